Source: an optimization exercise on an open RTL-to-GDS flow (aim: small area, a short achievable clock period and few clock cycles per item). Production flows keep margins and buffers that such runs may drop. The RTL was checked by simulation tests, not by an equivalence proof against the original design. Runs are listed by start time; runs that overlapped did not see each other's results, and the first one shown may already differ from the original design. Some runs may be left out. An edit can pass the tests and still lose a function that they never use. Power is estimated from default activity; no workload was simulated.

File: design.v
package sub_pipelined_pkg;
   localparam int unsigned SUB_W = 128;
   localparam int unsigned SUB_S = 4;
   localparam logic CARRY_NO_BORROW = 1'b1;
endpackage
module sub_segment #(
   parameter int unsigned SEG = 32
) (
   input  logic [SEG-1:0] a,
   input  logic [SEG-1:0] b,
   input  logic           cin,
   output logic [SEG-1:0] diff,
   output logic           cout
);
   assign {cout, diff} = {1'b0, a} + {1'b0, ~b} + {{SEG{1'b0}}, cin};
endmodule
module sub_pipelined #(
   parameter int unsigned w = sub_pipelined_pkg::SUB_W,
   parameter int unsigned s = sub_pipelined_pkg::SUB_S
) (
   input  logic         clk,
   input  logic         rstn,
   input  logic [w-1:0] op1,
   input  logic [w-1:0] op2,
   input  logic         valid_op1,
   input  logic         valid_op2,
   output logic         op_ready,
   output logic [w-1:0] res,
   output logic         valid,
   output logic         borrow,
   output logic         zero,
   input  logic         res_ready
);
   localparam int unsigned SEG = w / s;
   logic         adv;
   logic         accept;
   logic [w-1:0] res_q;
   logic         valid_q;
   logic [s*w-1:0] sdiff_q;
   logic [s*w-1:0] sop1_q;
   logic [s*w-1:0] sop2_q;
   logic [s-1:0]   scarry_q;
   logic [s-1:0]   svalid_q;
   assign adv      = ~valid_q | res_ready;
   assign op_ready = adv;
   assign accept   = valid_op1 & valid_op2 & adv;
   for (genvar k = 0; k < s; k++) begin : g_stage
      logic [SEG-1:0] a_seg;
      logic [SEG-1:0] b_seg;
      logic           cin;
      logic [SEG-1:0] diff_seg;
      logic           cout_seg;
      logic [w-1:0]   diff_d;
      logic [w-1:0]   op1_d;
      logic [w-1:0]   op2_d;
      logic           carry_d;
      logic           valid_d;
      if (k == 0) begin : g_head
         assign a_seg = op1[SEG-1:0];
         assign b_seg = op2[SEG-1:0];
         assign cin   = sub_pipelined_pkg::CARRY_NO_BORROW;
         always_comb begin
            diff_d          = '0;
            diff_d[SEG-1:0] = diff_seg;
            op1_d           = op1;
            op2_d           = op2;
            carry_d         = cout_seg;
            valid_d         = accept;
         end
      end else begin : g_body
         assign a_seg = sop1_q[(k-1)*w + k*SEG +: SEG];
         assign b_seg = sop2_q[(k-1)*w + k*SEG +: SEG];
         assign cin   = scarry_q[k-1];
         always_comb begin
            diff_d              = sdiff_q[(k-1)*w +: w];
            diff_d[k*SEG +: SEG] = diff_seg;
            op1_d               = sop1_q[(k-1)*w +: w];
            op2_d               = sop2_q[(k-1)*w +: w];
            carry_d             = cout_seg;
            valid_d             = svalid_q[k-1];
         end
      end
      sub_segment #(
         .SEG (SEG)
      ) u_seg (
         .a    (a_seg),
         .b    (b_seg),
         .cin  (cin),
         .diff (diff_seg),
         .cout (cout_seg)
      );
      always_ff @(posedge clk or negedge rstn) begin
         if (!rstn) begin
            sdiff_q[k*w +: w] <= '0;
            sop1_q[k*w +: w]  <= '0;
            sop2_q[k*w +: w]  <= '0;
            scarry_q[k]       <= 1'b0;
            svalid_q[k]       <= 1'b0;
         end else if (adv) begin
            sdiff_q[k*w +: w] <= diff_d;
            sop1_q[k*w +: w]  <= op1_d;
            sop2_q[k*w +: w]  <= op2_d;
            scarry_q[k]       <= carry_d;
            svalid_q[k]       <= valid_d;
         end
      end
   end
   always_ff @(posedge clk or negedge rstn) begin
      if (!rstn) begin
         res_q   <= '0;
         valid_q <= 1'b0;
      end else if (adv) begin
         res_q   <= sdiff_q[(s-1)*w +: w];
         valid_q <= svalid_q[s-1];
      end
   end
   assign res   = res_q;
   assign valid = valid_q;
   logic borrow_q;
   logic zero_q;
   always_ff @(posedge clk or negedge rstn) begin
      if (!rstn) begin
         borrow_q <= 1'b0;
         zero_q   <= 1'b0;
      end else if (adv) begin
         borrow_q <= svalid_q[s-1] & (scarry_q[s-1] != sub_pipelined_pkg::CARRY_NO_BORROW);
         zero_q   <= svalid_q[s-1] & (sdiff_q[(s-1)*w +: w] == '0);
      end
   end
   assign borrow = borrow_q;
   assign zero   = zero_q;
endmodule
File: run.sh
#!/bin/bash
# synth_recipe.tcl (not shown) runs the flow's synth.tcl, then flattens the netlist and writes it again
# the make line also repeats each setting of config.mk as NAME=value (left out here)
make -C /OpenROAD-flow-scripts/flow DESIGN_CONFIG=/design/flow/config.mk WORK_HOME=/design/flow/orfs CLKGATE_MAP_FILE= SYNTH_SCRIPT=/design/flow/synth_recipe.tcl finish
File: config.mk
export PLATFORM = sky130hd
export DESIGN_NAME = sub_pipelined
export DESIGN_NICKNAME = sub_pipelined
export VERILOG_FILES = /design/flow/design.v
export SDC_FILE = /design/flow/constraint.sdc
export NUM_CORES = 4
export LEC_CHECK = 0
export CAP_MARGIN = 20
export CORE_MARGIN = 2
export CORE_UTILIZATION = 40
export PLACE_DENSITY = 0.6
export SLEW_MARGIN = 20
File: constraint.sdc
create_clock -name core_clock -period 3.5 [get_ports {clk}]
set_input_delay 0.7000 -clock core_clock [delete_from_list [all_inputs] [get_ports {clk}]]
set_output_delay 0.7000 -clock core_clock [all_outputs]
set_load 0.01 [all_outputs]
==> metrics.cfg, run 1 <==
[final_layout]
multiInputGateArea_mm2 = 0.01558
area_growth_syn_to_layout_pct = 22.95
n_antenna_cell = 0
stdcell_count = 6117
stdcell_area_mm2 = 0.04681
final_common_cell = nand2_1
layout-drive-gt1-share_pct = 5.297
fin_util_pct = 49.41
final_cell_mix = nand2_1, dfrtp_1, clkdlybuf4s50_1
nFillCells = 9139
nets = 5168
seqCellArea_mm2 = 0.02110

[min_path]
hold_class = primary input to async pin

[sta]
skew_ns = 0.03478
hold_violations = 0
tightest_slew_ns = 0.9929
clock.fmax_ghz = 0.3092
finalSetupViolations = 0
hold_ws_ns = 0.05939
period_share_pct = 92.40
rsz0062_at_grt = false
drv_slew = 0
relSlewSlack_pct = 33.81
min_period_ns = 3.234

[clock_tree]
clock-sinks = 843
hold_buffers = 0
clkTransAtPathRegs_ns = 0.06
cts_buffers = 91
cts_tree = done
clk_path_buf_depth = 3
htree_levels = 3
worstSkewPairLatency_ns = 0.67
root_buffer = clkbuf_16

[detailed_routing]
first_pass_iters = 5
vias = 29790
wl_met1_um = 48650
drt-initial-drc-count = 2270
routed_wl_um = 98310
viasPerCell = 4.869
top_layer_used = met5
route.met2.wl_um = 42880
final_antenna_net_count = 0
dr_wl_met3_um = 4720
drc = 0
avgRoutedWirePerCell_um = 16.07

[synthesis]
synth-edff-count = 0
yosys.area.top_type = dfrtp_1
synth_cell_types = 70
synth-async-reset-ratio_pct = 100.0
synth_flop_cell = dfrtp_1
synth_top_area_share_pct = 55.41
yosysWarnings = 1
synth_nets = 4810
avgSynthCellArea_um2 = 8.619
synthesis.instances = 4417
synth.ff_latch_count = 843
ys_top_cells_by_area = dfrtp_1, nand2_1, ha_1
synth_area_mm2 = 0.03807
yosysSeqAreaShare_pct = 55.41

[run]
max_cap_viol_count = 0

[floorplanning]
die_area_mm2 = 0.09766
rows = 113
coreArea_mm2 = 0.09473
die_y_um = 312.5
start_util_pct = 40.19
ioPinCount = 393
die_x_um = 312.5

[power_and_ir_drop]
p_leak_nw = 23.30
total_power_mw = 44.16
power_density_mw_per_mm2 = 943.4
ir_worst_vdd_mv = 0.4205

[global_routing]
grt_max_degree = 192
antenna_found_initial = 3
grt.total_usage_pct = 20.06
grt_overflow_total = 0
grt_pass1_wl_um = 158100
grt_pass1_vias = 29000

[critical_path]
crit_arrival_ns = 3.76
start_kind = flop
cp_max_fo = 4
worstSetupEndpointType = flop
critPathKind = flop to flop
worst_ep_required_time_ns = 4.03

[place]
placed_area_mm2 = 0.04370
dp_cells = 5947
port_buffers = 392
dpl.hpwl_um = 68820
gp_congestion = 0.9022

[outcome]
outcome = timing/DRC/antenna clean

[layer usage]
metal  GRT usage (%)  vias to the layer above
li1                -                    14930
met5               0                        -
met2           30.10                      543
met3           3.703                      124
met1           29.78                    14180
met4           5.437                        4
[synthesized netlist by cell type (3+ instances only)]
cell and count:
o41ai_2 3, a211oi_1 20, buf_1 14, a31o_2 4, xor2_1 43, o21ai_0 207, nor4_1 34, dfrtp_1 843
or3_1 13, nor3_1 23, a21oi_1 170, buf_2 3, fa_1 7, nand2b_1 19, o211ai_1 13, nand4_1 32
a21boi_0 6, a21o_1 50, o31a_1 4, and2_1 5, or2_2 3, a31oi_1 13, o21ai_1 7, a211o_1 4
nor2_1 128, inv_1 160, nand2_1 2048, a221oi_1 7, ha_1 125, o31ai_1 20, xnor2_1 48, nand4b_1 3
nand3_1 22, o21a_1 32, a221o_1 3, and3_1 15, clkbuf_1 196, o21bai_1 14, nor2b_1 14
[layout make-up]
cell class	count	share of cell area (%)
Clock buffer	134	5.683
Clock inverter	36	0.9435
Inverter	161	1.307
Multi-Input combinational cell	3200	33.29
Sequential cell	843	45.07
Tap cell	1265	3.381
Timing Repair Buffer	478	10.33
[power breakdown]
group / leakage [nW] / internal, mW / switching (mW)
registers: 10.0 / 14.0 / 2.69
logic: 11.7 / 7.40 / 10.1
clock network: 1.52 / 5.88 / 4.06
[worst max-delay path, cell delays in order (launching register included)]
cell	delay, ns
dfrtp_1	0.32
inv_1	0.06
fa_1	0.48
fa_1	0.43
nor2b_1	0.16
o31a_1	0.18
o31a_1	0.26
o41ai_2	0.14
o311a_1	0.36
o211ai_1	0.20
o21a_1	0.24
mux2i_1	0.20
a21oi_1	0.08
[registers in the layout, indices dropped and copies added (netlist names)]
signal / flops
borrow_q: 1
g_stage.op1_d: 192
g_stage.op2_d: 192
res_q: 128
scarry_q: 4
sdiff_q: 320
svalid_q: 4
valid_q: 1
zero_q: 1
[kinds of logic (layout without fill, tap and decap cells)]
kind of cell    count (synthesis)  in the layout  synth area share [%]
buf+inv                       374            809                 3.697
mux                             4              4                0.1117
compound gates                603            603                 9.642
xor+xnor                       91             91                 2.093
fa+ha+maj                     132            132                 4.476
simple gates                 2370           2370                 24.57
flops                         843            843                 55.41
[what timing repair did]
item | 4_1_cts | 5_1_grt
setup endpoints to repair | 0 | 1
setup buffers | 0 | 0
gates resized for setup | 0 | 1
[stage by stage]
stage                     TNS, ns  worst slack, ns
final                           0           0.2661
after global routing            0          0.03721
after CTS                       0           0.1273
after detailed placement   -1.766          -0.2442
after global placement     -1.761          -0.3133
after floorplan                 0           0.5084
[final timing paths]
kind / startpoint / end / slack, ns / depth (start not counted)
hold reg to reg: sdiff_q[351] / sdiff_q[479] / 0.45 / 2
setup reg to reg: g_stage[3].op1_d[96] / sdiff_q[510] / 0.27 / 12
min in group core_clock: sdiff_q[351] / sdiff_q[479] / 0.45 / 2
hold / removal: rstn / g_stage[1].op1_d[45] / 0.06 / 1
max in group asynchronous: rstn / res_q[4] / 2.37 / 2
setup / recovery: g_stage[3].op1_d[96] / sdiff_q[510] / 0.27 / 12
Testbench counts, summed over its fixed seeds: cycles 3,240, items 3,200.
==> run 2: changes to the inputs <==
==> design.v (replaced) <==
package sub_pipelined_pkg;
   localparam int unsigned SUB_W = 128;
   localparam int unsigned SUB_S = 4;
   localparam logic CARRY_NO_BORROW = 1'b1;
endpackage
module sub_pipelined #(
   parameter int unsigned w = sub_pipelined_pkg::SUB_W,
   parameter int unsigned s = sub_pipelined_pkg::SUB_S
) (
   input  logic         clk,
   input  logic         rstn,
   input  logic [w-1:0] op1,
   input  logic [w-1:0] op2,
   input  logic         valid_op1,
   input  logic         valid_op2,
   output logic         op_ready,
   output logic [w-1:0] res,
   output logic         valid,
   output logic         borrow,
   output logic         zero,
   input  logic         res_ready
);
   logic adv;
   logic valid_q;
   assign adv      = ~valid_q | res_ready;
   assign op_ready = adv;
   assign valid    = valid_q;
   always_ff @(posedge clk or negedge rstn) begin
      if (!rstn)    valid_q <= 1'b0;
      else if (adv) valid_q <= valid_op1 & valid_op2;
   end
   wire p_0 = ~(op1[0] ^ op2[0]);
   wire g_0 = op1[0] | ~op2[0];
   wire p_1 = ~(op1[1] ^ op2[1]);
   wire g_1 = op1[1] & ~op2[1];
   wire p_2 = ~(op1[2] ^ op2[2]);
   wire g_2 = op1[2] & ~op2[2];
   wire p_3 = ~(op1[3] ^ op2[3]);
   wire g_3 = op1[3] & ~op2[3];
   wire p_4 = ~(op1[4] ^ op2[4]);
   wire g_4 = op1[4] & ~op2[4];
   wire p_5 = ~(op1[5] ^ op2[5]);
   wire g_5 = op1[5] & ~op2[5];
   wire p_6 = ~(op1[6] ^ op2[6]);
   wire g_6 = op1[6] & ~op2[6];
   wire p_7 = ~(op1[7] ^ op2[7]);
   wire g_7 = op1[7] & ~op2[7];
   wire p_8 = ~(op1[8] ^ op2[8]);
   wire g_8 = op1[8] & ~op2[8];
   wire p_9 = ~(op1[9] ^ op2[9]);
   wire g_9 = op1[9] & ~op2[9];
   wire p_10 = ~(op1[10] ^ op2[10]);
   wire g_10 = op1[10] & ~op2[10];
   wire p_11 = ~(op1[11] ^ op2[11]);
   wire g_11 = op1[11] & ~op2[11];
   wire p_12 = ~(op1[12] ^ op2[12]);
   wire g_12 = op1[12] & ~op2[12];
   wire p_13 = ~(op1[13] ^ op2[13]);
   wire g_13 = op1[13] & ~op2[13];
   wire p_14 = ~(op1[14] ^ op2[14]);
   wire g_14 = op1[14] & ~op2[14];
   wire p_15 = ~(op1[15] ^ op2[15]);
   wire g_15 = op1[15] & ~op2[15];
   wire n0 = g_1 | (p_1 & g_0);
   wire n1 = g_3 | (p_3 & g_2);
   wire n2 = p_3 & p_2;
   wire n3 = g_5 | (p_5 & g_4);
   wire n4 = p_5 & p_4;
   wire n5 = g_7 | (p_7 & g_6);
   wire n6 = p_7 & p_6;
   wire n7 = g_9 | (p_9 & g_8);
   wire n8 = p_9 & p_8;
   wire n9 = g_11 | (p_11 & g_10);
   wire n10 = p_11 & p_10;
   wire n11 = g_13 | (p_13 & g_12);
   wire n12 = p_13 & p_12;
   wire n13 = g_15 | (p_15 & g_14);
   wire n14 = p_15 & p_14;
   wire n15 = g_2 | (p_2 & n0);
   wire n16 = n1 | (n2 & n0);
   wire n17 = g_6 | (p_6 & n3);
   wire n18 = p_6 & n4;
   wire n19 = n5 | (n6 & n3);
   wire n20 = n6 & n4;
   wire n21 = g_10 | (p_10 & n7);
   wire n22 = p_10 & n8;
   wire n23 = n9 | (n10 & n7);
   wire n24 = n10 & n8;
   wire n25 = g_14 | (p_14 & n11);
   wire n26 = p_14 & n12;
   wire n27 = n13 | (n14 & n11);
   wire n28 = n14 & n12;
   wire n29 = g_4 | (p_4 & n16);
   wire n30 = n3 | (n4 & n16);
   wire n31 = n17 | (n18 & n16);
   wire n32 = n19 | (n20 & n16);
   wire n33 = g_12 | (p_12 & n23);
   wire n34 = p_12 & n24;
   wire n35 = n11 | (n12 & n23);
   wire n36 = n12 & n24;
   wire n37 = n25 | (n26 & n23);
   wire n38 = n26 & n24;
   wire n39 = n27 | (n28 & n23);
   wire n40 = n28 & n24;
   wire n41 = g_8 | (p_8 & n32);
   wire n42 = n7 | (n8 & n32);
   wire n43 = n21 | (n22 & n32);
   wire n44 = n23 | (n24 & n32);
   wire n45 = n33 | (n34 & n32);
   wire n46 = n35 | (n36 & n32);
   wire n47 = n37 | (n38 & n32);
   wire n48 = n39 | (n40 & n32);
   wire p_16 = ~(op1[16] ^ op2[16]);
   wire g_16 = op1[16] & ~op2[16];
   wire p_17 = ~(op1[17] ^ op2[17]);
   wire g_17 = op1[17] & ~op2[17];
   wire p_18 = ~(op1[18] ^ op2[18]);
   wire g_18 = op1[18] & ~op2[18];
   wire p_19 = ~(op1[19] ^ op2[19]);
   wire g_19 = op1[19] & ~op2[19];
   wire p_20 = ~(op1[20] ^ op2[20]);
   wire g_20 = op1[20] & ~op2[20];
   wire p_21 = ~(op1[21] ^ op2[21]);
   wire g_21 = op1[21] & ~op2[21];
   wire p_22 = ~(op1[22] ^ op2[22]);
   wire g_22 = op1[22] & ~op2[22];
   wire p_23 = ~(op1[23] ^ op2[23]);
   wire g_23 = op1[23] & ~op2[23];
   wire p_24 = ~(op1[24] ^ op2[24]);
   wire g_24 = op1[24] & ~op2[24];
   wire p_25 = ~(op1[25] ^ op2[25]);
   wire g_25 = op1[25] & ~op2[25];
   wire p_26 = ~(op1[26] ^ op2[26]);
   wire g_26 = op1[26] & ~op2[26];
   wire p_27 = ~(op1[27] ^ op2[27]);
   wire g_27 = op1[27] & ~op2[27];
   wire p_28 = ~(op1[28] ^ op2[28]);
   wire g_28 = op1[28] & ~op2[28];
   wire p_29 = ~(op1[29] ^ op2[29]);
   wire g_29 = op1[29] & ~op2[29];
   wire p_30 = ~(op1[30] ^ op2[30]);
   wire g_30 = op1[30] & ~op2[30];
   wire p_31 = ~(op1[31] ^ op2[31]);
   wire g_31 = op1[31] & ~op2[31];
   wire n49 = g_17 | (p_17 & g_16);
   wire n50 = p_17 & p_16;
   wire n51 = g_19 | (p_19 & g_18);
   wire n52 = p_19 & p_18;
   wire n53 = g_21 | (p_21 & g_20);
   wire n54 = p_21 & p_20;
   wire n55 = g_23 | (p_23 & g_22);
   wire n56 = p_23 & p_22;
   wire n57 = g_25 | (p_25 & g_24);
   wire n58 = p_25 & p_24;
   wire n59 = g_27 | (p_27 & g_26);
   wire n60 = p_27 & p_26;
   wire n61 = g_29 | (p_29 & g_28);
   wire n62 = p_29 & p_28;
   wire n63 = g_31 | (p_31 & g_30);
   wire n64 = p_31 & p_30;
   wire n65 = g_18 | (p_18 & n49);
   wire n66 = p_18 & n50;
   wire n67 = n51 | (n52 & n49);
   wire n68 = n52 & n50;
   wire n69 = g_22 | (p_22 & n53);
   wire n70 = p_22 & n54;
   wire n71 = n55 | (n56 & n53);
   wire n72 = n56 & n54;
   wire n73 = g_26 | (p_26 & n57);
   wire n74 = p_26 & n58;
   wire n75 = n59 | (n60 & n57);
   wire n76 = n60 & n58;
   wire n77 = g_30 | (p_30 & n61);
   wire n78 = p_30 & n62;
   wire n79 = n63 | (n64 & n61);
   wire n80 = n64 & n62;
   wire n81 = g_20 | (p_20 & n67);
   wire n82 = p_20 & n68;
   wire n83 = n53 | (n54 & n67);
   wire n84 = n54 & n68;
   wire n85 = n69 | (n70 & n67);
   wire n86 = n70 & n68;
   wire n87 = n71 | (n72 & n67);
   wire n88 = n72 & n68;
   wire n89 = g_28 | (p_28 & n75);
   wire n90 = p_28 & n76;
   wire n91 = n61 | (n62 & n75);
   wire n92 = n62 & n76;
   wire n93 = n77 | (n78 & n75);
   wire n94 = n78 & n76;
   wire n95 = n79 | (n80 & n75);
   wire n96 = n80 & n76;
   wire n97 = g_24 | (p_24 & n87);
   wire n98 = p_24 & n88;
   wire n99 = n57 | (n58 & n87);
   wire n100 = n58 & n88;
   wire n101 = n73 | (n74 & n87);
   wire n102 = n74 & n88;
   wire n103 = n75 | (n76 & n87);
   wire n104 = n76 & n88;
   wire n105 = n89 | (n90 & n87);
   wire n106 = n90 & n88;
   wire n107 = n91 | (n92 & n87);
   wire n108 = n92 & n88;
   wire n109 = n93 | (n94 & n87);
   wire n110 = n94 & n88;
   wire n111 = n95 | (n96 & n87);
   wire n112 = n96 & n88;
   wire p_32 = ~(op1[32] ^ op2[32]);
   wire g_32 = op1[32] & ~op2[32];
   wire p_33 = ~(op1[33] ^ op2[33]);
   wire g_33 = op1[33] & ~op2[33];
   wire p_34 = ~(op1[34] ^ op2[34]);
   wire g_34 = op1[34] & ~op2[34];
   wire p_35 = ~(op1[35] ^ op2[35]);
   wire g_35 = op1[35] & ~op2[35];
   wire p_36 = ~(op1[36] ^ op2[36]);
   wire g_36 = op1[36] & ~op2[36];
   wire p_37 = ~(op1[37] ^ op2[37]);
   wire g_37 = op1[37] & ~op2[37];
   wire p_38 = ~(op1[38] ^ op2[38]);
   wire g_38 = op1[38] & ~op2[38];
   wire p_39 = ~(op1[39] ^ op2[39]);
   wire g_39 = op1[39] & ~op2[39];
   wire p_40 = ~(op1[40] ^ op2[40]);
   wire g_40 = op1[40] & ~op2[40];
   wire p_41 = ~(op1[41] ^ op2[41]);
   wire g_41 = op1[41] & ~op2[41];
   wire p_42 = ~(op1[42] ^ op2[42]);
   wire g_42 = op1[42] & ~op2[42];
   wire p_43 = ~(op1[43] ^ op2[43]);
   wire g_43 = op1[43] & ~op2[43];
   wire p_44 = ~(op1[44] ^ op2[44]);
   wire g_44 = op1[44] & ~op2[44];
   wire p_45 = ~(op1[45] ^ op2[45]);
   wire g_45 = op1[45] & ~op2[45];
   wire p_46 = ~(op1[46] ^ op2[46]);
   wire g_46 = op1[46] & ~op2[46];
   wire p_47 = ~(op1[47] ^ op2[47]);
   wire g_47 = op1[47] & ~op2[47];
   wire n113 = g_33 | (p_33 & g_32);
   wire n114 = p_33 & p_32;
   wire n115 = g_35 | (p_35 & g_34);
   wire n116 = p_35 & p_34;
   wire n117 = g_37 | (p_37 & g_36);
   wire n118 = p_37 & p_36;
   wire n119 = g_39 | (p_39 & g_38);
   wire n120 = p_39 & p_38;
   wire n121 = g_41 | (p_41 & g_40);
   wire n122 = p_41 & p_40;
   wire n123 = g_43 | (p_43 & g_42);
   wire n124 = p_43 & p_42;
   wire n125 = g_45 | (p_45 & g_44);
   wire n126 = p_45 & p_44;
   wire n127 = g_47 | (p_47 & g_46);
   wire n128 = p_47 & p_46;
   wire n129 = g_34 | (p_34 & n113);
   wire n130 = p_34 & n114;
   wire n131 = n115 | (n116 & n113);
   wire n132 = n116 & n114;
   wire n133 = g_38 | (p_38 & n117);
   wire n134 = p_38 & n118;
   wire n135 = n119 | (n120 & n117);
   wire n136 = n120 & n118;
   wire n137 = g_42 | (p_42 & n121);
   wire n138 = p_42 & n122;
   wire n139 = n123 | (n124 & n121);
   wire n140 = n124 & n122;
   wire n141 = g_46 | (p_46 & n125);
   wire n142 = p_46 & n126;
   wire n143 = n127 | (n128 & n125);
   wire n144 = n128 & n126;
   wire n145 = g_36 | (p_36 & n131);
   wire n146 = p_36 & n132;
   wire n147 = n117 | (n118 & n131);
   wire n148 = n118 & n132;
   wire n149 = n133 | (n134 & n131);
   wire n150 = n134 & n132;
   wire n151 = n135 | (n136 & n131);
   wire n152 = n136 & n132;
   wire n153 = g_44 | (p_44 & n139);
   wire n154 = p_44 & n140;
   wire n155 = n125 | (n126 & n139);
   wire n156 = n126 & n140;
   wire n157 = n141 | (n142 & n139);
   wire n158 = n142 & n140;
   wire n159 = n143 | (n144 & n139);
   wire n160 = n144 & n140;
   wire n161 = g_40 | (p_40 & n151);
   wire n162 = p_40 & n152;
   wire n163 = n121 | (n122 & n151);
   wire n164 = n122 & n152;
   wire n165 = n137 | (n138 & n151);
   wire n166 = n138 & n152;
   wire n167 = n139 | (n140 & n151);
   wire n168 = n140 & n152;
   wire n169 = n153 | (n154 & n151);
   wire n170 = n154 & n152;
   wire n171 = n155 | (n156 & n151);
   wire n172 = n156 & n152;
   wire n173 = n157 | (n158 & n151);
   wire n174 = n158 & n152;
   wire n175 = n159 | (n160 & n151);
   wire n176 = n160 & n152;
   wire p_48 = ~(op1[48] ^ op2[48]);
   wire g_48 = op1[48] & ~op2[48];
   wire p_49 = ~(op1[49] ^ op2[49]);
   wire g_49 = op1[49] & ~op2[49];
   wire p_50 = ~(op1[50] ^ op2[50]);
   wire g_50 = op1[50] & ~op2[50];
   wire p_51 = ~(op1[51] ^ op2[51]);
   wire g_51 = op1[51] & ~op2[51];
   wire p_52 = ~(op1[52] ^ op2[52]);
   wire g_52 = op1[52] & ~op2[52];
   wire p_53 = ~(op1[53] ^ op2[53]);
   wire g_53 = op1[53] & ~op2[53];
   wire p_54 = ~(op1[54] ^ op2[54]);
   wire g_54 = op1[54] & ~op2[54];
   wire p_55 = ~(op1[55] ^ op2[55]);
   wire g_55 = op1[55] & ~op2[55];
   wire p_56 = ~(op1[56] ^ op2[56]);
   wire g_56 = op1[56] & ~op2[56];
   wire p_57 = ~(op1[57] ^ op2[57]);
   wire g_57 = op1[57] & ~op2[57];
   wire p_58 = ~(op1[58] ^ op2[58]);
   wire g_58 = op1[58] & ~op2[58];
   wire p_59 = ~(op1[59] ^ op2[59]);
   wire g_59 = op1[59] & ~op2[59];
   wire p_60 = ~(op1[60] ^ op2[60]);
   wire g_60 = op1[60] & ~op2[60];
   wire p_61 = ~(op1[61] ^ op2[61]);
   wire g_61 = op1[61] & ~op2[61];
   wire p_62 = ~(op1[62] ^ op2[62]);
   wire g_62 = op1[62] & ~op2[62];
   wire p_63 = ~(op1[63] ^ op2[63]);
   wire g_63 = op1[63] & ~op2[63];
   wire n177 = g_49 | (p_49 & g_48);
   wire n178 = p_49 & p_48;
   wire n179 = g_51 | (p_51 & g_50);
   wire n180 = p_51 & p_50;
   wire n181 = g_53 | (p_53 & g_52);
   wire n182 = p_53 & p_52;
   wire n183 = g_55 | (p_55 & g_54);
   wire n184 = p_55 & p_54;
   wire n185 = g_57 | (p_57 & g_56);
   wire n186 = p_57 & p_56;
   wire n187 = g_59 | (p_59 & g_58);
   wire n188 = p_59 & p_58;
   wire n189 = g_61 | (p_61 & g_60);
   wire n190 = p_61 & p_60;
   wire n191 = g_63 | (p_63 & g_62);
   wire n192 = p_63 & p_62;
   wire n193 = g_50 | (p_50 & n177);
   wire n194 = p_50 & n178;
   wire n195 = n179 | (n180 & n177);
   wire n196 = n180 & n178;
   wire n197 = g_54 | (p_54 & n181);
   wire n198 = p_54 & n182;
   wire n199 = n183 | (n184 & n181);
   wire n200 = n184 & n182;
   wire n201 = g_58 | (p_58 & n185);
   wire n202 = p_58 & n186;
   wire n203 = n187 | (n188 & n185);
   wire n204 = n188 & n186;
   wire n205 = g_62 | (p_62 & n189);
   wire n206 = p_62 & n190;
   wire n207 = n191 | (n192 & n189);
   wire n208 = n192 & n190;
   wire n209 = g_52 | (p_52 & n195);
   wire n210 = p_52 & n196;
   wire n211 = n181 | (n182 & n195);
   wire n212 = n182 & n196;
   wire n213 = n197 | (n198 & n195);
   wire n214 = n198 & n196;
   wire n215 = n199 | (n200 & n195);
   wire n216 = n200 & n196;
   wire n217 = g_60 | (p_60 & n203);
   wire n218 = p_60 & n204;
   wire n219 = n189 | (n190 & n203);
   wire n220 = n190 & n204;
   wire n221 = n205 | (n206 & n203);
   wire n222 = n206 & n204;
   wire n223 = n207 | (n208 & n203);
   wire n224 = n208 & n204;
   wire n225 = g_56 | (p_56 & n215);
   wire n226 = p_56 & n216;
   wire n227 = n185 | (n186 & n215);
   wire n228 = n186 & n216;
   wire n229 = n201 | (n202 & n215);
   wire n230 = n202 & n216;
   wire n231 = n203 | (n204 & n215);
   wire n232 = n204 & n216;
   wire n233 = n217 | (n218 & n215);
   wire n234 = n218 & n216;
   wire n235 = n219 | (n220 & n215);
   wire n236 = n220 & n216;
   wire n237 = n221 | (n222 & n215);
   wire n238 = n222 & n216;
   wire n239 = n223 | (n224 & n215);
   wire n240 = n224 & n216;
   wire p_64 = ~(op1[64] ^ op2[64]);
   wire g_64 = op1[64] & ~op2[64];
   wire p_65 = ~(op1[65] ^ op2[65]);
   wire g_65 = op1[65] & ~op2[65];
   wire p_66 = ~(op1[66] ^ op2[66]);
   wire g_66 = op1[66] & ~op2[66];
   wire p_67 = ~(op1[67] ^ op2[67]);
   wire g_67 = op1[67] & ~op2[67];
   wire p_68 = ~(op1[68] ^ op2[68]);
   wire g_68 = op1[68] & ~op2[68];
   wire p_69 = ~(op1[69] ^ op2[69]);
   wire g_69 = op1[69] & ~op2[69];
   wire p_70 = ~(op1[70] ^ op2[70]);
   wire g_70 = op1[70] & ~op2[70];
   wire p_71 = ~(op1[71] ^ op2[71]);
   wire g_71 = op1[71] & ~op2[71];
   wire p_72 = ~(op1[72] ^ op2[72]);
   wire g_72 = op1[72] & ~op2[72];
   wire p_73 = ~(op1[73] ^ op2[73]);
   wire g_73 = op1[73] & ~op2[73];
   wire p_74 = ~(op1[74] ^ op2[74]);
   wire g_74 = op1[74] & ~op2[74];
   wire p_75 = ~(op1[75] ^ op2[75]);
   wire g_75 = op1[75] & ~op2[75];
   wire p_76 = ~(op1[76] ^ op2[76]);
   wire g_76 = op1[76] & ~op2[76];
   wire p_77 = ~(op1[77] ^ op2[77]);
   wire g_77 = op1[77] & ~op2[77];
   wire p_78 = ~(op1[78] ^ op2[78]);
   wire g_78 = op1[78] & ~op2[78];
   wire p_79 = ~(op1[79] ^ op2[79]);
   wire g_79 = op1[79] & ~op2[79];
   wire n241 = g_65 | (p_65 & g_64);
   wire n242 = p_65 & p_64;
   wire n243 = g_67 | (p_67 & g_66);
   wire n244 = p_67 & p_66;
   wire n245 = g_69 | (p_69 & g_68);
   wire n246 = p_69 & p_68;
   wire n247 = g_71 | (p_71 & g_70);
   wire n248 = p_71 & p_70;
   wire n249 = g_73 | (p_73 & g_72);
   wire n250 = p_73 & p_72;
   wire n251 = g_75 | (p_75 & g_74);
   wire n252 = p_75 & p_74;
   wire n253 = g_77 | (p_77 & g_76);
   wire n254 = p_77 & p_76;
   wire n255 = g_79 | (p_79 & g_78);
   wire n256 = p_79 & p_78;
   wire n257 = g_66 | (p_66 & n241);
   wire n258 = p_66 & n242;
   wire n259 = n243 | (n244 & n241);
   wire n260 = n244 & n242;
   wire n261 = g_70 | (p_70 & n245);
   wire n262 = p_70 & n246;
   wire n263 = n247 | (n248 & n245);
   wire n264 = n248 & n246;
   wire n265 = g_74 | (p_74 & n249);
   wire n266 = p_74 & n250;
   wire n267 = n251 | (n252 & n249);
   wire n268 = n252 & n250;
   wire n269 = g_78 | (p_78 & n253);
   wire n270 = p_78 & n254;
   wire n271 = n255 | (n256 & n253);
   wire n272 = n256 & n254;
   wire n273 = g_68 | (p_68 & n259);
   wire n274 = p_68 & n260;
   wire n275 = n245 | (n246 & n259);
   wire n276 = n246 & n260;
   wire n277 = n261 | (n262 & n259);
   wire n278 = n262 & n260;
   wire n279 = n263 | (n264 & n259);
   wire n280 = n264 & n260;
   wire n281 = g_76 | (p_76 & n267);
   wire n282 = p_76 & n268;
   wire n283 = n253 | (n254 & n267);
   wire n284 = n254 & n268;
   wire n285 = n269 | (n270 & n267);
   wire n286 = n270 & n268;
   wire n287 = n271 | (n272 & n267);
   wire n288 = n272 & n268;
   wire n289 = g_72 | (p_72 & n279);
   wire n290 = p_72 & n280;
   wire n291 = n249 | (n250 & n279);
   wire n292 = n250 & n280;
   wire n293 = n265 | (n266 & n279);
   wire n294 = n266 & n280;
   wire n295 = n267 | (n268 & n279);
   wire n296 = n268 & n280;
   wire n297 = n281 | (n282 & n279);
   wire n298 = n282 & n280;
   wire n299 = n283 | (n284 & n279);
   wire n300 = n284 & n280;
   wire n301 = n285 | (n286 & n279);
   wire n302 = n286 & n280;
   wire n303 = n287 | (n288 & n279);
   wire n304 = n288 & n280;
   wire p_80 = ~(op1[80] ^ op2[80]);
   wire g_80 = op1[80] & ~op2[80];
   wire p_81 = ~(op1[81] ^ op2[81]);
   wire g_81 = op1[81] & ~op2[81];
   wire p_82 = ~(op1[82] ^ op2[82]);
   wire g_82 = op1[82] & ~op2[82];
   wire p_83 = ~(op1[83] ^ op2[83]);
   wire g_83 = op1[83] & ~op2[83];
   wire p_84 = ~(op1[84] ^ op2[84]);
   wire g_84 = op1[84] & ~op2[84];
   wire p_85 = ~(op1[85] ^ op2[85]);
   wire g_85 = op1[85] & ~op2[85];
   wire p_86 = ~(op1[86] ^ op2[86]);
   wire g_86 = op1[86] & ~op2[86];
   wire p_87 = ~(op1[87] ^ op2[87]);
   wire g_87 = op1[87] & ~op2[87];
   wire p_88 = ~(op1[88] ^ op2[88]);
   wire g_88 = op1[88] & ~op2[88];
   wire p_89 = ~(op1[89] ^ op2[89]);
   wire g_89 = op1[89] & ~op2[89];
   wire p_90 = ~(op1[90] ^ op2[90]);
   wire g_90 = op1[90] & ~op2[90];
   wire p_91 = ~(op1[91] ^ op2[91]);
   wire g_91 = op1[91] & ~op2[91];
   wire p_92 = ~(op1[92] ^ op2[92]);
   wire g_92 = op1[92] & ~op2[92];
   wire p_93 = ~(op1[93] ^ op2[93]);
   wire g_93 = op1[93] & ~op2[93];
   wire p_94 = ~(op1[94] ^ op2[94]);
   wire g_94 = op1[94] & ~op2[94];
   wire p_95 = ~(op1[95] ^ op2[95]);
   wire g_95 = op1[95] & ~op2[95];
   wire n305 = g_81 | (p_81 & g_80);
   wire n306 = p_81 & p_80;
   wire n307 = g_83 | (p_83 & g_82);
   wire n308 = p_83 & p_82;
   wire n309 = g_85 | (p_85 & g_84);
   wire n310 = p_85 & p_84;
   wire n311 = g_87 | (p_87 & g_86);
   wire n312 = p_87 & p_86;
   wire n313 = g_89 | (p_89 & g_88);
   wire n314 = p_89 & p_88;
   wire n315 = g_91 | (p_91 & g_90);
   wire n316 = p_91 & p_90;
   wire n317 = g_93 | (p_93 & g_92);
   wire n318 = p_93 & p_92;
   wire n319 = g_95 | (p_95 & g_94);
   wire n320 = p_95 & p_94;
   wire n321 = g_82 | (p_82 & n305);
   wire n322 = p_82 & n306;
   wire n323 = n307 | (n308 & n305);
   wire n324 = n308 & n306;
   wire n325 = g_86 | (p_86 & n309);
   wire n326 = p_86 & n310;
   wire n327 = n311 | (n312 & n309);
   wire n328 = n312 & n310;
   wire n329 = g_90 | (p_90 & n313);
   wire n330 = p_90 & n314;
   wire n331 = n315 | (n316 & n313);
   wire n332 = n316 & n314;
   wire n333 = g_94 | (p_94 & n317);
   wire n334 = p_94 & n318;
   wire n335 = n319 | (n320 & n317);
   wire n336 = n320 & n318;
   wire n337 = g_84 | (p_84 & n323);
   wire n338 = p_84 & n324;
   wire n339 = n309 | (n310 & n323);
   wire n340 = n310 & n324;
   wire n341 = n325 | (n326 & n323);
   wire n342 = n326 & n324;
   wire n343 = n327 | (n328 & n323);
   wire n344 = n328 & n324;
   wire n345 = g_92 | (p_92 & n331);
   wire n346 = p_92 & n332;
   wire n347 = n317 | (n318 & n331);
   wire n348 = n318 & n332;
   wire n349 = n333 | (n334 & n331);
   wire n350 = n334 & n332;
   wire n351 = n335 | (n336 & n331);
   wire n352 = n336 & n332;
   wire n353 = g_88 | (p_88 & n343);
   wire n354 = p_88 & n344;
   wire n355 = n313 | (n314 & n343);
   wire n356 = n314 & n344;
   wire n357 = n329 | (n330 & n343);
   wire n358 = n330 & n344;
   wire n359 = n331 | (n332 & n343);
   wire n360 = n332 & n344;
   wire n361 = n345 | (n346 & n343);
   wire n362 = n346 & n344;
   wire n363 = n347 | (n348 & n343);
   wire n364 = n348 & n344;
   wire n365 = n349 | (n350 & n343);
   wire n366 = n350 & n344;
   wire n367 = n351 | (n352 & n343);
   wire n368 = n352 & n344;
   wire p_96 = ~(op1[96] ^ op2[96]);
   wire g_96 = op1[96] & ~op2[96];
   wire p_97 = ~(op1[97] ^ op2[97]);
   wire g_97 = op1[97] & ~op2[97];
   wire p_98 = ~(op1[98] ^ op2[98]);
   wire g_98 = op1[98] & ~op2[98];
   wire p_99 = ~(op1[99] ^ op2[99]);
   wire g_99 = op1[99] & ~op2[99];
   wire p_100 = ~(op1[100] ^ op2[100]);
   wire g_100 = op1[100] & ~op2[100];
   wire p_101 = ~(op1[101] ^ op2[101]);
   wire g_101 = op1[101] & ~op2[101];
   wire p_102 = ~(op1[102] ^ op2[102]);
   wire g_102 = op1[102] & ~op2[102];
   wire p_103 = ~(op1[103] ^ op2[103]);
   wire g_103 = op1[103] & ~op2[103];
   wire p_104 = ~(op1[104] ^ op2[104]);
   wire g_104 = op1[104] & ~op2[104];
   wire p_105 = ~(op1[105] ^ op2[105]);
   wire g_105 = op1[105] & ~op2[105];
   wire p_106 = ~(op1[106] ^ op2[106]);
   wire g_106 = op1[106] & ~op2[106];
   wire p_107 = ~(op1[107] ^ op2[107]);
   wire g_107 = op1[107] & ~op2[107];
   wire p_108 = ~(op1[108] ^ op2[108]);
   wire g_108 = op1[108] & ~op2[108];
   wire p_109 = ~(op1[109] ^ op2[109]);
   wire g_109 = op1[109] & ~op2[109];
   wire p_110 = ~(op1[110] ^ op2[110]);
   wire g_110 = op1[110] & ~op2[110];
   wire p_111 = ~(op1[111] ^ op2[111]);
   wire g_111 = op1[111] & ~op2[111];
   wire n369 = g_97 | (p_97 & g_96);
   wire n370 = p_97 & p_96;
   wire n371 = g_99 | (p_99 & g_98);
   wire n372 = p_99 & p_98;
   wire n373 = g_101 | (p_101 & g_100);
   wire n374 = p_101 & p_100;
   wire n375 = g_103 | (p_103 & g_102);
   wire n376 = p_103 & p_102;
   wire n377 = g_105 | (p_105 & g_104);
   wire n378 = p_105 & p_104;
   wire n379 = g_107 | (p_107 & g_106);
   wire n380 = p_107 & p_106;
   wire n381 = g_109 | (p_109 & g_108);
   wire n382 = p_109 & p_108;
   wire n383 = g_111 | (p_111 & g_110);
   wire n384 = p_111 & p_110;
   wire n385 = g_98 | (p_98 & n369);
   wire n386 = p_98 & n370;
   wire n387 = n371 | (n372 & n369);
   wire n388 = n372 & n370;
   wire n389 = g_102 | (p_102 & n373);
   wire n390 = p_102 & n374;
   wire n391 = n375 | (n376 & n373);
   wire n392 = n376 & n374;
   wire n393 = g_106 | (p_106 & n377);
   wire n394 = p_106 & n378;
   wire n395 = n379 | (n380 & n377);
   wire n396 = n380 & n378;
   wire n397 = g_110 | (p_110 & n381);
   wire n398 = p_110 & n382;
   wire n399 = n383 | (n384 & n381);
   wire n400 = n384 & n382;
   wire n401 = g_100 | (p_100 & n387);
   wire n402 = p_100 & n388;
   wire n403 = n373 | (n374 & n387);
   wire n404 = n374 & n388;
   wire n405 = n389 | (n390 & n387);
   wire n406 = n390 & n388;
   wire n407 = n391 | (n392 & n387);
   wire n408 = n392 & n388;
   wire n409 = g_108 | (p_108 & n395);
   wire n410 = p_108 & n396;
   wire n411 = n381 | (n382 & n395);
   wire n412 = n382 & n396;
   wire n413 = n397 | (n398 & n395);
   wire n414 = n398 & n396;
   wire n415 = n399 | (n400 & n395);
   wire n416 = n400 & n396;
   wire n417 = g_104 | (p_104 & n407);
   wire n418 = p_104 & n408;
   wire n419 = n377 | (n378 & n407);
   wire n420 = n378 & n408;
   wire n421 = n393 | (n394 & n407);
   wire n422 = n394 & n408;
   wire n423 = n395 | (n396 & n407);
   wire n424 = n396 & n408;
   wire n425 = n409 | (n410 & n407);
   wire n426 = n410 & n408;
   wire n427 = n411 | (n412 & n407);
   wire n428 = n412 & n408;
   wire n429 = n413 | (n414 & n407);
   wire n430 = n414 & n408;
   wire n431 = n415 | (n416 & n407);
   wire n432 = n416 & n408;
   wire p_112 = ~(op1[112] ^ op2[112]);
   wire g_112 = op1[112] & ~op2[112];
   wire p_113 = ~(op1[113] ^ op2[113]);
   wire g_113 = op1[113] & ~op2[113];
   wire p_114 = ~(op1[114] ^ op2[114]);
   wire g_114 = op1[114] & ~op2[114];
   wire p_115 = ~(op1[115] ^ op2[115]);
   wire g_115 = op1[115] & ~op2[115];
   wire p_116 = ~(op1[116] ^ op2[116]);
   wire g_116 = op1[116] & ~op2[116];
   wire p_117 = ~(op1[117] ^ op2[117]);
   wire g_117 = op1[117] & ~op2[117];
   wire p_118 = ~(op1[118] ^ op2[118]);
   wire g_118 = op1[118] & ~op2[118];
   wire p_119 = ~(op1[119] ^ op2[119]);
   wire g_119 = op1[119] & ~op2[119];
   wire p_120 = ~(op1[120] ^ op2[120]);
   wire g_120 = op1[120] & ~op2[120];
   wire p_121 = ~(op1[121] ^ op2[121]);
   wire g_121 = op1[121] & ~op2[121];
   wire p_122 = ~(op1[122] ^ op2[122]);
   wire g_122 = op1[122] & ~op2[122];
   wire p_123 = ~(op1[123] ^ op2[123]);
   wire g_123 = op1[123] & ~op2[123];
   wire p_124 = ~(op1[124] ^ op2[124]);
   wire g_124 = op1[124] & ~op2[124];
   wire p_125 = ~(op1[125] ^ op2[125]);
   wire g_125 = op1[125] & ~op2[125];
   wire p_126 = ~(op1[126] ^ op2[126]);
   wire g_126 = op1[126] & ~op2[126];
   wire p_127 = ~(op1[127] ^ op2[127]);
   wire g_127 = op1[127] & ~op2[127];
   wire n433 = g_113 | (p_113 & g_112);
   wire n434 = p_113 & p_112;
   wire n435 = g_115 | (p_115 & g_114);
   wire n436 = p_115 & p_114;
   wire n437 = g_117 | (p_117 & g_116);
   wire n438 = p_117 & p_116;
   wire n439 = g_119 | (p_119 & g_118);
   wire n440 = p_119 & p_118;
   wire n441 = g_121 | (p_121 & g_120);
   wire n442 = p_121 & p_120;
   wire n443 = g_123 | (p_123 & g_122);
   wire n444 = p_123 & p_122;
   wire n445 = g_125 | (p_125 & g_124);
   wire n446 = p_125 & p_124;
   wire n447 = g_127 | (p_127 & g_126);
   wire n448 = p_127 & p_126;
   wire n449 = g_114 | (p_114 & n433);
   wire n450 = p_114 & n434;
   wire n451 = n435 | (n436 & n433);
   wire n452 = n436 & n434;
   wire n453 = g_118 | (p_118 & n437);
   wire n454 = p_118 & n438;
   wire n455 = n439 | (n440 & n437);
   wire n456 = n440 & n438;
   wire n457 = g_122 | (p_122 & n441);
   wire n458 = p_122 & n442;
   wire n459 = n443 | (n444 & n441);
   wire n460 = n444 & n442;
   wire n461 = g_126 | (p_126 & n445);
   wire n462 = p_126 & n446;
   wire n463 = n447 | (n448 & n445);
   wire n464 = n448 & n446;
   wire n465 = g_116 | (p_116 & n451);
   wire n466 = p_116 & n452;
   wire n467 = n437 | (n438 & n451);
   wire n468 = n438 & n452;
   wire n469 = n453 | (n454 & n451);
   wire n470 = n454 & n452;
   wire n471 = n455 | (n456 & n451);
   wire n472 = n456 & n452;
   wire n473 = g_124 | (p_124 & n459);
   wire n474 = p_124 & n460;
   wire n475 = n445 | (n446 & n459);
   wire n476 = n446 & n460;
   wire n477 = n461 | (n462 & n459);
   wire n478 = n462 & n460;
   wire n479 = n463 | (n464 & n459);
   wire n480 = n464 & n460;
   wire n481 = g_120 | (p_120 & n471);
   wire n482 = p_120 & n472;
   wire n483 = n441 | (n442 & n471);
   wire n484 = n442 & n472;
   wire n485 = n457 | (n458 & n471);
   wire n486 = n458 & n472;
   wire n487 = n459 | (n460 & n471);
   wire n488 = n460 & n472;
   wire n489 = n473 | (n474 & n471);
   wire n490 = n474 & n472;
   wire n491 = n475 | (n476 & n471);
   wire n492 = n476 & n472;
   wire n493 = n477 | (n478 & n471);
   wire n494 = n478 & n472;
   wire n495 = n479 | (n480 & n471);
   wire n496 = n480 & n472;
   logic [127:0] d_q;
   logic [7:0] g_q;
   logic [7:1] p_q;
   always_ff @(posedge clk) begin
      if (adv) begin
         d_q[0] <= ~p_0;
         d_q[1] <= p_1 ^ g_0;
         d_q[2] <= p_2 ^ n0;
         d_q[3] <= p_3 ^ n15;
         d_q[4] <= p_4 ^ n16;
         d_q[5] <= p_5 ^ n29;
         d_q[6] <= p_6 ^ n30;
         d_q[7] <= p_7 ^ n31;
         d_q[8] <= p_8 ^ n32;
         d_q[9] <= p_9 ^ n41;
         d_q[10] <= p_10 ^ n42;
         d_q[11] <= p_11 ^ n43;
         d_q[12] <= p_12 ^ n44;
         d_q[13] <= p_13 ^ n45;
         d_q[14] <= p_14 ^ n46;
         d_q[15] <= p_15 ^ n47;
         d_q[16] <= p_16;
         d_q[17] <= p_17 ^ g_16;
         d_q[18] <= p_18 ^ n49;
         d_q[19] <= p_19 ^ n65;
         d_q[20] <= p_20 ^ n67;
         d_q[21] <= p_21 ^ n81;
         d_q[22] <= p_22 ^ n83;
         d_q[23] <= p_23 ^ n85;
         d_q[24] <= p_24 ^ n87;
         d_q[25] <= p_25 ^ n97;
         d_q[26] <= p_26 ^ n99;
         d_q[27] <= p_27 ^ n101;
         d_q[28] <= p_28 ^ n103;
         d_q[29] <= p_29 ^ n105;
         d_q[30] <= p_30 ^ n107;
         d_q[31] <= p_31 ^ n109;
         d_q[32] <= p_32;
         d_q[33] <= p_33 ^ g_32;
         d_q[34] <= p_34 ^ n113;
         d_q[35] <= p_35 ^ n129;
         d_q[36] <= p_36 ^ n131;
         d_q[37] <= p_37 ^ n145;
         d_q[38] <= p_38 ^ n147;
         d_q[39] <= p_39 ^ n149;
         d_q[40] <= p_40 ^ n151;
         d_q[41] <= p_41 ^ n161;
         d_q[42] <= p_42 ^ n163;
         d_q[43] <= p_43 ^ n165;
         d_q[44] <= p_44 ^ n167;
         d_q[45] <= p_45 ^ n169;
         d_q[46] <= p_46 ^ n171;
         d_q[47] <= p_47 ^ n173;
         d_q[48] <= p_48;
         d_q[49] <= p_49 ^ g_48;
         d_q[50] <= p_50 ^ n177;
         d_q[51] <= p_51 ^ n193;
         d_q[52] <= p_52 ^ n195;
         d_q[53] <= p_53 ^ n209;
         d_q[54] <= p_54 ^ n211;
         d_q[55] <= p_55 ^ n213;
         d_q[56] <= p_56 ^ n215;
         d_q[57] <= p_57 ^ n225;
         d_q[58] <= p_58 ^ n227;
         d_q[59] <= p_59 ^ n229;
         d_q[60] <= p_60 ^ n231;
         d_q[61] <= p_61 ^ n233;
         d_q[62] <= p_62 ^ n235;
         d_q[63] <= p_63 ^ n237;
         d_q[64] <= p_64;
         d_q[65] <= p_65 ^ g_64;
         d_q[66] <= p_66 ^ n241;
         d_q[67] <= p_67 ^ n257;
         d_q[68] <= p_68 ^ n259;
         d_q[69] <= p_69 ^ n273;
         d_q[70] <= p_70 ^ n275;
         d_q[71] <= p_71 ^ n277;
         d_q[72] <= p_72 ^ n279;
         d_q[73] <= p_73 ^ n289;
         d_q[74] <= p_74 ^ n291;
         d_q[75] <= p_75 ^ n293;
         d_q[76] <= p_76 ^ n295;
         d_q[77] <= p_77 ^ n297;
         d_q[78] <= p_78 ^ n299;
         d_q[79] <= p_79 ^ n301;
         d_q[80] <= p_80;
         d_q[81] <= p_81 ^ g_80;
         d_q[82] <= p_82 ^ n305;
         d_q[83] <= p_83 ^ n321;
         d_q[84] <= p_84 ^ n323;
         d_q[85] <= p_85 ^ n337;
         d_q[86] <= p_86 ^ n339;
         d_q[87] <= p_87 ^ n341;
         d_q[88] <= p_88 ^ n343;
         d_q[89] <= p_89 ^ n353;
         d_q[90] <= p_90 ^ n355;
         d_q[91] <= p_91 ^ n357;
         d_q[92] <= p_92 ^ n359;
         d_q[93] <= p_93 ^ n361;
         d_q[94] <= p_94 ^ n363;
         d_q[95] <= p_95 ^ n365;
         d_q[96] <= p_96;
         d_q[97] <= p_97 ^ g_96;
         d_q[98] <= p_98 ^ n369;
         d_q[99] <= p_99 ^ n385;
         d_q[100] <= p_100 ^ n387;
         d_q[101] <= p_101 ^ n401;
         d_q[102] <= p_102 ^ n403;
         d_q[103] <= p_103 ^ n405;
         d_q[104] <= p_104 ^ n407;
         d_q[105] <= p_105 ^ n417;
         d_q[106] <= p_106 ^ n419;
         d_q[107] <= p_107 ^ n421;
         d_q[108] <= p_108 ^ n423;
         d_q[109] <= p_109 ^ n425;
         d_q[110] <= p_110 ^ n427;
         d_q[111] <= p_111 ^ n429;
         d_q[112] <= p_112;
         d_q[113] <= p_113 ^ g_112;
         d_q[114] <= p_114 ^ n433;
         d_q[115] <= p_115 ^ n449;
         d_q[116] <= p_116 ^ n451;
         d_q[117] <= p_117 ^ n465;
         d_q[118] <= p_118 ^ n467;
         d_q[119] <= p_119 ^ n469;
         d_q[120] <= p_120 ^ n471;
         d_q[121] <= p_121 ^ n481;
         d_q[122] <= p_122 ^ n483;
         d_q[123] <= p_123 ^ n485;
         d_q[124] <= p_124 ^ n487;
         d_q[125] <= p_125 ^ n489;
         d_q[126] <= p_126 ^ n491;
         d_q[127] <= p_127 ^ n493;
         g_q[0] <= n48;
         g_q[1] <= n111;
         g_q[2] <= n175;
         g_q[3] <= n239;
         g_q[4] <= n303;
         g_q[5] <= n367;
         g_q[6] <= n431;
         g_q[7] <= n495;
         p_q[1] <= n112;
         p_q[2] <= n176;
         p_q[3] <= n240;
         p_q[4] <= n304;
         p_q[5] <= n368;
         p_q[6] <= n432;
         p_q[7] <= n496;
      end
   end
   wire n497 = d_q[1] & d_q[0];
   wire n498 = d_q[3] & d_q[2];
   wire n499 = d_q[5] & d_q[4];
   wire n500 = d_q[7] & d_q[6];
   wire n501 = d_q[9] & d_q[8];
   wire n502 = d_q[11] & d_q[10];
   wire n503 = d_q[13] & d_q[12];
   wire n504 = d_q[15] & d_q[14];
   wire n505 = d_q[2] & n497;
   wire n506 = n498 & n497;
   wire n507 = d_q[6] & n499;
   wire n508 = n500 & n499;
   wire n509 = d_q[10] & n501;
   wire n510 = n502 & n501;
   wire n511 = d_q[14] & n503;
   wire n512 = n504 & n503;
   wire n513 = d_q[4] & n506;
   wire n514 = n499 & n506;
   wire n515 = n507 & n506;
   wire n516 = n508 & n506;
   wire n517 = d_q[12] & n510;
   wire n518 = n503 & n510;
   wire n519 = n511 & n510;
   wire n520 = n512 & n510;
   wire n521 = d_q[8] & n516;
   wire n522 = n501 & n516;
   wire n523 = n509 & n516;
   wire n524 = n510 & n516;
   wire n525 = n517 & n516;
   wire n526 = n518 & n516;
   wire n527 = n519 & n516;
   wire n528 = n520 & n516;
   wire n529 = d_q[17] & d_q[16];
   wire n530 = d_q[19] & d_q[18];
   wire n531 = d_q[21] & d_q[20];
   wire n532 = d_q[23] & d_q[22];
   wire n533 = d_q[25] & d_q[24];
   wire n534 = d_q[27] & d_q[26];
   wire n535 = d_q[29] & d_q[28];
   wire n536 = d_q[31] & d_q[30];
   wire n537 = d_q[18] & n529;
   wire n538 = n530 & n529;
   wire n539 = d_q[22] & n531;
   wire n540 = n532 & n531;
   wire n541 = d_q[26] & n533;
   wire n542 = n534 & n533;
   wire n543 = d_q[30] & n535;
   wire n544 = n536 & n535;
   wire n545 = d_q[20] & n538;
   wire n546 = n531 & n538;
   wire n547 = n539 & n538;
   wire n548 = n540 & n538;
   wire n549 = d_q[28] & n542;
   wire n550 = n535 & n542;
   wire n551 = n543 & n542;
   wire n552 = n544 & n542;
   wire n553 = d_q[24] & n548;
   wire n554 = n533 & n548;
   wire n555 = n541 & n548;
   wire n556 = n542 & n548;
   wire n557 = n549 & n548;
   wire n558 = n550 & n548;
   wire n559 = n551 & n548;
   wire n560 = n552 & n548;
   wire n561 = d_q[33] & d_q[32];
   wire n562 = d_q[35] & d_q[34];
   wire n563 = d_q[37] & d_q[36];
   wire n564 = d_q[39] & d_q[38];
   wire n565 = d_q[41] & d_q[40];
   wire n566 = d_q[43] & d_q[42];
   wire n567 = d_q[45] & d_q[44];
   wire n568 = d_q[47] & d_q[46];
   wire n569 = d_q[34] & n561;
   wire n570 = n562 & n561;
   wire n571 = d_q[38] & n563;
   wire n572 = n564 & n563;
   wire n573 = d_q[42] & n565;
   wire n574 = n566 & n565;
   wire n575 = d_q[46] & n567;
   wire n576 = n568 & n567;
   wire n577 = d_q[36] & n570;
   wire n578 = n563 & n570;
   wire n579 = n571 & n570;
   wire n580 = n572 & n570;
   wire n581 = d_q[44] & n574;
   wire n582 = n567 & n574;
   wire n583 = n575 & n574;
   wire n584 = n576 & n574;
   wire n585 = d_q[40] & n580;
   wire n586 = n565 & n580;
   wire n587 = n573 & n580;
   wire n588 = n574 & n580;
   wire n589 = n581 & n580;
   wire n590 = n582 & n580;
   wire n591 = n583 & n580;
   wire n592 = n584 & n580;
   wire n593 = d_q[49] & d_q[48];
   wire n594 = d_q[51] & d_q[50];
   wire n595 = d_q[53] & d_q[52];
   wire n596 = d_q[55] & d_q[54];
   wire n597 = d_q[57] & d_q[56];
   wire n598 = d_q[59] & d_q[58];
   wire n599 = d_q[61] & d_q[60];
   wire n600 = d_q[63] & d_q[62];
   wire n601 = d_q[50] & n593;
   wire n602 = n594 & n593;
   wire n603 = d_q[54] & n595;
   wire n604 = n596 & n595;
   wire n605 = d_q[58] & n597;
   wire n606 = n598 & n597;
   wire n607 = d_q[62] & n599;
   wire n608 = n600 & n599;
   wire n609 = d_q[52] & n602;
   wire n610 = n595 & n602;
   wire n611 = n603 & n602;
   wire n612 = n604 & n602;
   wire n613 = d_q[60] & n606;
   wire n614 = n599 & n606;
   wire n615 = n607 & n606;
   wire n616 = n608 & n606;
   wire n617 = d_q[56] & n612;
   wire n618 = n597 & n612;
   wire n619 = n605 & n612;
   wire n620 = n606 & n612;
   wire n621 = n613 & n612;
   wire n622 = n614 & n612;
   wire n623 = n615 & n612;
   wire n624 = n616 & n612;
   wire n625 = d_q[65] & d_q[64];
   wire n626 = d_q[67] & d_q[66];
   wire n627 = d_q[69] & d_q[68];
   wire n628 = d_q[71] & d_q[70];
   wire n629 = d_q[73] & d_q[72];
   wire n630 = d_q[75] & d_q[74];
   wire n631 = d_q[77] & d_q[76];
   wire n632 = d_q[79] & d_q[78];
   wire n633 = d_q[66] & n625;
   wire n634 = n626 & n625;
   wire n635 = d_q[70] & n627;
   wire n636 = n628 & n627;
   wire n637 = d_q[74] & n629;
   wire n638 = n630 & n629;
   wire n639 = d_q[78] & n631;
   wire n640 = n632 & n631;
   wire n641 = d_q[68] & n634;
   wire n642 = n627 & n634;
   wire n643 = n635 & n634;
   wire n644 = n636 & n634;
   wire n645 = d_q[76] & n638;
   wire n646 = n631 & n638;
   wire n647 = n639 & n638;
   wire n648 = n640 & n638;
   wire n649 = d_q[72] & n644;
   wire n650 = n629 & n644;
   wire n651 = n637 & n644;
   wire n652 = n638 & n644;
   wire n653 = n645 & n644;
   wire n654 = n646 & n644;
   wire n655 = n647 & n644;
   wire n656 = n648 & n644;
   wire n657 = d_q[81] & d_q[80];
   wire n658 = d_q[83] & d_q[82];
   wire n659 = d_q[85] & d_q[84];
   wire n660 = d_q[87] & d_q[86];
   wire n661 = d_q[89] & d_q[88];
   wire n662 = d_q[91] & d_q[90];
   wire n663 = d_q[93] & d_q[92];
   wire n664 = d_q[95] & d_q[94];
   wire n665 = d_q[82] & n657;
   wire n666 = n658 & n657;
   wire n667 = d_q[86] & n659;
   wire n668 = n660 & n659;
   wire n669 = d_q[90] & n661;
   wire n670 = n662 & n661;
   wire n671 = d_q[94] & n663;
   wire n672 = n664 & n663;
   wire n673 = d_q[84] & n666;
   wire n674 = n659 & n666;
   wire n675 = n667 & n666;
   wire n676 = n668 & n666;
   wire n677 = d_q[92] & n670;
   wire n678 = n663 & n670;
   wire n679 = n671 & n670;
   wire n680 = n672 & n670;
   wire n681 = d_q[88] & n676;
   wire n682 = n661 & n676;
   wire n683 = n669 & n676;
   wire n684 = n670 & n676;
   wire n685 = n677 & n676;
   wire n686 = n678 & n676;
   wire n687 = n679 & n676;
   wire n688 = n680 & n676;
   wire n689 = d_q[97] & d_q[96];
   wire n690 = d_q[99] & d_q[98];
   wire n691 = d_q[101] & d_q[100];
   wire n692 = d_q[103] & d_q[102];
   wire n693 = d_q[105] & d_q[104];
   wire n694 = d_q[107] & d_q[106];
   wire n695 = d_q[109] & d_q[108];
   wire n696 = d_q[111] & d_q[110];
   wire n697 = d_q[98] & n689;
   wire n698 = n690 & n689;
   wire n699 = d_q[102] & n691;
   wire n700 = n692 & n691;
   wire n701 = d_q[106] & n693;
   wire n702 = n694 & n693;
   wire n703 = d_q[110] & n695;
   wire n704 = n696 & n695;
   wire n705 = d_q[100] & n698;
   wire n706 = n691 & n698;
   wire n707 = n699 & n698;
   wire n708 = n700 & n698;
   wire n709 = d_q[108] & n702;
   wire n710 = n695 & n702;
   wire n711 = n703 & n702;
   wire n712 = n704 & n702;
   wire n713 = d_q[104] & n708;
   wire n714 = n693 & n708;
   wire n715 = n701 & n708;
   wire n716 = n702 & n708;
   wire n717 = n709 & n708;
   wire n718 = n710 & n708;
   wire n719 = n711 & n708;
   wire n720 = n712 & n708;
   wire n721 = d_q[113] & d_q[112];
   wire n722 = d_q[115] & d_q[114];
   wire n723 = d_q[117] & d_q[116];
   wire n724 = d_q[119] & d_q[118];
   wire n725 = d_q[121] & d_q[120];
   wire n726 = d_q[123] & d_q[122];
   wire n727 = d_q[125] & d_q[124];
   wire n728 = d_q[127] & d_q[126];
   wire n729 = d_q[114] & n721;
   wire n730 = n722 & n721;
   wire n731 = d_q[118] & n723;
   wire n732 = n724 & n723;
   wire n733 = d_q[122] & n725;
   wire n734 = n726 & n725;
   wire n735 = d_q[126] & n727;
   wire n736 = n728 & n727;
   wire n737 = d_q[116] & n730;
   wire n738 = n723 & n730;
   wire n739 = n731 & n730;
   wire n740 = n732 & n730;
   wire n741 = d_q[124] & n734;
   wire n742 = n727 & n734;
   wire n743 = n735 & n734;
   wire n744 = n736 & n734;
   wire n745 = d_q[120] & n740;
   wire n746 = n725 & n740;
   wire n747 = n733 & n740;
   wire n748 = n734 & n740;
   wire n749 = n741 & n740;
   wire n750 = n742 & n740;
   wire n751 = n743 & n740;
   wire n752 = n744 & n740;
   wire n753 = g_q[1] | (p_q[1] & g_q[0]);
   wire n754 = g_q[3] | (p_q[3] & g_q[2]);
   wire n755 = p_q[3] & p_q[2];
   wire n756 = g_q[5] | (p_q[5] & g_q[4]);
   wire n757 = p_q[5] & p_q[4];
   wire n758 = g_q[7] | (p_q[7] & g_q[6]);
   wire n759 = p_q[7] & p_q[6];
   wire n760 = g_q[2] | (p_q[2] & n753);
   wire n761 = n754 | (n755 & n753);
   wire n762 = g_q[6] | (p_q[6] & n756);
   wire n763 = p_q[6] & n757;
   wire n764 = n758 | (n759 & n756);
   wire n765 = n759 & n757;
   wire n766 = g_q[4] | (p_q[4] & n761);
   wire n767 = n756 | (n757 & n761);
   wire n768 = n762 | (n763 & n761);
   wire n769 = n764 | (n765 & n761);
   assign res[0] = d_q[0];
   assign res[1] = d_q[1];
   assign res[2] = d_q[2];
   assign res[3] = d_q[3];
   assign res[4] = d_q[4];
   assign res[5] = d_q[5];
   assign res[6] = d_q[6];
   assign res[7] = d_q[7];
   assign res[8] = d_q[8];
   assign res[9] = d_q[9];
   assign res[10] = d_q[10];
   assign res[11] = d_q[11];
   assign res[12] = d_q[12];
   assign res[13] = d_q[13];
   assign res[14] = d_q[14];
   assign res[15] = d_q[15];
   assign res[16] = d_q[16] ^ g_q[0];
   assign res[17] = d_q[17] ^ (g_q[0] & d_q[16]);
   assign res[18] = d_q[18] ^ (g_q[0] & n529);
   assign res[19] = d_q[19] ^ (g_q[0] & n537);
   assign res[20] = d_q[20] ^ (g_q[0] & n538);
   assign res[21] = d_q[21] ^ (g_q[0] & n545);
   assign res[22] = d_q[22] ^ (g_q[0] & n546);
   assign res[23] = d_q[23] ^ (g_q[0] & n547);
   assign res[24] = d_q[24] ^ (g_q[0] & n548);
   assign res[25] = d_q[25] ^ (g_q[0] & n553);
   assign res[26] = d_q[26] ^ (g_q[0] & n554);
   assign res[27] = d_q[27] ^ (g_q[0] & n555);
   assign res[28] = d_q[28] ^ (g_q[0] & n556);
   assign res[29] = d_q[29] ^ (g_q[0] & n557);
   assign res[30] = d_q[30] ^ (g_q[0] & n558);
   assign res[31] = d_q[31] ^ (g_q[0] & n559);
   assign res[32] = d_q[32] ^ n753;
   assign res[33] = d_q[33] ^ (n753 & d_q[32]);
   assign res[34] = d_q[34] ^ (n753 & n561);
   assign res[35] = d_q[35] ^ (n753 & n569);
   assign res[36] = d_q[36] ^ (n753 & n570);
   assign res[37] = d_q[37] ^ (n753 & n577);
   assign res[38] = d_q[38] ^ (n753 & n578);
   assign res[39] = d_q[39] ^ (n753 & n579);
   assign res[40] = d_q[40] ^ (n753 & n580);
   assign res[41] = d_q[41] ^ (n753 & n585);
   assign res[42] = d_q[42] ^ (n753 & n586);
   assign res[43] = d_q[43] ^ (n753 & n587);
   assign res[44] = d_q[44] ^ (n753 & n588);
   assign res[45] = d_q[45] ^ (n753 & n589);
   assign res[46] = d_q[46] ^ (n753 & n590);
   assign res[47] = d_q[47] ^ (n753 & n591);
   assign res[48] = d_q[48] ^ n760;
   assign res[49] = d_q[49] ^ (n760 & d_q[48]);
   assign res[50] = d_q[50] ^ (n760 & n593);
   assign res[51] = d_q[51] ^ (n760 & n601);
   assign res[52] = d_q[52] ^ (n760 & n602);
   assign res[53] = d_q[53] ^ (n760 & n609);
   assign res[54] = d_q[54] ^ (n760 & n610);
   assign res[55] = d_q[55] ^ (n760 & n611);
   assign res[56] = d_q[56] ^ (n760 & n612);
   assign res[57] = d_q[57] ^ (n760 & n617);
   assign res[58] = d_q[58] ^ (n760 & n618);
   assign res[59] = d_q[59] ^ (n760 & n619);
   assign res[60] = d_q[60] ^ (n760 & n620);
   assign res[61] = d_q[61] ^ (n760 & n621);
   assign res[62] = d_q[62] ^ (n760 & n622);
   assign res[63] = d_q[63] ^ (n760 & n623);
   assign res[64] = d_q[64] ^ n761;
   assign res[65] = d_q[65] ^ (n761 & d_q[64]);
   assign res[66] = d_q[66] ^ (n761 & n625);
   assign res[67] = d_q[67] ^ (n761 & n633);
   assign res[68] = d_q[68] ^ (n761 & n634);
   assign res[69] = d_q[69] ^ (n761 & n641);
   assign res[70] = d_q[70] ^ (n761 & n642);
   assign res[71] = d_q[71] ^ (n761 & n643);
   assign res[72] = d_q[72] ^ (n761 & n644);
   assign res[73] = d_q[73] ^ (n761 & n649);
   assign res[74] = d_q[74] ^ (n761 & n650);
   assign res[75] = d_q[75] ^ (n761 & n651);
   assign res[76] = d_q[76] ^ (n761 & n652);
   assign res[77] = d_q[77] ^ (n761 & n653);
   assign res[78] = d_q[78] ^ (n761 & n654);
   assign res[79] = d_q[79] ^ (n761 & n655);
   assign res[80] = d_q[80] ^ n766;
   assign res[81] = d_q[81] ^ (n766 & d_q[80]);
   assign res[82] = d_q[82] ^ (n766 & n657);
   assign res[83] = d_q[83] ^ (n766 & n665);
   assign res[84] = d_q[84] ^ (n766 & n666);
   assign res[85] = d_q[85] ^ (n766 & n673);
   assign res[86] = d_q[86] ^ (n766 & n674);
   assign res[87] = d_q[87] ^ (n766 & n675);
   assign res[88] = d_q[88] ^ (n766 & n676);
   assign res[89] = d_q[89] ^ (n766 & n681);
   assign res[90] = d_q[90] ^ (n766 & n682);
   assign res[91] = d_q[91] ^ (n766 & n683);
   assign res[92] = d_q[92] ^ (n766 & n684);
   assign res[93] = d_q[93] ^ (n766 & n685);
   assign res[94] = d_q[94] ^ (n766 & n686);
   assign res[95] = d_q[95] ^ (n766 & n687);
   assign res[96] = d_q[96] ^ n767;
   assign res[97] = d_q[97] ^ (n767 & d_q[96]);
   assign res[98] = d_q[98] ^ (n767 & n689);
   assign res[99] = d_q[99] ^ (n767 & n697);
   assign res[100] = d_q[100] ^ (n767 & n698);
   assign res[101] = d_q[101] ^ (n767 & n705);
   assign res[102] = d_q[102] ^ (n767 & n706);
   assign res[103] = d_q[103] ^ (n767 & n707);
   assign res[104] = d_q[104] ^ (n767 & n708);
   assign res[105] = d_q[105] ^ (n767 & n713);
   assign res[106] = d_q[106] ^ (n767 & n714);
   assign res[107] = d_q[107] ^ (n767 & n715);
   assign res[108] = d_q[108] ^ (n767 & n716);
   assign res[109] = d_q[109] ^ (n767 & n717);
   assign res[110] = d_q[110] ^ (n767 & n718);
   assign res[111] = d_q[111] ^ (n767 & n719);
   assign res[112] = d_q[112] ^ n768;
   assign res[113] = d_q[113] ^ (n768 & d_q[112]);
   assign res[114] = d_q[114] ^ (n768 & n721);
   assign res[115] = d_q[115] ^ (n768 & n729);
   assign res[116] = d_q[116] ^ (n768 & n730);
   assign res[117] = d_q[117] ^ (n768 & n737);
   assign res[118] = d_q[118] ^ (n768 & n738);
   assign res[119] = d_q[119] ^ (n768 & n739);
   assign res[120] = d_q[120] ^ (n768 & n740);
   assign res[121] = d_q[121] ^ (n768 & n745);
   assign res[122] = d_q[122] ^ (n768 & n746);
   assign res[123] = d_q[123] ^ (n768 & n747);
   assign res[124] = d_q[124] ^ (n768 & n748);
   assign res[125] = d_q[125] ^ (n768 & n749);
   assign res[126] = d_q[126] ^ (n768 & n750);
   assign res[127] = d_q[127] ^ (n768 & n751);
   assign borrow = ~n769;
   assign zero   = ~|d_q[15:0] & p_q[1] & p_q[2] & p_q[3] & p_q[4] & p_q[5] & p_q[6] & p_q[7];
endmodule
==> run 2 against run 1 <==
Via count is 68% lower; clock power down 82%; synthesized cell count shrank 74%; non-clock buffer count is 45 lower; clock skew shrank 0.022 ns; sequential power is 84% lower; utilization rose by 9.2 points; register-to-register slack improved by 1.7 ns; first-iteration DRC count is 80% lower; worst hold slack better by 0.36 ns.
==> metrics.cfg, run 2 <==
[floorplanning]
rows = 62
coreArea_mm2 = 0.02863
die_x_um = 174.1
start_util_pct = 40.41
ioPinCount = 393
die_area_mm2 = 0.03030
die_y_um = 174.1

[global_routing]
antenna_found_initial = 1
grt_max_degree = 113
grt_pass1_wl_um = 50760
grt_overflow_total = 0
grt.total_usage_pct = 21.75
grt_pass1_vias = 9556

[sta]
finalSetupTns_ns = 0
fin_ws_ns = 0.1072
hold_violations = 0
drv_slew = 0
min_period_ns = 3.393
finalSetupViolations = 0
rsz0062_at_grt = true
hold_ws_ns = 0.4198
clock.fmax_ghz = 0.2947
period_share_pct = 96.94
tightest_slew_ns = 0.7065
skew_ns = 0.01277
relSlewSlack_pct = 52.90

[power_and_ir_drop]
total_power_mw = 6.885
power_density_mw_per_mm2 = 410.5
p_leak_nw = 7.448
ir_worst_vdd_mv = 0.2715

[final_layout]
largest_register = d_q
nets = 1996
stdcell_count = 1967
stdcell_area_mm2 = 0.01677
layout-drive-gt1-share_pct = 6.321
final_cell_mix = clkdlybuf4s50_1, inv_1, edfxtp_1
largest_register_ffs = 128
fin_util_pct = 58.60
area_growth_syn_to_layout_pct = 45.02
final_common_cell = clkdlybuf4s50_1

[critical_path]
worst_ep_required_time_ns = 2.80
cp_num_cells = 8
worstSetupEndpointType = output port
cpPeakStageDelay_ns = 0.59
crit_arrival_ns = 2.69
start_kind = flop
critPathKind = flop to output port
cp_max_fo = 6
r2r_cells = 2
crit_slowest_cell = clkdlybuf4s50_1
crit_path_cell_trace = buf_4 -> a21oi_1 -> o22ai_1 -> and3_4 -> and4_1 -> nand3_1 -> xnor2_1 -> clkdlybuf4s50_1
crit_family = buffers and inverters
critical_path_buf_inv_count = 2

[clock_tree]
clk_path_buf_depth = 2
clkTransAtPathRegs_ns = 0.06
root_buffer = clkbuf_16
cts_tree = done
hold_buffers = 0
cts_buffers = 17
worstSkewPairLatency_ns = 0.42
htree_levels = 4
clock-sinks = 144

[detailed_routing]
drt-initial-drc-count = 449
avgRoutedWirePerCell_um = 16.76
final_antenna_net_count = 0
viasPerCell = 4.815
vias = 9471
routed_wl_um = 32970
drc = 0
first_pass_iters = 5

[min_path]
hold_class = primary input to async pin

[synthesis]
synth_area_mm2 = 0.01157
ys_top_cells_by_area = edfxtp_1, ha_1, xnor2_1
synth_most_common_cell = inv_1
avgSynthCellArea_um2 = 10.18
yosysSeqAreaShare_pct = 37.34
synth-edff-count = 143
synthesis.instances = 1136
netlist_top_cells_count = inv_1, edfxtp_1, ha_1
synth_top_area_share_pct = 37.12
synth_flop_cell = edfxtp_1
synth_cell_types = 51
synth-async-reset-ratio_pct = 0.6944
yosysWarnings = 1
yosys.area.top_type = edfxtp_1
synth.ff_latch_count = 144
synth_nets = 1563

[place]
port_buffers = 392
dp_cells = 1922
gp_congestion = 0.8719
dpl.hpwl_um = 27890
dp_slack_ns = 0.03318
placed_area_mm2 = 0.01608

[outcome]
outcome = timing/DRC/antenna clean

[run]
max_cap_viol_count = 0

==> run 2: changes by cell type in the layout (fill, tap and decap cells not counted), sizes merged, moves of 109 or more <==
cell    change
a21oi     -111
clkbuf    -109
dfrtp     -842
edfxtp    +143
nand2    -1987
o21ai     -185
==> run 2: final timing paths <==
check                          start      end  slack, ns
min reg2reg                  valid_q  valid_q       1.02
max                           g_q[4]  res[95]       0.11
max in group asynchronous       rstn  valid_q       2.98
max reg2reg                  valid_q  d_q[91]       2.01
min in group core_clock    valid_op2  valid_q       0.88
min                             rstn  valid_q       0.42
==> run 2: cell families (layout without fill, tap and decap cells) <==
logic type	Yosys count	after routing	synth area share, %
xor+xnor	186	186	14.08
fa+ha+maj	166	166	20.03
flops	144	144	37.34
other cells	0	1	0
compound gates	151	151	8.545
buf+inv	203	649	7.117
simple gates	286	286	12.88
==> run 2: layer usage <==
metal / part of all wire (%) / GRT usage [%] / routed length [um] / up-vias
met2: 49 / 37.68 / 16040 / 313
li1: - / - / - / 4774
met5: 0 / 0 / 0 / -
met1: 40 / 24.97 / 13200 / 4336
met4: 3.1 / 7.318 / 1008 / 0
met3: 8.3 / 7.677 / 2722 / 48
==> run 2: area by class of cell <==
class	instances	area, um^2
Antenna cell	1	2.502
Clock buffer	18	429.2
Clock inverter	14	142.6
Fill cell	2513	11850
Inverter	184	690.7
Multi-Input combinational cell	789	6492
Sequential cell	144	4319
Tap cell	384	480.5
Timing Repair Buffer	433	4218
==> run 2: timing repair <==
| item | in CTS | in global routing |
|---|---|---|
| gates resized for setup | 49 | 38 |
| pin swaps | 4 | 1 |
| endpoints found under the setup margin | 62 | 34 |
| setup buffers | 6 | 6 |
==> run 2: power breakdown <==
part	internal [mW]	switching, mW
logic	1.38	1.13
registers	2.33	0.265
clock network	1.05	0.733
total	4.75	2.13
Testbench counts for the RTL of run 2, summed over its fixed seeds: cycles 3,208, items 3,200.
--- run 3: outline of the changes from run 2 ---
design.v: 1338 -> 2604 lines; modules unchanged: 0
  sp_inv: new, 3 lines
  sp_nand2: new, 3 lines
  sp_nor2: new, 3 lines
  sp_nand2b: new, 3 lines
  sp_nor2b: new, 3 lines
  sp_aoi21: new, 3 lines
  sp_oai21: new, 3 lines
  sp_xor2: new, 3 lines
  sp_xnor2: new, 3 lines
  sub_pipelined: edited, 1333 -> 2572 lines, shown in part
==> module sp_inv as of run 3 <==
module sp_inv (input logic a, output logic y);
   assign y = ~a;
endmodule
==> module sp_nand2 as of run 3 <==
module sp_nand2 (input logic a, input logic b, output logic y);
   assign y = ~(a & b);
endmodule
==> module sp_nor2 as of run 3 <==
module sp_nor2 (input logic a, input logic b, output logic y);
   assign y = ~(a | b);
endmodule
==> module sp_nand2b as of run 3 <==
module sp_nand2b (input logic a, input logic bn, output logic y);
   assign y = ~(a & ~bn);
endmodule
==> module sp_nor2b as of run 3 <==
module sp_nor2b (input logic a, input logic bn, output logic y);
   assign y = ~(a | ~bn);
endmodule
==> module sp_aoi21 as of run 3 <==
module sp_aoi21 (input logic a1, input logic a2, input logic b1, output logic y);
   assign y = ~((a1 & a2) | b1);
endmodule
==> module sp_oai21 as of run 3 <==
module sp_oai21 (input logic a1, input logic a2, input logic b1, output logic y);
   assign y = ~((a1 | a2) & b1);
endmodule
==> module sp_xor2 as of run 3 <==
module sp_xor2 (input logic a, input logic b, output logic y);
   assign y = a ^ b;
endmodule
==> module sp_xnor2 as of run 3 <==
module sp_xnor2 (input logic a, input logic b, output logic y);
   assign y = ~(a ^ b);
endmodule
==> module sub_pipelined, changes in run 3, first 58 of 3860 lines <==
@@ -17,4 +17,10 @@
 );
-   logic adv;
-   logic valid_q;
+   logic         adv;
+   logic         valid_q;
+   logic [w-1:0] res_q;
+   logic         borrow_q;
+   logic         zero_q;
+   logic [w-1:0] dnext;
+   logic [w-1:0] pn;
+   logic         bnext;
    assign adv      = ~valid_q | res_ready;
@@ -22,2 +28,5 @@
    assign valid    = valid_q;
+   assign res      = res_q;
+   assign borrow   = borrow_q;
+   assign zero     = zero_q;
    always_ff @(posedge clk or negedge rstn) begin
@@ -26,1308 +35,2538 @@
    end
-   wire p_0 = ~(op1[0] ^ op2[0]);
-   wire g_0 = op1[0] | ~op2[0];
-   wire p_1 = ~(op1[1] ^ op2[1]);
-   wire g_1 = op1[1] & ~op2[1];
-   wire p_2 = ~(op1[2] ^ op2[2]);
-   wire g_2 = op1[2] & ~op2[2];
-   wire p_3 = ~(op1[3] ^ op2[3]);
-   wire g_3 = op1[3] & ~op2[3];
-   wire p_4 = ~(op1[4] ^ op2[4]);
-   wire g_4 = op1[4] & ~op2[4];
-   wire p_5 = ~(op1[5] ^ op2[5]);
-   wire g_5 = op1[5] & ~op2[5];
-   wire p_6 = ~(op1[6] ^ op2[6]);
-   wire g_6 = op1[6] & ~op2[6];
-   wire p_7 = ~(op1[7] ^ op2[7]);
-   wire g_7 = op1[7] & ~op2[7];
-   wire p_8 = ~(op1[8] ^ op2[8]);
-   wire g_8 = op1[8] & ~op2[8];
-   wire p_9 = ~(op1[9] ^ op2[9]);
-   wire g_9 = op1[9] & ~op2[9];
-   wire p_10 = ~(op1[10] ^ op2[10]);
-   wire g_10 = op1[10] & ~op2[10];
-   wire p_11 = ~(op1[11] ^ op2[11]);
-   wire g_11 = op1[11] & ~op2[11];
-   wire p_12 = ~(op1[12] ^ op2[12]);
-   wire g_12 = op1[12] & ~op2[12];
-   wire p_13 = ~(op1[13] ^ op2[13]);
-   wire g_13 = op1[13] & ~op2[13];
-   wire p_14 = ~(op1[14] ^ op2[14]);
-   wire g_14 = op1[14] & ~op2[14];
-   wire p_15 = ~(op1[15] ^ op2[15]);
-   wire g_15 = op1[15] & ~op2[15];
-   wire n0 = g_1 | (p_1 & g_0);
-   wire n1 = g_3 | (p_3 & g_2);
-   wire n2 = p_3 & p_2;
-   wire n3 = g_5 | (p_5 & g_4);
-   wire n4 = p_5 & p_4;
removed: run.sh
==> flow/run.sh (new file) <==
#!/bin/bash
# Layout flow: the standard flow (standard.sh, unchanged synthesis),
# with each I/O port buffered by a plain sky130_fd_sc_hd__buf_1 instead of
# the buffer cell buffer_ports would pick by itself.
set -o pipefail
export BUFFER_PORTS_ARGS="-buffer_cell sky130_fd_sc_hd__buf_1"
bash standard.sh > standard.log 2>&1
==> standard.sh (new file) <==
#!/bin/bash
# synth_recipe.tcl (not shown) runs the flow's synth.tcl, then flattens the netlist and writes it again
# the make line also repeats each setting of config.mk as NAME=value (left out here)
make -C /OpenROAD-flow-scripts/flow DESIGN_CONFIG=/design/flow/config.mk WORK_HOME=/design/flow/orfs CLKGATE_MAP_FILE= SYNTH_SCRIPT=/design/flow/synth_recipe.tcl "${@:-finish}"
--- a/config.mk
+++ b/config.mk
@@ -12 +12,3 @@
 export SLEW_MARGIN = 20
+export SYNTH_HIERARCHICAL = 1
+export SYNTH_MINIMUM_KEEP_SIZE = 0
==> run 3 against run 2 <==
Still clean on timing, DRC and antenna; non-clock buffer count decreased by 16; setup slack improved by 0.37 ns; sequential share of layout area increased by 0.57 points; combinational power decreased by 15%; die area increased by 4.9%; first-iteration DRC count increased by 6.0%; synthesized cell count increased by 16%; wire length increased by 8.6%; largest cell class unchanged; largest power group unchanged; highest routed layer is now met5.
==> metrics.cfg, run 3 <==
[power_and_ir_drop]
pwr-share-seq_pct = 37.0
p_int_mw = 4.041
p_sw_mw = 2.166
p_leak_nw = 5.953
total_power_mw = 6.207
p_sw_share_pct = 34.90
power_density_mw_per_mm2 = 415.8
p_clk_share_pct = 28.7
ir_worst_vdd_mv = 0.3178
comb_power_share_pct = 34.3

[final_layout]
final_common_cell = buf_1
multiInputGateArea_mm2 = 0.007659
area_growth_syn_to_layout_pct = 22.88
fin_util_pct = 50.09
layout-drive-gt1-share_pct = 16.56
final_cell_mix = buf_1, o21ai_1, xor2_1
largest_register = res_q
stdcell_area_mm2 = 0.01493
largest_register_ffs = 128
nFillCells = 2946
seqCellArea_mm2 = 0.003929
nets = 2011
stdcell_count = 2160

[synthesis]
synth-edff-count = 130
yosysWarnings = 7
yosys.area.top_type = edfxtp_1
synth.ff_latch_count = 131
synth_flop_cell = edfxtp_1
synth_most_common_cell = o21ai_1
synth-async-reset-ratio_pct = 0.7634
synth_cell_types = 15
synth_area_mm2 = 0.01215
synthesis.instances = 1314
synth_top_area_share_pct = 32.14
yosysSeqAreaShare_pct = 32.34
ys_top_cells_by_area = edfxtp_1, nor2b_4, xor2_1
netlist_top_cells_count = o21ai_1, xor2_1, inv_1
avgSynthCellArea_um2 = 9.244
synth_nets = 1575

[clock_tree]
hold_buffers = 0
root_buffer = clkbuf_16
cts_buffers = 17
clkTransAtPathRegs_ns = 0.06
clk_path_buf_depth = 2
cts_tree = done
post_cts_buffers = 0
worstSkewPairLatency_ns = 0.44
cts_resized = 0
htree_levels = 4
clock-sinks = 131

[place]
placed_area_mm2 = 0.01434
dpl.hpwl_um = 30380
port_buffers = 392
gp_congestion = 0.8861
dp_cells = 2121
dp_slack_ns = -0.05336

[sta]
finalSetupTns_ns = 0
tightest_slew_ns = 0.6290
min_period_ns = 3.023
finalSetupViolations = 0
relSlewSlack_pct = 57.68
skew_ns = 0.01424
clock.fmax_ghz = 0.3308
rsz0062_at_grt = false
drv_slew = 0
fin_ws_ns = 0.4773
period_share_pct = 86.36
hold_violations = 0
hold_ws_ns = 0.02349

[global_routing]
grt_pass1_wl_um = 54040
grt.total_usage_pct = 22.36
grt_pass1_vias = 10450
grt_max_degree = 88
grt_overflow_total = 0
antenna_found_initial = 8

[detailed_routing]
avgRoutedWirePerCell_um = 16.58
final_antenna_net_count = 0
routed_wl_um = 35820
vias = 10430
viasPerCell = 4.826
first_pass_iters = 5
drt-initial-drc-count = 476
drc = 0

[critical_path]
worstSetupEndpointType = flop
start_kind = primary input
r2r_cells = 2
critPathKind = primary input to flop
cp-endpoint = res_q[62]
worstReg2RegEnd = res_q[30]
reg2reg_from = valid_q
worstSetupStartpoint = op1[0]
worst_ep_required_time_ns = 3.67
r2r_slack_ns = 1.86
crit_arrival_ns = 3.19
cp_max_fo = 8

[floorplanning]
die_x_um = 178.3
start_util_pct = 40.77
ioPinCount = 393
die_y_um = 178.3
coreArea_mm2 = 0.02980
die_area_mm2 = 0.03178
rows = 63

[run]
max_cap_viol_count = 0

[outcome]
outcome = timing/DRC/antenna clean

[min_path]
hold_class = primary input to async pin

run 3: metal layers:
layer	vias to the layer above	track usage, %	share of wire, %
met5	-	0	0.075
met4	4	8.198	2.4
met3	47	6.777	8.0
met2	325	40.00	50
met1	4801	24.98	40
li1	5248	-	-
run 3: final cells by class:
| class | count | area share [%] |
|---|---|---|
| antenna | 7 | 0.1174 |
| clock inverter | 15 | 0.9389 |
| multi-input combinational | 1031 | 51.31 |
| tap | 390 | 3.269 |
| clock buffer | 17 | 2.850 |
| inverter | 152 | 3.823 |
| sequential | 131 | 26.32 |
| timing repair buffer | 417 | 11.37 |
run 3: logic make-up after synthesis:
kind of cell           synth area share [%]
AND/OR/NAND/NOR                       28.80
AO/OA/AOI/OAI                         15.77
XOR/XNOR                              18.39
buffers and inverters                 4.697
flip-flops                            32.34
run 3: worst min-delay path by stage:
stage	slack, ns	start	end	depth (start not counted)
6_report	0.02	rstn	valid_q	1
5_1_grt	0.01	rstn	valid_q	1
4_1_cts	0.002	rstn	valid_q	1
3_5_place_dp	0.47	rstn	valid_q	1
3_3_place_gp	0.46	rstn	valid_q	1
2_1_floorplan	0.40	rstn	valid_q	0
run 3: worst max-delay path: stages:
cell and delay (ns):
buf_1 0.24, nor2b_4 0.07, o21ai_1 0.47, buf_4 0.23, a21oi_2 0.06, o21ai_1 0.23
a21oi_2 0.11, o21ai_2 0.19, buf_4 0.22, inv_1 0.11, o21ai_1 0.16, buf_4 0.17
a21oi_2 0.06, xor2_1 0.17
run 3: modules after synthesis, one instance, submodules excluded, excerpt:
module         flip-flops and latches  times used  cell area [um^2]  cells
sp_inv                              0         151             3.754      1
sub_pipelined                     131           1              4222    178
sp_xnor2                            0          65             8.758      1
sp_nor2b                            0         128             13.76      1
sp_oai21                            0         192             5.005      1
sp_aoi21                            0         109             8.758      1
sp_nand2                            0          48             3.754      1
sp_nor2                             0         126             3.754      1
run 3: power by group through the flow:
stage / Sequential, mW / Clock, mW / Combinational, mW
after global placement: 2.33 / 0 / 2.11
final: 2.30 / 1.78 / 2.13
after CTS: 2.30 / 1.83 / 2.15
after global routing: 2.33 / 1.89 / 2.35
after floorplan: 2.49 / 0 / 1.12
after detailed placement: 2.33 / 0 / 2.14
Testbench counts for the RTL of run 3, summed over its fixed seeds: cycles 3,208, items 3,200.
==> run 4: too many edits to list; what changed since run 3 <==
design.v: 2604 -> 2350 lines; modules unchanged: 9
  sub_pipelined: edited, 2572 -> 2318 lines, shown in part
==> module sub_pipelined as of run 4, first 85 of 2318 lines <==
module sub_pipelined #(
   parameter int unsigned w = sub_pipelined_pkg::SUB_W,
   parameter int unsigned s = sub_pipelined_pkg::SUB_S
) (
   input  logic         clk,
   input  logic         rstn,
   input  logic [w-1:0] op1,
   input  logic [w-1:0] op2,
   input  logic         valid_op1,
   input  logic         valid_op2,
   output logic         op_ready,
   output logic [w-1:0] res,
   output logic         valid,
   output logic         borrow,
   output logic         zero,
   input  logic         res_ready
);
   logic         adv;
   logic         valid_q;
   logic [w-1:0] res_q;
   logic         borrow_q;
   logic         zero_q;
   logic [w-1:0] dnext;
   logic [w-1:0] pn;
   logic         bnext;
   assign adv      = ~valid_q | res_ready;
   assign op_ready = adv;
   assign valid    = valid_q;
   assign res      = res_q;
   assign borrow   = borrow_q;
   assign zero     = zero_q;
   always_ff @(posedge clk or negedge rstn) begin
      if (!rstn)    valid_q <= 1'b0;
      else if (adv) valid_q <= valid_op1 & valid_op2;
   end
   always_ff @(posedge clk) begin
      if (adv) begin
         res_q    <= dnext;
         borrow_q <= bnext;
         zero_q   <= ~|pn;
      end
   end
   logic w0;
   logic w1;
   logic w2;
   logic w3;
   logic w4;
   logic w5;
   logic w6;
   logic w7;
   logic w8;
   logic w9;
   logic w10;
   logic w11;
   logic w12;
   logic w13;
   logic w14;
   logic w15;
   logic w16;
   logic w17;
   logic w18;
   logic w19;
   logic w20;
   logic w21;
   logic w22;
   logic w23;
   logic w24;
   logic w25;
   logic w26;
   logic w27;
   logic w28;
   logic w29;
   logic w30;
   logic w31;
   logic w32;
   logic w33;
   logic w34;
   logic w35;
   logic w36;
   logic w37;
   logic w38;
   logic w39;
   logic w40;
   logic w41;
   logic w42;
==> run 4 against run 3 <==
Still clean on timing, DRC and antenna; die area fell by 14%; clock power rose by 7%; non-clock buffer count rose by 17; cell area fell by 11%; sequential cell count did not move; sequential power barely moved; count of clock-buffer cells in the layout rose by 1; global-route usage rose by 0.19 points; setup slack got worse by 0.0043 ns; clock skew fell by 0.0039 ns; worst hold slack improved by 0.0090 ns; critical endpoint is now res_q[113]; largest cell class unchanged; highest routed layer unchanged.
==> metrics.cfg, run 4 <==
[power_and_ir_drop]
p_sw_mw = 2.072
total_power_mw = 6.138
p_int_mw = 4.067
comb_power_share_pct = 31.8
pwr-share-seq_pct = 37.1
ir_worst_vdd_mv = 0.2265
power_density_mw_per_mm2 = 463.6
p_sw_share_pct = 33.75
p_leak_nw = 4.829
p_clk_share_pct = 31.0

[critical_path]
cp_max_fo = 8
reg2reg_from = valid_q
worstReg2RegEnd = res_q[58]
r2r_slack_ns = 1.97
critical_path_buf_inv_count = 3
crit_slowest_cell = a21oi_2
cpPeakStageDelay_ns = 0.36
worst_ep_required_time_ns = 3.66
crit_family = compound AO/OA/AOI/OAI gates
crit_path_cell_trace = buf_1 -> xor2_1 -> o21ai_1 -> buf_4 -> a21oi_2 -> o21ai_1 -> a21oi_2 -> o21ai_2 -> a21oi_2 -> inv_1 -> a21oi_2 -> o21ai_1 -> xnor2_1
cpMostUsedCell = a21oi_2
start_kind = primary input
worstSetupEndpointType = flop
crit_arrival_ns = 3.18
r2r_cells = 2
critPathKind = primary input to flop

[sta]
rsz0062_at_grt = false
min_period_ns = 3.027
skew_ns = 0.01030
relSlewSlack_pct = 56.06
hold_ws_ns = 0.03251
tightest_slew_ns = 0.6592
finalSetupViolations = 0
hold_violations = 0
finalSetupTns_ns = 0
clock.fmax_ghz = 0.3304
period_share_pct = 86.49
drv_slew = 0
fin_ws_ns = 0.4730

[final_layout]
n_antenna_cell = 0
final_cell_mix = buf_1, o21ai_1, xor2_1
final_common_cell = buf_1
area_growth_syn_to_layout_pct = 27.33
largest_register = res_q
layout-drive-gt1-share_pct = 11.08
largest_register_ffs = 128
nets = 1901

[clock_tree]
root_buffer = clkbuf_16
cts_resized = 0
post_cts_buffers = 0
worstSkewPairLatency_ns = 0.41
clk_path_buf_depth = 2
cts_tree = done
htree_levels = 4
hold_buffers = 0
clock-sinks = 131
clkTransAtPathRegs_ns = 0.06
cts_buffers = 17

[synthesis]
avgSynthCellArea_um2 = 8.761
synth_nets = 1448
synth-edff-count = 130
ys_top_cells_by_area = edfxtp_1, xor2_1, o21ai_1
synth-async-reset-ratio_pct = 0.7634
synth_area_mm2 = 0.01040
synthesis.instances = 1187
synth_top_area_share_pct = 37.54
yosys.area.top_type = edfxtp_1
synth_cell_types = 15
synth_flop_cell = edfxtp_1
netlist_top_cells_count = o21ai_1, xor2_1, inv_1
yosysWarnings = 7
synth_most_common_cell = o21ai_1
yosysSeqAreaShare_pct = 37.78
synth.ff_latch_count = 131

[detailed_routing]
viasPerCell = 4.863
routed_wl_um = 31900
avgRoutedWirePerCell_um = 16.05
vias = 9663
first_pass_iters = 5
drc = 0
drt-initial-drc-count = 509
final_antenna_net_count = 0

[floorplanning]
die_area_mm2 = 0.02730
coreArea_mm2 = 0.02576
start_util_pct = 40.36
die_y_um = 165.2
rows = 59
die_x_um = 165.2
ioPinCount = 393

[global_routing]
antenna_found_initial = 1
grt_overflow_total = 0
grt_pass1_vias = 9216
grt_max_degree = 83
grt_pass1_wl_um = 46750
grt.total_usage_pct = 22.55

[min_path]
hold_class = primary input to async pin

[place]
dp_slack_ns = 0.04718
port_buffers = 392
gp_congestion = 0.8909
dpl.hpwl_um = 26430

[outcome]
outcome = timing/DRC/antenna clean

[run]
max_cap_viol_count = 0

[run 4: Yosys stat by module (local to each module, per instance)]
module,cells,copies in the design,flip-flops and latches,area (um^2)
sp_inv,1,151,0,3.754
sp_aoi21,1,109,0,8.758
sp_oai21,1,192,0,5.005
sp_nand2b,1,127,0,6.256
sp_nor2b,1,1,0,13.76
sp_nor2,1,126,0,3.754
sub_pipelined,178,1,131,4222
sp_nand2,1,48,0,3.754
sp_xnor2,1,65,0,8.758
sp_xor2,1,190,0,8.758
[run 4: layer usage]
metal  global-route usage (%)  vias to the layer above  part of all wire [%]
li1                         -                     4893                     -
met1                    25.56                     4388                    39
met2                    41.16                      344                    51
met3                    6.069                       36                   7.9
met4                    6.996                        2                   2.3
met5                        0                        -                 0.034
[run 4: final cells by class]
| class | count | area (um^2) |
|---|---|---|
| clock inverter | 13 | 182.7 |
| timing repair buffer | 434 | 1799 |
| clock buffer | 18 | 429.2 |
| multi-input combinational | 904 | 5911 |
| tap | 335 | 419.2 |
| sequential | 131 | 3929 |
| inverter | 152 | 570.5 |
| fill | 2524 | 12520 |
[run 4: power groups by stage]
stage                     sequential, mW  combinational, mW  clock, mW
final                               2.28               1.95       1.90
after global routing                2.31               2.16       2.01
after CTS                           2.29               1.96       1.94
after detailed placement            2.31               1.95          0
after global placement              2.31               1.93          0
after floorplan                     2.47               1.02          0
[run 4: through the flow]
| step | instances | util, % | cell area, um^2 |
|---|---|---|---|
| 2_1_floorplan | 1187 | - | 10410 |
| 3_5_place_dp | 1956 | 49.02 | 12630 |
| 5_1_grt | 1987 | 51.39 | 13240 |
| 6_report | 1987 | 51.39 | 13240 |
| 3_3_place_gp | 1956 | 49.02 | 12630 |
| 4_1_cts | 1987 | 51.39 | 13240 |
[run 4: kinds of logic (layout without fill, tap and decap cells)]
family,count (synthesis),after routing,synth area share [%]
buffers and inverters,152,617,5.487
and+or+nand+nor,348,348,16.83
AOI/OAI and AO/OA,301,301,18.42
DFF,131,131,37.78
xor gates and xnor gates,255,255,21.48
[run 4: worst register-to-register path, stage by stage (launching register included)]
cell      delay (ns)
dfrtp_1         0.40
nand2b_4        0.15
buf_4           0.58
[run 4: worst max path at each step]
stage,start,depth (start not counted),to,slack (ns)
4_1_cts,op1[1],13,res_q[114],0.48
5_1_grt,op1[1],13,res_q[77],0.24
2_1_floorplan,op2[1],11,res_q[97],0.03
6_report,op1[1],13,res_q[113],0.47
3_5_place_dp,op1[1],13,res_q[114],0.05
3_3_place_gp,op1[1],13,res_q[114],0.05
Testbench counts for the RTL of run 4, summed over its fixed seeds: cycles 3,208, items 3,200.
==> run 5: changes to the inputs <==
==> design.v: back to that of run 3 <==
==> flow/run.sh (replaced) <==
#!/bin/bash
# Layout flow: the standard flow (standard.sh, synthesis unchanged) with
#  - each I/O port buffered by a plain sky130_fd_sc_hd__buf_1 instead of the
#    buffer cell buffer_ports would pick by itself;
#  - after floorplan, every combinational cell reset to its _1 size
#    (flow/downsize.tcl), so that timing repair sizes up only what it needs;
#  - timing repair asked for extra setup margin (SETUP_SLACK_MARGIN below).
# Each step's full output goes to its own log file in this folder.
set -eo pipefail
ARGS=("BUFFER_PORTS_ARGS=-buffer_cell sky130_fd_sc_hd__buf_1"
      "SETUP_SLACK_MARGIN=0.8")
bash standard.sh "${ARGS[@]}" floorplan > standard_floorplan.log 2>&1
F=$PWD/orfs/results/sky130hd/sub_pipelined/base/2_floorplan.odb
ODB_IN=$F ODB_OUT=$F openroad -no_init -exit flow/downsize.tcl > downsize.log 2>&1
bash standard.sh "${ARGS[@]}" finish > standard_finish.log 2>&1
==> flow/downsize.tcl (new file) <==
# Reset every combinational cell that synthesis upsized to its _1 size, so
# that timing repair later sizes up only the gates that need it.
read_db $::env(ODB_IN)
set db [ord::get_db]
set n 0
foreach inst [[ord::get_db_block] getInsts] {
  set m [[$inst getMaster] getName]
  if {![regexp {^(sky130_fd_sc_hd__)([a-z0-9]+)_([0-9]+)$} $m -> pfx base sz]} { continue }
  if {[regexp {^(e?df|dl|sdf|tap|fill|decap|conb|clk)} $base]} { continue }
  if {$sz == 1} { continue }
  set new [$db findMaster ${pfx}${base}_1]
  if {$new == "NULL" || $new == ""} { continue }
  $inst swapMaster $new
  incr n
}
puts "downsized $n cells"
write_db $::env(ODB_OUT)
==> run 5 against run 4 <==
Still clean on timing, DRC and antenna; critical path depth increased by 1; first-iteration DRC count decreased by 7.9%; cell count increased by 9.1%; sequential power about the same; count of clock-buffer cells in the layout increased by 2; total power decreased by 3.6%; cell area increased by 5.8%; sequential share of layout area decreased by 1.6 points; largest power group unchanged; highest routed layer unchanged.
==> metrics.cfg, run 5 <==
[global_routing]
antenna_found_initial = 7
grt_overflow_total = 0
grt_pass1_vias = 9731
grt.total_usage_pct = 19.87
grt_max_degree = 132
grt_pass1_wl_um = 48490

[clock_tree]
worstSkewPairLatency_ns = 0.43
cts_tree = done
clkTransAtPathRegs_ns = 0.06
clk_path_buf_depth = 2
hold_buffers = 0
root_buffer = clkbuf_16
cts_buffers = 17
clock-sinks = 131
htree_levels = 4

[power_and_ir_drop]
p_sw_share_pct = 33.98
comb_power_share_pct = 34.1
p_int_mw = 3.906
p_clk_share_pct = 27.3
p_leak_nw = 5.462
power_density_mw_per_mm2 = 422.4
p_sw_mw = 2.011
pwr-share-seq_pct = 38.6
ir_worst_vdd_mv = 0.3205

[detailed_routing]
final_antenna_net_count = 0
avgRoutedWirePerCell_um = 15.21
first_pass_iters = 5
vias = 10270
drt-initial-drc-count = 469
drc = 0
viasPerCell = 4.738
routed_wl_um = 32970

[sta]
hold_violations = 0
tightest_slew_ns = 0.7525
clock.fmax_ghz = 0.3787
drv_slew = 0
min_period_ns = 2.640
rsz0062_at_grt = true
skew_ns = 0.005127
finalSetupTns_ns = 0
period_share_pct = 75.44
finalSetupViolations = 0
relSlewSlack_pct = 49.83

[floorplanning]
coreArea_mm2 = 0.02980
die_x_um = 178.3
die_area_mm2 = 0.03178
ioPinCount = 393
rows = 63
start_util_pct = 40.77
die_y_um = 178.3

[critical_path]
r2r_cells = 2
critPathKind = primary input to flop
cp_max_fo = 6
r2r_slack_ns = 1.93
worst_ep_required_time_ns = 3.68
cpPeakStageDelay_ns = 0.25
start_kind = primary input
worstSetupEndpointType = flop
crit_arrival_ns = 2.82
crit_path_cell_trace = buf_1 -> nor2b_1 -> o21ai_1 -> a21oi_2 -> o21ai_4 -> a21oi_4 -> o21ai_4 -> a21oi_4 -> buf_12 -> inv_2 -> buf_4 -> a21oi_4 -> o21ai_1 -> xnor2_1
crit_slowest_cell = a21oi_2
reg2reg_from = valid_q
worstReg2RegEnd = borrow_q
cpMostUsedCell = a21oi_4

[synthesis]
synth_nets = 1575
synth_flop_cell = edfxtp_1
yosys.area.top_type = edfxtp_1
synth_area_mm2 = 0.01215
yosysSeqAreaShare_pct = 32.34
avgSynthCellArea_um2 = 9.244
yosysWarnings = 7
synth-async-reset-ratio_pct = 0.7634
synth_cell_types = 15
synthesis.instances = 1314
ys_top_cells_by_area = edfxtp_1, nor2b_4, xor2_1
synth.ff_latch_count = 131
synth_top_area_share_pct = 32.14
synth-edff-count = 130
netlist_top_cells_count = o21ai_1, xor2_1, inv_1
synth_most_common_cell = o21ai_1

[final_layout]
nets = 2026
largest_register_ffs = 128
final_cell_mix = buf_1, xor2_1, o21ai_1
area_growth_syn_to_layout_pct = 15.34
largest_register = res_q
fin_util_pct = 47.02
stdcell_count = 2168
final_common_cell = buf_1
layout-drive-gt1-share_pct = 7.831

[min_path]
hold_class = primary input to async pin

[place]
gp_congestion = 0.8806
dpl.hpwl_um = 27030
port_buffers = 392
dp_cells = 2126

[run]
max_cap_viol_count = 0

[outcome]
outcome = timing/DRC/antenna clean

run 5: changes by cell type in the layout (fill, tap and decap cells not counted), sizes merged:
cell      before  now
nor2b          1  128
clkinvlp       2    1
diode          0    3
clkinv         5    7
clkbuf        18   21
inv          154  152
buf          434  430
bufinv         4    1
bufbuf         0    1
run 5: worst max-delay path by stage:
stage / depth (start not counted) / slack (ns) / start / to
finish: 14 / 0.86 / op2[5] / res_q[77]
global route: 14 / 0.74 / op2[10] / res_q[70]
CTS: 15 / 0.80 / op2[0] / res_q[125]
detailed placement: 15 / -0.25 / op2[0] / res_q[123]
global placement: 15 / -0.18 / op2[0] / res_q[73]
floorplan: 10 / 0.66 / op2[2] / res_q[70]
run 5: layer usage:
metal | GRT usage [%] | up-vias | wire length, um
met5 | 0 | - | 44
met4 | 7.690 | 6 | 980
met3 | 4.859 | 60 | 2018
met2 | 33.53 | 297 | 15840
met1 | 24.42 | 4647 | 14090
li1 | - | 5263 | -
run 5: kinds of logic after synthesis:
kind of cell           after synthesis  synth area share, %
buffers and inverters              152                4.697
AND/OR/NAND/NOR                    475                28.80
XOR/XNOR                           255                18.39
flip-flops                         131                32.34
AO/OA/AOI/OAI                      301                15.77
run 5: Yosys stat by module (local to each module, per instance):
module / cells inside / copies in the design / area [um^2] / flip-flops and latches
sp_xor2: 1 / 190 / 8.758 / 0
sp_nor2b: 1 / 128 / 13.76 / 0
sp_aoi21: 1 / 109 / 8.758 / 0
sp_oai21: 1 / 192 / 5.005 / 0
sp_nor2: 1 / 126 / 3.754 / 0
sp_nand2: 1 / 48 / 3.754 / 0
sp_nand2b: 1 / 127 / 6.256 / 0
sp_inv: 1 / 151 / 3.754 / 0
sub_pipelined: 178 / 1 / 4222 / 131
sp_xnor2: 1 / 65 / 8.758 / 0
run 5: power by group through the flow:
stage / combinational, mW / clock, mW / sequential, mW
floorplan: 1.17 / 0 / 2.49
global placement: 1.87 / 0 / 2.31
detailed placement: 1.90 / 0 / 2.32
CTS: 1.98 / 1.65 / 2.29
global route: 2.22 / 1.72 / 2.32
finish: 2.02 / 1.62 / 2.28
run 5: cell type report:
cell class              instances  area [um^2]
diodes                          3        7.507
clock buffers                  20        436.7
clock inverters                 9        67.56
fillers                      3026        15790
inverters                     152        570.5
multi-input cells            1031         6659
flip-flops and latches        131         3929
well taps                     390        488.0
repair buffers                432         1852
run 5: stage by stage:
| step | power, mW | hold WS [ns] | cell area (um^2) | setup WS [ns] |
|---|---|---|---|---|
| global route | 6.260 | 0.01150 | 14000 | 0.7406 |
| finish | 5.917 | 0.02634 | 14010 | 0.8595 |
| CTS | 5.924 | 0.009381 | 13790 | 0.7994 |
| global placement | 4.185 | 0.4636 | 13000 | -0.1769 |
| detailed placement | 4.214 | 0.4646 | 13000 | -0.2535 |
| floorplan | 3.654 | 0.4044 | 12340 | 0.6597 |
run 5: what timing repair did:
action                     in CTS  in global routing
resized for setup              45                 56
pin swaps                      12                 19
setup endpoints to repair      95                 79
setup buffers                   5                  4
gates cloned                    1                  0
run 5: critical path: cells and delay by family:
family / cells / cell delay (ns)
xor gates and xnor gates: 1 / 0.13
buffers and inverters: 4 / 0.47
and+or+nand+nor: 1 / 0.19
AOI/OAI and AO/OA: 8 / 1.31
Testbench counts for the RTL of run 5, summed over its fixed seeds: cycles 3,208, items 3,200.
==> run 6: changes to the inputs <==
--- a/design.v
+++ b/design.v
@@ -32,2 +32,8 @@
 endmodule
+module sp_nand3 (input logic a, input logic b, input logic c, output logic y);
+   assign y = ~(a & b & c);
+endmodule
+module sp_nand4 (input logic a, input logic b, input logic c, input logic d, output logic y);
+   assign y = ~(a & b & c & d);
+endmodule
 module sub_pipelined #(
@@ -49,10 +55,13 @@
 );
-   logic         adv;
-   logic         valid_q;
-   logic [w-1:0] res_q;
-   logic         borrow_q;
-   logic         zero_q;
-   logic [w-1:0] dnext;
-   logic [w-1:0] pn;
-   logic         bnext;
+   localparam int unsigned NG = 32;
+   logic          adv;
+   logic          valid_q;
+   logic [w-1:0]  d_q;
+   logic [NG-1:1] c_q;
+   logic          borrow_q;
+   logic          zero_q;
+   logic [w-1:0]  dnext;
+   logic [NG-1:1] cnext;
+   logic [w-1:0]  pn;
+   logic          bnext;
    assign adv      = ~valid_q | res_ready;
@@ -60,3 +69,2 @@
    assign valid    = valid_q;
-   assign res      = res_q;
    assign borrow   = borrow_q;
@@ -69,3 +77,4 @@
       if (adv) begin
-         res_q    <= dnext;
+         d_q      <= dnext;
+         c_q      <= cnext;
          borrow_q <= bnext;
@@ -1024,188 +1033,2 @@
    logic w949;
-   logic w950;
-   logic w951;
-   logic w952;
-   logic w953;
-   logic w954;
-   logic w955;
-   logic w956;
-   logic w957;
-   logic w958;
-   logic w959;
-   logic w960;
-   logic w961;
-   logic w962;
-   logic w963;
-   logic w964;
-   logic w965;
-   logic w966;
-   logic w967;
-   logic w968;
-   logic w969;
-   logic w970;
-   logic w971;
-   logic w972;
-   logic w973;
-   logic w974;
-   logic w975;
-   logic w976;
-   logic w977;
-   logic w978;
-   logic w979;
-   logic w980;
-   logic w981;
-   logic w982;
-   logic w983;
-   logic w984;
-   logic w985;
-   logic w986;
-   logic w987;
-   logic w988;
-   logic w989;
-   logic w990;
-   logic w991;
-   logic w992;
-   logic w993;
-   logic w994;
-   logic w995;
-   logic w996;
-   logic w997;
-   logic w998;
-   logic w999;
-   logic w1000;
-   logic w1001;
-   logic w1002;
-   logic w1003;
-   logic w1004;
-   logic w1005;
-   logic w1006;
-   logic w1007;
-   logic w1008;
-   logic w1009;
-   logic w1010;
-   logic w1011;
-   logic w1012;
-   logic w1013;
-   logic w1014;
-   logic w1015;
-   logic w1016;
-   logic w1017;
-   logic w1018;
-   logic w1019;
-   logic w1020;
-   logic w1021;
-   logic w1022;
-   logic w1023;
-   logic w1024;
-   logic w1025;
-   logic w1026;
-   logic w1027;
-   logic w1028;
-   logic w1029;
-   logic w1030;
-   logic w1031;
-   logic w1032;
-   logic w1033;
-   logic w1034;
-   logic w1035;
-   logic w1036;
-   logic w1037;
-   logic w1038;
-   logic w1039;
-   logic w1040;
-   logic w1041;
-   logic w1042;
-   logic w1043;
-   logic w1044;
-   logic w1045;
-   logic w1046;
-   logic w1047;
-   logic w1048;
-   logic w1049;
-   logic w1050;
-   logic w1051;
-   logic w1052;
-   logic w1053;
-   logic w1054;
-   logic w1055;
-   logic w1056;
-   logic w1057;
-   logic w1058;
-   logic w1059;
-   logic w1060;
-   logic w1061;
-   logic w1062;
-   logic w1063;
-   logic w1064;
-   logic w1065;
-   logic w1066;
-   logic w1067;
-   logic w1068;
-   logic w1069;
-   logic w1070;
-   logic w1071;
-   logic w1072;
-   logic w1073;
-   logic w1074;
-   logic w1075;
-   logic w1076;
-   logic w1077;
-   logic w1078;
-   logic w1079;
-   logic w1080;
-   logic w1081;
-   logic w1082;
-   logic w1083;
-   logic w1084;
-   logic w1085;
-   logic w1086;
-   logic w1087;
-   logic w1088;
-   logic w1089;
-   logic w1090;
-   logic w1091;
-   logic w1092;
-   logic w1093;
-   logic w1094;
-   logic w1095;
-   logic w1096;
-   logic w1097;
-   logic w1098;
-   logic w1099;
-   logic w1100;
-   logic w1101;
-   logic w1102;
-   logic w1103;
-   logic w1104;
-   logic w1105;
-   logic w1106;
-   logic w1107;
-   logic w1108;
-   logic w1109;
-   logic w1110;
-   logic w1111;
-   logic w1112;
-   logic w1113;
-   logic w1114;
-   logic w1115;
-   logic w1116;
-   logic w1117;
-   logic w1118;
-   logic w1119;
-   logic w1120;
-   logic w1121;
-   logic w1122;
-   logic w1123;
-   logic w1124;
-   logic w1125;
-   logic w1126;
-   logic w1127;
-   logic w1128;
-   logic w1129;
-   logic w1130;
-   logic w1131;
-   logic w1132;
-   logic w1133;
-   logic w1134;
-   logic w1135;
    sp_xor2 u_w0 (.a(op1[0]), .b(op2[0]), .y(w0));
@@ -2064,284 +1887,98 @@
    sp_oai21 u_w853 (.a1(w836), .a2(w818), .b1(w835), .y(w853));
-   sp_oai21 u_w854 (.a1(w13), .a2(w388), .b1(w12), .y(w854));
-   sp_oai21 u_w855 (.a1(w394), .a2(w388), .b1(w393), .y(w855));
-   sp_inv u_w856 (.a(w395), .y(w856));
-   sp_inv u_w857 (.a(w396), .y(w857));
-   sp_oai21 u_w858 (.a1(w857), .a2(w388), .b1(w856), .y(w858));
-   sp_inv u_w859 (.a(w24), .y(w859));
-   sp_inv u_w860 (.a(w25), .y(w860));
-   sp_aoi21 u_w861 (.a1(w860), .a2(w699), .b1(w859), .y(w861));
-   sp_aoi21 u_w862 (.a1(w400), .a2(w699), .b1(w399), .y(w862));
-   sp_aoi21 u_w863 (.a1(w406), .a2(w699), .b1(w405), .y(w863));
-   sp_inv u_w864 (.a(w36), .y(w864));
-   sp_inv u_w865 (.a(w37), .y(w865));
-   sp_aoi21 u_w866 (.a1(w865), .a2(w731), .b1(w864), .y(w866));
-   sp_aoi21 u_w867 (.a1(w410), .a2(w731), .b1(w409), .y(w867));
-   sp_aoi21 u_w868 (.a1(w416), .a2(w731), .b1(w415), .y(w868));
-   sp_oai21 u_w869 (.a1(w49), .a2(w732), .b1(w48), .y(w869));
-   sp_oai21 u_w870 (.a1(w424), .a2(w732), .b1(w423), .y(w870));
-   sp_inv u_w871 (.a(w425), .y(w871));
-   sp_inv u_w872 (.a(w426), .y(w872));
-   sp_oai21 u_w873 (.a1(w872), .a2(w732), .b1(w871), .y(w873));
-   sp_inv u_w874 (.a(w60), .y(w874));
-   sp_inv u_w875 (.a(w61), .y(w875));
-   sp_aoi21 u_w876 (.a1(w875), .a2(w775), .b1(w874), .y(w876));
-   sp_aoi21 u_w877 (.a1(w430), .a2(w775), .b1(w429), .y(w877));
-   sp_aoi21 u_w878 (.a1(w436), .a2(w775), .b1(w435), .y(w878));
-   sp_oai21 u_w879 (.a1(w73), .a2(w777), .b1(w72), .y(w879));
-   sp_oai21 u_w880 (.a1(w444), .a2(w777), .b1(w443), .y(w880));
-   sp_inv u_w881 (.a(w445), .y(w881));
-   sp_inv u_w882 (.a(w446), .y(w882));
-   sp_oai21 u_w883 (.a1(w882), .a2(w777), .b1(w881), .y(w883));
-   sp_oai21 u_w884 (.a1(w85), .a2(w778), .b1(w84), .y(w884));
-   sp_oai21 u_w885 (.a1(w454), .a2(w778), .b1(w453), .y(w885));
-   sp_inv u_w886 (.a(w455), .y(w886));
-   sp_inv u_w887 (.a(w456), .y(w887));
-   sp_oai21 u_w888 (.a1(w887), .a2(w778), .b1(w886), .y(w888));
-   sp_inv u_w889 (.a(w96), .y(w889));
-   sp_inv u_w890 (.a(w97), .y(w890));
-   sp_aoi21 u_w891 (.a1(w890), .a2(w779), .b1(w889), .y(w891));
-   sp_aoi21 u_w892 (.a1(w460), .a2(w779), .b1(w459), .y(w892));
-   sp_aoi21 u_w893 (.a1(w466), .a2(w779), .b1(w465), .y(w893));
-   sp_inv u_w894 (.a(w108), .y(w894));
-   sp_inv u_w895 (.a(w109), .y(w895));
-   sp_aoi21 u_w896 (.a1(w895), .a2(w811), .b1(w894), .y(w896));
-   sp_aoi21 u_w897 (.a1(w470), .a2(w811), .b1(w469), .y(w897));
-   sp_aoi21 u_w898 (.a1(w476), .a2(w811), .b1(w475), .y(w898));
-   sp_oai21 u_w899 (.a1(w121), .a2(w812), .b1(w120), .y(w899));
-   sp_oai21 u_w900 (.a1(w484), .a2(w812), .b1(w483), .y(w900));
-   sp_inv u_w901 (.a(w485), .y(w901));
-   sp_inv u_w902 (.a(w486), .y(w902));
-   sp_oai21 u_w903 (.a1(w902), .a2(w812), .b1(w901), .y(w903));
-   sp_oai21 u_w904 (.a1(w133), .a2(w813), .b1(w132), .y(w904));
-   sp_oai21 u_w905 (.a1(w494), .a2(w813), .b1(w493), .y(w905));
-   sp_inv u_w906 (.a(w495), .y(w906));
-   sp_inv u_w907 (.a(w496), .y(w907));
-   sp_oai21 u_w908 (.a1(w907), .a2(w813), .b1(w906), .y(w908));
-   sp_inv u_w909 (.a(w144), .y(w909));
-   sp_inv u_w910 (.a(w145), .y(w910));
-   sp_aoi21 u_w911 (.a1(w910), .a2(w814), .b1(w909), .y(w911));
-   sp_aoi21 u_w912 (.a1(w500), .a2(w814), .b1(w499), .y(w912));
-   sp_aoi21 u_w913 (.a1(w506), .a2(w814), .b1(w505), .y(w913));
-   sp_oai21 u_w914 (.a1(w157), .a2(w815), .b1(w156), .y(w914));
-   sp_oai21 u_w915 (.a1(w514), .a2(w815), .b1(w513), .y(w915));
-   sp_inv u_w916 (.a(w515), .y(w916));
-   sp_inv u_w917 (.a(w516), .y(w917));
-   sp_oai21 u_w918 (.a1(w917), .a2(w815), .b1(w916), .y(w918));
-   sp_inv u_w919 (.a(w168), .y(w919));
-   sp_inv u_w920 (.a(w169), .y(w920));
-   sp_aoi21 u_w921 (.a1(w920), .a2(w816), .b1(w919), .y(w921));
-   sp_aoi21 u_w922 (.a1(w520), .a2(w816), .b1(w519), .y(w922));
-   sp_aoi21 u_w923 (.a1(w526), .a2(w816), .b1(w525), .y(w923));
-   sp_inv u_w924 (.a(w180), .y(w924));
-   sp_inv u_w925 (.a(w181), .y(w925));
-   sp_aoi21 u_w926 (.a1(w925), .a2(w817), .b1(w924), .y(w926));
-   sp_aoi21 u_w927 (.a1(w530), .a2(w817), .b1(w529), .y(w927));
-   sp_aoi21 u_w928 (.a1(w536), .a2(w817), .b1(w535), .y(w928));
-   sp_oai21 u_w929 (.a1(w193), .a2(w818), .b1(w192), .y(w929));
-   sp_oai21 u_w930 (.a1(w544), .a2(w818), .b1(w543), .y(w930));
-   sp_inv u_w931 (.a(w545), .y(w931));
-   sp_inv u_w932 (.a(w546), .y(w932));
-   sp_oai21 u_w933 (.a1(w932), .a2(w818), .b1(w931), .y(w933));
-   sp_inv u_w934 (.a(w204), .y(w934));
-   sp_inv u_w935 (.a(w205), .y(w935));
-   sp_aoi21 u_w936 (.a1(w935), .a2(w837), .b1(w934), .y(w936));
-   sp_aoi21 u_w937 (.a1(w550), .a2(w837), .b1(w549), .y(w937));
-   sp_aoi21 u_w938 (.a1(w556), .a2(w837), .b1(w555), .y(w938));
-   sp_oai21 u_w939 (.a1(w217), .a2(w839), .b1(w216), .y(w939));
-   sp_oai21 u_w940 (.a1(w564), .a2(w839), .b1(w563), .y(w940));
-   sp_inv u_w941 (.a(w565), .y(w941));
-   sp_inv u_w942 (.a(w566), .y(w942));
-   sp_oai21 u_w943 (.a1(w942), .a2(w839), .b1(w941), .y(w943));
-   sp_oai21 u_w944 (.a1(w229), .a2(w840), .b1(w228), .y(w944));
-   sp_oai21 u_w945 (.a1(w574), .a2(w840), .b1(w573), .y(w945));
-   sp_inv u_w946 (.a(w575), .y(w946));
-   sp_inv u_w947 (.a(w576), .y(w947));
-   sp_oai21 u_w948 (.a1(w947), .a2(w840), .b1(w946), .y(w948));
-   sp_inv u_w949 (.a(w240), .y(w949));
-   sp_inv u_w950 (.a(w241), .y(w950));
-   sp_aoi21 u_w951 (.a1(w950), .a2(w841), .b1(w949), .y(w951));
-   sp_aoi21 u_w952 (.a1(w580), .a2(w841), .b1(w579), .y(w952));
-   sp_aoi21 u_w953 (.a1(w586), .a2(w841), .b1(w585), .y(w953));
-   sp_oai21 u_w954 (.a1(w253), .a2(w842), .b1(w252), .y(w954));
-   sp_oai21 u_w955 (.a1(w594), .a2(w842), .b1(w593), .y(w955));
-   sp_inv u_w956 (.a(w595), .y(w956));
-   sp_inv u_w957 (.a(w596), .y(w957));
-   sp_oai21 u_w958 (.a1(w957), .a2(w842), .b1(w956), .y(w958));
-   sp_inv u_w959 (.a(w264), .y(w959));
-   sp_inv u_w960 (.a(w265), .y(w960));
-   sp_aoi21 u_w961 (.a1(w960), .a2(w843), .b1(w959), .y(w961));
-   sp_aoi21 u_w962 (.a1(w600), .a2(w843), .b1(w599), .y(w962));
-   sp_aoi21 u_w963 (.a1(w606), .a2(w843), .b1(w605), .y(w963));
-   sp_inv u_w964 (.a(w276), .y(w964));
-   sp_inv u_w965 (.a(w277), .y(w965));
-   sp_aoi21 u_w966 (.a1(w965), .a2(w844), .b1(w964), .y(w966));
-   sp_aoi21 u_w967 (.a1(w610), .a2(w844), .b1(w609), .y(w967));
-   sp_aoi21 u_w968 (.a1(w616), .a2(w844), .b1(w615), .y(w968));
-   sp_oai21 u_w969 (.a1(w289), .a2(w845), .b1(w288), .y(w969));
-   sp_oai21 u_w970 (.a1(w624), .a2(w845), .b1(w623), .y(w970));
-   sp_inv u_w971 (.a(w625), .y(w971));
-   sp_inv u_w972 (.a(w626), .y(w972));
-   sp_oai21 u_w973 (.a1(w972), .a2(w845), .b1(w971), .y(w973));
-   sp_oai21 u_w974 (.a1(w301), .a2(w846), .b1(w300), .y(w974));
-   sp_oai21 u_w975 (.a1(w634), .a2(w846), .b1(w633), .y(w975));
-   sp_inv u_w976 (.a(w635), .y(w976));
-   sp_inv u_w977 (.a(w636), .y(w977));
-   sp_oai21 u_w978 (.a1(w977), .a2(w846), .b1(w976), .y(w978));
-   sp_inv u_w979 (.a(w312), .y(w979));
-   sp_inv u_w980 (.a(w313), .y(w980));
-   sp_aoi21 u_w981 (.a1(w980), .a2(w847), .b1(w979), .y(w981));
-   sp_aoi21 u_w982 (.a1(w640), .a2(w847), .b1(w639), .y(w982));
-   sp_aoi21 u_w983 (.a1(w646), .a2(w847), .b1(w645), .y(w983));
-   sp_inv u_w984 (.a(w324), .y(w984));
-   sp_inv u_w985 (.a(w325), .y(w985));
-   sp_aoi21 u_w986 (.a1(w985), .a2(w848), .b1(w984), .y(w986));
-   sp_aoi21 u_w987 (.a1(w650), .a2(w848), .b1(w649), .y(w987));
-   sp_aoi21 u_w988 (.a1(w656), .a2(w848), .b1(w655), .y(w988));
-   sp_oai21 u_w989 (.a1(w337), .a2(w849), .b1(w336), .y(w989));
-   sp_oai21 u_w990 (.a1(w664), .a2(w849), .b1(w663), .y(w990));
-   sp_inv u_w991 (.a(w665), .y(w991));
-   sp_inv u_w992 (.a(w666), .y(w992));
-   sp_oai21 u_w993 (.a1(w992), .a2(w849), .b1(w991), .y(w993));
-   sp_inv u_w994 (.a(w348), .y(w994));
-   sp_inv u_w995 (.a(w349), .y(w995));
-   sp_aoi21 u_w996 (.a1(w995), .a2(w850), .b1(w994), .y(w996));
-   sp_aoi21 u_w997 (.a1(w670), .a2(w850), .b1(w669), .y(w997));
-   sp_aoi21 u_w998 (.a1(w676), .a2(w850), .b1(w675), .y(w998));
-   sp_oai21 u_w999 (.a1(w361), .a2(w851), .b1(w360), .y(w999));
-   sp_oai21 u_w1000 (.a1(w684), .a2(w851), .b1(w683), .y(w1000));
-   sp_inv u_w1001 (.a(w685), .y(w1001));
-   sp_inv u_w1002 (.a(w686), .y(w1002));
-   sp_oai21 u_w1003 (.a1(w1002), .a2(w851), .b1(w1001), .y(w1003));
-   sp_oai21 u_w1004 (.a1(w373), .a2(w852), .b1(w372), .y(w1004));
-   sp_oai21 u_w1005 (.a1(w694), .a2(w852), .b1(w693), .y(w1005));
-   sp_inv u_w1006 (.a(w695), .y(w1006));
-   sp_inv u_w1007 (.a(w696), .y(w1007));
-   sp_oai21 u_w1008 (.a1(w1007), .a2(w852), .b1(w1006), .y(w1008));
-   sp_xor2 u_w1009 (.a(w2), .b(w1), .y(w1009));
-   sp_xnor2 u_w1010 (.a(w5), .b(w383), .y(w1010));
-   sp_xnor2 u_w1011 (.a(w8), .b(w387), .y(w1011));
-   sp_xor2 u_w1012 (.a(w11), .b(w388), .y(w1012));
-   sp_xnor2 u_w1013 (.a(w14), .b(w854), .y(w1013));
-   sp_xnor2 u_w1014 (.a(w17), .b(w855), .y(w1014));
-   sp_xnor2 u_w1015 (.a(w20), .b(w858), .y(w1015));
-   sp_xnor2 u_w1016 (.a(w23), .b(w699), .y(w1016));
-   sp_xor2 u_w1017 (.a(w26), .b(w861), .y(w1017));
-   sp_xor2 u_w1018 (.a(w29), .b(w862), .y(w1018));
-   sp_xor2 u_w1019 (.a(w32), .b(w863), .y(w1019));
-   sp_xnor2 u_w1020 (.a(w35), .b(w731), .y(w1020));
-   sp_xor2 u_w1021 (.a(w38), .b(w866), .y(w1021));
-   sp_xor2 u_w1022 (.a(w41), .b(w867), .y(w1022));
-   sp_xor2 u_w1023 (.a(w44), .b(w868), .y(w1023));
-   sp_xor2 u_w1024 (.a(w47), .b(w732), .y(w1024));
-   sp_xnor2 u_w1025 (.a(w50), .b(w869), .y(w1025));
-   sp_xnor2 u_w1026 (.a(w53), .b(w870), .y(w1026));
-   sp_xnor2 u_w1027 (.a(w56), .b(w873), .y(w1027));
-   sp_xnor2 u_w1028 (.a(w59), .b(w775), .y(w1028));
-   sp_xor2 u_w1029 (.a(w62), .b(w876), .y(w1029));
-   sp_xor2 u_w1030 (.a(w65), .b(w877), .y(w1030));
-   sp_xor2 u_w1031 (.a(w68), .b(w878), .y(w1031));
-   sp_xor2 u_w1032 (.a(w71), .b(w777), .y(w1032));
-   sp_xnor2 u_w1033 (.a(w74), .b(w879), .y(w1033));
-   sp_xnor2 u_w1034 (.a(w77), .b(w880), .y(w1034));
-   sp_xnor2 u_w1035 (.a(w80), .b(w883), .y(w1035));
-   sp_xor2 u_w1036 (.a(w83), .b(w778), .y(w1036));
-   sp_xnor2 u_w1037 (.a(w86), .b(w884), .y(w1037));
-   sp_xnor2 u_w1038 (.a(w89), .b(w885), .y(w1038));
-   sp_xnor2 u_w1039 (.a(w92), .b(w888), .y(w1039));
-   sp_xnor2 u_w1040 (.a(w95), .b(w779), .y(w1040));
-   sp_xor2 u_w1041 (.a(w98), .b(w891), .y(w1041));
-   sp_xor2 u_w1042 (.a(w101), .b(w892), .y(w1042));
-   sp_xor2 u_w1043 (.a(w104), .b(w893), .y(w1043));
-   sp_xnor2 u_w1044 (.a(w107), .b(w811), .y(w1044));
-   sp_xor2 u_w1045 (.a(w110), .b(w896), .y(w1045));
-   sp_xor2 u_w1046 (.a(w113), .b(w897), .y(w1046));
-   sp_xor2 u_w1047 (.a(w116), .b(w898), .y(w1047));
-   sp_xor2 u_w1048 (.a(w119), .b(w812), .y(w1048));
-   sp_xnor2 u_w1049 (.a(w122), .b(w899), .y(w1049));
-   sp_xnor2 u_w1050 (.a(w125), .b(w900), .y(w1050));
-   sp_xnor2 u_w1051 (.a(w128), .b(w903), .y(w1051));
-   sp_xor2 u_w1052 (.a(w131), .b(w813), .y(w1052));
-   sp_xnor2 u_w1053 (.a(w134), .b(w904), .y(w1053));
-   sp_xnor2 u_w1054 (.a(w137), .b(w905), .y(w1054));
-   sp_xnor2 u_w1055 (.a(w140), .b(w908), .y(w1055));
-   sp_xnor2 u_w1056 (.a(w143), .b(w814), .y(w1056));
-   sp_xor2 u_w1057 (.a(w146), .b(w911), .y(w1057));
-   sp_xor2 u_w1058 (.a(w149), .b(w912), .y(w1058));
-   sp_xor2 u_w1059 (.a(w152), .b(w913), .y(w1059));
-   sp_xor2 u_w1060 (.a(w155), .b(w815), .y(w1060));
-   sp_xnor2 u_w1061 (.a(w158), .b(w914), .y(w1061));
-   sp_xnor2 u_w1062 (.a(w161), .b(w915), .y(w1062));
-   sp_xnor2 u_w1063 (.a(w164), .b(w918), .y(w1063));
-   sp_xnor2 u_w1064 (.a(w167), .b(w816), .y(w1064));
-   sp_xor2 u_w1065 (.a(w170), .b(w921), .y(w1065));
-   sp_xor2 u_w1066 (.a(w173), .b(w922), .y(w1066));
-   sp_xor2 u_w1067 (.a(w176), .b(w923), .y(w1067));
-   sp_xnor2 u_w1068 (.a(w179), .b(w817), .y(w1068));
-   sp_xor2 u_w1069 (.a(w182), .b(w926), .y(w1069));
-   sp_xor2 u_w1070 (.a(w185), .b(w927), .y(w1070));
-   sp_xor2 u_w1071 (.a(w188), .b(w928), .y(w1071));
-   sp_xor2 u_w1072 (.a(w191), .b(w818), .y(w1072));
-   sp_xnor2 u_w1073 (.a(w194), .b(w929), .y(w1073));
-   sp_xnor2 u_w1074 (.a(w197), .b(w930), .y(w1074));
-   sp_xnor2 u_w1075 (.a(w200), .b(w933), .y(w1075));
-   sp_xnor2 u_w1076 (.a(w203), .b(w837), .y(w1076));
-   sp_xor2 u_w1077 (.a(w206), .b(w936), .y(w1077));
-   sp_xor2 u_w1078 (.a(w209), .b(w937), .y(w1078));
-   sp_xor2 u_w1079 (.a(w212), .b(w938), .y(w1079));
-   sp_xor2 u_w1080 (.a(w215), .b(w839), .y(w1080));
-   sp_xnor2 u_w1081 (.a(w218), .b(w939), .y(w1081));
-   sp_xnor2 u_w1082 (.a(w221), .b(w940), .y(w1082));
-   sp_xnor2 u_w1083 (.a(w224), .b(w943), .y(w1083));
-   sp_xor2 u_w1084 (.a(w227), .b(w840), .y(w1084));
-   sp_xnor2 u_w1085 (.a(w230), .b(w944), .y(w1085));
-   sp_xnor2 u_w1086 (.a(w233), .b(w945), .y(w1086));
-   sp_xnor2 u_w1087 (.a(w236), .b(w948), .y(w1087));
-   sp_xnor2 u_w1088 (.a(w239), .b(w841), .y(w1088));
-   sp_xor2 u_w1089 (.a(w242), .b(w951), .y(w1089));
-   sp_xor2 u_w1090 (.a(w245), .b(w952), .y(w1090));
-   sp_xor2 u_w1091 (.a(w248), .b(w953), .y(w1091));
-   sp_xor2 u_w1092 (.a(w251), .b(w842), .y(w1092));
-   sp_xnor2 u_w1093 (.a(w254), .b(w954), .y(w1093));
-   sp_xnor2 u_w1094 (.a(w257), .b(w955), .y(w1094));
-   sp_xnor2 u_w1095 (.a(w260), .b(w958), .y(w1095));
-   sp_xnor2 u_w1096 (.a(w263), .b(w843), .y(w1096));
-   sp_xor2 u_w1097 (.a(w266), .b(w961), .y(w1097));
-   sp_xor2 u_w1098 (.a(w269), .b(w962), .y(w1098));
-   sp_xor2 u_w1099 (.a(w272), .b(w963), .y(w1099));
-   sp_xnor2 u_w1100 (.a(w275), .b(w844), .y(w1100));
-   sp_xor2 u_w1101 (.a(w278), .b(w966), .y(w1101));
-   sp_xor2 u_w1102 (.a(w281), .b(w967), .y(w1102));
-   sp_xor2 u_w1103 (.a(w284), .b(w968), .y(w1103));
-   sp_xor2 u_w1104 (.a(w287), .b(w845), .y(w1104));
-   sp_xnor2 u_w1105 (.a(w290), .b(w969), .y(w1105));
-   sp_xnor2 u_w1106 (.a(w293), .b(w970), .y(w1106));
-   sp_xnor2 u_w1107 (.a(w296), .b(w973), .y(w1107));
-   sp_xor2 u_w1108 (.a(w299), .b(w846), .y(w1108));
-   sp_xnor2 u_w1109 (.a(w302), .b(w974), .y(w1109));
-   sp_xnor2 u_w1110 (.a(w305), .b(w975), .y(w1110));
-   sp_xnor2 u_w1111 (.a(w308), .b(w978), .y(w1111));
-   sp_xnor2 u_w1112 (.a(w311), .b(w847), .y(w1112));
-   sp_xor2 u_w1113 (.a(w314), .b(w981), .y(w1113));
-   sp_xor2 u_w1114 (.a(w317), .b(w982), .y(w1114));
-   sp_xor2 u_w1115 (.a(w320), .b(w983), .y(w1115));
-   sp_xnor2 u_w1116 (.a(w323), .b(w848), .y(w1116));
-   sp_xor2 u_w1117 (.a(w326), .b(w986), .y(w1117));
-   sp_xor2 u_w1118 (.a(w329), .b(w987), .y(w1118));
-   sp_xor2 u_w1119 (.a(w332), .b(w988), .y(w1119));
-   sp_xor2 u_w1120 (.a(w335), .b(w849), .y(w1120));
-   sp_xnor2 u_w1121 (.a(w338), .b(w989), .y(w1121));
-   sp_xnor2 u_w1122 (.a(w341), .b(w990), .y(w1122));
-   sp_xnor2 u_w1123 (.a(w344), .b(w993), .y(w1123));
-   sp_xnor2 u_w1124 (.a(w347), .b(w850), .y(w1124));
-   sp_xor2 u_w1125 (.a(w350), .b(w996), .y(w1125));
-   sp_xor2 u_w1126 (.a(w353), .b(w997), .y(w1126));
-   sp_xor2 u_w1127 (.a(w356), .b(w998), .y(w1127));
-   sp_xor2 u_w1128 (.a(w359), .b(w851), .y(w1128));
-   sp_xnor2 u_w1129 (.a(w362), .b(w999), .y(w1129));
-   sp_xnor2 u_w1130 (.a(w365), .b(w1000), .y(w1130));
-   sp_xnor2 u_w1131 (.a(w368), .b(w1003), .y(w1131));
-   sp_xor2 u_w1132 (.a(w371), .b(w852), .y(w1132));
-   sp_xnor2 u_w1133 (.a(w374), .b(w1004), .y(w1133));
-   sp_xnor2 u_w1134 (.a(w377), .b(w1005), .y(w1134));
-   sp_xnor2 u_w1135 (.a(w380), .b(w1008), .y(w1135));
+   sp_xor2 u_w854 (.a(w2), .b(w1), .y(w854));
+   sp_xnor2 u_w855 (.a(w5), .b(w383), .y(w855));
+   sp_xnor2 u_w856 (.a(w8), .b(w387), .y(w856));
+   sp_xor2 u_w857 (.a(w14), .b(w12), .y(w857));
+   sp_xnor2 u_w858 (.a(w17), .b(w389), .y(w858));
+   sp_xnor2 u_w859 (.a(w20), .b(w395), .y(w859));
+   sp_xor2 u_w860 (.a(w26), .b(w24), .y(w860));
+   sp_xnor2 u_w861 (.a(w29), .b(w399), .y(w861));
+   sp_xnor2 u_w862 (.a(w32), .b(w405), .y(w862));
+   sp_xor2 u_w863 (.a(w38), .b(w36), .y(w863));
+   sp_xnor2 u_w864 (.a(w41), .b(w409), .y(w864));
+   sp_xnor2 u_w865 (.a(w44), .b(w415), .y(w865));
+   sp_xor2 u_w866 (.a(w50), .b(w48), .y(w866));
+   sp_xnor2 u_w867 (.a(w53), .b(w419), .y(w867));
+   sp_xnor2 u_w868 (.a(w56), .b(w425), .y(w868));
+   sp_xor2 u_w869 (.a(w62), .b(w60), .y(w869));
+   sp_xnor2 u_w870 (.a(w65), .b(w429), .y(w870));
+   sp_xnor2 u_w871 (.a(w68), .b(w435), .y(w871));
+   sp_xor2 u_w872 (.a(w74), .b(w72), .y(w872));
+   sp_xnor2 u_w873 (.a(w77), .b(w439), .y(w873));
+   sp_xnor2 u_w874 (.a(w80), .b(w445), .y(w874));
+   sp_xor2 u_w875 (.a(w86), .b(w84), .y(w875));
+   sp_xnor2 u_w876 (.a(w89), .b(w449), .y(w876));
+   sp_xnor2 u_w877 (.a(w92), .b(w455), .y(w877));
+   sp_xor2 u_w878 (.a(w98), .b(w96), .y(w878));
+   sp_xnor2 u_w879 (.a(w101), .b(w459), .y(w879));
+   sp_xnor2 u_w880 (.a(w104), .b(w465), .y(w880));
+   sp_xor2 u_w881 (.a(w110), .b(w108), .y(w881));
+   sp_xnor2 u_w882 (.a(w113), .b(w469), .y(w882));
+   sp_xnor2 u_w883 (.a(w116), .b(w475), .y(w883));
+   sp_xor2 u_w884 (.a(w122), .b(w120), .y(w884));
+   sp_xnor2 u_w885 (.a(w125), .b(w479), .y(w885));
+   sp_xnor2 u_w886 (.a(w128), .b(w485), .y(w886));
+   sp_xor2 u_w887 (.a(w134), .b(w132), .y(w887));
+   sp_xnor2 u_w888 (.a(w137), .b(w489), .y(w888));
+   sp_xnor2 u_w889 (.a(w140), .b(w495), .y(w889));
+   sp_xor2 u_w890 (.a(w146), .b(w144), .y(w890));
+   sp_xnor2 u_w891 (.a(w149), .b(w499), .y(w891));
+   sp_xnor2 u_w892 (.a(w152), .b(w505), .y(w892));
+   sp_xor2 u_w893 (.a(w158), .b(w156), .y(w893));
+   sp_xnor2 u_w894 (.a(w161), .b(w509), .y(w894));
+   sp_xnor2 u_w895 (.a(w164), .b(w515), .y(w895));
+   sp_xor2 u_w896 (.a(w170), .b(w168), .y(w896));
+   sp_xnor2 u_w897 (.a(w173), .b(w519), .y(w897));
+   sp_xnor2 u_w898 (.a(w176), .b(w525), .y(w898));
+   sp_xor2 u_w899 (.a(w182), .b(w180), .y(w899));
+   sp_xnor2 u_w900 (.a(w185), .b(w529), .y(w900));
+   sp_xnor2 u_w901 (.a(w188), .b(w535), .y(w901));
+   sp_xor2 u_w902 (.a(w194), .b(w192), .y(w902));
+   sp_xnor2 u_w903 (.a(w197), .b(w539), .y(w903));
+   sp_xnor2 u_w904 (.a(w200), .b(w545), .y(w904));
+   sp_xor2 u_w905 (.a(w206), .b(w204), .y(w905));
+   sp_xnor2 u_w906 (.a(w209), .b(w549), .y(w906));
+   sp_xnor2 u_w907 (.a(w212), .b(w555), .y(w907));
+   sp_xor2 u_w908 (.a(w218), .b(w216), .y(w908));
+   sp_xnor2 u_w909 (.a(w221), .b(w559), .y(w909));
+   sp_xnor2 u_w910 (.a(w224), .b(w565), .y(w910));
+   sp_xor2 u_w911 (.a(w230), .b(w228), .y(w911));
+   sp_xnor2 u_w912 (.a(w233), .b(w569), .y(w912));
+   sp_xnor2 u_w913 (.a(w236), .b(w575), .y(w913));
+   sp_xor2 u_w914 (.a(w242), .b(w240), .y(w914));
+   sp_xnor2 u_w915 (.a(w245), .b(w579), .y(w915));
+   sp_xnor2 u_w916 (.a(w248), .b(w585), .y(w916));
+   sp_xor2 u_w917 (.a(w254), .b(w252), .y(w917));
+   sp_xnor2 u_w918 (.a(w257), .b(w589), .y(w918));
+   sp_xnor2 u_w919 (.a(w260), .b(w595), .y(w919));
+   sp_xor2 u_w920 (.a(w266), .b(w264), .y(w920));
+   sp_xnor2 u_w921 (.a(w269), .b(w599), .y(w921));
+   sp_xnor2 u_w922 (.a(w272), .b(w605), .y(w922));
+   sp_xor2 u_w923 (.a(w278), .b(w276), .y(w923));
+   sp_xnor2 u_w924 (.a(w281), .b(w609), .y(w924));
+   sp_xnor2 u_w925 (.a(w284), .b(w615), .y(w925));
+   sp_xor2 u_w926 (.a(w290), .b(w288), .y(w926));
+   sp_xnor2 u_w927 (.a(w293), .b(w619), .y(w927));
+   sp_xnor2 u_w928 (.a(w296), .b(w625), .y(w928));
+   sp_xor2 u_w929 (.a(w302), .b(w300), .y(w929));
+   sp_xnor2 u_w930 (.a(w305), .b(w629), .y(w930));
+   sp_xnor2 u_w931 (.a(w308), .b(w635), .y(w931));
+   sp_xor2 u_w932 (.a(w314), .b(w312), .y(w932));
+   sp_xnor2 u_w933 (.a(w317), .b(w639), .y(w933));
+   sp_xnor2 u_w934 (.a(w320), .b(w645), .y(w934));
+   sp_xor2 u_w935 (.a(w326), .b(w324), .y(w935));
+   sp_xnor2 u_w936 (.a(w329), .b(w649), .y(w936));
+   sp_xnor2 u_w937 (.a(w332), .b(w655), .y(w937));
+   sp_xor2 u_w938 (.a(w338), .b(w336), .y(w938));
+   sp_xnor2 u_w939 (.a(w341), .b(w659), .y(w939));
+   sp_xnor2 u_w940 (.a(w344), .b(w665), .y(w940));
+   sp_xor2 u_w941 (.a(w350), .b(w348), .y(w941));
+   sp_xnor2 u_w942 (.a(w353), .b(w669), .y(w942));
+   sp_xnor2 u_w943 (.a(w356), .b(w675), .y(w943));
+   sp_xor2 u_w944 (.a(w362), .b(w360), .y(w944));
+   sp_xnor2 u_w945 (.a(w365), .b(w679), .y(w945));
+   sp_xnor2 u_w946 (.a(w368), .b(w685), .y(w946));
+   sp_xor2 u_w947 (.a(w374), .b(w372), .y(w947));
+   sp_xnor2 u_w948 (.a(w377), .b(w689), .y(w948));
+   sp_xnor2 u_w949 (.a(w380), .b(w695), .y(w949));
    assign pn[0] = w0;
@@ -2349,256 +1986,849 @@
    assign pn[1] = w2;
-   assign dnext[1] = w1009;
+   assign dnext[1] = w854;
    assign pn[2] = w5;
-   assign dnext[2] = w1010;
+   assign dnext[2] = w855;
    assign pn[3] = w8;
-   assign dnext[3] = w1011;
+   assign dnext[3] = w856;
    assign pn[4] = w11;
-   assign dnext[4] = w1012;
+   assign dnext[4] = ~w11;
    assign pn[5] = w14;
-   assign dnext[5] = w1013;
+   assign dnext[5] = w857;
    assign pn[6] = w17;
-   assign dnext[6] = w1014;
+   assign dnext[6] = w858;
    assign pn[7] = w20;
-   assign dnext[7] = w1015;
+   assign dnext[7] = w859;
    assign pn[8] = w23;
-   assign dnext[8] = w1016;
+   assign dnext[8] = ~w23;
    assign pn[9] = w26;
-   assign dnext[9] = w1017;
+   assign dnext[9] = w860;
    assign pn[10] = w29;
-   assign dnext[10] = w1018;
+   assign dnext[10] = w861;
    assign pn[11] = w32;
-   assign dnext[11] = w1019;
+   assign dnext[11] = w862;
    assign pn[12] = w35;
-   assign dnext[12] = w1020;
+   assign dnext[12] = ~w35;
    assign pn[13] = w38;
-   assign dnext[13] = w1021;
+   assign dnext[13] = w863;
    assign pn[14] = w41;
-   assign dnext[14] = w1022;
+   assign dnext[14] = w864;
    assign pn[15] = w44;
-   assign dnext[15] = w1023;
+   assign dnext[15] = w865;
    assign pn[16] = w47;
-   assign dnext[16] = w1024;
+   assign dnext[16] = ~w47;
    assign pn[17] = w50;
-   assign dnext[17] = w1025;
+   assign dnext[17] = w866;
    assign pn[18] = w53;
-   assign dnext[18] = w1026;
+   assign dnext[18] = w867;
    assign pn[19] = w56;
-   assign dnext[19] = w1027;
+   assign dnext[19] = w868;
    assign pn[20] = w59;
-   assign dnext[20] = w1028;
+   assign dnext[20] = ~w59;
    assign pn[21] = w62;
-   assign dnext[21] = w1029;
+   assign dnext[21] = w869;
    assign pn[22] = w65;
-   assign dnext[22] = w1030;
+   assign dnext[22] = w870;
    assign pn[23] = w68;
-   assign dnext[23] = w1031;
+   assign dnext[23] = w871;
    assign pn[24] = w71;
-   assign dnext[24] = w1032;
+   assign dnext[24] = ~w71;
    assign pn[25] = w74;
-   assign dnext[25] = w1033;
+   assign dnext[25] = w872;
    assign pn[26] = w77;
-   assign dnext[26] = w1034;
+   assign dnext[26] = w873;
    assign pn[27] = w80;
-   assign dnext[27] = w1035;
+   assign dnext[27] = w874;
    assign pn[28] = w83;
-   assign dnext[28] = w1036;
+   assign dnext[28] = ~w83;
    assign pn[29] = w86;
-   assign dnext[29] = w1037;
+   assign dnext[29] = w875;
    assign pn[30] = w89;
-   assign dnext[30] = w1038;
+   assign dnext[30] = w876;
    assign pn[31] = w92;
-   assign dnext[31] = w1039;
+   assign dnext[31] = w877;
    assign pn[32] = w95;
-   assign dnext[32] = w1040;
+   assign dnext[32] = ~w95;
    assign pn[33] = w98;
-   assign dnext[33] = w1041;
+   assign dnext[33] = w878;
    assign pn[34] = w101;
-   assign dnext[34] = w1042;
+   assign dnext[34] = w879;
    assign pn[35] = w104;
-   assign dnext[35] = w1043;
+   assign dnext[35] = w880;
    assign pn[36] = w107;
-   assign dnext[36] = w1044;
+   assign dnext[36] = ~w107;
    assign pn[37] = w110;
-   assign dnext[37] = w1045;
+   assign dnext[37] = w881;
    assign pn[38] = w113;
-   assign dnext[38] = w1046;
+   assign dnext[38] = w882;
    assign pn[39] = w116;
-   assign dnext[39] = w1047;
+   assign dnext[39] = w883;
    assign pn[40] = w119;
-   assign dnext[40] = w1048;
+   assign dnext[40] = ~w119;
    assign pn[41] = w122;
-   assign dnext[41] = w1049;
+   assign dnext[41] = w884;
    assign pn[42] = w125;
-   assign dnext[42] = w1050;
+   assign dnext[42] = w885;
    assign pn[43] = w128;
-   assign dnext[43] = w1051;
+   assign dnext[43] = w886;
    assign pn[44] = w131;
-   assign dnext[44] = w1052;
+   assign dnext[44] = ~w131;
    assign pn[45] = w134;
-   assign dnext[45] = w1053;
+   assign dnext[45] = w887;
    assign pn[46] = w137;
-   assign dnext[46] = w1054;
+   assign dnext[46] = w888;
    assign pn[47] = w140;
-   assign dnext[47] = w1055;
+   assign dnext[47] = w889;
    assign pn[48] = w143;
-   assign dnext[48] = w1056;
+   assign dnext[48] = ~w143;
    assign pn[49] = w146;
-   assign dnext[49] = w1057;
+   assign dnext[49] = w890;
    assign pn[50] = w149;
-   assign dnext[50] = w1058;
+   assign dnext[50] = w891;
    assign pn[51] = w152;
-   assign dnext[51] = w1059;
+   assign dnext[51] = w892;
    assign pn[52] = w155;
-   assign dnext[52] = w1060;
+   assign dnext[52] = ~w155;
    assign pn[53] = w158;
-   assign dnext[53] = w1061;
+   assign dnext[53] = w893;
    assign pn[54] = w161;
-   assign dnext[54] = w1062;
+   assign dnext[54] = w894;
    assign pn[55] = w164;
-   assign dnext[55] = w1063;
+   assign dnext[55] = w895;
    assign pn[56] = w167;
-   assign dnext[56] = w1064;
+   assign dnext[56] = ~w167;
    assign pn[57] = w170;
-   assign dnext[57] = w1065;
+   assign dnext[57] = w896;
    assign pn[58] = w173;
-   assign dnext[58] = w1066;
+   assign dnext[58] = w897;
    assign pn[59] = w176;
-   assign dnext[59] = w1067;
+   assign dnext[59] = w898;
    assign pn[60] = w179;
-   assign dnext[60] = w1068;
+   assign dnext[60] = ~w179;
    assign pn[61] = w182;
-   assign dnext[61] = w1069;
+   assign dnext[61] = w899;
    assign pn[62] = w185;
-   assign dnext[62] = w1070;
+   assign dnext[62] = w900;
    assign pn[63] = w188;
-   assign dnext[63] = w1071;
+   assign dnext[63] = w901;
    assign pn[64] = w191;
-   assign dnext[64] = w1072;
+   assign dnext[64] = ~w191;
    assign pn[65] = w194;
-   assign dnext[65] = w1073;
+   assign dnext[65] = w902;
    assign pn[66] = w197;
-   assign dnext[66] = w1074;
+   assign dnext[66] = w903;
    assign pn[67] = w200;
-   assign dnext[67] = w1075;
+   assign dnext[67] = w904;
    assign pn[68] = w203;
-   assign dnext[68] = w1076;
+   assign dnext[68] = ~w203;
    assign pn[69] = w206;
-   assign dnext[69] = w1077;
+   assign dnext[69] = w905;
    assign pn[70] = w209;
-   assign dnext[70] = w1078;
+   assign dnext[70] = w906;
    assign pn[71] = w212;
-   assign dnext[71] = w1079;
+   assign dnext[71] = w907;
    assign pn[72] = w215;
-   assign dnext[72] = w1080;
+   assign dnext[72] = ~w215;
    assign pn[73] = w218;
-   assign dnext[73] = w1081;
+   assign dnext[73] = w908;
    assign pn[74] = w221;
-   assign dnext[74] = w1082;
+   assign dnext[74] = w909;
    assign pn[75] = w224;
-   assign dnext[75] = w1083;
+   assign dnext[75] = w910;
    assign pn[76] = w227;
-   assign dnext[76] = w1084;
+   assign dnext[76] = ~w227;
    assign pn[77] = w230;
-   assign dnext[77] = w1085;
+   assign dnext[77] = w911;
    assign pn[78] = w233;
-   assign dnext[78] = w1086;
+   assign dnext[78] = w912;
    assign pn[79] = w236;
-   assign dnext[79] = w1087;
+   assign dnext[79] = w913;
    assign pn[80] = w239;
-   assign dnext[80] = w1088;
+   assign dnext[80] = ~w239;
    assign pn[81] = w242;
-   assign dnext[81] = w1089;
+   assign dnext[81] = w914;
    assign pn[82] = w245;
-   assign dnext[82] = w1090;
+   assign dnext[82] = w915;
    assign pn[83] = w248;
-   assign dnext[83] = w1091;
+   assign dnext[83] = w916;
    assign pn[84] = w251;
-   assign dnext[84] = w1092;
+   assign dnext[84] = ~w251;
    assign pn[85] = w254;
-   assign dnext[85] = w1093;
+   assign dnext[85] = w917;
    assign pn[86] = w257;
-   assign dnext[86] = w1094;
+   assign dnext[86] = w918;
    assign pn[87] = w260;
-   assign dnext[87] = w1095;
+   assign dnext[87] = w919;
    assign pn[88] = w263;
-   assign dnext[88] = w1096;
+   assign dnext[88] = ~w263;
    assign pn[89] = w266;
-   assign dnext[89] = w1097;
+   assign dnext[89] = w920;
    assign pn[90] = w269;
-   assign dnext[90] = w1098;
+   assign dnext[90] = w921;
    assign pn[91] = w272;
-   assign dnext[91] = w1099;
+   assign dnext[91] = w922;
    assign pn[92] = w275;
-   assign dnext[92] = w1100;
+   assign dnext[92] = ~w275;
    assign pn[93] = w278;
-   assign dnext[93] = w1101;
+   assign dnext[93] = w923;
    assign pn[94] = w281;
-   assign dnext[94] = w1102;
+   assign dnext[94] = w924;
    assign pn[95] = w284;
-   assign dnext[95] = w1103;
+   assign dnext[95] = w925;
    assign pn[96] = w287;
-   assign dnext[96] = w1104;
+   assign dnext[96] = ~w287;
    assign pn[97] = w290;
-   assign dnext[97] = w1105;
+   assign dnext[97] = w926;
    assign pn[98] = w293;
-   assign dnext[98] = w1106;
+   assign dnext[98] = w927;
    assign pn[99] = w296;
-   assign dnext[99] = w1107;
+   assign dnext[99] = w928;
    assign pn[100] = w299;
-   assign dnext[100] = w1108;
+   assign dnext[100] = ~w299;
    assign pn[101] = w302;
-   assign dnext[101] = w1109;
+   assign dnext[101] = w929;
    assign pn[102] = w305;
-   assign dnext[102] = w1110;
+   assign dnext[102] = w930;
    assign pn[103] = w308;
-   assign dnext[103] = w1111;
+   assign dnext[103] = w931;
    assign pn[104] = w311;
-   assign dnext[104] = w1112;
+   assign dnext[104] = ~w311;
    assign pn[105] = w314;
-   assign dnext[105] = w1113;
+   assign dnext[105] = w932;
    assign pn[106] = w317;
-   assign dnext[106] = w1114;
+   assign dnext[106] = w933;
    assign pn[107] = w320;
-   assign dnext[107] = w1115;
+   assign dnext[107] = w934;
    assign pn[108] = w323;
-   assign dnext[108] = w1116;
+   assign dnext[108] = ~w323;
    assign pn[109] = w326;
-   assign dnext[109] = w1117;
+   assign dnext[109] = w935;
    assign pn[110] = w329;
-   assign dnext[110] = w1118;
+   assign dnext[110] = w936;
    assign pn[111] = w332;
-   assign dnext[111] = w1119;
+   assign dnext[111] = w937;
    assign pn[112] = w335;
-   assign dnext[112] = w1120;
+   assign dnext[112] = ~w335;
    assign pn[113] = w338;
-   assign dnext[113] = w1121;
+   assign dnext[113] = w938;
    assign pn[114] = w341;
-   assign dnext[114] = w1122;
+   assign dnext[114] = w939;
    assign pn[115] = w344;
-   assign dnext[115] = w1123;
+   assign dnext[115] = w940;
    assign pn[116] = w347;
-   assign dnext[116] = w1124;
+   assign dnext[116] = ~w347;
    assign pn[117] = w350;
-   assign dnext[117] = w1125;
+   assign dnext[117] = w941;
    assign pn[118] = w353;
-   assign dnext[118] = w1126;
+   assign dnext[118] = w942;
    assign pn[119] = w356;
-   assign dnext[119] = w1127;
+   assign dnext[119] = w943;
    assign pn[120] = w359;
-   assign dnext[120] = w1128;
+   assign dnext[120] = ~w359;
    assign pn[121] = w362;
-   assign dnext[121] = w1129;
+   assign dnext[121] = w944;
    assign pn[122] = w365;
-   assign dnext[122] = w1130;
+   assign dnext[122] = w945;
    assign pn[123] = w368;
-   assign dnext[123] = w1131;
+   assign dnext[123] = w946;
    assign pn[124] = w371;
-   assign dnext[124] = w1132;
+   assign dnext[124] = ~w371;
    assign pn[125] = w374;
-   assign dnext[125] = w1133;
+   assign dnext[125] = w947;
    assign pn[126] = w377;
-   assign dnext[126] = w1134;
+   assign dnext[126] = w948;
    assign pn[127] = w380;
-   assign dnext[127] = w1135;
+   assign dnext[127] = w949;
+   assign cnext[1] = ~w388;
+   assign cnext[2] = w699;
+   assign cnext[3] = w731;
+   assign cnext[4] = ~w732;
+   assign cnext[5] = w775;
+   assign cnext[6] = ~w777;
+   assign cnext[7] = ~w778;
+   assign cnext[8] = w779;
+   assign cnext[9] = w811;
+   assign cnext[10] = ~w812;
+   assign cnext[11] = ~w813;
+   assign cnext[12] = w814;
+   assign cnext[13] = ~w815;
+   assign cnext[14] = w816;
+   assign cnext[15] = w817;
+   assign cnext[16] = ~w818;
+   assign cnext[17] = w837;
+   assign cnext[18] = ~w839;
+   assign cnext[19] = ~w840;
+   assign cnext[20] = w841;
+   assign cnext[21] = ~w842;
+   assign cnext[22] = w843;
+   assign cnext[23] = w844;
+   assign cnext[24] = ~w845;
+   assign cnext[25] = ~w846;
+   assign cnext[26] = w847;
+   assign cnext[27] = w848;
+   assign cnext[28] = ~w849;
+   assign cnext[29] = w850;
+   assign cnext[30] = ~w851;
+   assign cnext[31] = ~w852;
    assign bnext = ~w853;
+   logic w100000;
+   logic w100001;
+   logic w100002;
+   logic w100003;
+   logic w100004;
+   logic w100005;
+   logic w100006;
+   logic w100007;
+   logic w100008;
+   logic w100009;
+   logic w100010;
+   logic w100011;
+   logic w100012;
+   logic w100013;
+   logic w100014;
+   logic w100015;
+   logic w100016;
+   logic w100017;
+   logic w100018;
+   logic w100019;
+   logic w100020;
+   logic w100021;
+   logic w100022;
+   logic w100023;
+   logic w100024;
+   logic w100025;
+   logic w100026;
+   logic w100027;
+   logic w100028;
+   logic w100029;
+   logic w100030;
+   logic w100031;
+   logic w100032;
+   logic w100033;
+   logic w100034;
+   logic w100035;
+   logic w100036;
+   logic w100037;
+   logic w100038;
+   logic w100039;
+   logic w100040;
+   logic w100041;
+   logic w100042;
+   logic w100043;
+   logic w100044;
+   logic w100045;
+   logic w100046;
+   logic w100047;
+   logic w100048;
+   logic w100049;
+   logic w100050;
+   logic w100051;
+   logic w100052;
+   logic w100053;
+   logic w100054;
+   logic w100055;
+   logic w100056;
+   logic w100057;
+   logic w100058;
+   logic w100059;
+   logic w100060;
+   logic w100061;
+   logic w100062;
+   logic w100063;
+   logic w100064;
+   logic w100065;
+   logic w100066;
+   logic w100067;
+   logic w100068;
+   logic w100069;
+   logic w100070;
+   logic w100071;
+   logic w100072;
+   logic w100073;
+   logic w100074;
+   logic w100075;
+   logic w100076;
+   logic w100077;
+   logic w100078;
+   logic w100079;
+   logic w100080;
+   logic w100081;
+   logic w100082;
+   logic w100083;
+   logic w100084;
+   logic w100085;
+   logic w100086;
+   logic w100087;
+   logic w100088;
+   logic w100089;
+   logic w100090;
+   logic w100091;
+   logic w100092;
+   logic w100093;
+   logic w100094;
+   logic w100095;
+   logic w100096;
+   logic w100097;
+   logic w100098;
+   logic w100099;
+   logic w100100;
+   logic w100101;
+   logic w100102;
+   logic w100103;
+   logic w100104;
+   logic w100105;
+   logic w100106;
+   logic w100107;
+   logic w100108;
+   logic w100109;
+   logic w100110;
+   logic w100111;
+   logic w100112;
+   logic w100113;
+   logic w100114;
+   logic w100115;
+   logic w100116;
+   logic w100117;
+   logic w100118;
+   logic w100119;
+   logic w100120;
+   logic w100121;
+   logic w100122;
+   logic w100123;
+   logic w100124;
+   logic w100125;
+   logic w100126;
+   logic w100127;
+   logic w100128;
+   logic w100129;
+   logic w100130;
+   logic w100131;
+   logic w100132;
+   logic w100133;
+   logic w100134;
+   logic w100135;
+   logic w100136;
+   logic w100137;
+   logic w100138;
+   logic w100139;
+   logic w100140;
+   logic w100141;
+   logic w100142;
+   logic w100143;
+   logic w100144;
+   logic w100145;
+   logic w100146;
+   logic w100147;
+   logic w100148;
+   logic w100149;
+   logic w100150;
+   logic w100151;
+   logic w100152;
+   logic w100153;
+   logic w100154;
+   logic w100155;
+   logic w100156;
+   logic w100157;
+   logic w100158;
+   logic w100159;
+   logic w100160;
+   logic w100161;
+   logic w100162;
+   logic w100163;
+   logic w100164;
+   logic w100165;
+   logic w100166;
+   logic w100167;
+   logic w100168;
+   logic w100169;
+   logic w100170;
+   logic w100171;
+   logic w100172;
+   logic w100173;
+   logic w100174;
+   logic w100175;
+   logic w100176;
+   logic w100177;
+   logic w100178;
+   logic w100179;
+   logic w100180;
+   logic w100181;
+   logic w100182;
+   logic w100183;
+   logic w100184;
+   logic w100185;
+   logic w100186;
+   logic w100187;
+   logic w100188;
+   logic w100189;
+   logic w100190;
+   logic w100191;
+   logic w100192;
+   logic w100193;
+   logic w100194;
+   logic w100195;
+   logic w100196;
+   logic w100197;
+   logic w100198;
+   logic w100199;
+   logic w100200;
+   logic w100201;
+   logic w100202;
+   logic w100203;
+   logic w100204;
+   logic w100205;
+   logic w100206;
+   logic w100207;
+   logic w100208;
+   logic w100209;
+   logic w100210;
+   logic w100211;
+   logic w100212;
+   logic w100213;
+   logic w100214;
+   logic w100215;
+   logic w100216;
+   sp_xor2 u_w100000 (.a(d_q[4]), .b(c_q[1]), .y(w100000));
+   sp_nand2 u_w100001 (.a(c_q[1]), .b(d_q[4]), .y(w100001));
+   sp_xnor2 u_w100002 (.a(d_q[5]), .b(w100001), .y(w100002));
+   sp_nand3 u_w100003 (.a(c_q[1]), .b(d_q[4]), .c(d_q[5]), .y(w100003));
+   sp_xnor2 u_w100004 (.a(d_q[6]), .b(w100003), .y(w100004));
+   sp_nand4 u_w100005 (.a(c_q[1]), .b(d_q[4]), .c(d_q[5]), .d(d_q[6]), .y(w100005));
+   sp_xnor2 u_w100006 (.a(d_q[7]), .b(w100005), .y(w100006));
+   sp_xor2 u_w100007 (.a(d_q[8]), .b(c_q[2]), .y(w100007));
+   sp_nand2 u_w100008 (.a(c_q[2]), .b(d_q[8]), .y(w100008));
+   sp_xnor2 u_w100009 (.a(d_q[9]), .b(w100008), .y(w100009));
+   sp_nand3 u_w100010 (.a(c_q[2]), .b(d_q[8]), .c(d_q[9]), .y(w100010));
+   sp_xnor2 u_w100011 (.a(d_q[10]), .b(w100010), .y(w100011));
+   sp_nand4 u_w100012 (.a(c_q[2]), .b(d_q[8]), .c(d_q[9]), .d(d_q[10]), .y(w100012));
+   sp_xnor2 u_w100013 (.a(d_q[11]), .b(w100012), .y(w100013));
+   sp_xor2 u_w100014 (.a(d_q[12]), .b(c_q[3]), .y(w100014));
+   sp_nand2 u_w100015 (.a(c_q[3]), .b(d_q[12]), .y(w100015));
+   sp_xnor2 u_w100016 (.a(d_q[13]), .b(w100015), .y(w100016));
+   sp_nand3 u_w100017 (.a(c_q[3]), .b(d_q[12]), .c(d_q[13]), .y(w100017));
+   sp_xnor2 u_w100018 (.a(d_q[14]), .b(w100017), .y(w100018));
+   sp_nand4 u_w100019 (.a(c_q[3]), .b(d_q[12]), .c(d_q[13]), .d(d_q[14]), .y(w100019));
+   sp_xnor2 u_w100020 (.a(d_q[15]), .b(w100019), .y(w100020));
+   sp_xor2 u_w100021 (.a(d_q[16]), .b(c_q[4]), .y(w100021));
+   sp_nand2 u_w100022 (.a(c_q[4]), .b(d_q[16]), .y(w100022));
+   sp_xnor2 u_w100023 (.a(d_q[17]), .b(w100022), .y(w100023));
+   sp_nand3 u_w100024 (.a(c_q[4]), .b(d_q[16]), .c(d_q[17]), .y(w100024));
+   sp_xnor2 u_w100025 (.a(d_q[18]), .b(w100024), .y(w100025));
+   sp_nand4 u_w100026 (.a(c_q[4]), .b(d_q[16]), .c(d_q[17]), .d(d_q[18]), .y(w100026));
+   sp_xnor2 u_w100027 (.a(d_q[19]), .b(w100026), .y(w100027));
+   sp_xor2 u_w100028 (.a(d_q[20]), .b(c_q[5]), .y(w100028));
+   sp_nand2 u_w100029 (.a(c_q[5]), .b(d_q[20]), .y(w100029));
+   sp_xnor2 u_w100030 (.a(d_q[21]), .b(w100029), .y(w100030));
+   sp_nand3 u_w100031 (.a(c_q[5]), .b(d_q[20]), .c(d_q[21]), .y(w100031));
+   sp_xnor2 u_w100032 (.a(d_q[22]), .b(w100031), .y(w100032));
+   sp_nand4 u_w100033 (.a(c_q[5]), .b(d_q[20]), .c(d_q[21]), .d(d_q[22]), .y(w100033));
+   sp_xnor2 u_w100034 (.a(d_q[23]), .b(w100033), .y(w100034));
+   sp_xor2 u_w100035 (.a(d_q[24]), .b(c_q[6]), .y(w100035));
+   sp_nand2 u_w100036 (.a(c_q[6]), .b(d_q[24]), .y(w100036));
+   sp_xnor2 u_w100037 (.a(d_q[25]), .b(w100036), .y(w100037));
+   sp_nand3 u_w100038 (.a(c_q[6]), .b(d_q[24]), .c(d_q[25]), .y(w100038));
+   sp_xnor2 u_w100039 (.a(d_q[26]), .b(w100038), .y(w100039));
+   sp_nand4 u_w100040 (.a(c_q[6]), .b(d_q[24]), .c(d_q[25]), .d(d_q[26]), .y(w100040));
+   sp_xnor2 u_w100041 (.a(d_q[27]), .b(w100040), .y(w100041));
+   sp_xor2 u_w100042 (.a(d_q[28]), .b(c_q[7]), .y(w100042));
+   sp_nand2 u_w100043 (.a(c_q[7]), .b(d_q[28]), .y(w100043));
+   sp_xnor2 u_w100044 (.a(d_q[29]), .b(w100043), .y(w100044));
+   sp_nand3 u_w100045 (.a(c_q[7]), .b(d_q[28]), .c(d_q[29]), .y(w100045));
+   sp_xnor2 u_w100046 (.a(d_q[30]), .b(w100045), .y(w100046));
+   sp_nand4 u_w100047 (.a(c_q[7]), .b(d_q[28]), .c(d_q[29]), .d(d_q[30]), .y(w100047));
+   sp_xnor2 u_w100048 (.a(d_q[31]), .b(w100047), .y(w100048));
+   sp_xor2 u_w100049 (.a(d_q[32]), .b(c_q[8]), .y(w100049));
+   sp_nand2 u_w100050 (.a(c_q[8]), .b(d_q[32]), .y(w100050));
+   sp_xnor2 u_w100051 (.a(d_q[33]), .b(w100050), .y(w100051));
+   sp_nand3 u_w100052 (.a(c_q[8]), .b(d_q[32]), .c(d_q[33]), .y(w100052));
+   sp_xnor2 u_w100053 (.a(d_q[34]), .b(w100052), .y(w100053));
+   sp_nand4 u_w100054 (.a(c_q[8]), .b(d_q[32]), .c(d_q[33]), .d(d_q[34]), .y(w100054));
+   sp_xnor2 u_w100055 (.a(d_q[35]), .b(w100054), .y(w100055));
+   sp_xor2 u_w100056 (.a(d_q[36]), .b(c_q[9]), .y(w100056));
+   sp_nand2 u_w100057 (.a(c_q[9]), .b(d_q[36]), .y(w100057));
+   sp_xnor2 u_w100058 (.a(d_q[37]), .b(w100057), .y(w100058));
+   sp_nand3 u_w100059 (.a(c_q[9]), .b(d_q[36]), .c(d_q[37]), .y(w100059));
+   sp_xnor2 u_w100060 (.a(d_q[38]), .b(w100059), .y(w100060));
+   sp_nand4 u_w100061 (.a(c_q[9]), .b(d_q[36]), .c(d_q[37]), .d(d_q[38]), .y(w100061));
+   sp_xnor2 u_w100062 (.a(d_q[39]), .b(w100061), .y(w100062));
+   sp_xor2 u_w100063 (.a(d_q[40]), .b(c_q[10]), .y(w100063));
+   sp_nand2 u_w100064 (.a(c_q[10]), .b(d_q[40]), .y(w100064));
+   sp_xnor2 u_w100065 (.a(d_q[41]), .b(w100064), .y(w100065));
+   sp_nand3 u_w100066 (.a(c_q[10]), .b(d_q[40]), .c(d_q[41]), .y(w100066));
+   sp_xnor2 u_w100067 (.a(d_q[42]), .b(w100066), .y(w100067));
+   sp_nand4 u_w100068 (.a(c_q[10]), .b(d_q[40]), .c(d_q[41]), .d(d_q[42]), .y(w100068));
+   sp_xnor2 u_w100069 (.a(d_q[43]), .b(w100068), .y(w100069));
+   sp_xor2 u_w100070 (.a(d_q[44]), .b(c_q[11]), .y(w100070));
+   sp_nand2 u_w100071 (.a(c_q[11]), .b(d_q[44]), .y(w100071));
+   sp_xnor2 u_w100072 (.a(d_q[45]), .b(w100071), .y(w100072));
+   sp_nand3 u_w100073 (.a(c_q[11]), .b(d_q[44]), .c(d_q[45]), .y(w100073));
+   sp_xnor2 u_w100074 (.a(d_q[46]), .b(w100073), .y(w100074));
+   sp_nand4 u_w100075 (.a(c_q[11]), .b(d_q[44]), .c(d_q[45]), .d(d_q[46]), .y(w100075));
+   sp_xnor2 u_w100076 (.a(d_q[47]), .b(w100075), .y(w100076));
+   sp_xor2 u_w100077 (.a(d_q[48]), .b(c_q[12]), .y(w100077));
+   sp_nand2 u_w100078 (.a(c_q[12]), .b(d_q[48]), .y(w100078));
+   sp_xnor2 u_w100079 (.a(d_q[49]), .b(w100078), .y(w100079));
+   sp_nand3 u_w100080 (.a(c_q[12]), .b(d_q[48]), .c(d_q[49]), .y(w100080));
+   sp_xnor2 u_w100081 (.a(d_q[50]), .b(w100080), .y(w100081));
+   sp_nand4 u_w100082 (.a(c_q[12]), .b(d_q[48]), .c(d_q[49]), .d(d_q[50]), .y(w100082));
+   sp_xnor2 u_w100083 (.a(d_q[51]), .b(w100082), .y(w100083));
+   sp_xor2 u_w100084 (.a(d_q[52]), .b(c_q[13]), .y(w100084));
+   sp_nand2 u_w100085 (.a(c_q[13]), .b(d_q[52]), .y(w100085));
+   sp_xnor2 u_w100086 (.a(d_q[53]), .b(w100085), .y(w100086));
+   sp_nand3 u_w100087 (.a(c_q[13]), .b(d_q[52]), .c(d_q[53]), .y(w100087));
+   sp_xnor2 u_w100088 (.a(d_q[54]), .b(w100087), .y(w100088));
+   sp_nand4 u_w100089 (.a(c_q[13]), .b(d_q[52]), .c(d_q[53]), .d(d_q[54]), .y(w100089));
+   sp_xnor2 u_w100090 (.a(d_q[55]), .b(w100089), .y(w100090));
+   sp_xor2 u_w100091 (.a(d_q[56]), .b(c_q[14]), .y(w100091));
+   sp_nand2 u_w100092 (.a(c_q[14]), .b(d_q[56]), .y(w100092));
+   sp_xnor2 u_w100093 (.a(d_q[57]), .b(w100092), .y(w100093));
+   sp_nand3 u_w100094 (.a(c_q[14]), .b(d_q[56]), .c(d_q[57]), .y(w100094));
+   sp_xnor2 u_w100095 (.a(d_q[58]), .b(w100094), .y(w100095));
+   sp_nand4 u_w100096 (.a(c_q[14]), .b(d_q[56]), .c(d_q[57]), .d(d_q[58]), .y(w100096));
+   sp_xnor2 u_w100097 (.a(d_q[59]), .b(w100096), .y(w100097));
+   sp_xor2 u_w100098 (.a(d_q[60]), .b(c_q[15]), .y(w100098));
+   sp_nand2 u_w100099 (.a(c_q[15]), .b(d_q[60]), .y(w100099));
+   sp_xnor2 u_w100100 (.a(d_q[61]), .b(w100099), .y(w100100));
+   sp_nand3 u_w100101 (.a(c_q[15]), .b(d_q[60]), .c(d_q[61]), .y(w100101));
+   sp_xnor2 u_w100102 (.a(d_q[62]), .b(w100101), .y(w100102));
+   sp_nand4 u_w100103 (.a(c_q[15]), .b(d_q[60]), .c(d_q[61]), .d(d_q[62]), .y(w100103));
+   sp_xnor2 u_w100104 (.a(d_q[63]), .b(w100103), .y(w100104));
+   sp_xor2 u_w100105 (.a(d_q[64]), .b(c_q[16]), .y(w100105));
+   sp_nand2 u_w100106 (.a(c_q[16]), .b(d_q[64]), .y(w100106));
+   sp_xnor2 u_w100107 (.a(d_q[65]), .b(w100106), .y(w100107));
+   sp_nand3 u_w100108 (.a(c_q[16]), .b(d_q[64]), .c(d_q[65]), .y(w100108));
+   sp_xnor2 u_w100109 (.a(d_q[66]), .b(w100108), .y(w100109));
+   sp_nand4 u_w100110 (.a(c_q[16]), .b(d_q[64]), .c(d_q[65]), .d(d_q[66]), .y(w100110));
+   sp_xnor2 u_w100111 (.a(d_q[67]), .b(w100110), .y(w100111));
+   sp_xor2 u_w100112 (.a(d_q[68]), .b(c_q[17]), .y(w100112));
+   sp_nand2 u_w100113 (.a(c_q[17]), .b(d_q[68]), .y(w100113));
+   sp_xnor2 u_w100114 (.a(d_q[69]), .b(w100113), .y(w100114));
+   sp_nand3 u_w100115 (.a(c_q[17]), .b(d_q[68]), .c(d_q[69]), .y(w100115));
+   sp_xnor2 u_w100116 (.a(d_q[70]), .b(w100115), .y(w100116));
+   sp_nand4 u_w100117 (.a(c_q[17]), .b(d_q[68]), .c(d_q[69]), .d(d_q[70]), .y(w100117));
+   sp_xnor2 u_w100118 (.a(d_q[71]), .b(w100117), .y(w100118));
+   sp_xor2 u_w100119 (.a(d_q[72]), .b(c_q[18]), .y(w100119));
+   sp_nand2 u_w100120 (.a(c_q[18]), .b(d_q[72]), .y(w100120));
+   sp_xnor2 u_w100121 (.a(d_q[73]), .b(w100120), .y(w100121));
+   sp_nand3 u_w100122 (.a(c_q[18]), .b(d_q[72]), .c(d_q[73]), .y(w100122));
+   sp_xnor2 u_w100123 (.a(d_q[74]), .b(w100122), .y(w100123));
+   sp_nand4 u_w100124 (.a(c_q[18]), .b(d_q[72]), .c(d_q[73]), .d(d_q[74]), .y(w100124));
+   sp_xnor2 u_w100125 (.a(d_q[75]), .b(w100124), .y(w100125));
+   sp_xor2 u_w100126 (.a(d_q[76]), .b(c_q[19]), .y(w100126));
+   sp_nand2 u_w100127 (.a(c_q[19]), .b(d_q[76]), .y(w100127));
+   sp_xnor2 u_w100128 (.a(d_q[77]), .b(w100127), .y(w100128));
+   sp_nand3 u_w100129 (.a(c_q[19]), .b(d_q[76]), .c(d_q[77]), .y(w100129));
+   sp_xnor2 u_w100130 (.a(d_q[78]), .b(w100129), .y(w100130));
+   sp_nand4 u_w100131 (.a(c_q[19]), .b(d_q[76]), .c(d_q[77]), .d(d_q[78]), .y(w100131));
+   sp_xnor2 u_w100132 (.a(d_q[79]), .b(w100131), .y(w100132));
+   sp_xor2 u_w100133 (.a(d_q[80]), .b(c_q[20]), .y(w100133));
+   sp_nand2 u_w100134 (.a(c_q[20]), .b(d_q[80]), .y(w100134));
+   sp_xnor2 u_w100135 (.a(d_q[81]), .b(w100134), .y(w100135));
+   sp_nand3 u_w100136 (.a(c_q[20]), .b(d_q[80]), .c(d_q[81]), .y(w100136));
+   sp_xnor2 u_w100137 (.a(d_q[82]), .b(w100136), .y(w100137));
+   sp_nand4 u_w100138 (.a(c_q[20]), .b(d_q[80]), .c(d_q[81]), .d(d_q[82]), .y(w100138));
+   sp_xnor2 u_w100139 (.a(d_q[83]), .b(w100138), .y(w100139));
+   sp_xor2 u_w100140 (.a(d_q[84]), .b(c_q[21]), .y(w100140));
+   sp_nand2 u_w100141 (.a(c_q[21]), .b(d_q[84]), .y(w100141));
+   sp_xnor2 u_w100142 (.a(d_q[85]), .b(w100141), .y(w100142));
+   sp_nand3 u_w100143 (.a(c_q[21]), .b(d_q[84]), .c(d_q[85]), .y(w100143));
+   sp_xnor2 u_w100144 (.a(d_q[86]), .b(w100143), .y(w100144));
+   sp_nand4 u_w100145 (.a(c_q[21]), .b(d_q[84]), .c(d_q[85]), .d(d_q[86]), .y(w100145));
+   sp_xnor2 u_w100146 (.a(d_q[87]), .b(w100145), .y(w100146));
+   sp_xor2 u_w100147 (.a(d_q[88]), .b(c_q[22]), .y(w100147));
+   sp_nand2 u_w100148 (.a(c_q[22]), .b(d_q[88]), .y(w100148));
+   sp_xnor2 u_w100149 (.a(d_q[89]), .b(w100148), .y(w100149));
+   sp_nand3 u_w100150 (.a(c_q[22]), .b(d_q[88]), .c(d_q[89]), .y(w100150));
+   sp_xnor2 u_w100151 (.a(d_q[90]), .b(w100150), .y(w100151));
+   sp_nand4 u_w100152 (.a(c_q[22]), .b(d_q[88]), .c(d_q[89]), .d(d_q[90]), .y(w100152));
+   sp_xnor2 u_w100153 (.a(d_q[91]), .b(w100152), .y(w100153));
+   sp_xor2 u_w100154 (.a(d_q[92]), .b(c_q[23]), .y(w100154));
+   sp_nand2 u_w100155 (.a(c_q[23]), .b(d_q[92]), .y(w100155));
+   sp_xnor2 u_w100156 (.a(d_q[93]), .b(w100155), .y(w100156));
+   sp_nand3 u_w100157 (.a(c_q[23]), .b(d_q[92]), .c(d_q[93]), .y(w100157));
+   sp_xnor2 u_w100158 (.a(d_q[94]), .b(w100157), .y(w100158));
+   sp_nand4 u_w100159 (.a(c_q[23]), .b(d_q[92]), .c(d_q[93]), .d(d_q[94]), .y(w100159));
+   sp_xnor2 u_w100160 (.a(d_q[95]), .b(w100159), .y(w100160));
+   sp_xor2 u_w100161 (.a(d_q[96]), .b(c_q[24]), .y(w100161));
+   sp_nand2 u_w100162 (.a(c_q[24]), .b(d_q[96]), .y(w100162));
+   sp_xnor2 u_w100163 (.a(d_q[97]), .b(w100162), .y(w100163));
+   sp_nand3 u_w100164 (.a(c_q[24]), .b(d_q[96]), .c(d_q[97]), .y(w100164));
+   sp_xnor2 u_w100165 (.a(d_q[98]), .b(w100164), .y(w100165));
+   sp_nand4 u_w100166 (.a(c_q[24]), .b(d_q[96]), .c(d_q[97]), .d(d_q[98]), .y(w100166));
+   sp_xnor2 u_w100167 (.a(d_q[99]), .b(w100166), .y(w100167));
+   sp_xor2 u_w100168 (.a(d_q[100]), .b(c_q[25]), .y(w100168));
+   sp_nand2 u_w100169 (.a(c_q[25]), .b(d_q[100]), .y(w100169));
+   sp_xnor2 u_w100170 (.a(d_q[101]), .b(w100169), .y(w100170));
+   sp_nand3 u_w100171 (.a(c_q[25]), .b(d_q[100]), .c(d_q[101]), .y(w100171));
+   sp_xnor2 u_w100172 (.a(d_q[102]), .b(w100171), .y(w100172));
+   sp_nand4 u_w100173 (.a(c_q[25]), .b(d_q[100]), .c(d_q[101]), .d(d_q[102]), .y(w100173));
+   sp_xnor2 u_w100174 (.a(d_q[103]), .b(w100173), .y(w100174));
+   sp_xor2 u_w100175 (.a(d_q[104]), .b(c_q[26]), .y(w100175));
+   sp_nand2 u_w100176 (.a(c_q[26]), .b(d_q[104]), .y(w100176));
+   sp_xnor2 u_w100177 (.a(d_q[105]), .b(w100176), .y(w100177));
+   sp_nand3 u_w100178 (.a(c_q[26]), .b(d_q[104]), .c(d_q[105]), .y(w100178));
+   sp_xnor2 u_w100179 (.a(d_q[106]), .b(w100178), .y(w100179));
+   sp_nand4 u_w100180 (.a(c_q[26]), .b(d_q[104]), .c(d_q[105]), .d(d_q[106]), .y(w100180));
+   sp_xnor2 u_w100181 (.a(d_q[107]), .b(w100180), .y(w100181));
+   sp_xor2 u_w100182 (.a(d_q[108]), .b(c_q[27]), .y(w100182));
+   sp_nand2 u_w100183 (.a(c_q[27]), .b(d_q[108]), .y(w100183));
+   sp_xnor2 u_w100184 (.a(d_q[109]), .b(w100183), .y(w100184));
+   sp_nand3 u_w100185 (.a(c_q[27]), .b(d_q[108]), .c(d_q[109]), .y(w100185));
+   sp_xnor2 u_w100186 (.a(d_q[110]), .b(w100185), .y(w100186));
+   sp_nand4 u_w100187 (.a(c_q[27]), .b(d_q[108]), .c(d_q[109]), .d(d_q[110]), .y(w100187));
+   sp_xnor2 u_w100188 (.a(d_q[111]), .b(w100187), .y(w100188));
+   sp_xor2 u_w100189 (.a(d_q[112]), .b(c_q[28]), .y(w100189));
+   sp_nand2 u_w100190 (.a(c_q[28]), .b(d_q[112]), .y(w100190));
+   sp_xnor2 u_w100191 (.a(d_q[113]), .b(w100190), .y(w100191));
+   sp_nand3 u_w100192 (.a(c_q[28]), .b(d_q[112]), .c(d_q[113]), .y(w100192));
+   sp_xnor2 u_w100193 (.a(d_q[114]), .b(w100192), .y(w100193));
+   sp_nand4 u_w100194 (.a(c_q[28]), .b(d_q[112]), .c(d_q[113]), .d(d_q[114]), .y(w100194));
+   sp_xnor2 u_w100195 (.a(d_q[115]), .b(w100194), .y(w100195));
+   sp_xor2 u_w100196 (.a(d_q[116]), .b(c_q[29]), .y(w100196));
+   sp_nand2 u_w100197 (.a(c_q[29]), .b(d_q[116]), .y(w100197));
+   sp_xnor2 u_w100198 (.a(d_q[117]), .b(w100197), .y(w100198));
+   sp_nand3 u_w100199 (.a(c_q[29]), .b(d_q[116]), .c(d_q[117]), .y(w100199));
+   sp_xnor2 u_w100200 (.a(d_q[118]), .b(w100199), .y(w100200));
+   sp_nand4 u_w100201 (.a(c_q[29]), .b(d_q[116]), .c(d_q[117]), .d(d_q[118]), .y(w100201));
+   sp_xnor2 u_w100202 (.a(d_q[119]), .b(w100201), .y(w100202));
+   sp_xor2 u_w100203 (.a(d_q[120]), .b(c_q[30]), .y(w100203));
+   sp_nand2 u_w100204 (.a(c_q[30]), .b(d_q[120]), .y(w100204));
+   sp_xnor2 u_w100205 (.a(d_q[121]), .b(w100204), .y(w100205));
+   sp_nand3 u_w100206 (.a(c_q[30]), .b(d_q[120]), .c(d_q[121]), .y(w100206));
+   sp_xnor2 u_w100207 (.a(d_q[122]), .b(w100206), .y(w100207));
+   sp_nand4 u_w100208 (.a(c_q[30]), .b(d_q[120]), .c(d_q[121]), .d(d_q[122]), .y(w100208));
+   sp_xnor2 u_w100209 (.a(d_q[123]), .b(w100208), .y(w100209));
+   sp_xor2 u_w100210 (.a(d_q[124]), .b(c_q[31]), .y(w100210));
+   sp_nand2 u_w100211 (.a(c_q[31]), .b(d_q[124]), .y(w100211));
+   sp_xnor2 u_w100212 (.a(d_q[125]), .b(w100211), .y(w100212));
+   sp_nand3 u_w100213 (.a(c_q[31]), .b(d_q[124]), .c(d_q[125]), .y(w100213));
+   sp_xnor2 u_w100214 (.a(d_q[126]), .b(w100213), .y(w100214));
+   sp_nand4 u_w100215 (.a(c_q[31]), .b(d_q[124]), .c(d_q[125]), .d(d_q[126]), .y(w100215));
+   sp_xnor2 u_w100216 (.a(d_q[127]), .b(w100215), .y(w100216));
+   assign res[0] = d_q[0];
+   assign res[1] = d_q[1];
+   assign res[2] = d_q[2];
+   assign res[3] = d_q[3];
+   assign res[4] = w100000;
+   assign res[5] = w100002;
+   assign res[6] = w100004;
+   assign res[7] = w100006;
+   assign res[8] = w100007;
+   assign res[9] = w100009;
+   assign res[10] = w100011;
+   assign res[11] = w100013;
+   assign res[12] = w100014;
+   assign res[13] = w100016;
+   assign res[14] = w100018;
+   assign res[15] = w100020;
+   assign res[16] = w100021;
+   assign res[17] = w100023;
+   assign res[18] = w100025;
+   assign res[19] = w100027;
+   assign res[20] = w100028;
+   assign res[21] = w100030;
+   assign res[22] = w100032;
+   assign res[23] = w100034;
+   assign res[24] = w100035;
+   assign res[25] = w100037;
+   assign res[26] = w100039;
+   assign res[27] = w100041;
+   assign res[28] = w100042;
+   assign res[29] = w100044;
+   assign res[30] = w100046;
+   assign res[31] = w100048;
+   assign res[32] = w100049;
+   assign res[33] = w100051;
+   assign res[34] = w100053;
+   assign res[35] = w100055;
+   assign res[36] = w100056;
+   assign res[37] = w100058;
+   assign res[38] = w100060;
+   assign res[39] = w100062;
+   assign res[40] = w100063;
+   assign res[41] = w100065;
+   assign res[42] = w100067;
+   assign res[43] = w100069;
+   assign res[44] = w100070;
+   assign res[45] = w100072;
+   assign res[46] = w100074;
+   assign res[47] = w100076;
+   assign res[48] = w100077;
+   assign res[49] = w100079;
+   assign res[50] = w100081;
+   assign res[51] = w100083;
+   assign res[52] = w100084;
+   assign res[53] = w100086;
+   assign res[54] = w100088;
+   assign res[55] = w100090;
+   assign res[56] = w100091;
+   assign res[57] = w100093;
+   assign res[58] = w100095;
+   assign res[59] = w100097;
+   assign res[60] = w100098;
+   assign res[61] = w100100;
+   assign res[62] = w100102;
+   assign res[63] = w100104;
+   assign res[64] = w100105;
+   assign res[65] = w100107;
+   assign res[66] = w100109;
+   assign res[67] = w100111;
+   assign res[68] = w100112;
+   assign res[69] = w100114;
+   assign res[70] = w100116;
+   assign res[71] = w100118;
+   assign res[72] = w100119;
+   assign res[73] = w100121;
+   assign res[74] = w100123;
+   assign res[75] = w100125;
+   assign res[76] = w100126;
+   assign res[77] = w100128;
+   assign res[78] = w100130;
+   assign res[79] = w100132;
+   assign res[80] = w100133;
+   assign res[81] = w100135;
+   assign res[82] = w100137;
+   assign res[83] = w100139;
+   assign res[84] = w100140;
+   assign res[85] = w100142;
+   assign res[86] = w100144;
+   assign res[87] = w100146;
+   assign res[88] = w100147;
+   assign res[89] = w100149;
+   assign res[90] = w100151;
+   assign res[91] = w100153;
+   assign res[92] = w100154;
+   assign res[93] = w100156;
+   assign res[94] = w100158;
+   assign res[95] = w100160;
+   assign res[96] = w100161;
+   assign res[97] = w100163;
+   assign res[98] = w100165;
+   assign res[99] = w100167;
+   assign res[100] = w100168;
+   assign res[101] = w100170;
+   assign res[102] = w100172;
+   assign res[103] = w100174;
+   assign res[104] = w100175;
+   assign res[105] = w100177;
+   assign res[106] = w100179;
+   assign res[107] = w100181;
+   assign res[108] = w100182;
+   assign res[109] = w100184;
+   assign res[110] = w100186;
+   assign res[111] = w100188;
+   assign res[112] = w100189;
+   assign res[113] = w100191;
+   assign res[114] = w100193;
+   assign res[115] = w100195;
+   assign res[116] = w100196;
+   assign res[117] = w100198;
+   assign res[118] = w100200;
+   assign res[119] = w100202;
+   assign res[120] = w100203;
+   assign res[121] = w100205;
+   assign res[122] = w100207;
+   assign res[123] = w100209;
+   assign res[124] = w100210;
+   assign res[125] = w100212;
+   assign res[126] = w100214;
+   assign res[127] = w100216;
 endmodule
--- a/flow/run.sh
+++ b/flow/run.sh
@@ -6,3 +6,4 @@
 #    (flow/downsize.tcl), so that timing repair sizes up only what it needs;
-#  - timing repair asked for extra setup margin (SETUP_SLACK_MARGIN below).
+#  - timing repair asked for extra setup margin (SETUP_SLACK_MARGIN below);
+#  - the clock tree built from clkbuf_8 cells instead of clkbuf_16.
 # Each step's full output goes to its own log file in this folder.
@@ -10,3 +11,4 @@
 ARGS=("BUFFER_PORTS_ARGS=-buffer_cell sky130_fd_sc_hd__buf_1"
-      "SETUP_SLACK_MARGIN=0.8")
+      "SETUP_SLACK_MARGIN=1.25"
+      "CTS_BUF_LIST=sky130_fd_sc_hd__clkbuf_8")
 bash standard.sh "${ARGS[@]}" floorplan > standard_floorplan.log 2>&1
==> run 6 against run 5 <==
Combinational power rose by 9%; count of clock-buffer cells in the layout fell by 3; critical endpoint is now borrow_q; via count rose by 4.5%; wire length rose by 5.3%; non-clock buffer count fell by 21; clock skew rose by 0.0034 ns; clock power fell by 7%; highest routed layer unchanged; sequential share of layout area rose by 4.0 points; still clean on timing, DRC and antenna; worst hold slack improved by 0.40 ns.
==> metrics.cfg, run 6 <==
[detailed_routing]
routed_wl_um = 34730
final_antenna_net_count = 0
drt-initial-drc-count = 373
avgRoutedWirePerCell_um = 15.31
vias = 10730
viasPerCell = 4.729
first_pass_iters = 5
drc = 0

[floorplanning]
rows = 69
ioPinCount = 393
die_area_mm2 = 0.03752
die_x_um = 193.7
coreArea_mm2 = 0.03548
die_y_um = 193.7
start_util_pct = 40.57

[outcome]
outcome = timing/DRC/antenna clean

[synthesis]
synth_nets = 1750
ys_top_cells_by_area = edfxtp_1, nor2b_4, xor2_1
synth_cell_types = 17
avgSynthCellArea_um2 = 9.668
synth-async-reset-ratio_pct = 0.6173
yosysWarnings = 7
yosys.area.top_type = edfxtp_1
synth_area_mm2 = 0.01440
synth_top_area_share_pct = 33.59
netlist_top_cells_count = xor2_1, edfxtp_1, xnor2_1
synth-edff-count = 161
synth_most_common_cell = xor2_1
yosysSeqAreaShare_pct = 33.76
synthesis.instances = 1489
synth.ff_latch_count = 162
synth_flop_cell = edfxtp_1

[final_layout]
final_cell_mix = buf_1, xor2_1, edfxtp_1
multiInputGateArea_mm2 = 0.007208
fin_util_pct = 42.71
seqCellArea_mm2 = 0.004860
largest_register = d_q
nets = 2052
largest_register_ffs = 128
layout-drive-gt1-share_pct = 5.990
final_common_cell = buf_1
area_growth_syn_to_layout_pct = 5.267
nFillCells = 3563

[critical_path]
crit_arrival_ns = 2.50
worstSetupEndpointType = flop
worstReg2RegEnd = d_q[71]
crit_path_cell_trace = buf_1 -> nor2b_2 -> o21ai_4 -> a21oi_4 -> o21ai_2 -> a21oi_2 -> o21ai_2 -> a21oi_4 -> buf_4 -> o21ai_1 -> inv_1
worst_ep_required_time_ns = 3.72
r2r_slack_ns = 1.77
worstSetupStartpoint = op2[1]
crit_slowest_cell = o21ai_4
critPathKind = primary input to flop
crit_family = compound AO/OA/AOI/OAI gates
cp-endpoint = borrow_q
reg2reg_from = valid_q
cpPeakStageDelay_ns = 0.28
start_kind = primary input
cp_max_fo = 4
r2r_cells = 3
critical_path_buf_inv_count = 3
cp_num_cells = 11

[power_and_ir_drop]
pwr-share-seq_pct = 42.8
ir_worst_vdd_mv = 0.2145
p_int_mw = 4.212
total_power_mw = 6.506
p_clk_share_pct = 23.2
p_sw_share_pct = 35.26
power_density_mw_per_mm2 = 429.3
comb_power_share_pct = 34.0
p_leak_nw = 5.455
p_sw_mw = 2.294

[sta]
clock.fmax_ghz = 0.4386
drv_slew = 0
finalSetupViolations = 0
hold_violations = 0
relSlewSlack_pct = 50.10
skew_ns = 0.008532
finalSetupTns_ns = 0
period_share_pct = 65.14
min_period_ns = 2.280
rsz0062_at_grt = true
hold_ws_ns = 0.4219
tightest_slew_ns = 0.7417

[min_path]
hold_class = primary input to flop

[clock_tree]
clk_path_buf_depth = 2
worstSkewPairLatency_ns = 0.48
cts_tree = done
clkTransAtPathRegs_ns = 0.09
clock-sinks = 162
root_buffer = clkbuf_8
htree_levels = 4
cts_buffers = 17

[global_routing]
grt_max_degree = 59
grt.total_usage_pct = 18.17
antenna_found_initial = 9
grt_overflow_total = 0
grt_pass1_wl_um = 53570
grt_pass1_vias = 10720

[run]
max_cap_viol_count = 0

[place]
port_buffers = 392
gp_congestion = 0.8866
dpl.hpwl_um = 29160

[run 6: changes by cell type in the layout (fill, tap and decap cells not counted), moves of 31 or more]
cell | previous run | this run
nand4_1 | 8 | 39
inv_1 | 151 | 107
xnor2_1 | 65 | 151
a21oi_1 | 90 | 49
o21ai_1 | 169 | 132
edfxtp_1 | 130 | 161
nand2_1 | 49 | 81
[run 6: cell type report]
cell class                      instances  area share (%)
Multi-Input combinational cell       1093           47.57
Inverter                              106           2.642
Antenna cell                            5         0.08257
Clock inverter                         14           1.255
Clock buffer                           17           1.544
Tap cell                              461           3.806
Sequential cell                       162           32.07
Timing Repair Buffer                  411           11.03
[run 6: power groups by stage]
stage	registers (mW)	clock network, mW	logic (mW)
6_report	2.79	1.51	2.21
5_1_grt	2.83	1.63	2.43
4_1_cts	2.79	1.56	2.18
3_5_place_dp	2.83	0	2.13
3_3_place_gp	2.82	0	2.11
2_1_floorplan	2.77	0	2.02
[run 6: worst min path at each step]
stage	from	end	cells past startpoint
2_1_floorplan	rstn	valid_q	0
3_3_place_gp	rstn	valid_q	1
3_5_place_dp	rstn	valid_q	1
4_1_cts	valid_op2	valid_q	3
5_1_grt	valid_op2	valid_q	3
6_report	valid_op2	valid_q	3
[run 6: kinds of logic (layout without fill, tap and decap cells)]
| group | count (synthesis) | in the layout | synth area share, % |
|---|---|---|---|
| AOI/OAI and AO/OA | 208 | 208 | 8.900 |
| xor gates and xnor gates | 348 | 348 | 21.17 |
| buffers and inverters | 234 | 548 | 9.439 |
| other | 0 | 5 | 0 |
| DFF | 162 | 162 | 33.76 |
| and+or+nand+nor | 537 | 537 | 26.73 |
[run 6: Yosys stat by module, one instance, submodules excluded, excerpt]
module | flops+latches | cells | cell area (um^2) | copies in the design
sp_nand2 | 0 | 1 | 3.754 | 79
sp_nand2b | 0 | 1 | 6.256 | 127
sp_nand4 | 0 | 1 | 6.256 | 31
sp_nor2b | 0 | 1 | 13.76 | 128
sp_oai21 | 0 | 1 | 5.005 | 144
sp_xor2 | 0 | 1 | 8.758 | 191
sub_pipelined | 162 | 384 | 6290 | 1
[run 6: timing repair]
item | in CTS | in global routing
resized for setup | 18 | 49
hold endpoints to repair | 1 | 0
hold buffers | 1 | 0
setup buffers | 6 | 5
pin swaps | 4 | 15
endpoints found under the setup margin | 28 | 44
gates cloned | 0 | 0
[run 6: stage by stage]
stage | std cells | worst slack [ns] | cell area, um^2
after floorplan | 1489 | 0.9136 | 14450
after global placement | 2221 | 0.01833 | 14380
after detailed placement | 2221 | -0.1615 | 14380
after CTS | 2259 | 1.250 | 14920
after global routing | 2267 | 1.188 | 15150
final | 2269 | 1.220 | 15150
[run 6: worst min-delay path, cell delays in order]
cell and delay (ns):
buf_1 0.07, nand2_1 0.04, nand2_1 0.05
[run 6: layer usage]
layer  global-route usage, %  part of all wire, %  up-vias
met2                   30.42                   47      317
li1                        -                    -     5457
met3                   4.209                  5.7       76
met4                   8.764                  3.9        6
met1                   22.04                   43     4875
met5                       0                 0.10        -
Testbench counts for the RTL of run 6, summed over its fixed seeds: cycles 3,208, items 3,200.
==> run 7: too many edits to list; what changed since run 6 <==
design.v: 2834 -> 2580 lines; modules unchanged: 11
  sub_pipelined: edited, 2796 -> 2542 lines, shown in part
==> module sub_pipelined as of run 7, first 81 of 2542 lines <==
module sub_pipelined #(
   parameter int unsigned w = sub_pipelined_pkg::SUB_W,
   parameter int unsigned s = sub_pipelined_pkg::SUB_S
) (
   input  logic         clk,
   input  logic         rstn,
   input  logic [w-1:0] op1,
   input  logic [w-1:0] op2,
   input  logic         valid_op1,
   input  logic         valid_op2,
   output logic         op_ready,
   output logic [w-1:0] res,
   output logic         valid,
   output logic         borrow,
   output logic         zero,
   input  logic         res_ready
);
   localparam int unsigned NG = 32;
   logic          adv;
   logic          valid_q;
   logic [w-1:0]  d_q;
   logic [NG-1:1] c_q;
   logic          borrow_q;
   logic          zero_q;
   logic [w-1:0]  dnext;
   logic [NG-1:1] cnext;
   logic [w-1:0]  pn;
   logic          bnext;
   assign adv      = ~valid_q | res_ready;
   assign op_ready = adv;
   assign valid    = valid_q;
   assign borrow   = borrow_q;
   assign zero     = zero_q;
   always_ff @(posedge clk or negedge rstn) begin
      if (!rstn)    valid_q <= 1'b0;
      else if (adv) valid_q <= valid_op1 & valid_op2;
   end
   always_ff @(posedge clk) begin
      if (adv) begin
         d_q      <= dnext;
         c_q      <= cnext;
         borrow_q <= bnext;
         zero_q   <= ~|pn;
      end
   end
   logic w0;
   logic w1;
   logic w2;
   logic w3;
   logic w4;
   logic w5;
   logic w6;
   logic w7;
   logic w8;
   logic w9;
   logic w10;
   logic w11;
   logic w12;
   logic w13;
   logic w14;
   logic w15;
   logic w16;
   logic w17;
   logic w18;
   logic w19;
   logic w20;
   logic w21;
   logic w22;
   logic w23;
   logic w24;
   logic w25;
   logic w26;
   logic w27;
   logic w28;
   logic w29;
   logic w30;
   logic w31;
   logic w32;
   logic w33;
   logic w34;
   logic w35;
--- a/flow/run.sh
+++ b/flow/run.sh
@@ -11,3 +11,3 @@
 ARGS=("BUFFER_PORTS_ARGS=-buffer_cell sky130_fd_sc_hd__buf_1"
-      "SETUP_SLACK_MARGIN=1.25"
+      "SETUP_SLACK_MARGIN=1.1"
       "CTS_BUF_LIST=sky130_fd_sc_hd__clkbuf_8")
==> run 7 against run 6 <==
Still clean; clock skew rose by 0.0047 ns; die area fell by 12%; utilization rose by 3.2 points; critical path type unchanged.
==> metrics.cfg, run 7 <==
[outcome]
outcome = timing/DRC/antenna clean

[power_and_ir_drop]
ir_worst_vdd_mv = 0.1821
p_clk_share_pct = 20.7
p_sw_mw = 2.240
comb_power_share_pct = 33.9
total_power_mw = 6.155
p_leak_nw = 5.031
p_sw_share_pct = 36.40
p_int_mw = 3.914
pwr-share-seq_pct = 45.4
power_density_mw_per_mm2 = 428.0

[synthesis]
ys_top_cells_by_area = edfxtp_1, xor2_1, xnor2_1
synth_cell_types = 17
synth-edff-count = 161
netlist_top_cells_count = xor2_1, edfxtp_1, xnor2_1
synth_most_common_cell = xor2_1
yosys.area.top_type = edfxtp_1
synth.ff_latch_count = 162
synth-async-reset-ratio_pct = 0.6173
avgSynthCellArea_um2 = 9.286
synth_area_mm2 = 0.01265
yosysSeqAreaShare_pct = 38.43
synthesis.instances = 1362
synth_top_area_share_pct = 38.23
synth_flop_cell = edfxtp_1
synth_nets = 1623
yosysWarnings = 7

[clock_tree]
htree_levels = 4
clk_path_buf_depth = 2
cts_buffers = 17
root_buffer = clkbuf_8
clkTransAtPathRegs_ns = 0.10
worstSkewPairLatency_ns = 0.47
cts_tree = done
clock-sinks = 162

[final_layout]
nets = 1933
final_common_cell = buf_1
fin_util_pct = 45.93
n_antenna_cell = 0
layout-drive-gt1-share_pct = 6.888
largest_register = d_q
largest_register_ffs = 128
area_growth_syn_to_layout_pct = 13.70
final_cell_mix = buf_1, edfxtp_1, xnor2_1

[sta]
min_period_ns = 2.278
clock.fmax_ghz = 0.4391
finalSetupViolations = 0
skew_ns = 0.01322
drv_slew = 0
hold_violations = 0
relSlewSlack_pct = 53.45
rsz0062_at_grt = false
period_share_pct = 65.08
fin_ws_ns = 1.222
tightest_slew_ns = 0.6919
finalSetupTns_ns = 0

[run]
max_cap_viol_count = 0

[global_routing]
grt_pass1_vias = 9626
grt_max_degree = 91
grt.total_usage_pct = 19.18
grt_pass1_wl_um = 49310
antenna_found_initial = 0
grt_overflow_total = 0

[critical_path]
r2r_slack_ns = 1.95
worstReg2RegEnd = d_q[57]
start_kind = primary input
reg2reg_from = valid_q
cp_max_fo = 4
critPathKind = primary input to flop
worstSetupEndpointType = flop
crit_arrival_ns = 2.60
crit_path_cell_trace = buf_1 -> xor2_2 -> nor4_1 -> nand4_1 -> or4_1 -> nor2_1
worst_ep_required_time_ns = 3.83
worstSetupStartpoint = op2[69]
cpPeakStageDelay_ns = 0.64
cp-endpoint = zero_q
crit_slowest_cell = nor4_1
r2r_cells = 2

[floorplanning]
ioPinCount = 393
die_x_um = 181.8
coreArea_mm2 = 0.03131
die_area_mm2 = 0.03306
rows = 65
die_y_um = 181.8
start_util_pct = 40.39

[detailed_routing]
vias = 9961
routed_wl_um = 32830
final_antenna_net_count = 0
drc = 0
drt-initial-drc-count = 490
viasPerCell = 4.775
avgRoutedWirePerCell_um = 15.74
first_pass_iters = 5

[place]
gp_congestion = 0.8809
dp_slack_ns = 0.1808
dpl.hpwl_um = 26960
port_buffers = 392

[min_path]
hold_class = primary input to flop

run 7: cell types whose count changed in the layout (fill, tap and decap cells not counted), sizes merged:
cell,before,now
buf,400,418
bufinv,4,1
clkbuf,27,17
clkinv,4,6
clkinvlp,3,4
diode,5,0
nor2b,128,1
run 7: through the flow:
| step | area (um^2) | hold slack (ns) | instances |
|---|---|---|---|
| 6_report | 14380 | 0.4523 | 2086 |
| 5_1_grt | 14380 | 0.4262 | 2086 |
| 4_1_cts | 13990 | 0.4113 | 2076 |
| 3_5_place_dp | 13540 | 0.4664 | 2043 |
| 3_3_place_gp | 13540 | 0.4651 | 2043 |
| 2_1_floorplan | 12810 | 0.4044 | 1362 |
run 7: how the worst min path moves through the flow:
stage | start | endpoint | slack [ns] | cells past startpoint
floorplan | rstn | valid_q | 0.40 | 0
global placement | rstn | valid_q | 0.47 | 1
detailed placement | rstn | valid_q | 0.47 | 1
CTS | valid_op1 | valid_q | 0.41 | 3
global route | valid_op1 | valid_q | 0.43 | 3
finish | valid_op1 | valid_q | 0.45 | 3
run 7: power by group through the flow:
stage	clock network, mW	registers, mW	logic (mW)
final	1.27	2.79	2.09
after detailed placement	0	2.84	2.03
after global routing	1.37	2.84	2.30
after global placement	0	2.83	2.01
after CTS	1.31	2.80	2.05
after floorplan	0	2.78	1.85
run 7: Yosys stat by module, one instance, submodules excluded, a selection:
module / flops+latches / copies in the design / cell area (um^2)
sp_aoi21: 0 / 64 / 8.758
sp_nand2: 0 / 79 / 3.754
sp_nand2b: 0 / 127 / 6.256
sp_nand3: 0 / 31 / 5.005
sp_nand4: 0 / 31 / 6.256
sp_nor2: 0 / 95 / 3.754
sp_nor2b: 0 / 1 / 13.76
sp_oai21: 0 / 144 / 5.005
sp_xnor2: 0 / 157 / 8.758
sub_pipelined: 162 / 1 / 6290
run 7: per-layer routing:
metal / track usage [%] / routed length, um / vias up
met4: 4.683 / 320 / 0
met1: 21.85 / 13130 / 4598
met3: 4.112 / 2335 / 21
met5: 0 / 0 / -
met2: 36.29 / 17040 / 310
li1: - / - / 5032
run 7: area by class of cell:
type	count	area, um^2
Sequential cell	162	4860
Clock buffer	17	234.0
Timing Repair Buffer	419	1689
Fill cell	3070	16930
Tap cell	402	503.0
Inverter	106	397.9
Clock inverter	14	102.6
Multi-Input combinational cell	966	6594
run 7: cells by family (layout without fill, tap and decap cells):
group / Yosys count / count (layout) / share of synthesized area (%)
DFF: 162 / 162 / 38.43
buffers and inverters: 234 / 556 / 10.74
AOI/OAI and AO/OA: 208 / 208 / 10.13
and+or+nand+nor: 410 / 410 / 16.60
xor gates and xnor gates: 348 / 348 / 24.10
run 7: worst max-delay path, delay by kind of cell:
kind	cells	cell delay (ns)
simple gates	4	1.57
xor+xnor	1	0.21
buf+inv	1	0.12
run 7: timing repair:
action	CTS	global route
setup endpoints to repair	24	17
resized for setup	16	48
hold buffers	1	0
pin swaps	1	13
endpoints found under the hold margin	1	0
setup buffers	1	10
Testbench counts for the RTL of run 7, summed over its fixed seeds: cycles 3,208, items 3,200.
==> run 8: changes to the inputs <==
--- a/design.v
+++ b/design.v
@@ -59,3 +59,3 @@
    logic [w-1:0]  d_q;
-   logic [NG-1:1] c_q;
+   logic [NG-1:8] c_q;
    logic          borrow_q;
@@ -63,5 +63,6 @@
    logic [w-1:0]  dnext;
-   logic [NG-1:1] cnext;
+   logic [NG-1:8] cnext;
    logic [w-1:0]  pn;
    logic          bnext;
+   logic          znext;
    assign adv      = ~valid_q | res_ready;
@@ -80,3 +81,3 @@
          borrow_q <= bnext;
-         zero_q   <= ~|pn;
+         zero_q   <= znext;
       end
@@ -906,2 +907,135 @@
    logic w822;
+   logic w823;
+   logic w824;
+   logic w825;
+   logic w826;
+   logic w827;
+   logic w828;
+   logic w829;
+   logic w830;
+   logic w831;
+   logic w832;
+   logic w833;
+   logic w834;
+   logic w835;
+   logic w836;
+   logic w837;
+   logic w838;
+   logic w839;
+   logic w840;
+   logic w841;
+   logic w842;
+   logic w843;
+   logic w844;
+   logic w845;
+   logic w846;
+   logic w847;
+   logic w848;
+   logic w849;
+   logic w850;
+   logic w851;
+   logic w852;
+   logic w853;
+   logic w854;
+   logic w855;
+   logic w856;
+   logic w857;
+   logic w858;
+   logic w859;
+   logic w860;
+   logic w861;
+   logic w862;
+   logic w863;
+   logic w864;
+   logic w865;
+   logic w866;
+   logic w867;
+   logic w868;
+   logic w869;
+   logic w870;
+   logic w871;
+   logic w872;
+   logic w873;
+   logic w874;
+   logic w875;
+   logic w876;
+   logic w877;
+   logic w878;
+   logic w879;
+   logic w880;
+   logic w881;
+   logic w882;
+   logic w883;
+   logic w884;
+   logic w885;
+   logic w886;
+   logic w887;
+   logic w888;
+   logic w889;
+   logic w890;
+   logic w891;
+   logic w892;
+   logic w893;
+   logic w894;
+   logic w895;
+   logic w896;
+   logic w897;
+   logic w898;
+   logic w899;
+   logic w900;
+   logic w901;
+   logic w902;
+   logic w903;
+   logic w904;
+   logic w905;
+   logic w906;
+   logic w907;
+   logic w908;
+   logic w909;
+   logic w910;
+   logic w911;
+   logic w912;
+   logic w913;
+   logic w914;
+   logic w915;
+   logic w916;
+   logic w917;
+   logic w918;
+   logic w919;
+   logic w920;
+   logic w921;
+   logic w922;
+   logic w923;
+   logic w924;
+   logic w925;
+   logic w926;
+   logic w927;
+   logic w928;
+   logic w929;
+   logic w930;
+   logic w931;
+   logic w932;
+   logic w933;
+   logic w934;
+   logic w935;
+   logic w936;
+   logic w937;
+   logic w938;
+   logic w939;
+   logic w940;
+   logic w941;
+   logic w942;
+   logic w943;
+   logic w944;
+   logic w945;
+   logic w946;
+   logic w947;
+   logic w948;
+   logic w949;
+   logic w950;
+   logic w951;
+   logic w952;
+   logic w953;
+   logic w954;
+   logic w955;
    sp_xor2 u_w0 (.a(op1[0]), .b(op2[0]), .y(w0));
@@ -1636,95 +1770,228 @@
    sp_xnor2 u_w729 (.a(w6), .b(w260), .y(w729));
-   sp_xor2 u_w730 (.a(w10), .b(w9), .y(w730));
-   sp_xnor2 u_w731 (.a(w12), .b(w262), .y(w731));
-   sp_xnor2 u_w732 (.a(w14), .b(w268), .y(w732));
-   sp_xor2 u_w733 (.a(w18), .b(w17), .y(w733));
-   sp_xnor2 u_w734 (.a(w20), .b(w272), .y(w734));
-   sp_xnor2 u_w735 (.a(w22), .b(w278), .y(w735));
-   sp_xor2 u_w736 (.a(w26), .b(w25), .y(w736));
-   sp_xnor2 u_w737 (.a(w28), .b(w282), .y(w737));
-   sp_xnor2 u_w738 (.a(w30), .b(w288), .y(w738));
-   sp_xor2 u_w739 (.a(w34), .b(w33), .y(w739));
-   sp_xnor2 u_w740 (.a(w36), .b(w292), .y(w740));
-   sp_xnor2 u_w741 (.a(w38), .b(w298), .y(w741));
-   sp_xor2 u_w742 (.a(w42), .b(w41), .y(w742));
-   sp_xnor2 u_w743 (.a(w44), .b(w302), .y(w743));
-   sp_xnor2 u_w744 (.a(w46), .b(w308), .y(w744));
-   sp_xor2 u_w745 (.a(w50), .b(w49), .y(w745));
-   sp_xnor2 u_w746 (.a(w52), .b(w312), .y(w746));
-   sp_xnor2 u_w747 (.a(w54), .b(w318), .y(w747));
-   sp_xor2 u_w748 (.a(w58), .b(w57), .y(w748));
-   sp_xnor2 u_w749 (.a(w60), .b(w322), .y(w749));
-   sp_xnor2 u_w750 (.a(w62), .b(w328), .y(w750));
-   sp_xor2 u_w751 (.a(w66), .b(w65), .y(w751));
-   sp_xnor2 u_w752 (.a(w68), .b(w332), .y(w752));
-   sp_xnor2 u_w753 (.a(w70), .b(w338), .y(w753));
-   sp_xor2 u_w754 (.a(w74), .b(w73), .y(w754));
-   sp_xnor2 u_w755 (.a(w76), .b(w342), .y(w755));
-   sp_xnor2 u_w756 (.a(w78), .b(w348), .y(w756));
-   sp_xor2 u_w757 (.a(w82), .b(w81), .y(w757));
-   sp_xnor2 u_w758 (.a(w84), .b(w352), .y(w758));
-   sp_xnor2 u_w759 (.a(w86), .b(w358), .y(w759));
-   sp_xor2 u_w760 (.a(w90), .b(w89), .y(w760));
-   sp_xnor2 u_w761 (.a(w92), .b(w362), .y(w761));
-   sp_xnor2 u_w762 (.a(w94), .b(w368), .y(w762));
-   sp_xor2 u_w763 (.a(w98), .b(w97), .y(w763));
-   sp_xnor2 u_w764 (.a(w100), .b(w372), .y(w764));
-   sp_xnor2 u_w765 (.a(w102), .b(w378), .y(w765));
-   sp_xor2 u_w766 (.a(w106), .b(w105), .y(w766));
-   sp_xnor2 u_w767 (.a(w108), .b(w382), .y(w767));
-   sp_xnor2 u_w768 (.a(w110), .b(w388), .y(w768));
-   sp_xor2 u_w769 (.a(w114), .b(w113), .y(w769));
-   sp_xnor2 u_w770 (.a(w116), .b(w392), .y(w770));
-   sp_xnor2 u_w771 (.a(w118), .b(w398), .y(w771));
-   sp_xor2 u_w772 (.a(w122), .b(w121), .y(w772));
-   sp_xnor2 u_w773 (.a(w124), .b(w402), .y(w773));
-   sp_xnor2 u_w774 (.a(w126), .b(w408), .y(w774));
-   sp_xor2 u_w775 (.a(w130), .b(w129), .y(w775));
-   sp_xnor2 u_w776 (.a(w132), .b(w412), .y(w776));
-   sp_xnor2 u_w777 (.a(w134), .b(w418), .y(w777));
-   sp_xor2 u_w778 (.a(w138), .b(w137), .y(w778));
-   sp_xnor2 u_w779 (.a(w140), .b(w422), .y(w779));
-   sp_xnor2 u_w780 (.a(w142), .b(w428), .y(w780));
-   sp_xor2 u_w781 (.a(w146), .b(w145), .y(w781));
-   sp_xnor2 u_w782 (.a(w148), .b(w432), .y(w782));
-   sp_xnor2 u_w783 (.a(w150), .b(w438), .y(w783));
-   sp_xor2 u_w784 (.a(w154), .b(w153), .y(w784));
-   sp_xnor2 u_w785 (.a(w156), .b(w442), .y(w785));
-   sp_xnor2 u_w786 (.a(w158), .b(w448), .y(w786));
-   sp_xor2 u_w787 (.a(w162), .b(w161), .y(w787));
-   sp_xnor2 u_w788 (.a(w164), .b(w452), .y(w788));
-   sp_xnor2 u_w789 (.a(w166), .b(w458), .y(w789));
-   sp_xor2 u_w790 (.a(w170), .b(w169), .y(w790));
-   sp_xnor2 u_w791 (.a(w172), .b(w462), .y(w791));
-   sp_xnor2 u_w792 (.a(w174), .b(w468), .y(w792));
-   sp_xor2 u_w793 (.a(w178), .b(w177), .y(w793));
-   sp_xnor2 u_w794 (.a(w180), .b(w472), .y(w794));
-   sp_xnor2 u_w795 (.a(w182), .b(w478), .y(w795));
-   sp_xor2 u_w796 (.a(w186), .b(w185), .y(w796));
-   sp_xnor2 u_w797 (.a(w188), .b(w482), .y(w797));
-   sp_xnor2 u_w798 (.a(w190), .b(w488), .y(w798));
-   sp_xor2 u_w799 (.a(w194), .b(w193), .y(w799));
-   sp_xnor2 u_w800 (.a(w196), .b(w492), .y(w800));
-   sp_xnor2 u_w801 (.a(w198), .b(w498), .y(w801));
-   sp_xor2 u_w802 (.a(w202), .b(w201), .y(w802));
-   sp_xnor2 u_w803 (.a(w204), .b(w502), .y(w803));
-   sp_xnor2 u_w804 (.a(w206), .b(w508), .y(w804));
-   sp_xor2 u_w805 (.a(w210), .b(w209), .y(w805));
-   sp_xnor2 u_w806 (.a(w212), .b(w512), .y(w806));
-   sp_xnor2 u_w807 (.a(w214), .b(w518), .y(w807));
-   sp_xor2 u_w808 (.a(w218), .b(w217), .y(w808));
-   sp_xnor2 u_w809 (.a(w220), .b(w522), .y(w809));
-   sp_xnor2 u_w810 (.a(w222), .b(w528), .y(w810));
-   sp_xor2 u_w811 (.a(w226), .b(w225), .y(w811));
-   sp_xnor2 u_w812 (.a(w228), .b(w532), .y(w812));
-   sp_xnor2 u_w813 (.a(w230), .b(w538), .y(w813));
-   sp_xor2 u_w814 (.a(w234), .b(w233), .y(w814));
-   sp_xnor2 u_w815 (.a(w236), .b(w542), .y(w815));
-   sp_xnor2 u_w816 (.a(w238), .b(w548), .y(w816));
-   sp_xor2 u_w817 (.a(w242), .b(w241), .y(w817));
-   sp_xnor2 u_w818 (.a(w244), .b(w552), .y(w818));
-   sp_xnor2 u_w819 (.a(w246), .b(w558), .y(w819));
-   sp_xor2 u_w820 (.a(w250), .b(w249), .y(w820));
-   sp_xnor2 u_w821 (.a(w252), .b(w562), .y(w821));
-   sp_xnor2 u_w822 (.a(w254), .b(w568), .y(w822));
+   sp_xor2 u_w730 (.a(w8), .b(w261), .y(w730));
+   sp_oai21 u_w731 (.a1(w8), .a2(w261), .b1(w9), .y(w731));
+   sp_xnor2 u_w732 (.a(w10), .b(w731), .y(w732));
+   sp_oai21 u_w733 (.a1(w267), .a2(w261), .b1(w266), .y(w733));
+   sp_xnor2 u_w734 (.a(w12), .b(w733), .y(w734));
+   sp_inv u_w735 (.a(w268), .y(w735));
+   sp_inv u_w736 (.a(w269), .y(w736));
+   sp_oai21 u_w737 (.a1(w736), .a2(w261), .b1(w735), .y(w737));
+   sp_xnor2 u_w738 (.a(w14), .b(w737), .y(w738));
+   sp_xnor2 u_w739 (.a(w16), .b(w572), .y(w739));
+   sp_inv u_w740 (.a(w17), .y(w740));
+   sp_inv u_w741 (.a(w16), .y(w741));
+   sp_aoi21 u_w742 (.a1(w741), .a2(w572), .b1(w740), .y(w742));
+   sp_xor2 u_w743 (.a(w18), .b(w742), .y(w743));
+   sp_aoi21 u_w744 (.a1(w273), .a2(w572), .b1(w272), .y(w744));
+   sp_xor2 u_w745 (.a(w20), .b(w744), .y(w745));
+   sp_aoi21 u_w746 (.a1(w279), .a2(w572), .b1(w278), .y(w746));
+   sp_xor2 u_w747 (.a(w22), .b(w746), .y(w747));
+   sp_xnor2 u_w748 (.a(w24), .b(w604), .y(w748));
+   sp_inv u_w749 (.a(w25), .y(w749));
+   sp_inv u_w750 (.a(w24), .y(w750));
+   sp_aoi21 u_w751 (.a1(w750), .a2(w604), .b1(w749), .y(w751));
+   sp_xor2 u_w752 (.a(w26), .b(w751), .y(w752));
+   sp_aoi21 u_w753 (.a1(w283), .a2(w604), .b1(w282), .y(w753));
+   sp_xor2 u_w754 (.a(w28), .b(w753), .y(w754));
+   sp_aoi21 u_w755 (.a1(w289), .a2(w604), .b1(w288), .y(w755));
+   sp_xor2 u_w756 (.a(w30), .b(w755), .y(w756));
+   sp_xor2 u_w757 (.a(w32), .b(w605), .y(w757));
+   sp_oai21 u_w758 (.a1(w32), .a2(w605), .b1(w33), .y(w758));
+   sp_xnor2 u_w759 (.a(w34), .b(w758), .y(w759));
+   sp_oai21 u_w760 (.a1(w297), .a2(w605), .b1(w296), .y(w760));
+   sp_xnor2 u_w761 (.a(w36), .b(w760), .y(w761));
+   sp_inv u_w762 (.a(w298), .y(w762));
+   sp_inv u_w763 (.a(w299), .y(w763));
+   sp_oai21 u_w764 (.a1(w763), .a2(w605), .b1(w762), .y(w764));
+   sp_xnor2 u_w765 (.a(w38), .b(w764), .y(w765));
+   sp_xnor2 u_w766 (.a(w40), .b(w648), .y(w766));
+   sp_inv u_w767 (.a(w41), .y(w767));
+   sp_inv u_w768 (.a(w40), .y(w768));
+   sp_aoi21 u_w769 (.a1(w768), .a2(w648), .b1(w767), .y(w769));
+   sp_xor2 u_w770 (.a(w42), .b(w769), .y(w770));
+   sp_aoi21 u_w771 (.a1(w303), .a2(w648), .b1(w302), .y(w771));
+   sp_xor2 u_w772 (.a(w44), .b(w771), .y(w772));
+   sp_aoi21 u_w773 (.a1(w309), .a2(w648), .b1(w308), .y(w773));
+   sp_xor2 u_w774 (.a(w46), .b(w773), .y(w774));
+   sp_xor2 u_w775 (.a(w48), .b(w650), .y(w775));
+   sp_oai21 u_w776 (.a1(w48), .a2(w650), .b1(w49), .y(w776));
+   sp_xnor2 u_w777 (.a(w50), .b(w776), .y(w777));
+   sp_oai21 u_w778 (.a1(w317), .a2(w650), .b1(w316), .y(w778));
+   sp_xnor2 u_w779 (.a(w52), .b(w778), .y(w779));
+   sp_inv u_w780 (.a(w318), .y(w780));
+   sp_inv u_w781 (.a(w319), .y(w781));
+   sp_oai21 u_w782 (.a1(w781), .a2(w650), .b1(w780), .y(w782));
+   sp_xnor2 u_w783 (.a(w54), .b(w782), .y(w783));
+   sp_xor2 u_w784 (.a(w56), .b(w651), .y(w784));
+   sp_oai21 u_w785 (.a1(w56), .a2(w651), .b1(w57), .y(w785));
+   sp_xnor2 u_w786 (.a(w58), .b(w785), .y(w786));
+   sp_oai21 u_w787 (.a1(w327), .a2(w651), .b1(w326), .y(w787));
+   sp_xnor2 u_w788 (.a(w60), .b(w787), .y(w788));
+   sp_inv u_w789 (.a(w328), .y(w789));
+   sp_inv u_w790 (.a(w329), .y(w790));
+   sp_oai21 u_w791 (.a1(w790), .a2(w651), .b1(w789), .y(w791));
+   sp_xnor2 u_w792 (.a(w62), .b(w791), .y(w792));
+   sp_xor2 u_w793 (.a(w66), .b(w65), .y(w793));
+   sp_xnor2 u_w794 (.a(w68), .b(w332), .y(w794));
+   sp_xnor2 u_w795 (.a(w70), .b(w338), .y(w795));
+   sp_xor2 u_w796 (.a(w74), .b(w73), .y(w796));
+   sp_xnor2 u_w797 (.a(w76), .b(w342), .y(w797));
+   sp_xnor2 u_w798 (.a(w78), .b(w348), .y(w798));
+   sp_xor2 u_w799 (.a(w82), .b(w81), .y(w799));
+   sp_xnor2 u_w800 (.a(w84), .b(w352), .y(w800));
+   sp_xnor2 u_w801 (.a(w86), .b(w358), .y(w801));
+   sp_xor2 u_w802 (.a(w90), .b(w89), .y(w802));
+   sp_xnor2 u_w803 (.a(w92), .b(w362), .y(w803));
+   sp_xnor2 u_w804 (.a(w94), .b(w368), .y(w804));
+   sp_xor2 u_w805 (.a(w98), .b(w97), .y(w805));
+   sp_xnor2 u_w806 (.a(w100), .b(w372), .y(w806));
+   sp_xnor2 u_w807 (.a(w102), .b(w378), .y(w807));
+   sp_xor2 u_w808 (.a(w106), .b(w105), .y(w808));
+   sp_xnor2 u_w809 (.a(w108), .b(w382), .y(w809));
+   sp_xnor2 u_w810 (.a(w110), .b(w388), .y(w810));
+   sp_xor2 u_w811 (.a(w114), .b(w113), .y(w811));
+   sp_xnor2 u_w812 (.a(w116), .b(w392), .y(w812));
+   sp_xnor2 u_w813 (.a(w118), .b(w398), .y(w813));
+   sp_xor2 u_w814 (.a(w122), .b(w121), .y(w814));
+   sp_xnor2 u_w815 (.a(w124), .b(w402), .y(w815));
+   sp_xnor2 u_w816 (.a(w126), .b(w408), .y(w816));
+   sp_xor2 u_w817 (.a(w130), .b(w129), .y(w817));
+   sp_xnor2 u_w818 (.a(w132), .b(w412), .y(w818));
+   sp_xnor2 u_w819 (.a(w134), .b(w418), .y(w819));
+   sp_xor2 u_w820 (.a(w138), .b(w137), .y(w820));
+   sp_xnor2 u_w821 (.a(w140), .b(w422), .y(w821));
+   sp_xnor2 u_w822 (.a(w142), .b(w428), .y(w822));
+   sp_xor2 u_w823 (.a(w146), .b(w145), .y(w823));
+   sp_xnor2 u_w824 (.a(w148), .b(w432), .y(w824));
+   sp_xnor2 u_w825 (.a(w150), .b(w438), .y(w825));
+   sp_xor2 u_w826 (.a(w154), .b(w153), .y(w826));
+   sp_xnor2 u_w827 (.a(w156), .b(w442), .y(w827));
+   sp_xnor2 u_w828 (.a(w158), .b(w448), .y(w828));
+   sp_xor2 u_w829 (.a(w162), .b(w161), .y(w829));
+   sp_xnor2 u_w830 (.a(w164), .b(w452), .y(w830));
+   sp_xnor2 u_w831 (.a(w166), .b(w458), .y(w831));
+   sp_xor2 u_w832 (.a(w170), .b(w169), .y(w832));
+   sp_xnor2 u_w833 (.a(w172), .b(w462), .y(w833));
+   sp_xnor2 u_w834 (.a(w174), .b(w468), .y(w834));
+   sp_xor2 u_w835 (.a(w178), .b(w177), .y(w835));
+   sp_xnor2 u_w836 (.a(w180), .b(w472), .y(w836));
+   sp_xnor2 u_w837 (.a(w182), .b(w478), .y(w837));
+   sp_xor2 u_w838 (.a(w186), .b(w185), .y(w838));
+   sp_xnor2 u_w839 (.a(w188), .b(w482), .y(w839));
+   sp_xnor2 u_w840 (.a(w190), .b(w488), .y(w840));
+   sp_xor2 u_w841 (.a(w194), .b(w193), .y(w841));
+   sp_xnor2 u_w842 (.a(w196), .b(w492), .y(w842));
+   sp_xnor2 u_w843 (.a(w198), .b(w498), .y(w843));
+   sp_xor2 u_w844 (.a(w202), .b(w201), .y(w844));
+   sp_xnor2 u_w845 (.a(w204), .b(w502), .y(w845));
+   sp_xnor2 u_w846 (.a(w206), .b(w508), .y(w846));
+   sp_xor2 u_w847 (.a(w210), .b(w209), .y(w847));
+   sp_xnor2 u_w848 (.a(w212), .b(w512), .y(w848));
+   sp_xnor2 u_w849 (.a(w214), .b(w518), .y(w849));
+   sp_xor2 u_w850 (.a(w218), .b(w217), .y(w850));
+   sp_xnor2 u_w851 (.a(w220), .b(w522), .y(w851));
+   sp_xnor2 u_w852 (.a(w222), .b(w528), .y(w852));
+   sp_xor2 u_w853 (.a(w226), .b(w225), .y(w853));
+   sp_xnor2 u_w854 (.a(w228), .b(w532), .y(w854));
+   sp_xnor2 u_w855 (.a(w230), .b(w538), .y(w855));
+   sp_xor2 u_w856 (.a(w234), .b(w233), .y(w856));
+   sp_xnor2 u_w857 (.a(w236), .b(w542), .y(w857));
+   sp_xnor2 u_w858 (.a(w238), .b(w548), .y(w858));
+   sp_xor2 u_w859 (.a(w242), .b(w241), .y(w859));
+   sp_xnor2 u_w860 (.a(w244), .b(w552), .y(w860));
+   sp_xnor2 u_w861 (.a(w246), .b(w558), .y(w861));
+   sp_xor2 u_w862 (.a(w250), .b(w249), .y(w862));
+   sp_xnor2 u_w863 (.a(w252), .b(w562), .y(w863));
+   sp_xnor2 u_w864 (.a(w254), .b(w568), .y(w864));
+   sp_nor2 u_w865 (.a(w0), .b(w2), .y(w865));
+   sp_nor2 u_w866 (.a(w4), .b(w6), .y(w866));
+   sp_nor2 u_w867 (.a(w8), .b(w10), .y(w867));
+   sp_nor2 u_w868 (.a(w12), .b(w14), .y(w868));
+   sp_nor2 u_w869 (.a(w16), .b(w18), .y(w869));
+   sp_nor2 u_w870 (.a(w20), .b(w22), .y(w870));
+   sp_nor2 u_w871 (.a(w24), .b(w26), .y(w871));
+   sp_nor2 u_w872 (.a(w28), .b(w30), .y(w872));
+   sp_nor2 u_w873 (.a(w32), .b(w34), .y(w873));
+   sp_nor2 u_w874 (.a(w36), .b(w38), .y(w874));
+   sp_nor2 u_w875 (.a(w40), .b(w42), .y(w875));
+   sp_nor2 u_w876 (.a(w44), .b(w46), .y(w876));
+   sp_nor2 u_w877 (.a(w48), .b(w50), .y(w877));
+   sp_nor2 u_w878 (.a(w52), .b(w54), .y(w878));
+   sp_nor2 u_w879 (.a(w56), .b(w58), .y(w879));
+   sp_nor2 u_w880 (.a(w60), .b(w62), .y(w880));
+   sp_nor2 u_w881 (.a(w64), .b(w66), .y(w881));
+   sp_nor2 u_w882 (.a(w68), .b(w70), .y(w882));
+   sp_nor2 u_w883 (.a(w72), .b(w74), .y(w883));
+   sp_nor2 u_w884 (.a(w76), .b(w78), .y(w884));
+   sp_nor2 u_w885 (.a(w80), .b(w82), .y(w885));
+   sp_nor2 u_w886 (.a(w84), .b(w86), .y(w886));
+   sp_nor2 u_w887 (.a(w88), .b(w90), .y(w887));
+   sp_nor2 u_w888 (.a(w92), .b(w94), .y(w888));
+   sp_nor2 u_w889 (.a(w96), .b(w98), .y(w889));
+   sp_nor2 u_w890 (.a(w100), .b(w102), .y(w890));
+   sp_nor2 u_w891 (.a(w104), .b(w106), .y(w891));
+   sp_nor2 u_w892 (.a(w108), .b(w110), .y(w892));
+   sp_nor2 u_w893 (.a(w112), .b(w114), .y(w893));
+   sp_nor2 u_w894 (.a(w116), .b(w118), .y(w894));
+   sp_nor2 u_w895 (.a(w120), .b(w122), .y(w895));
+   sp_nor2 u_w896 (.a(w124), .b(w126), .y(w896));
+   sp_nor2 u_w897 (.a(w128), .b(w130), .y(w897));
+   sp_nor2 u_w898 (.a(w132), .b(w134), .y(w898));
+   sp_nor2 u_w899 (.a(w136), .b(w138), .y(w899));
+   sp_nor2 u_w900 (.a(w140), .b(w142), .y(w900));
+   sp_nor2 u_w901 (.a(w144), .b(w146), .y(w901));
+   sp_nor2 u_w902 (.a(w148), .b(w150), .y(w902));
+   sp_nor2 u_w903 (.a(w152), .b(w154), .y(w903));
+   sp_nor2 u_w904 (.a(w156), .b(w158), .y(w904));
+   sp_nor2 u_w905 (.a(w160), .b(w162), .y(w905));
+   sp_nor2 u_w906 (.a(w164), .b(w166), .y(w906));
+   sp_nor2 u_w907 (.a(w168), .b(w170), .y(w907));
+   sp_nor2 u_w908 (.a(w172), .b(w174), .y(w908));
+   sp_nor2 u_w909 (.a(w176), .b(w178), .y(w909));
+   sp_nor2 u_w910 (.a(w180), .b(w182), .y(w910));
+   sp_nor2 u_w911 (.a(w184), .b(w186), .y(w911));
+   sp_nor2 u_w912 (.a(w188), .b(w190), .y(w912));
+   sp_nor2 u_w913 (.a(w192), .b(w194), .y(w913));
+   sp_nor2 u_w914 (.a(w196), .b(w198), .y(w914));
+   sp_nor2 u_w915 (.a(w200), .b(w202), .y(w915));
+   sp_nor2 u_w916 (.a(w204), .b(w206), .y(w916));
+   sp_nor2 u_w917 (.a(w208), .b(w210), .y(w917));
+   sp_nor2 u_w918 (.a(w212), .b(w214), .y(w918));
+   sp_nor2 u_w919 (.a(w216), .b(w218), .y(w919));
+   sp_nor2 u_w920 (.a(w220), .b(w222), .y(w920));
+   sp_nor2 u_w921 (.a(w224), .b(w226), .y(w921));
+   sp_nor2 u_w922 (.a(w228), .b(w230), .y(w922));
+   sp_nor2 u_w923 (.a(w232), .b(w234), .y(w923));
+   sp_nor2 u_w924 (.a(w236), .b(w238), .y(w924));
+   sp_nor2 u_w925 (.a(w240), .b(w242), .y(w925));
+   sp_nor2 u_w926 (.a(w244), .b(w246), .y(w926));
+   sp_nor2 u_w927 (.a(w248), .b(w250), .y(w927));
+   sp_nor2 u_w928 (.a(w252), .b(w254), .y(w928));
+   sp_nand4 u_w929 (.a(w865), .b(w866), .c(w867), .d(w868), .y(w929));
+   sp_nand4 u_w930 (.a(w869), .b(w870), .c(w871), .d(w872), .y(w930));
+   sp_nand4 u_w931 (.a(w873), .b(w874), .c(w875), .d(w876), .y(w931));
+   sp_nand4 u_w932 (.a(w877), .b(w878), .c(w879), .d(w880), .y(w932));
+   sp_nand4 u_w933 (.a(w881), .b(w882), .c(w883), .d(w884), .y(w933));
+   sp_nand4 u_w934 (.a(w885), .b(w886), .c(w887), .d(w888), .y(w934));
+   sp_nand4 u_w935 (.a(w889), .b(w890), .c(w891), .d(w892), .y(w935));
+   sp_nand4 u_w936 (.a(w893), .b(w894), .c(w895), .d(w896), .y(w936));
+   sp_nand4 u_w937 (.a(w897), .b(w898), .c(w899), .d(w900), .y(w937));
+   sp_nand4 u_w938 (.a(w901), .b(w902), .c(w903), .d(w904), .y(w938));
+   sp_nand4 u_w939 (.a(w905), .b(w906), .c(w907), .d(w908), .y(w939));
+   sp_nand4 u_w940 (.a(w909), .b(w910), .c(w911), .d(w912), .y(w940));
+   sp_nand4 u_w941 (.a(w913), .b(w914), .c(w915), .d(w916), .y(w941));
+   sp_nand4 u_w942 (.a(w917), .b(w918), .c(w919), .d(w920), .y(w942));
+   sp_nand4 u_w943 (.a(w921), .b(w922), .c(w923), .d(w924), .y(w943));
+   sp_nand4 u_w944 (.a(w925), .b(w926), .c(w927), .d(w928), .y(w944));
+   sp_nor2 u_w945 (.a(w929), .b(w930), .y(w945));
+   sp_nor2 u_w946 (.a(w931), .b(w932), .y(w946));
+   sp_nor2 u_w947 (.a(w933), .b(w934), .y(w947));
+   sp_nor2 u_w948 (.a(w935), .b(w936), .y(w948));
+   sp_nor2 u_w949 (.a(w937), .b(w938), .y(w949));
+   sp_nor2 u_w950 (.a(w939), .b(w940), .y(w950));
+   sp_nor2 u_w951 (.a(w941), .b(w942), .y(w951));
+   sp_nor2 u_w952 (.a(w943), .b(w944), .y(w952));
+   sp_nand4 u_w953 (.a(w945), .b(w946), .c(w947), .d(w948), .y(w953));
+   sp_nand4 u_w954 (.a(w949), .b(w950), .c(w951), .d(w952), .y(w954));
+   sp_nor2 u_w955 (.a(w953), .b(w954), .y(w955));
    assign pn[0] = w0;
@@ -1738,57 +2005,57 @@
    assign pn[4] = w8;
-   assign dnext[4] = ~w8;
+   assign dnext[4] = w730;
    assign pn[5] = w10;
-   assign dnext[5] = w730;
+   assign dnext[5] = w732;
    assign pn[6] = w12;
-   assign dnext[6] = w731;
+   assign dnext[6] = w734;
    assign pn[7] = w14;
-   assign dnext[7] = w732;
+   assign dnext[7] = w738;
    assign pn[8] = w16;
-   assign dnext[8] = ~w16;
+   assign dnext[8] = w739;
    assign pn[9] = w18;
-   assign dnext[9] = w733;
+   assign dnext[9] = w743;
    assign pn[10] = w20;
-   assign dnext[10] = w734;
+   assign dnext[10] = w745;
    assign pn[11] = w22;
-   assign dnext[11] = w735;
+   assign dnext[11] = w747;
    assign pn[12] = w24;
-   assign dnext[12] = ~w24;
+   assign dnext[12] = w748;
    assign pn[13] = w26;
-   assign dnext[13] = w736;
+   assign dnext[13] = w752;
    assign pn[14] = w28;
-   assign dnext[14] = w737;
+   assign dnext[14] = w754;
    assign pn[15] = w30;
-   assign dnext[15] = w738;
+   assign dnext[15] = w756;
    assign pn[16] = w32;
-   assign dnext[16] = ~w32;
+   assign dnext[16] = w757;
    assign pn[17] = w34;
-   assign dnext[17] = w739;
+   assign dnext[17] = w759;
    assign pn[18] = w36;
-   assign dnext[18] = w740;
+   assign dnext[18] = w761;
    assign pn[19] = w38;
-   assign dnext[19] = w741;
+   assign dnext[19] = w765;
    assign pn[20] = w40;
-   assign dnext[20] = ~w40;
+   assign dnext[20] = w766;
    assign pn[21] = w42;
-   assign dnext[21] = w742;
+   assign dnext[21] = w770;
    assign pn[22] = w44;
-   assign dnext[22] = w743;
+   assign dnext[22] = w772;
    assign pn[23] = w46;
-   assign dnext[23] = w744;
+   assign dnext[23] = w774;
    assign pn[24] = w48;
-   assign dnext[24] = ~w48;
+   assign dnext[24] = w775;
    assign pn[25] = w50;
-   assign dnext[25] = w745;
+   assign dnext[25] = w777;
    assign pn[26] = w52;
-   assign dnext[26] = w746;
+   assign dnext[26] = w779;
    assign pn[27] = w54;
-   assign dnext[27] = w747;
+   assign dnext[27] = w783;
    assign pn[28] = w56;
-   assign dnext[28] = ~w56;
+   assign dnext[28] = w784;
    assign pn[29] = w58;
-   assign dnext[29] = w748;
+   assign dnext[29] = w786;
    assign pn[30] = w60;
-   assign dnext[30] = w749;
+   assign dnext[30] = w788;
    assign pn[31] = w62;
-   assign dnext[31] = w750;
+   assign dnext[31] = w792;
    assign pn[32] = w64;
@@ -1796,7 +2063,7 @@
    assign pn[33] = w66;
-   assign dnext[33] = w751;
+   assign dnext[33] = w793;
    assign pn[34] = w68;
-   assign dnext[34] = w752;
+   assign dnext[34] = w794;
    assign pn[35] = w70;
-   assign dnext[35] = w753;
+   assign dnext[35] = w795;
    assign pn[36] = w72;
@@ -1804,7 +2071,7 @@
    assign pn[37] = w74;
-   assign dnext[37] = w754;
+   assign dnext[37] = w796;
    assign pn[38] = w76;
-   assign dnext[38] = w755;
+   assign dnext[38] = w797;
    assign pn[39] = w78;
-   assign dnext[39] = w756;
+   assign dnext[39] = w798;
    assign pn[40] = w80;
@@ -1812,7 +2079,7 @@
    assign pn[41] = w82;
-   assign dnext[41] = w757;
+   assign dnext[41] = w799;
    assign pn[42] = w84;
-   assign dnext[42] = w758;
+   assign dnext[42] = w800;
    assign pn[43] = w86;
-   assign dnext[43] = w759;
+   assign dnext[43] = w801;
    assign pn[44] = w88;
@@ -1820,7 +2087,7 @@
    assign pn[45] = w90;
-   assign dnext[45] = w760;
+   assign dnext[45] = w802;
    assign pn[46] = w92;
-   assign dnext[46] = w761;
+   assign dnext[46] = w803;
    assign pn[47] = w94;
-   assign dnext[47] = w762;
+   assign dnext[47] = w804;
    assign pn[48] = w96;
@@ -1828,7 +2095,7 @@
    assign pn[49] = w98;
-   assign dnext[49] = w763;
+   assign dnext[49] = w805;
    assign pn[50] = w100;
-   assign dnext[50] = w764;
+   assign dnext[50] = w806;
    assign pn[51] = w102;
-   assign dnext[51] = w765;
+   assign dnext[51] = w807;
    assign pn[52] = w104;
@@ -1836,7 +2103,7 @@
    assign pn[53] = w106;
-   assign dnext[53] = w766;
+   assign dnext[53] = w808;
    assign pn[54] = w108;
-   assign dnext[54] = w767;
+   assign dnext[54] = w809;
    assign pn[55] = w110;
-   assign dnext[55] = w768;
+   assign dnext[55] = w810;
    assign pn[56] = w112;
@@ -1844,7 +2111,7 @@
    assign pn[57] = w114;
-   assign dnext[57] = w769;
+   assign dnext[57] = w811;
    assign pn[58] = w116;
-   assign dnext[58] = w770;
+   assign dnext[58] = w812;
    assign pn[59] = w118;
-   assign dnext[59] = w771;
+   assign dnext[59] = w813;
    assign pn[60] = w120;
@@ -1852,7 +2119,7 @@
    assign pn[61] = w122;
-   assign dnext[61] = w772;
+   assign dnext[61] = w814;
    assign pn[62] = w124;
-   assign dnext[62] = w773;
+   assign dnext[62] = w815;
    assign pn[63] = w126;
-   assign dnext[63] = w774;
+   assign dnext[63] = w816;
    assign pn[64] = w128;
@@ -1860,7 +2127,7 @@
    assign pn[65] = w130;
-   assign dnext[65] = w775;
+   assign dnext[65] = w817;
    assign pn[66] = w132;
-   assign dnext[66] = w776;
+   assign dnext[66] = w818;
    assign pn[67] = w134;
-   assign dnext[67] = w777;
+   assign dnext[67] = w819;
    assign pn[68] = w136;
@@ -1868,7 +2135,7 @@
    assign pn[69] = w138;
-   assign dnext[69] = w778;
+   assign dnext[69] = w820;
    assign pn[70] = w140;
-   assign dnext[70] = w779;
+   assign dnext[70] = w821;
    assign pn[71] = w142;
-   assign dnext[71] = w780;
+   assign dnext[71] = w822;
    assign pn[72] = w144;
@@ -1876,7 +2143,7 @@
    assign pn[73] = w146;
-   assign dnext[73] = w781;
+   assign dnext[73] = w823;
    assign pn[74] = w148;
-   assign dnext[74] = w782;
+   assign dnext[74] = w824;
    assign pn[75] = w150;
-   assign dnext[75] = w783;
+   assign dnext[75] = w825;
    assign pn[76] = w152;
@@ -1884,7 +2151,7 @@
    assign pn[77] = w154;
-   assign dnext[77] = w784;
+   assign dnext[77] = w826;
    assign pn[78] = w156;
-   assign dnext[78] = w785;
+   assign dnext[78] = w827;
    assign pn[79] = w158;
-   assign dnext[79] = w786;
+   assign dnext[79] = w828;
    assign pn[80] = w160;
@@ -1892,7 +2159,7 @@
    assign pn[81] = w162;
-   assign dnext[81] = w787;
+   assign dnext[81] = w829;
    assign pn[82] = w164;
-   assign dnext[82] = w788;
+   assign dnext[82] = w830;
    assign pn[83] = w166;
-   assign dnext[83] = w789;
+   assign dnext[83] = w831;
    assign pn[84] = w168;
@@ -1900,7 +2167,7 @@
    assign pn[85] = w170;
-   assign dnext[85] = w790;
+   assign dnext[85] = w832;
    assign pn[86] = w172;
-   assign dnext[86] = w791;
+   assign dnext[86] = w833;
    assign pn[87] = w174;
-   assign dnext[87] = w792;
+   assign dnext[87] = w834;
    assign pn[88] = w176;
@@ -1908,7 +2175,7 @@
    assign pn[89] = w178;
-   assign dnext[89] = w793;
+   assign dnext[89] = w835;
    assign pn[90] = w180;
-   assign dnext[90] = w794;
+   assign dnext[90] = w836;
    assign pn[91] = w182;
-   assign dnext[91] = w795;
+   assign dnext[91] = w837;
    assign pn[92] = w184;
@@ -1916,7 +2183,7 @@
    assign pn[93] = w186;
-   assign dnext[93] = w796;
+   assign dnext[93] = w838;
    assign pn[94] = w188;
-   assign dnext[94] = w797;
+   assign dnext[94] = w839;
    assign pn[95] = w190;
-   assign dnext[95] = w798;
+   assign dnext[95] = w840;
    assign pn[96] = w192;
@@ -1924,7 +2191,7 @@
    assign pn[97] = w194;
-   assign dnext[97] = w799;
+   assign dnext[97] = w841;
    assign pn[98] = w196;
-   assign dnext[98] = w800;
+   assign dnext[98] = w842;
    assign pn[99] = w198;
-   assign dnext[99] = w801;
+   assign dnext[99] = w843;
    assign pn[100] = w200;
@@ -1932,7 +2199,7 @@
    assign pn[101] = w202;
-   assign dnext[101] = w802;
+   assign dnext[101] = w844;
    assign pn[102] = w204;
-   assign dnext[102] = w803;
+   assign dnext[102] = w845;
    assign pn[103] = w206;
-   assign dnext[103] = w804;
+   assign dnext[103] = w846;
    assign pn[104] = w208;
@@ -1940,7 +2207,7 @@
    assign pn[105] = w210;
-   assign dnext[105] = w805;
+   assign dnext[105] = w847;
    assign pn[106] = w212;
-   assign dnext[106] = w806;
+   assign dnext[106] = w848;
    assign pn[107] = w214;
-   assign dnext[107] = w807;
+   assign dnext[107] = w849;
    assign pn[108] = w216;
@@ -1948,7 +2215,7 @@
    assign pn[109] = w218;
-   assign dnext[109] = w808;
+   assign dnext[109] = w850;
    assign pn[110] = w220;
-   assign dnext[110] = w809;
+   assign dnext[110] = w851;
    assign pn[111] = w222;
-   assign dnext[111] = w810;
+   assign dnext[111] = w852;
    assign pn[112] = w224;
@@ -1956,7 +2223,7 @@
    assign pn[113] = w226;
-   assign dnext[113] = w811;
+   assign dnext[113] = w853;
    assign pn[114] = w228;
-   assign dnext[114] = w812;
+   assign dnext[114] = w854;
    assign pn[115] = w230;
-   assign dnext[115] = w813;
+   assign dnext[115] = w855;
    assign pn[116] = w232;
@@ -1964,7 +2231,7 @@
    assign pn[117] = w234;
-   assign dnext[117] = w814;
+   assign dnext[117] = w856;
    assign pn[118] = w236;
-   assign dnext[118] = w815;
+   assign dnext[118] = w857;
    assign pn[119] = w238;
-   assign dnext[119] = w816;
+   assign dnext[119] = w858;
    assign pn[120] = w240;
@@ -1972,7 +2239,7 @@
    assign pn[121] = w242;
-   assign dnext[121] = w817;
+   assign dnext[121] = w859;
    assign pn[122] = w244;
-   assign dnext[122] = w818;
+   assign dnext[122] = w860;
    assign pn[123] = w246;
-   assign dnext[123] = w819;
+   assign dnext[123] = w861;
    assign pn[124] = w248;
@@ -1980,14 +2247,7 @@
    assign pn[125] = w250;
-   assign dnext[125] = w820;
+   assign dnext[125] = w862;
    assign pn[126] = w252;
-   assign dnext[126] = w821;
+   assign dnext[126] = w863;
    assign pn[127] = w254;
-   assign dnext[127] = w822;
-   assign cnext[1] = ~w261;
-   assign cnext[2] = w572;
-   assign cnext[3] = w604;
-   assign cnext[4] = ~w605;
-   assign cnext[5] = w648;
-   assign cnext[6] = ~w650;
-   assign cnext[7] = ~w651;
+   assign dnext[127] = w864;
    assign cnext[8] = w652;
@@ -2017,2 +2277,3 @@
    assign bnext = ~w726;
+   assign znext = w955;
    logic w100000;
@@ -2185,268 +2446,170 @@
    logic w100167;
-   logic w100168;
-   logic w100169;
-   logic w100170;
-   logic w100171;
-   logic w100172;
-   logic w100173;
-   logic w100174;
-   logic w100175;
-   logic w100176;
-   logic w100177;
-   logic w100178;
-   logic w100179;
-   logic w100180;
-   logic w100181;
-   logic w100182;
-   logic w100183;
-   logic w100184;
-   logic w100185;
-   logic w100186;
-   logic w100187;
-   logic w100188;
-   logic w100189;
-   logic w100190;
-   logic w100191;
-   logic w100192;
-   logic w100193;
-   logic w100194;
-   logic w100195;
-   logic w100196;
-   logic w100197;
-   logic w100198;
-   logic w100199;
-   logic w100200;
-   logic w100201;
-   logic w100202;
-   logic w100203;
-   logic w100204;
-   logic w100205;
-   logic w100206;
-   logic w100207;
-   logic w100208;
-   logic w100209;
-   logic w100210;
-   logic w100211;
-   logic w100212;
-   logic w100213;
-   logic w100214;
-   logic w100215;
-   logic w100216;
-   sp_xor2 u_w100000 (.a(d_q[4]), .b(c_q[1]), .y(w100000));
-   sp_nand2 u_w100001 (.a(c_q[1]), .b(d_q[4]), .y(w100001));
-   sp_xnor2 u_w100002 (.a(d_q[5]), .b(w100001), .y(w100002));
-   sp_nand3 u_w100003 (.a(c_q[1]), .b(d_q[4]), .c(d_q[5]), .y(w100003));
-   sp_xnor2 u_w100004 (.a(d_q[6]), .b(w100003), .y(w100004));
-   sp_nand4 u_w100005 (.a(c_q[1]), .b(d_q[4]), .c(d_q[5]), .d(d_q[6]), .y(w100005));
-   sp_xnor2 u_w100006 (.a(d_q[7]), .b(w100005), .y(w100006));
-   sp_xor2 u_w100007 (.a(d_q[8]), .b(c_q[2]), .y(w100007));
-   sp_nand2 u_w100008 (.a(c_q[2]), .b(d_q[8]), .y(w100008));
-   sp_xnor2 u_w100009 (.a(d_q[9]), .b(w100008), .y(w100009));
-   sp_nand3 u_w100010 (.a(c_q[2]), .b(d_q[8]), .c(d_q[9]), .y(w100010));
-   sp_xnor2 u_w100011 (.a(d_q[10]), .b(w100010), .y(w100011));
-   sp_nand4 u_w100012 (.a(c_q[2]), .b(d_q[8]), .c(d_q[9]), .d(d_q[10]), .y(w100012));
-   sp_xnor2 u_w100013 (.a(d_q[11]), .b(w100012), .y(w100013));
-   sp_xor2 u_w100014 (.a(d_q[12]), .b(c_q[3]), .y(w100014));
-   sp_nand2 u_w100015 (.a(c_q[3]), .b(d_q[12]), .y(w100015));
-   sp_xnor2 u_w100016 (.a(d_q[13]), .b(w100015), .y(w100016));
-   sp_nand3 u_w100017 (.a(c_q[3]), .b(d_q[12]), .c(d_q[13]), .y(w100017));
-   sp_xnor2 u_w100018 (.a(d_q[14]), .b(w100017), .y(w100018));
-   sp_nand4 u_w100019 (.a(c_q[3]), .b(d_q[12]), .c(d_q[13]), .d(d_q[14]), .y(w100019));
-   sp_xnor2 u_w100020 (.a(d_q[15]), .b(w100019), .y(w100020));
-   sp_xor2 u_w100021 (.a(d_q[16]), .b(c_q[4]), .y(w100021));
-   sp_nand2 u_w100022 (.a(c_q[4]), .b(d_q[16]), .y(w100022));
-   sp_xnor2 u_w100023 (.a(d_q[17]), .b(w100022), .y(w100023));
-   sp_nand3 u_w100024 (.a(c_q[4]), .b(d_q[16]), .c(d_q[17]), .y(w100024));
-   sp_xnor2 u_w100025 (.a(d_q[18]), .b(w100024), .y(w100025));
-   sp_nand4 u_w100026 (.a(c_q[4]), .b(d_q[16]), .c(d_q[17]), .d(d_q[18]), .y(w100026));
-   sp_xnor2 u_w100027 (.a(d_q[19]), .b(w100026), .y(w100027));
-   sp_xor2 u_w100028 (.a(d_q[20]), .b(c_q[5]), .y(w100028));
-   sp_nand2 u_w100029 (.a(c_q[5]), .b(d_q[20]), .y(w100029));
-   sp_xnor2 u_w100030 (.a(d_q[21]), .b(w100029), .y(w100030));
-   sp_nand3 u_w100031 (.a(c_q[5]), .b(d_q[20]), .c(d_q[21]), .y(w100031));
-   sp_xnor2 u_w100032 (.a(d_q[22]), .b(w100031), .y(w100032));
-   sp_nand4 u_w100033 (.a(c_q[5]), .b(d_q[20]), .c(d_q[21]), .d(d_q[22]), .y(w100033));
-   sp_xnor2 u_w100034 (.a(d_q[23]), .b(w100033), .y(w100034));
-   sp_xor2 u_w100035 (.a(d_q[24]), .b(c_q[6]), .y(w100035));
-   sp_nand2 u_w100036 (.a(c_q[6]), .b(d_q[24]), .y(w100036));
-   sp_xnor2 u_w100037 (.a(d_q[25]), .b(w100036), .y(w100037));
-   sp_nand3 u_w100038 (.a(c_q[6]), .b(d_q[24]), .c(d_q[25]), .y(w100038));
-   sp_xnor2 u_w100039 (.a(d_q[26]), .b(w100038), .y(w100039));
-   sp_nand4 u_w100040 (.a(c_q[6]), .b(d_q[24]), .c(d_q[25]), .d(d_q[26]), .y(w100040));
-   sp_xnor2 u_w100041 (.a(d_q[27]), .b(w100040), .y(w100041));
-   sp_xor2 u_w100042 (.a(d_q[28]), .b(c_q[7]), .y(w100042));
-   sp_nand2 u_w100043 (.a(c_q[7]), .b(d_q[28]), .y(w100043));
-   sp_xnor2 u_w100044 (.a(d_q[29]), .b(w100043), .y(w100044));
-   sp_nand3 u_w100045 (.a(c_q[7]), .b(d_q[28]), .c(d_q[29]), .y(w100045));
-   sp_xnor2 u_w100046 (.a(d_q[30]), .b(w100045), .y(w100046));
-   sp_nand4 u_w100047 (.a(c_q[7]), .b(d_q[28]), .c(d_q[29]), .d(d_q[30]), .y(w100047));
-   sp_xnor2 u_w100048 (.a(d_q[31]), .b(w100047), .y(w100048));
-   sp_xor2 u_w100049 (.a(d_q[32]), .b(c_q[8]), .y(w100049));
-   sp_nand2 u_w100050 (.a(c_q[8]), .b(d_q[32]), .y(w100050));
-   sp_xnor2 u_w100051 (.a(d_q[33]), .b(w100050), .y(w100051));
-   sp_nand3 u_w100052 (.a(c_q[8]), .b(d_q[32]), .c(d_q[33]), .y(w100052));
-   sp_xnor2 u_w100053 (.a(d_q[34]), .b(w100052), .y(w100053));
-   sp_nand4 u_w100054 (.a(c_q[8]), .b(d_q[32]), .c(d_q[33]), .d(d_q[34]), .y(w100054));
-   sp_xnor2 u_w100055 (.a(d_q[35]), .b(w100054), .y(w100055));
-   sp_xor2 u_w100056 (.a(d_q[36]), .b(c_q[9]), .y(w100056));
-   sp_nand2 u_w100057 (.a(c_q[9]), .b(d_q[36]), .y(w100057));
-   sp_xnor2 u_w100058 (.a(d_q[37]), .b(w100057), .y(w100058));
-   sp_nand3 u_w100059 (.a(c_q[9]), .b(d_q[36]), .c(d_q[37]), .y(w100059));
-   sp_xnor2 u_w100060 (.a(d_q[38]), .b(w100059), .y(w100060));
-   sp_nand4 u_w100061 (.a(c_q[9]), .b(d_q[36]), .c(d_q[37]), .d(d_q[38]), .y(w100061));
-   sp_xnor2 u_w100062 (.a(d_q[39]), .b(w100061), .y(w100062));
-   sp_xor2 u_w100063 (.a(d_q[40]), .b(c_q[10]), .y(w100063));
-   sp_nand2 u_w100064 (.a(c_q[10]), .b(d_q[40]), .y(w100064));
-   sp_xnor2 u_w100065 (.a(d_q[41]), .b(w100064), .y(w100065));
-   sp_nand3 u_w100066 (.a(c_q[10]), .b(d_q[40]), .c(d_q[41]), .y(w100066));
-   sp_xnor2 u_w100067 (.a(d_q[42]), .b(w100066), .y(w100067));
-   sp_nand4 u_w100068 (.a(c_q[10]), .b(d_q[40]), .c(d_q[41]), .d(d_q[42]), .y(w100068));
-   sp_xnor2 u_w100069 (.a(d_q[43]), .b(w100068), .y(w100069));
-   sp_xor2 u_w100070 (.a(d_q[44]), .b(c_q[11]), .y(w100070));
-   sp_nand2 u_w100071 (.a(c_q[11]), .b(d_q[44]), .y(w100071));
-   sp_xnor2 u_w100072 (.a(d_q[45]), .b(w100071), .y(w100072));
-   sp_nand3 u_w100073 (.a(c_q[11]), .b(d_q[44]), .c(d_q[45]), .y(w100073));
-   sp_xnor2 u_w100074 (.a(d_q[46]), .b(w100073), .y(w100074));
-   sp_nand4 u_w100075 (.a(c_q[11]), .b(d_q[44]), .c(d_q[45]), .d(d_q[46]), .y(w100075));
-   sp_xnor2 u_w100076 (.a(d_q[47]), .b(w100075), .y(w100076));
-   sp_xor2 u_w100077 (.a(d_q[48]), .b(c_q[12]), .y(w100077));
-   sp_nand2 u_w100078 (.a(c_q[12]), .b(d_q[48]), .y(w100078));
-   sp_xnor2 u_w100079 (.a(d_q[49]), .b(w100078), .y(w100079));
-   sp_nand3 u_w100080 (.a(c_q[12]), .b(d_q[48]), .c(d_q[49]), .y(w100080));
-   sp_xnor2 u_w100081 (.a(d_q[50]), .b(w100080), .y(w100081));
-   sp_nand4 u_w100082 (.a(c_q[12]), .b(d_q[48]), .c(d_q[49]), .d(d_q[50]), .y(w100082));
-   sp_xnor2 u_w100083 (.a(d_q[51]), .b(w100082), .y(w100083));
-   sp_xor2 u_w100084 (.a(d_q[52]), .b(c_q[13]), .y(w100084));
-   sp_nand2 u_w100085 (.a(c_q[13]), .b(d_q[52]), .y(w100085));
-   sp_xnor2 u_w100086 (.a(d_q[53]), .b(w100085), .y(w100086));
-   sp_nand3 u_w100087 (.a(c_q[13]), .b(d_q[52]), .c(d_q[53]), .y(w100087));
-   sp_xnor2 u_w100088 (.a(d_q[54]), .b(w100087), .y(w100088));
-   sp_nand4 u_w100089 (.a(c_q[13]), .b(d_q[52]), .c(d_q[53]), .d(d_q[54]), .y(w100089));
-   sp_xnor2 u_w100090 (.a(d_q[55]), .b(w100089), .y(w100090));
-   sp_xor2 u_w100091 (.a(d_q[56]), .b(c_q[14]), .y(w100091));
-   sp_nand2 u_w100092 (.a(c_q[14]), .b(d_q[56]), .y(w100092));
-   sp_xnor2 u_w100093 (.a(d_q[57]), .b(w100092), .y(w100093));
-   sp_nand3 u_w100094 (.a(c_q[14]), .b(d_q[56]), .c(d_q[57]), .y(w100094));
-   sp_xnor2 u_w100095 (.a(d_q[58]), .b(w100094), .y(w100095));
-   sp_nand4 u_w100096 (.a(c_q[14]), .b(d_q[56]), .c(d_q[57]), .d(d_q[58]), .y(w100096));
-   sp_xnor2 u_w100097 (.a(d_q[59]), .b(w100096), .y(w100097));
-   sp_xor2 u_w100098 (.a(d_q[60]), .b(c_q[15]), .y(w100098));
-   sp_nand2 u_w100099 (.a(c_q[15]), .b(d_q[60]), .y(w100099));
-   sp_xnor2 u_w100100 (.a(d_q[61]), .b(w100099), .y(w100100));
-   sp_nand3 u_w100101 (.a(c_q[15]), .b(d_q[60]), .c(d_q[61]), .y(w100101));
-   sp_xnor2 u_w100102 (.a(d_q[62]), .b(w100101), .y(w100102));
-   sp_nand4 u_w100103 (.a(c_q[15]), .b(d_q[60]), .c(d_q[61]), .d(d_q[62]), .y(w100103));
-   sp_xnor2 u_w100104 (.a(d_q[63]), .b(w100103), .y(w100104));
-   sp_xor2 u_w100105 (.a(d_q[64]), .b(c_q[16]), .y(w100105));
-   sp_nand2 u_w100106 (.a(c_q[16]), .b(d_q[64]), .y(w100106));
-   sp_xnor2 u_w100107 (.a(d_q[65]), .b(w100106), .y(w100107));
-   sp_nand3 u_w100108 (.a(c_q[16]), .b(d_q[64]), .c(d_q[65]), .y(w100108));
-   sp_xnor2 u_w100109 (.a(d_q[66]), .b(w100108), .y(w100109));
-   sp_nand4 u_w100110 (.a(c_q[16]), .b(d_q[64]), .c(d_q[65]), .d(d_q[66]), .y(w100110));
-   sp_xnor2 u_w100111 (.a(d_q[67]), .b(w100110), .y(w100111));
-   sp_xor2 u_w100112 (.a(d_q[68]), .b(c_q[17]), .y(w100112));
-   sp_nand2 u_w100113 (.a(c_q[17]), .b(d_q[68]), .y(w100113));
-   sp_xnor2 u_w100114 (.a(d_q[69]), .b(w100113), .y(w100114));
-   sp_nand3 u_w100115 (.a(c_q[17]), .b(d_q[68]), .c(d_q[69]), .y(w100115));
-   sp_xnor2 u_w100116 (.a(d_q[70]), .b(w100115), .y(w100116));
-   sp_nand4 u_w100117 (.a(c_q[17]), .b(d_q[68]), .c(d_q[69]), .d(d_q[70]), .y(w100117));
-   sp_xnor2 u_w100118 (.a(d_q[71]), .b(w100117), .y(w100118));
-   sp_xor2 u_w100119 (.a(d_q[72]), .b(c_q[18]), .y(w100119));
-   sp_nand2 u_w100120 (.a(c_q[18]), .b(d_q[72]), .y(w100120));
-   sp_xnor2 u_w100121 (.a(d_q[73]), .b(w100120), .y(w100121));
-   sp_nand3 u_w100122 (.a(c_q[18]), .b(d_q[72]), .c(d_q[73]), .y(w100122));
-   sp_xnor2 u_w100123 (.a(d_q[74]), .b(w100122), .y(w100123));
-   sp_nand4 u_w100124 (.a(c_q[18]), .b(d_q[72]), .c(d_q[73]), .d(d_q[74]), .y(w100124));
-   sp_xnor2 u_w100125 (.a(d_q[75]), .b(w100124), .y(w100125));
-   sp_xor2 u_w100126 (.a(d_q[76]), .b(c_q[19]), .y(w100126));
-   sp_nand2 u_w100127 (.a(c_q[19]), .b(d_q[76]), .y(w100127));
-   sp_xnor2 u_w100128 (.a(d_q[77]), .b(w100127), .y(w100128));
-   sp_nand3 u_w100129 (.a(c_q[19]), .b(d_q[76]), .c(d_q[77]), .y(w100129));
-   sp_xnor2 u_w100130 (.a(d_q[78]), .b(w100129), .y(w100130));
-   sp_nand4 u_w100131 (.a(c_q[19]), .b(d_q[76]), .c(d_q[77]), .d(d_q[78]), .y(w100131));
-   sp_xnor2 u_w100132 (.a(d_q[79]), .b(w100131), .y(w100132));
-   sp_xor2 u_w100133 (.a(d_q[80]), .b(c_q[20]), .y(w100133));
-   sp_nand2 u_w100134 (.a(c_q[20]), .b(d_q[80]), .y(w100134));
-   sp_xnor2 u_w100135 (.a(d_q[81]), .b(w100134), .y(w100135));
-   sp_nand3 u_w100136 (.a(c_q[20]), .b(d_q[80]), .c(d_q[81]), .y(w100136));
-   sp_xnor2 u_w100137 (.a(d_q[82]), .b(w100136), .y(w100137));
-   sp_nand4 u_w100138 (.a(c_q[20]), .b(d_q[80]), .c(d_q[81]), .d(d_q[82]), .y(w100138));
-   sp_xnor2 u_w100139 (.a(d_q[83]), .b(w100138), .y(w100139));
-   sp_xor2 u_w100140 (.a(d_q[84]), .b(c_q[21]), .y(w100140));
-   sp_nand2 u_w100141 (.a(c_q[21]), .b(d_q[84]), .y(w100141));
-   sp_xnor2 u_w100142 (.a(d_q[85]), .b(w100141), .y(w100142));
-   sp_nand3 u_w100143 (.a(c_q[21]), .b(d_q[84]), .c(d_q[85]), .y(w100143));
-   sp_xnor2 u_w100144 (.a(d_q[86]), .b(w100143), .y(w100144));
-   sp_nand4 u_w100145 (.a(c_q[21]), .b(d_q[84]), .c(d_q[85]), .d(d_q[86]), .y(w100145));
-   sp_xnor2 u_w100146 (.a(d_q[87]), .b(w100145), .y(w100146));
-   sp_xor2 u_w100147 (.a(d_q[88]), .b(c_q[22]), .y(w100147));
-   sp_nand2 u_w100148 (.a(c_q[22]), .b(d_q[88]), .y(w100148));
-   sp_xnor2 u_w100149 (.a(d_q[89]), .b(w100148), .y(w100149));
-   sp_nand3 u_w100150 (.a(c_q[22]), .b(d_q[88]), .c(d_q[89]), .y(w100150));
-   sp_xnor2 u_w100151 (.a(d_q[90]), .b(w100150), .y(w100151));
-   sp_nand4 u_w100152 (.a(c_q[22]), .b(d_q[88]), .c(d_q[89]), .d(d_q[90]), .y(w100152));
-   sp_xnor2 u_w100153 (.a(d_q[91]), .b(w100152), .y(w100153));
-   sp_xor2 u_w100154 (.a(d_q[92]), .b(c_q[23]), .y(w100154));
-   sp_nand2 u_w100155 (.a(c_q[23]), .b(d_q[92]), .y(w100155));
-   sp_xnor2 u_w100156 (.a(d_q[93]), .b(w100155), .y(w100156));
-   sp_nand3 u_w100157 (.a(c_q[23]), .b(d_q[92]), .c(d_q[93]), .y(w100157));
-   sp_xnor2 u_w100158 (.a(d_q[94]), .b(w100157), .y(w100158));
-   sp_nand4 u_w100159 (.a(c_q[23]), .b(d_q[92]), .c(d_q[93]), .d(d_q[94]), .y(w100159));
-   sp_xnor2 u_w100160 (.a(d_q[95]), .b(w100159), .y(w100160));
-   sp_xor2 u_w100161 (.a(d_q[96]), .b(c_q[24]), .y(w100161));
-   sp_nand2 u_w100162 (.a(c_q[24]), .b(d_q[96]), .y(w100162));
-   sp_xnor2 u_w100163 (.a(d_q[97]), .b(w100162), .y(w100163));
-   sp_nand3 u_w100164 (.a(c_q[24]), .b(d_q[96]), .c(d_q[97]), .y(w100164));
-   sp_xnor2 u_w100165 (.a(d_q[98]), .b(w100164), .y(w100165));
-   sp_nand4 u_w100166 (.a(c_q[24]), .b(d_q[96]), .c(d_q[97]), .d(d_q[98]), .y(w100166));
-   sp_xnor2 u_w100167 (.a(d_q[99]), .b(w100166), .y(w100167));
-   sp_xor2 u_w100168 (.a(d_q[100]), .b(c_q[25]), .y(w100168));
-   sp_nand2 u_w100169 (.a(c_q[25]), .b(d_q[100]), .y(w100169));
-   sp_xnor2 u_w100170 (.a(d_q[101]), .b(w100169), .y(w100170));
-   sp_nand3 u_w100171 (.a(c_q[25]), .b(d_q[100]), .c(d_q[101]), .y(w100171));
-   sp_xnor2 u_w100172 (.a(d_q[102]), .b(w100171), .y(w100172));
-   sp_nand4 u_w100173 (.a(c_q[25]), .b(d_q[100]), .c(d_q[101]), .d(d_q[102]), .y(w100173));
-   sp_xnor2 u_w100174 (.a(d_q[103]), .b(w100173), .y(w100174));
-   sp_xor2 u_w100175 (.a(d_q[104]), .b(c_q[26]), .y(w100175));
-   sp_nand2 u_w100176 (.a(c_q[26]), .b(d_q[104]), .y(w100176));
-   sp_xnor2 u_w100177 (.a(d_q[105]), .b(w100176), .y(w100177));
-   sp_nand3 u_w100178 (.a(c_q[26]), .b(d_q[104]), .c(d_q[105]), .y(w100178));
-   sp_xnor2 u_w100179 (.a(d_q[106]), .b(w100178), .y(w100179));
-   sp_nand4 u_w100180 (.a(c_q[26]), .b(d_q[104]), .c(d_q[105]), .d(d_q[106]), .y(w100180));
-   sp_xnor2 u_w100181 (.a(d_q[107]), .b(w100180), .y(w100181));
-   sp_xor2 u_w100182 (.a(d_q[108]), .b(c_q[27]), .y(w100182));
-   sp_nand2 u_w100183 (.a(c_q[27]), .b(d_q[108]), .y(w100183));
-   sp_xnor2 u_w100184 (.a(d_q[109]), .b(w100183), .y(w100184));
-   sp_nand3 u_w100185 (.a(c_q[27]), .b(d_q[108]), .c(d_q[109]), .y(w100185));
-   sp_xnor2 u_w100186 (.a(d_q[110]), .b(w100185), .y(w100186));
-   sp_nand4 u_w100187 (.a(c_q[27]), .b(d_q[108]), .c(d_q[109]), .d(d_q[110]), .y(w100187));
-   sp_xnor2 u_w100188 (.a(d_q[111]), .b(w100187), .y(w100188));
-   sp_xor2 u_w100189 (.a(d_q[112]), .b(c_q[28]), .y(w100189));
-   sp_nand2 u_w100190 (.a(c_q[28]), .b(d_q[112]), .y(w100190));
-   sp_xnor2 u_w100191 (.a(d_q[113]), .b(w100190), .y(w100191));
-   sp_nand3 u_w100192 (.a(c_q[28]), .b(d_q[112]), .c(d_q[113]), .y(w100192));
-   sp_xnor2 u_w100193 (.a(d_q[114]), .b(w100192), .y(w100193));
-   sp_nand4 u_w100194 (.a(c_q[28]), .b(d_q[112]), .c(d_q[113]), .d(d_q[114]), .y(w100194));
-   sp_xnor2 u_w100195 (.a(d_q[115]), .b(w100194), .y(w100195));
-   sp_xor2 u_w100196 (.a(d_q[116]), .b(c_q[29]), .y(w100196));
-   sp_nand2 u_w100197 (.a(c_q[29]), .b(d_q[116]), .y(w100197));
-   sp_xnor2 u_w100198 (.a(d_q[117]), .b(w100197), .y(w100198));
-   sp_nand3 u_w100199 (.a(c_q[29]), .b(d_q[116]), .c(d_q[117]), .y(w100199));
-   sp_xnor2 u_w100200 (.a(d_q[118]), .b(w100199), .y(w100200));
-   sp_nand4 u_w100201 (.a(c_q[29]), .b(d_q[116]), .c(d_q[117]), .d(d_q[118]), .y(w100201));
-   sp_xnor2 u_w100202 (.a(d_q[119]), .b(w100201), .y(w100202));
-   sp_xor2 u_w100203 (.a(d_q[120]), .b(c_q[30]), .y(w100203));
-   sp_nand2 u_w100204 (.a(c_q[30]), .b(d_q[120]), .y(w100204));
-   sp_xnor2 u_w100205 (.a(d_q[121]), .b(w100204), .y(w100205));
-   sp_nand3 u_w100206 (.a(c_q[30]), .b(d_q[120]), .c(d_q[121]), .y(w100206));
-   sp_xnor2 u_w100207 (.a(d_q[122]), .b(w100206), .y(w100207));
-   sp_nand4 u_w100208 (.a(c_q[30]), .b(d_q[120]), .c(d_q[121]), .d(d_q[122]), .y(w100208));
-   sp_xnor2 u_w100209 (.a(d_q[123]), .b(w100208), .y(w100209));
-   sp_xor2 u_w100210 (.a(d_q[124]), .b(c_q[31]), .y(w100210));
-   sp_nand2 u_w100211 (.a(c_q[31]), .b(d_q[124]), .y(w100211));
-   sp_xnor2 u_w100212 (.a(d_q[125]), .b(w100211), .y(w100212));
-   sp_nand3 u_w100213 (.a(c_q[31]), .b(d_q[124]), .c(d_q[125]), .y(w100213));
-   sp_xnor2 u_w100214 (.a(d_q[126]), .b(w100213), .y(w100214));
-   sp_nand4 u_w100215 (.a(c_q[31]), .b(d_q[124]), .c(d_q[125]), .d(d_q[126]), .y(w100215));
-   sp_xnor2 u_w100216 (.a(d_q[127]), .b(w100215), .y(w100216));
+   sp_xor2 u_w100000 (.a(d_q[32]), .b(c_q[8]), .y(w100000));
+   sp_nand2 u_w100001 (.a(c_q[8]), .b(d_q[32]), .y(w100001));
+   sp_xnor2 u_w100002 (.a(d_q[33]), .b(w100001), .y(w100002));
+   sp_nand3 u_w100003 (.a(c_q[8]), .b(d_q[32]), .c(d_q[33]), .y(w100003));
+   sp_xnor2 u_w100004 (.a(d_q[34]), .b(w100003), .y(w100004));
+   sp_nand4 u_w100005 (.a(c_q[8]), .b(d_q[32]), .c(d_q[33]), .d(d_q[34]), .y(w100005));
+   sp_xnor2 u_w100006 (.a(d_q[35]), .b(w100005), .y(w100006));
+   sp_xor2 u_w100007 (.a(d_q[36]), .b(c_q[9]), .y(w100007));
+   sp_nand2 u_w100008 (.a(c_q[9]), .b(d_q[36]), .y(w100008));
+   sp_xnor2 u_w100009 (.a(d_q[37]), .b(w100008), .y(w100009));
+   sp_nand3 u_w100010 (.a(c_q[9]), .b(d_q[36]), .c(d_q[37]), .y(w100010));
+   sp_xnor2 u_w100011 (.a(d_q[38]), .b(w100010), .y(w100011));
+   sp_nand4 u_w100012 (.a(c_q[9]), .b(d_q[36]), .c(d_q[37]), .d(d_q[38]), .y(w100012));
+   sp_xnor2 u_w100013 (.a(d_q[39]), .b(w100012), .y(w100013));
+   sp_xor2 u_w100014 (.a(d_q[40]), .b(c_q[10]), .y(w100014));
+   sp_nand2 u_w100015 (.a(c_q[10]), .b(d_q[40]), .y(w100015));
+   sp_xnor2 u_w100016 (.a(d_q[41]), .b(w100015), .y(w100016));
+   sp_nand3 u_w100017 (.a(c_q[10]), .b(d_q[40]), .c(d_q[41]), .y(w100017));
+   sp_xnor2 u_w100018 (.a(d_q[42]), .b(w100017), .y(w100018));
+   sp_nand4 u_w100019 (.a(c_q[10]), .b(d_q[40]), .c(d_q[41]), .d(d_q[42]), .y(w100019));
+   sp_xnor2 u_w100020 (.a(d_q[43]), .b(w100019), .y(w100020));
+   sp_xor2 u_w100021 (.a(d_q[44]), .b(c_q[11]), .y(w100021));
+   sp_nand2 u_w100022 (.a(c_q[11]), .b(d_q[44]), .y(w100022));
+   sp_xnor2 u_w100023 (.a(d_q[45]), .b(w100022), .y(w100023));
+   sp_nand3 u_w100024 (.a(c_q[11]), .b(d_q[44]), .c(d_q[45]), .y(w100024));
+   sp_xnor2 u_w100025 (.a(d_q[46]), .b(w100024), .y(w100025));
+   sp_nand4 u_w100026 (.a(c_q[11]), .b(d_q[44]), .c(d_q[45]), .d(d_q[46]), .y(w100026));
+   sp_xnor2 u_w100027 (.a(d_q[47]), .b(w100026), .y(w100027));
+   sp_xor2 u_w100028 (.a(d_q[48]), .b(c_q[12]), .y(w100028));
+   sp_nand2 u_w100029 (.a(c_q[12]), .b(d_q[48]), .y(w100029));
+   sp_xnor2 u_w100030 (.a(d_q[49]), .b(w100029), .y(w100030));
+   sp_nand3 u_w100031 (.a(c_q[12]), .b(d_q[48]), .c(d_q[49]), .y(w100031));
+   sp_xnor2 u_w100032 (.a(d_q[50]), .b(w100031), .y(w100032));
+   sp_nand4 u_w100033 (.a(c_q[12]), .b(d_q[48]), .c(d_q[49]), .d(d_q[50]), .y(w100033));
+   sp_xnor2 u_w100034 (.a(d_q[51]), .b(w100033), .y(w100034));
+   sp_xor2 u_w100035 (.a(d_q[52]), .b(c_q[13]), .y(w100035));
+   sp_nand2 u_w100036 (.a(c_q[13]), .b(d_q[52]), .y(w100036));
+   sp_xnor2 u_w100037 (.a(d_q[53]), .b(w100036), .y(w100037));
+   sp_nand3 u_w100038 (.a(c_q[13]), .b(d_q[52]), .c(d_q[53]), .y(w100038));
+   sp_xnor2 u_w100039 (.a(d_q[54]), .b(w100038), .y(w100039));
+   sp_nand4 u_w100040 (.a(c_q[13]), .b(d_q[52]), .c(d_q[53]), .d(d_q[54]), .y(w100040));
+   sp_xnor2 u_w100041 (.a(d_q[55]), .b(w100040), .y(w100041));
+   sp_xor2 u_w100042 (.a(d_q[56]), .b(c_q[14]), .y(w100042));
+   sp_nand2 u_w100043 (.a(c_q[14]), .b(d_q[56]), .y(w100043));
+   sp_xnor2 u_w100044 (.a(d_q[57]), .b(w100043), .y(w100044));
+   sp_nand3 u_w100045 (.a(c_q[14]), .b(d_q[56]), .c(d_q[57]), .y(w100045));
+   sp_xnor2 u_w100046 (.a(d_q[58]), .b(w100045), .y(w100046));
+   sp_nand4 u_w100047 (.a(c_q[14]), .b(d_q[56]), .c(d_q[57]), .d(d_q[58]), .y(w100047));
+   sp_xnor2 u_w100048 (.a(d_q[59]), .b(w100047), .y(w100048));
+   sp_xor2 u_w100049 (.a(d_q[60]), .b(c_q[15]), .y(w100049));
+   sp_nand2 u_w100050 (.a(c_q[15]), .b(d_q[60]), .y(w100050));
+   sp_xnor2 u_w100051 (.a(d_q[61]), .b(w100050), .y(w100051));
+   sp_nand3 u_w100052 (.a(c_q[15]), .b(d_q[60]), .c(d_q[61]), .y(w100052));
+   sp_xnor2 u_w100053 (.a(d_q[62]), .b(w100052), .y(w100053));
+   sp_nand4 u_w100054 (.a(c_q[15]), .b(d_q[60]), .c(d_q[61]), .d(d_q[62]), .y(w100054));
+   sp_xnor2 u_w100055 (.a(d_q[63]), .b(w100054), .y(w100055));
+   sp_xor2 u_w100056 (.a(d_q[64]), .b(c_q[16]), .y(w100056));
+   sp_nand2 u_w100057 (.a(c_q[16]), .b(d_q[64]), .y(w100057));
+   sp_xnor2 u_w100058 (.a(d_q[65]), .b(w100057), .y(w100058));
+   sp_nand3 u_w100059 (.a(c_q[16]), .b(d_q[64]), .c(d_q[65]), .y(w100059));
+   sp_xnor2 u_w100060 (.a(d_q[66]), .b(w100059), .y(w100060));
+   sp_nand4 u_w100061 (.a(c_q[16]), .b(d_q[64]), .c(d_q[65]), .d(d_q[66]), .y(w100061));
+   sp_xnor2 u_w100062 (.a(d_q[67]), .b(w100061), .y(w100062));
+   sp_xor2 u_w100063 (.a(d_q[68]), .b(c_q[17]), .y(w100063));
+   sp_nand2 u_w100064 (.a(c_q[17]), .b(d_q[68]), .y(w100064));
+   sp_xnor2 u_w100065 (.a(d_q[69]), .b(w100064), .y(w100065));
+   sp_nand3 u_w100066 (.a(c_q[17]), .b(d_q[68]), .c(d_q[69]), .y(w100066));
+   sp_xnor2 u_w100067 (.a(d_q[70]), .b(w100066), .y(w100067));
+   sp_nand4 u_w100068 (.a(c_q[17]), .b(d_q[68]), .c(d_q[69]), .d(d_q[70]), .y(w100068));
+   sp_xnor2 u_w100069 (.a(d_q[71]), .b(w100068), .y(w100069));
+   sp_xor2 u_w100070 (.a(d_q[72]), .b(c_q[18]), .y(w100070));
+   sp_nand2 u_w100071 (.a(c_q[18]), .b(d_q[72]), .y(w100071));
+   sp_xnor2 u_w100072 (.a(d_q[73]), .b(w100071), .y(w100072));
+   sp_nand3 u_w100073 (.a(c_q[18]), .b(d_q[72]), .c(d_q[73]), .y(w100073));
+   sp_xnor2 u_w100074 (.a(d_q[74]), .b(w100073), .y(w100074));
+   sp_nand4 u_w100075 (.a(c_q[18]), .b(d_q[72]), .c(d_q[73]), .d(d_q[74]), .y(w100075));
+   sp_xnor2 u_w100076 (.a(d_q[75]), .b(w100075), .y(w100076));
+   sp_xor2 u_w100077 (.a(d_q[76]), .b(c_q[19]), .y(w100077));
+   sp_nand2 u_w100078 (.a(c_q[19]), .b(d_q[76]), .y(w100078));
+   sp_xnor2 u_w100079 (.a(d_q[77]), .b(w100078), .y(w100079));
+   sp_nand3 u_w100080 (.a(c_q[19]), .b(d_q[76]), .c(d_q[77]), .y(w100080));
+   sp_xnor2 u_w100081 (.a(d_q[78]), .b(w100080), .y(w100081));
+   sp_nand4 u_w100082 (.a(c_q[19]), .b(d_q[76]), .c(d_q[77]), .d(d_q[78]), .y(w100082));
+   sp_xnor2 u_w100083 (.a(d_q[79]), .b(w100082), .y(w100083));
+   sp_xor2 u_w100084 (.a(d_q[80]), .b(c_q[20]), .y(w100084));
+   sp_nand2 u_w100085 (.a(c_q[20]), .b(d_q[80]), .y(w100085));
+   sp_xnor2 u_w100086 (.a(d_q[81]), .b(w100085), .y(w100086));
+   sp_nand3 u_w100087 (.a(c_q[20]), .b(d_q[80]), .c(d_q[81]), .y(w100087));
+   sp_xnor2 u_w100088 (.a(d_q[82]), .b(w100087), .y(w100088));
+   sp_nand4 u_w100089 (.a(c_q[20]), .b(d_q[80]), .c(d_q[81]), .d(d_q[82]), .y(w100089));
+   sp_xnor2 u_w100090 (.a(d_q[83]), .b(w100089), .y(w100090));
+   sp_xor2 u_w100091 (.a(d_q[84]), .b(c_q[21]), .y(w100091));
+   sp_nand2 u_w100092 (.a(c_q[21]), .b(d_q[84]), .y(w100092));
+   sp_xnor2 u_w100093 (.a(d_q[85]), .b(w100092), .y(w100093));
+   sp_nand3 u_w100094 (.a(c_q[21]), .b(d_q[84]), .c(d_q[85]), .y(w100094));
+   sp_xnor2 u_w100095 (.a(d_q[86]), .b(w100094), .y(w100095));
+   sp_nand4 u_w100096 (.a(c_q[21]), .b(d_q[84]), .c(d_q[85]), .d(d_q[86]), .y(w100096));
+   sp_xnor2 u_w100097 (.a(d_q[87]), .b(w100096), .y(w100097));
+   sp_xor2 u_w100098 (.a(d_q[88]), .b(c_q[22]), .y(w100098));
+   sp_nand2 u_w100099 (.a(c_q[22]), .b(d_q[88]), .y(w100099));
+   sp_xnor2 u_w100100 (.a(d_q[89]), .b(w100099), .y(w100100));
+   sp_nand3 u_w100101 (.a(c_q[22]), .b(d_q[88]), .c(d_q[89]), .y(w100101));
+   sp_xnor2 u_w100102 (.a(d_q[90]), .b(w100101), .y(w100102));
+   sp_nand4 u_w100103 (.a(c_q[22]), .b(d_q[88]), .c(d_q[89]), .d(d_q[90]), .y(w100103));
+   sp_xnor2 u_w100104 (.a(d_q[91]), .b(w100103), .y(w100104));
+   sp_xor2 u_w100105 (.a(d_q[92]), .b(c_q[23]), .y(w100105));
+   sp_nand2 u_w100106 (.a(c_q[23]), .b(d_q[92]), .y(w100106));
+   sp_xnor2 u_w100107 (.a(d_q[93]), .b(w100106), .y(w100107));
+   sp_nand3 u_w100108 (.a(c_q[23]), .b(d_q[92]), .c(d_q[93]), .y(w100108));
+   sp_xnor2 u_w100109 (.a(d_q[94]), .b(w100108), .y(w100109));
+   sp_nand4 u_w100110 (.a(c_q[23]), .b(d_q[92]), .c(d_q[93]), .d(d_q[94]), .y(w100110));
+   sp_xnor2 u_w100111 (.a(d_q[95]), .b(w100110), .y(w100111));
+   sp_xor2 u_w100112 (.a(d_q[96]), .b(c_q[24]), .y(w100112));
+   sp_nand2 u_w100113 (.a(c_q[24]), .b(d_q[96]), .y(w100113));
+   sp_xnor2 u_w100114 (.a(d_q[97]), .b(w100113), .y(w100114));
+   sp_nand3 u_w100115 (.a(c_q[24]), .b(d_q[96]), .c(d_q[97]), .y(w100115));
+   sp_xnor2 u_w100116 (.a(d_q[98]), .b(w100115), .y(w100116));
+   sp_nand4 u_w100117 (.a(c_q[24]), .b(d_q[96]), .c(d_q[97]), .d(d_q[98]), .y(w100117));
+   sp_xnor2 u_w100118 (.a(d_q[99]), .b(w100117), .y(w100118));
+   sp_xor2 u_w100119 (.a(d_q[100]), .b(c_q[25]), .y(w100119));
+   sp_nand2 u_w100120 (.a(c_q[25]), .b(d_q[100]), .y(w100120));
+   sp_xnor2 u_w100121 (.a(d_q[101]), .b(w100120), .y(w100121));
+   sp_nand3 u_w100122 (.a(c_q[25]), .b(d_q[100]), .c(d_q[101]), .y(w100122));
+   sp_xnor2 u_w100123 (.a(d_q[102]), .b(w100122), .y(w100123));
+   sp_nand4 u_w100124 (.a(c_q[25]), .b(d_q[100]), .c(d_q[101]), .d(d_q[102]), .y(w100124));
+   sp_xnor2 u_w100125 (.a(d_q[103]), .b(w100124), .y(w100125));
+   sp_xor2 u_w100126 (.a(d_q[104]), .b(c_q[26]), .y(w100126));
+   sp_nand2 u_w100127 (.a(c_q[26]), .b(d_q[104]), .y(w100127));
+   sp_xnor2 u_w100128 (.a(d_q[105]), .b(w100127), .y(w100128));
+   sp_nand3 u_w100129 (.a(c_q[26]), .b(d_q[104]), .c(d_q[105]), .y(w100129));
+   sp_xnor2 u_w100130 (.a(d_q[106]), .b(w100129), .y(w100130));
+   sp_nand4 u_w100131 (.a(c_q[26]), .b(d_q[104]), .c(d_q[105]), .d(d_q[106]), .y(w100131));
+   sp_xnor2 u_w100132 (.a(d_q[107]), .b(w100131), .y(w100132));
+   sp_xor2 u_w100133 (.a(d_q[108]), .b(c_q[27]), .y(w100133));
+   sp_nand2 u_w100134 (.a(c_q[27]), .b(d_q[108]), .y(w100134));
+   sp_xnor2 u_w100135 (.a(d_q[109]), .b(w100134), .y(w100135));
+   sp_nand3 u_w100136 (.a(c_q[27]), .b(d_q[108]), .c(d_q[109]), .y(w100136));
+   sp_xnor2 u_w100137 (.a(d_q[110]), .b(w100136), .y(w100137));
+   sp_nand4 u_w100138 (.a(c_q[27]), .b(d_q[108]), .c(d_q[109]), .d(d_q[110]), .y(w100138));
+   sp_xnor2 u_w100139 (.a(d_q[111]), .b(w100138), .y(w100139));
+   sp_xor2 u_w100140 (.a(d_q[112]), .b(c_q[28]), .y(w100140));
+   sp_nand2 u_w100141 (.a(c_q[28]), .b(d_q[112]), .y(w100141));
+   sp_xnor2 u_w100142 (.a(d_q[113]), .b(w100141), .y(w100142));
+   sp_nand3 u_w100143 (.a(c_q[28]), .b(d_q[112]), .c(d_q[113]), .y(w100143));
+   sp_xnor2 u_w100144 (.a(d_q[114]), .b(w100143), .y(w100144));
+   sp_nand4 u_w100145 (.a(c_q[28]), .b(d_q[112]), .c(d_q[113]), .d(d_q[114]), .y(w100145));
+   sp_xnor2 u_w100146 (.a(d_q[115]), .b(w100145), .y(w100146));
+   sp_xor2 u_w100147 (.a(d_q[116]), .b(c_q[29]), .y(w100147));
+   sp_nand2 u_w100148 (.a(c_q[29]), .b(d_q[116]), .y(w100148));
+   sp_xnor2 u_w100149 (.a(d_q[117]), .b(w100148), .y(w100149));
+   sp_nand3 u_w100150 (.a(c_q[29]), .b(d_q[116]), .c(d_q[117]), .y(w100150));
+   sp_xnor2 u_w100151 (.a(d_q[118]), .b(w100150), .y(w100151));
+   sp_nand4 u_w100152 (.a(c_q[29]), .b(d_q[116]), .c(d_q[117]), .d(d_q[118]), .y(w100152));
+   sp_xnor2 u_w100153 (.a(d_q[119]), .b(w100152), .y(w100153));
+   sp_xor2 u_w100154 (.a(d_q[120]), .b(c_q[30]), .y(w100154));
+   sp_nand2 u_w100155 (.a(c_q[30]), .b(d_q[120]), .y(w100155));
+   sp_xnor2 u_w100156 (.a(d_q[121]), .b(w100155), .y(w100156));
+   sp_nand3 u_w100157 (.a(c_q[30]), .b(d_q[120]), .c(d_q[121]), .y(w100157));
+   sp_xnor2 u_w100158 (.a(d_q[122]), .b(w100157), .y(w100158));
+   sp_nand4 u_w100159 (.a(c_q[30]), .b(d_q[120]), .c(d_q[121]), .d(d_q[122]), .y(w100159));
+   sp_xnor2 u_w100160 (.a(d_q[123]), .b(w100159), .y(w100160));
+   sp_xor2 u_w100161 (.a(d_q[124]), .b(c_q[31]), .y(w100161));
+   sp_nand2 u_w100162 (.a(c_q[31]), .b(d_q[124]), .y(w100162));
+   sp_xnor2 u_w100163 (.a(d_q[125]), .b(w100162), .y(w100163));
+   sp_nand3 u_w100164 (.a(c_q[31]), .b(d_q[124]), .c(d_q[125]), .y(w100164));
+   sp_xnor2 u_w100165 (.a(d_q[126]), .b(w100164), .y(w100165));
+   sp_nand4 u_w100166 (.a(c_q[31]), .b(d_q[124]), .c(d_q[125]), .d(d_q[126]), .y(w100166));
+   sp_xnor2 u_w100167 (.a(d_q[127]), .b(w100166), .y(w100167));
    assign res[0] = d_q[0];
@@ -2455,126 +2618,126 @@
    assign res[3] = d_q[3];
-   assign res[4] = w100000;
-   assign res[5] = w100002;
-   assign res[6] = w100004;
-   assign res[7] = w100006;
-   assign res[8] = w100007;
-   assign res[9] = w100009;
-   assign res[10] = w100011;
-   assign res[11] = w100013;
-   assign res[12] = w100014;
-   assign res[13] = w100016;
-   assign res[14] = w100018;
-   assign res[15] = w100020;
-   assign res[16] = w100021;
-   assign res[17] = w100023;
-   assign res[18] = w100025;
-   assign res[19] = w100027;
-   assign res[20] = w100028;
-   assign res[21] = w100030;
-   assign res[22] = w100032;
-   assign res[23] = w100034;
-   assign res[24] = w100035;
-   assign res[25] = w100037;
-   assign res[26] = w100039;
-   assign res[27] = w100041;
-   assign res[28] = w100042;
-   assign res[29] = w100044;
-   assign res[30] = w100046;
-   assign res[31] = w100048;
-   assign res[32] = w100049;
-   assign res[33] = w100051;
-   assign res[34] = w100053;
-   assign res[35] = w100055;
-   assign res[36] = w100056;
-   assign res[37] = w100058;
-   assign res[38] = w100060;
-   assign res[39] = w100062;
-   assign res[40] = w100063;
-   assign res[41] = w100065;
-   assign res[42] = w100067;
-   assign res[43] = w100069;
-   assign res[44] = w100070;
-   assign res[45] = w100072;
-   assign res[46] = w100074;
-   assign res[47] = w100076;
-   assign res[48] = w100077;
-   assign res[49] = w100079;
-   assign res[50] = w100081;
-   assign res[51] = w100083;
-   assign res[52] = w100084;
-   assign res[53] = w100086;
-   assign res[54] = w100088;
-   assign res[55] = w100090;
-   assign res[56] = w100091;
-   assign res[57] = w100093;
-   assign res[58] = w100095;
-   assign res[59] = w100097;
-   assign res[60] = w100098;
-   assign res[61] = w100100;
-   assign res[62] = w100102;
-   assign res[63] = w100104;
-   assign res[64] = w100105;
-   assign res[65] = w100107;
-   assign res[66] = w100109;
-   assign res[67] = w100111;
-   assign res[68] = w100112;
-   assign res[69] = w100114;
-   assign res[70] = w100116;
-   assign res[71] = w100118;
-   assign res[72] = w100119;
-   assign res[73] = w100121;
-   assign res[74] = w100123;
-   assign res[75] = w100125;
-   assign res[76] = w100126;
-   assign res[77] = w100128;
-   assign res[78] = w100130;
-   assign res[79] = w100132;
-   assign res[80] = w100133;
-   assign res[81] = w100135;
-   assign res[82] = w100137;
-   assign res[83] = w100139;
-   assign res[84] = w100140;
-   assign res[85] = w100142;
-   assign res[86] = w100144;
-   assign res[87] = w100146;
-   assign res[88] = w100147;
-   assign res[89] = w100149;
-   assign res[90] = w100151;
-   assign res[91] = w100153;
-   assign res[92] = w100154;
-   assign res[93] = w100156;
-   assign res[94] = w100158;
-   assign res[95] = w100160;
-   assign res[96] = w100161;
-   assign res[97] = w100163;
-   assign res[98] = w100165;
-   assign res[99] = w100167;
-   assign res[100] = w100168;
-   assign res[101] = w100170;
-   assign res[102] = w100172;
-   assign res[103] = w100174;
-   assign res[104] = w100175;
-   assign res[105] = w100177;
-   assign res[106] = w100179;
-   assign res[107] = w100181;
-   assign res[108] = w100182;
-   assign res[109] = w100184;
-   assign res[110] = w100186;
-   assign res[111] = w100188;
-   assign res[112] = w100189;
-   assign res[113] = w100191;
-   assign res[114] = w100193;
-   assign res[115] = w100195;
-   assign res[116] = w100196;
-   assign res[117] = w100198;
-   assign res[118] = w100200;
-   assign res[119] = w100202;
-   assign res[120] = w100203;
-   assign res[121] = w100205;
-   assign res[122] = w100207;
-   assign res[123] = w100209;
-   assign res[124] = w100210;
-   assign res[125] = w100212;
-   assign res[126] = w100214;
-   assign res[127] = w100216;
+   assign res[4] = d_q[4];
+   assign res[5] = d_q[5];
+   assign res[6] = d_q[6];
+   assign res[7] = d_q[7];
+   assign res[8] = d_q[8];
+   assign res[9] = d_q[9];
+   assign res[10] = d_q[10];
+   assign res[11] = d_q[11];
+   assign res[12] = d_q[12];
+   assign res[13] = d_q[13];
+   assign res[14] = d_q[14];
+   assign res[15] = d_q[15];
+   assign res[16] = d_q[16];
+   assign res[17] = d_q[17];
+   assign res[18] = d_q[18];
+   assign res[19] = d_q[19];
+   assign res[20] = d_q[20];
+   assign res[21] = d_q[21];
+   assign res[22] = d_q[22];
+   assign res[23] = d_q[23];
+   assign res[24] = d_q[24];
+   assign res[25] = d_q[25];
+   assign res[26] = d_q[26];
+   assign res[27] = d_q[27];
+   assign res[28] = d_q[28];
+   assign res[29] = d_q[29];
+   assign res[30] = d_q[30];
+   assign res[31] = d_q[31];
+   assign res[32] = w100000;
+   assign res[33] = w100002;
+   assign res[34] = w100004;
+   assign res[35] = w100006;
+   assign res[36] = w100007;
+   assign res[37] = w100009;
+   assign res[38] = w100011;
+   assign res[39] = w100013;
+   assign res[40] = w100014;
+   assign res[41] = w100016;
+   assign res[42] = w100018;
+   assign res[43] = w100020;
+   assign res[44] = w100021;
+   assign res[45] = w100023;
+   assign res[46] = w100025;
+   assign res[47] = w100027;
+   assign res[48] = w100028;
+   assign res[49] = w100030;
+   assign res[50] = w100032;
+   assign res[51] = w100034;
+   assign res[52] = w100035;
+   assign res[53] = w100037;
+   assign res[54] = w100039;
+   assign res[55] = w100041;
+   assign res[56] = w100042;
+   assign res[57] = w100044;
+   assign res[58] = w100046;
+   assign res[59] = w100048;
+   assign res[60] = w100049;
+   assign res[61] = w100051;
+   assign res[62] = w100053;
+   assign res[63] = w100055;
+   assign res[64] = w100056;
+   assign res[65] = w100058;
+   assign res[66] = w100060;
+   assign res[67] = w100062;
+   assign res[68] = w100063;
+   assign res[69] = w100065;
+   assign res[70] = w100067;
+   assign res[71] = w100069;
+   assign res[72] = w100070;
+   assign res[73] = w100072;
+   assign res[74] = w100074;
+   assign res[75] = w100076;
+   assign res[76] = w100077;
+   assign res[77] = w100079;
+   assign res[78] = w100081;
+   assign res[79] = w100083;
+   assign res[80] = w100084;
+   assign res[81] = w100086;
+   assign res[82] = w100088;
+   assign res[83] = w100090;
+   assign res[84] = w100091;
+   assign res[85] = w100093;
+   assign res[86] = w100095;
+   assign res[87] = w100097;
+   assign res[88] = w100098;
+   assign res[89] = w100100;
+   assign res[90] = w100102;
+   assign res[91] = w100104;
+   assign res[92] = w100105;
+   assign res[93] = w100107;
+   assign res[94] = w100109;
+   assign res[95] = w100111;
+   assign res[96] = w100112;
+   assign res[97] = w100114;
+   assign res[98] = w100116;
+   assign res[99] = w100118;
+   assign res[100] = w100119;
+   assign res[101] = w100121;
+   assign res[102] = w100123;
+   assign res[103] = w100125;
+   assign res[104] = w100126;
+   assign res[105] = w100128;
+   assign res[106] = w100130;
+   assign res[107] = w100132;
+   assign res[108] = w100133;
+   assign res[109] = w100135;
+   assign res[110] = w100137;
+   assign res[111] = w100139;
+   assign res[112] = w100140;
+   assign res[113] = w100142;
+   assign res[114] = w100144;
+   assign res[115] = w100146;
+   assign res[116] = w100147;
+   assign res[117] = w100149;
+   assign res[118] = w100151;
+   assign res[119] = w100153;
+   assign res[120] = w100154;
+   assign res[121] = w100156;
+   assign res[122] = w100158;
+   assign res[123] = w100160;
+   assign res[124] = w100161;
+   assign res[125] = w100163;
+   assign res[126] = w100165;
+   assign res[127] = w100167;
 endmodule
==> run 8 against run 7 <==
Cell count grew 1.4%; die area decreased by 1.4%; synthesized cell count rose by 2.7%; count of clock-buffer cells in the layout unchanged; utilization increased by 0.23 points; clock power grew about 10%; fmax shrank 0.57%; sequential power shrank 4%; clock skew is 0.0032 ns higher; critical path type unchanged; highest routed layer unchanged.
==> metrics.cfg, run 8 <==
[synthesis]
ys_top_cells_by_area = edfxtp_1, xor2_1, xnor2_1
yosysWarnings = 7
avgSynthCellArea_um2 = 8.915
netlist_top_cells_count = xor2_1, nor2_1, o21ai_1
synth.ff_latch_count = 155
synth_top_area_share_pct = 37.08
synth_nets = 1660
synthesis.instances = 1399
synth_area_mm2 = 0.01247
synth_flop_cell = edfxtp_1
synth_most_common_cell = xor2_1
yosys.area.top_type = edfxtp_1
yosysSeqAreaShare_pct = 37.28
synth-async-reset-ratio_pct = 0.6452
synth-edff-count = 154
synth_cell_types = 16

[clock_tree]
clk_path_buf_depth = 2
htree_levels = 4
cts_buffers = 17
clkTransAtPathRegs_ns = 0.09
root_buffer = clkbuf_8
cts_tree = done
worstSkewPairLatency_ns = 0.46
clock-sinks = 155

[critical_path]
worst_ep_required_time_ns = 3.72
reg2reg_from = valid_q
start_kind = primary input
critical_path_buf_inv_count = 3
worstSetupStartpoint = op2[85]
cpPeakStageDelay_ns = 0.38
cp_max_fo = 6
crit_path_cell_trace = buf_1 -> xor2_1 -> o21ai_1 -> a21oi_1 -> o21ai_1 -> a21oi_1 -> o21ai_2 -> inv_1 -> o21ai_1 -> a21oi_1 -> inv_1
r2r_cells = 2
crit_family = compound AO/OA/AOI/OAI gates
crit_arrival_ns = 2.51
crit_slowest_cell = xor2_1
cp_num_cells = 11
critPathKind = primary input to flop
worstSetupEndpointType = flop

[detailed_routing]
viasPerCell = 4.730
final_antenna_net_count = 0
drt-initial-drc-count = 477
vias = 10000
routed_wl_um = 32540
avgRoutedWirePerCell_um = 15.38
drc = 0
first_pass_iters = 5

[final_layout]
nets = 1963
seqCellArea_mm2 = 0.004649
area_growth_syn_to_layout_pct = 13.49
multiInputGateArea_mm2 = 0.006529
largest_register_ffs = 128
final_common_cell = buf_1
largest_register = d_q
final_cell_mix = buf_1, nor2_1, edfxtp_1
nFillCells = 3056
layout-drive-gt1-share_pct = 6.414

[min_path]
hold_class = primary input to flop
min_path_cells = 3
hp-start = valid_op2

[floorplanning]
die_area_mm2 = 0.03261
die_y_um = 180.6
ioPinCount = 393
coreArea_mm2 = 0.03067
die_x_um = 180.6
start_util_pct = 40.67
rows = 64

[power_and_ir_drop]
ir_worst_vdd_mv = 0.2242
p_leak_nw = 5.055
power_density_mw_per_mm2 = 433.4
total_power_mw = 6.135

[place]
gp_congestion = 0.8861
dpl.hpwl_um = 27100
port_buffers = 392

[sta]
period_share_pct = 65.45
finalSetupViolations = 0
min_period_ns = 2.291
finalSetupTns_ns = 0
rsz0062_at_grt = true
tightest_slew_ns = 0.5129
relSlewSlack_pct = 65.58
drv_slew = 0
skew_ns = 0.01641
clock.fmax_ghz = 0.4365
hold_violations = 0

[run]
max_cap_viol_count = 0

[global_routing]
grt_overflow_total = 0
grt.total_usage_pct = 19.33
grt_pass1_vias = 9652
antenna_found_initial = 4
grt_max_degree = 82
grt_pass1_wl_um = 48980

[outcome]
outcome = timing/DRC/antenna clean

[run 8: cell types whose count changed after synthesis, sizes merged, moves of 9 or more]
cell / delta
nor4: -32
xnor2: -20
inv: +10
o21ai: +12
nor2: +79
a21oi: +9
[run 8: worst min-delay path, cell delays in order]
cell,delay (ns)
buf_1,0.07
nand2_1,0.04
nand2_1,0.04
[run 8: what timing repair did]
item,in CTS,in global routing
endpoints found under the hold margin,1,0
hold buffers,1,0
setup endpoints to repair,24,29
resized for setup,16,46
pin swaps,0,13
setup buffers,0,9
cloned,0,0
[run 8: final timing paths]
check                      endpoint  slack, ns
hold reg to reg             valid_q       0.86
max in group asynchronous   valid_q       2.88
setup reg to reg            d_q[68]       1.85
hold / removal              valid_q       0.42
min in group asynchronous   valid_q       0.52
setup / recovery            c_q[30]       1.21
[run 8: final cells by class]
type | count | area share (%)
antenna | 4 | 0.07072
sequential | 155 | 32.85
tap | 396 | 3.500
multi-input combinational | 1000 | 46.12
timing repair buffer | 412 | 11.57
inverter | 116 | 3.076
clock buffer | 17 | 1.653
clock inverter | 15 | 1.158
[run 8: layer usage]
layer	track usage (%)	wire length, um	up-vias
li1	-	-	5071
met1	22.56	13420	4564
met2	34.26	16030	347
met3	5.982	2698	22
met4	5.161	385	0
met5	0	0	-
[run 8: cells by family (layout without fill, tap and decap cells)]
kind of cell / after synthesis / in the layout / synth area share [%]
AOI/OAI and AO/OA: 229 / 229 / 11.39
DFF: 155 / 155 / 37.28
other: 0 / 4 / 0
and+or+nand+nor: 444 / 444 / 17.17
buffers and inverters: 244 / 560 / 11.20
xor gates and xnor gates: 327 / 327 / 22.96
[run 8: stage by stage]
stage                     instance area, um^2  util [%]  cells  hold WS [ns]  setup WS [ns]
after global routing                    14140     46.12   2111        0.4361          1.055
after detailed placement                13290     43.32   2069        0.4666         0.3500
after floorplan                         12650         -   1399        0.4044         0.9560
after global placement                  13290     43.32   2069        0.4624         0.4490
final                                   14150     46.15   2115        0.4250          1.209
after CTS                               13790     44.97   2102        0.3714          1.077
[run 8: power by group]
part	switching [mW]	internal (mW)	total (mW)
Combinational	1.26	0.799	2.06
Sequential	0.221	2.46	2.68
Clock	0.750	0.646	1.40
[run 8: Yosys stat by module (local to each module, per instance), excerpt]
module,times used,flip-flops and latches,cells inside
sp_inv,79,0,1
sp_nand2b,127,0,1
sp_nand4,42,0,1
sp_nor2,175,0,1
sp_xor2,190,0,1
sub_pipelined,1,155,323
Testbench counts for the RTL of run 8, summed over its fixed seeds: cycles 3,208, items 3,200.
==> run 9: changes to the inputs <==
--- a/design.v
+++ b/design.v
@@ -32,2 +32,8 @@
 endmodule
+module sp_nand3b (input logic an, input logic b, input logic c, output logic y);
+   assign y = ~(~an & b & c);
+endmodule
+module sp_nand4b (input logic an, input logic b, input logic c, input logic d, output logic y);
+   assign y = ~(~an & b & c & d);
+endmodule
 module sp_nand3 (input logic a, input logic b, input logic c, output logic y);
@@ -977,65 +983,2 @@
    logic w892;
-   logic w893;
-   logic w894;
-   logic w895;
-   logic w896;
-   logic w897;
-   logic w898;
-   logic w899;
-   logic w900;
-   logic w901;
-   logic w902;
-   logic w903;
-   logic w904;
-   logic w905;
-   logic w906;
-   logic w907;
-   logic w908;
-   logic w909;
-   logic w910;
-   logic w911;
-   logic w912;
-   logic w913;
-   logic w914;
-   logic w915;
-   logic w916;
-   logic w917;
-   logic w918;
-   logic w919;
-   logic w920;
-   logic w921;
-   logic w922;
-   logic w923;
-   logic w924;
-   logic w925;
-   logic w926;
-   logic w927;
-   logic w928;
-   logic w929;
-   logic w930;
-   logic w931;
-   logic w932;
-   logic w933;
-   logic w934;
-   logic w935;
-   logic w936;
-   logic w937;
-   logic w938;
-   logic w939;
-   logic w940;
-   logic w941;
-   logic w942;
-   logic w943;
-   logic w944;
-   logic w945;
-   logic w946;
-   logic w947;
-   logic w948;
-   logic w949;
-   logic w950;
-   logic w951;
-   logic w952;
-   logic w953;
-   logic w954;
-   logic w955;
    sp_xor2 u_w0 (.a(op1[0]), .b(op2[0]), .y(w0));
@@ -1907,91 +1850,28 @@
    sp_nor2 u_w866 (.a(w4), .b(w6), .y(w866));
-   sp_nor2 u_w867 (.a(w8), .b(w10), .y(w867));
-   sp_nor2 u_w868 (.a(w12), .b(w14), .y(w868));
-   sp_nor2 u_w869 (.a(w16), .b(w18), .y(w869));
-   sp_nor2 u_w870 (.a(w20), .b(w22), .y(w870));
-   sp_nor2 u_w871 (.a(w24), .b(w26), .y(w871));
-   sp_nor2 u_w872 (.a(w28), .b(w30), .y(w872));
-   sp_nor2 u_w873 (.a(w32), .b(w34), .y(w873));
-   sp_nor2 u_w874 (.a(w36), .b(w38), .y(w874));
-   sp_nor2 u_w875 (.a(w40), .b(w42), .y(w875));
-   sp_nor2 u_w876 (.a(w44), .b(w46), .y(w876));
-   sp_nor2 u_w877 (.a(w48), .b(w50), .y(w877));
-   sp_nor2 u_w878 (.a(w52), .b(w54), .y(w878));
-   sp_nor2 u_w879 (.a(w56), .b(w58), .y(w879));
-   sp_nor2 u_w880 (.a(w60), .b(w62), .y(w880));
-   sp_nor2 u_w881 (.a(w64), .b(w66), .y(w881));
-   sp_nor2 u_w882 (.a(w68), .b(w70), .y(w882));
-   sp_nor2 u_w883 (.a(w72), .b(w74), .y(w883));
-   sp_nor2 u_w884 (.a(w76), .b(w78), .y(w884));
-   sp_nor2 u_w885 (.a(w80), .b(w82), .y(w885));
-   sp_nor2 u_w886 (.a(w84), .b(w86), .y(w886));
-   sp_nor2 u_w887 (.a(w88), .b(w90), .y(w887));
-   sp_nor2 u_w888 (.a(w92), .b(w94), .y(w888));
-   sp_nor2 u_w889 (.a(w96), .b(w98), .y(w889));
-   sp_nor2 u_w890 (.a(w100), .b(w102), .y(w890));
-   sp_nor2 u_w891 (.a(w104), .b(w106), .y(w891));
-   sp_nor2 u_w892 (.a(w108), .b(w110), .y(w892));
-   sp_nor2 u_w893 (.a(w112), .b(w114), .y(w893));
-   sp_nor2 u_w894 (.a(w116), .b(w118), .y(w894));
-   sp_nor2 u_w895 (.a(w120), .b(w122), .y(w895));
-   sp_nor2 u_w896 (.a(w124), .b(w126), .y(w896));
-   sp_nor2 u_w897 (.a(w128), .b(w130), .y(w897));
-   sp_nor2 u_w898 (.a(w132), .b(w134), .y(w898));
-   sp_nor2 u_w899 (.a(w136), .b(w138), .y(w899));
-   sp_nor2 u_w900 (.a(w140), .b(w142), .y(w900));
-   sp_nor2 u_w901 (.a(w144), .b(w146), .y(w901));
-   sp_nor2 u_w902 (.a(w148), .b(w150), .y(w902));
-   sp_nor2 u_w903 (.a(w152), .b(w154), .y(w903));
-   sp_nor2 u_w904 (.a(w156), .b(w158), .y(w904));
-   sp_nor2 u_w905 (.a(w160), .b(w162), .y(w905));
-   sp_nor2 u_w906 (.a(w164), .b(w166), .y(w906));
-   sp_nor2 u_w907 (.a(w168), .b(w170), .y(w907));
-   sp_nor2 u_w908 (.a(w172), .b(w174), .y(w908));
-   sp_nor2 u_w909 (.a(w176), .b(w178), .y(w909));
-   sp_nor2 u_w910 (.a(w180), .b(w182), .y(w910));
-   sp_nor2 u_w911 (.a(w184), .b(w186), .y(w911));
-   sp_nor2 u_w912 (.a(w188), .b(w190), .y(w912));
-   sp_nor2 u_w913 (.a(w192), .b(w194), .y(w913));
-   sp_nor2 u_w914 (.a(w196), .b(w198), .y(w914));
-   sp_nor2 u_w915 (.a(w200), .b(w202), .y(w915));
-   sp_nor2 u_w916 (.a(w204), .b(w206), .y(w916));
-   sp_nor2 u_w917 (.a(w208), .b(w210), .y(w917));
-   sp_nor2 u_w918 (.a(w212), .b(w214), .y(w918));
-   sp_nor2 u_w919 (.a(w216), .b(w218), .y(w919));
-   sp_nor2 u_w920 (.a(w220), .b(w222), .y(w920));
-   sp_nor2 u_w921 (.a(w224), .b(w226), .y(w921));
-   sp_nor2 u_w922 (.a(w228), .b(w230), .y(w922));
-   sp_nor2 u_w923 (.a(w232), .b(w234), .y(w923));
-   sp_nor2 u_w924 (.a(w236), .b(w238), .y(w924));
-   sp_nor2 u_w925 (.a(w240), .b(w242), .y(w925));
-   sp_nor2 u_w926 (.a(w244), .b(w246), .y(w926));
-   sp_nor2 u_w927 (.a(w248), .b(w250), .y(w927));
-   sp_nor2 u_w928 (.a(w252), .b(w254), .y(w928));
-   sp_nand4 u_w929 (.a(w865), .b(w866), .c(w867), .d(w868), .y(w929));
-   sp_nand4 u_w930 (.a(w869), .b(w870), .c(w871), .d(w872), .y(w930));
-   sp_nand4 u_w931 (.a(w873), .b(w874), .c(w875), .d(w876), .y(w931));
-   sp_nand4 u_w932 (.a(w877), .b(w878), .c(w879), .d(w880), .y(w932));
-   sp_nand4 u_w933 (.a(w881), .b(w882), .c(w883), .d(w884), .y(w933));
-   sp_nand4 u_w934 (.a(w885), .b(w886), .c(w887), .d(w888), .y(w934));
-   sp_nand4 u_w935 (.a(w889), .b(w890), .c(w891), .d(w892), .y(w935));
-   sp_nand4 u_w936 (.a(w893), .b(w894), .c(w895), .d(w896), .y(w936));
-   sp_nand4 u_w937 (.a(w897), .b(w898), .c(w899), .d(w900), .y(w937));
-   sp_nand4 u_w938 (.a(w901), .b(w902), .c(w903), .d(w904), .y(w938));
-   sp_nand4 u_w939 (.a(w905), .b(w906), .c(w907), .d(w908), .y(w939));
-   sp_nand4 u_w940 (.a(w909), .b(w910), .c(w911), .d(w912), .y(w940));
-   sp_nand4 u_w941 (.a(w913), .b(w914), .c(w915), .d(w916), .y(w941));
-   sp_nand4 u_w942 (.a(w917), .b(w918), .c(w919), .d(w920), .y(w942));
-   sp_nand4 u_w943 (.a(w921), .b(w922), .c(w923), .d(w924), .y(w943));
-   sp_nand4 u_w944 (.a(w925), .b(w926), .c(w927), .d(w928), .y(w944));
-   sp_nor2 u_w945 (.a(w929), .b(w930), .y(w945));
-   sp_nor2 u_w946 (.a(w931), .b(w932), .y(w946));
-   sp_nor2 u_w947 (.a(w933), .b(w934), .y(w947));
-   sp_nor2 u_w948 (.a(w935), .b(w936), .y(w948));
-   sp_nor2 u_w949 (.a(w937), .b(w938), .y(w949));
-   sp_nor2 u_w950 (.a(w939), .b(w940), .y(w950));
-   sp_nor2 u_w951 (.a(w941), .b(w942), .y(w951));
-   sp_nor2 u_w952 (.a(w943), .b(w944), .y(w952));
-   sp_nand4 u_w953 (.a(w945), .b(w946), .c(w947), .d(w948), .y(w953));
-   sp_nand4 u_w954 (.a(w949), .b(w950), .c(w951), .d(w952), .y(w954));
-   sp_nor2 u_w955 (.a(w953), .b(w954), .y(w955));
+   sp_nor2 u_w867 (.a(w271), .b(w281), .y(w867));
+   sp_nor2 u_w868 (.a(w291), .b(w301), .y(w868));
+   sp_nor2 u_w869 (.a(w311), .b(w321), .y(w869));
+   sp_nor2 u_w870 (.a(w331), .b(w341), .y(w870));
+   sp_nor2 u_w871 (.a(w351), .b(w361), .y(w871));
+   sp_nor2 u_w872 (.a(w371), .b(w381), .y(w872));
+   sp_nor2 u_w873 (.a(w391), .b(w401), .y(w873));
+   sp_nor2 u_w874 (.a(w411), .b(w421), .y(w874));
+   sp_nor2 u_w875 (.a(w431), .b(w441), .y(w875));
+   sp_nor2 u_w876 (.a(w451), .b(w461), .y(w876));
+   sp_nor2 u_w877 (.a(w471), .b(w481), .y(w877));
+   sp_nor2 u_w878 (.a(w491), .b(w501), .y(w878));
+   sp_nor2 u_w879 (.a(w511), .b(w521), .y(w879));
+   sp_nor2 u_w880 (.a(w531), .b(w541), .y(w880));
+   sp_nor2 u_w881 (.a(w551), .b(w561), .y(w881));
+   sp_inv u_w882 (.a(w571), .y(w882));
+   sp_nand4 u_w883 (.a(w865), .b(w866), .c(w867), .d(w868), .y(w883));
+   sp_nand4 u_w884 (.a(w869), .b(w870), .c(w871), .d(w872), .y(w884));
+   sp_nand4 u_w885 (.a(w873), .b(w874), .c(w875), .d(w876), .y(w885));
+   sp_nand4 u_w886 (.a(w877), .b(w878), .c(w879), .d(w880), .y(w886));
+   sp_nand2 u_w887 (.a(w881), .b(w882), .y(w887));
+   sp_nor2 u_w888 (.a(w883), .b(w884), .y(w888));
+   sp_nor2 u_w889 (.a(w885), .b(w886), .y(w889));
+   sp_inv u_w890 (.a(w887), .y(w890));
+   sp_nand3 u_w891 (.a(w888), .b(w889), .c(w890), .y(w891));
+   sp_inv u_w892 (.a(w891), .y(w892));
    assign pn[0] = w0;
@@ -2254,26 +2134,26 @@
    assign cnext[9] = w684;
-   assign cnext[10] = ~w685;
-   assign cnext[11] = ~w686;
+   assign cnext[10] = w685;
+   assign cnext[11] = w686;
    assign cnext[12] = w687;
-   assign cnext[13] = ~w688;
+   assign cnext[13] = w688;
    assign cnext[14] = w689;
    assign cnext[15] = w690;
-   assign cnext[16] = ~w691;
+   assign cnext[16] = w691;
    assign cnext[17] = w710;
-   assign cnext[18] = ~w712;
-   assign cnext[19] = ~w713;
+   assign cnext[18] = w712;
+   assign cnext[19] = w713;
    assign cnext[20] = w714;
-   assign cnext[21] = ~w715;
+   assign cnext[21] = w715;
    assign cnext[22] = w716;
    assign cnext[23] = w717;
-   assign cnext[24] = ~w718;
-   assign cnext[25] = ~w719;
+   assign cnext[24] = w718;
+   assign cnext[25] = w719;
    assign cnext[26] = w720;
    assign cnext[27] = w721;
-   assign cnext[28] = ~w722;
+   assign cnext[28] = w722;
    assign cnext[29] = w723;
-   assign cnext[30] = ~w724;
-   assign cnext[31] = ~w725;
+   assign cnext[30] = w724;
+   assign cnext[31] = w725;
    assign bnext = ~w726;
-   assign znext = w955;
+   assign znext = w892;
    logic w100000;
@@ -2460,15 +2340,15 @@
    sp_xnor2 u_w100013 (.a(d_q[39]), .b(w100012), .y(w100013));
-   sp_xor2 u_w100014 (.a(d_q[40]), .b(c_q[10]), .y(w100014));
-   sp_nand2 u_w100015 (.a(c_q[10]), .b(d_q[40]), .y(w100015));
+   sp_xnor2 u_w100014 (.a(d_q[40]), .b(c_q[10]), .y(w100014));
+   sp_nand2b u_w100015 (.a(d_q[40]), .bn(c_q[10]), .y(w100015));
    sp_xnor2 u_w100016 (.a(d_q[41]), .b(w100015), .y(w100016));
-   sp_nand3 u_w100017 (.a(c_q[10]), .b(d_q[40]), .c(d_q[41]), .y(w100017));
+   sp_nand3b u_w100017 (.an(c_q[10]), .b(d_q[40]), .c(d_q[41]), .y(w100017));
    sp_xnor2 u_w100018 (.a(d_q[42]), .b(w100017), .y(w100018));
-   sp_nand4 u_w100019 (.a(c_q[10]), .b(d_q[40]), .c(d_q[41]), .d(d_q[42]), .y(w100019));
+   sp_nand4b u_w100019 (.an(c_q[10]), .b(d_q[40]), .c(d_q[41]), .d(d_q[42]), .y(w100019));
    sp_xnor2 u_w100020 (.a(d_q[43]), .b(w100019), .y(w100020));
-   sp_xor2 u_w100021 (.a(d_q[44]), .b(c_q[11]), .y(w100021));
-   sp_nand2 u_w100022 (.a(c_q[11]), .b(d_q[44]), .y(w100022));
+   sp_xnor2 u_w100021 (.a(d_q[44]), .b(c_q[11]), .y(w100021));
+   sp_nand2b u_w100022 (.a(d_q[44]), .bn(c_q[11]), .y(w100022));
    sp_xnor2 u_w100023 (.a(d_q[45]), .b(w100022), .y(w100023));
-   sp_nand3 u_w100024 (.a(c_q[11]), .b(d_q[44]), .c(d_q[45]), .y(w100024));
+   sp_nand3b u_w100024 (.an(c_q[11]), .b(d_q[44]), .c(d_q[45]), .y(w100024));
    sp_xnor2 u_w100025 (.a(d_q[46]), .b(w100024), .y(w100025));
-   sp_nand4 u_w100026 (.a(c_q[11]), .b(d_q[44]), .c(d_q[45]), .d(d_q[46]), .y(w100026));
+   sp_nand4b u_w100026 (.an(c_q[11]), .b(d_q[44]), .c(d_q[45]), .d(d_q[46]), .y(w100026));
    sp_xnor2 u_w100027 (.a(d_q[47]), .b(w100026), .y(w100027));
@@ -2481,8 +2361,8 @@
    sp_xnor2 u_w100034 (.a(d_q[51]), .b(w100033), .y(w100034));
-   sp_xor2 u_w100035 (.a(d_q[52]), .b(c_q[13]), .y(w100035));
-   sp_nand2 u_w100036 (.a(c_q[13]), .b(d_q[52]), .y(w100036));
+   sp_xnor2 u_w100035 (.a(d_q[52]), .b(c_q[13]), .y(w100035));
+   sp_nand2b u_w100036 (.a(d_q[52]), .bn(c_q[13]), .y(w100036));
    sp_xnor2 u_w100037 (.a(d_q[53]), .b(w100036), .y(w100037));
-   sp_nand3 u_w100038 (.a(c_q[13]), .b(d_q[52]), .c(d_q[53]), .y(w100038));
+   sp_nand3b u_w100038 (.an(c_q[13]), .b(d_q[52]), .c(d_q[53]), .y(w100038));
    sp_xnor2 u_w100039 (.a(d_q[54]), .b(w100038), .y(w100039));
-   sp_nand4 u_w100040 (.a(c_q[13]), .b(d_q[52]), .c(d_q[53]), .d(d_q[54]), .y(w100040));
+   sp_nand4b u_w100040 (.an(c_q[13]), .b(d_q[52]), .c(d_q[53]), .d(d_q[54]), .y(w100040));
    sp_xnor2 u_w100041 (.a(d_q[55]), .b(w100040), .y(w100041));
@@ -2502,8 +2382,8 @@
    sp_xnor2 u_w100055 (.a(d_q[63]), .b(w100054), .y(w100055));
-   sp_xor2 u_w100056 (.a(d_q[64]), .b(c_q[16]), .y(w100056));
-   sp_nand2 u_w100057 (.a(c_q[16]), .b(d_q[64]), .y(w100057));
+   sp_xnor2 u_w100056 (.a(d_q[64]), .b(c_q[16]), .y(w100056));
+   sp_nand2b u_w100057 (.a(d_q[64]), .bn(c_q[16]), .y(w100057));
    sp_xnor2 u_w100058 (.a(d_q[65]), .b(w100057), .y(w100058));
-   sp_nand3 u_w100059 (.a(c_q[16]), .b(d_q[64]), .c(d_q[65]), .y(w100059));
+   sp_nand3b u_w100059 (.an(c_q[16]), .b(d_q[64]), .c(d_q[65]), .y(w100059));
    sp_xnor2 u_w100060 (.a(d_q[66]), .b(w100059), .y(w100060));
-   sp_nand4 u_w100061 (.a(c_q[16]), .b(d_q[64]), .c(d_q[65]), .d(d_q[66]), .y(w100061));
+   sp_nand4b u_w100061 (.an(c_q[16]), .b(d_q[64]), .c(d_q[65]), .d(d_q[66]), .y(w100061));
    sp_xnor2 u_w100062 (.a(d_q[67]), .b(w100061), .y(w100062));
@@ -2516,15 +2396,15 @@
    sp_xnor2 u_w100069 (.a(d_q[71]), .b(w100068), .y(w100069));
-   sp_xor2 u_w100070 (.a(d_q[72]), .b(c_q[18]), .y(w100070));
-   sp_nand2 u_w100071 (.a(c_q[18]), .b(d_q[72]), .y(w100071));
+   sp_xnor2 u_w100070 (.a(d_q[72]), .b(c_q[18]), .y(w100070));
+   sp_nand2b u_w100071 (.a(d_q[72]), .bn(c_q[18]), .y(w100071));
    sp_xnor2 u_w100072 (.a(d_q[73]), .b(w100071), .y(w100072));
-   sp_nand3 u_w100073 (.a(c_q[18]), .b(d_q[72]), .c(d_q[73]), .y(w100073));
+   sp_nand3b u_w100073 (.an(c_q[18]), .b(d_q[72]), .c(d_q[73]), .y(w100073));
    sp_xnor2 u_w100074 (.a(d_q[74]), .b(w100073), .y(w100074));
-   sp_nand4 u_w100075 (.a(c_q[18]), .b(d_q[72]), .c(d_q[73]), .d(d_q[74]), .y(w100075));
+   sp_nand4b u_w100075 (.an(c_q[18]), .b(d_q[72]), .c(d_q[73]), .d(d_q[74]), .y(w100075));
    sp_xnor2 u_w100076 (.a(d_q[75]), .b(w100075), .y(w100076));
-   sp_xor2 u_w100077 (.a(d_q[76]), .b(c_q[19]), .y(w100077));
-   sp_nand2 u_w100078 (.a(c_q[19]), .b(d_q[76]), .y(w100078));
+   sp_xnor2 u_w100077 (.a(d_q[76]), .b(c_q[19]), .y(w100077));
+   sp_nand2b u_w100078 (.a(d_q[76]), .bn(c_q[19]), .y(w100078));
    sp_xnor2 u_w100079 (.a(d_q[77]), .b(w100078), .y(w100079));
-   sp_nand3 u_w100080 (.a(c_q[19]), .b(d_q[76]), .c(d_q[77]), .y(w100080));
+   sp_nand3b u_w100080 (.an(c_q[19]), .b(d_q[76]), .c(d_q[77]), .y(w100080));
    sp_xnor2 u_w100081 (.a(d_q[78]), .b(w100080), .y(w100081));
-   sp_nand4 u_w100082 (.a(c_q[19]), .b(d_q[76]), .c(d_q[77]), .d(d_q[78]), .y(w100082));
+   sp_nand4b u_w100082 (.an(c_q[19]), .b(d_q[76]), .c(d_q[77]), .d(d_q[78]), .y(w100082));
    sp_xnor2 u_w100083 (.a(d_q[79]), .b(w100082), .y(w100083));
@@ -2537,8 +2417,8 @@
    sp_xnor2 u_w100090 (.a(d_q[83]), .b(w100089), .y(w100090));
-   sp_xor2 u_w100091 (.a(d_q[84]), .b(c_q[21]), .y(w100091));
-   sp_nand2 u_w100092 (.a(c_q[21]), .b(d_q[84]), .y(w100092));
+   sp_xnor2 u_w100091 (.a(d_q[84]), .b(c_q[21]), .y(w100091));
+   sp_nand2b u_w100092 (.a(d_q[84]), .bn(c_q[21]), .y(w100092));
    sp_xnor2 u_w100093 (.a(d_q[85]), .b(w100092), .y(w100093));
-   sp_nand3 u_w100094 (.a(c_q[21]), .b(d_q[84]), .c(d_q[85]), .y(w100094));
+   sp_nand3b u_w100094 (.an(c_q[21]), .b(d_q[84]), .c(d_q[85]), .y(w100094));
    sp_xnor2 u_w100095 (.a(d_q[86]), .b(w100094), .y(w100095));
-   sp_nand4 u_w100096 (.a(c_q[21]), .b(d_q[84]), .c(d_q[85]), .d(d_q[86]), .y(w100096));
+   sp_nand4b u_w100096 (.an(c_q[21]), .b(d_q[84]), .c(d_q[85]), .d(d_q[86]), .y(w100096));
    sp_xnor2 u_w100097 (.a(d_q[87]), .b(w100096), .y(w100097));
@@ -2558,15 +2438,15 @@
    sp_xnor2 u_w100111 (.a(d_q[95]), .b(w100110), .y(w100111));
-   sp_xor2 u_w100112 (.a(d_q[96]), .b(c_q[24]), .y(w100112));
-   sp_nand2 u_w100113 (.a(c_q[24]), .b(d_q[96]), .y(w100113));
+   sp_xnor2 u_w100112 (.a(d_q[96]), .b(c_q[24]), .y(w100112));
+   sp_nand2b u_w100113 (.a(d_q[96]), .bn(c_q[24]), .y(w100113));
    sp_xnor2 u_w100114 (.a(d_q[97]), .b(w100113), .y(w100114));
-   sp_nand3 u_w100115 (.a(c_q[24]), .b(d_q[96]), .c(d_q[97]), .y(w100115));
+   sp_nand3b u_w100115 (.an(c_q[24]), .b(d_q[96]), .c(d_q[97]), .y(w100115));
    sp_xnor2 u_w100116 (.a(d_q[98]), .b(w100115), .y(w100116));
-   sp_nand4 u_w100117 (.a(c_q[24]), .b(d_q[96]), .c(d_q[97]), .d(d_q[98]), .y(w100117));
+   sp_nand4b u_w100117 (.an(c_q[24]), .b(d_q[96]), .c(d_q[97]), .d(d_q[98]), .y(w100117));
    sp_xnor2 u_w100118 (.a(d_q[99]), .b(w100117), .y(w100118));
-   sp_xor2 u_w100119 (.a(d_q[100]), .b(c_q[25]), .y(w100119));
-   sp_nand2 u_w100120 (.a(c_q[25]), .b(d_q[100]), .y(w100120));
+   sp_xnor2 u_w100119 (.a(d_q[100]), .b(c_q[25]), .y(w100119));
+   sp_nand2b u_w100120 (.a(d_q[100]), .bn(c_q[25]), .y(w100120));
    sp_xnor2 u_w100121 (.a(d_q[101]), .b(w100120), .y(w100121));
-   sp_nand3 u_w100122 (.a(c_q[25]), .b(d_q[100]), .c(d_q[101]), .y(w100122));
+   sp_nand3b u_w100122 (.an(c_q[25]), .b(d_q[100]), .c(d_q[101]), .y(w100122));
    sp_xnor2 u_w100123 (.a(d_q[102]), .b(w100122), .y(w100123));
-   sp_nand4 u_w100124 (.a(c_q[25]), .b(d_q[100]), .c(d_q[101]), .d(d_q[102]), .y(w100124));
+   sp_nand4b u_w100124 (.an(c_q[25]), .b(d_q[100]), .c(d_q[101]), .d(d_q[102]), .y(w100124));
    sp_xnor2 u_w100125 (.a(d_q[103]), .b(w100124), .y(w100125));
@@ -2586,8 +2466,8 @@
    sp_xnor2 u_w100139 (.a(d_q[111]), .b(w100138), .y(w100139));
-   sp_xor2 u_w100140 (.a(d_q[112]), .b(c_q[28]), .y(w100140));
-   sp_nand2 u_w100141 (.a(c_q[28]), .b(d_q[112]), .y(w100141));
+   sp_xnor2 u_w100140 (.a(d_q[112]), .b(c_q[28]), .y(w100140));
+   sp_nand2b u_w100141 (.a(d_q[112]), .bn(c_q[28]), .y(w100141));
    sp_xnor2 u_w100142 (.a(d_q[113]), .b(w100141), .y(w100142));
-   sp_nand3 u_w100143 (.a(c_q[28]), .b(d_q[112]), .c(d_q[113]), .y(w100143));
+   sp_nand3b u_w100143 (.an(c_q[28]), .b(d_q[112]), .c(d_q[113]), .y(w100143));
    sp_xnor2 u_w100144 (.a(d_q[114]), .b(w100143), .y(w100144));
-   sp_nand4 u_w100145 (.a(c_q[28]), .b(d_q[112]), .c(d_q[113]), .d(d_q[114]), .y(w100145));
+   sp_nand4b u_w100145 (.an(c_q[28]), .b(d_q[112]), .c(d_q[113]), .d(d_q[114]), .y(w100145));
    sp_xnor2 u_w100146 (.a(d_q[115]), .b(w100145), .y(w100146));
@@ -2600,15 +2480,15 @@
    sp_xnor2 u_w100153 (.a(d_q[119]), .b(w100152), .y(w100153));
-   sp_xor2 u_w100154 (.a(d_q[120]), .b(c_q[30]), .y(w100154));
-   sp_nand2 u_w100155 (.a(c_q[30]), .b(d_q[120]), .y(w100155));
+   sp_xnor2 u_w100154 (.a(d_q[120]), .b(c_q[30]), .y(w100154));
+   sp_nand2b u_w100155 (.a(d_q[120]), .bn(c_q[30]), .y(w100155));
    sp_xnor2 u_w100156 (.a(d_q[121]), .b(w100155), .y(w100156));
-   sp_nand3 u_w100157 (.a(c_q[30]), .b(d_q[120]), .c(d_q[121]), .y(w100157));
+   sp_nand3b u_w100157 (.an(c_q[30]), .b(d_q[120]), .c(d_q[121]), .y(w100157));
    sp_xnor2 u_w100158 (.a(d_q[122]), .b(w100157), .y(w100158));
-   sp_nand4 u_w100159 (.a(c_q[30]), .b(d_q[120]), .c(d_q[121]), .d(d_q[122]), .y(w100159));
+   sp_nand4b u_w100159 (.an(c_q[30]), .b(d_q[120]), .c(d_q[121]), .d(d_q[122]), .y(w100159));
    sp_xnor2 u_w100160 (.a(d_q[123]), .b(w100159), .y(w100160));
-   sp_xor2 u_w100161 (.a(d_q[124]), .b(c_q[31]), .y(w100161));
-   sp_nand2 u_w100162 (.a(c_q[31]), .b(d_q[124]), .y(w100162));
+   sp_xnor2 u_w100161 (.a(d_q[124]), .b(c_q[31]), .y(w100161));
+   sp_nand2b u_w100162 (.a(d_q[124]), .bn(c_q[31]), .y(w100162));
    sp_xnor2 u_w100163 (.a(d_q[125]), .b(w100162), .y(w100163));
-   sp_nand3 u_w100164 (.a(c_q[31]), .b(d_q[124]), .c(d_q[125]), .y(w100164));
+   sp_nand3b u_w100164 (.an(c_q[31]), .b(d_q[124]), .c(d_q[125]), .y(w100164));
    sp_xnor2 u_w100165 (.a(d_q[126]), .b(w100164), .y(w100165));
-   sp_nand4 u_w100166 (.a(c_q[31]), .b(d_q[124]), .c(d_q[125]), .d(d_q[126]), .y(w100166));
+   sp_nand4b u_w100166 (.an(c_q[31]), .b(d_q[124]), .c(d_q[125]), .d(d_q[126]), .y(w100166));
    sp_xnor2 u_w100167 (.a(d_q[127]), .b(w100166), .y(w100167));
--- a/flow/run.sh
+++ b/flow/run.sh
@@ -11,3 +11,3 @@
 ARGS=("BUFFER_PORTS_ARGS=-buffer_cell sky130_fd_sc_hd__buf_1"
-      "SETUP_SLACK_MARGIN=1.1"
+      "SETUP_SLACK_MARGIN=1.15"
       "CTS_BUF_LIST=sky130_fd_sc_hd__clkbuf_8")
==> run 9 against run 8 <==
Sequential share of layout area rose by 0.36 points; via count fell by 3.8%; utilization barely moved; largest power group unchanged; die area fell by 1.8%.
==> metrics.cfg, run 9 <==
[place]
dp_cells = 1991
port_buffers = 392
placed_area_mm2 = 0.01303
dpl.hpwl_um = 24680
gp_congestion = 0.8966

[power_and_ir_drop]
ir_worst_vdd_mv = 0.1836
p_int_mw = 3.886
p_clk_share_pct = 22.0
comb_power_share_pct = 33.4
p_leak_nw = 4.937
power_density_mw_per_mm2 = 427.6
p_sw_mw = 2.102
total_power_mw = 5.988
p_sw_share_pct = 35.10
pwr-share-seq_pct = 44.6

[synthesis]
synth_flop_cell = edfxtp_1
yosysWarnings = 7
netlist_top_cells_count = xor2_1, o21ai_1, edfxtp_1
synth.ff_latch_count = 155
yosysSeqAreaShare_pct = 37.96
synth_most_common_cell = xor2_1
synth_top_area_share_pct = 37.76
synthesis.instances = 1324
avgSynthCellArea_um2 = 9.250
synth_cell_types = 18
yosys.area.top_type = edfxtp_1
synth_nets = 1585
synth_area_mm2 = 0.01225
synth-async-reset-ratio_pct = 0.6452
ys_top_cells_by_area = edfxtp_1, xor2_1, xnor2_1
synth-edff-count = 154

[floorplanning]
coreArea_mm2 = 0.03035
die_y_um = 179.0
rows = 64
start_util_pct = 40.35
die_x_um = 179.0
ioPinCount = 393
die_area_mm2 = 0.03203

[clock_tree]
clk_path_buf_depth = 2
cts_buffers = 17
worstSkewPairLatency_ns = 0.46
htree_levels = 4
clock-sinks = 155
cts_tree = done
root_buffer = clkbuf_8
clkTransAtPathRegs_ns = 0.09

[detailed_routing]
vias = 9625
routed_wl_um = 30420
viasPerCell = 4.711
final_antenna_net_count = 0
drt-initial-drc-count = 425
avgRoutedWirePerCell_um = 14.89
drc = 0
first_pass_iters = 5

[sta]
finalSetupTns_ns = 0
clock.fmax_ghz = 0.4339
hold_ws_ns = 0.4210
min_period_ns = 2.305
hold_violations = 0
finalSetupViolations = 0
period_share_pct = 65.85
rsz0062_at_grt = false
drv_slew = 0
skew_ns = 0.01552
relSlewSlack_pct = 63.94
tightest_slew_ns = 0.5410

[min_path]
hold_class = primary input to flop
hp-start = valid_op2

[global_routing]
grt.total_usage_pct = 18.11
grt_max_degree = 80
grt_pass1_wl_um = 44580
grt_pass1_vias = 9022
grt_overflow_total = 0
antenna_found_initial = 0

[final_layout]
final_cell_mix = buf_1, edfxtp_1, xnor2_1
stdcell_area_mm2 = 0.01400
stdcell_count = 2043
largest_register_ffs = 128
final_common_cell = buf_1
n_antenna_cell = 0
area_growth_syn_to_layout_pct = 14.33
layout-drive-gt1-share_pct = 8.561
nets = 1895
largest_register = d_q

[critical_path]
worstSetupEndpointType = flop
cp_max_fo = 8
worstSetupStartpoint = op2[7]
crit_slowest_cell = a21oi_1
cpMostUsedCell = a21oi_1
crit_arrival_ns = 2.62
start_kind = primary input
critPathKind = primary input to flop
cpPeakStageDelay_ns = 0.24
reg2reg_from = valid_q
worst_ep_required_time_ns = 3.82
crit_path_cell_trace = buf_1 -> xor2_2 -> nor2_1 -> a21oi_1 -> o21ai_2 -> a21oi_4 -> o21ai_4 -> a21oi_2 -> buf_6 -> clkinvlp_4 -> a21oi_1

[run]
max_cap_viol_count = 0

[outcome]
outcome = timing/DRC/antenna clean

==> run 9: cell families (layout without fill, tap and decap cells) <==
group,count (synthesis),in the layout,share of synthesized area (%)
AO/OA/AOI/OAI,229,229,11.60
XOR/XNOR,327,327,23.39
buffers and inverters,235,558,11.13
flip-flops,155,155,37.96
AND/OR/NAND/NOR,378,378,15.93
==> run 9: area by class of cell <==
class                   instances  area [um^2]
flip-flops and latches        155         4649
clock buffers                  17        234.0
multi-input cells             934         6374
well taps                     396        495.5
clock inverters                15        135.1
repair buffers                419         1709
inverters                     107        405.4
fillers                      2950        16350
==> run 9: through the flow <==
step / utilization (%) / setup WS [ns]
2_1_floorplan: - / 0.9560
3_3_place_gp: 42.95 / 0.3216
3_5_place_dp: 42.95 / 0.2372
4_1_cts: 44.57 / 1.122
5_1_grt: 46.14 / 1.078
6_report: 46.14 / 1.195
==> run 9: path summary, 6_finish.rpt <==
kind	cells past startpoint	end	slack (ns)
max in group asynchronous	2	valid_q	2.88
setup / recovery	11	c_q[19]	1.20
min in group asynchronous	2	valid_q	0.52
setup reg to reg	2	d_q[105]	1.80
hold / removal	3	valid_q	0.42
hold reg to reg	1	d_q[117]	0.94
==> run 9: worst max-delay path: cells and delay by family <==
kind | cells | cell delay, ns
AOI/OAI and AO/OA | 6 | 1.09
xor gates and xnor gates | 1 | 0.21
buffers and inverters | 3 | 0.51
and+or+nand+nor | 1 | 0.09
==> run 9: modules after synthesis, one instance, submodules excluded, a selection <==
module	times used	cells	flops+latches	area, um^2
sp_nand4b	12	1	0	8.758
sp_xor2	178	1	0	8.758
sp_nand2	61	1	0	3.754
sp_nor2b	1	1	0	13.76
sp_xnor2	149	1	0	8.758
sp_inv	82	1	0	3.754
sp_nor2	121	1	0	3.754
sp_nand3b	12	1	0	7.507
sub_pipelined	1	311	155	5728
==> run 9: what timing repair did <==
item / CTS / global route
pin swaps: 1 / 25
endpoints found under the hold margin: 1 / 0
setup buffers: 2 / 17
setup endpoints to repair: 24 / 32
gates resized for setup: 19 / 73
cloned: 0 / 0
hold buffers: 1 / 0
==> run 9: per-layer routing <==
metal / wire length, um / up-vias / track usage [%] / part of all wire, %
met4: 557 / 0 / 5.657 / 1.8
met2: 15040 / 355 / 32.13 / 49
met3: 2958 / 38 / 6.361 / 9.7
met5: 0 / - / 0 / 0
li1: - / 4840 / - / -
met1: 11860 / 4392 / 20.24 / 39
==> run 9: power by group through the flow <==
stage	Combinational (mW)	Clock [mW]	Sequential, mW
floorplan	1.79	0	2.66
global placement	1.88	0	2.70
detailed placement	1.91	0	2.71
CTS	1.93	1.37	2.68
global route	2.21	1.44	2.72
finish	2.00	1.32	2.67
Testbench counts for the RTL of run 9, summed over its fixed seeds: cycles 3,208, items 3,200.
==> run 10: changes to the inputs <==
--- a/config.mk
+++ b/config.mk
@@ -9,3 +9,3 @@
 export CORE_MARGIN = 2
-export CORE_UTILIZATION = 40
+export CORE_UTILIZATION = 50
 export PLACE_DENSITY = 0.6
==> run 10 against run 9 <==
Wire length is 4.5% lower; critical path depth stayed put; synthesized cell count is the same; largest cell class unchanged; register-to-register slack gained 0.08 ns; first-iteration DRC count increased by 7.1%; clock skew is 0.0011 ns lower; sequential share of layout area is 0.65 points higher; clock power is 6% lower; sequential cell count unchanged; cell count is 3.8% lower; largest power group unchanged; synthesized area is the same.
==> metrics.cfg, run 10 <==
[outcome]
outcome = timing/DRC/antenna clean

[critical_path]
r2r_slack_ns = 1.88
critPathKind = primary input to flop
crit_arrival_ns = 2.58
cp_max_fo = 8
worst_ep_required_time_ns = 3.80
worstSetupEndpointType = flop
start_kind = primary input

[sta]
fin_ws_ns = 1.227
tightest_slew_ns = 0.8863
rsz0062_at_grt = true
relSlewSlack_pct = 40.91
period_share_pct = 64.93
skew_ns = 0.01445
clock.fmax_ghz = 0.4400
drv_slew = 0
hold_violations = 0
finalSetupViolations = 0
finalSetupTns_ns = 0
min_period_ns = 2.273

[detailed_routing]
avgRoutedWirePerCell_um = 14.79
first_pass_iters = 4
drt-initial-drc-count = 455
drc = 0
routed_wl_um = 29060
viasPerCell = 4.841
final_antenna_net_count = 0
vias = 9512

[place]
placed_area_mm2 = 0.01294
dpl.hpwl_um = 23520
gp_congestion = 0.8674
dp_slack_ns = 0.4496
port_buffers = 392

[power_and_ir_drop]
comb_power_share_pct = 33.4
pwr-share-seq_pct = 45.4
power_density_mw_per_mm2 = 427.4
ir_worst_vdd_mv = 0.1952
p_sw_mw = 2.117
p_int_mw = 3.752
p_leak_nw = 4.821
p_sw_share_pct = 36.07
p_clk_share_pct = 21.2
total_power_mw = 5.870

[clock_tree]
clkTransAtPathRegs_ns = 0.09
root_buffer = clkbuf_8
worstSkewPairLatency_ns = 0.45
clock-sinks = 155
cts_tree = done
htree_levels = 4
cts_buffers = 17
clk_path_buf_depth = 2

[synthesis]
synth.ff_latch_count = 155
yosysSeqAreaShare_pct = 37.96
synth-edff-count = 154
ys_top_cells_by_area = edfxtp_1, xor2_1, xnor2_1
synth_area_mm2 = 0.01225
netlist_top_cells_count = xor2_1, o21ai_1, edfxtp_1
yosysWarnings = 7
synth-async-reset-ratio_pct = 0.6452
yosys.area.top_type = edfxtp_1
avgSynthCellArea_um2 = 9.250
synth_nets = 1585
synth_top_area_share_pct = 37.76
synth_most_common_cell = xor2_1
synth_flop_cell = edfxtp_1
synth_cell_types = 18
synthesis.instances = 1324

[global_routing]
grt_pass1_wl_um = 43950
antenna_found_initial = 0
grt_overflow_total = 0
grt.total_usage_pct = 21.68
grt_pass1_vias = 9011
grt_max_degree = 156

[final_layout]
seqCellArea_mm2 = 0.004649
area_growth_syn_to_layout_pct = 12.13
nFillCells = 2222
nets = 1889
final_cell_mix = buf_1, edfxtp_1, xor2_1
final_common_cell = buf_1
n_antenna_cell = 0
largest_register = d_q
multiInputGateArea_mm2 = 0.006276
layout-drive-gt1-share_pct = 6.703
stdcell_area_mm2 = 0.01373
largest_register_ffs = 128

[floorplanning]
start_util_pct = 50.65
rows = 57
coreArea_mm2 = 0.02418
die_y_um = 160.5
ioPinCount = 393
die_area_mm2 = 0.02576
die_x_um = 160.5

[run]
max_cap_viol_count = 0

[min_path]
hold_class = primary input to flop

run 10: cell counts after synthesis:
Identical to the previous run, type by type.
run 10: modules after synthesis (local to each module, per instance):
| module | cells inside | copies in the design |
|---|---|---|
| sub_pipelined | 311 | 1 |
| sp_nor2b | 1 | 1 |
| sp_aoi21 | 1 | 73 |
| sp_nand4b | 1 | 12 |
| sp_xnor2 | 1 | 149 |
| sp_xor2 | 1 | 178 |
| sp_nand3b | 1 | 12 |
| sp_nand2b | 1 | 139 |
| sp_nand4 | 1 | 16 |
| sp_nand3 | 1 | 13 |
| sp_oai21 | 1 | 156 |
| sp_inv | 1 | 82 |
| sp_nand2 | 1 | 61 |
| sp_nor2 | 1 | 121 |
run 10: power by group through the flow:
stage / registers [mW] / logic (mW) / clock network (mW)
5_1_grt: 2.71 / 2.14 / 1.37
3_5_place_dp: 2.71 / 1.89 / 0
6_report: 2.67 / 1.96 / 1.24
3_3_place_gp: 2.70 / 1.87 / 0
4_1_cts: 2.67 / 1.91 / 1.30
2_1_floorplan: 2.66 / 1.79 / 0
run 10: worst max-delay path, stage by stage:
cell,delay [ns]
buf_1,0.16
xor2_2,0.24
nor2_1,0.11
a21oi_2,0.21
o21ai_2,0.13
a21oi_2,0.18
o21ai_2,0.10
a21oi_1,0.15
buf_4,0.17
clkinvlp_4,0.22
a21oi_2,0.20
run 10: kinds of logic (layout without fill, tap and decap cells):
kind of cell              count (synthesis)  count (layout)  synth area share (%)
xor gates and xnor gates                327             327                 23.39
DFF                                     155             155                 37.96
and+or+nand+nor                         378             378                 15.93
buffers and inverters                   235             552                 11.13
AOI/OAI and AO/OA                       229             229                 11.60
run 10: worst paths after layout:
check                      cells past startpoint       to  startpoint
setup reg to reg                               2  d_q[61]     valid_q
max in group asynchronous                      2  valid_q        rstn
setup / recovery                              11  c_q[31]     op2[18]
min in group asynchronous                      2  valid_q        rstn
hold / removal                                 3  valid_q   valid_op2
hold reg to reg                                3  valid_q     valid_q
run 10: per-layer routing:
layer	part of all wire (%)	GRT usage [%]	wire length [um]	up-vias
met5	0	0	0	-
met4	2.2	7.125	637	0
met3	7.1	5.553	2053	41
met2	52	39.58	14970	316
met1	39	24.70	11400	4332
li1	-	-	-	4823
run 10: what timing repair did:
| item | in CTS | in global routing |
|---|---|---|
| endpoints found under the hold margin | 1 | 0 |
| gates resized for setup | 13 | 47 |
| hold buffers | 1 | 0 |
| setup endpoints to repair | 18 | 25 |
| pin swaps | 1 | 9 |
| setup buffers | 3 | 11 |
run 10: final cells by class:
| type | count | area share [%] |
|---|---|---|
| Multi-Input combinational cell | 934 | 45.70 |
| Sequential cell | 155 | 33.86 |
| Timing Repair Buffer | 413 | 11.98 |
| Inverter | 107 | 2.952 |
| Tap cell | 324 | 2.952 |
| Clock buffer | 17 | 1.704 |
| Clock inverter | 15 | 0.8474 |
run 10: metrics by stage:
stage               instances  util (%)  hold WS [ns]
global route             1965     56.80        0.4238
finish                   1965     56.80        0.4374
detailed placement       1918     53.51        0.4646
floorplan                1324         -        0.4044
CTS                      1954     55.35        0.3968
global placement         1918     53.51        0.4646
==> run 11: changes to the inputs <==
--- a/flow/run.sh
+++ b/flow/run.sh
@@ -7,3 +7,4 @@
 #  - timing repair asked for extra setup margin (SETUP_SLACK_MARGIN below);
-#  - the clock tree built from clkbuf_8 cells instead of clkbuf_16.
+#  - the clock tree built from clkbuf_8 cells instead of clkbuf_16, without
+#    dummy load cells.
 # Each step's full output goes to its own log file in this folder.
@@ -12,3 +13,3 @@
       "SETUP_SLACK_MARGIN=1.15"
-      "CTS_BUF_LIST=sky130_fd_sc_hd__clkbuf_8")
+      "CTS_ARGS=-sink_clustering_enable -repair_clock_nets -buf_list sky130_fd_sc_hd__clkbuf_8 -dont_use_dummy_load")
 bash standard.sh "${ARGS[@]}" floorplan > standard_floorplan.log 2>&1
==> run 11 against run 10 <==
Still clean on timing, DRC and antenna; synthesized cell count did not move; critical path depth down 1; clock power shrank 18%; wire length barely moved; combinational power about the same; synthesized area stayed put; register-to-register slack got worse by 0.02 ns; sequential power about the same; die area unchanged; utilization shrank 0.36 points; via count barely moved; setup slack worse by 0.019 ns; critical path type unchanged; largest cell class unchanged; highest routed layer unchanged.
==> metrics.cfg, run 11 <==
[synthesis]
yosysSeqAreaShare_pct = 37.96
yosysWarnings = 7
synth_area_mm2 = 0.01225
synthesis.instances = 1324
synth_flop_cell = edfxtp_1
synth-edff-count = 154
synth.ff_latch_count = 155
avgSynthCellArea_um2 = 9.250
synth_nets = 1585
netlist_top_cells_count = xor2_1, o21ai_1, edfxtp_1
synth_top_area_share_pct = 37.76
ys_top_cells_by_area = edfxtp_1, xor2_1, xnor2_1
yosys.area.top_type = edfxtp_1
synth_most_common_cell = xor2_1
synth_cell_types = 18
synth-async-reset-ratio_pct = 0.6452

[floorplanning]
rows = 57
die_y_um = 160.5
die_x_um = 160.5
die_area_mm2 = 0.02576
ioPinCount = 393
coreArea_mm2 = 0.02418
start_util_pct = 50.65

[place]
gp_congestion = 0.8674
placed_area_mm2 = 0.01294
dp_slack_ns = 0.4496
dpl.hpwl_um = 23520
dp_cells = 1918
port_buffers = 392

[clock_tree]
clock-sinks = 155
cts_buffers = 17
cts_tree = done
clkTransAtPathRegs_ns = 0.07
htree_levels = 4
clk_path_buf_depth = 2
root_buffer = clkbuf_8
worstSkewPairLatency_ns = 0.44

[critical_path]
critical_path_buf_inv_count = 2
cp_max_fo = 6
cp_num_cells = 10
cp-endpoint = d_q[22]
worstReg2RegEnd = d_q[69]
cpPeakStageDelay_ns = 0.33
crit_slowest_cell = o21ai_1
worstSetupStartpoint = op2[1]
r2r_cells = 2
crit_path_cell_trace = buf_1 -> xor2_2 -> o21ai_2 -> a21oi_2 -> o21ai_2 -> a21oi_2 -> buf_4 -> o21ai_1 -> a21oi_1 -> xor2_1
crit_arrival_ns = 2.47
worstSetupEndpointType = flop
worst_ep_required_time_ns = 3.68
critPathKind = primary input to flop
start_kind = primary input
crit_family = compound AO/OA/AOI/OAI gates
r2r_slack_ns = 1.86
reg2reg_from = valid_q

[global_routing]
grt_overflow_total = 0
antenna_found_initial = 0
grt_pass1_wl_um = 43840
met2_usage_pct = 39.77
grtUsageMet1_pct = 24.51
top_usage_layer = met2
grtUsageMet3_pct = 5.656
grt_max_degree = 156
grt.total_usage_pct = 21.65
grt_pass1_vias = 8965

[final_layout]
largest_register_ffs = 128
largest_register = d_q
stdcell_count = 1951
n_antenna_cell = 0
final_cell_mix = buf_1, edfxtp_1, xor2_1, xnor2_1, o21ai_1
stdcell_area_mm2 = 0.01364
fin_util_pct = 56.44
layout-drive-gt1-share_pct = 6.269
final_common_cell = buf_1
area_growth_syn_to_layout_pct = 11.41
nFillCells = 2220
nets = 1890

[sta]
skew_ns = 0.02428
fin_ws_ns = 1.209
finalSetupTns_ns = 0
rsz0062_at_grt = false
hold_ws_ns = 0.4532
min_period_ns = 2.291
period_share_pct = 65.47
hold_violations = 0
drv_slew = 0
clock.fmax_ghz = 0.4364
tightest_slew_ns = 0.9176
finalSetupViolations = 0
relSlewSlack_pct = 38.83

[power_and_ir_drop]
comb_power_share_pct = 34.7
p_sw_share_pct = 34.78
total_power_mw = 5.651
p_clk_share_pct = 18.1
ir_worst_vdd_mv = 0.1863
power_density_mw_per_mm2 = 414.1
p_leak_nw = 4.792
p_int_mw = 3.685
p_sw_mw = 1.965
pwr-share-seq_pct = 47.2

[detailed_routing]
vias = 9516
first_pass_iters = 5
final_antenna_net_count = 0
drc = 0
routed_wl_um = 29060
viasPerCell = 4.877
drt-initial-drc-count = 476
avgRoutedWirePerCell_um = 14.90

[min_path]
hold_class = primary input to flop

[outcome]
outcome = timing/DRC/antenna clean

[run]
max_cap_viol_count = 0

[run 11: what timing repair did]
item | CTS | global route
endpoints found under the hold margin | 1 | 0
setup buffers | 2 | 13
endpoints found under the setup margin | 19 | 26
cloned | 0 | 0
gates resized for setup | 19 | 47
pin swaps | 2 | 9
hold buffers | 1 | 0
[run 11: how the worst min path moves through the flow]
stage                         start      end  slack [ns]  depth (start not counted)
after floorplan                rstn  valid_q        0.40                          0
after global placement         rstn  valid_q        0.46                          1
after detailed placement       rstn  valid_q        0.46                          1
after CTS                 valid_op1  valid_q        0.42                          3
after global routing      valid_op1  valid_q        0.44                          3
final                     valid_op1  valid_q        0.45                          3
[run 11: power by group through the flow]
stage                     clock network (mW)  registers (mW)  logic, mW
after floorplan                            0            2.66       1.79
after global placement                     0            2.70       1.87
after detailed placement                   0            2.71       1.89
after CTS                               1.07            2.67       1.91
after global routing                    1.14            2.71       2.15
final                                   1.02            2.67       1.96
[run 11: cells by family after synthesis]
group / after synthesis / share of synthesized area [%]
AOI/OAI and AO/OA: 229 / 11.60
xor gates and xnor gates: 327 / 23.39
buffers and inverters: 235 / 11.13
DFF: 155 / 37.96
and+or+nand+nor: 378 / 15.93
[run 11: layout make-up]
| class | count | area (um^2) | area share (%) |
|---|---|---|---|
| Tap cell | 324 | 405.4 | 2.971 |
| Multi-Input combinational cell | 934 | 6295 | 46.13 |
| Inverter | 107 | 405.4 | 2.971 |
| Clock buffer | 17 | 234.0 | 1.715 |
| Timing Repair Buffer | 414 | 1655 | 12.13 |
| Sequential cell | 155 | 4649 | 34.08 |
[run 11: modules after synthesis, one instance, submodules excluded]
module | cells inside | flip-flops and latches
sp_aoi21 | 1 | 0
sp_inv | 1 | 0
sp_nand2 | 1 | 0
sp_nand2b | 1 | 0
sp_nand3 | 1 | 0
sp_nand3b | 1 | 0
sp_nand4 | 1 | 0
sp_nand4b | 1 | 0
sp_nor2 | 1 | 0
sp_nor2b | 1 | 0
sp_oai21 | 1 | 0
sp_xnor2 | 1 | 0
sp_xor2 | 1 | 0
sub_pipelined | 311 | 155
[run 11: worst register-to-register path, cell delays in order (launching register included)]
cell and delay [ns]:
dfrtp_1 0.41, nand2b_4 0.10, buf_12 0.52
[run 11: routing by layer]
metal  part of all wire [%]  vias to the layer above
met5                      0                        -
met4                    2.2                        0
met3                    7.3                       42
met2                     51                      327
met1                     39                     4339
li1                       -                     4808
==> run 12: changes to the inputs <==
==> flow/run.sh (replaced) <==
#!/bin/bash
# Layout flow: the standard flow (standard.sh, synthesis unchanged) with
#  - every combinational cell of the synthesized netlist reset to its _1 size
#    (flow/downsize.tcl), so that timing repair sizes up only what it needs;
#  - each I/O port buffered by a plain sky130_fd_sc_hd__buf_1 instead of the
#    buffer cell buffer_ports would pick by itself;
#  - timing repair asked for extra setup margin (SETUP_SLACK_MARGIN below);
#  - the clock tree built from clkbuf_8 cells instead of clkbuf_16, without
#    dummy load cells.
# Each step's full output goes to its own log file in this folder.
set -eo pipefail
ARGS=("BUFFER_PORTS_ARGS=-buffer_cell sky130_fd_sc_hd__buf_1"
      "SETUP_SLACK_MARGIN=1.22"
      "CTS_ARGS=-sink_clustering_enable -repair_clock_nets -buf_list sky130_fd_sc_hd__clkbuf_8 -dont_use_dummy_load")
bash standard.sh "${ARGS[@]}" synth > standard_synth.log 2>&1
F=$PWD/orfs/results/sky130hd/sub_pipelined/base/1_synth.odb
ODB_IN=$F ODB_OUT=$F openroad -no_init -exit flow/downsize.tcl > downsize.log 2>&1
bash standard.sh "${ARGS[@]}" finish > standard_finish.log 2>&1
==> run 12 against run 11 <==
Clock skew is 0.011 ns higher; worst hold slack worse by 0.015 ns; sequential cell count stayed put; cell area decreased by 0.88%; non-clock buffer count fell by 10; critical path type unchanged; highest routed layer unchanged.
==> metrics.cfg, run 12 <==
[detailed_routing]
drt-initial-drc-count = 550
viasPerCell = 4.986
avgRoutedWirePerCell_um = 15.14
vias = 9489
routed_wl_um = 28800
drc = 0
first_pass_iters = 4
final_antenna_net_count = 0

[floorplanning]
ioPinCount = 393
die_y_um = 155.5
die_area_mm2 = 0.02418
rows = 55
start_util_pct = 50.84
die_x_um = 155.5
coreArea_mm2 = 0.02257

[clock_tree]
cts_buffers = 17
clk_path_buf_depth = 2
clock-sinks = 155
htree_levels = 4
cts_tree = done
worstSkewPairLatency_ns = 0.45
clkTransAtPathRegs_ns = 0.09
root_buffer = clkbuf_8

[global_routing]
grt_pass1_vias = 8777
grt_pass1_wl_um = 43260
grt.total_usage_pct = 23.14
grt_overflow_total = 0
grt_max_degree = 127
antenna_found_initial = 1

[critical_path]
worstSetupEndpointType = flop
crit_slowest_cell = xor2_1
reg2reg_from = valid_q
cpMostUsedCell = a21oi_1
worst_ep_required_time_ns = 3.77
crit_arrival_ns = 2.51
critPathKind = primary input to flop
r2r_cells = 2
crit_path_cell_trace = buf_1 -> xor2_1 -> nor2_1 -> a21oi_1 -> o21ai_2 -> a21oi_1 -> o21ai_4 -> a21oi_4 -> buf_12 -> inv_2 -> a21oi_1
start_kind = primary input
r2r_slack_ns = 1.96
cp_max_fo = 10
worstReg2RegEnd = c_q[10]
cpPeakStageDelay_ns = 0.33

[synthesis]
yosysWarnings = 7
synthesis.instances = 1324
synth_area_mm2 = 0.01147
synth_nets = 1585
avgSynthCellArea_um2 = 8.667

[sta]
tightest_slew_ns = 0.7136
hold_ws_ns = 0.4386
finalSetupViolations = 0
period_share_pct = 63.85
hold_violations = 0
clock.fmax_ghz = 0.4475
drv_slew = 0
finalSetupTns_ns = 0
rsz0062_at_grt = true
skew_ns = 0.03522
relSlewSlack_pct = 52.43
min_period_ns = 2.235

[min_path]
hold_class = primary input to flop
min_path_cells = 3
hp-start = valid_op2
min_to = valid_q

[place]
dpl.hpwl_um = 24020
gp_congestion = 0.8578
dp_cells = 1875
port_buffers = 392

[power_and_ir_drop]
ir_worst_vdd_mv = 0.2009
p_leak_nw = 4.762
power_density_mw_per_mm2 = 416.5

[final_layout]
largest_register = d_q
nets = 1880
largest_register_ffs = 128
area_growth_syn_to_layout_pct = 17.86
final_common_cell = buf_1
stdcell_count = 1903
final_cell_mix = buf_1, xor2_1, edfxtp_1
layout-drive-gt1-share_pct = 5.442

[run]
max_cap_viol_count = 0

[outcome]
outcome = timing/DRC/antenna clean

## run 12: cell count changes in the layout (fill, tap and decap cells not counted), moves of 3 or more
| cell | before | now |
|---|---|---|
| xor2_2 | 29 | 15 |
| buf_4 | 20 | 10 |
| a21oi_2 | 15 | 9 |
| xor2_1 | 149 | 162 |
| a21oi_1 | 56 | 59 |
| o21ai_1 | 148 | 140 |
| o21ai_4 | 0 | 4 |
| a21oi_4 | 2 | 5 |
| o21ai_2 | 8 | 12 |
## run 12: metrics by stage
stage / util (%) / power [mW] / setup WS (ns) / area (um^2)
3_5_place_dp: 57.78 / 4.629 / 0.5557 / 13040
5_1_grt: 59.92 / 5.975 / 1.200 / 13520
6_report: 59.92 / 5.633 / 1.265 / 13520
2_1_floorplan: - / 4.093 / 0.9603 / 11670
4_1_cts: 59.12 / 5.657 / 1.225 / 13350
3_3_place_gp: 57.78 / 4.603 / 0.6222 / 13040
## run 12: area by class of cell
class,count,area [um^2]
Inverter,107,401.6
Multi-Input combinational cell,934,6282
Sequential cell,155,4649
Antenna cell,1,2.502
Tap cell,285,356.6
Timing Repair Buffer,404,1598
Fill cell,2126,9047
Clock buffer,17,234.0
## run 12: worst max-delay path by stage
stage	start	slack, ns	endpoint
3_5_place_dp	op1[10]	0.56	c_q[28]
4_1_cts	op2[33]	1.22	c_q[30]
2_1_floorplan	res_ready	0.96	op_ready
3_3_place_gp	op1[10]	0.62	c_q[21]
5_1_grt	op2[75]	1.20	c_q[31]
6_report	op2[22]	1.27	c_q[31]
## run 12: critical path: cells and delay by family
kind | cells | cell delay [ns]
AOI/OAI and AO/OA | 6 | 1.00
buffers and inverters | 3 | 0.35
xor gates and xnor gates | 1 | 0.33
and+or+nand+nor | 1 | 0.12
## run 12: timing repair
action                                  4_1_cts  5_1_grt
endpoints found under the setup margin       23       33
hold endpoints to repair                      1        0
pin swaps                                     4        7
setup buffers                                 3        6
hold buffers                                  1        0
resized for setup                             5       30
cloned                                        0        0
## run 12: power by group
group	internal, mW	switching, mW	total, mW
clock	0.429	0.573	1.00
sequential	2.46	0.220	2.68
combinational	0.794	1.16	1.95
total	3.68	1.95	5.63
## run 12: routing by layer
metal	GRT usage [%]	part of all wire (%)	vias to the layer above
met4	6.946	1.9	0
met3	6.323	7.9	29
met1	26.47	39	4313
met5	0	0	-
li1	-	-	4820
met2	42.10	51	327
--- run 13: outline of the changes from run 12 ---
design.v: 2623 -> 2681 lines; modules unchanged: 13
  sub_pipelined: edited, 2579 -> 2637 lines, shown in part
==> module sub_pipelined, changes in run 13, first 55 of 1891 lines <==
@@ -939,2 +939,31 @@
    logic w892;
+   logic w893;
+   logic w894;
+   logic w895;
+   logic w896;
+   logic w897;
+   logic w898;
+   logic w899;
+   logic w900;
+   logic w901;
+   logic w902;
+   logic w903;
+   logic w904;
+   logic w905;
+   logic w906;
+   logic w907;
+   logic w908;
+   logic w909;
+   logic w910;
+   logic w911;
+   logic w912;
+   logic w913;
+   logic w914;
+   logic w915;
+   logic w916;
+   logic w917;
+   logic w918;
+   logic w919;
+   logic w920;
+   logic w921;
    sp_xor2 u_w0 (.a(op1[0]), .b(op2[0]), .y(w0));
@@ -1198,636 +1227,665 @@
    sp_nor2 u_w258 (.a(w6), .b(w4), .y(w258));
-   sp_inv u_w259 (.a(w256), .y(w259));
-   sp_oai21 u_w260 (.a1(w4), .a2(w259), .b1(w5), .y(w260));
-   sp_aoi21 u_w261 (.a1(w258), .a2(w256), .b1(w257), .y(w261));
-   sp_oai21 u_w262 (.a1(w10), .a2(w9), .b1(w11), .y(w262));
-   sp_nor2 u_w263 (.a(w10), .b(w8), .y(w263));
-   sp_oai21 u_w264 (.a1(w14), .a2(w13), .b1(w15), .y(w264));
-   sp_nor2 u_w265 (.a(w14), .b(w12), .y(w265));
-   sp_inv u_w266 (.a(w262), .y(w266));
-   sp_inv u_w267 (.a(w263), .y(w267));
-   sp_oai21 u_w268 (.a1(w12), .a2(w266), .b1(w13), .y(w268));
-   sp_nor2 u_w269 (.a(w12), .b(w267), .y(w269));
-   sp_aoi21 u_w270 (.a1(w265), .a2(w262), .b1(w264), .y(w270));
-   sp_nand2 u_w271 (.a(w265), .b(w263), .y(w271));
-   sp_oai21 u_w272 (.a1(w18), .a2(w17), .b1(w19), .y(w272));
-   sp_nor2 u_w273 (.a(w18), .b(w16), .y(w273));
-   sp_oai21 u_w274 (.a1(w22), .a2(w21), .b1(w23), .y(w274));
-   sp_nor2 u_w275 (.a(w22), .b(w20), .y(w275));
-   sp_inv u_w276 (.a(w272), .y(w276));
-   sp_inv u_w277 (.a(w273), .y(w277));
-   sp_oai21 u_w278 (.a1(w20), .a2(w276), .b1(w21), .y(w278));
-   sp_nor2 u_w279 (.a(w20), .b(w277), .y(w279));
--- a/flow/run.sh
+++ b/flow/run.sh
@@ -12,3 +12,3 @@
 ARGS=("BUFFER_PORTS_ARGS=-buffer_cell sky130_fd_sc_hd__buf_1"
-      "SETUP_SLACK_MARGIN=1.22"
+      "SETUP_SLACK_MARGIN=1.3"
       "CTS_ARGS=-sink_clustering_enable -repair_clock_nets -buf_list sky130_fd_sc_hd__clkbuf_8 -dont_use_dummy_load")
==> run 13 against run 12 <==
Die area rose by 1.4%; fmax rose by 4.3%; critical path depth fell by 1; worst hold slack improved by 0.0074 ns; total power rose by 0.92%; via count rose by 0.39%; synthesized area rose by 1.5%; non-clock buffer count rose by 13; register-to-register slack improved by 0.10 ns; clock skew fell by 0.0073 ns; synthesized cell count rose by 4.0%; combinational power rose by 4%; largest cell class unchanged; largest power group unchanged.
==> metrics.cfg, run 13 <==
[sta]
fin_ws_ns = 1.358
min_period_ns = 2.142
relSlewSlack_pct = 71.62
drv_slew = 0
finalSetupViolations = 0
clock.fmax_ghz = 0.4669
hold_ws_ns = 0.4461
skew_ns = 0.02789
finalSetupTns_ns = 0
hold_violations = 0
period_share_pct = 61.19
rsz0062_at_grt = true
tightest_slew_ns = 0.4257

[critical_path]
r2r_cells = 2
start_kind = primary input
cpMostUsedCell = o21ai_1
crit_path_cell_trace = buf_1 -> xor2_1 -> o21ai_1 -> a21oi_1 -> o21ai_1 -> a21oi_2 -> o21ai_4 -> a21oi_4 -> buf_12 -> o21ai_1
crit_arrival_ns = 2.33
worstSetupEndpointType = flop
cp_max_fo = 17
worst_ep_required_time_ns = 3.69
critPathKind = primary input to flop
crit_slowest_cell = xor2_1
cpPeakStageDelay_ns = 0.28

[final_layout]
final_common_cell = buf_1
stdcell_area_mm2 = 0.01396
largest_register_ffs = 128
largest_register = d_q
multiInputGateArea_mm2 = 0.006349
fin_util_pct = 61.29
nets = 1946
layout-drive-gt1-share_pct = 7.962
n_antenna_cell = 0
nFillCells = 2123
seqCellArea_mm2 = 0.004649
final_cell_mix = buf_1, xor2_1, inv_1
area_growth_syn_to_layout_pct = 19.89

[power_and_ir_drop]
p_int_mw = 3.715
ir_worst_vdd_mv = 0.2382
power_density_mw_per_mm2 = 407.2
p_leak_nw = 5.485
p_sw_share_pct = 34.66
comb_power_share_pct = 35.6
pwr-share-seq_pct = 46.9
p_sw_mw = 1.970
p_clk_share_pct = 17.5

[run]
max_cap_viol_count = 0

[floorplanning]
die_x_um = 156.6
rows = 55
start_util_pct = 51.12
ioPinCount = 393
coreArea_mm2 = 0.02278
die_y_um = 156.6
die_area_mm2 = 0.02452

[detailed_routing]
drc = 0
avgRoutedWirePerCell_um = 14.21
viasPerCell = 4.773
first_pass_iters = 5
drt-initial-drc-count = 473
vias = 9526
routed_wl_um = 28370
final_antenna_net_count = 0

[synthesis]
yosysWarnings = 7
synth_area_mm2 = 0.01164
avgSynthCellArea_um2 = 8.456
synth_nets = 1638
synthesis.instances = 1377

[global_routing]
grt_max_degree = 80
antenna_found_initial = 0
grt.total_usage_pct = 22.66
grt_pass1_vias = 9024
grt_overflow_total = 0
grt_pass1_wl_um = 43030

[clock_tree]
clock-sinks = 155
root_buffer = clkbuf_8
clk_path_buf_depth = 2
cts_buffers = 17
cts_tree = done
worstSkewPairLatency_ns = 0.45
htree_levels = 4
clkTransAtPathRegs_ns = 0.09

[min_path]
hold_class = primary input to flop
min_path_cells = 3

[place]
placed_area_mm2 = 0.01334
dpl.hpwl_um = 23490
dp_slack_ns = 0.5008
port_buffers = 392
gp_congestion = 0.8605

[outcome]
outcome = timing/DRC/antenna clean

==> run 13: through the flow <==
stage / power [mW] / std cells
after global placement: 4.614 / 1958
after global routing: 6.044 / 1996
final: 5.685 / 1996
after CTS: 5.669 / 1983
after detailed placement: 4.637 / 1958
after floorplan: 4.096 / 1377
==> run 13: final cells by class <==
class	instances	share of cell area [%]
multi-input combinational	934	45.48
inverter	160	4.302
timing repair buffer	417	12.43
clock buffer	17	1.676
sequential	155	33.31
tap	313	2.805
==> run 13: what timing repair did <==
action / 4_1_cts / 5_1_grt
pin swaps: 4 / 27
setup buffers: 7 / 13
hold endpoints to repair: 1 / 0
gates resized for setup: 7 / 64
setup endpoints to repair: 29 / 62
hold buffers: 1 / 0
==> run 13: power groups by stage <==
stage	Clock [mW]	Sequential [mW]	Combinational (mW)
floorplan	0	2.66	1.44
global placement	0	2.70	1.91
detailed placement	0	2.71	1.93
CTS	1.03	2.67	1.97
global route	1.10	2.71	2.23
finish	0.996	2.67	2.02
==> run 13: worst max-delay path, delay by kind of cell <==
kind            cells  cell delay, ns
xor+xnor            1            0.28
buf+inv             2            0.27
compound gates      7            1.08
==> run 13: layer usage <==
metal / global-route usage (%) / up-vias / part of all wire, %
met3: 6.092 / 22 / 7.0
met2: 41.18 / 292 / 51
met1: 26.47 / 4272 / 41
met4: 5.723 / 0 / 1.3
li1: - / 4940 / -
met5: 0 / - / 0
==> run 13: worst paths after layout <==
| path | slack [ns] | to | startpoint |
|---|---|---|---|
| setup / recovery | 1.36 | c_q[23] | op1[21] |
| hold / removal | 0.45 | valid_q | valid_op2 |
| setup reg to reg | 2.06 | c_q[15] | valid_q |
| hold reg to reg | 0.76 | d_q[126] | valid_q |
| max in group asynchronous | 2.87 | valid_q | rstn |
| min in group asynchronous | 0.53 | valid_q | rstn |
Testbench counts for the RTL of run 13, summed over its fixed seeds: cycles 3,208, items 3,200.

what the ideal ports hide:
Ports are ideal in the flow. The routed layouts listed here were re-timed in OpenROAD. Step 1: set_driving_cell puts a clkbuf_16 on clk and a buf_2 on each other input, an assumption about the parent block. Step 2, shift: input delay + t, output delay - t, t = (earliest + latest rising clock arrival at the registers) / 2. This alone moves slack from input paths to output paths. a / b / c = ideal ports / drivers / drivers and shift; a / b = the first two.
run	shift t [ns]	setup slack, ns	worst setup path at the end	latest minus earliest clock arrival (ns)
run 1	0.722	0.266 / 0.266 / -0.299	input to register	0.034 / 0.035
run 2	0.461	0.107 / 0.060 / 0.022	input to register	0.016 / 0.015
run 3	0.484	0.477 / 0.501 / 0.017	input to register	0.016 / 0.016
run 4	0.460	0.473 / 0.496 / 0.036	input to register	0.016 / 0.016
run 5	0.471	0.860 / 0.882 / 0.411	input to register	0.008 / 0.008
run 6	0.517	1.220 / 1.247 / 0.730	input to register	0.016 / 0.016
run 7	0.497	1.222 / 1.244 / 0.747	input to register	0.024 / 0.024
run 8	0.498	1.209 / 1.197 / 0.721	input to register	0.017 / 0.017
run 9	0.499	1.195 / 1.205 / 0.712	input to register	0.019 / 0.019
run 10	0.490	1.227 / 1.212 / 0.753	input to register	0.026 / 0.025
run 11	0.472	1.209 / 1.222 / 0.750	input to register	0.041 / 0.042
run 12	0.473	1.265 / 1.267 / 0.802	input to register	0.036 / 0.036
run 13	0.479	1.358 / 1.320 / 0.899	input to register	0.028 / 0.028
Met with ideal ports but missed after step 2: setup timing in run 1. For run 1, which loses most, drivers alone change the setup slack by 0.000 ns; drivers and shift together by -0.565 ns.
